Background: an optimization exercise with open tools, aiming at small area, a short achievable clock period and few clock cycles per item. Do not read the settings as production practice. At most, simulation tests tie the RTL to the original design; equivalence was not proved. Runs are listed by start time; runs that overlapped did not see each other's results, and the first one shown may already differ from the original design. Some runs may be left out. An edit can pass the tests and still lose a function that they never use. The RTL of runs 4, 5, 7 to 15 and 25 was laid out without a check of its function.

### flow/run.sh
#!/bin/bash
# synth_recipe.tcl (not shown) runs the flow's synth.tcl, then flattens the netlist and writes it again
# the make line also repeats each setting of config.mk as NAME=value (left out here)
make -C /OpenROAD-flow-scripts/flow DESIGN_CONFIG=/design/flow/config.mk WORK_HOME=/design/flow/orfs CLKGATE_MAP_FILE= SYNTH_SCRIPT=/design/flow/synth_recipe.tcl finish
### flow/constraint.sdc
create_clock -name core_clock -period 10.5 [get_ports {clk}]
set_input_delay 2.1000 -clock core_clock [delete_from_list [all_inputs] [get_ports {clk}]]
set_output_delay 2.1000 -clock core_clock [all_outputs]
set_load 0.01 [all_outputs]
### flow/design.v
module ieee754_mul (
  input  logic [31:0] a,
  input  logic [31:0] b,
  output logic [31:0] s,
  output logic        OUVERFLOW,
  output logic        UNDERFLOW
);
  logic              sgn;
  logic              a_nan, b_nan, a_inf, b_inf, a_zero, b_zero;
  logic [47:0]       prod;
  logic [47:0]       prod_n;
  logic              rnd;
  logic [23:0]       man_r;
  logic signed [9:0] exp_n;
  always_comb begin
    sgn    = a[31] ^ b[31];
    a_nan  = (a[30:23] == 8'hff) && (a[22:0] != 23'd0);
    b_nan  = (b[30:23] == 8'hff) && (b[22:0] != 23'd0);
    a_inf  = (a[30:23] == 8'hff) && (a[22:0] == 23'd0);
    b_inf  = (b[30:23] == 8'hff) && (b[22:0] == 23'd0);
    a_zero = (a[30:23] == 8'h00);
    b_zero = (b[30:23] == 8'h00);
    prod   = 48'({1'b1, a[22:0]}) * 48'({1'b1, b[22:0]});
    prod_n = prod[47] ? prod : {prod[46:0], 1'b0};
    rnd    = prod_n[23] & ((|prod_n[22:0]) | prod_n[24]);
    man_r  = {1'b0, prod_n[46:24]} + {23'd0, rnd};
    exp_n  = $signed({2'b00, a[30:23]}) + $signed({2'b00, b[30:23]}) - 10'sd127
           + $signed({9'd0, prod[47]}) + $signed({9'd0, man_r[23]});
    s         = 32'd0;
    OUVERFLOW = 1'b0;
    UNDERFLOW = 1'b0;
    if (a_nan || b_nan || (a_inf && b_zero) || (b_inf && a_zero)) begin
      s = 32'h7fc00000;
    end else if (a_inf || b_inf) begin
      s = {sgn, 8'hff, 23'd0};
    end else if (a_zero || b_zero) begin
      s = {sgn, 31'd0};
    end else if (exp_n >= 10'sd255) begin
      s         = {sgn, 8'hff, 23'd0};
      OUVERFLOW = 1'b1;
    end else if (exp_n <= 10'sd0) begin
      s         = {sgn, 31'd0};
      UNDERFLOW = 1'b1;
    end else begin
      s = {sgn, exp_n[7:0], man_r[22:0]};
    end
  end
endmodule
module ieee754_mul_arb #(
  parameter int unsigned MUL_LAT = 1
) (
  input  logic        clk,
  input  logic        rst_n,
  input  logic        req0_valid,
  input  logic [31:0] req0_a,
  input  logic [31:0] req0_b,
  output logic        req0_ready,
  input  logic        req1_valid,
  input  logic [31:0] req1_a,
  input  logic [31:0] req1_b,
  output logic        req1_ready,
  output logic        rsp_valid,
  input  logic        rsp_ready,
  output logic        rsp_id,
  output logic [31:0] rsp_s,
  output logic        rsp_ovf,
  output logic        rsp_unf
);
  typedef enum logic [1:0] {IDLE, BUSY, DONE} state_t;
  localparam logic [3:0] CNT_INIT = 4'(MUL_LAT - 1);
  state_t      state_q, state_d;
  logic [3:0]  cnt_q, cnt_d;
  logic        prio_q, prio_d;
  logic        id_q, id_d;
  logic [31:0] op_a_q, op_a_d;
  logic [31:0] op_b_q, op_b_d;
  logic [31:0] rsp_s_q, rsp_s_d;
  logic        rsp_ovf_q, rsp_ovf_d;
  logic        rsp_unf_q, rsp_unf_d;
  logic        gnt0, gnt1;
  logic [31:0] mul_s;
  logic        mul_ovf, mul_unf;
  ieee754_mul u_mul (
    .a         (op_a_q),
    .b         (op_b_q),
    .s         (mul_s),
    .OUVERFLOW (mul_ovf),
    .UNDERFLOW (mul_unf)
  );
  assign gnt1 = (state_q == IDLE) && req1_valid && (!req0_valid || prio_q);
  assign gnt0 = (state_q == IDLE) && req0_valid && !gnt1;
  assign req0_ready = rst_n & gnt0;
  assign req1_ready = rst_n & gnt1;
  assign rsp_valid = (state_q == DONE);
  assign rsp_id    = id_q;
  assign rsp_s     = rsp_s_q;
  assign rsp_ovf   = rsp_ovf_q;
  assign rsp_unf   = rsp_unf_q;
  always_comb begin
    state_d   = state_q;
    cnt_d     = cnt_q;
    prio_d    = prio_q;
    id_d      = id_q;
    op_a_d    = op_a_q;
    op_b_d    = op_b_q;
    rsp_s_d   = rsp_s_q;
    rsp_ovf_d = rsp_ovf_q;
    rsp_unf_d = rsp_unf_q;
    case (state_q)
      IDLE: begin
        if (gnt0 || gnt1) begin
          id_d    = gnt1;
          op_a_d  = gnt1 ? req1_a : req0_a;
          op_b_d  = gnt1 ? req1_b : req0_b;
          cnt_d   = CNT_INIT;
          prio_d  = ~gnt1;
          state_d = BUSY;
        end
      end
      BUSY: begin
        if (cnt_q != 4'd0) begin
          cnt_d = cnt_q - 4'd1;
        end else begin
          rsp_s_d   = mul_s;
          rsp_ovf_d = mul_ovf;
          rsp_unf_d = mul_unf;
          state_d   = DONE;
        end
      end
      DONE: begin
        if (rsp_ready) state_d = IDLE;
      end
      default: state_d = IDLE;
    endcase
  end
  always_ff @(posedge clk or negedge rst_n) begin
    if (!rst_n) begin
      state_q   <= IDLE;
      cnt_q     <= 4'd0;
      prio_q    <= 1'b0;
      id_q      <= 1'b0;
      op_a_q    <= 32'd0;
      op_b_q    <= 32'd0;
      rsp_s_q   <= 32'd0;
      rsp_ovf_q <= 1'b0;
      rsp_unf_q <= 1'b0;
    end else begin
      state_q   <= state_d;
      cnt_q     <= cnt_d;
      prio_q    <= prio_d;
      id_q      <= id_d;
      op_a_q    <= op_a_d;
      op_b_q    <= op_b_d;
      rsp_s_q   <= rsp_s_d;
      rsp_ovf_q <= rsp_ovf_d;
      rsp_unf_q <= rsp_unf_d;
    end
  end
endmodule
### flow/config.mk
export PLATFORM = sky130hd
export DESIGN_NAME = ieee754_mul_arb
export DESIGN_NICKNAME = ieee754_mul_arb
export VERILOG_FILES = /design/flow/design.v
export SDC_FILE = /design/flow/constraint.sdc
export NUM_CORES = 4
export LEC_CHECK = 0
export CAP_MARGIN = 20
export CORE_MARGIN = 2
export CORE_UTILIZATION = 40
export SLEW_MARGIN = 20
==> out/metrics.yaml, run 1 <==
cap_violations: 0
path_clk_slew_ps: 80
cpMaxStageDelayCell: "fa_1"
regArea_sq_mm: 0.00272
yosysUniqueCellTypes: 101
drc: 0
first_pass_iters: 7
fin_util: 0.472
cts-buffers-inserted: 9
synth_edf_count: 0
ios: 171
fp.dieH_um: 259
synth_top_cell_by_area: "fa_1"
cts_buffer_depth: 2
cts-htree-levels: 3
reg2reg_depth: 38
ant_nets: 0
die_area_sq_mm: 0.0670
fp-row-count: 93
hold_viol: 0
grt_pass1_wl_mm: 131
finalClockSkew_ps: 16.9
hp-class: "reg2reg"
cts-root-buf: "clkbuf_16"
num_vias: 21500
setup_viol: 0
r2r_slack_ps: 370
antenna_found_initial: 3
timing.rr.end: "rsp_s_q[8]"
slew_viol_final: 0
viasPerCell: 5.36
min_to: "rsp_s_q[13]"
netlist_area_sq_mm: 0.0260
hpwl_mm: 69.2
netlist_instances: 2919
critPathLaunchType: "flip-flop"
cp-end-kind: "flip-flop"
final_net_count: 3964
insertion_delay_ps: 400
outcome: "finished clean"
finalCriticalPeriod_ps: 10130
drt-initial-drc-count: 1287
synth_area_per_cell_sq_um: 8.89
slowest_delay_ps: 660
synth_ff_type: "dfrtp_1"
grt_pass1_vias: 23100
crit_type: "reg2reg"
async_flop_share: 1.00
nFillCells: 6172
worstPathArrival_ps: 10440
drive_above_1_share: 0.112
fmaxAchievable_mhz: 98.7
path_max_fanout: 20
tns_ps: 0
area_delta_synth_final_pct: 17.0
synth-seq-cells: 106
wl_per_cell_um: 20.5
hold_path.startpoint: "rsp_s_q[13]"
yosys_warnings: 2
wl_mm: 82.5
core_area_sq_mm: 0.0643
die_w_um: 259
grt_usage: 0.251
setup_slack_ps: 371
tightest_slew_ps: 978
synth-seq-area-share: 0.102
holdPathStages: 2
ys_top_cells_by_area: "fa_1 (37%), dfrtp_1 (10%), ha_1 (9.1%)"
crit_top_cell: "fa_1"
finalCritPeriodShare: 0.965
cts_tree: "built"
initial_core_util: 0.403
synth_top_area_frac: 0.373
crit_required_ps: 10810
relSlewSlack: 0.348
place.gp.congestion: 0.945
gr-total-overflow: 0
port_buffers: 170
cts_hold_buf: 0
pre_cts_ws_ps: -133
r2r-start: "op_b_q[12]"
clkSinkCount: 106
grt_max_degree: 70
multi_input_area_sq_mm: 0.0206
-- how the worst max path moves through the flow --
stage / start / endpoint / slack (ps) / depth (start not counted)
final: op_b_q[12] / rsp_s_q[8] / 370 / 38
after global routing: op_b_q[0] / rsp_s_q[20] / -50 / 39
after CTS: op_b_q[6] / rsp_s_q[10] / 7 / 36
after detailed placement: op_b_q[0] / rsp_s_q[7] / -130 / 36
after global placement: op_b_q[0] / rsp_s_q[17] / -110 / 36
after floorplan: op_b_q[3] / rsp_s_q[17] / 730 / 39
-- flip-flops by register name (all words and copies together) (netlist names) --
name,cells
state_q,2
rsp_s_q,32
prio_q,1
cnt_q,4
rsp_ovf_q,1
rsp_unf_q,1
op_b_q,32
id_q,1
op_a_q,32
-- synth_stat cells (all sizes together), types with 4 or more instances --
cell     number
a2111oi       6
a211o         5
a211oi       11
a21boi        5
a21o         27
a21oi        78
a221o        67
a31oi        10
a32o          4
and2        258
and3         80
and4          6
buf          26
clkbuf      129
dfrtp       106
fa          484
ha          188
inv         602
mux2i        10
nand2       354
nand2b        4
nand3        24
nand4        24
nor2        108
nor2b         7
nor3         26
nor3b         4
nor4         24
o2111ai       8
o211ai       14
o21a         15
o21ai        55
o21bai        9
o221ai        5
o22ai         6
o311ai        5
or2           6
or3          10
xnor2        40
xor2         20
-- layout by cell type (no fill, tap or decap), drive strengths merged, types with 9 or more instances in the layout --
cell / synthesis / layout
o21a: 15 / 15
and3: 80 / 80
o21ai: 55 / 55
a21o: 27 / 27
a31oi: 10 / 10
clkdlybuf4s50: 0 / 169
nor3: 26 / 26
and2: 258 / 258
or3: 10 / 10
dfrtp: 106 / 106
nand2: 354 / 354
inv: 602 / 602
a211oi: 11 / 11
buf: 26 / 215
nand4: 24 / 24
nand3: 24 / 24
ha: 188 / 188
clkbuf: 129 / 9
fa: 484 / 484
nor4: 24 / 24
o211ai: 14 / 14
xor2: 20 / 20
mux2i: 10 / 10
o21bai: 9 / 9
nor2: 108 / 108
a221o: 67 / 67
xnor2: 40 / 40
a21oi: 78 / 78
-- metrics by stage --
| stage | area [sq um] | hold WS [ps] | cells |
|---|---|---|---|
| after global routing | 30400 | 512 | 4019 |
| after detailed placement | 29600 | 478 | 3989 |
| final | 30400 | 497 | 4021 |
| after floorplan | 26000 | 473 | 2919 |
| after global placement | 29600 | 471 | 3989 |
| after CTS | 29900 | 499 | 4005 |
-- final cells by class --
type / instances / share of cell area
Antenna cell: 2 / 0.000165
Clock buffer: 9 / 0.00741
Clock inverter: 7 / 0.00227
Inverter: 605 / 0.0755
Multi-Input combinational cell: 2053 / 0.678
Sequential cell: 106 / 0.0895
Tap cell: 855 / 0.0352
Timing Repair Buffer: 384 / 0.112
-- kinds of logic (layout without fill, tap and decap cells) --
group,Yosys count,after routing,synth area share
other cells,0,2,0
fa+ha+maj,673,673,0.464
flops,106,106,0.102
compound gates,362,362,0.109
mux,12,12,0.00472
buf+inv,760,1005,0.112
simple gates,946,946,0.187
xor+xnor,60,60,0.0215
-- worst max-delay path: cells and delay by family (launching register included) --
kind	cells	cell delay [ps]
adder cells (fa/ha/maj)	11	4990
AND/OR/NAND/NOR	10	1800
AO/OA/AOI/OAI	6	1410
buffers and inverters	10	1190
flip-flops	1	450
XOR/XNOR	1	190
-- repair_timing --
action                     CTS  global route
pin swaps                    0            14
setup buffers                0            13
resized for setup            6            94
setup endpoints to repair   30            33
-- per-layer routing --
layer,GRT usage,routed length (um)
met1,0.344,35200
met2,0.412,39300
met3,0.0321,4890
met4,0.0835,3040
met5,0,13
Testbench counts, summed over its fixed seeds: cycles 12,288, items 4,096.
Power of run 1 is not shown: default switching activity piles up to over one toggle a cycle in this logic, so the estimate is an artifact.
==> run 2, diff against run 1 <==
==> flow/design.v (replaced) <==
module mul_tree (
  input  logic [23:0] ma,
  input  logic [11:0] bneg,
  input  logic [11:0] bone,
  input  logic [11:0] btwo,
  output logic [47:0] r0,
  output logic [47:0] r1
);
  wire pp0_0 = ((bone[0] & ma[0])) ^ bneg[0];
  wire pp0_1 = ((bone[0] & ma[1]) | (btwo[0] & ma[0])) ^ bneg[0];
  wire pp0_2 = ((bone[0] & ma[2]) | (btwo[0] & ma[1])) ^ bneg[0];
  wire pp0_3 = ((bone[0] & ma[3]) | (btwo[0] & ma[2])) ^ bneg[0];
  wire pp0_4 = ((bone[0] & ma[4]) | (btwo[0] & ma[3])) ^ bneg[0];
  wire pp0_5 = ((bone[0] & ma[5]) | (btwo[0] & ma[4])) ^ bneg[0];
  wire pp0_6 = ((bone[0] & ma[6]) | (btwo[0] & ma[5])) ^ bneg[0];
  wire pp0_7 = ((bone[0] & ma[7]) | (btwo[0] & ma[6])) ^ bneg[0];
  wire pp0_8 = ((bone[0] & ma[8]) | (btwo[0] & ma[7])) ^ bneg[0];
  wire pp0_9 = ((bone[0] & ma[9]) | (btwo[0] & ma[8])) ^ bneg[0];
  wire pp0_10 = ((bone[0] & ma[10]) | (btwo[0] & ma[9])) ^ bneg[0];
  wire pp0_11 = ((bone[0] & ma[11]) | (btwo[0] & ma[10])) ^ bneg[0];
  wire pp0_12 = ((bone[0] & ma[12]) | (btwo[0] & ma[11])) ^ bneg[0];
  wire pp0_13 = ((bone[0] & ma[13]) | (btwo[0] & ma[12])) ^ bneg[0];
  wire pp0_14 = ((bone[0] & ma[14]) | (btwo[0] & ma[13])) ^ bneg[0];
  wire pp0_15 = ((bone[0] & ma[15]) | (btwo[0] & ma[14])) ^ bneg[0];
  wire pp0_16 = ((bone[0] & ma[16]) | (btwo[0] & ma[15])) ^ bneg[0];
  wire pp0_17 = ((bone[0] & ma[17]) | (btwo[0] & ma[16])) ^ bneg[0];
  wire pp0_18 = ((bone[0] & ma[18]) | (btwo[0] & ma[17])) ^ bneg[0];
  wire pp0_19 = ((bone[0] & ma[19]) | (btwo[0] & ma[18])) ^ bneg[0];
  wire pp0_20 = ((bone[0] & ma[20]) | (btwo[0] & ma[19])) ^ bneg[0];
  wire pp0_21 = ((bone[0] & ma[21]) | (btwo[0] & ma[20])) ^ bneg[0];
  wire pp0_22 = ((bone[0] & ma[22]) | (btwo[0] & ma[21])) ^ bneg[0];
  wire pp0_23 = ((bone[0] & ma[23]) | (btwo[0] & ma[22])) ^ bneg[0];
  wire pp0_24 = ((btwo[0] & ma[23])) ^ bneg[0];
  wire ppn0 = ~bneg[0];
  wire pp1_0 = ((bone[1] & ma[0])) ^ bneg[1];
  wire pp1_1 = ((bone[1] & ma[1]) | (btwo[1] & ma[0])) ^ bneg[1];
  wire pp1_2 = ((bone[1] & ma[2]) | (btwo[1] & ma[1])) ^ bneg[1];
  wire pp1_3 = ((bone[1] & ma[3]) | (btwo[1] & ma[2])) ^ bneg[1];
  wire pp1_4 = ((bone[1] & ma[4]) | (btwo[1] & ma[3])) ^ bneg[1];
  wire pp1_5 = ((bone[1] & ma[5]) | (btwo[1] & ma[4])) ^ bneg[1];
  wire pp1_6 = ((bone[1] & ma[6]) | (btwo[1] & ma[5])) ^ bneg[1];
  wire pp1_7 = ((bone[1] & ma[7]) | (btwo[1] & ma[6])) ^ bneg[1];
  wire pp1_8 = ((bone[1] & ma[8]) | (btwo[1] & ma[7])) ^ bneg[1];
  wire pp1_9 = ((bone[1] & ma[9]) | (btwo[1] & ma[8])) ^ bneg[1];
  wire pp1_10 = ((bone[1] & ma[10]) | (btwo[1] & ma[9])) ^ bneg[1];
  wire pp1_11 = ((bone[1] & ma[11]) | (btwo[1] & ma[10])) ^ bneg[1];
  wire pp1_12 = ((bone[1] & ma[12]) | (btwo[1] & ma[11])) ^ bneg[1];
  wire pp1_13 = ((bone[1] & ma[13]) | (btwo[1] & ma[12])) ^ bneg[1];
  wire pp1_14 = ((bone[1] & ma[14]) | (btwo[1] & ma[13])) ^ bneg[1];
  wire pp1_15 = ((bone[1] & ma[15]) | (btwo[1] & ma[14])) ^ bneg[1];
  wire pp1_16 = ((bone[1] & ma[16]) | (btwo[1] & ma[15])) ^ bneg[1];
  wire pp1_17 = ((bone[1] & ma[17]) | (btwo[1] & ma[16])) ^ bneg[1];
  wire pp1_18 = ((bone[1] & ma[18]) | (btwo[1] & ma[17])) ^ bneg[1];
  wire pp1_19 = ((bone[1] & ma[19]) | (btwo[1] & ma[18])) ^ bneg[1];
  wire pp1_20 = ((bone[1] & ma[20]) | (btwo[1] & ma[19])) ^ bneg[1];
  wire pp1_21 = ((bone[1] & ma[21]) | (btwo[1] & ma[20])) ^ bneg[1];
  wire pp1_22 = ((bone[1] & ma[22]) | (btwo[1] & ma[21])) ^ bneg[1];
  wire pp1_23 = ((bone[1] & ma[23]) | (btwo[1] & ma[22])) ^ bneg[1];
  wire pp1_24 = ((btwo[1] & ma[23])) ^ bneg[1];
  wire ppn1 = ~bneg[1];
  wire pp2_0 = ((bone[2] & ma[0])) ^ bneg[2];
  wire pp2_1 = ((bone[2] & ma[1]) | (btwo[2] & ma[0])) ^ bneg[2];
  wire pp2_2 = ((bone[2] & ma[2]) | (btwo[2] & ma[1])) ^ bneg[2];
  wire pp2_3 = ((bone[2] & ma[3]) | (btwo[2] & ma[2])) ^ bneg[2];
  wire pp2_4 = ((bone[2] & ma[4]) | (btwo[2] & ma[3])) ^ bneg[2];
  wire pp2_5 = ((bone[2] & ma[5]) | (btwo[2] & ma[4])) ^ bneg[2];
  wire pp2_6 = ((bone[2] & ma[6]) | (btwo[2] & ma[5])) ^ bneg[2];
  wire pp2_7 = ((bone[2] & ma[7]) | (btwo[2] & ma[6])) ^ bneg[2];
  wire pp2_8 = ((bone[2] & ma[8]) | (btwo[2] & ma[7])) ^ bneg[2];
  wire pp2_9 = ((bone[2] & ma[9]) | (btwo[2] & ma[8])) ^ bneg[2];
  wire pp2_10 = ((bone[2] & ma[10]) | (btwo[2] & ma[9])) ^ bneg[2];
  wire pp2_11 = ((bone[2] & ma[11]) | (btwo[2] & ma[10])) ^ bneg[2];
  wire pp2_12 = ((bone[2] & ma[12]) | (btwo[2] & ma[11])) ^ bneg[2];
  wire pp2_13 = ((bone[2] & ma[13]) | (btwo[2] & ma[12])) ^ bneg[2];
  wire pp2_14 = ((bone[2] & ma[14]) | (btwo[2] & ma[13])) ^ bneg[2];
  wire pp2_15 = ((bone[2] & ma[15]) | (btwo[2] & ma[14])) ^ bneg[2];
  wire pp2_16 = ((bone[2] & ma[16]) | (btwo[2] & ma[15])) ^ bneg[2];
  wire pp2_17 = ((bone[2] & ma[17]) | (btwo[2] & ma[16])) ^ bneg[2];
  wire pp2_18 = ((bone[2] & ma[18]) | (btwo[2] & ma[17])) ^ bneg[2];
  wire pp2_19 = ((bone[2] & ma[19]) | (btwo[2] & ma[18])) ^ bneg[2];
  wire pp2_20 = ((bone[2] & ma[20]) | (btwo[2] & ma[19])) ^ bneg[2];
  wire pp2_21 = ((bone[2] & ma[21]) | (btwo[2] & ma[20])) ^ bneg[2];
  wire pp2_22 = ((bone[2] & ma[22]) | (btwo[2] & ma[21])) ^ bneg[2];
  wire pp2_23 = ((bone[2] & ma[23]) | (btwo[2] & ma[22])) ^ bneg[2];
  wire pp2_24 = ((btwo[2] & ma[23])) ^ bneg[2];
  wire ppn2 = ~bneg[2];
  wire pp3_0 = ((bone[3] & ma[0])) ^ bneg[3];
  wire pp3_1 = ((bone[3] & ma[1]) | (btwo[3] & ma[0])) ^ bneg[3];
  wire pp3_2 = ((bone[3] & ma[2]) | (btwo[3] & ma[1])) ^ bneg[3];
  wire pp3_3 = ((bone[3] & ma[3]) | (btwo[3] & ma[2])) ^ bneg[3];
  wire pp3_4 = ((bone[3] & ma[4]) | (btwo[3] & ma[3])) ^ bneg[3];
  wire pp3_5 = ((bone[3] & ma[5]) | (btwo[3] & ma[4])) ^ bneg[3];
  wire pp3_6 = ((bone[3] & ma[6]) | (btwo[3] & ma[5])) ^ bneg[3];
  wire pp3_7 = ((bone[3] & ma[7]) | (btwo[3] & ma[6])) ^ bneg[3];
  wire pp3_8 = ((bone[3] & ma[8]) | (btwo[3] & ma[7])) ^ bneg[3];
  wire pp3_9 = ((bone[3] & ma[9]) | (btwo[3] & ma[8])) ^ bneg[3];
  wire pp3_10 = ((bone[3] & ma[10]) | (btwo[3] & ma[9])) ^ bneg[3];
  wire pp3_11 = ((bone[3] & ma[11]) | (btwo[3] & ma[10])) ^ bneg[3];
  wire pp3_12 = ((bone[3] & ma[12]) | (btwo[3] & ma[11])) ^ bneg[3];
  wire pp3_13 = ((bone[3] & ma[13]) | (btwo[3] & ma[12])) ^ bneg[3];
  wire pp3_14 = ((bone[3] & ma[14]) | (btwo[3] & ma[13])) ^ bneg[3];
  wire pp3_15 = ((bone[3] & ma[15]) | (btwo[3] & ma[14])) ^ bneg[3];
  wire pp3_16 = ((bone[3] & ma[16]) | (btwo[3] & ma[15])) ^ bneg[3];
  wire pp3_17 = ((bone[3] & ma[17]) | (btwo[3] & ma[16])) ^ bneg[3];
  wire pp3_18 = ((bone[3] & ma[18]) | (btwo[3] & ma[17])) ^ bneg[3];
  wire pp3_19 = ((bone[3] & ma[19]) | (btwo[3] & ma[18])) ^ bneg[3];
  wire pp3_20 = ((bone[3] & ma[20]) | (btwo[3] & ma[19])) ^ bneg[3];
  wire pp3_21 = ((bone[3] & ma[21]) | (btwo[3] & ma[20])) ^ bneg[3];
  wire pp3_22 = ((bone[3] & ma[22]) | (btwo[3] & ma[21])) ^ bneg[3];
  wire pp3_23 = ((bone[3] & ma[23]) | (btwo[3] & ma[22])) ^ bneg[3];
  wire pp3_24 = ((btwo[3] & ma[23])) ^ bneg[3];
  wire ppn3 = ~bneg[3];
  wire pp4_0 = ((bone[4] & ma[0])) ^ bneg[4];
  wire pp4_1 = ((bone[4] & ma[1]) | (btwo[4] & ma[0])) ^ bneg[4];
  wire pp4_2 = ((bone[4] & ma[2]) | (btwo[4] & ma[1])) ^ bneg[4];
  wire pp4_3 = ((bone[4] & ma[3]) | (btwo[4] & ma[2])) ^ bneg[4];
  wire pp4_4 = ((bone[4] & ma[4]) | (btwo[4] & ma[3])) ^ bneg[4];
  wire pp4_5 = ((bone[4] & ma[5]) | (btwo[4] & ma[4])) ^ bneg[4];
  wire pp4_6 = ((bone[4] & ma[6]) | (btwo[4] & ma[5])) ^ bneg[4];
  wire pp4_7 = ((bone[4] & ma[7]) | (btwo[4] & ma[6])) ^ bneg[4];
  wire pp4_8 = ((bone[4] & ma[8]) | (btwo[4] & ma[7])) ^ bneg[4];
  wire pp4_9 = ((bone[4] & ma[9]) | (btwo[4] & ma[8])) ^ bneg[4];
  wire pp4_10 = ((bone[4] & ma[10]) | (btwo[4] & ma[9])) ^ bneg[4];
  wire pp4_11 = ((bone[4] & ma[11]) | (btwo[4] & ma[10])) ^ bneg[4];
  wire pp4_12 = ((bone[4] & ma[12]) | (btwo[4] & ma[11])) ^ bneg[4];
  wire pp4_13 = ((bone[4] & ma[13]) | (btwo[4] & ma[12])) ^ bneg[4];
  wire pp4_14 = ((bone[4] & ma[14]) | (btwo[4] & ma[13])) ^ bneg[4];
  wire pp4_15 = ((bone[4] & ma[15]) | (btwo[4] & ma[14])) ^ bneg[4];
  wire pp4_16 = ((bone[4] & ma[16]) | (btwo[4] & ma[15])) ^ bneg[4];
  wire pp4_17 = ((bone[4] & ma[17]) | (btwo[4] & ma[16])) ^ bneg[4];
  wire pp4_18 = ((bone[4] & ma[18]) | (btwo[4] & ma[17])) ^ bneg[4];
  wire pp4_19 = ((bone[4] & ma[19]) | (btwo[4] & ma[18])) ^ bneg[4];
  wire pp4_20 = ((bone[4] & ma[20]) | (btwo[4] & ma[19])) ^ bneg[4];
  wire pp4_21 = ((bone[4] & ma[21]) | (btwo[4] & ma[20])) ^ bneg[4];
  wire pp4_22 = ((bone[4] & ma[22]) | (btwo[4] & ma[21])) ^ bneg[4];
  wire pp4_23 = ((bone[4] & ma[23]) | (btwo[4] & ma[22])) ^ bneg[4];
  wire pp4_24 = ((btwo[4] & ma[23])) ^ bneg[4];
  wire ppn4 = ~bneg[4];
  wire pp5_0 = ((bone[5] & ma[0])) ^ bneg[5];
  wire pp5_1 = ((bone[5] & ma[1]) | (btwo[5] & ma[0])) ^ bneg[5];
  wire pp5_2 = ((bone[5] & ma[2]) | (btwo[5] & ma[1])) ^ bneg[5];
  wire pp5_3 = ((bone[5] & ma[3]) | (btwo[5] & ma[2])) ^ bneg[5];
  wire pp5_4 = ((bone[5] & ma[4]) | (btwo[5] & ma[3])) ^ bneg[5];
  wire pp5_5 = ((bone[5] & ma[5]) | (btwo[5] & ma[4])) ^ bneg[5];
  wire pp5_6 = ((bone[5] & ma[6]) | (btwo[5] & ma[5])) ^ bneg[5];
  wire pp5_7 = ((bone[5] & ma[7]) | (btwo[5] & ma[6])) ^ bneg[5];
  wire pp5_8 = ((bone[5] & ma[8]) | (btwo[5] & ma[7])) ^ bneg[5];
  wire pp5_9 = ((bone[5] & ma[9]) | (btwo[5] & ma[8])) ^ bneg[5];
  wire pp5_10 = ((bone[5] & ma[10]) | (btwo[5] & ma[9])) ^ bneg[5];
  wire pp5_11 = ((bone[5] & ma[11]) | (btwo[5] & ma[10])) ^ bneg[5];
  wire pp5_12 = ((bone[5] & ma[12]) | (btwo[5] & ma[11])) ^ bneg[5];
  wire pp5_13 = ((bone[5] & ma[13]) | (btwo[5] & ma[12])) ^ bneg[5];
  wire pp5_14 = ((bone[5] & ma[14]) | (btwo[5] & ma[13])) ^ bneg[5];
  wire pp5_15 = ((bone[5] & ma[15]) | (btwo[5] & ma[14])) ^ bneg[5];
  wire pp5_16 = ((bone[5] & ma[16]) | (btwo[5] & ma[15])) ^ bneg[5];
  wire pp5_17 = ((bone[5] & ma[17]) | (btwo[5] & ma[16])) ^ bneg[5];
  wire pp5_18 = ((bone[5] & ma[18]) | (btwo[5] & ma[17])) ^ bneg[5];
  wire pp5_19 = ((bone[5] & ma[19]) | (btwo[5] & ma[18])) ^ bneg[5];
  wire pp5_20 = ((bone[5] & ma[20]) | (btwo[5] & ma[19])) ^ bneg[5];
  wire pp5_21 = ((bone[5] & ma[21]) | (btwo[5] & ma[20])) ^ bneg[5];
  wire pp5_22 = ((bone[5] & ma[22]) | (btwo[5] & ma[21])) ^ bneg[5];
  wire pp5_23 = ((bone[5] & ma[23]) | (btwo[5] & ma[22])) ^ bneg[5];
  wire pp5_24 = ((btwo[5] & ma[23])) ^ bneg[5];
  wire ppn5 = ~bneg[5];
  wire pp6_0 = ((bone[6] & ma[0])) ^ bneg[6];
  wire pp6_1 = ((bone[6] & ma[1]) | (btwo[6] & ma[0])) ^ bneg[6];
  wire pp6_2 = ((bone[6] & ma[2]) | (btwo[6] & ma[1])) ^ bneg[6];
  wire pp6_3 = ((bone[6] & ma[3]) | (btwo[6] & ma[2])) ^ bneg[6];
  wire pp6_4 = ((bone[6] & ma[4]) | (btwo[6] & ma[3])) ^ bneg[6];
  wire pp6_5 = ((bone[6] & ma[5]) | (btwo[6] & ma[4])) ^ bneg[6];
  wire pp6_6 = ((bone[6] & ma[6]) | (btwo[6] & ma[5])) ^ bneg[6];
  wire pp6_7 = ((bone[6] & ma[7]) | (btwo[6] & ma[6])) ^ bneg[6];
  wire pp6_8 = ((bone[6] & ma[8]) | (btwo[6] & ma[7])) ^ bneg[6];
  wire pp6_9 = ((bone[6] & ma[9]) | (btwo[6] & ma[8])) ^ bneg[6];
  wire pp6_10 = ((bone[6] & ma[10]) | (btwo[6] & ma[9])) ^ bneg[6];
  wire pp6_11 = ((bone[6] & ma[11]) | (btwo[6] & ma[10])) ^ bneg[6];
  wire pp6_12 = ((bone[6] & ma[12]) | (btwo[6] & ma[11])) ^ bneg[6];
  wire pp6_13 = ((bone[6] & ma[13]) | (btwo[6] & ma[12])) ^ bneg[6];
  wire pp6_14 = ((bone[6] & ma[14]) | (btwo[6] & ma[13])) ^ bneg[6];
  wire pp6_15 = ((bone[6] & ma[15]) | (btwo[6] & ma[14])) ^ bneg[6];
  wire pp6_16 = ((bone[6] & ma[16]) | (btwo[6] & ma[15])) ^ bneg[6];
  wire pp6_17 = ((bone[6] & ma[17]) | (btwo[6] & ma[16])) ^ bneg[6];
  wire pp6_18 = ((bone[6] & ma[18]) | (btwo[6] & ma[17])) ^ bneg[6];
  wire pp6_19 = ((bone[6] & ma[19]) | (btwo[6] & ma[18])) ^ bneg[6];
  wire pp6_20 = ((bone[6] & ma[20]) | (btwo[6] & ma[19])) ^ bneg[6];
  wire pp6_21 = ((bone[6] & ma[21]) | (btwo[6] & ma[20])) ^ bneg[6];
  wire pp6_22 = ((bone[6] & ma[22]) | (btwo[6] & ma[21])) ^ bneg[6];
  wire pp6_23 = ((bone[6] & ma[23]) | (btwo[6] & ma[22])) ^ bneg[6];
  wire pp6_24 = ((btwo[6] & ma[23])) ^ bneg[6];
  wire ppn6 = ~bneg[6];
  wire pp7_0 = ((bone[7] & ma[0])) ^ bneg[7];
  wire pp7_1 = ((bone[7] & ma[1]) | (btwo[7] & ma[0])) ^ bneg[7];
  wire pp7_2 = ((bone[7] & ma[2]) | (btwo[7] & ma[1])) ^ bneg[7];
  wire pp7_3 = ((bone[7] & ma[3]) | (btwo[7] & ma[2])) ^ bneg[7];
  wire pp7_4 = ((bone[7] & ma[4]) | (btwo[7] & ma[3])) ^ bneg[7];
  wire pp7_5 = ((bone[7] & ma[5]) | (btwo[7] & ma[4])) ^ bneg[7];
  wire pp7_6 = ((bone[7] & ma[6]) | (btwo[7] & ma[5])) ^ bneg[7];
  wire pp7_7 = ((bone[7] & ma[7]) | (btwo[7] & ma[6])) ^ bneg[7];
  wire pp7_8 = ((bone[7] & ma[8]) | (btwo[7] & ma[7])) ^ bneg[7];
  wire pp7_9 = ((bone[7] & ma[9]) | (btwo[7] & ma[8])) ^ bneg[7];
  wire pp7_10 = ((bone[7] & ma[10]) | (btwo[7] & ma[9])) ^ bneg[7];
  wire pp7_11 = ((bone[7] & ma[11]) | (btwo[7] & ma[10])) ^ bneg[7];
  wire pp7_12 = ((bone[7] & ma[12]) | (btwo[7] & ma[11])) ^ bneg[7];
  wire pp7_13 = ((bone[7] & ma[13]) | (btwo[7] & ma[12])) ^ bneg[7];
  wire pp7_14 = ((bone[7] & ma[14]) | (btwo[7] & ma[13])) ^ bneg[7];
  wire pp7_15 = ((bone[7] & ma[15]) | (btwo[7] & ma[14])) ^ bneg[7];
  wire pp7_16 = ((bone[7] & ma[16]) | (btwo[7] & ma[15])) ^ bneg[7];
  wire pp7_17 = ((bone[7] & ma[17]) | (btwo[7] & ma[16])) ^ bneg[7];
  wire pp7_18 = ((bone[7] & ma[18]) | (btwo[7] & ma[17])) ^ bneg[7];
  wire pp7_19 = ((bone[7] & ma[19]) | (btwo[7] & ma[18])) ^ bneg[7];
  wire pp7_20 = ((bone[7] & ma[20]) | (btwo[7] & ma[19])) ^ bneg[7];
  wire pp7_21 = ((bone[7] & ma[21]) | (btwo[7] & ma[20])) ^ bneg[7];
  wire pp7_22 = ((bone[7] & ma[22]) | (btwo[7] & ma[21])) ^ bneg[7];
  wire pp7_23 = ((bone[7] & ma[23]) | (btwo[7] & ma[22])) ^ bneg[7];
  wire pp7_24 = ((btwo[7] & ma[23])) ^ bneg[7];
  wire ppn7 = ~bneg[7];
  wire pp8_0 = ((bone[8] & ma[0])) ^ bneg[8];
  wire pp8_1 = ((bone[8] & ma[1]) | (btwo[8] & ma[0])) ^ bneg[8];
  wire pp8_2 = ((bone[8] & ma[2]) | (btwo[8] & ma[1])) ^ bneg[8];
  wire pp8_3 = ((bone[8] & ma[3]) | (btwo[8] & ma[2])) ^ bneg[8];
  wire pp8_4 = ((bone[8] & ma[4]) | (btwo[8] & ma[3])) ^ bneg[8];
  wire pp8_5 = ((bone[8] & ma[5]) | (btwo[8] & ma[4])) ^ bneg[8];
  wire pp8_6 = ((bone[8] & ma[6]) | (btwo[8] & ma[5])) ^ bneg[8];
  wire pp8_7 = ((bone[8] & ma[7]) | (btwo[8] & ma[6])) ^ bneg[8];
  wire pp8_8 = ((bone[8] & ma[8]) | (btwo[8] & ma[7])) ^ bneg[8];
  wire pp8_9 = ((bone[8] & ma[9]) | (btwo[8] & ma[8])) ^ bneg[8];
  wire pp8_10 = ((bone[8] & ma[10]) | (btwo[8] & ma[9])) ^ bneg[8];
  wire pp8_11 = ((bone[8] & ma[11]) | (btwo[8] & ma[10])) ^ bneg[8];
  wire pp8_12 = ((bone[8] & ma[12]) | (btwo[8] & ma[11])) ^ bneg[8];
  wire pp8_13 = ((bone[8] & ma[13]) | (btwo[8] & ma[12])) ^ bneg[8];
  wire pp8_14 = ((bone[8] & ma[14]) | (btwo[8] & ma[13])) ^ bneg[8];
  wire pp8_15 = ((bone[8] & ma[15]) | (btwo[8] & ma[14])) ^ bneg[8];
  wire pp8_16 = ((bone[8] & ma[16]) | (btwo[8] & ma[15])) ^ bneg[8];
  wire pp8_17 = ((bone[8] & ma[17]) | (btwo[8] & ma[16])) ^ bneg[8];
  wire pp8_18 = ((bone[8] & ma[18]) | (btwo[8] & ma[17])) ^ bneg[8];
  wire pp8_19 = ((bone[8] & ma[19]) | (btwo[8] & ma[18])) ^ bneg[8];
  wire pp8_20 = ((bone[8] & ma[20]) | (btwo[8] & ma[19])) ^ bneg[8];
  wire pp8_21 = ((bone[8] & ma[21]) | (btwo[8] & ma[20])) ^ bneg[8];
  wire pp8_22 = ((bone[8] & ma[22]) | (btwo[8] & ma[21])) ^ bneg[8];
  wire pp8_23 = ((bone[8] & ma[23]) | (btwo[8] & ma[22])) ^ bneg[8];
  wire pp8_24 = ((btwo[8] & ma[23])) ^ bneg[8];
  wire ppn8 = ~bneg[8];
  wire pp9_0 = ((bone[9] & ma[0])) ^ bneg[9];
  wire pp9_1 = ((bone[9] & ma[1]) | (btwo[9] & ma[0])) ^ bneg[9];
  wire pp9_2 = ((bone[9] & ma[2]) | (btwo[9] & ma[1])) ^ bneg[9];
  wire pp9_3 = ((bone[9] & ma[3]) | (btwo[9] & ma[2])) ^ bneg[9];
  wire pp9_4 = ((bone[9] & ma[4]) | (btwo[9] & ma[3])) ^ bneg[9];
  wire pp9_5 = ((bone[9] & ma[5]) | (btwo[9] & ma[4])) ^ bneg[9];
  wire pp9_6 = ((bone[9] & ma[6]) | (btwo[9] & ma[5])) ^ bneg[9];
  wire pp9_7 = ((bone[9] & ma[7]) | (btwo[9] & ma[6])) ^ bneg[9];
  wire pp9_8 = ((bone[9] & ma[8]) | (btwo[9] & ma[7])) ^ bneg[9];
  wire pp9_9 = ((bone[9] & ma[9]) | (btwo[9] & ma[8])) ^ bneg[9];
  wire pp9_10 = ((bone[9] & ma[10]) | (btwo[9] & ma[9])) ^ bneg[9];
  wire pp9_11 = ((bone[9] & ma[11]) | (btwo[9] & ma[10])) ^ bneg[9];
  wire pp9_12 = ((bone[9] & ma[12]) | (btwo[9] & ma[11])) ^ bneg[9];
  wire pp9_13 = ((bone[9] & ma[13]) | (btwo[9] & ma[12])) ^ bneg[9];
  wire pp9_14 = ((bone[9] & ma[14]) | (btwo[9] & ma[13])) ^ bneg[9];
  wire pp9_15 = ((bone[9] & ma[15]) | (btwo[9] & ma[14])) ^ bneg[9];
  wire pp9_16 = ((bone[9] & ma[16]) | (btwo[9] & ma[15])) ^ bneg[9];
  wire pp9_17 = ((bone[9] & ma[17]) | (btwo[9] & ma[16])) ^ bneg[9];
  wire pp9_18 = ((bone[9] & ma[18]) | (btwo[9] & ma[17])) ^ bneg[9];
  wire pp9_19 = ((bone[9] & ma[19]) | (btwo[9] & ma[18])) ^ bneg[9];
  wire pp9_20 = ((bone[9] & ma[20]) | (btwo[9] & ma[19])) ^ bneg[9];
  wire pp9_21 = ((bone[9] & ma[21]) | (btwo[9] & ma[20])) ^ bneg[9];
  wire pp9_22 = ((bone[9] & ma[22]) | (btwo[9] & ma[21])) ^ bneg[9];
  wire pp9_23 = ((bone[9] & ma[23]) | (btwo[9] & ma[22])) ^ bneg[9];
  wire pp9_24 = ((btwo[9] & ma[23])) ^ bneg[9];
  wire ppn9 = ~bneg[9];
  wire pp10_0 = ((bone[10] & ma[0])) ^ bneg[10];
  wire pp10_1 = ((bone[10] & ma[1]) | (btwo[10] & ma[0])) ^ bneg[10];
  wire pp10_2 = ((bone[10] & ma[2]) | (btwo[10] & ma[1])) ^ bneg[10];
  wire pp10_3 = ((bone[10] & ma[3]) | (btwo[10] & ma[2])) ^ bneg[10];
  wire pp10_4 = ((bone[10] & ma[4]) | (btwo[10] & ma[3])) ^ bneg[10];
  wire pp10_5 = ((bone[10] & ma[5]) | (btwo[10] & ma[4])) ^ bneg[10];
  wire pp10_6 = ((bone[10] & ma[6]) | (btwo[10] & ma[5])) ^ bneg[10];
  wire pp10_7 = ((bone[10] & ma[7]) | (btwo[10] & ma[6])) ^ bneg[10];
  wire pp10_8 = ((bone[10] & ma[8]) | (btwo[10] & ma[7])) ^ bneg[10];
  wire pp10_9 = ((bone[10] & ma[9]) | (btwo[10] & ma[8])) ^ bneg[10];
  wire pp10_10 = ((bone[10] & ma[10]) | (btwo[10] & ma[9])) ^ bneg[10];
  wire pp10_11 = ((bone[10] & ma[11]) | (btwo[10] & ma[10])) ^ bneg[10];
  wire pp10_12 = ((bone[10] & ma[12]) | (btwo[10] & ma[11])) ^ bneg[10];
  wire pp10_13 = ((bone[10] & ma[13]) | (btwo[10] & ma[12])) ^ bneg[10];
  wire pp10_14 = ((bone[10] & ma[14]) | (btwo[10] & ma[13])) ^ bneg[10];
  wire pp10_15 = ((bone[10] & ma[15]) | (btwo[10] & ma[14])) ^ bneg[10];
  wire pp10_16 = ((bone[10] & ma[16]) | (btwo[10] & ma[15])) ^ bneg[10];
  wire pp10_17 = ((bone[10] & ma[17]) | (btwo[10] & ma[16])) ^ bneg[10];
  wire pp10_18 = ((bone[10] & ma[18]) | (btwo[10] & ma[17])) ^ bneg[10];
  wire pp10_19 = ((bone[10] & ma[19]) | (btwo[10] & ma[18])) ^ bneg[10];
  wire pp10_20 = ((bone[10] & ma[20]) | (btwo[10] & ma[19])) ^ bneg[10];
  wire pp10_21 = ((bone[10] & ma[21]) | (btwo[10] & ma[20])) ^ bneg[10];
  wire pp10_22 = ((bone[10] & ma[22]) | (btwo[10] & ma[21])) ^ bneg[10];
  wire pp10_23 = ((bone[10] & ma[23]) | (btwo[10] & ma[22])) ^ bneg[10];
  wire pp10_24 = ((btwo[10] & ma[23])) ^ bneg[10];
  wire ppn10 = ~bneg[10];
  wire pp11_0 = ((bone[11] & ma[0])) ^ bneg[11];
  wire pp11_1 = ((bone[11] & ma[1]) | (btwo[11] & ma[0])) ^ bneg[11];
  wire pp11_2 = ((bone[11] & ma[2]) | (btwo[11] & ma[1])) ^ bneg[11];
  wire pp11_3 = ((bone[11] & ma[3]) | (btwo[11] & ma[2])) ^ bneg[11];
  wire pp11_4 = ((bone[11] & ma[4]) | (btwo[11] & ma[3])) ^ bneg[11];
  wire pp11_5 = ((bone[11] & ma[5]) | (btwo[11] & ma[4])) ^ bneg[11];
  wire pp11_6 = ((bone[11] & ma[6]) | (btwo[11] & ma[5])) ^ bneg[11];
  wire pp11_7 = ((bone[11] & ma[7]) | (btwo[11] & ma[6])) ^ bneg[11];
  wire pp11_8 = ((bone[11] & ma[8]) | (btwo[11] & ma[7])) ^ bneg[11];
  wire pp11_9 = ((bone[11] & ma[9]) | (btwo[11] & ma[8])) ^ bneg[11];
  wire pp11_10 = ((bone[11] & ma[10]) | (btwo[11] & ma[9])) ^ bneg[11];
  wire pp11_11 = ((bone[11] & ma[11]) | (btwo[11] & ma[10])) ^ bneg[11];
  wire pp11_12 = ((bone[11] & ma[12]) | (btwo[11] & ma[11])) ^ bneg[11];
  wire pp11_13 = ((bone[11] & ma[13]) | (btwo[11] & ma[12])) ^ bneg[11];
  wire pp11_14 = ((bone[11] & ma[14]) | (btwo[11] & ma[13])) ^ bneg[11];
  wire pp11_15 = ((bone[11] & ma[15]) | (btwo[11] & ma[14])) ^ bneg[11];
  wire pp11_16 = ((bone[11] & ma[16]) | (btwo[11] & ma[15])) ^ bneg[11];
  wire pp11_17 = ((bone[11] & ma[17]) | (btwo[11] & ma[16])) ^ bneg[11];
  wire pp11_18 = ((bone[11] & ma[18]) | (btwo[11] & ma[17])) ^ bneg[11];
  wire pp11_19 = ((bone[11] & ma[19]) | (btwo[11] & ma[18])) ^ bneg[11];
  wire pp11_20 = ((bone[11] & ma[20]) | (btwo[11] & ma[19])) ^ bneg[11];
  wire pp11_21 = ((bone[11] & ma[21]) | (btwo[11] & ma[20])) ^ bneg[11];
  wire pp11_22 = ((bone[11] & ma[22]) | (btwo[11] & ma[21])) ^ bneg[11];
  wire pp11_23 = ((bone[11] & ma[23]) | (btwo[11] & ma[22])) ^ bneg[11];
  wire pp11_24 = ((btwo[11] & ma[23])) ^ bneg[11];
  wire ppn11 = ~bneg[11];
  wire k1 = ~ma[1];
  wire k2 = ~ma[1];
  wire k3 = ~ma[4];
  wire k4 = ~ma[6];
  wire k5 = ~ma[8];
  wire k6 = ~ma[10];
  wire k7 = ~ma[12];
  wire k8 = ~ma[14];
  wire k9 = ~ma[16];
  wire k10 = ~ma[18];
  wire k11 = ~ma[20];
  wire k12 = ~ma[22];
  wire k13 = ~ma[22];
  wire s14 = pp0_16 ^ pp1_14;
  wire c15 = pp0_16 & pp1_14;
  wire s16 = pp0_17 ^ pp1_15;
  wire c17 = pp0_17 & pp1_15;
  wire s18 = pp0_18 ^ pp1_16 ^ pp2_14;
  wire c19 = (pp0_18 & pp1_16) | (pp0_18 & pp2_14) | (pp1_16 & pp2_14);
  wire s20 = pp3_12 ^ pp4_10;
  wire c21 = pp3_12 & pp4_10;
  wire s22 = pp0_19 ^ pp1_17 ^ pp2_15;
  wire c23 = (pp0_19 & pp1_17) | (pp0_19 & pp2_15) | (pp1_17 & pp2_15);
  wire s24 = pp3_13 ^ pp4_11;
  wire c25 = pp3_13 & pp4_11;
  wire s26 = pp0_20 ^ pp1_18 ^ pp2_16;
  wire c27 = (pp0_20 & pp1_18) | (pp0_20 & pp2_16) | (pp1_18 & pp2_16);
  wire s28 = pp3_14 ^ pp4_12 ^ pp5_10;
  wire c29 = (pp3_14 & pp4_12) | (pp3_14 & pp5_10) | (pp4_12 & pp5_10);
  wire s30 = pp6_8 ^ pp7_6;
  wire c31 = pp6_8 & pp7_6;
  wire s32 = pp0_21 ^ pp1_19 ^ pp2_17;
  wire c33 = (pp0_21 & pp1_19) | (pp0_21 & pp2_17) | (pp1_19 & pp2_17);
  wire s34 = pp3_15 ^ pp4_13 ^ pp5_11;
  wire c35 = (pp3_15 & pp4_13) | (pp3_15 & pp5_11) | (pp4_13 & pp5_11);
  wire s36 = pp6_9 ^ pp7_7;
  wire c37 = pp6_9 & pp7_7;
  wire s38 = pp0_22 ^ pp1_20 ^ pp2_18;
  wire c39 = (pp0_22 & pp1_20) | (pp0_22 & pp2_18) | (pp1_20 & pp2_18);
  wire s40 = pp3_16 ^ pp4_14 ^ pp5_12;
  wire c41 = (pp3_16 & pp4_14) | (pp3_16 & pp5_12) | (pp4_14 & pp5_12);
  wire s42 = pp6_10 ^ pp7_8 ^ pp8_6;
  wire c43 = (pp6_10 & pp7_8) | (pp6_10 & pp8_6) | (pp7_8 & pp8_6);
  wire s44 = pp9_4 ^ pp10_2;
  wire c45 = pp9_4 & pp10_2;
  wire s46 = pp0_23 ^ pp1_21 ^ pp2_19;
  wire c47 = (pp0_23 & pp1_21) | (pp0_23 & pp2_19) | (pp1_21 & pp2_19);
  wire s48 = pp3_17 ^ pp4_15 ^ pp5_13;
  wire c49 = (pp3_17 & pp4_15) | (pp3_17 & pp5_13) | (pp4_15 & pp5_13);
  wire s50 = pp6_11 ^ pp7_9 ^ pp8_7;
  wire c51 = (pp6_11 & pp7_9) | (pp6_11 & pp8_7) | (pp7_9 & pp8_7);
  wire s52 = pp9_5 ^ pp10_3;
  wire c53 = pp9_5 & pp10_3;
  wire s54 = pp0_24 ^ pp1_22 ^ pp2_20;
  wire c55 = (pp0_24 & pp1_22) | (pp0_24 & pp2_20) | (pp1_22 & pp2_20);
  wire s56 = pp3_18 ^ pp4_16 ^ pp5_14;
  wire c57 = (pp3_18 & pp4_16) | (pp3_18 & pp5_14) | (pp4_16 & pp5_14);
  wire s58 = pp6_12 ^ pp7_10 ^ pp8_8;
  wire c59 = (pp6_12 & pp7_10) | (pp6_12 & pp8_8) | (pp7_10 & pp8_8);
  wire s60 = pp9_6 ^ pp10_4 ^ pp11_2;
  wire c61 = (pp9_6 & pp10_4) | (pp9_6 & pp11_2) | (pp10_4 & pp11_2);
  wire s62 = ppn0 ^ pp1_23 ^ pp2_21;
  wire c63 = (ppn0 & pp1_23) | (ppn0 & pp2_21) | (pp1_23 & pp2_21);
  wire s64 = pp3_19 ^ pp4_17 ^ pp5_15;
  wire c65 = (pp3_19 & pp4_17) | (pp3_19 & pp5_15) | (pp4_17 & pp5_15);
  wire s66 = pp6_13 ^ pp7_11 ^ pp8_9;
  wire c67 = (pp6_13 & pp7_11) | (pp6_13 & pp8_9) | (pp7_11 & pp8_9);
  wire s68 = pp9_7 ^ pp10_5 ^ pp11_3;
  wire c69 = (pp9_7 & pp10_5) | (pp9_7 & pp11_3) | (pp10_5 & pp11_3);
  wire s70 = pp1_24 ^ pp2_22 ^ pp3_20;
  wire c71 = (pp1_24 & pp2_22) | (pp1_24 & pp3_20) | (pp2_22 & pp3_20);
  wire s72 = pp4_18 ^ pp5_16 ^ pp6_14;
  wire c73 = (pp4_18 & pp5_16) | (pp4_18 & pp6_14) | (pp5_16 & pp6_14);
  wire s74 = pp7_12 ^ pp8_10 ^ pp9_8;
  wire c75 = (pp7_12 & pp8_10) | (pp7_12 & pp9_8) | (pp8_10 & pp9_8);
  wire s76 = pp10_6 ^ pp11_4 ^ ma[2];
  wire c77 = (pp10_6 & pp11_4) | (pp10_6 & ma[2]) | (pp11_4 & ma[2]);
  wire s78 = ppn1 ^ pp2_23 ^ pp3_21;
  wire c79 = (ppn1 & pp2_23) | (ppn1 & pp3_21) | (pp2_23 & pp3_21);
  wire s80 = pp4_19 ^ pp5_17 ^ pp6_15;
  wire c81 = (pp4_19 & pp5_17) | (pp4_19 & pp6_15) | (pp5_17 & pp6_15);
  wire s82 = pp7_13 ^ pp8_11 ^ pp9_9;
  wire c83 = (pp7_13 & pp8_11) | (pp7_13 & pp9_9) | (pp8_11 & pp9_9);
  wire s84 = pp10_7 ^ pp11_5 ^ ma[3];
  wire c85 = (pp10_7 & pp11_5) | (pp10_7 & ma[3]) | (pp11_5 & ma[3]);
  wire s86 = pp2_24 ^ pp3_22 ^ pp4_20;
  wire c87 = (pp2_24 & pp3_22) | (pp2_24 & pp4_20) | (pp3_22 & pp4_20);
  wire s88 = pp5_18 ^ pp6_16 ^ pp7_14;
  wire c89 = (pp5_18 & pp6_16) | (pp5_18 & pp7_14) | (pp6_16 & pp7_14);
  wire s90 = pp8_12 ^ pp9_10 ^ pp10_8;
  wire c91 = (pp8_12 & pp9_10) | (pp8_12 & pp10_8) | (pp9_10 & pp10_8);
  wire s92 = ppn2 ^ pp3_23 ^ pp4_21;
  wire c93 = (ppn2 & pp3_23) | (ppn2 & pp4_21) | (pp3_23 & pp4_21);
  wire s94 = pp5_19 ^ pp6_17 ^ pp7_15;
  wire c95 = (pp5_19 & pp6_17) | (pp5_19 & pp7_15) | (pp6_17 & pp7_15);
  wire s96 = pp8_13 ^ pp9_11 ^ pp10_9;
  wire c97 = (pp8_13 & pp9_11) | (pp8_13 & pp10_9) | (pp9_11 & pp10_9);
  wire s98 = pp3_24 ^ pp4_22 ^ pp5_20;
  wire c99 = (pp3_24 & pp4_22) | (pp3_24 & pp5_20) | (pp4_22 & pp5_20);
  wire s100 = pp6_18 ^ pp7_16 ^ pp8_14;
  wire c101 = (pp6_18 & pp7_16) | (pp6_18 & pp8_14) | (pp7_16 & pp8_14);
  wire s102 = ppn3 ^ pp4_23 ^ pp5_21;
  wire c103 = (ppn3 & pp4_23) | (ppn3 & pp5_21) | (pp4_23 & pp5_21);
  wire s104 = pp6_19 ^ pp7_17 ^ pp8_15;
  wire c105 = (pp6_19 & pp7_17) | (pp6_19 & pp8_15) | (pp7_17 & pp8_15);
  wire s106 = pp4_24 ^ pp5_22 ^ pp6_20;
  wire c107 = (pp4_24 & pp5_22) | (pp4_24 & pp6_20) | (pp5_22 & pp6_20);
  wire s108 = ppn4 ^ pp5_23 ^ pp6_21;
  wire c109 = (ppn4 & pp5_23) | (ppn4 & pp6_21) | (pp5_23 & pp6_21);
  wire s110 = pp0_10 ^ pp1_8;
  wire c111 = pp0_10 & pp1_8;
  wire s112 = pp0_11 ^ pp1_9;
  wire c113 = pp0_11 & pp1_9;
  wire s114 = pp0_12 ^ pp1_10 ^ pp2_8;
  wire c115 = (pp0_12 & pp1_10) | (pp0_12 & pp2_8) | (pp1_10 & pp2_8);
  wire s116 = pp3_6 ^ pp4_4;
  wire c117 = pp3_6 & pp4_4;
  wire s118 = pp0_13 ^ pp1_11 ^ pp2_9;
  wire c119 = (pp0_13 & pp1_11) | (pp0_13 & pp2_9) | (pp1_11 & pp2_9);
  wire s120 = pp3_7 ^ pp4_5;
  wire c121 = pp3_7 & pp4_5;
  wire s122 = pp0_14 ^ pp1_12 ^ pp2_10;
  wire c123 = (pp0_14 & pp1_12) | (pp0_14 & pp2_10) | (pp1_12 & pp2_10);
  wire s124 = pp3_8 ^ pp4_6 ^ pp5_4;
  wire c125 = (pp3_8 & pp4_6) | (pp3_8 & pp5_4) | (pp4_6 & pp5_4);
  wire s126 = pp6_2 ^ pp7_0;
  wire c127 = pp6_2 & pp7_0;
  wire s128 = pp0_15 ^ pp1_13 ^ pp2_11;
  wire c129 = (pp0_15 & pp1_13) | (pp0_15 & pp2_11) | (pp1_13 & pp2_11);
  wire s130 = pp3_9 ^ pp4_7 ^ pp5_5;
  wire c131 = (pp3_9 & pp4_7) | (pp3_9 & pp5_5) | (pp4_7 & pp5_5);
  wire s132 = pp6_3 ^ pp7_1;
  wire c133 = pp6_3 & pp7_1;
  wire s134 = s14 ^ pp2_12 ^ pp3_10;
  wire c135 = (s14 & pp2_12) | (s14 & pp3_10) | (pp2_12 & pp3_10);
  wire s136 = pp4_8 ^ pp5_6 ^ pp6_4;
  wire c137 = (pp4_8 & pp5_6) | (pp4_8 & pp6_4) | (pp5_6 & pp6_4);
  wire s138 = pp7_2 ^ pp8_0 ^ bneg[8];
  wire c139 = (pp7_2 & pp8_0) | (pp7_2 & bneg[8]) | (pp8_0 & bneg[8]);
  wire s140 = s16 ^ pp2_13 ^ pp3_11;
  wire c141 = (s16 & pp2_13) | (s16 & pp3_11) | (pp2_13 & pp3_11);
  wire s142 = pp4_9 ^ pp5_7 ^ pp6_5;
  wire c143 = (pp4_9 & pp5_7) | (pp4_9 & pp6_5) | (pp5_7 & pp6_5);
  wire s144 = pp7_3 ^ pp8_1 ^ c15;
  wire c145 = (pp7_3 & pp8_1) | (pp7_3 & c15) | (pp8_1 & c15);
  wire s146 = s18 ^ s20 ^ pp5_8;
  wire c147 = (s18 & s20) | (s18 & pp5_8) | (s20 & pp5_8);
  wire s148 = pp6_6 ^ pp7_4 ^ pp8_2;
  wire c149 = (pp6_6 & pp7_4) | (pp6_6 & pp8_2) | (pp7_4 & pp8_2);
  wire s150 = pp9_0 ^ bneg[9] ^ c17;
  wire c151 = (pp9_0 & bneg[9]) | (pp9_0 & c17) | (bneg[9] & c17);
  wire s152 = s22 ^ s24 ^ pp5_9;
  wire c153 = (s22 & s24) | (s22 & pp5_9) | (s24 & pp5_9);
  wire s154 = pp6_7 ^ pp7_5 ^ pp8_3;
  wire c155 = (pp6_7 & pp7_5) | (pp6_7 & pp8_3) | (pp7_5 & pp8_3);
  wire s156 = pp9_1 ^ c19 ^ c21;
  wire c157 = (pp9_1 & c19) | (pp9_1 & c21) | (c19 & c21);
  wire s158 = s26 ^ s28 ^ s30;
  wire c159 = (s26 & s28) | (s26 & s30) | (s28 & s30);
  wire s160 = pp8_4 ^ pp9_2 ^ pp10_0;
  wire c161 = (pp8_4 & pp9_2) | (pp8_4 & pp10_0) | (pp9_2 & pp10_0);
  wire s162 = bneg[10] ^ c23 ^ c25;
  wire c163 = (bneg[10] & c23) | (bneg[10] & c25) | (c23 & c25);
  wire s164 = s32 ^ s34 ^ s36;
  wire c165 = (s32 & s34) | (s32 & s36) | (s34 & s36);
  wire s166 = pp8_5 ^ pp9_3 ^ pp10_1;
  wire c167 = (pp8_5 & pp9_3) | (pp8_5 & pp10_1) | (pp9_3 & pp10_1);
  wire s168 = c27 ^ c29 ^ c31;
  wire c169 = (c27 & c29) | (c27 & c31) | (c29 & c31);
  wire s170 = s38 ^ s40 ^ s42;
  wire c171 = (s38 & s40) | (s38 & s42) | (s40 & s42);
  wire s172 = s44 ^ pp11_0 ^ bneg[11];
  wire c173 = (s44 & pp11_0) | (s44 & bneg[11]) | (pp11_0 & bneg[11]);
  wire s174 = c33 ^ c35 ^ c37;
  wire c175 = (c33 & c35) | (c33 & c37) | (c35 & c37);
  wire s176 = s46 ^ s48 ^ s50;
  wire c177 = (s46 & s48) | (s46 & s50) | (s48 & s50);
  wire s178 = s52 ^ pp11_1 ^ c39;
  wire c179 = (s52 & pp11_1) | (s52 & c39) | (pp11_1 & c39);
  wire s180 = c41 ^ c43 ^ c45;
  wire c181 = (c41 & c43) | (c41 & c45) | (c43 & c45);
  wire s182 = s54 ^ s56 ^ s58;
  wire c183 = (s54 & s56) | (s54 & s58) | (s56 & s58);
  wire s184 = s60 ^ ma[0] ^ c47;
  wire c185 = (s60 & ma[0]) | (s60 & c47) | (ma[0] & c47);
  wire s186 = c49 ^ c51 ^ c53;
  wire c187 = (c49 & c51) | (c49 & c53) | (c51 & c53);
  wire s188 = s62 ^ s64 ^ s66;
  wire c189 = (s62 & s64) | (s62 & s66) | (s64 & s66);
  wire s190 = s68 ^ k1 ^ c55;
  wire c191 = (s68 & k1) | (s68 & c55) | (k1 & c55);
  wire s192 = c57 ^ c59 ^ c61;
  wire c193 = (c57 & c59) | (c57 & c61) | (c59 & c61);
  wire s194 = s70 ^ s72 ^ s74;
  wire c195 = (s70 & s72) | (s70 & s74) | (s72 & s74);
  wire s196 = s76 ^ k2 ^ c63;
  wire c197 = (s76 & k2) | (s76 & c63) | (k2 & c63);
  wire s198 = c65 ^ c67 ^ c69;
  wire c199 = (c65 & c67) | (c65 & c69) | (c67 & c69);
  wire s200 = s78 ^ s80 ^ s82;
  wire c201 = (s78 & s80) | (s78 & s82) | (s80 & s82);
  wire s202 = s84 ^ ma[1] ^ c71;
  wire c203 = (s84 & ma[1]) | (s84 & c71) | (ma[1] & c71);
  wire s204 = c73 ^ c75 ^ c77;
  wire c205 = (c73 & c75) | (c73 & c77) | (c75 & c77);
  wire s206 = s86 ^ s88 ^ s90;
  wire c207 = (s86 & s88) | (s86 & s90) | (s88 & s90);
  wire s208 = pp11_6 ^ k3 ^ c79;
  wire c209 = (pp11_6 & k3) | (pp11_6 & c79) | (k3 & c79);
  wire s210 = c81 ^ c83 ^ c85;
  wire c211 = (c81 & c83) | (c81 & c85) | (c83 & c85);
  wire s212 = s92 ^ s94 ^ s96;
  wire c213 = (s92 & s94) | (s92 & s96) | (s94 & s96);
  wire s214 = pp11_7 ^ ma[5] ^ ma[4];
  wire c215 = (pp11_7 & ma[5]) | (pp11_7 & ma[4]) | (ma[5] & ma[4]);
  wire s216 = c87 ^ c89 ^ c91;
  wire c217 = (c87 & c89) | (c87 & c91) | (c89 & c91);
  wire s218 = s98 ^ s100 ^ pp9_12;
  wire c219 = (s98 & s100) | (s98 & pp9_12) | (s100 & pp9_12);
  wire s220 = pp10_10 ^ pp11_8 ^ k4;
  wire c221 = (pp10_10 & pp11_8) | (pp10_10 & k4) | (pp11_8 & k4);
  wire s222 = c93 ^ c95 ^ c97;
  wire c223 = (c93 & c95) | (c93 & c97) | (c95 & c97);
  wire s224 = s102 ^ s104 ^ pp9_13;
  wire c225 = (s102 & s104) | (s102 & pp9_13) | (s104 & pp9_13);
  wire s226 = pp10_11 ^ pp11_9 ^ ma[7];
  wire c227 = (pp10_11 & pp11_9) | (pp10_11 & ma[7]) | (pp11_9 & ma[7]);
  wire s228 = ma[6] ^ c99 ^ c101;
  wire c229 = (ma[6] & c99) | (ma[6] & c101) | (c99 & c101);
  wire s230 = s106 ^ pp7_18 ^ pp8_16;
  wire c231 = (s106 & pp7_18) | (s106 & pp8_16) | (pp7_18 & pp8_16);
  wire s232 = pp9_14 ^ pp10_12 ^ pp11_10;
  wire c233 = (pp9_14 & pp10_12) | (pp9_14 & pp11_10) | (pp10_12 & pp11_10);
  wire s234 = k5 ^ c103 ^ c105;
  wire c235 = (k5 & c103) | (k5 & c105) | (c103 & c105);
  wire s236 = s108 ^ pp7_19 ^ pp8_17;
  wire c237 = (s108 & pp7_19) | (s108 & pp8_17) | (pp7_19 & pp8_17);
  wire s238 = pp9_15 ^ pp10_13 ^ pp11_11;
  wire c239 = (pp9_15 & pp10_13) | (pp9_15 & pp11_11) | (pp10_13 & pp11_11);
  wire s240 = ma[9] ^ ma[8] ^ c107;
  wire c241 = (ma[9] & ma[8]) | (ma[9] & c107) | (ma[8] & c107);
  wire s242 = pp5_24 ^ pp6_22 ^ pp7_20;
  wire c243 = (pp5_24 & pp6_22) | (pp5_24 & pp7_20) | (pp6_22 & pp7_20);
  wire s244 = pp8_18 ^ pp9_16 ^ pp10_14;
  wire c245 = (pp8_18 & pp9_16) | (pp8_18 & pp10_14) | (pp9_16 & pp10_14);
  wire s246 = pp11_12 ^ k6 ^ c109;
  wire c247 = (pp11_12 & k6) | (pp11_12 & c109) | (k6 & c109);
  wire s248 = ppn5 ^ pp6_23 ^ pp7_21;
  wire c249 = (ppn5 & pp6_23) | (ppn5 & pp7_21) | (pp6_23 & pp7_21);
  wire s250 = pp8_19 ^ pp9_17 ^ pp10_15;
  wire c251 = (pp8_19 & pp9_17) | (pp8_19 & pp10_15) | (pp9_17 & pp10_15);
  wire s252 = pp11_13 ^ ma[11] ^ ma[10];
  wire c253 = (pp11_13 & ma[11]) | (pp11_13 & ma[10]) | (ma[11] & ma[10]);
  wire s254 = pp6_24 ^ pp7_22 ^ pp8_20;
  wire c255 = (pp6_24 & pp7_22) | (pp6_24 & pp8_20) | (pp7_22 & pp8_20);
  wire s256 = pp9_18 ^ pp10_16 ^ pp11_14;
  wire c257 = (pp9_18 & pp10_16) | (pp9_18 & pp11_14) | (pp10_16 & pp11_14);
  wire s258 = ppn6 ^ pp7_23 ^ pp8_21;
  wire c259 = (ppn6 & pp7_23) | (ppn6 & pp8_21) | (pp7_23 & pp8_21);
  wire s260 = pp9_19 ^ pp10_17 ^ pp11_15;
  wire c261 = (pp9_19 & pp10_17) | (pp9_19 & pp11_15) | (pp10_17 & pp11_15);
  wire s262 = pp7_24 ^ pp8_22 ^ pp9_20;
  wire c263 = (pp7_24 & pp8_22) | (pp7_24 & pp9_20) | (pp8_22 & pp9_20);
  wire s264 = ppn7 ^ pp8_23 ^ pp9_21;
  wire c265 = (ppn7 & pp8_23) | (ppn7 & pp9_21) | (pp8_23 & pp9_21);
  wire s266 = pp0_6 ^ pp1_4;
  wire c267 = pp0_6 & pp1_4;
  wire s268 = pp0_7 ^ pp1_5;
  wire c269 = pp0_7 & pp1_5;
  wire s270 = pp0_8 ^ pp1_6 ^ pp2_4;
  wire c271 = (pp0_8 & pp1_6) | (pp0_8 & pp2_4) | (pp1_6 & pp2_4);
  wire s272 = pp3_2 ^ pp4_0;
  wire c273 = pp3_2 & pp4_0;
  wire s274 = pp0_9 ^ pp1_7 ^ pp2_5;
  wire c275 = (pp0_9 & pp1_7) | (pp0_9 & pp2_5) | (pp1_7 & pp2_5);
  wire s276 = pp3_3 ^ pp4_1;
  wire c277 = pp3_3 & pp4_1;
  wire s278 = s110 ^ pp2_6 ^ pp3_4;
  wire c279 = (s110 & pp2_6) | (s110 & pp3_4) | (pp2_6 & pp3_4);
  wire s280 = pp4_2 ^ pp5_0 ^ bneg[5];
  wire c281 = (pp4_2 & pp5_0) | (pp4_2 & bneg[5]) | (pp5_0 & bneg[5]);
  wire s282 = s112 ^ pp2_7 ^ pp3_5;
  wire c283 = (s112 & pp2_7) | (s112 & pp3_5) | (pp2_7 & pp3_5);
  wire s284 = pp4_3 ^ pp5_1 ^ c111;
  wire c285 = (pp4_3 & pp5_1) | (pp4_3 & c111) | (pp5_1 & c111);
  wire s286 = s114 ^ s116 ^ pp5_2;
  wire c287 = (s114 & s116) | (s114 & pp5_2) | (s116 & pp5_2);
  wire s288 = pp6_0 ^ bneg[6] ^ c113;
  wire c289 = (pp6_0 & bneg[6]) | (pp6_0 & c113) | (bneg[6] & c113);
  wire s290 = s118 ^ s120 ^ pp5_3;
  wire c291 = (s118 & s120) | (s118 & pp5_3) | (s120 & pp5_3);
  wire s292 = pp6_1 ^ c115 ^ c117;
  wire c293 = (pp6_1 & c115) | (pp6_1 & c117) | (c115 & c117);
  wire s294 = s122 ^ s124 ^ s126;
  wire c295 = (s122 & s124) | (s122 & s126) | (s124 & s126);
  wire s296 = bneg[7] ^ c119 ^ c121;
  wire c297 = (bneg[7] & c119) | (bneg[7] & c121) | (c119 & c121);
  wire s298 = s128 ^ s130 ^ s132;
  wire c299 = (s128 & s130) | (s128 & s132) | (s130 & s132);
  wire s300 = c123 ^ c125 ^ c127;
  wire c301 = (c123 & c125) | (c123 & c127) | (c125 & c127);
  wire s302 = s134 ^ s136 ^ s138;
  wire c303 = (s134 & s136) | (s134 & s138) | (s136 & s138);
  wire s304 = c129 ^ c131 ^ c133;
  wire c305 = (c129 & c131) | (c129 & c133) | (c131 & c133);
  wire s306 = s140 ^ s142 ^ s144;
  wire c307 = (s140 & s142) | (s140 & s144) | (s142 & s144);
  wire s308 = c135 ^ c137 ^ c139;
  wire c309 = (c135 & c137) | (c135 & c139) | (c137 & c139);
  wire s310 = s146 ^ s148 ^ s150;
  wire c311 = (s146 & s148) | (s146 & s150) | (s148 & s150);
  wire s312 = c141 ^ c143 ^ c145;
  wire c313 = (c141 & c143) | (c141 & c145) | (c143 & c145);
  wire s314 = s152 ^ s154 ^ s156;
  wire c315 = (s152 & s154) | (s152 & s156) | (s154 & s156);
  wire s316 = c147 ^ c149 ^ c151;
  wire c317 = (c147 & c149) | (c147 & c151) | (c149 & c151);
  wire s318 = s158 ^ s160 ^ s162;
  wire c319 = (s158 & s160) | (s158 & s162) | (s160 & s162);
  wire s320 = c153 ^ c155 ^ c157;
  wire c321 = (c153 & c155) | (c153 & c157) | (c155 & c157);
  wire s322 = s164 ^ s166 ^ s168;
  wire c323 = (s164 & s166) | (s164 & s168) | (s166 & s168);
  wire s324 = c159 ^ c161 ^ c163;
  wire c325 = (c159 & c161) | (c159 & c163) | (c161 & c163);
  wire s326 = s170 ^ s172 ^ s174;
  wire c327 = (s170 & s172) | (s170 & s174) | (s172 & s174);
  wire s328 = c165 ^ c167 ^ c169;
  wire c329 = (c165 & c167) | (c165 & c169) | (c167 & c169);
  wire s330 = s176 ^ s178 ^ s180;
  wire c331 = (s176 & s178) | (s176 & s180) | (s178 & s180);
  wire s332 = c171 ^ c173 ^ c175;
  wire c333 = (c171 & c173) | (c171 & c175) | (c173 & c175);
  wire s334 = s182 ^ s184 ^ s186;
  wire c335 = (s182 & s184) | (s182 & s186) | (s184 & s186);
  wire s336 = c177 ^ c179 ^ c181;
  wire c337 = (c177 & c179) | (c177 & c181) | (c179 & c181);
  wire s338 = s188 ^ s190 ^ s192;
  wire c339 = (s188 & s190) | (s188 & s192) | (s190 & s192);
  wire s340 = c183 ^ c185 ^ c187;
  wire c341 = (c183 & c185) | (c183 & c187) | (c185 & c187);
  wire s342 = s194 ^ s196 ^ s198;
  wire c343 = (s194 & s196) | (s194 & s198) | (s196 & s198);
  wire s344 = c189 ^ c191 ^ c193;
  wire c345 = (c189 & c191) | (c189 & c193) | (c191 & c193);
  wire s346 = s200 ^ s202 ^ s204;
  wire c347 = (s200 & s202) | (s200 & s204) | (s202 & s204);
  wire s348 = c195 ^ c197 ^ c199;
  wire c349 = (c195 & c197) | (c195 & c199) | (c197 & c199);
  wire s350 = s206 ^ s208 ^ s210;
  wire c351 = (s206 & s208) | (s206 & s210) | (s208 & s210);
  wire s352 = c201 ^ c203 ^ c205;
  wire c353 = (c201 & c203) | (c201 & c205) | (c203 & c205);
  wire s354 = s212 ^ s214 ^ s216;
  wire c355 = (s212 & s214) | (s212 & s216) | (s214 & s216);
  wire s356 = c207 ^ c209 ^ c211;
  wire c357 = (c207 & c209) | (c207 & c211) | (c209 & c211);
  wire s358 = s218 ^ s220 ^ s222;
  wire c359 = (s218 & s220) | (s218 & s222) | (s220 & s222);
  wire s360 = c213 ^ c215 ^ c217;
  wire c361 = (c213 & c215) | (c213 & c217) | (c215 & c217);
  wire s362 = s224 ^ s226 ^ s228;
  wire c363 = (s224 & s226) | (s224 & s228) | (s226 & s228);
  wire s364 = c219 ^ c221 ^ c223;
  wire c365 = (c219 & c221) | (c219 & c223) | (c221 & c223);
  wire s366 = s230 ^ s232 ^ s234;
  wire c367 = (s230 & s232) | (s230 & s234) | (s232 & s234);
  wire s368 = c225 ^ c227 ^ c229;
  wire c369 = (c225 & c227) | (c225 & c229) | (c227 & c229);
  wire s370 = s236 ^ s238 ^ s240;
  wire c371 = (s236 & s238) | (s236 & s240) | (s238 & s240);
  wire s372 = c231 ^ c233 ^ c235;
  wire c373 = (c231 & c233) | (c231 & c235) | (c233 & c235);
  wire s374 = s242 ^ s244 ^ s246;
  wire c375 = (s242 & s244) | (s242 & s246) | (s244 & s246);
  wire s376 = c237 ^ c239 ^ c241;
  wire c377 = (c237 & c239) | (c237 & c241) | (c239 & c241);
  wire s378 = s248 ^ s250 ^ s252;
  wire c379 = (s248 & s250) | (s248 & s252) | (s250 & s252);
  wire s380 = c243 ^ c245 ^ c247;
  wire c381 = (c243 & c245) | (c243 & c247) | (c245 & c247);
  wire s382 = s254 ^ s256 ^ k7;
  wire c383 = (s254 & s256) | (s254 & k7) | (s256 & k7);
  wire s384 = c249 ^ c251 ^ c253;
  wire c385 = (c249 & c251) | (c249 & c253) | (c251 & c253);
  wire s386 = s258 ^ s260 ^ ma[13];
  wire c387 = (s258 & s260) | (s258 & ma[13]) | (s260 & ma[13]);
  wire s388 = ma[12] ^ c255 ^ c257;
  wire c389 = (ma[12] & c255) | (ma[12] & c257) | (c255 & c257);
  wire s390 = s262 ^ pp10_18 ^ pp11_16;
  wire c391 = (s262 & pp10_18) | (s262 & pp11_16) | (pp10_18 & pp11_16);
  wire s392 = k8 ^ c259 ^ c261;
  wire c393 = (k8 & c259) | (k8 & c261) | (c259 & c261);
  wire s394 = s264 ^ pp10_19 ^ pp11_17;
  wire c395 = (s264 & pp10_19) | (s264 & pp11_17) | (pp10_19 & pp11_17);
  wire s396 = ma[15] ^ ma[14] ^ c263;
  wire c397 = (ma[15] & ma[14]) | (ma[15] & c263) | (ma[14] & c263);
  wire s398 = pp8_24 ^ pp9_22 ^ pp10_20;
  wire c399 = (pp8_24 & pp9_22) | (pp8_24 & pp10_20) | (pp9_22 & pp10_20);
  wire s400 = pp11_18 ^ k9 ^ c265;
  wire c401 = (pp11_18 & k9) | (pp11_18 & c265) | (k9 & c265);
  wire s402 = ppn8 ^ pp9_23 ^ pp10_21;
  wire c403 = (ppn8 & pp9_23) | (ppn8 & pp10_21) | (pp9_23 & pp10_21);
  wire s404 = pp11_19 ^ ma[17] ^ ma[16];
  wire c405 = (pp11_19 & ma[17]) | (pp11_19 & ma[16]) | (ma[17] & ma[16]);
  wire s406 = pp9_24 ^ pp10_22 ^ pp11_20;
  wire c407 = (pp9_24 & pp10_22) | (pp9_24 & pp11_20) | (pp10_22 & pp11_20);
  wire s408 = ppn9 ^ pp10_23 ^ pp11_21;
  wire c409 = (ppn9 & pp10_23) | (ppn9 & pp11_21) | (pp10_23 & pp11_21);
  wire s410 = pp0_4 ^ pp1_2;
  wire c411 = pp0_4 & pp1_2;
  wire s412 = pp0_5 ^ pp1_3;
  wire c413 = pp0_5 & pp1_3;
  wire s414 = s266 ^ pp2_2 ^ pp3_0;
  wire c415 = (s266 & pp2_2) | (s266 & pp3_0) | (pp2_2 & pp3_0);
  wire s416 = s268 ^ pp2_3 ^ pp3_1;
  wire c417 = (s268 & pp2_3) | (s268 & pp3_1) | (pp2_3 & pp3_1);
  wire s418 = s270 ^ s272 ^ bneg[4];
  wire c419 = (s270 & s272) | (s270 & bneg[4]) | (s272 & bneg[4]);
  wire s420 = s274 ^ s276 ^ c271;
  wire c421 = (s274 & s276) | (s274 & c271) | (s276 & c271);
  wire s422 = s278 ^ s280 ^ c275;
  wire c423 = (s278 & s280) | (s278 & c275) | (s280 & c275);
  wire s424 = s282 ^ s284 ^ c279;
  wire c425 = (s282 & s284) | (s282 & c279) | (s284 & c279);
  wire s426 = s286 ^ s288 ^ c283;
  wire c427 = (s286 & s288) | (s286 & c283) | (s288 & c283);
  wire s428 = s290 ^ s292 ^ c287;
  wire c429 = (s290 & s292) | (s290 & c287) | (s292 & c287);
  wire s430 = s294 ^ s296 ^ c291;
  wire c431 = (s294 & s296) | (s294 & c291) | (s296 & c291);
  wire s432 = s298 ^ s300 ^ c295;
  wire c433 = (s298 & s300) | (s298 & c295) | (s300 & c295);
  wire s434 = s302 ^ s304 ^ c299;
  wire c435 = (s302 & s304) | (s302 & c299) | (s304 & c299);
  wire s436 = s306 ^ s308 ^ c303;
  wire c437 = (s306 & s308) | (s306 & c303) | (s308 & c303);
  wire s438 = s310 ^ s312 ^ c307;
  wire c439 = (s310 & s312) | (s310 & c307) | (s312 & c307);
  wire s440 = s314 ^ s316 ^ c311;
  wire c441 = (s314 & s316) | (s314 & c311) | (s316 & c311);
  wire s442 = s318 ^ s320 ^ c315;
  wire c443 = (s318 & s320) | (s318 & c315) | (s320 & c315);
  wire s444 = s322 ^ s324 ^ c319;
  wire c445 = (s322 & s324) | (s322 & c319) | (s324 & c319);
  wire s446 = s326 ^ s328 ^ c323;
  wire c447 = (s326 & s328) | (s326 & c323) | (s328 & c323);
  wire s448 = s330 ^ s332 ^ c327;
  wire c449 = (s330 & s332) | (s330 & c327) | (s332 & c327);
  wire s450 = s334 ^ s336 ^ c331;
  wire c451 = (s334 & s336) | (s334 & c331) | (s336 & c331);
  wire s452 = s338 ^ s340 ^ c335;
  wire c453 = (s338 & s340) | (s338 & c335) | (s340 & c335);
  wire s454 = s342 ^ s344 ^ c339;
  wire c455 = (s342 & s344) | (s342 & c339) | (s344 & c339);
  wire s456 = s346 ^ s348 ^ c343;
  wire c457 = (s346 & s348) | (s346 & c343) | (s348 & c343);
  wire s458 = s350 ^ s352 ^ c347;
  wire c459 = (s350 & s352) | (s350 & c347) | (s352 & c347);
  wire s460 = s354 ^ s356 ^ c351;
  wire c461 = (s354 & s356) | (s354 & c351) | (s356 & c351);
  wire s462 = s358 ^ s360 ^ c355;
  wire c463 = (s358 & s360) | (s358 & c355) | (s360 & c355);
  wire s464 = s362 ^ s364 ^ c359;
  wire c465 = (s362 & s364) | (s362 & c359) | (s364 & c359);
  wire s466 = s366 ^ s368 ^ c363;
  wire c467 = (s366 & s368) | (s366 & c363) | (s368 & c363);
  wire s468 = s370 ^ s372 ^ c367;
  wire c469 = (s370 & s372) | (s370 & c367) | (s372 & c367);
  wire s470 = s374 ^ s376 ^ c371;
  wire c471 = (s374 & s376) | (s374 & c371) | (s376 & c371);
  wire s472 = s378 ^ s380 ^ c375;
  wire c473 = (s378 & s380) | (s378 & c375) | (s380 & c375);
  wire s474 = s382 ^ s384 ^ c379;
  wire c475 = (s382 & s384) | (s382 & c379) | (s384 & c379);
  wire s476 = s386 ^ s388 ^ c383;
  wire c477 = (s386 & s388) | (s386 & c383) | (s388 & c383);
  wire s478 = s390 ^ s392 ^ c387;
  wire c479 = (s390 & s392) | (s390 & c387) | (s392 & c387);
  wire s480 = s394 ^ s396 ^ c391;
  wire c481 = (s394 & s396) | (s394 & c391) | (s396 & c391);
  wire s482 = s398 ^ s400 ^ c395;
  wire c483 = (s398 & s400) | (s398 & c395) | (s400 & c395);
  wire s484 = s402 ^ s404 ^ c399;
  wire c485 = (s402 & s404) | (s402 & c399) | (s404 & c399);
  wire s486 = s406 ^ k10 ^ c403;
  wire c487 = (s406 & k10) | (s406 & c403) | (k10 & c403);
  wire s488 = s408 ^ ma[19] ^ ma[18];
  wire c489 = (s408 & ma[19]) | (s408 & ma[18]) | (ma[19] & ma[18]);
  wire s490 = pp10_24 ^ pp11_22 ^ k11;
  wire c491 = (pp10_24 & pp11_22) | (pp10_24 & k11) | (pp11_22 & k11);
  wire s492 = ppn10 ^ pp11_23 ^ ma[21];
  wire c493 = (ppn10 & pp11_23) | (ppn10 & ma[21]) | (pp11_23 & ma[21]);
  wire s494 = pp0_2 ^ pp1_0;
  wire c495 = pp0_2 & pp1_0;
  wire s496 = pp0_3 ^ pp1_1;
  wire c497 = pp0_3 & pp1_1;
  wire s498 = s410 ^ pp2_0 ^ bneg[2];
  wire c499 = (s410 & pp2_0) | (s410 & bneg[2]) | (pp2_0 & bneg[2]);
  wire s500 = s412 ^ pp2_1 ^ c411;
  wire c501 = (s412 & pp2_1) | (s412 & c411) | (pp2_1 & c411);
  wire s502 = s414 ^ bneg[3] ^ c413;
  wire c503 = (s414 & bneg[3]) | (s414 & c413) | (bneg[3] & c413);
  wire s504 = s416 ^ c267 ^ c415;
  wire c505 = (s416 & c267) | (s416 & c415) | (c267 & c415);
  wire s506 = s418 ^ c269 ^ c417;
  wire c507 = (s418 & c269) | (s418 & c417) | (c269 & c417);
  wire s508 = s420 ^ c273 ^ c419;
  wire c509 = (s420 & c273) | (s420 & c419) | (c273 & c419);
  wire s510 = s422 ^ c277 ^ c421;
  wire c511 = (s422 & c277) | (s422 & c421) | (c277 & c421);
  wire s512 = s424 ^ c281 ^ c423;
  wire c513 = (s424 & c281) | (s424 & c423) | (c281 & c423);
  wire s514 = s426 ^ c285 ^ c425;
  wire c515 = (s426 & c285) | (s426 & c425) | (c285 & c425);
  wire s516 = s428 ^ c289 ^ c427;
  wire c517 = (s428 & c289) | (s428 & c427) | (c289 & c427);
  wire s518 = s430 ^ c293 ^ c429;
  wire c519 = (s430 & c293) | (s430 & c429) | (c293 & c429);
  wire s520 = s432 ^ c297 ^ c431;
  wire c521 = (s432 & c297) | (s432 & c431) | (c297 & c431);
  wire s522 = s434 ^ c301 ^ c433;
  wire c523 = (s434 & c301) | (s434 & c433) | (c301 & c433);
  wire s524 = s436 ^ c305 ^ c435;
  wire c525 = (s436 & c305) | (s436 & c435) | (c305 & c435);
  wire s526 = s438 ^ c309 ^ c437;
  wire c527 = (s438 & c309) | (s438 & c437) | (c309 & c437);
  wire s528 = s440 ^ c313 ^ c439;
  wire c529 = (s440 & c313) | (s440 & c439) | (c313 & c439);
  wire s530 = s442 ^ c317 ^ c441;
  wire c531 = (s442 & c317) | (s442 & c441) | (c317 & c441);
  wire s532 = s444 ^ c321 ^ c443;
  wire c533 = (s444 & c321) | (s444 & c443) | (c321 & c443);
  wire s534 = s446 ^ c325 ^ c445;
  wire c535 = (s446 & c325) | (s446 & c445) | (c325 & c445);
  wire s536 = s448 ^ c329 ^ c447;
  wire c537 = (s448 & c329) | (s448 & c447) | (c329 & c447);
  wire s538 = s450 ^ c333 ^ c449;
  wire c539 = (s450 & c333) | (s450 & c449) | (c333 & c449);
  wire s540 = s452 ^ c337 ^ c451;
  wire c541 = (s452 & c337) | (s452 & c451) | (c337 & c451);
  wire s542 = s454 ^ c341 ^ c453;
  wire c543 = (s454 & c341) | (s454 & c453) | (c341 & c453);
  wire s544 = s456 ^ c345 ^ c455;
  wire c545 = (s456 & c345) | (s456 & c455) | (c345 & c455);
  wire s546 = s458 ^ c349 ^ c457;
  wire c547 = (s458 & c349) | (s458 & c457) | (c349 & c457);
  wire s548 = s460 ^ c353 ^ c459;
  wire c549 = (s460 & c353) | (s460 & c459) | (c353 & c459);
  wire s550 = s462 ^ c357 ^ c461;
  wire c551 = (s462 & c357) | (s462 & c461) | (c357 & c461);
  wire s552 = s464 ^ c361 ^ c463;
  wire c553 = (s464 & c361) | (s464 & c463) | (c361 & c463);
  wire s554 = s466 ^ c365 ^ c465;
  wire c555 = (s466 & c365) | (s466 & c465) | (c365 & c465);
  wire s556 = s468 ^ c369 ^ c467;
  wire c557 = (s468 & c369) | (s468 & c467) | (c369 & c467);
  wire s558 = s470 ^ c373 ^ c469;
  wire c559 = (s470 & c373) | (s470 & c469) | (c373 & c469);
  wire s560 = s472 ^ c377 ^ c471;
  wire c561 = (s472 & c377) | (s472 & c471) | (c377 & c471);
  wire s562 = s474 ^ c381 ^ c473;
  wire c563 = (s474 & c381) | (s474 & c473) | (c381 & c473);
  wire s564 = s476 ^ c385 ^ c475;
  wire c565 = (s476 & c385) | (s476 & c475) | (c385 & c475);
  wire s566 = s478 ^ c389 ^ c477;
  wire c567 = (s478 & c389) | (s478 & c477) | (c389 & c477);
  wire s568 = s480 ^ c393 ^ c479;
  wire c569 = (s480 & c393) | (s480 & c479) | (c393 & c479);
  wire s570 = s482 ^ c397 ^ c481;
  wire c571 = (s482 & c397) | (s482 & c481) | (c397 & c481);
  wire s572 = s484 ^ c401 ^ c483;
  wire c573 = (s484 & c401) | (s484 & c483) | (c401 & c483);
  wire s574 = s486 ^ c405 ^ c485;
  wire c575 = (s486 & c405) | (s486 & c485) | (c405 & c485);
  wire s576 = s488 ^ c407 ^ c487;
  wire c577 = (s488 & c407) | (s488 & c487) | (c407 & c487);
  wire s578 = s490 ^ c409 ^ c489;
  wire c579 = (s490 & c409) | (s490 & c489) | (c409 & c489);
  wire s580 = s492 ^ ma[20] ^ c491;
  wire c581 = (s492 & ma[20]) | (s492 & c491) | (ma[20] & c491);
  wire s582 = pp11_24 ^ k12 ^ c493;
  wire c583 = (pp11_24 & k12) | (pp11_24 & c493) | (k12 & c493);
  wire s584 = ppn11 ^ k13;
  wire c585 = ppn11 & k13;
  assign r0 = {s584, s582, s580, s578, s576, s574, s572, s570, s568, s566, s564, s562, s560, s558, s556, s554, s552, s550, s548, s546, s544, s542, s540, s538, s536, s534, s532, s530, s528, s526, s524, s522, s520, s518, s516, s514, s512, s510, s508, s506, s504, s502, s500, s498, s496, s494, pp0_1, pp0_0};
  assign r1 = {c583, c581, c579, c577, c575, c573, c571, c569, c567, c565, c563, c561, c559, c557, c555, c553, c551, c549, c547, c545, c543, c541, c539, c537, c535, c533, c531, c529, c527, c525, c523, c521, c519, c517, c515, c513, c511, c509, c507, c505, c503, c501, c499, c497, c495, bneg[1], 1'b0, bneg[0]};
endmodule
module round_add (
  input  logic [47:0] x,
  input  logic [47:0] y,
  output logic        c22,
  output logic        h24,
  output logic [22:0] t0,
  output logic [22:0] t1
);
  logic [23:0] h;
  wire lg586 = (x[1] & y[1]) | ((x[1] | y[1]) & (x[0] & y[0]));
  wire lt587 = (x[1] | y[1]) & (x[0] | y[0]);
  wire lg588 = (x[3] & y[3]) | ((x[3] | y[3]) & (x[2] & y[2]));
  wire lt589 = (x[3] | y[3]) & (x[2] | y[2]);
  wire lg590 = (x[5] & y[5]) | ((x[5] | y[5]) & (x[4] & y[4]));
  wire lt591 = (x[5] | y[5]) & (x[4] | y[4]);
  wire lg592 = (x[7] & y[7]) | ((x[7] | y[7]) & (x[6] & y[6]));
  wire lt593 = (x[7] | y[7]) & (x[6] | y[6]);
  wire lg594 = (x[9] & y[9]) | ((x[9] | y[9]) & (x[8] & y[8]));
  wire lt595 = (x[9] | y[9]) & (x[8] | y[8]);
  wire lg596 = (x[11] & y[11]) | ((x[11] | y[11]) & (x[10] & y[10]));
  wire lt597 = (x[11] | y[11]) & (x[10] | y[10]);
  wire lg598 = (x[13] & y[13]) | ((x[13] | y[13]) & (x[12] & y[12]));
  wire lt599 = (x[13] | y[13]) & (x[12] | y[12]);
  wire lg600 = (x[15] & y[15]) | ((x[15] | y[15]) & (x[14] & y[14]));
  wire lt601 = (x[15] | y[15]) & (x[14] | y[14]);
  wire lg602 = (x[17] & y[17]) | ((x[17] | y[17]) & (x[16] & y[16]));
  wire lt603 = (x[17] | y[17]) & (x[16] | y[16]);
  wire lg604 = (x[19] & y[19]) | ((x[19] | y[19]) & (x[18] & y[18]));
  wire lt605 = (x[19] | y[19]) & (x[18] | y[18]);
  wire lg606 = (x[21] & y[21]) | ((x[21] | y[21]) & (x[20] & y[20]));
  wire lt607 = (x[21] | y[21]) & (x[20] | y[20]);
  wire lg608 = (x[2] & y[2]) | ((x[2] | y[2]) & lg586);
  wire lt609 = (x[2] | y[2]) & lt587;
  wire lg610 = lg588 | (lt589 & lg586);
  wire lt611 = lt589 & lt587;
  wire lg612 = (x[6] & y[6]) | ((x[6] | y[6]) & lg590);
  wire lt613 = (x[6] | y[6]) & lt591;
  wire lg614 = lg592 | (lt593 & lg590);
  wire lt615 = lt593 & lt591;
  wire lg616 = (x[10] & y[10]) | ((x[10] | y[10]) & lg594);
  wire lt617 = (x[10] | y[10]) & lt595;
  wire lg618 = lg596 | (lt597 & lg594);
  wire lt619 = lt597 & lt595;
  wire lg620 = (x[14] & y[14]) | ((x[14] | y[14]) & lg598);
  wire lt621 = (x[14] | y[14]) & lt599;
  wire lg622 = lg600 | (lt601 & lg598);
  wire lt623 = lt601 & lt599;
  wire lg624 = (x[18] & y[18]) | ((x[18] | y[18]) & lg602);
  wire lt625 = (x[18] | y[18]) & lt603;
  wire lg626 = lg604 | (lt605 & lg602);
  wire lt627 = lt605 & lt603;
  wire lg628 = (x[4] & y[4]) | ((x[4] | y[4]) & lg610);
  wire lt629 = (x[4] | y[4]) & lt611;
  wire lg630 = lg590 | (lt591 & lg610);
  wire lt631 = lt591 & lt611;
  wire lg632 = lg612 | (lt613 & lg610);
  wire lt633 = lt613 & lt611;
  wire lg634 = lg614 | (lt615 & lg610);
  wire lt635 = lt615 & lt611;
  wire lg636 = (x[12] & y[12]) | ((x[12] | y[12]) & lg618);
  wire lt637 = (x[12] | y[12]) & lt619;
  wire lg638 = lg598 | (lt599 & lg618);
  wire lt639 = lt599 & lt619;
  wire lg640 = lg620 | (lt621 & lg618);
  wire lt641 = lt621 & lt619;
  wire lg642 = lg622 | (lt623 & lg618);
  wire lt643 = lt623 & lt619;
  wire lg644 = (x[20] & y[20]) | ((x[20] | y[20]) & lg626);
  wire lt645 = (x[20] | y[20]) & lt627;
  wire lg646 = lg606 | (lt607 & lg626);
  wire lt647 = lt607 & lt627;
  wire lg648 = (x[8] & y[8]) | ((x[8] | y[8]) & lg634);
  wire lt649 = (x[8] | y[8]) & lt635;
  wire lg650 = lg594 | (lt595 & lg634);
  wire lt651 = lt595 & lt635;
  wire lg652 = lg616 | (lt617 & lg634);
  wire lt653 = lt617 & lt635;
  wire lg654 = lg618 | (lt619 & lg634);
  wire lt655 = lt619 & lt635;
  wire lg656 = lg636 | (lt637 & lg634);
  wire lt657 = lt637 & lt635;
  wire lg658 = lg638 | (lt639 & lg634);
  wire lt659 = lt639 & lt635;
  wire lg660 = lg640 | (lt641 & lg634);
  wire lt661 = lt641 & lt635;
  wire lg662 = lg642 | (lt643 & lg634);
  wire lt663 = lt643 & lt635;
  wire lg664 = (x[16] & y[16]) | ((x[16] | y[16]) & lg662);
  wire lt665 = (x[16] | y[16]) & lt663;
  wire lg666 = lg602 | (lt603 & lg662);
  wire lt667 = lt603 & lt663;
  wire lg668 = lg624 | (lt625 & lg662);
  wire lt669 = lt625 & lt663;
  wire lg670 = lg626 | (lt627 & lg662);
  wire lt671 = lt627 & lt663;
  wire lg672 = lg644 | (lt645 & lg662);
  wire lt673 = lt645 & lt663;
  wire lg674 = lg646 | (lt647 & lg662);
  wire lt675 = lt647 & lt663;
  assign c22 = lg674;
  assign h[0] = x[24] ^ y[24];
  assign h[1] = x[25] ^ y[25];
  assign h[2] = x[26] ^ y[26];
  assign h[3] = x[27] ^ y[27];
  assign h[4] = x[28] ^ y[28];
  assign h[5] = x[29] ^ y[29];
  assign h[6] = x[30] ^ y[30];
  assign h[7] = x[31] ^ y[31];
  assign h[8] = x[32] ^ y[32];
  assign h[9] = x[33] ^ y[33];
  assign h[10] = x[34] ^ y[34];
  assign h[11] = x[35] ^ y[35];
  assign h[12] = x[36] ^ y[36];
  assign h[13] = x[37] ^ y[37];
  assign h[14] = x[38] ^ y[38];
  assign h[15] = x[39] ^ y[39];
  assign h[16] = x[40] ^ y[40];
  assign h[17] = x[41] ^ y[41];
  assign h[18] = x[42] ^ y[42];
  assign h[19] = x[43] ^ y[43];
  assign h[20] = x[44] ^ y[44];
  assign h[21] = x[45] ^ y[45];
  assign h[22] = x[46] ^ y[46];
  assign h[23] = x[47] ^ y[47];
  assign h24 = h[0];
  wire ug676 = (h[2] & (x[25] & y[25])) | ((h[2] | (x[25] & y[25])) & (h[1] & (x[24] & y[24])));
  wire ut677 = (h[2] | (x[25] & y[25])) & (h[1] | (x[24] & y[24]));
  wire ug678 = (h[4] & (x[27] & y[27])) | ((h[4] | (x[27] & y[27])) & (h[3] & (x[26] & y[26])));
  wire ut679 = (h[4] | (x[27] & y[27])) & (h[3] | (x[26] & y[26]));
  wire ug680 = (h[6] & (x[29] & y[29])) | ((h[6] | (x[29] & y[29])) & (h[5] & (x[28] & y[28])));
  wire ut681 = (h[6] | (x[29] & y[29])) & (h[5] | (x[28] & y[28]));
  wire ug682 = (h[8] & (x[31] & y[31])) | ((h[8] | (x[31] & y[31])) & (h[7] & (x[30] & y[30])));
  wire ut683 = (h[8] | (x[31] & y[31])) & (h[7] | (x[30] & y[30]));
  wire ug684 = (h[10] & (x[33] & y[33])) | ((h[10] | (x[33] & y[33])) & (h[9] & (x[32] & y[32])));
  wire ut685 = (h[10] | (x[33] & y[33])) & (h[9] | (x[32] & y[32]));
  wire ug686 = (h[12] & (x[35] & y[35])) | ((h[12] | (x[35] & y[35])) & (h[11] & (x[34] & y[34])));
  wire ut687 = (h[12] | (x[35] & y[35])) & (h[11] | (x[34] & y[34]));
  wire ug688 = (h[14] & (x[37] & y[37])) | ((h[14] | (x[37] & y[37])) & (h[13] & (x[36] & y[36])));
  wire ut689 = (h[14] | (x[37] & y[37])) & (h[13] | (x[36] & y[36]));
  wire ug690 = (h[16] & (x[39] & y[39])) | ((h[16] | (x[39] & y[39])) & (h[15] & (x[38] & y[38])));
  wire ut691 = (h[16] | (x[39] & y[39])) & (h[15] | (x[38] & y[38]));
  wire ug692 = (h[18] & (x[41] & y[41])) | ((h[18] | (x[41] & y[41])) & (h[17] & (x[40] & y[40])));
  wire ut693 = (h[18] | (x[41] & y[41])) & (h[17] | (x[40] & y[40]));
  wire ug694 = (h[20] & (x[43] & y[43])) | ((h[20] | (x[43] & y[43])) & (h[19] & (x[42] & y[42])));
  wire ut695 = (h[20] | (x[43] & y[43])) & (h[19] | (x[42] & y[42]));
  wire ug696 = (h[22] & (x[45] & y[45])) | ((h[22] | (x[45] & y[45])) & (h[21] & (x[44] & y[44])));
  wire ut697 = (h[22] | (x[45] & y[45])) & (h[21] | (x[44] & y[44]));
  wire ug698 = (h[3] & (x[26] & y[26])) | ((h[3] | (x[26] & y[26])) & ug676);
  wire ut699 = (h[3] | (x[26] & y[26])) & ut677;
  wire ug700 = ug678 | (ut679 & ug676);
  wire ut701 = ut679 & ut677;
  wire ug702 = (h[7] & (x[30] & y[30])) | ((h[7] | (x[30] & y[30])) & ug680);
  wire ut703 = (h[7] | (x[30] & y[30])) & ut681;
  wire ug704 = ug682 | (ut683 & ug680);
  wire ut705 = ut683 & ut681;
  wire ug706 = (h[11] & (x[34] & y[34])) | ((h[11] | (x[34] & y[34])) & ug684);
  wire ut707 = (h[11] | (x[34] & y[34])) & ut685;
  wire ug708 = ug686 | (ut687 & ug684);
  wire ut709 = ut687 & ut685;
  wire ug710 = (h[15] & (x[38] & y[38])) | ((h[15] | (x[38] & y[38])) & ug688);
  wire ut711 = (h[15] | (x[38] & y[38])) & ut689;
  wire ug712 = ug690 | (ut691 & ug688);
  wire ut713 = ut691 & ut689;
  wire ug714 = (h[19] & (x[42] & y[42])) | ((h[19] | (x[42] & y[42])) & ug692);
  wire ut715 = (h[19] | (x[42] & y[42])) & ut693;
  wire ug716 = ug694 | (ut695 & ug692);
  wire ut717 = ut695 & ut693;
  wire ug718 = (h[23] & (x[46] & y[46])) | ((h[23] | (x[46] & y[46])) & ug696);
  wire ut719 = (h[23] | (x[46] & y[46])) & ut697;
  wire ug720 = (h[5] & (x[28] & y[28])) | ((h[5] | (x[28] & y[28])) & ug700);
  wire ut721 = (h[5] | (x[28] & y[28])) & ut701;
  wire ug722 = ug680 | (ut681 & ug700);
  wire ut723 = ut681 & ut701;
  wire ug724 = ug702 | (ut703 & ug700);
  wire ut725 = ut703 & ut701;
  wire ug726 = ug704 | (ut705 & ug700);
  wire ut727 = ut705 & ut701;
  wire ug728 = (h[13] & (x[36] & y[36])) | ((h[13] | (x[36] & y[36])) & ug708);
  wire ut729 = (h[13] | (x[36] & y[36])) & ut709;
  wire ug730 = ug688 | (ut689 & ug708);
  wire ut731 = ut689 & ut709;
  wire ug732 = ug710 | (ut711 & ug708);
  wire ut733 = ut711 & ut709;
  wire ug734 = ug712 | (ut713 & ug708);
  wire ut735 = ut713 & ut709;
  wire ug736 = (h[21] & (x[44] & y[44])) | ((h[21] | (x[44] & y[44])) & ug716);
  wire ut737 = (h[21] | (x[44] & y[44])) & ut717;
  wire ug738 = ug696 | (ut697 & ug716);
  wire ut739 = ut697 & ut717;
  wire ug740 = ug718 | (ut719 & ug716);
  wire ut741 = ut719 & ut717;
  wire ug742 = (h[9] & (x[32] & y[32])) | ((h[9] | (x[32] & y[32])) & ug726);
  wire ut743 = (h[9] | (x[32] & y[32])) & ut727;
  wire ug744 = ug684 | (ut685 & ug726);
  wire ut745 = ut685 & ut727;
  wire ug746 = ug706 | (ut707 & ug726);
  wire ut747 = ut707 & ut727;
  wire ug748 = ug708 | (ut709 & ug726);
  wire ut749 = ut709 & ut727;
  wire ug750 = ug728 | (ut729 & ug726);
  wire ut751 = ut729 & ut727;
  wire ug752 = ug730 | (ut731 & ug726);
  wire ut753 = ut731 & ut727;
  wire ug754 = ug732 | (ut733 & ug726);
  wire ut755 = ut733 & ut727;
  wire ug756 = ug734 | (ut735 & ug726);
  wire ut757 = ut735 & ut727;
  wire ug758 = (h[17] & (x[40] & y[40])) | ((h[17] | (x[40] & y[40])) & ug756);
  wire ut759 = (h[17] | (x[40] & y[40])) & ut757;
  wire ug760 = ug692 | (ut693 & ug756);
  wire ut761 = ut693 & ut757;
  wire ug762 = ug714 | (ut715 & ug756);
  wire ut763 = ut715 & ut757;
  wire ug764 = ug716 | (ut717 & ug756);
  wire ut765 = ut717 & ut757;
  wire ug766 = ug736 | (ut737 & ug756);
  wire ut767 = ut737 & ut757;
  wire ug768 = ug738 | (ut739 & ug756);
  wire ut769 = ut739 & ut757;
  wire ug770 = ug740 | (ut741 & ug756);
  wire ut771 = ut741 & ut757;
  assign t0[0] = h[1] ^ (x[24] & y[24]);
  assign t1[0] = ~(h[1] ^ (x[24] & y[24]));
  assign t0[1] = h[2] ^ (x[25] & y[25]) ^ (h[1] & (x[24] & y[24]));
  assign t1[1] = h[2] ^ (x[25] & y[25]) ^ ((h[1] & (x[24] & y[24])) | (h[1] | (x[24] & y[24])));
  assign t0[2] = h[3] ^ (x[26] & y[26]) ^ ug676;
  assign t1[2] = h[3] ^ (x[26] & y[26]) ^ (ug676 | ut677);
  assign t0[3] = h[4] ^ (x[27] & y[27]) ^ ug698;
  assign t1[3] = h[4] ^ (x[27] & y[27]) ^ (ug698 | ut699);
  assign t0[4] = h[5] ^ (x[28] & y[28]) ^ ug700;
  assign t1[4] = h[5] ^ (x[28] & y[28]) ^ (ug700 | ut701);
  assign t0[5] = h[6] ^ (x[29] & y[29]) ^ ug720;
  assign t1[5] = h[6] ^ (x[29] & y[29]) ^ (ug720 | ut721);
  assign t0[6] = h[7] ^ (x[30] & y[30]) ^ ug722;
  assign t1[6] = h[7] ^ (x[30] & y[30]) ^ (ug722 | ut723);
  assign t0[7] = h[8] ^ (x[31] & y[31]) ^ ug724;
  assign t1[7] = h[8] ^ (x[31] & y[31]) ^ (ug724 | ut725);
  assign t0[8] = h[9] ^ (x[32] & y[32]) ^ ug726;
  assign t1[8] = h[9] ^ (x[32] & y[32]) ^ (ug726 | ut727);
  assign t0[9] = h[10] ^ (x[33] & y[33]) ^ ug742;
  assign t1[9] = h[10] ^ (x[33] & y[33]) ^ (ug742 | ut743);
  assign t0[10] = h[11] ^ (x[34] & y[34]) ^ ug744;
  assign t1[10] = h[11] ^ (x[34] & y[34]) ^ (ug744 | ut745);
  assign t0[11] = h[12] ^ (x[35] & y[35]) ^ ug746;
  assign t1[11] = h[12] ^ (x[35] & y[35]) ^ (ug746 | ut747);
  assign t0[12] = h[13] ^ (x[36] & y[36]) ^ ug748;
  assign t1[12] = h[13] ^ (x[36] & y[36]) ^ (ug748 | ut749);
  assign t0[13] = h[14] ^ (x[37] & y[37]) ^ ug750;
  assign t1[13] = h[14] ^ (x[37] & y[37]) ^ (ug750 | ut751);
  assign t0[14] = h[15] ^ (x[38] & y[38]) ^ ug752;
  assign t1[14] = h[15] ^ (x[38] & y[38]) ^ (ug752 | ut753);
  assign t0[15] = h[16] ^ (x[39] & y[39]) ^ ug754;
  assign t1[15] = h[16] ^ (x[39] & y[39]) ^ (ug754 | ut755);
  assign t0[16] = h[17] ^ (x[40] & y[40]) ^ ug756;
  assign t1[16] = h[17] ^ (x[40] & y[40]) ^ (ug756 | ut757);
  assign t0[17] = h[18] ^ (x[41] & y[41]) ^ ug758;
  assign t1[17] = h[18] ^ (x[41] & y[41]) ^ (ug758 | ut759);
  assign t0[18] = h[19] ^ (x[42] & y[42]) ^ ug760;
  assign t1[18] = h[19] ^ (x[42] & y[42]) ^ (ug760 | ut761);
  assign t0[19] = h[20] ^ (x[43] & y[43]) ^ ug762;
  assign t1[19] = h[20] ^ (x[43] & y[43]) ^ (ug762 | ut763);
  assign t0[20] = h[21] ^ (x[44] & y[44]) ^ ug764;
  assign t1[20] = h[21] ^ (x[44] & y[44]) ^ (ug764 | ut765);
  assign t0[21] = h[22] ^ (x[45] & y[45]) ^ ug766;
  assign t1[21] = h[22] ^ (x[45] & y[45]) ^ (ug766 | ut767);
  assign t0[22] = h[23] ^ (x[46] & y[46]) ^ ug768;
  assign t1[22] = h[23] ^ (x[46] & y[46]) ^ (ug768 | ut769);
endmodule
module tz23 (
  input  logic [22:0] f,
  output logic [4:0]  n
);
  always_comb begin
    n = 5'd23;
    for (int i = 22; i >= 0; i--) begin
      if (f[i]) n = 5'(i);
    end
  end
endmodule
module ieee754_mul_arb (
  input  logic        clk,
  input  logic        rst_n,
  input  logic        req0_valid,
  input  logic [31:0] req0_a,
  input  logic [31:0] req0_b,
  output logic        req0_ready,
  input  logic        req1_valid,
  input  logic [31:0] req1_a,
  input  logic [31:0] req1_b,
  output logic        req1_ready,
  output logic        rsp_valid,
  input  logic        rsp_ready,
  output logic        rsp_id,
  output logic [31:0] rsp_s,
  output logic        rsp_ovf,
  output logic        rsp_unf
);
  logic       turn_q, rdy0_q, rdy1_q;
  logic       v1_q, v2_q;
  logic [1:0] cnt_q;           
  logic acc, push_ok, en2, en1, push, pop;
  logic v1_d, v2_d;
  logic [1:0] cnt_d;
  logic rdy_d, turn_d;
  assign acc     = (req0_valid & rdy0_q) | (req1_valid & rdy1_q);
  assign pop     = (cnt_q != 2'd0) & rsp_ready;
  assign push_ok = (cnt_q != 2'd2);
  assign en2     = ~v2_q | push_ok;
  assign push    = v2_q & push_ok;
  assign en1     = ~v1_q | en2;
  always_comb begin
    v1_d   = en1 ? acc : v1_q;
    v2_d   = en2 ? v1_q : v2_q;
    cnt_d  = cnt_q + {1'b0, push} - {1'b0, pop};
    rdy_d  = ~(v1_d & v2_d & (cnt_d == 2'd2));
    turn_d = turn_q ^ (rdy0_q | rdy1_q);
  end
  always_ff @(posedge clk or negedge rst_n) begin
    if (!rst_n) begin
      turn_q <= 1'b0;
      rdy0_q <= 1'b0;
      rdy1_q <= 1'b0;
      v1_q   <= 1'b0;
      v2_q   <= 1'b0;
      cnt_q  <= 2'd0;
    end else begin
      turn_q <= turn_d;
      rdy0_q <= rdy_d & ~turn_d;
      rdy1_q <= rdy_d & turn_d;
      v1_q   <= v1_d;
      v2_q   <= v2_d;
      cnt_q  <= cnt_d;
    end
  end
  assign req0_ready = rdy0_q;
  assign req1_ready = rdy1_q;
  logic [31:0] a_in, b_in;
  logic [11:0] one_in, two_in;
  logic [31:0] a1_q, b1_q;
  logic [11:0] one1_q, two1_q;
  logic        id1_q;
  assign a_in = turn_q ? req1_a : req0_a;
  assign b_in = turn_q ? req1_b : req0_b;
  always_comb begin
    logic [24:0] mbx;
    mbx = {1'b1, b_in[22:0], 1'b0};    
    for (int i = 0; i < 12; i++) begin
      one_in[i] = mbx[2*i+1] ^ mbx[2*i];
      two_in[i] = (mbx[2*i+2] & ~mbx[2*i+1] & ~mbx[2*i]) | (~mbx[2*i+2] & mbx[2*i+1] & mbx[2*i]);
    end
  end
  always_ff @(posedge clk) begin
    if (en1) begin
      a1_q   <= a_in;
      b1_q   <= b_in;
      one1_q <= one_in;
      two1_q <= two_in;
      id1_q  <= turn_q;
    end
  end
  logic [7:0]  ea, eb;
  logic        a_zero, b_zero, a_inf, b_inf, a_nan, b_nan;
  logic        nan_a, inf_a, zero_a;
  logic [9:0]  esum_a;
  logic [4:0]  tza, tzb;
  logic [5:0]  tzs;
  logic        st_lo_a, st_hi_a;
  logic [11:0] bneg;
  logic [47:0] r0_a, r1_a;
  assign ea     = a1_q[30:23];
  assign eb     = b1_q[30:23];
  assign a_zero = (ea == 8'h00);
  assign b_zero = (eb == 8'h00);
  assign a_inf  = (ea == 8'hff) && (a1_q[22:0] == 23'd0);
  assign b_inf  = (eb == 8'hff) && (b1_q[22:0] == 23'd0);
  assign a_nan  = (ea == 8'hff) && (a1_q[22:0] != 23'd0);
  assign b_nan  = (eb == 8'hff) && (b1_q[22:0] != 23'd0);
  assign nan_a  = a_nan | b_nan | (a_inf & b_zero) | (b_inf & a_zero);
  assign inf_a  = a_inf | b_inf;
  assign zero_a = a_zero | b_zero;
  assign esum_a = {2'b00, ea} + {2'b00, eb} - 10'd127;
  tz23 u_tza (.f(a1_q[22:0]), .n(tza));
  tz23 u_tzb (.f(b1_q[22:0]), .n(tzb));
  assign tzs     = {1'b0, tza} + {1'b0, tzb};
  assign st_lo_a = (tzs < 6'd22);    
  assign st_hi_a = (tzs < 6'd23);    
  always_comb begin
    for (int i = 0; i < 11; i++) bneg[i] = b1_q[2*i+1];
    bneg[11] = 1'b1;
  end
  mul_tree u_tree (
    .ma   ({1'b1, a1_q[22:0]}),
    .bneg (bneg),
    .bone (one1_q),
    .btwo (two1_q),
    .r0   (r0_a),
    .r1   (r1_a)
  );
  logic [47:0] r0_q, r1_q;
  logic [9:0]  esum_q;
  logic        sgn_q, spec_q, spec_ff_q, spec_nan_q, st_lo_q, st_hi_q, id2_q;
  always_ff @(posedge clk) begin
    if (en2) begin
      r0_q       <= r0_a;
      r1_q       <= r1_a;
      esum_q     <= esum_a;
      sgn_q      <= (a1_q[31] ^ b1_q[31]) & ~nan_a;
      spec_q     <= nan_a | inf_a | zero_a;
      spec_ff_q  <= nan_a | inf_a;
      spec_nan_q <= nan_a;
      st_lo_q    <= st_lo_a;
      st_hi_q    <= st_hi_a;
      id2_q      <= id1_q;
    end
  end
  logic        c22, h24;
  logic [22:0] t0, t1;
  logic [3:0]  zb, za, zc;             
  logic [3:0]  zd;                     
  logic        sel_u, sel_h, sel_l, bh, bl2, bl1, p23, p22;
  logic        tie_h, tie_l, hi, ovl;
  logic [22:0] uh, ul;
  logic [22:0] mant_h, mant_l;
  logic [9:0]  e1;
  logic        ovf0, ovf1, unf0, unf1, nrm0, nrm1;
  logic [7:0]  fill0, fill1;
  logic [31:0] s_h, s_l, s_b;
  logic        ovf_b, unf_b;
  round_add u_add (.x(r0_q), .y(r1_q), .c22(c22), .h24(h24), .t0(t0), .t1(t1));
  always_comb begin
    zb    = {1'b0, h24, 2'b00} + {2'b00, r0_q[23], 1'b0} + {2'b00, r1_q[23], 1'b0}
          + {3'b000, r0_q[22]} + {3'b000, r1_q[22]};
    za    = zb + 4'd1;
    zc    = zb + 4'd2;
    zd    = zb + 4'd3;
    sel_u = c22 ? za[3] : zb[3];       
    sel_h = c22 ? zd[3] : zc[3];       
    sel_l = c22 ? zc[3] : za[3];       
    bh    = c22 ? zd[2] : zc[2];       
    bl2   = c22 ? zc[2] : za[2];       
    bl1   = c22 ? zc[1] : za[1];       
    p23   = c22 ? za[1] : zb[1];       
    p22   = c22 ? ~zb[0] : zb[0];      
    tie_h = p23 & ~st_hi_q;            
    tie_l = p22 & ~st_lo_q;            
    uh    = sel_h ? t1 : t0;           
    ul    = sel_l ? t1 : t0;           
    hi    = sel_u ? t1[22] : t0[22];   
    ovl   = ul[22];                    
    mant_h = {uh[21:0], bh & ~tie_h};
    mant_l = {ul[20:0], bl2, bl1 & ~tie_l};
    e1    = esum_q + 10'd1;
    ovf0  = !esum_q[9] && (esum_q[8] || esum_q[7:0] == 8'hff);
    unf0  = esum_q[9] || esum_q == 10'd0;
    ovf1  = !e1[9] && (e1[8] || e1[7:0] == 8'hff);
    unf1  = e1[9] || e1 == 10'd0;
    nrm0  = ~spec_q & ~ovf0 & ~unf0;
    nrm1  = ~spec_q & ~ovf1 & ~unf1;
    fill0 = {8{spec_ff_q | (~spec_q & ovf0)}};
    fill1 = {8{spec_ff_q | (~spec_q & ovf1)}};
    s_h = nrm1 ? {sgn_q, e1[7:0], mant_h} : {sgn_q, fill1, spec_nan_q, 22'd0};
    if (ovl) s_l = nrm1 ? {sgn_q, e1[7:0], mant_l} : {sgn_q, fill1, spec_nan_q, 22'd0};
    else     s_l = nrm0 ? {sgn_q, esum_q[7:0], mant_l} : {sgn_q, fill0, spec_nan_q, 22'd0};
    s_b   = hi ? s_h : s_l;
    ovf_b = ~spec_q & ((hi | ovl) ? ovf1 : ovf0);
    unf_b = ~spec_q & ((hi | ovl) ? unf1 : unf0) & ~((hi | ovl) ? ovf1 : ovf0);
  end
  logic [34:0] out_q, sk_q, res_b;
  assign res_b = {id2_q, ovf_b, unf_b, s_b};
  always_ff @(posedge clk) begin
    if (cnt_q == 2'd2) begin
      if (pop) out_q <= sk_q;
    end else if (push && (cnt_q == 2'd0 || pop)) begin
      out_q <= res_b;
    end
    if (push && cnt_q == 2'd1 && !pop) sk_q <= res_b;
  end
  assign rsp_valid = (cnt_q != 2'd0);
  assign rsp_id    = out_q[34];
  assign rsp_ovf   = out_q[33];
  assign rsp_unf   = out_q[32];
  assign rsp_s     = out_q[31:0];
endmodule
==> flow/flow/run.sh (new file) <==
#!/bin/bash
# The standard layout (standard.sh), with its timing repair aiming at a setup slack of
# SETUP_SLACK_MARGIN ns instead of the default; the clock and constraints are the design's.
set -euo pipefail
export SETUP_SLACK_MARGIN=6.8
bash standard.sh > standard.log 2>&1
==> flow/standard.sh (new file) <==
#!/bin/bash
# synth_recipe.tcl (not shown) runs the flow's synth.tcl, then flattens the netlist and writes it again
# the make line also repeats each setting of config.mk as NAME=value (left out here)
make -C /OpenROAD-flow-scripts/flow DESIGN_CONFIG=/design/flow/config.mk WORK_HOME=/design/flow/orfs CLKGATE_MAP_FILE= SYNTH_SCRIPT=/design/flow/synth_recipe.tcl "${@:-finish}"
--- a/flow/config.mk
+++ b/flow/config.mk
@@ -9,3 +9,3 @@
 export CORE_MARGIN = 2
-export CORE_UTILIZATION = 40
+export CORE_UTILIZATION = 55
 export SLEW_MARGIN = 20
removed: flow/run.sh
==> run 2 against run 1 <==
- setup slack improved by 6100 ps
- via count shrank 3.7%
- still clean
- global-route usage is 6.6 points higher
- cell count decreased by 17%
- largest cell class unchanged
==> out/metrics.yaml, run 2 <==
drive_above_1_share: 0.222  # +0.110
tns_ps: 0  # unchanged
crit_type: "reg2reg"
fp-row-count: 80  # -14%
timing.hold.ws_ps: 438  # -58.9 ps
drt-initial-drc-count: 2219  # +72%
crit_top_cell: "fa_2"
finalCriticalPeriod_ps: 4010  # -6120 ps
cts_tree: "built"
relSlewSlack: 0.393  # +0.0452
grt_pass1_wl_mm: 122  # -7.3%
core_area_sq_mm: 0.0479  # -25%
largest_reg_flops: 48
initial_core_util: 0.559  # +0.156
synth_top_area_frac: 0.302  # -0.0710
yosysMostFrequentCell: "inv_1"
crit_required_ps: 10860  # +50 ps
hpwl_mm: 52.5  # -24%
slowest_delay_ps: 620  # -40 ps
gr-total-overflow: 0  # unchanged
regArea_sq_mm: 0.00829  # +200%
cts_hold_buf: 0  # unchanged
cap_violations: 0  # unchanged
nFillCells: 3549  # -42%
cts-root-buf: "clkbuf_16"
area_delta_synth_final_pct: 25.0
wl_mm: 82.5  # about the same
final_common_cell: "inv_1"
synthTopCellsByCount: "inv_1 (338), edfxtp_1 (270), a22oi_1 (265), fa_1 (265), xnor2_1 (208)"
num_vias: 20700  # -3.7%
grt_usage: 0.317  # +0.0664
netlist_area_sq_mm: 0.0268  # +3.3%
top_layer: "met4"
synth_edf_count: 270  # +270
diodes: 0  # -2
synth-seq-area-share: 0.309  # +0.207
grt_pass1_vias: 20900  # -9.7%
cp-end-kind: "flip-flop"
synth_area_per_cell_sq_um: 10.8  # +22%
die_w_um: 225  # -13%
viasPerCell: 6.22  # +16%
async_flop_share: 0.0253  # -0.975
final_cell_mix: "inv_1 (330), edfxtp_1 (270), fa_1 (223)"
insertion_delay_ps: 620  # +220 ps
ys_top_cells_by_area: "edfxtp_1 (30%), fa_1 (20%), a22oi_1 (7.4%)"
die_area_sq_mm: 0.0506  # -24%
fp.dieH_um: 225  # -13%
drc: 0  # unchanged
worstPathArrival_ps: 4360  # -6080 ps
finalClockSkew_ps: 19.8  # +2.85 ps
yosys_warnings: 2  # unchanged
top_register: "r0_q"
netlist_instances: 2481  # -15%
rsz0062_at_grt: "true"
ant_nets: 0  # unchanged
clkSinkCount: 277  # +160%
path_cells: "buf_12, buf_12, buf_6, a22oi_2, xor2_1, fa_1, inv_1, fa_2, fa_2, fa_2, fa_2"
critPathLaunchType: "flip-flop"
reg.largest.list: "r0_q: 48 flops, r1_q: 47 flops"
tightest_slew_ps: 910  # -67.7 ps
yosysUniqueCellTypes: 91  # -9.9%
drt-met1-wl_mm: 33.4  # -5.1%
port_buffers: 170  # unchanged
wl_met2_mm: 36.7  # -6.6%
place.gp.congestion: 0.860  # -9.0%
wl_per_cell_um: 24.7  # +21%
hold_viol: 0  # unchanged
crit_family: "adder cells"
cts-htree-levels: 1  # -2
synth_top_cell_by_area: "edfxtp_1"
cpMaxStageDelayCell: "fa_1"
synth_ff_type: "edfxtp_1"
setup_viol: 0  # unchanged
hp-class: "reg2reg"
first_pass_iters: 8  # +1
synth-seq-cells: 277  # +160%
crit_buf_inv: 4  # -6
slew_viol_final: 0  # unchanged
finalCritPeriodShare: 0.381  # -0.583
final_net_count: 3219  # -19%
grt_max_degree: 90  # +29%
ios: 171  # unchanged
antenna_found_initial: 1  # -2
path_max_fanout: 8  # -60%
outcome: "finished clean"
multi_input_area_sq_mm: 0.0181  # -12%
cts_buffer_depth: 3  # +1
fmaxAchievable_mhz: 250  # +150%
wl_met3_mm: 9.45  # +93%
cts-buffers-inserted: 31  # +22
path_clk_slew_ps: 60  # -20 ps
==> run 2: through the flow <==
step / instances / instance area (sq um) / utilization / setup slack (ps)
6_report: 3334 / 33500 / 0.700 / 6490
5_1_grt: 3334 / 33500 / 0.700 / 6400
4_1_cts: 3277 / 32200 / 0.672 / 6550
3_5_place_dp: 3151 / 29500 / 0.616 / 5800
3_3_place_gp: 3150 / 29500 / 0.615 / 5880
2_1_floorplan: 2481 / 27800 / - / 6620
==> run 2: path summary, 6_finish.rpt <==
path	start	end	slack, ps	cells past startpoint
min in group asynchronous	rst_n	rdy0_q	1750	1
max reg2reg	a1_q[22]	r0_q[22]	6490	11
max	a1_q[22]	r0_q[22]	6490	11
max in group asynchronous	rst_n	cnt_q[1]	8500	1
min reg2reg	id1_q	id2_q	440	0
min	id1_q	id2_q	440	0
==> run 2: cell families (layout without fill, tap and decap cells) <==
group | after synthesis | count (layout) | share of synthesized area
fa+ha+maj | 393 | 393 | 0.257
simple gates | 316 | 316 | 0.0586
buf+inv | 524 | 760 | 0.0744
xor+xnor | 350 | 350 | 0.115
flops | 277 | 277 | 0.309
mux | 110 | 112 | 0.0450
compound gates | 511 | 511 | 0.141
==> run 2: worst reg2reg max path, stage by stage, from the launching register on <==
cell,delay (ps)
edfxtp_1,450
buf_12,190
buf_12,150
buf_6,110
a22oi_2,120
xor2_1,110
fa_1,630
inv_1,70
fa_2,540
fa_2,440
fa_2,540
fa_2,420
==> run 2: metal layers <==
| layer | GRT usage | up-vias |
|---|---|---|
| met5 | 0 | - |
| met4 | 0.108 | 0 |
| met3 | 0.0789 | 216 |
| met2 | 0.488 | 1236 |
| met1 | 0.440 | 10300 |
| li1 | - | 8975 |
==> run 2: timing repair <==
action	4_1_cts	5_1_grt
endpoints found under the hold margin	0	0
setup buffers	58	50
resized for setup	209	163
gates cloned	10	6
endpoints found under the setup margin	122	116
pin swaps	52	112
==> run 2: area by class of cell <==
type,instances,share of cell area
clock buffer,36,0.0237
multi-input combinational,1682,0.540
inverter,341,0.0390
sequential,277,0.247
tap,615,0.0229
clock inverter,22,0.00720
timing repair buffer,361,0.120
Testbench counts for the RTL of run 2, summed over its fixed seeds: cycles 4,120, items 4,096.
Power of run 2 is left out for the same reason.
==> run 3, diff against run 2 <==
==> flow/run.sh (new file) <==
#!/bin/bash
# synth_recipe.tcl (not shown) runs the flow's synth.tcl, then flattens the netlist and writes it again
# the make line also repeats each setting of config.mk as NAME=value (left out here)
make -C /OpenROAD-flow-scripts/flow DESIGN_CONFIG=/design/flow/config.mk WORK_HOME=/design/flow/orfs CLKGATE_MAP_FILE= SYNTH_SCRIPT=/design/flow/synth_recipe.tcl finish
--- a/flow/config.mk
+++ b/flow/config.mk
@@ -9,3 +9,3 @@
 export CORE_MARGIN = 2
-export CORE_UTILIZATION = 55
+export CORE_UTILIZATION = 40
 export SLEW_MARGIN = 20
removed: flow/flow/run.sh
removed: flow/standard.sh
==> run 3 against run 2 <==
- register-to-register slack got worse by 730 ps
- synthesized cell count is the same
- count of clock-buffer cells in the layout increased by 4
- critical path type unchanged
==> out/metrics.yaml, run 3 <==
outcome: "finished clean"
num_vias: 19600  # -5.5%
post-cts-setup-buffers: 0  # -100%
grt_usage: 0.219  # -0.0981
yosysUniqueCellTypes: 91  # unchanged
initial_core_util: 0.406  # -0.154
cts_buffer_depth: 3  # unchanged
cts-root-buf: "clkbuf_16"
core_area_sq_mm: 0.0661  # +38%
first_pass_iters: 6  # -2
reg.largest.list: "r0_q: 48 flops, r1_q: 47 flops"
hp-class: "reg2reg"
largest_reg_flops: 48  # unchanged
cap_violations: 0  # unchanged
synth_area_per_cell_sq_um: 10.8  # unchanged
reg2reg_depth: 10  # -1
ios: 171  # unchanged
rsz0062_at_grt: "false"
timing.rr.end: "r0_q[21]"
slew_viol_final: 0  # unchanged
place.gp.congestion: 0.891  # +3.6%
crit_type: "reg2reg"
clkSinkCount: 277  # unchanged
die_w_um: 263  # +17%
diodes: 0  # unchanged
finalClockSkew_ps: 42.7  # +22.9 ps
hold_path.startpoint: "id1_q"
synth-seq-cells: 277  # unchanged
path_clk_slew_ps: 60  # about the same
r2r-start: "a1_q[21]"
synth-seq-area-share: 0.309  # unchanged
tns_ps: 0  # unchanged
relSlewSlack: 0.191  # -0.202
hold_viol: 0  # unchanged
port_buffers: 170  # unchanged
drt-initial-drc-count: 1704  # -23%
crit_path_start: "a1_q[21]"
synthTopCellsByCount: "inv_1 (338), edfxtp_1 (270), a22oi_1 (265), fa_1 (265), xnor2_1 (208)"
tightest_slew_ps: 1210  # +303 ps
top_register: "r0_q"
ant_nets: 0  # unchanged
yosys_warnings: 2  # unchanged
final_net_count: 3095  # -3.9%
critPathLaunchType: "flip-flop"
cts_tree: "built"
cts_resized: 0  # -100%
wl_mm: 76.6  # -7.1%
wl_per_cell_um: 22.2  # -10%
fp.dieH_um: 263  # +17%
crit_required_ps: 10780  # -80 ps
yosysMostFrequentCell: "inv_1"
gr-total-overflow: 0  # unchanged
nFillCells: 6051  # +70%
final_cell_mix: "inv_1 (338), edfxtp_1 (270), a22oi_1 (265), fa_1 (265), xnor2_1 (208)"
area_delta_synth_final_pct: 14.1
fp-row-count: 94  # +18%
setup_viol: 0  # unchanged
fmaxAchievable_mhz: 211  # -15%
path_max_fanout: 27  # +19
holdPathStages: 0  # unchanged
hpwl_mm: 53.3  # +1.5%
drive_above_1_share: 0.0933  # -0.129
antenna_found_initial: 0  # -1
cts-htree-levels: 2  # +1
finalCritPeriodShare: 0.451  # +0.0694
async_flop_share: 0.0253  # unchanged
viasPerCell: 5.66  # -8.9%
grt_pass1_wl_mm: 119  # -2.4%
cts_hold_buf: 0  # unchanged
synth_top_area_frac: 0.302  # unchanged
final_common_cell: "inv_1"
cts-buffers-inserted: 35  # +13%
synth_ff_type: "edfxtp_1"
die_area_sq_mm: 0.0692  # +37%
insertion_delay_ps: 590  # -30 ps
cp-end-kind: "flip-flop"
drc: 0  # unchanged
worstPathArrival_ps: 5020  # +660 ps
netlist_area_sq_mm: 0.0268  # unchanged
synth_top_cell_by_area: "edfxtp_1"
synth_edf_count: 270  # unchanged
grt_pass1_vias: 20400  # -2.4%
grt_max_degree: 77  # -14%
netlist_instances: 2481  # unchanged
finalCriticalPeriod_ps: 4730  # +729 ps
r2r_slack_ps: 5770  # -730 ps
ys_top_cells_by_area: "edfxtp_1 (30%), fa_1 (20%), a22oi_1 (7.4%)"
min_to: "id2_q"
==> run 3: cell counts after synthesis <==
Identical to the previous run, type by type.
==> run 3: layout make-up <==
class	count	area, sq um	area share
sequential	277	8280	0.271
clock buffer	40	895	0.0292
timing repair buffer	235	2200	0.0719
tap	864	1080	0.0353
inverter	341	1280	0.0418
multi-input combinational	1680	16600	0.542
clock inverter	22	283	0.00924
==> run 3: cells by family (layout without fill, tap and decap cells) <==
group	Yosys count	count (layout)	share of synthesized area
buffers and inverters	524	638	0.0744
AO/OA/AOI/OAI	511	511	0.141
adder cells (fa/ha/maj)	393	393	0.257
XOR/XNOR	350	350	0.115
AND/OR/NAND/NOR	316	316	0.0586
flip-flops	277	277	0.309
multiplexers	110	110	0.0450
==> run 3: per-stage QoR <==
step                area [sq um]  hold slack [ps]   util  setup WS, ps  cells
finish                     30600              422  0.463          5770   3459
global route               30600              442  0.463          5480   3459
CTS                        30600              422  0.463          5800   3459
detailed placement         29400              408  0.445          5860   3397
global placement           29400              407  0.445          5960   3396
floorplan                  26800              400      -          4180   2481
==> run 3: critical path, stage by stage, from the launching register on <==
cell      delay (ps)
edfxtp_1        1150
a22oi_1          240
xor2_1           220
fa_1             560
inv_1             60
fa_1             520
inv_1             60
fa_1             530
inv_1             60
fa_1             510
fa_1             500
==> run 3: how the worst max path moves through the flow <==
stage / slack (ps) / to / cells past startpoint
after floorplan: 4180 / sk_q[0] / 1
after detailed placement: 5860 / out_q[11] / 12
final: 5770 / r0_q[21] / 10
after global routing: 5480 / out_q[11] / 12
after global placement: 5960 / r0_q[21] / 10
after CTS: 5800 / r0_q[21] / 10
==> run 3: per-layer routing <==
metal	vias up	global-route usage	part of all wire
li1	8701	-	-
met1	9630	0.293	0.42
met2	1017	0.350	0.45
met3	243	0.0390	0.083
met4	0	0.0941	0.044
met5	-	0	0
Power of run 3 is left out for the same reason.
==> run 4: too many edits to list; what changed since run 3 <==
flow/design.v: 1391 -> 1410 lines; modules unchanged: 3
  csa_fa: new, 10 lines
  csa_ha: new, 9 lines
  mul_tree: edited, 908 -> 908 lines, shown in part
==> module csa_fa as of run 4 <==
module csa_fa (
  input  logic a,
  input  logic b,
  input  logic c,
  output logic s,
  output logic co
);
  assign s  = a ^ b ^ c;
  assign co = (a & b) | (a & c) | (b & c);
endmodule
==> module csa_ha as of run 4 <==
module csa_ha (
  input  logic a,
  input  logic b,
  output logic s,
  output logic co
);
  assign s  = a ^ b;
  assign co = a & b;
endmodule
==> module mul_tree as of run 4, first 32 of 908 lines <==
module mul_tree (
  input  logic [23:0] ma,
  input  logic [11:0] bneg,
  input  logic [11:0] bone,
  input  logic [11:0] btwo,
  output logic [47:0] r0,
  output logic [47:0] r1
);
  wire pp0_0 = ((bone[0] & ma[0])) ^ bneg[0];
  wire pp0_1 = ((bone[0] & ma[1]) | (btwo[0] & ma[0])) ^ bneg[0];
  wire pp0_2 = ((bone[0] & ma[2]) | (btwo[0] & ma[1])) ^ bneg[0];
  wire pp0_3 = ((bone[0] & ma[3]) | (btwo[0] & ma[2])) ^ bneg[0];
  wire pp0_4 = ((bone[0] & ma[4]) | (btwo[0] & ma[3])) ^ bneg[0];
  wire pp0_5 = ((bone[0] & ma[5]) | (btwo[0] & ma[4])) ^ bneg[0];
  wire pp0_6 = ((bone[0] & ma[6]) | (btwo[0] & ma[5])) ^ bneg[0];
  wire pp0_7 = ((bone[0] & ma[7]) | (btwo[0] & ma[6])) ^ bneg[0];
  wire pp0_8 = ((bone[0] & ma[8]) | (btwo[0] & ma[7])) ^ bneg[0];
  wire pp0_9 = ((bone[0] & ma[9]) | (btwo[0] & ma[8])) ^ bneg[0];
  wire pp0_10 = ((bone[0] & ma[10]) | (btwo[0] & ma[9])) ^ bneg[0];
  wire pp0_11 = ((bone[0] & ma[11]) | (btwo[0] & ma[10])) ^ bneg[0];
  wire pp0_12 = ((bone[0] & ma[12]) | (btwo[0] & ma[11])) ^ bneg[0];
  wire pp0_13 = ((bone[0] & ma[13]) | (btwo[0] & ma[12])) ^ bneg[0];
  wire pp0_14 = ((bone[0] & ma[14]) | (btwo[0] & ma[13])) ^ bneg[0];
  wire pp0_15 = ((bone[0] & ma[15]) | (btwo[0] & ma[14])) ^ bneg[0];
  wire pp0_16 = ((bone[0] & ma[16]) | (btwo[0] & ma[15])) ^ bneg[0];
  wire pp0_17 = ((bone[0] & ma[17]) | (btwo[0] & ma[16])) ^ bneg[0];
  wire pp0_18 = ((bone[0] & ma[18]) | (btwo[0] & ma[17])) ^ bneg[0];
  wire pp0_19 = ((bone[0] & ma[19]) | (btwo[0] & ma[18])) ^ bneg[0];
  wire pp0_20 = ((bone[0] & ma[20]) | (btwo[0] & ma[19])) ^ bneg[0];
  wire pp0_21 = ((bone[0] & ma[21]) | (btwo[0] & ma[20])) ^ bneg[0];
  wire pp0_22 = ((bone[0] & ma[22]) | (btwo[0] & ma[21])) ^ bneg[0];
  wire pp0_23 = ((bone[0] & ma[23]) | (btwo[0] & ma[22])) ^ bneg[0];
removed: flow/run.sh
==> flow/flow/run.sh (new file) <==
#!/bin/bash
# The standard layout (standard.sh), with its timing repair aiming at a setup slack of
# SETUP_SLACK_MARGIN ns instead of the default; the clock and constraints are the design's.
set -euo pipefail
export SETUP_SLACK_MARGIN=6.8
bash standard.sh > standard.log 2>&1
==> flow/standard.sh (new file) <==
#!/bin/bash
# synth_recipe.tcl (not shown) runs the flow's synth.tcl, then flattens the netlist and writes it again
# the make line also repeats each setting of config.mk as NAME=value (left out here)
make -C /OpenROAD-flow-scripts/flow DESIGN_CONFIG=/design/flow/config.mk WORK_HOME=/design/flow/orfs CLKGATE_MAP_FILE= SYNTH_SCRIPT=/design/flow/synth_recipe.tcl "${@:-finish}"
--- a/flow/config.mk
+++ b/flow/config.mk
@@ -9,3 +9,4 @@
 export CORE_MARGIN = 2
-export CORE_UTILIZATION = 40
+export CORE_UTILIZATION = 55
 export SLEW_MARGIN = 20
+export SYNTH_HIERARCHICAL = 1
==> run 4 against run 3 <==
- setup slack better by 610 ps
- largest cell class unchanged
- highest routed layer is now met5
- synthesized area is 3.6% higher
- cell count is 6.2% lower
- worst hold slack better by 7.4 ps
- via count is 5.4% higher
- register-to-register slack better by 610 ps
- critical path depth is 8 higher
- still clean on timing, DRC and antenna
- routed wire length is 12% higher
- first-iteration DRC count is 17% higher
==> out/metrics.yaml, run 4 <==
grt_pass1_wl_mm: 129  # +8.3%
drive_above_1_share: 0.259  # +0.165
synth_edf_count: 271  # +0.37%
grt_pass1_vias: 21600  # +6.3%
insertion_delay_ps: 580  # about the same
holdPathStages: 0  # unchanged
tightest_slew_ps: 946  # -267 ps
outcome: "finished clean"
viasPerCell: 6.37  # +12%
cap_violations: 0  # unchanged
crit_buf_inv: 5  # +2
cts_buffer_depth: 3  # unchanged
path_max_fanout: 6  # -78%
clkSinkCount: 278  # +0.36%
antenna_found_initial: 2  # +2
cts-htree-levels: 2  # unchanged
rsz0062_at_grt: "true"
cts-root-buf: "clkbuf_16"
cts_tree: "built"
final_common_cell: "xnor2_1"
multi_input_area_sq_mm: 0.0188  # +13%
synth_top_area_frac: 0.293  # -0.00945
synth-seq-area-share: 0.299  # -0.00968
finalCritPeriodShare: 0.393  # -0.0578
wl_mm: 86.1  # +12%
crit_type: "reg2reg"
grt_usage: 0.323  # +0.104
netlist_instances: 2411  # -2.8%
nFillCells: 3805  # -37%
ys_top_cells_by_area: "edfxtp_1 (29%), fa_1 (20%), xnor2_1 (11%)"
netlist_area_sq_mm: 0.0278  # +3.6%
fp.dieH_um: 229  # -13%
setup_viol: 0  # unchanged
reg.largest.list: "r0_q: 48 flops, r1_q: 48 flops"
cts-buffers-inserted: 35  # unchanged
finalClockSkew_ps: 21.2  # -21.5 ps
drt-initial-drc-count: 2002  # +17%
path_clk_slew_ps: 60  # about the same
yosys_warnings: 8  # +6
regArea_sq_mm: 0.00832  # +0.39%
first_pass_iters: 7  # +1
wl_per_cell_um: 26.6  # +20%
tns_ps: 0  # unchanged
async_flop_share: 0.0252  # -0.0000909
synth_top_cell_by_area: "edfxtp_1"
yosysMostFrequentCell: "xnor2_1"
hp-class: "reg2reg"
hpwl_mm: 51.1  # -4.0%
synth-seq-cells: 278  # +0.36%
crit_top_cell: "buf_4"
final_net_count: 3070  # -0.81%
drc: 0  # unchanged
fp-row-count: 82  # -13%
finalCriticalPeriod_ps: 4130  # -607 ps
die_area_sq_mm: 0.0523  # -24%
cp-end-kind: "flip-flop"
core_area_sq_mm: 0.0501  # -24%
place.gp.congestion: 0.860  # -3.4%
yosysUniqueCellTypes: 92  # +1.1%
crit_required_ps: 10830  # +50 ps
slew_viol_final: 0  # unchanged
worstPathArrival_ps: 4460  # -560 ps
synth_ff_type: "edfxtp_1"
final_cell_mix: "xnor2_1 (310), edfxtp_1 (271), fa_1 (190)"
initial_core_util: 0.555  # +0.149
num_vias: 20700  # +5.4%
relSlewSlack: 0.369  # +0.178
ios: 171  # unchanged
synth_area_per_cell_sq_um: 11.5  # +6.6%
path_cells: "ha_4, ha_4, inv_2, fa_2, nor3_2, nor3_2, buf_4, o211ai_4, a2111oi_4, buf_4, a311oi_4, buf_4, nor3b_4, or3_4, a21bo_4, buf_6, o32ai_4, mux2_4"
die_w_um: 229  # -13%
synthTopCellsByCount: "xnor2_1 (342), a22oi_1 (271), edfxtp_1 (271), fa_1 (271), buf_4 (144)"
hold_viol: 0  # unchanged
slowest_delay_ps: 420  # -730 ps
crit_cells: 18  # +8
cpMaxStageDelayCell: "edfxtp_1"
grt_max_degree: 71  # -7.8%
crit_family: "compound AO/OA/AOI/OAI gates"
gr-total-overflow: 0  # unchanged
fmaxAchievable_mhz: 242  # +15%
port_buffers: 170  # unchanged
area_delta_synth_final_pct: 21.6
ant_nets: 0  # unchanged
critPathLaunchType: "flip-flop"
reg2reg_depth: 18  # +8
==> run 4: cell count changes after synthesis, sizes merged, moves of 16 or more <==
cell and change:
xor2 -116, nor2 -16, clkbuf -99, buf +185, nand2 +27, o21ai +26, a21oi -29, inv -211
o221ai +21, xnor2 +132, a22oi +16, o22ai -18
==> run 4: per-module statistics from Yosys (local to each module, per instance) <==
module	flops+latches	cells	copies in the design	area, sq um
ieee754_mul_arb	278	849	1	12500
mul_tree	0	863	1	6750
round_add	0	329	1	2560
tz23	0	42	2	236
csa_fa	0	1	263	20.0
csa_ha	0	1	23	12.5
==> run 4: area by class of cell <==
class,instances,share of cell area
Clock inverter,25,0.00807
Tap cell,672,0.0249
Multi-Input combinational cell,1749,0.555
Timing Repair Buffer,351,0.125
Clock buffer,39,0.0264
Sequential cell,278,0.246
Inverter,128,0.0142
Antenna cell,1,0.0000740
==> run 4: stage by stage <==
stage / std cells / cell area (sq um) / hold slack (ps) / util / setup slack (ps)
finish: 3243 / 33800 / 430 / 0.675 / 6370
global route: 3242 / 33800 / 454 / 0.675 / 6260
CTS: 3211 / 33000 / 428 / 0.658 / 6470
detailed placement: 3060 / 29600 / 416 / 0.591 / 5390
global placement: 3060 / 29600 / 401 / 0.591 / 5520
floorplan: 2418 / 28600 / 400 / - / 6410
==> run 4: cell families after synthesis <==
family                     synth area share
muxes                                0.0491
AOI/OAI and AO/OA                     0.137
DFF                                   0.299
adders and majority gates             0.251
xor gates and xnor gates              0.115
other                              0.000270
and+or+nand+nor                      0.0610
buffers and inverters                0.0872
==> run 4: timing repair <==
item | in CTS | in global routing
setup endpoints to repair | 110 | 119
gates cloned | 23 | 5
pin swaps | 76 | 109
setup buffers | 64 | 26
resized for setup | 242 | 125
hold buffers | 0 | 0
endpoints found under the hold margin | 0 | 0
==> run 4: final timing paths <==
kind                            startpoint       end  slack (ps)
worst max register to register    r0_q[25]  out_q[1]        6370
worst min register to register       id1_q     id2_q         430
min in group asynchronous            rst_n    rdy0_q        1790
max in group asynchronous            rst_n  cnt_q[1]        8450
worst max-delay path              r0_q[25]  out_q[1]        6370
worst min-delay path                 id1_q     id2_q         430
==> run 4: routing by layer <==
| layer | global-route usage | wire, um |
|---|---|---|
| met5 | 0 | 11 |
| met3 | 0.0842 | 9120 |
| met4 | 0.147 | 4070 |
| met2 | 0.508 | 39100 |
| met1 | 0.423 | 33900 |
Power of run 4 is left out for the same reason.
==> run 5: too many edits to list; what changed since run 4 <==
flow/design.v: 1410 -> 2204 lines; modules unchanged: 1
  csa_x2: new, 7 lines
  csa_mj: new, 8 lines
  omux3: new, 11 lines
  mul_tree: edited, 908 -> 1489 lines, shown in part
  round_add: edited, 268 -> 452 lines, not shown
  ieee754_mul_arb: edited, 204 -> 226 lines
  removed: csa_fa, csa_ha
==> module csa_x2 as of run 5 <==
module csa_x2 (
  input  logic a,
  input  logic b,
  output logic y
);
  assign y = a ^ b;
endmodule
==> module csa_mj as of run 5 <==
module csa_mj (
  input  logic a,
  input  logic b,
  input  logic c,
  output logic y
);
  assign y = (a & b) | (a & c) | (b & c);
endmodule
==> module omux3 as of run 5 <==
module omux3 (
  input  logic a,
  input  logic b,
  input  logic c,
  input  logic sa,
  input  logic sb,
  input  logic sc,
  output logic y
);
  assign y = (sa & a) | (sb & b) | (sc & c);
endmodule
==> module mul_tree, changes in run 5, first 45 of 1722 lines <==
@@ -6,3 +6,4 @@
   output logic [47:0] r0,
-  output logic [47:0] r1
+  output logic [47:0] r1,
+  output logic        c10      
 );
@@ -334,575 +335,1155 @@
   wire s14, c15;
-  csa_ha u_s14 (.a(pp0_16), .b(pp1_14), .s(s14), .co(c15));
+  csa_x2 u_s14 (.a(pp0_16), .b(pp1_14), .y(s14));
+  assign c15 = pp0_16 & pp1_14;
   wire s16, c17;
-  csa_ha u_s16 (.a(pp0_17), .b(pp1_15), .s(s16), .co(c17));
-  wire s18, c19;
-  csa_fa u_s18 (.a(pp0_18), .b(pp1_16), .c(pp2_14), .s(s18), .co(c19));
-  wire s20, c21;
-  csa_ha u_s20 (.a(pp3_12), .b(pp4_10), .s(s20), .co(c21));
-  wire s22, c23;
-  csa_fa u_s22 (.a(pp0_19), .b(pp1_17), .c(pp2_15), .s(s22), .co(c23));
-  wire s24, c25;
-  csa_ha u_s24 (.a(pp3_13), .b(pp4_11), .s(s24), .co(c25));
+  csa_x2 u_s16 (.a(pp0_17), .b(pp1_15), .y(s16));
+  assign c17 = pp0_17 & pp1_15;
+  wire s18, c19, p20;
+  csa_x2 u_p20 (.a(pp0_18), .b(pp1_16), .y(p20));
+  csa_x2 u_s18 (.a(p20), .b(pp2_14), .y(s18));
+  csa_mj u_c19 (.a(pp0_18), .b(pp1_16), .c(pp2_14), .y(c19));
+  wire s21, c22;
+  csa_x2 u_s21 (.a(pp3_12), .b(pp4_10), .y(s21));
+  assign c22 = pp3_12 & pp4_10;
+  wire s23, c24, p25;
+  csa_x2 u_p25 (.a(pp0_19), .b(pp1_17), .y(p25));
+  csa_x2 u_s23 (.a(p25), .b(pp2_15), .y(s23));
+  csa_mj u_c24 (.a(pp0_19), .b(pp1_17), .c(pp2_15), .y(c24));
   wire s26, c27;
-  csa_fa u_s26 (.a(pp0_20), .b(pp1_18), .c(pp2_16), .s(s26), .co(c27));
-  wire s28, c29;
-  csa_fa u_s28 (.a(pp3_14), .b(pp4_12), .c(pp5_10), .s(s28), .co(c29));
-  wire s30, c31;
-  csa_ha u_s30 (.a(pp6_8), .b(pp7_6), .s(s30), .co(c31));
-  wire s32, c33;
-  csa_fa u_s32 (.a(pp0_21), .b(pp1_19), .c(pp2_17), .s(s32), .co(c33));
+  csa_x2 u_s26 (.a(pp3_13), .b(pp4_11), .y(s26));
+  assign c27 = pp3_13 & pp4_11;
+  wire s28, c29, p30;
==> module ieee754_mul_arb, changes in run 5 <==
@@ -90,2 +90,3 @@
   logic [47:0] r0_a, r1_a;
+  logic        c10_a;
   assign ea     = a1_q[30:23];
@@ -117,5 +118,7 @@
     .r0   (r0_a),
-    .r1   (r1_a)
+    .r1   (r1_a),
+    .c10  (c10_a)
   );
-  logic [47:0] r0_q, r1_q;
+  logic [47:10] r0_q, r1_q;
+  logic        c10_q;
   logic [9:0]  esum_q;
@@ -124,4 +127,5 @@
     if (en2) begin
-      r0_q       <= r0_a;
-      r1_q       <= r1_a;
+      r0_q       <= r0_a[47:10];
+      r1_q       <= r1_a[47:10];
+      c10_q      <= c10_a;
       esum_q     <= esum_a;
@@ -147,5 +151,7 @@
   logic [7:0]  fill0, fill1;
-  logic [31:0] s_h, s_l, s_b;
-  logic        ovf_b, unf_b;
-  round_add u_add (.x(r0_q), .y(r1_q), .c22(c22), .h24(h24), .t0(t0), .t1(t1));
+  logic        inc;
+  logic [7:0]  ex0, ex1;
+  logic [22:0] fr_h, fr_l;
+  logic        ovf_1, ovf_0, unf_1, unf_0;
+  round_add u_add (.x(r0_q), .y(r1_q), .c10(c10_q), .c22(c22), .h24(h24), .t0(t0), .t1(t1));
   always_comb begin
@@ -181,18 +187,34 @@
     fill1 = {8{spec_ff_q | (~spec_q & ovf1)}};
-    s_h = nrm1 ? {sgn_q, e1[7:0], mant_h} : {sgn_q, fill1, spec_nan_q, 22'd0};
-    if (ovl) s_l = nrm1 ? {sgn_q, e1[7:0], mant_l} : {sgn_q, fill1, spec_nan_q, 22'd0};
-    else     s_l = nrm0 ? {sgn_q, esum_q[7:0], mant_l} : {sgn_q, fill0, spec_nan_q, 22'd0};
-    s_b   = hi ? s_h : s_l;
-    ovf_b = ~spec_q & ((hi | ovl) ? ovf1 : ovf0);
-    unf_b = ~spec_q & ((hi | ovl) ? unf1 : unf0) & ~((hi | ovl) ? ovf1 : ovf0);
-  end
-  logic [34:0] out_q, sk_q, res_b;
-  assign res_b = {id2_q, ovf_b, unf_b, s_b};
+    inc   = hi | ovl;
+    ex0   = nrm0 ? esum_q[7:0] : fill0;
+    ex1   = nrm1 ? e1[7:0] : fill1;
+    fr_h  = (mant_h & {23{nrm1}}) | {spec_nan_q, 22'd0};
+    fr_l  = (mant_l & {23{nrm0}}) | {spec_nan_q, 22'd0};
+    ovf_1 = ~spec_q & ovf1;
+    ovf_0 = ~spec_q & ovf0;
+    unf_1 = ~spec_q & unf1 & ~ovf1;
+    unf_0 = ~spec_q & unf0 & ~ovf0;
+  end
+  logic [34:0] out_q, sk_q, q_d;
+  logic        c2, h1, h0, i1, i0, out_en, sk_en;
+  assign c2     = (cnt_q == 2'd2);
+  assign h1     = hi & ~c2;
+  assign h0     = ~hi & ~c2;
+  assign i1     = inc & ~c2;
+  assign i0     = ~inc & ~c2;
+  assign out_en = c2 ? pop : push & (cnt_q == 2'd0 || pop);
+  assign sk_en  = push & (cnt_q == 2'd1) & ~pop;
+  for (genvar j = 0; j < 23; j++) begin : g_fr
+    omux3 u_m (.a(fr_h[j]), .b(fr_l[j]), .c(sk_q[j]), .sa(h1), .sb(h0), .sc(c2), .y(q_d[j]));
+  end
+  for (genvar k = 0; k < 8; k++) begin : g_ex
+    omux3 u_m (.a(ex1[k]), .b(ex0[k]), .c(sk_q[23+k]), .sa(i1), .sb(i0), .sc(c2), .y(q_d[23+k]));
+  end
+  omux3 u_unf (.a(unf_1), .b(unf_0), .c(sk_q[32]), .sa(i1), .sb(i0), .sc(c2), .y(q_d[32]));
+  omux3 u_ovf (.a(ovf_1), .b(ovf_0), .c(sk_q[33]), .sa(i1), .sb(i0), .sc(c2), .y(q_d[33]));
+  assign q_d[31] = c2 ? sk_q[31] : sgn_q;
+  assign q_d[34] = c2 ? sk_q[34] : id2_q;
   always_ff @(posedge clk) begin
-    if (cnt_q == 2'd2) begin
-      if (pop) out_q <= sk_q;
-    end else if (push && (cnt_q == 2'd0 || pop)) begin
-      out_q <= res_b;
-    end
-    if (push && cnt_q == 2'd1 && !pop) sk_q <= res_b;
+    if (out_en) out_q <= q_d;
+    if (sk_en)  sk_q  <= q_d;
   end
--- a/flow/flow/run.sh
+++ b/flow/flow/run.sh
@@ -4,3 +4,3 @@
 set -euo pipefail
-export SETUP_SLACK_MARGIN=6.8
+export SETUP_SLACK_MARGIN=7.2
 bash standard.sh > standard.log 2>&1
==> run 5 against run 4 <==
- still clean on timing, DRC and antenna
- first-iteration DRC count is 7.3% higher
- count of clock-buffer cells in the layout decreased by 3
- register-to-register slack better by 560 ps
- via count is 12% higher
- final area rose by 2.0%
- setup slack improved by 560 ps
- die area grew 5.2%
- worst hold slack better by 8.0 ps
- sequential share of layout area down 2.1 points
- critical path depth down 3
- flip-flop and latch count is 19 lower
- critical path type unchanged
==> out/metrics.yaml, run 5 <==
core_area_sq_mm: 0.0526  # +5.0%
tightest_slew_ps: 1120  # +171 ps
wl_met2_mm: 40.9  # +4.7%
netlist_area_sq_mm: 0.0293  # +5.3%
hold_viol: 0  # unchanged
cts_buffer_depth: 3  # unchanged
cts_tree: "built"
synth_area_per_cell_sq_um: 9.81  # -15%
insertion_delay_ps: 620  # +40 ps
finalCriticalPeriod_ps: 3570  # -560 ps
final_cell_mix: "xor2_1 (593), xnor2_1 (313), maj3_2 (270)"
initial_core_util: 0.557  # +0.00199
fp-row-count: 84  # +2.4%
final_net_count: 3267  # +6.4%
outcome: "finished clean"
cts-root-buf: "clkbuf_16"
cts_hold_buf: 0  # unchanged
path_max_fanout: 8  # +2
finalCritPeriodShare: 0.340  # -0.0533
drt-initial-drc-count: 2149  # +7.3%
grt_pass1_vias: 22700  # +4.7%
drive_above_1_share: 0.267  # +0.00870
finalClockSkew_ps: 16.4  # -4.74 ps
grt_pass1_wl_mm: 129  # +0.55%
gr-total-overflow: 0  # unchanged
drt-met1-wl_mm: 36.5  # +7.6%
critPathLaunchType: "flip-flop"
wl_per_cell_um: 22.6  # -15%
port_buffers: 170  # unchanged
yosys_warnings: 8  # unchanged
hp-class: "reg2reg"
crit_type: "reg2reg"
cpMaxStageDelayCell: "edfxtp_1"
first_pass_iters: 8  # +1
path_cells: "xor2_4, nand3_2, o21ai_2, maj3_2, maj3_2, a211oi_4, o21ai_2, xor2_2, mux2i_4, buf_6, buf_6, nor2b_4, buf_12, a222oi_1, inv_1"
grt_usage: 0.293  # -0.0306
num_vias: 23200  # +12%
ios: 171  # unchanged
cp-end-kind: "flip-flop"
slowest_delay_ps: 530  # +110 ps
place.gp.congestion: 0.846  # -1.7%
hpwl_mm: 55.6  # +8.8%
rsz0062_at_grt: "true"
area_delta_synth_final_pct: 17.8
cts-buffers-inserted: 31  # -11%
ant_nets: 0  # unchanged
die_area_sq_mm: 0.0551  # +5.2%
tns_ps: 0  # unchanged
fmaxAchievable_mhz: 280  # +16%
die_w_um: 235  # +2.6%
viasPerCell: 6.08  # -4.5%
top_layer: "met4"
drc: 0  # unchanged
slew_viol_final: 0  # unchanged
clkSinkCount: 259  # -6.8%
cts-htree-levels: 1  # -1
grt_max_degree: 90  # +27%
wl_mm: 86.1  # about the same
cap_violations: 0  # unchanged
setup_viol: 0  # unchanged
relSlewSlack: 0.253  # -0.116
final_common_cell: "xor2_1"
path_clk_slew_ps: 60  # about the same
antenna_found_initial: 1  # -1
worstPathArrival_ps: 3930  # -530 ps
wl_met3_mm: 6.10  # -33%
crit_required_ps: 10860  # +30 ps
fp.dieH_um: 235  # +2.6%
reg.largest.list: "r0_q: 38 flops, r1_q: 38 flops"
netlist_instances: 2983  # +24%
==> run 5: cell count changes in the layout (fill, tap and decap cells not counted), sizes merged, moves of 26 or more <==
cell | previous run | this run
maj3 | 1 | 274
buf | 164 | 216
ha | 123 | 34
clkdlybuf4s50 | 169 | 131
and2 | 4 | 46
a222oi | 0 | 33
xor2 | 24 | 643
nand2 | 105 | 72
fa | 271 | 3
mux2 | 87 | 56
mux2i | 38 | 64
==> run 5: cell type report <==
| cell class | instances | area (sq um) |
|---|---|---|
| diodes | 2 | 5.00 |
| clock buffers | 36 | 805 |
| clock inverters | 22 | 294 |
| fillers | 4290 | 18100 |
| inverters | 119 | 449 |
| multi-input cells | 2331 | 20700 |
| flip-flops and latches | 259 | 7750 |
| well taps | 688 | 861 |
| repair buffers | 355 | 3620 |
==> run 5: critical path: cells and delay by family (launching register included) <==
family,cells,cell delay [ps]
compound gates,4,710
xor+xnor,2,510
fa+ha+maj,2,650
buf+inv,4,530
flops,1,530
mux,1,120
simple gates,2,240
==> run 5: stage by stage <==
step / worst slack [ps] / hold WS, ps / instances / utilization / instance area (sq um)
floorplan: 6730 / 400 / 2991 / - / 29400
global placement: 6220 / 409 / 3628 / 0.586 / 30800
detailed placement: 6180 / 415 / 3628 / 0.586 / 30800
CTS: 6970 / 429 / 3728 / 0.623 / 32700
global route: 6780 / 437 / 3810 / 0.656 / 34500
finish: 6930 / 437 / 3812 / 0.656 / 34500
==> run 5: final timing paths <==
| kind | start | to | slack (ps) | cells past startpoint |
|---|---|---|---|---|
| worst max-delay path | r1_q[43] | out_q[11] | 6930 | 15 |
| worst min-delay path | id1_q | id2_q | 440 | 0 |
| worst max register to register | r1_q[43] | out_q[11] | 6930 | 15 |
| worst min register to register | id1_q | id2_q | 440 | 0 |
| max in group asynchronous | rst_n | cnt_q[1] | 8500 | 1 |
| min in group asynchronous | rst_n | rdy0_q | 1740 | 1 |
==> run 5: layer usage <==
layer / GRT usage / up-vias
met4: 0.0865 / 0
met3: 0.0430 / 139
li1: - / 10700
met1: 0.395 / 11400
met2: 0.486 / 939
met5: 0 / -
==> run 5: what timing repair did <==
| item | CTS | global route |
|---|---|---|
| setup buffers | 32 | 77 |
| resized for setup | 272 | 226 |
| hold endpoints to repair | 0 | 0 |
| endpoints found under the setup margin | 131 | 105 |
| gates cloned | 10 | 5 |
| pin swaps | 35 | 147 |
Power of run 5 is left out for the same reason.
==> run 6, diff against run 5 <==
--- a/flow/design.v
+++ b/flow/design.v
@@ -15,13 +15,2 @@
 endmodule
-module omux3 (
-  input  logic a,
-  input  logic b,
-  input  logic c,
-  input  logic sa,
-  input  logic sb,
-  input  logic sc,
-  output logic y
-);
-  assign y = (sa & a) | (sb & b) | (sc & c);
-endmodule
 module mul_tree (
@@ -32,4 +21,3 @@
   output logic [47:0] r0,
-  output logic [47:0] r1,
-  output logic        c10      
+  output logic [47:0] r1
 );
@@ -1483,38 +1471,6 @@
   assign r1 = {c845, c842, c839, c836, c833, c830, c827, c824, c821, c818, c815, c812, c809, c806, c803, c800, c797, c794, c791, c788, c785, c782, c779, c776, c773, c770, c767, c764, c761, c758, c755, c752, c749, c746, c743, c740, c737, c734, c731, c728, c725, c722, c719, c717, c715, bneg[1], 1'b0, bneg[0]};
-  wire qg849 = (pp0_1 & 1'b0) | ((pp0_1 | 1'b0) & (pp0_0 & bneg[0]));
-  wire qt850 = (pp0_1 | 1'b0) & (pp0_0 | bneg[0]);
-  wire qg851 = (s716 & c715) | ((s716 | c715) & (s714 & bneg[1]));
-  wire qt852 = (s716 | c715) & (s714 | bneg[1]);
-  wire qg853 = (s721 & c719) | ((s721 | c719) & (s718 & c717));
-  wire qt854 = (s721 | c719) & (s718 | c717);
-  wire qg855 = (s727 & c725) | ((s727 | c725) & (s724 & c722));
-  wire qt856 = (s727 | c725) & (s724 | c722);
-  wire qg857 = (s733 & c731) | ((s733 | c731) & (s730 & c728));
-  wire qt858 = (s733 | c731) & (s730 | c728);
-  wire qg859 = (s714 & bneg[1]) | ((s714 | bneg[1]) & qg849);
-  wire qt860 = (s714 | bneg[1]) & qt850;
-  wire qg861 = qg851 | (qt852 & qg849);
-  wire qt862 = qt852 & qt850;
-  wire qg863 = (s724 & c722) | ((s724 | c722) & qg853);
-  wire qt864 = (s724 | c722) & qt854;
-  wire qg865 = qg855 | (qt856 & qg853);
-  wire qt866 = qt856 & qt854;
-  wire qg867 = (s718 & c717) | ((s718 | c717) & qg861);
-  wire qt868 = (s718 | c717) & qt862;
-  wire qg869 = qg853 | (qt854 & qg861);
-  wire qt870 = qt854 & qt862;
-  wire qg871 = qg863 | (qt864 & qg861);
-  wire qt872 = qt864 & qt862;
-  wire qg873 = qg865 | (qt866 & qg861);
-  wire qt874 = qt866 & qt862;
-  wire qg875 = (s730 & c728) | ((s730 | c728) & qg873);
-  wire qt876 = (s730 | c728) & qt874;
-  wire qg877 = qg857 | (qt858 & qg873);
-  wire qt878 = qt858 & qt874;
-  assign c10 = qg877;
 endmodule
 module round_add (
-  input  logic [47:10] x,
-  input  logic [47:10] y,
-  input  logic        c10,       
+  input  logic [47:0] x,
+  input  logic [47:0] y,
   output logic        c22,
@@ -1524,47 +1480,93 @@
 );
-  wire lg879 = (x[10] & y[10]) | ((x[10] | y[10]) & c10);
-  wire lt880 = (x[10] | y[10]) & 1'b0;
-  wire lg881 = (x[12] & y[12]) | ((x[12] | y[12]) & (x[11] & y[11]));
-  wire lt882 = (x[12] | y[12]) & (x[11] | y[11]);
-  wire lg883 = (x[14] & y[14]) | ((x[14] | y[14]) & (x[13] & y[13]));
-  wire lt884 = (x[14] | y[14]) & (x[13] | y[13]);
-  wire lg885 = (x[16] & y[16]) | ((x[16] | y[16]) & (x[15] & y[15]));
-  wire lt886 = (x[16] | y[16]) & (x[15] | y[15]);
-  wire lg887 = (x[18] & y[18]) | ((x[18] | y[18]) & (x[17] & y[17]));
-  wire lt888 = (x[18] | y[18]) & (x[17] | y[17]);
-  wire lg889 = (x[20] & y[20]) | ((x[20] | y[20]) & (x[19] & y[19]));
-  wire lt890 = (x[20] | y[20]) & (x[19] | y[19]);
-  wire lg891 = (x[11] & y[11]) | ((x[11] | y[11]) & lg879);
-  wire lt892 = (x[11] | y[11]) & lt880;
-  wire lg893 = lg881 | (lt882 & lg879);
-  wire lt894 = lt882 & lt880;
-  wire lg895 = (x[15] & y[15]) | ((x[15] | y[15]) & lg883);
-  wire lt896 = (x[15] | y[15]) & lt884;
-  wire lg897 = lg885 | (lt886 & lg883);
-  wire lt898 = lt886 & lt884;
-  wire lg899 = (x[19] & y[19]) | ((x[19] | y[19]) & lg887);
-  wire lt900 = (x[19] | y[19]) & lt888;
-  wire lg901 = lg889 | (lt890 & lg887);
-  wire lt902 = lt890 & lt888;
-  wire lg903 = (x[13] & y[13]) | ((x[13] | y[13]) & lg893);
-  wire lt904 = (x[13] | y[13]) & lt894;
-  wire lg905 = lg883 | (lt884 & lg893);
-  wire lt906 = lt884 & lt894;
-  wire lg907 = lg895 | (lt896 & lg893);
-  wire lt908 = lt896 & lt894;
-  wire lg909 = lg897 | (lt898 & lg893);
-  wire lt910 = lt898 & lt894;
-  wire lg911 = (x[21] & y[21]) | ((x[21] | y[21]) & lg901);
-  wire lt912 = (x[21] | y[21]) & lt902;
-  wire lg913 = (x[17] & y[17]) | ((x[17] | y[17]) & lg909);
-  wire lt914 = (x[17] | y[17]) & lt910;
-  wire lg915 = lg887 | (lt888 & lg909);
-  wire lt916 = lt888 & lt910;
-  wire lg917 = lg899 | (lt900 & lg909);
-  wire lt918 = lt900 & lt910;
-  wire lg919 = lg901 | (lt902 & lg909);
-  wire lt920 = lt902 & lt910;
-  wire lg921 = lg911 | (lt912 & lg909);
-  wire lt922 = lt912 & lt910;
-  assign c22 = lg921;
+  wire lg849 = (x[1] & y[1]) | ((x[1] | y[1]) & (x[0] & y[0]));
+  wire lt850 = (x[1] | y[1]) & (x[0] | y[0]);
+  wire lg851 = (x[3] & y[3]) | ((x[3] | y[3]) & (x[2] & y[2]));
+  wire lt852 = (x[3] | y[3]) & (x[2] | y[2]);
+  wire lg853 = (x[5] & y[5]) | ((x[5] | y[5]) & (x[4] & y[4]));
+  wire lt854 = (x[5] | y[5]) & (x[4] | y[4]);
+  wire lg855 = (x[7] & y[7]) | ((x[7] | y[7]) & (x[6] & y[6]));
+  wire lt856 = (x[7] | y[7]) & (x[6] | y[6]);
+  wire lg857 = (x[9] & y[9]) | ((x[9] | y[9]) & (x[8] & y[8]));
+  wire lt858 = (x[9] | y[9]) & (x[8] | y[8]);
+  wire lg859 = (x[11] & y[11]) | ((x[11] | y[11]) & (x[10] & y[10]));
+  wire lt860 = (x[11] | y[11]) & (x[10] | y[10]);
+  wire lg861 = (x[13] & y[13]) | ((x[13] | y[13]) & (x[12] & y[12]));
+  wire lt862 = (x[13] | y[13]) & (x[12] | y[12]);
+  wire lg863 = (x[15] & y[15]) | ((x[15] | y[15]) & (x[14] & y[14]));
+  wire lt864 = (x[15] | y[15]) & (x[14] | y[14]);
+  wire lg865 = (x[17] & y[17]) | ((x[17] | y[17]) & (x[16] & y[16]));
+  wire lt866 = (x[17] | y[17]) & (x[16] | y[16]);
+  wire lg867 = (x[19] & y[19]) | ((x[19] | y[19]) & (x[18] & y[18]));
+  wire lt868 = (x[19] | y[19]) & (x[18] | y[18]);
+  wire lg869 = (x[21] & y[21]) | ((x[21] | y[21]) & (x[20] & y[20]));
+  wire lt870 = (x[21] | y[21]) & (x[20] | y[20]);
+  wire lg871 = (x[2] & y[2]) | ((x[2] | y[2]) & lg849);
+  wire lt872 = (x[2] | y[2]) & lt850;
+  wire lg873 = lg851 | (lt852 & lg849);
+  wire lt874 = lt852 & lt850;
+  wire lg875 = (x[6] & y[6]) | ((x[6] | y[6]) & lg853);
+  wire lt876 = (x[6] | y[6]) & lt854;
+  wire lg877 = lg855 | (lt856 & lg853);
+  wire lt878 = lt856 & lt854;
+  wire lg879 = (x[10] & y[10]) | ((x[10] | y[10]) & lg857);
+  wire lt880 = (x[10] | y[10]) & lt858;
+  wire lg881 = lg859 | (lt860 & lg857);
+  wire lt882 = lt860 & lt858;
+  wire lg883 = (x[14] & y[14]) | ((x[14] | y[14]) & lg861);
+  wire lt884 = (x[14] | y[14]) & lt862;
+  wire lg885 = lg863 | (lt864 & lg861);
+  wire lt886 = lt864 & lt862;
+  wire lg887 = (x[18] & y[18]) | ((x[18] | y[18]) & lg865);
+  wire lt888 = (x[18] | y[18]) & lt866;
+  wire lg889 = lg867 | (lt868 & lg865);
+  wire lt890 = lt868 & lt866;
+  wire lg891 = (x[4] & y[4]) | ((x[4] | y[4]) & lg873);
+  wire lt892 = (x[4] | y[4]) & lt874;
+  wire lg893 = lg853 | (lt854 & lg873);
+  wire lt894 = lt854 & lt874;
+  wire lg895 = lg875 | (lt876 & lg873);
+  wire lt896 = lt876 & lt874;
+  wire lg897 = lg877 | (lt878 & lg873);
+  wire lt898 = lt878 & lt874;
+  wire lg899 = (x[12] & y[12]) | ((x[12] | y[12]) & lg881);
+  wire lt900 = (x[12] | y[12]) & lt882;
+  wire lg901 = lg861 | (lt862 & lg881);
+  wire lt902 = lt862 & lt882;
+  wire lg903 = lg883 | (lt884 & lg881);
+  wire lt904 = lt884 & lt882;
+  wire lg905 = lg885 | (lt886 & lg881);
+  wire lt906 = lt886 & lt882;
+  wire lg907 = (x[20] & y[20]) | ((x[20] | y[20]) & lg889);
+  wire lt908 = (x[20] | y[20]) & lt890;
+  wire lg909 = lg869 | (lt870 & lg889);
+  wire lt910 = lt870 & lt890;
+  wire lg911 = (x[8] & y[8]) | ((x[8] | y[8]) & lg897);
+  wire lt912 = (x[8] | y[8]) & lt898;
+  wire lg913 = lg857 | (lt858 & lg897);
+  wire lt914 = lt858 & lt898;
+  wire lg915 = lg879 | (lt880 & lg897);
+  wire lt916 = lt880 & lt898;
+  wire lg917 = lg881 | (lt882 & lg897);
+  wire lt918 = lt882 & lt898;
+  wire lg919 = lg899 | (lt900 & lg897);
+  wire lt920 = lt900 & lt898;
+  wire lg921 = lg901 | (lt902 & lg897);
+  wire lt922 = lt902 & lt898;
+  wire lg923 = lg903 | (lt904 & lg897);
+  wire lt924 = lt904 & lt898;
+  wire lg925 = lg905 | (lt906 & lg897);
+  wire lt926 = lt906 & lt898;
+  wire lg927 = (x[16] & y[16]) | ((x[16] | y[16]) & lg925);
+  wire lt928 = (x[16] | y[16]) & lt926;
+  wire lg929 = lg865 | (lt866 & lg925);
+  wire lt930 = lt866 & lt926;
+  wire lg931 = lg887 | (lt888 & lg925);
+  wire lt932 = lt888 & lt926;
+  wire lg933 = lg889 | (lt890 & lg925);
+  wire lt934 = lt890 & lt926;
+  wire lg935 = lg907 | (lt908 & lg925);
+  wire lt936 = lt908 & lt926;
+  wire lg937 = lg909 | (lt910 & lg925);
+  wire lt938 = lt910 & lt926;
+  assign c22 = lg937;
   wire hx24;
@@ -1618,64 +1620,48 @@
   assign h24 = hx24;
-  wire ug923 = (hx26 & (x[25] & y[25])) | ((hx26 | (x[25] & y[25])) & (hx25 & (x[24] & y[24])));
-  wire ut924 = (hx26 | (x[25] & y[25])) & (hx25 | (x[24] & y[24]));
-  wire ug925 = (hx27 & (x[26] & y[26])) | ((hx27 | (x[26] & y[26])) & (hx26 & (x[25] & y[25])));
-  wire ut926 = (hx27 | (x[26] & y[26])) & (hx26 | (x[25] & y[25]));
-  wire ug927 = (hx28 & (x[27] & y[27])) | ((hx28 | (x[27] & y[27])) & (hx27 & (x[26] & y[26])));
-  wire ut928 = (hx28 | (x[27] & y[27])) & (hx27 | (x[26] & y[26]));
-  wire ug929 = (hx29 & (x[28] & y[28])) | ((hx29 | (x[28] & y[28])) & (hx28 & (x[27] & y[27])));
-  wire ut930 = (hx29 | (x[28] & y[28])) & (hx28 | (x[27] & y[27]));
-  wire ug931 = (hx30 & (x[29] & y[29])) | ((hx30 | (x[29] & y[29])) & (hx29 & (x[28] & y[28])));
-  wire ut932 = (hx30 | (x[29] & y[29])) & (hx29 | (x[28] & y[28]));
-  wire ug933 = (hx31 & (x[30] & y[30])) | ((hx31 | (x[30] & y[30])) & (hx30 & (x[29] & y[29])));
-  wire ut934 = (hx31 | (x[30] & y[30])) & (hx30 | (x[29] & y[29]));
-  wire ug935 = (hx32 & (x[31] & y[31])) | ((hx32 | (x[31] & y[31])) & (hx31 & (x[30] & y[30])));
-  wire ut936 = (hx32 | (x[31] & y[31])) & (hx31 | (x[30] & y[30]));
-  wire ug937 = (hx33 & (x[32] & y[32])) | ((hx33 | (x[32] & y[32])) & (hx32 & (x[31] & y[31])));
-  wire ut938 = (hx33 | (x[32] & y[32])) & (hx32 | (x[31] & y[31]));
-  wire ug939 = (hx34 & (x[33] & y[33])) | ((hx34 | (x[33] & y[33])) & (hx33 & (x[32] & y[32])));
-  wire ut940 = (hx34 | (x[33] & y[33])) & (hx33 | (x[32] & y[32]));
-  wire ug941 = (hx35 & (x[34] & y[34])) | ((hx35 | (x[34] & y[34])) & (hx34 & (x[33] & y[33])));
-  wire ut942 = (hx35 | (x[34] & y[34])) & (hx34 | (x[33] & y[33]));
-  wire ug943 = (hx36 & (x[35] & y[35])) | ((hx36 | (x[35] & y[35])) & (hx35 & (x[34] & y[34])));
-  wire ut944 = (hx36 | (x[35] & y[35])) & (hx35 | (x[34] & y[34]));
-  wire ug945 = (hx37 & (x[36] & y[36])) | ((hx37 | (x[36] & y[36])) & (hx36 & (x[35] & y[35])));
-  wire ut946 = (hx37 | (x[36] & y[36])) & (hx36 | (x[35] & y[35]));
-  wire ug947 = (hx38 & (x[37] & y[37])) | ((hx38 | (x[37] & y[37])) & (hx37 & (x[36] & y[36])));
-  wire ut948 = (hx38 | (x[37] & y[37])) & (hx37 | (x[36] & y[36]));
-  wire ug949 = (hx39 & (x[38] & y[38])) | ((hx39 | (x[38] & y[38])) & (hx38 & (x[37] & y[37])));
-  wire ut950 = (hx39 | (x[38] & y[38])) & (hx38 | (x[37] & y[37]));
-  wire ug951 = (hx40 & (x[39] & y[39])) | ((hx40 | (x[39] & y[39])) & (hx39 & (x[38] & y[38])));
-  wire ut952 = (hx40 | (x[39] & y[39])) & (hx39 | (x[38] & y[38]));
-  wire ug953 = (hx41 & (x[40] & y[40])) | ((hx41 | (x[40] & y[40])) & (hx40 & (x[39] & y[39])));
-  wire ut954 = (hx41 | (x[40] & y[40])) & (hx40 | (x[39] & y[39]));
-  wire ug955 = (hx42 & (x[41] & y[41])) | ((hx42 | (x[41] & y[41])) & (hx41 & (x[40] & y[40])));
-  wire ut956 = (hx42 | (x[41] & y[41])) & (hx41 | (x[40] & y[40]));
-  wire ug957 = (hx43 & (x[42] & y[42])) | ((hx43 | (x[42] & y[42])) & (hx42 & (x[41] & y[41])));
-  wire ut958 = (hx43 | (x[42] & y[42])) & (hx42 | (x[41] & y[41]));
-  wire ug959 = (hx44 & (x[43] & y[43])) | ((hx44 | (x[43] & y[43])) & (hx43 & (x[42] & y[42])));
-  wire ut960 = (hx44 | (x[43] & y[43])) & (hx43 | (x[42] & y[42]));
-  wire ug961 = (hx45 & (x[44] & y[44])) | ((hx45 | (x[44] & y[44])) & (hx44 & (x[43] & y[43])));
-  wire ut962 = (hx45 | (x[44] & y[44])) & (hx44 | (x[43] & y[43]));
-  wire ug963 = (hx46 & (x[45] & y[45])) | ((hx46 | (x[45] & y[45])) & (hx45 & (x[44] & y[44])));
-  wire ut964 = (hx46 | (x[45] & y[45])) & (hx45 | (x[44] & y[44]));
-  wire ug965 = (hx47 & (x[46] & y[46])) | ((hx47 | (x[46] & y[46])) & (hx46 & (x[45] & y[45])));
-  wire ut966 = (hx47 | (x[46] & y[46])) & (hx46 | (x[45] & y[45]));
-  wire ug967 = ug925 | (ut926 & (hx25 & (x[24] & y[24])));
-  wire ut968 = ut926 & (hx25 | (x[24] & y[24]));
-  wire ug969 = ug927 | (ut928 & ug923);
-  wire ut970 = ut928 & ut924;
-  wire ug971 = ug929 | (ut930 & ug925);
-  wire ut972 = ut930 & ut926;
-  wire ug973 = ug931 | (ut932 & ug927);
-  wire ut974 = ut932 & ut928;
-  wire ug975 = ug933 | (ut934 & ug929);
-  wire ut976 = ut934 & ut930;
-  wire ug977 = ug935 | (ut936 & ug931);
-  wire ut978 = ut936 & ut932;
-  wire ug979 = ug937 | (ut938 & ug933);
-  wire ut980 = ut938 & ut934;
-  wire ug981 = ug939 | (ut940 & ug935);
-  wire ut982 = ut940 & ut936;
-  wire ug983 = ug941 | (ut942 & ug937);
-  wire ut984 = ut942 & ut938;
+  wire ug939 = (hx26 & (x[25] & y[25])) | ((hx26 | (x[25] & y[25])) & (hx25 & (x[24] & y[24])));
+  wire ut940 = (hx26 | (x[25] & y[25])) & (hx25 | (x[24] & y[24]));
+  wire ug941 = (hx27 & (x[26] & y[26])) | ((hx27 | (x[26] & y[26])) & (hx26 & (x[25] & y[25])));
+  wire ut942 = (hx27 | (x[26] & y[26])) & (hx26 | (x[25] & y[25]));
+  wire ug943 = (hx28 & (x[27] & y[27])) | ((hx28 | (x[27] & y[27])) & (hx27 & (x[26] & y[26])));
+  wire ut944 = (hx28 | (x[27] & y[27])) & (hx27 | (x[26] & y[26]));
+  wire ug945 = (hx29 & (x[28] & y[28])) | ((hx29 | (x[28] & y[28])) & (hx28 & (x[27] & y[27])));
+  wire ut946 = (hx29 | (x[28] & y[28])) & (hx28 | (x[27] & y[27]));
+  wire ug947 = (hx30 & (x[29] & y[29])) | ((hx30 | (x[29] & y[29])) & (hx29 & (x[28] & y[28])));
+  wire ut948 = (hx30 | (x[29] & y[29])) & (hx29 | (x[28] & y[28]));
+  wire ug949 = (hx31 & (x[30] & y[30])) | ((hx31 | (x[30] & y[30])) & (hx30 & (x[29] & y[29])));
+  wire ut950 = (hx31 | (x[30] & y[30])) & (hx30 | (x[29] & y[29]));
+  wire ug951 = (hx32 & (x[31] & y[31])) | ((hx32 | (x[31] & y[31])) & (hx31 & (x[30] & y[30])));
+  wire ut952 = (hx32 | (x[31] & y[31])) & (hx31 | (x[30] & y[30]));
+  wire ug953 = (hx33 & (x[32] & y[32])) | ((hx33 | (x[32] & y[32])) & (hx32 & (x[31] & y[31])));
+  wire ut954 = (hx33 | (x[32] & y[32])) & (hx32 | (x[31] & y[31]));
+  wire ug955 = (hx34 & (x[33] & y[33])) | ((hx34 | (x[33] & y[33])) & (hx33 & (x[32] & y[32])));
+  wire ut956 = (hx34 | (x[33] & y[33])) & (hx33 | (x[32] & y[32]));
+  wire ug957 = (hx35 & (x[34] & y[34])) | ((hx35 | (x[34] & y[34])) & (hx34 & (x[33] & y[33])));
+  wire ut958 = (hx35 | (x[34] & y[34])) & (hx34 | (x[33] & y[33]));
+  wire ug959 = (hx36 & (x[35] & y[35])) | ((hx36 | (x[35] & y[35])) & (hx35 & (x[34] & y[34])));
+  wire ut960 = (hx36 | (x[35] & y[35])) & (hx35 | (x[34] & y[34]));
+  wire ug961 = (hx37 & (x[36] & y[36])) | ((hx37 | (x[36] & y[36])) & (hx36 & (x[35] & y[35])));
+  wire ut962 = (hx37 | (x[36] & y[36])) & (hx36 | (x[35] & y[35]));
+  wire ug963 = (hx38 & (x[37] & y[37])) | ((hx38 | (x[37] & y[37])) & (hx37 & (x[36] & y[36])));
+  wire ut964 = (hx38 | (x[37] & y[37])) & (hx37 | (x[36] & y[36]));
+  wire ug965 = (hx39 & (x[38] & y[38])) | ((hx39 | (x[38] & y[38])) & (hx38 & (x[37] & y[37])));
+  wire ut966 = (hx39 | (x[38] & y[38])) & (hx38 | (x[37] & y[37]));
+  wire ug967 = (hx40 & (x[39] & y[39])) | ((hx40 | (x[39] & y[39])) & (hx39 & (x[38] & y[38])));
+  wire ut968 = (hx40 | (x[39] & y[39])) & (hx39 | (x[38] & y[38]));
+  wire ug969 = (hx41 & (x[40] & y[40])) | ((hx41 | (x[40] & y[40])) & (hx40 & (x[39] & y[39])));
+  wire ut970 = (hx41 | (x[40] & y[40])) & (hx40 | (x[39] & y[39]));
+  wire ug971 = (hx42 & (x[41] & y[41])) | ((hx42 | (x[41] & y[41])) & (hx41 & (x[40] & y[40])));
+  wire ut972 = (hx42 | (x[41] & y[41])) & (hx41 | (x[40] & y[40]));
+  wire ug973 = (hx43 & (x[42] & y[42])) | ((hx43 | (x[42] & y[42])) & (hx42 & (x[41] & y[41])));
+  wire ut974 = (hx43 | (x[42] & y[42])) & (hx42 | (x[41] & y[41]));
+  wire ug975 = (hx44 & (x[43] & y[43])) | ((hx44 | (x[43] & y[43])) & (hx43 & (x[42] & y[42])));
+  wire ut976 = (hx44 | (x[43] & y[43])) & (hx43 | (x[42] & y[42]));
+  wire ug977 = (hx45 & (x[44] & y[44])) | ((hx45 | (x[44] & y[44])) & (hx44 & (x[43] & y[43])));
+  wire ut978 = (hx45 | (x[44] & y[44])) & (hx44 | (x[43] & y[43]));
+  wire ug979 = (hx46 & (x[45] & y[45])) | ((hx46 | (x[45] & y[45])) & (hx45 & (x[44] & y[44])));
+  wire ut980 = (hx46 | (x[45] & y[45])) & (hx45 | (x[44] & y[44]));
+  wire ug981 = (hx47 & (x[46] & y[46])) | ((hx47 | (x[46] & y[46])) & (hx46 & (x[45] & y[45])));
+  wire ut982 = (hx47 | (x[46] & y[46])) & (hx46 | (x[45] & y[45]));
+  wire ug983 = ug941 | (ut942 & (hx25 & (x[24] & y[24])));
+  wire ut984 = ut942 & (hx25 | (x[24] & y[24]));
   wire ug985 = ug943 | (ut944 & ug939);
@@ -1704,22 +1690,22 @@
   wire ut1008 = ut966 & ut962;
-  wire ug1009 = ug971 | (ut972 & (hx25 & (x[24] & y[24])));
-  wire ut1010 = ut972 & (hx25 | (x[24] & y[24]));
-  wire ug1011 = ug973 | (ut974 & ug923);
-  wire ut1012 = ut974 & ut924;
-  wire ug1013 = ug975 | (ut976 & ug967);
-  wire ut1014 = ut976 & ut968;
-  wire ug1015 = ug977 | (ut978 & ug969);
-  wire ut1016 = ut978 & ut970;
-  wire ug1017 = ug979 | (ut980 & ug971);
-  wire ut1018 = ut980 & ut972;
-  wire ug1019 = ug981 | (ut982 & ug973);
-  wire ut1020 = ut982 & ut974;
-  wire ug1021 = ug983 | (ut984 & ug975);
-  wire ut1022 = ut984 & ut976;
-  wire ug1023 = ug985 | (ut986 & ug977);
-  wire ut1024 = ut986 & ut978;
-  wire ug1025 = ug987 | (ut988 & ug979);
-  wire ut1026 = ut988 & ut980;
-  wire ug1027 = ug989 | (ut990 & ug981);
-  wire ut1028 = ut990 & ut982;
+  wire ug1009 = ug967 | (ut968 & ug963);
+  wire ut1010 = ut968 & ut964;
+  wire ug1011 = ug969 | (ut970 & ug965);
+  wire ut1012 = ut970 & ut966;
+  wire ug1013 = ug971 | (ut972 & ug967);
+  wire ut1014 = ut972 & ut968;
+  wire ug1015 = ug973 | (ut974 & ug969);
+  wire ut1016 = ut974 & ut970;
+  wire ug1017 = ug975 | (ut976 & ug971);
+  wire ut1018 = ut976 & ut972;
+  wire ug1019 = ug977 | (ut978 & ug973);
+  wire ut1020 = ut978 & ut974;
+  wire ug1021 = ug979 | (ut980 & ug975);
+  wire ut1022 = ut980 & ut976;
+  wire ug1023 = ug981 | (ut982 & ug977);
+  wire ut1024 = ut982 & ut978;
+  wire ug1025 = ug987 | (ut988 & (hx25 & (x[24] & y[24])));
+  wire ut1026 = ut988 & (hx25 | (x[24] & y[24]));
+  wire ug1027 = ug989 | (ut990 & ug939);
+  wire ut1028 = ut990 & ut940;
   wire ug1029 = ug991 | (ut992 & ug983);
@@ -1742,26 +1728,26 @@
   wire ut1046 = ut1008 & ut1000;
-  wire ug1047 = ug1017 | (ut1018 & (hx25 & (x[24] & y[24])));
-  wire ut1048 = ut1018 & (hx25 | (x[24] & y[24]));
-  wire ug1049 = ug1019 | (ut1020 & ug923);
-  wire ut1050 = ut1020 & ut924;
-  wire ug1051 = ug1021 | (ut1022 & ug967);
-  wire ut1052 = ut1022 & ut968;
-  wire ug1053 = ug1023 | (ut1024 & ug969);
-  wire ut1054 = ut1024 & ut970;
-  wire ug1055 = ug1025 | (ut1026 & ug1009);
-  wire ut1056 = ut1026 & ut1010;
-  wire ug1057 = ug1027 | (ut1028 & ug1011);
-  wire ut1058 = ut1028 & ut1012;
-  wire ug1059 = ug1029 | (ut1030 & ug1013);
-  wire ut1060 = ut1030 & ut1014;
-  wire ug1061 = ug1031 | (ut1032 & ug1015);
-  wire ut1062 = ut1032 & ut1016;
-  wire ug1063 = ug1033 | (ut1034 & ug1017);
-  wire ut1064 = ut1034 & ut1018;
-  wire ug1065 = ug1035 | (ut1036 & ug1019);
-  wire ut1066 = ut1036 & ut1020;
-  wire ug1067 = ug1037 | (ut1038 & ug1021);
-  wire ut1068 = ut1038 & ut1022;
-  wire ug1069 = ug1039 | (ut1040 & ug1023);
-  wire ut1070 = ut1040 & ut1024;
+  wire ug1047 = ug1009 | (ut1010 & ug1001);
+  wire ut1048 = ut1010 & ut1002;
+  wire ug1049 = ug1011 | (ut1012 & ug1003);
+  wire ut1050 = ut1012 & ut1004;
+  wire ug1051 = ug1013 | (ut1014 & ug1005);
+  wire ut1052 = ut1014 & ut1006;
+  wire ug1053 = ug1015 | (ut1016 & ug1007);
+  wire ut1054 = ut1016 & ut1008;
+  wire ug1055 = ug1017 | (ut1018 & ug1009);
+  wire ut1056 = ut1018 & ut1010;
+  wire ug1057 = ug1019 | (ut1020 & ug1011);
+  wire ut1058 = ut1020 & ut1012;
+  wire ug1059 = ug1021 | (ut1022 & ug1013);
+  wire ut1060 = ut1022 & ut1014;
+  wire ug1061 = ug1023 | (ut1024 & ug1015);
+  wire ut1062 = ut1024 & ut1016;
+  wire ug1063 = ug1033 | (ut1034 & (hx25 & (x[24] & y[24])));
+  wire ut1064 = ut1034 & (hx25 | (x[24] & y[24]));
+  wire ug1065 = ug1035 | (ut1036 & ug939);
+  wire ut1066 = ut1036 & ut940;
+  wire ug1067 = ug1037 | (ut1038 & ug983);
+  wire ut1068 = ut1038 & ut984;
+  wire ug1069 = ug1039 | (ut1040 & ug985);
+  wire ut1070 = ut1040 & ut986;
   wire ug1071 = ug1041 | (ut1042 & ug1025);
@@ -1772,16 +1758,32 @@
   wire ut1076 = ut1046 & ut1030;
-  wire ug1077 = ug1063 | (ut1064 & (hx25 & (x[24] & y[24])));
-  wire ut1078 = ut1064 & (hx25 | (x[24] & y[24]));
-  wire ug1079 = ug1065 | (ut1066 & ug923);
-  wire ut1080 = ut1066 & ut924;
-  wire ug1081 = ug1067 | (ut1068 & ug967);
-  wire ut1082 = ut1068 & ut968;
-  wire ug1083 = ug1069 | (ut1070 & ug969);
-  wire ut1084 = ut1070 & ut970;
-  wire ug1085 = ug1071 | (ut1072 & ug1009);
-  wire ut1086 = ut1072 & ut1010;
-  wire ug1087 = ug1073 | (ut1074 & ug1011);
-  wire ut1088 = ut1074 & ut1012;
-  wire ug1089 = ug1075 | (ut1076 & ug1013);
-  wire ut1090 = ut1076 & ut1014;
+  wire ug1077 = ug1047 | (ut1048 & ug1031);
+  wire ut1078 = ut1048 & ut1032;
+  wire ug1079 = ug1049 | (ut1050 & ug1033);
+  wire ut1080 = ut1050 & ut1034;
+  wire ug1081 = ug1051 | (ut1052 & ug1035);
+  wire ut1082 = ut1052 & ut1036;
+  wire ug1083 = ug1053 | (ut1054 & ug1037);
+  wire ut1084 = ut1054 & ut1038;
+  wire ug1085 = ug1055 | (ut1056 & ug1039);
+  wire ut1086 = ut1056 & ut1040;
+  wire ug1087 = ug1057 | (ut1058 & ug1041);
+  wire ut1088 = ut1058 & ut1042;
+  wire ug1089 = ug1059 | (ut1060 & ug1043);
+  wire ut1090 = ut1060 & ut1044;
+  wire ug1091 = ug1061 | (ut1062 & ug1045);
+  wire ut1092 = ut1062 & ut1046;
+  wire ug1093 = ug1079 | (ut1080 & (hx25 & (x[24] & y[24])));
+  wire ut1094 = ut1080 & (hx25 | (x[24] & y[24]));
+  wire ug1095 = ug1081 | (ut1082 & ug939);
+  wire ut1096 = ut1082 & ut940;
+  wire ug1097 = ug1083 | (ut1084 & ug983);
+  wire ut1098 = ut1084 & ut984;
+  wire ug1099 = ug1085 | (ut1086 & ug985);
+  wire ut1100 = ut1086 & ut986;
+  wire ug1101 = ug1087 | (ut1088 & ug1025);
+  wire ut1102 = ut1088 & ut1026;
+  wire ug1103 = ug1089 | (ut1090 & ug1027);
+  wire ut1104 = ut1090 & ut1028;
+  wire ug1105 = ug1091 | (ut1092 & ug1029);
+  wire ut1106 = ut1092 & ut1030;
   wire px0, ca0, cb0, s0x0, s1x0;
@@ -1800,4 +1802,4 @@
   csa_x2 u_px2 (.a(hx27), .b((x[26] & y[26])), .y(px2));
-  assign ca2 = ug923;
-  assign cb2 = ug923 | ut924;
+  assign ca2 = ug939;
+  assign cb2 = ug939 | ut940;
   csa_x2 u_s0x2 (.a(px2), .b(ca2), .y(s0x2));
@@ -1808,4 +1810,4 @@
   csa_x2 u_px3 (.a(hx28), .b((x[27] & y[27])), .y(px3));
-  assign ca3 = ug967;
-  assign cb3 = ug967 | ut968;
+  assign ca3 = ug983;
+  assign cb3 = ug983 | ut984;
   csa_x2 u_s0x3 (.a(px3), .b(ca3), .y(s0x3));
@@ -1816,4 +1818,4 @@
   csa_x2 u_px4 (.a(hx29), .b((x[28] & y[28])), .y(px4));
-  assign ca4 = ug969;
-  assign cb4 = ug969 | ut970;
+  assign ca4 = ug985;
+  assign cb4 = ug985 | ut986;
   csa_x2 u_s0x4 (.a(px4), .b(ca4), .y(s0x4));
@@ -1824,4 +1826,4 @@
   csa_x2 u_px5 (.a(hx30), .b((x[29] & y[29])), .y(px5));
-  assign ca5 = ug1009;
-  assign cb5 = ug1009 | ut1010;
+  assign ca5 = ug1025;
+  assign cb5 = ug1025 | ut1026;
   csa_x2 u_s0x5 (.a(px5), .b(ca5), .y(s0x5));
@@ -1832,4 +1834,4 @@
   csa_x2 u_px6 (.a(hx31), .b((x[30] & y[30])), .y(px6));
-  assign ca6 = ug1011;
-  assign cb6 = ug1011 | ut1012;
+  assign ca6 = ug1027;
+  assign cb6 = ug1027 | ut1028;
   csa_x2 u_s0x6 (.a(px6), .b(ca6), .y(s0x6));
@@ -1840,4 +1842,4 @@
   csa_x2 u_px7 (.a(hx32), .b((x[31] & y[31])), .y(px7));
-  assign ca7 = ug1013;
-  assign cb7 = ug1013 | ut1014;
+  assign ca7 = ug1029;
+  assign cb7 = ug1029 | ut1030;
   csa_x2 u_s0x7 (.a(px7), .b(ca7), .y(s0x7));
@@ -1848,4 +1850,4 @@
   csa_x2 u_px8 (.a(hx33), .b((x[32] & y[32])), .y(px8));
-  assign ca8 = ug1015;
-  assign cb8 = ug1015 | ut1016;
+  assign ca8 = ug1031;
+  assign cb8 = ug1031 | ut1032;
   csa_x2 u_s0x8 (.a(px8), .b(ca8), .y(s0x8));
@@ -1856,4 +1858,4 @@
   csa_x2 u_px9 (.a(hx34), .b((x[33] & y[33])), .y(px9));
-  assign ca9 = ug1047;
-  assign cb9 = ug1047 | ut1048;
+  assign ca9 = ug1063;
+  assign cb9 = ug1063 | ut1064;
   csa_x2 u_s0x9 (.a(px9), .b(ca9), .y(s0x9));
@@ -1864,4 +1866,4 @@
   csa_x2 u_px10 (.a(hx35), .b((x[34] & y[34])), .y(px10));
-  assign ca10 = ug1049;
-  assign cb10 = ug1049 | ut1050;
+  assign ca10 = ug1065;
+  assign cb10 = ug1065 | ut1066;
   csa_x2 u_s0x10 (.a(px10), .b(ca10), .y(s0x10));
@@ -1872,4 +1874,4 @@
   csa_x2 u_px11 (.a(hx36), .b((x[35] & y[35])), .y(px11));
-  assign ca11 = ug1051;
-  assign cb11 = ug1051 | ut1052;
+  assign ca11 = ug1067;
+  assign cb11 = ug1067 | ut1068;
   csa_x2 u_s0x11 (.a(px11), .b(ca11), .y(s0x11));
@@ -1880,4 +1882,4 @@
   csa_x2 u_px12 (.a(hx37), .b((x[36] & y[36])), .y(px12));
-  assign ca12 = ug1053;
-  assign cb12 = ug1053 | ut1054;
+  assign ca12 = ug1069;
+  assign cb12 = ug1069 | ut1070;
   csa_x2 u_s0x12 (.a(px12), .b(ca12), .y(s0x12));
@@ -1888,4 +1890,4 @@
   csa_x2 u_px13 (.a(hx38), .b((x[37] & y[37])), .y(px13));
-  assign ca13 = ug1055;
-  assign cb13 = ug1055 | ut1056;
+  assign ca13 = ug1071;
+  assign cb13 = ug1071 | ut1072;
   csa_x2 u_s0x13 (.a(px13), .b(ca13), .y(s0x13));
@@ -1896,4 +1898,4 @@
   csa_x2 u_px14 (.a(hx39), .b((x[38] & y[38])), .y(px14));
-  assign ca14 = ug1057;
-  assign cb14 = ug1057 | ut1058;
+  assign ca14 = ug1073;
+  assign cb14 = ug1073 | ut1074;
   csa_x2 u_s0x14 (.a(px14), .b(ca14), .y(s0x14));
@@ -1904,4 +1906,4 @@
   csa_x2 u_px15 (.a(hx40), .b((x[39] & y[39])), .y(px15));
-  assign ca15 = ug1059;
-  assign cb15 = ug1059 | ut1060;
+  assign ca15 = ug1075;
+  assign cb15 = ug1075 | ut1076;
   csa_x2 u_s0x15 (.a(px15), .b(ca15), .y(s0x15));
@@ -1912,4 +1914,4 @@
   csa_x2 u_px16 (.a(hx41), .b((x[40] & y[40])), .y(px16));
-  assign ca16 = ug1061;
-  assign cb16 = ug1061 | ut1062;
+  assign ca16 = ug1077;
+  assign cb16 = ug1077 | ut1078;
   csa_x2 u_s0x16 (.a(px16), .b(ca16), .y(s0x16));
@@ -1920,4 +1922,4 @@
   csa_x2 u_px17 (.a(hx42), .b((x[41] & y[41])), .y(px17));
-  assign ca17 = ug1077;
-  assign cb17 = ug1077 | ut1078;
+  assign ca17 = ug1093;
+  assign cb17 = ug1093 | ut1094;
   csa_x2 u_s0x17 (.a(px17), .b(ca17), .y(s0x17));
@@ -1928,4 +1930,4 @@
   csa_x2 u_px18 (.a(hx43), .b((x[42] & y[42])), .y(px18));
-  assign ca18 = ug1079;
-  assign cb18 = ug1079 | ut1080;
+  assign ca18 = ug1095;
+  assign cb18 = ug1095 | ut1096;
   csa_x2 u_s0x18 (.a(px18), .b(ca18), .y(s0x18));
@@ -1936,4 +1938,4 @@
   csa_x2 u_px19 (.a(hx44), .b((x[43] & y[43])), .y(px19));
-  assign ca19 = ug1081;
-  assign cb19 = ug1081 | ut1082;
+  assign ca19 = ug1097;
+  assign cb19 = ug1097 | ut1098;
   csa_x2 u_s0x19 (.a(px19), .b(ca19), .y(s0x19));
@@ -1944,4 +1946,4 @@
   csa_x2 u_px20 (.a(hx45), .b((x[44] & y[44])), .y(px20));
-  assign ca20 = ug1083;
-  assign cb20 = ug1083 | ut1084;
+  assign ca20 = ug1099;
+  assign cb20 = ug1099 | ut1100;
   csa_x2 u_s0x20 (.a(px20), .b(ca20), .y(s0x20));
@@ -1952,4 +1954,4 @@
   csa_x2 u_px21 (.a(hx46), .b((x[45] & y[45])), .y(px21));
-  assign ca21 = ug1085;
-  assign cb21 = ug1085 | ut1086;
+  assign ca21 = ug1101;
+  assign cb21 = ug1101 | ut1102;
   csa_x2 u_s0x21 (.a(px21), .b(ca21), .y(s0x21));
@@ -1960,4 +1962,4 @@
   csa_x2 u_px22 (.a(hx47), .b((x[46] & y[46])), .y(px22));
-  assign ca22 = ug1087;
-  assign cb22 = ug1087 | ut1088;
+  assign ca22 = ug1103;
+  assign cb22 = ug1103 | ut1104;
   csa_x2 u_s0x22 (.a(px22), .b(ca22), .y(s0x22));
@@ -2068,3 +2070,2 @@
   logic [47:0] r0_a, r1_a;
-  logic        c10_a;
   assign ea     = a1_q[30:23];
@@ -2096,7 +2097,5 @@
     .r0   (r0_a),
-    .r1   (r1_a),
-    .c10  (c10_a)
+    .r1   (r1_a)
   );
-  logic [47:10] r0_q, r1_q;
-  logic        c10_q;
+  logic [47:0] r0_q, r1_q;
   logic [9:0]  esum_q;
@@ -2105,5 +2104,4 @@
     if (en2) begin
-      r0_q       <= r0_a[47:10];
-      r1_q       <= r1_a[47:10];
-      c10_q      <= c10_a;
+      r0_q       <= r0_a;
+      r1_q       <= r1_a;
       esum_q     <= esum_a;
@@ -2129,7 +2127,5 @@
   logic [7:0]  fill0, fill1;
-  logic        inc;
-  logic [7:0]  ex0, ex1;
-  logic [22:0] fr_h, fr_l;
-  logic        ovf_1, ovf_0, unf_1, unf_0;
-  round_add u_add (.x(r0_q), .y(r1_q), .c10(c10_q), .c22(c22), .h24(h24), .t0(t0), .t1(t1));
+  logic [31:0] s_h, s_l, s_b;
+  logic        ovf_b, unf_b;
+  round_add u_add (.x(r0_q), .y(r1_q), .c22(c22), .h24(h24), .t0(t0), .t1(t1));
   always_comb begin
@@ -2165,34 +2161,18 @@
     fill1 = {8{spec_ff_q | (~spec_q & ovf1)}};
-    inc   = hi | ovl;
-    ex0   = nrm0 ? esum_q[7:0] : fill0;
-    ex1   = nrm1 ? e1[7:0] : fill1;
-    fr_h  = (mant_h & {23{nrm1}}) | {spec_nan_q, 22'd0};
-    fr_l  = (mant_l & {23{nrm0}}) | {spec_nan_q, 22'd0};
-    ovf_1 = ~spec_q & ovf1;
-    ovf_0 = ~spec_q & ovf0;
-    unf_1 = ~spec_q & unf1 & ~ovf1;
-    unf_0 = ~spec_q & unf0 & ~ovf0;
-  end
-  logic [34:0] out_q, sk_q, q_d;
-  logic        c2, h1, h0, i1, i0, out_en, sk_en;
-  assign c2     = (cnt_q == 2'd2);
-  assign h1     = hi & ~c2;
-  assign h0     = ~hi & ~c2;
-  assign i1     = inc & ~c2;
-  assign i0     = ~inc & ~c2;
-  assign out_en = c2 ? pop : push & (cnt_q == 2'd0 || pop);
-  assign sk_en  = push & (cnt_q == 2'd1) & ~pop;
-  for (genvar j = 0; j < 23; j++) begin : g_fr
-    omux3 u_m (.a(fr_h[j]), .b(fr_l[j]), .c(sk_q[j]), .sa(h1), .sb(h0), .sc(c2), .y(q_d[j]));
+    s_h = nrm1 ? {sgn_q, e1[7:0], mant_h} : {sgn_q, fill1, spec_nan_q, 22'd0};
+    if (ovl) s_l = nrm1 ? {sgn_q, e1[7:0], mant_l} : {sgn_q, fill1, spec_nan_q, 22'd0};
+    else     s_l = nrm0 ? {sgn_q, esum_q[7:0], mant_l} : {sgn_q, fill0, spec_nan_q, 22'd0};
+    s_b   = hi ? s_h : s_l;
+    ovf_b = ~spec_q & ((hi | ovl) ? ovf1 : ovf0);
+    unf_b = ~spec_q & ((hi | ovl) ? unf1 : unf0) & ~((hi | ovl) ? ovf1 : ovf0);
   end
-  for (genvar k = 0; k < 8; k++) begin : g_ex
-    omux3 u_m (.a(ex1[k]), .b(ex0[k]), .c(sk_q[23+k]), .sa(i1), .sb(i0), .sc(c2), .y(q_d[23+k]));
-  end
-  omux3 u_unf (.a(unf_1), .b(unf_0), .c(sk_q[32]), .sa(i1), .sb(i0), .sc(c2), .y(q_d[32]));
-  omux3 u_ovf (.a(ovf_1), .b(ovf_0), .c(sk_q[33]), .sa(i1), .sb(i0), .sc(c2), .y(q_d[33]));
-  assign q_d[31] = c2 ? sk_q[31] : sgn_q;
-  assign q_d[34] = c2 ? sk_q[34] : id2_q;
+  logic [34:0] out_q, sk_q, res_b;
+  assign res_b = {id2_q, ovf_b, unf_b, s_b};
   always_ff @(posedge clk) begin
-    if (out_en) out_q <= q_d;
-    if (sk_en)  sk_q  <= q_d;
+    if (cnt_q == 2'd2) begin
+      if (pop) out_q <= sk_q;
+    end else if (push && (cnt_q == 2'd0 || pop)) begin
+      out_q <= res_b;
+    end
+    if (push && cnt_q == 2'd1 && !pop) sk_q <= res_b;
   end
--- a/flow/flow/run.sh
+++ b/flow/flow/run.sh
@@ -4,3 +4,3 @@
 set -euo pipefail
-export SETUP_SLACK_MARGIN=7.2
+export SETUP_SLACK_MARGIN=7.0
 bash standard.sh > standard.log 2>&1
==> run 6 against run 5 <==
- synthesized area grew 3.4%
- count of clock-buffer cells in the layout is 5 higher
- via count rose by 1.2%
- final area decreased by 0.11%
- critical endpoint is now out_q[24]
==> out/metrics.yaml, run 6 <==
synth_comb_area_leader: "XOR/XNOR gates"
cts-htree-levels: 2  # +1
finalCriticalPeriod_ps: 3820  # +250 ps
cts_tree: "built"
critPathLaunchType: "flip-flop"
num_vias: 23500  # +1.2%
insertion_delay_ps: 580  # -40 ps
yosysUniqueCellTypes: 89
synth-seq-cells: 278
fp.dieH_um: 239  # +1.6%
synth_edf_count: 271
port_buffers: 170  # unchanged
hold_viol: 0  # unchanged
synth-simple-area-share: 0.0658
finalCritPeriodShare: 0.364  # +0.0238
ios: 171  # unchanged
synth_area_per_cell_sq_um: 9.91  # +1.0%
final_cell_mix: "xor2_1 (619), xnor2_1 (324), a22oi_1 (273)"
netlist_area_sq_mm: 0.0303  # +3.4%
antenna_found_initial: 1  # unchanged
die_w_um: 239  # +1.6%
viasPerCell: 6.13  # +0.81%
crit_end: "out_q[24]"
crit_path_start: "r0_q[42]"
post_dp_cell_area_sq_mm: 0.0315  # +2.3%
synthTopCellsByCount: "xor2_1 (645), xnor2_1 (329), a22oi_1 (275)"
fmaxAchievable_mhz: 262  # -6.5%
hp-class: "reg2reg"
timing.rr.end: "out_q[24]"
synth_xor_area_frac: 0.282
cts-root-buf: "clkbuf_16"
cts-buffers-inserted: 35  # +13%
drc: 0  # unchanged
grt_max_degree: 71  # -21%
hpwl_mm: 54.9  # -1.3%
crit_required_ps: 10800  # -60 ps
grt_usage: 0.295  # +0.00225
r2r_slack_ps: 6680  # -250 ps
wl_per_cell_um: 22.2  # -1.7%
finalClockSkew_ps: 38.3  # +21.8 ps
setup_viol: 0  # unchanged
area_delta_synth_final_pct: 13.9
stdcell_area_sq_mm: 0.0345  # -0.11%
relSlewSlack: 0.300  # +0.0462
cts_buffer_depth: 3  # unchanged
worstPathArrival_ps: 4110  # +180 ps
drive_above_1_share: 0.234  # -0.0330
async_flop_share: 0.0252
ant_nets: 0  # unchanged
cpMaxStageDelayCell: "or4b_4"
die_area_sq_mm: 0.0569  # +3.3%
fp-row-count: 85  # +1.2%
holdPathStages: 0  # unchanged
synth_top_cell_by_area: "edfxtp_1"
tns_ps: 0  # unchanged
grt_pass1_vias: 23900  # +5.4%
slowest_delay_ps: 590  # +60 ps
r2r-start: "r0_q[42]"
crit_type: "reg2reg"
fin_util: 0.636  # -0.0199
synth_fa_ha_area_frac: 0.115
yosys_warnings: 8  # unchanged
reg.largest.list: "r0_q: 48 flops, r1_q: 48 flops"
path_max_fanout: 5  # -3
final_common_cell: "xor2_1"
synth-seq-area-share: 0.275
path_clk_slew_ps: 60  # about the same
grt_pass1_wl_mm: 132  # +2.2%
initial_core_util: 0.559  # +0.00183
synth-compound-area-share: 0.134
hold_path.startpoint: "id1_q"
place.gp.congestion: 0.874  # +3.3%
drt-initial-drc-count: 1728  # -20%
core_area_sq_mm: 0.0541  # +3.0%
gr-total-overflow: 0  # unchanged
rsz0062_at_grt: "true"
netlist_instances: 3052  # +2.3%
wl_mm: 85.0  # -1.3%
outcome: "finished clean"
clkSinkCount: 278  # +7.3%
synth_top_area_frac: 0.269
slew_viol_final: 0  # unchanged
first_pass_iters: 9  # +1
path_cells: "xor2_2, a21oi_2, nor2_2, nand2_1, or4b_4, o21bai_4, xor2_4, and3b_2, or3_4, a221o_1, a2bb2oi_1, mux2_2"
cp-end-kind: "flip-flop"
cap_violations: 0  # unchanged
reg2reg_depth: 12  # -3
diodes: 0  # -2
tightest_slew_ps: 1040  # -75.7 ps
synthMuxAreaShare: 0.0497
synth_ff_type: "edfxtp_1"
yosysMostFrequentCell: "xor2_1"
ys_top_cells_by_area: "edfxtp_1 (27%), xor2_1 (19%), maj3_2 (9.9%)"
final_net_count: 3279  # +0.37%
==> run 6: critical path, delay by kind of cell (launching register included) <==
family / cells / cell delay, ps
DFF: 1 / 430
AOI/OAI and AO/OA: 4 / 810
and+or+nand+nor: 5 / 1540
muxes: 1 / 270
xor gates and xnor gates: 2 / 480
==> run 6: worst min path at each step <==
| stage | endpoint | slack (ps) |
|---|---|---|
| finish | id2_q | 430 |
| global route | id2_q | 450 |
| CTS | id2_q | 440 |
| detailed placement | id2_q | 410 |
| global placement | id2_q | 410 |
| floorplan | id2_q | 400 |
==> run 6: logic make-up (layout without fill, tap and decap cells) <==
group / count (synthesis) / in the layout
mux: 138 / 138
simple gates: 387 / 388
flops: 278 / 278
other cells: 2 / 10
fa+ha+maj: 304 / 304
compound gates: 558 / 559
xor+xnor: 974 / 974
buf+inv: 411 / 480
==> run 6: per-stage QoR <==
stage          hold WS, ps  cells  setup slack [ps]
2_1_floorplan          400   3060              6730
3_3_place_gp           413   3671              6000
3_5_place_dp           412   3672              5860
4_1_cts                437   3802              6710
5_1_grt                447   3827              6520
6_report               433   3827              6680
==> run 6: per-module statistics from Yosys, one instance, submodules excluded <==
module	cell area [sq um]	flops+latches	cells inside
tz23	236	0	42
csa_mj	11.3	0	1
mul_tree	6550	0	885
ieee754_mul_arb	12700	278	848
round_add	2000	0	332
csa_x2	8.76	0	1
==> run 6: repair_timing <==
action | CTS | global route
pin swaps | 34 | 18
hold buffers | 0 | 0
setup endpoints to repair | 107 | 88
gates cloned | 9 | 0
gates resized for setup | 174 | 87
setup buffers | 63 | 25
==> run 6: layout make-up <==
class                   count  area (sq um)
clock buffers              41           898
clock inverters            17           153
fillers                  4453         19700
inverters                  89           337
multi-input cells        2373         20500
flip-flops and latches    278          8320
well taps                 696           871
repair buffers            333          3350
==> run 6: metal layers <==
| metal | wire (um) | vias to the layer above | part of all wire | GRT usage |
|---|---|---|---|---|
| li1 | - | 10900 | - | - |
| met1 | 36100 | 11500 | 0.42 | 0.379 |
| met2 | 40800 | 890 | 0.48 | 0.506 |
| met3 | 5460 | 205 | 0.064 | 0.0433 |
| met4 | 2640 | 0 | 0.031 | 0.105 |
| met5 | 0 | - | 0 | 0 |
Testbench counts for the RTL of run 6, summed over its fixed seeds: cycles 4,120, items 4,096.
Power of run 6 is left out for the same reason.
## Run 7: large edit since run 6, in outline
flow/design.v: 2184 -> 2207 lines; modules unchanged: 3
  omux3: new, 11 lines
  mul_tree: edited, 1457 -> 1489 lines
  round_add: edited, 497 -> 452 lines, shown in part
  ieee754_mul_arb: edited, 204 -> 229 lines
==> module omux3 as of run 7 <==
module omux3 (
  input  logic a,
  input  logic b,
  input  logic c,
  input  logic sa,
  input  logic sb,
  input  logic sc,
  output logic y
);
  assign y = (sa & a) | (sb & b) | (sc & c);
endmodule
==> module mul_tree, changes in run 7 <==
@@ -6,3 +6,4 @@
   output logic [47:0] r0,
-  output logic [47:0] r1
+  output logic [47:0] r1,
+  output logic        c10      
 );
@@ -1456,2 +1457,33 @@
   assign r1 = {c845, c842, c839, c836, c833, c830, c827, c824, c821, c818, c815, c812, c809, c806, c803, c800, c797, c794, c791, c788, c785, c782, c779, c776, c773, c770, c767, c764, c761, c758, c755, c752, c749, c746, c743, c740, c737, c734, c731, c728, c725, c722, c719, c717, c715, bneg[1], 1'b0, bneg[0]};
+  wire qg849 = (pp0_1 & 1'b0) | ((pp0_1 | 1'b0) & (pp0_0 & bneg[0]));
+  wire qt850 = (pp0_1 | 1'b0) & (pp0_0 | bneg[0]);
+  wire qg851 = (s716 & c715) | ((s716 | c715) & (s714 & bneg[1]));
+  wire qt852 = (s716 | c715) & (s714 | bneg[1]);
+  wire qg853 = (s721 & c719) | ((s721 | c719) & (s718 & c717));
+  wire qt854 = (s721 | c719) & (s718 | c717);
+  wire qg855 = (s727 & c725) | ((s727 | c725) & (s724 & c722));
+  wire qt856 = (s727 | c725) & (s724 | c722);
+  wire qg857 = (s733 & c731) | ((s733 | c731) & (s730 & c728));
+  wire qt858 = (s733 | c731) & (s730 | c728);
+  wire qg859 = (s714 & bneg[1]) | ((s714 | bneg[1]) & qg849);
+  wire qt860 = (s714 | bneg[1]) & qt850;
+  wire qg861 = qg851 | (qt852 & qg849);
+  wire qt862 = qt852 & qt850;
+  wire qg863 = (s724 & c722) | ((s724 | c722) & qg853);
+  wire qt864 = (s724 | c722) & qt854;
+  wire qg865 = qg855 | (qt856 & qg853);
+  wire qt866 = qt856 & qt854;
+  wire qg867 = (s718 & c717) | ((s718 | c717) & qg861);
+  wire qt868 = (s718 | c717) & qt862;
+  wire qg869 = qg853 | (qt854 & qg861);
+  wire qt870 = qt854 & qt862;
+  wire qg871 = qg863 | (qt864 & qg861);
+  wire qt872 = qt864 & qt862;
+  wire qg873 = qg865 | (qt866 & qg861);
+  wire qt874 = qt866 & qt862;
+  wire qg875 = (s730 & c728) | ((s730 | c728) & qg873);
+  wire qt876 = (s730 | c728) & qt874;
+  wire qg877 = qg857 | (qt858 & qg873);
+  wire qt878 = qt858 & qt874;
+  assign c10 = qg877;
 endmodule
==> module round_add as of run 7, first 42 of 452 lines <==
module round_add (
  input  logic [47:10] x,
  input  logic [47:10] y,
  input  logic        c10,       
  output logic        c22,
  output logic        h24,
  output logic [22:0] t0,
  output logic [22:0] t1
);
  wire lg879 = (x[10] & y[10]) | ((x[10] | y[10]) & c10);
  wire lt880 = (x[10] | y[10]) & 1'b0;
  wire lg881 = (x[12] & y[12]) | ((x[12] | y[12]) & (x[11] & y[11]));
  wire lt882 = (x[12] | y[12]) & (x[11] | y[11]);
  wire lg883 = (x[14] & y[14]) | ((x[14] | y[14]) & (x[13] & y[13]));
  wire lt884 = (x[14] | y[14]) & (x[13] | y[13]);
  wire lg885 = (x[16] & y[16]) | ((x[16] | y[16]) & (x[15] & y[15]));
  wire lt886 = (x[16] | y[16]) & (x[15] | y[15]);
  wire lg887 = (x[18] & y[18]) | ((x[18] | y[18]) & (x[17] & y[17]));
  wire lt888 = (x[18] | y[18]) & (x[17] | y[17]);
  wire lg889 = (x[20] & y[20]) | ((x[20] | y[20]) & (x[19] & y[19]));
  wire lt890 = (x[20] | y[20]) & (x[19] | y[19]);
  wire lg891 = (x[11] & y[11]) | ((x[11] | y[11]) & lg879);
  wire lt892 = (x[11] | y[11]) & lt880;
  wire lg893 = lg881 | (lt882 & lg879);
  wire lt894 = lt882 & lt880;
  wire lg895 = (x[15] & y[15]) | ((x[15] | y[15]) & lg883);
  wire lt896 = (x[15] | y[15]) & lt884;
  wire lg897 = lg885 | (lt886 & lg883);
  wire lt898 = lt886 & lt884;
  wire lg899 = (x[19] & y[19]) | ((x[19] | y[19]) & lg887);
  wire lt900 = (x[19] | y[19]) & lt888;
  wire lg901 = lg889 | (lt890 & lg887);
  wire lt902 = lt890 & lt888;
  wire lg903 = (x[13] & y[13]) | ((x[13] | y[13]) & lg893);
  wire lt904 = (x[13] | y[13]) & lt894;
  wire lg905 = lg883 | (lt884 & lg893);
  wire lt906 = lt884 & lt894;
  wire lg907 = lg895 | (lt896 & lg893);
  wire lt908 = lt896 & lt894;
  wire lg909 = lg897 | (lt898 & lg893);
  wire lt910 = lt898 & lt894;
  wire lg911 = (x[21] & y[21]) | ((x[21] | y[21]) & lg901);
==> module ieee754_mul_arb, changes in run 7 <==
@@ -21,2 +21,3 @@
   logic [1:0] cnt_q;           
+  logic       vld_q;           
   logic acc, push_ok, en2, en1, push, pop;
@@ -26,3 +27,3 @@
   assign acc     = (req0_valid & rdy0_q) | (req1_valid & rdy1_q);
-  assign pop     = (cnt_q != 2'd0) & rsp_ready;
+  assign pop     = vld_q & rsp_ready;
   assign push_ok = (cnt_q != 2'd2);
@@ -46,2 +47,3 @@
       cnt_q  <= 2'd0;
+      vld_q  <= 1'b0;
     end else begin
@@ -53,2 +55,3 @@
       cnt_q  <= cnt_d;
+      vld_q  <= (cnt_d != 2'd0);
     end
@@ -90,2 +93,3 @@
   logic [47:0] r0_a, r1_a;
+  logic        c10_a;
   assign ea     = a1_q[30:23];
@@ -117,5 +121,7 @@
     .r0   (r0_a),
-    .r1   (r1_a)
+    .r1   (r1_a),
+    .c10  (c10_a)
   );
-  logic [47:0] r0_q, r1_q;
+  logic [47:10] r0_q, r1_q;
+  logic        c10_q;
   logic [9:0]  esum_q;
@@ -124,4 +130,5 @@
     if (en2) begin
-      r0_q       <= r0_a;
-      r1_q       <= r1_a;
+      r0_q       <= r0_a[47:10];
+      r1_q       <= r1_a[47:10];
+      c10_q      <= c10_a;
       esum_q     <= esum_a;
@@ -147,5 +154,7 @@
   logic [7:0]  fill0, fill1;
-  logic [31:0] s_h, s_l, s_b;
-  logic        ovf_b, unf_b;
-  round_add u_add (.x(r0_q), .y(r1_q), .c22(c22), .h24(h24), .t0(t0), .t1(t1));
+  logic        inc;
+  logic [7:0]  ex0, ex1;
+  logic [22:0] fr_h, fr_l;
+  logic        ovf_1, ovf_0, unf_1, unf_0;
+  round_add u_add (.x(r0_q), .y(r1_q), .c10(c10_q), .c22(c22), .h24(h24), .t0(t0), .t1(t1));
   always_comb begin
@@ -181,20 +190,36 @@
     fill1 = {8{spec_ff_q | (~spec_q & ovf1)}};
-    s_h = nrm1 ? {sgn_q, e1[7:0], mant_h} : {sgn_q, fill1, spec_nan_q, 22'd0};
-    if (ovl) s_l = nrm1 ? {sgn_q, e1[7:0], mant_l} : {sgn_q, fill1, spec_nan_q, 22'd0};
-    else     s_l = nrm0 ? {sgn_q, esum_q[7:0], mant_l} : {sgn_q, fill0, spec_nan_q, 22'd0};
-    s_b   = hi ? s_h : s_l;
-    ovf_b = ~spec_q & ((hi | ovl) ? ovf1 : ovf0);
-    unf_b = ~spec_q & ((hi | ovl) ? unf1 : unf0) & ~((hi | ovl) ? ovf1 : ovf0);
-  end
-  logic [34:0] out_q, sk_q, res_b;
-  assign res_b = {id2_q, ovf_b, unf_b, s_b};
+    inc   = hi | ovl;
+    ex0   = nrm0 ? esum_q[7:0] : fill0;
+    ex1   = nrm1 ? e1[7:0] : fill1;
+    fr_h  = (mant_h & {23{nrm1}}) | {spec_nan_q, 22'd0};
+    fr_l  = (mant_l & {23{nrm0}}) | {spec_nan_q, 22'd0};
+    ovf_1 = ~spec_q & ovf1;
+    ovf_0 = ~spec_q & ovf0;
+    unf_1 = ~spec_q & unf1 & ~ovf1;
+    unf_0 = ~spec_q & unf0 & ~ovf0;
+  end
+  logic [34:0] out_q, sk_q, q_d;
+  logic        c2, h1, h0, i1, i0, out_en, sk_en;
+  assign c2     = (cnt_q == 2'd2);
+  assign h1     = hi & ~c2;
+  assign h0     = ~hi & ~c2;
+  assign i1     = inc & ~c2;
+  assign i0     = ~inc & ~c2;
+  assign out_en = c2 ? pop : push & (cnt_q == 2'd0 || pop);
+  assign sk_en  = push & (cnt_q == 2'd1) & ~pop;
+  for (genvar j = 0; j < 23; j++) begin : g_fr
+    omux3 u_m (.a(fr_h[j]), .b(fr_l[j]), .c(sk_q[j]), .sa(h1), .sb(h0), .sc(c2), .y(q_d[j]));
+  end
+  for (genvar k = 0; k < 8; k++) begin : g_ex
+    omux3 u_m (.a(ex1[k]), .b(ex0[k]), .c(sk_q[23+k]), .sa(i1), .sb(i0), .sc(c2), .y(q_d[23+k]));
+  end
+  omux3 u_unf (.a(unf_1), .b(unf_0), .c(sk_q[32]), .sa(i1), .sb(i0), .sc(c2), .y(q_d[32]));
+  omux3 u_ovf (.a(ovf_1), .b(ovf_0), .c(sk_q[33]), .sa(i1), .sb(i0), .sc(c2), .y(q_d[33]));
+  assign q_d[31] = c2 ? sk_q[31] : sgn_q;
+  assign q_d[34] = c2 ? sk_q[34] : id2_q;
   always_ff @(posedge clk) begin
-    if (cnt_q == 2'd2) begin
-      if (pop) out_q <= sk_q;
-    end else if (push && (cnt_q == 2'd0 || pop)) begin
-      out_q <= res_b;
-    end
-    if (push && cnt_q == 2'd1 && !pop) sk_q <= res_b;
-  end
-  assign rsp_valid = (cnt_q != 2'd0);
+    if (out_en) out_q <= q_d;
+    if (sk_en)  sk_q  <= q_d;
+  end
+  assign rsp_valid = vld_q;
   assign rsp_id    = out_q[34];
==> flow/flow/run.sh (replaced) <==
#!/bin/bash
# The standard layout (standard.sh) with two changes to how it is made, not to what it must
# meet (the clock and constraints are the design's):
#  - timing repair aims at a setup slack of SETUP_SLACK_MARGIN ns instead of the default;
#  - the buffers that every port gets are buf_2 cells instead of the default delay buffers.
# standard.sh's output (make and every tool it runs) goes to standard.log here.
set -euo pipefail
export SETUP_SLACK_MARGIN=7.2
export BUFFER_PORTS_ARGS="-buffer_cell sky130_fd_sc_hd__buf_2"
bash standard.sh > standard.log 2>&1
==> run 7 against run 6 <==
- utilization rose by 1.3 points
- sequential share of layout area fell by 1.3 points
- non-clock buffer count rose by 47
- die area fell by 3.9%
- flip-flop and latch count fell by 18
- still clean
- synthesized cell count fell by 2.2%
- critical endpoint is now r1_q[32]
- first-iteration DRC count rose by 24%
- setup slack improved by 350 ps
- largest cell class unchanged
- highest routed layer unchanged
- final area fell by 1.4%
==> out/metrics.yaml, run 7 <==
insertion_delay_ps: 610  # +30 ps
fmaxAchievable_mhz: 289  # +10%
final_net_count: 3287  # +0.24%
die_area_sq_mm: 0.0547  # -3.9%
crit_type: "reg2reg"
pre_cts_ws_ps: 6240  # +374 ps
synth_area_per_cell_sq_um: 9.73  # -1.8%
reg.largest.list: "r0_q: 38 flops, r1_q: 38 flops"
cp-end-kind: "flip-flop"
critPathLaunchType: "flip-flop"
final_cell_mix: "xor2_1 (585), xnor2_1 (290), maj3_2 (270)"
worstPathArrival_ps: 3790  # -320 ps
crit_buf_inv: 3  # +3
cpMaxStageDelayCell: "edfxtp_1"
cts_tree: "built"
initial_core_util: 0.555  # -0.00397
wl_mm: 85.4  # +0.54%
finalCritPeriodShare: 0.330  # -0.0337
viasPerCell: 6.05  # -1.2%
cts_buffer_depth: 3  # unchanged
fp.dieH_um: 234  # -2.0%
core_area_sq_mm: 0.0523  # -3.3%
final_common_cell: "xor2_1"
ant_nets: 0  # unchanged
cts-root-buf: "clkbuf_16"
path_max_fanout: 5  # unchanged
slowest_delay_ps: 470  # -120 ps
finalClockSkew_ps: 29.9  # -8.37 ps
finalCriticalPeriod_ps: 3460  # -354 ps
multi_input_area_sq_mm: 0.0206  # +0.27%
netlist_instances: 2985  # -2.2%
grt_max_degree: 65  # -8.5%
drive_above_1_share: 0.310  # +0.0759
grt_usage: 0.284  # -0.0110
tightest_slew_ps: 951  # -90.2 ps
nFillCells: 4266  # -4.2%
hp-class: "reg2reg"
slew_viol_final: 0  # unchanged
setup_slack_ps: 7040  # +354 ps
rsz0062_at_grt: "true"
fp-row-count: 84  # -1.2%
hpwl_mm: 52.2  # -5.0%
clkSinkCount: 260  # -6.5%
outcome: "finished clean"
first_pass_iters: 7  # -2
cts-buffers-inserted: 29  # -17%
port_buffers: 170  # unchanged
path_clk_slew_ps: 70  # about the same
gr-total-overflow: 0  # unchanged
drc: 0  # unchanged
relSlewSlack: 0.348  # +0.0484
grt_pass1_vias: 22500  # -5.8%
crit_family: "adder cells"
wl_per_cell_um: 22.3  # +0.62%
grt_pass1_wl_mm: 123  # -7.3%
hold_viol: 0  # unchanged
drt-initial-drc-count: 2150  # +24%
setup_viol: 0  # unchanged
tns_ps: 0  # unchanged
cts-htree-levels: 1  # -1
num_vias: 23200  # -1.3%
die_w_um: 234  # -2.0%
regArea_sq_mm: 0.00777  # -6.6%
path_cells: "buf_4, clkbuf_16, a22oi_2, xnor2_2, maj3_2, xor2_2, xor2_1, xor2_1, xor2_1, buf_4, maj3_2, maj3_2"
yosys_warnings: 8  # unchanged
place.gp.congestion: 0.886  # +1.4%
ios: 171  # unchanged
crit_required_ps: 10830  # +30 ps
area_delta_synth_final_pct: 17.0
cap_violations: 0  # unchanged
antenna_found_initial: 1  # unchanged
netlist_area_sq_mm: 0.0290  # -4.0%
[run 7: stage by stage]
stage	cells	instance area (sq um)	hold slack [ps]	util
2_1_floorplan	2993	29200	400	-
3_3_place_gp	3623	29700	405	0.568
3_5_place_dp	3623	29700	405	0.568
4_1_cts	3716	31500	421	0.603
5_1_grt	3824	34000	443	0.649
6_report	3824	34000	421	0.649
[run 7: worst register-to-register path: stages (launching register included)]
cell and delay [ps]:
edfxtp_1 470, buf_4 210, clkbuf_16 170, a22oi_2 200, xnor2_2 100, maj3_2 370
xor2_2 160, xor2_1 250, xor2_1 230, xor2_1 150, buf_4 170, maj3_2 340
maj3_2 370
[run 7: final timing paths]
| path | startpoint | end | slack, ps | cells past startpoint |
|---|---|---|---|---|
| worst max-delay path | two1_q[4] | r1_q[32] | 7040 | 12 |
| worst min-delay path | id1_q | id2_q | 420 | 0 |
| worst max register to register | two1_q[4] | r1_q[32] | 7040 | 12 |
| worst min register to register | id1_q | id2_q | 420 | 0 |
| max in group asynchronous | rst_n | turn_q | 8970 | 1 |
| min in group asynchronous | rst_n | rdy1_q | 1340 | 1 |
[run 7: area by class of cell]
type | instances | share of cell area
diodes | 1 | 0.0000737
repair buffers | 380 | 0.101
well taps | 688 | 0.0253
flip-flops and latches | 260 | 0.229
inverters | 124 | 0.0138
multi-input cells | 2322 | 0.606
clock inverters | 12 | 0.00291
clock buffers | 37 | 0.0222
[run 7: what timing repair did]
action | 4_1_cts | 5_1_grt
pin swaps | 47 | 163
endpoints found under the setup margin | 108 | 100
hold endpoints to repair | 0 | 0
hold buffers | 0 | 0
cloned | 4 | 21
resized for setup | 119 | 246
setup buffers | 40 | 86
[run 7: per-layer routing]
layer	GRT usage	vias up	wire length, um
met2	0.483	955	39900
met5	0	-	0
met3	0.0474	234	6330
met4	0.106	0	4020
met1	0.362	11200	35200
li1	-	10700	-
Power of run 7 is left out for the same reason.
==> run 8, diff against run 7 <==
--- a/flow/design.v
+++ b/flow/design.v
@@ -15,2 +15,23 @@
 endmodule
+module pfx_g (
+  input  logic gh,
+  input  logic th,
+  input  logic gl,
+  output logic g
+);
+  assign g = gh | (th & gl);
+endmodule
+module hisel (
+  input  logic a0,
+  input  logic a1,
+  input  logic sel,
+  input  logic c2,
+  output logic s1,
+  output logic s0
+);
+  logic v;
+  assign v  = sel ? a1 : a0;
+  assign s1 = v & ~c2;
+  assign s0 = ~v & ~c2;
+endmodule
 module omux3 (
@@ -1481,4 +1502,52 @@
   assign c848 = ppn11 & k13;
-  assign r0 = {s847, s844, s841, s838, s835, s832, s829, s826, s823, s820, s817, s814, s811, s808, s805, s802, s799, s796, s793, s790, s787, s784, s781, s778, s775, s772, s769, s766, s763, s760, s757, s754, s751, s748, s745, s742, s739, s736, s733, s730, s727, s724, s721, s718, s716, s714, pp0_1, pp0_0};
-  assign r1 = {c845, c842, c839, c836, c833, c830, c827, c824, c821, c818, c815, c812, c809, c806, c803, c800, c797, c794, c791, c788, c785, c782, c779, c776, c773, c770, c767, c764, c761, c758, c755, c752, c749, c746, c743, c740, c737, c734, c731, c728, c725, c722, c719, c717, c715, bneg[1], 1'b0, bneg[0]};
+  wire hr24;
+  csa_x2 u_hr24 (.a(s778), .b(c776), .y(hr24));
+  wire hr25;
+  csa_x2 u_hr25 (.a(s781), .b(c779), .y(hr25));
+  wire hr26;
+  csa_x2 u_hr26 (.a(s784), .b(c782), .y(hr26));
+  wire hr27;
+  csa_x2 u_hr27 (.a(s787), .b(c785), .y(hr27));
+  wire hr28;
+  csa_x2 u_hr28 (.a(s790), .b(c788), .y(hr28));
+  wire hr29;
+  csa_x2 u_hr29 (.a(s793), .b(c791), .y(hr29));
+  wire hr30;
+  csa_x2 u_hr30 (.a(s796), .b(c794), .y(hr30));
+  wire hr31;
+  csa_x2 u_hr31 (.a(s799), .b(c797), .y(hr31));
+  wire hr32;
+  csa_x2 u_hr32 (.a(s802), .b(c800), .y(hr32));
+  wire hr33;
+  csa_x2 u_hr33 (.a(s805), .b(c803), .y(hr33));
+  wire hr34;
+  csa_x2 u_hr34 (.a(s808), .b(c806), .y(hr34));
+  wire hr35;
+  csa_x2 u_hr35 (.a(s811), .b(c809), .y(hr35));
+  wire hr36;
+  csa_x2 u_hr36 (.a(s814), .b(c812), .y(hr36));
+  wire hr37;
+  csa_x2 u_hr37 (.a(s817), .b(c815), .y(hr37));
+  wire hr38;
+  csa_x2 u_hr38 (.a(s820), .b(c818), .y(hr38));
+  wire hr39;
+  csa_x2 u_hr39 (.a(s823), .b(c821), .y(hr39));
+  wire hr40;
+  csa_x2 u_hr40 (.a(s826), .b(c824), .y(hr40));
+  wire hr41;
+  csa_x2 u_hr41 (.a(s829), .b(c827), .y(hr41));
+  wire hr42;
+  csa_x2 u_hr42 (.a(s832), .b(c830), .y(hr42));
+  wire hr43;
+  csa_x2 u_hr43 (.a(s835), .b(c833), .y(hr43));
+  wire hr44;
+  csa_x2 u_hr44 (.a(s838), .b(c836), .y(hr44));
+  wire hr45;
+  csa_x2 u_hr45 (.a(s841), .b(c839), .y(hr45));
+  wire hr46;
+  csa_x2 u_hr46 (.a(s844), .b(c842), .y(hr46));
+  wire hr47;
+  csa_x2 u_hr47 (.a(s847), .b(c845), .y(hr47));
+  assign r0 = {hr47, hr46, hr45, hr44, hr43, hr42, hr41, hr40, hr39, hr38, hr37, hr36, hr35, hr34, hr33, hr32, hr31, hr30, hr29, hr28, hr27, hr26, hr25, hr24, s775, s772, s769, s766, s763, s760, s757, s754, s751, s748, s745, s742, s739, s736, s733, s730, s727, s724, s721, s718, s716, s714, pp0_1, pp0_0};
+  assign r1 = {(s844 & c842), (s841 & c839), (s838 & c836), (s835 & c833), (s832 & c830), (s829 & c827), (s826 & c824), (s823 & c821), (s820 & c818), (s817 & c815), (s814 & c812), (s811 & c809), (s808 & c806), (s805 & c803), (s802 & c800), (s799 & c797), (s796 & c794), (s793 & c791), (s790 & c788), (s787 & c785), (s784 & c782), (s781 & c779), (s778 & c776), 1'b0, c773, c770, c767, c764, c761, c758, c755, c752, c749, c746, c743, c740, c737, c734, c731, c728, c725, c722, c719, c717, c715, bneg[1], 1'b0, bneg[0]};
   wire qg849 = (pp0_1 & 1'b0) | ((pp0_1 | 1'b0) & (pp0_0 & bneg[0]));
@@ -1569,221 +1638,257 @@
   assign c22 = lg921;
-  wire hx24;
-  csa_x2 u_hx24 (.a(x[24]), .b(y[24]), .y(hx24));
-  wire hx25;
-  csa_x2 u_hx25 (.a(x[25]), .b(y[25]), .y(hx25));
-  wire hx26;
-  csa_x2 u_hx26 (.a(x[26]), .b(y[26]), .y(hx26));
-  wire hx27;
-  csa_x2 u_hx27 (.a(x[27]), .b(y[27]), .y(hx27));
-  wire hx28;
-  csa_x2 u_hx28 (.a(x[28]), .b(y[28]), .y(hx28));
-  wire hx29;
-  csa_x2 u_hx29 (.a(x[29]), .b(y[29]), .y(hx29));
-  wire hx30;
-  csa_x2 u_hx30 (.a(x[30]), .b(y[30]), .y(hx30));
-  wire hx31;
-  csa_x2 u_hx31 (.a(x[31]), .b(y[31]), .y(hx31));
-  wire hx32;
-  csa_x2 u_hx32 (.a(x[32]), .b(y[32]), .y(hx32));
-  wire hx33;
-  csa_x2 u_hx33 (.a(x[33]), .b(y[33]), .y(hx33));
-  wire hx34;
-  csa_x2 u_hx34 (.a(x[34]), .b(y[34]), .y(hx34));
-  wire hx35;
-  csa_x2 u_hx35 (.a(x[35]), .b(y[35]), .y(hx35));
-  wire hx36;
-  csa_x2 u_hx36 (.a(x[36]), .b(y[36]), .y(hx36));
-  wire hx37;
-  csa_x2 u_hx37 (.a(x[37]), .b(y[37]), .y(hx37));
-  wire hx38;
-  csa_x2 u_hx38 (.a(x[38]), .b(y[38]), .y(hx38));
-  wire hx39;
-  csa_x2 u_hx39 (.a(x[39]), .b(y[39]), .y(hx39));
-  wire hx40;
-  csa_x2 u_hx40 (.a(x[40]), .b(y[40]), .y(hx40));
-  wire hx41;
-  csa_x2 u_hx41 (.a(x[41]), .b(y[41]), .y(hx41));
-  wire hx42;
-  csa_x2 u_hx42 (.a(x[42]), .b(y[42]), .y(hx42));
-  wire hx43;
-  csa_x2 u_hx43 (.a(x[43]), .b(y[43]), .y(hx43));
-  wire hx44;
-  csa_x2 u_hx44 (.a(x[44]), .b(y[44]), .y(hx44));
-  wire hx45;
-  csa_x2 u_hx45 (.a(x[45]), .b(y[45]), .y(hx45));
-  wire hx46;
-  csa_x2 u_hx46 (.a(x[46]), .b(y[46]), .y(hx46));
-  wire hx47;
-  csa_x2 u_hx47 (.a(x[47]), .b(y[47]), .y(hx47));
-  assign h24 = hx24;
-  wire ug923 = (hx26 & (x[25] & y[25])) | ((hx26 | (x[25] & y[25])) & (hx25 & (x[24] & y[24])));
-  wire ut924 = (hx26 | (x[25] & y[25])) & (hx25 | (x[24] & y[24]));
-  wire ug925 = (hx27 & (x[26] & y[26])) | ((hx27 | (x[26] & y[26])) & (hx26 & (x[25] & y[25])));
-  wire ut926 = (hx27 | (x[26] & y[26])) & (hx26 | (x[25] & y[25]));
-  wire ug927 = (hx28 & (x[27] & y[27])) | ((hx28 | (x[27] & y[27])) & (hx27 & (x[26] & y[26])));
-  wire ut928 = (hx28 | (x[27] & y[27])) & (hx27 | (x[26] & y[26]));
-  wire ug929 = (hx29 & (x[28] & y[28])) | ((hx29 | (x[28] & y[28])) & (hx28 & (x[27] & y[27])));
-  wire ut930 = (hx29 | (x[28] & y[28])) & (hx28 | (x[27] & y[27]));
-  wire ug931 = (hx30 & (x[29] & y[29])) | ((hx30 | (x[29] & y[29])) & (hx29 & (x[28] & y[28])));
-  wire ut932 = (hx30 | (x[29] & y[29])) & (hx29 | (x[28] & y[28]));
-  wire ug933 = (hx31 & (x[30] & y[30])) | ((hx31 | (x[30] & y[30])) & (hx30 & (x[29] & y[29])));
-  wire ut934 = (hx31 | (x[30] & y[30])) & (hx30 | (x[29] & y[29]));
-  wire ug935 = (hx32 & (x[31] & y[31])) | ((hx32 | (x[31] & y[31])) & (hx31 & (x[30] & y[30])));
-  wire ut936 = (hx32 | (x[31] & y[31])) & (hx31 | (x[30] & y[30]));
-  wire ug937 = (hx33 & (x[32] & y[32])) | ((hx33 | (x[32] & y[32])) & (hx32 & (x[31] & y[31])));
-  wire ut938 = (hx33 | (x[32] & y[32])) & (hx32 | (x[31] & y[31]));
-  wire ug939 = (hx34 & (x[33] & y[33])) | ((hx34 | (x[33] & y[33])) & (hx33 & (x[32] & y[32])));
-  wire ut940 = (hx34 | (x[33] & y[33])) & (hx33 | (x[32] & y[32]));
-  wire ug941 = (hx35 & (x[34] & y[34])) | ((hx35 | (x[34] & y[34])) & (hx34 & (x[33] & y[33])));
-  wire ut942 = (hx35 | (x[34] & y[34])) & (hx34 | (x[33] & y[33]));
-  wire ug943 = (hx36 & (x[35] & y[35])) | ((hx36 | (x[35] & y[35])) & (hx35 & (x[34] & y[34])));
-  wire ut944 = (hx36 | (x[35] & y[35])) & (hx35 | (x[34] & y[34]));
-  wire ug945 = (hx37 & (x[36] & y[36])) | ((hx37 | (x[36] & y[36])) & (hx36 & (x[35] & y[35])));
-  wire ut946 = (hx37 | (x[36] & y[36])) & (hx36 | (x[35] & y[35]));
-  wire ug947 = (hx38 & (x[37] & y[37])) | ((hx38 | (x[37] & y[37])) & (hx37 & (x[36] & y[36])));
-  wire ut948 = (hx38 | (x[37] & y[37])) & (hx37 | (x[36] & y[36]));
-  wire ug949 = (hx39 & (x[38] & y[38])) | ((hx39 | (x[38] & y[38])) & (hx38 & (x[37] & y[37])));
-  wire ut950 = (hx39 | (x[38] & y[38])) & (hx38 | (x[37] & y[37]));
-  wire ug951 = (hx40 & (x[39] & y[39])) | ((hx40 | (x[39] & y[39])) & (hx39 & (x[38] & y[38])));
-  wire ut952 = (hx40 | (x[39] & y[39])) & (hx39 | (x[38] & y[38]));
-  wire ug953 = (hx41 & (x[40] & y[40])) | ((hx41 | (x[40] & y[40])) & (hx40 & (x[39] & y[39])));
-  wire ut954 = (hx41 | (x[40] & y[40])) & (hx40 | (x[39] & y[39]));
-  wire ug955 = (hx42 & (x[41] & y[41])) | ((hx42 | (x[41] & y[41])) & (hx41 & (x[40] & y[40])));
-  wire ut956 = (hx42 | (x[41] & y[41])) & (hx41 | (x[40] & y[40]));
-  wire ug957 = (hx43 & (x[42] & y[42])) | ((hx43 | (x[42] & y[42])) & (hx42 & (x[41] & y[41])));
-  wire ut958 = (hx43 | (x[42] & y[42])) & (hx42 | (x[41] & y[41]));
-  wire ug959 = (hx44 & (x[43] & y[43])) | ((hx44 | (x[43] & y[43])) & (hx43 & (x[42] & y[42])));
-  wire ut960 = (hx44 | (x[43] & y[43])) & (hx43 | (x[42] & y[42]));
-  wire ug961 = (hx45 & (x[44] & y[44])) | ((hx45 | (x[44] & y[44])) & (hx44 & (x[43] & y[43])));
-  wire ut962 = (hx45 | (x[44] & y[44])) & (hx44 | (x[43] & y[43]));
-  wire ug963 = (hx46 & (x[45] & y[45])) | ((hx46 | (x[45] & y[45])) & (hx45 & (x[44] & y[44])));
-  wire ut964 = (hx46 | (x[45] & y[45])) & (hx45 | (x[44] & y[44]));
-  wire ug965 = (hx47 & (x[46] & y[46])) | ((hx47 | (x[46] & y[46])) & (hx46 & (x[45] & y[45])));
-  wire ut966 = (hx47 | (x[46] & y[46])) & (hx46 | (x[45] & y[45]));
-  wire ug967 = ug925 | (ut926 & (hx25 & (x[24] & y[24])));
-  wire ut968 = ut926 & (hx25 | (x[24] & y[24]));
-  wire ug969 = ug927 | (ut928 & ug923);
-  wire ut970 = ut928 & ut924;
-  wire ug971 = ug929 | (ut930 & ug925);
-  wire ut972 = ut930 & ut926;
-  wire ug973 = ug931 | (ut932 & ug927);
-  wire ut974 = ut932 & ut928;
-  wire ug975 = ug933 | (ut934 & ug929);
-  wire ut976 = ut934 & ut930;
-  wire ug977 = ug935 | (ut936 & ug931);
-  wire ut978 = ut936 & ut932;
-  wire ug979 = ug937 | (ut938 & ug933);
-  wire ut980 = ut938 & ut934;
-  wire ug981 = ug939 | (ut940 & ug935);
-  wire ut982 = ut940 & ut936;
-  wire ug983 = ug941 | (ut942 & ug937);
-  wire ut984 = ut942 & ut938;
-  wire ug985 = ug943 | (ut944 & ug939);
-  wire ut986 = ut944 & ut940;
-  wire ug987 = ug945 | (ut946 & ug941);
-  wire ut988 = ut946 & ut942;
-  wire ug989 = ug947 | (ut948 & ug943);
-  wire ut990 = ut948 & ut944;
-  wire ug991 = ug949 | (ut950 & ug945);
-  wire ut992 = ut950 & ut946;
-  wire ug993 = ug951 | (ut952 & ug947);
-  wire ut994 = ut952 & ut948;
-  wire ug995 = ug953 | (ut954 & ug949);
-  wire ut996 = ut954 & ut950;
-  wire ug997 = ug955 | (ut956 & ug951);
-  wire ut998 = ut956 & ut952;
-  wire ug999 = ug957 | (ut958 & ug953);
-  wire ut1000 = ut958 & ut954;
-  wire ug1001 = ug959 | (ut960 & ug955);
-  wire ut1002 = ut960 & ut956;
-  wire ug1003 = ug961 | (ut962 & ug957);
-  wire ut1004 = ut962 & ut958;
-  wire ug1005 = ug963 | (ut964 & ug959);
-  wire ut1006 = ut964 & ut960;
-  wire ug1007 = ug965 | (ut966 & ug961);
-  wire ut1008 = ut966 & ut962;
-  wire ug1009 = ug971 | (ut972 & (hx25 & (x[24] & y[24])));
-  wire ut1010 = ut972 & (hx25 | (x[24] & y[24]));
-  wire ug1011 = ug973 | (ut974 & ug923);
-  wire ut1012 = ut974 & ut924;
-  wire ug1013 = ug975 | (ut976 & ug967);
-  wire ut1014 = ut976 & ut968;
-  wire ug1015 = ug977 | (ut978 & ug969);
-  wire ut1016 = ut978 & ut970;
-  wire ug1017 = ug979 | (ut980 & ug971);
-  wire ut1018 = ut980 & ut972;
-  wire ug1019 = ug981 | (ut982 & ug973);
-  wire ut1020 = ut982 & ut974;
-  wire ug1021 = ug983 | (ut984 & ug975);
-  wire ut1022 = ut984 & ut976;
-  wire ug1023 = ug985 | (ut986 & ug977);
-  wire ut1024 = ut986 & ut978;
-  wire ug1025 = ug987 | (ut988 & ug979);
-  wire ut1026 = ut988 & ut980;
-  wire ug1027 = ug989 | (ut990 & ug981);
-  wire ut1028 = ut990 & ut982;
-  wire ug1029 = ug991 | (ut992 & ug983);
-  wire ut1030 = ut992 & ut984;
-  wire ug1031 = ug993 | (ut994 & ug985);
-  wire ut1032 = ut994 & ut986;
-  wire ug1033 = ug995 | (ut996 & ug987);
-  wire ut1034 = ut996 & ut988;
-  wire ug1035 = ug997 | (ut998 & ug989);
-  wire ut1036 = ut998 & ut990;
-  wire ug1037 = ug999 | (ut1000 & ug991);
-  wire ut1038 = ut1000 & ut992;
-  wire ug1039 = ug1001 | (ut1002 & ug993);
-  wire ut1040 = ut1002 & ut994;
-  wire ug1041 = ug1003 | (ut1004 & ug995);
-  wire ut1042 = ut1004 & ut996;
-  wire ug1043 = ug1005 | (ut1006 & ug997);
-  wire ut1044 = ut1006 & ut998;
-  wire ug1045 = ug1007 | (ut1008 & ug999);
-  wire ut1046 = ut1008 & ut1000;
-  wire ug1047 = ug1017 | (ut1018 & (hx25 & (x[24] & y[24])));
-  wire ut1048 = ut1018 & (hx25 | (x[24] & y[24]));
-  wire ug1049 = ug1019 | (ut1020 & ug923);
-  wire ut1050 = ut1020 & ut924;
-  wire ug1051 = ug1021 | (ut1022 & ug967);
-  wire ut1052 = ut1022 & ut968;
-  wire ug1053 = ug1023 | (ut1024 & ug969);
-  wire ut1054 = ut1024 & ut970;
-  wire ug1055 = ug1025 | (ut1026 & ug1009);
-  wire ut1056 = ut1026 & ut1010;
-  wire ug1057 = ug1027 | (ut1028 & ug1011);
-  wire ut1058 = ut1028 & ut1012;
-  wire ug1059 = ug1029 | (ut1030 & ug1013);
-  wire ut1060 = ut1030 & ut1014;
-  wire ug1061 = ug1031 | (ut1032 & ug1015);
-  wire ut1062 = ut1032 & ut1016;
-  wire ug1063 = ug1033 | (ut1034 & ug1017);
-  wire ut1064 = ut1034 & ut1018;
-  wire ug1065 = ug1035 | (ut1036 & ug1019);
-  wire ut1066 = ut1036 & ut1020;
-  wire ug1067 = ug1037 | (ut1038 & ug1021);
-  wire ut1068 = ut1038 & ut1022;
-  wire ug1069 = ug1039 | (ut1040 & ug1023);
-  wire ut1070 = ut1040 & ut1024;
-  wire ug1071 = ug1041 | (ut1042 & ug1025);
-  wire ut1072 = ut1042 & ut1026;
-  wire ug1073 = ug1043 | (ut1044 & ug1027);
-  wire ut1074 = ut1044 & ut1028;
-  wire ug1075 = ug1045 | (ut1046 & ug1029);
-  wire ut1076 = ut1046 & ut1030;
-  wire ug1077 = ug1063 | (ut1064 & (hx25 & (x[24] & y[24])));
-  wire ut1078 = ut1064 & (hx25 | (x[24] & y[24]));
-  wire ug1079 = ug1065 | (ut1066 & ug923);
-  wire ut1080 = ut1066 & ut924;
-  wire ug1081 = ug1067 | (ut1068 & ug967);
-  wire ut1082 = ut1068 & ut968;
-  wire ug1083 = ug1069 | (ut1070 & ug969);
-  wire ut1084 = ut1070 & ut970;
-  wire ug1085 = ug1071 | (ut1072 & ug1009);
-  wire ut1086 = ut1072 & ut1010;
-  wire ug1087 = ug1073 | (ut1074 & ug1011);
-  wire ut1088 = ut1074 & ut1012;
-  wire ug1089 = ug1075 | (ut1076 & ug1013);
-  wire ut1090 = ut1076 & ut1014;
+  assign h24 = x[24];
+  wire ug923, ut924;
+  pfx_g u_ug923 (.gh((x[26] & y[26])), .th((x[26] | y[26])), .gl((x[25] & y[25])), .g(ug923));
+  assign ut924 = (x[26] | y[26]) & (x[25] | y[25]);
+  wire ug925, ut926;
+  pfx_g u_ug925 (.gh((x[27] & y[27])), .th((x[27] | y[27])), .gl((x[26] & y[26])), .g(ug925));
+  assign ut926 = (x[27] | y[27]) & (x[26] | y[26]);
+  wire ug927, ut928;
+  pfx_g u_ug927 (.gh((x[28] & y[28])), .th((x[28] | y[28])), .gl((x[27] & y[27])), .g(ug927));
+  assign ut928 = (x[28] | y[28]) & (x[27] | y[27]);
+  wire ug929, ut930;
+  pfx_g u_ug929 (.gh((x[29] & y[29])), .th((x[29] | y[29])), .gl((x[28] & y[28])), .g(ug929));
+  assign ut930 = (x[29] | y[29]) & (x[28] | y[28]);
+  wire ug931, ut932;
+  pfx_g u_ug931 (.gh((x[30] & y[30])), .th((x[30] | y[30])), .gl((x[29] & y[29])), .g(ug931));
+  assign ut932 = (x[30] | y[30]) & (x[29] | y[29]);
+  wire ug933, ut934;
+  pfx_g u_ug933 (.gh((x[31] & y[31])), .th((x[31] | y[31])), .gl((x[30] & y[30])), .g(ug933));
+  assign ut934 = (x[31] | y[31]) & (x[30] | y[30]);
+  wire ug935, ut936;
+  pfx_g u_ug935 (.gh((x[32] & y[32])), .th((x[32] | y[32])), .gl((x[31] & y[31])), .g(ug935));
+  assign ut936 = (x[32] | y[32]) & (x[31] | y[31]);
+  wire ug937, ut938;
+  pfx_g u_ug937 (.gh((x[33] & y[33])), .th((x[33] | y[33])), .gl((x[32] & y[32])), .g(ug937));
+  assign ut938 = (x[33] | y[33]) & (x[32] | y[32]);
+  wire ug939, ut940;
+  pfx_g u_ug939 (.gh((x[34] & y[34])), .th((x[34] | y[34])), .gl((x[33] & y[33])), .g(ug939));
+  assign ut940 = (x[34] | y[34]) & (x[33] | y[33]);
+  wire ug941, ut942;
+  pfx_g u_ug941 (.gh((x[35] & y[35])), .th((x[35] | y[35])), .gl((x[34] & y[34])), .g(ug941));
+  assign ut942 = (x[35] | y[35]) & (x[34] | y[34]);
+  wire ug943, ut944;
+  pfx_g u_ug943 (.gh((x[36] & y[36])), .th((x[36] | y[36])), .gl((x[35] & y[35])), .g(ug943));
+  assign ut944 = (x[36] | y[36]) & (x[35] | y[35]);
+  wire ug945, ut946;
+  pfx_g u_ug945 (.gh((x[37] & y[37])), .th((x[37] | y[37])), .gl((x[36] & y[36])), .g(ug945));
+  assign ut946 = (x[37] | y[37]) & (x[36] | y[36]);
+  wire ug947, ut948;
+  pfx_g u_ug947 (.gh((x[38] & y[38])), .th((x[38] | y[38])), .gl((x[37] & y[37])), .g(ug947));
+  assign ut948 = (x[38] | y[38]) & (x[37] | y[37]);
+  wire ug949, ut950;
+  pfx_g u_ug949 (.gh((x[39] & y[39])), .th((x[39] | y[39])), .gl((x[38] & y[38])), .g(ug949));
+  assign ut950 = (x[39] | y[39]) & (x[38] | y[38]);
+  wire ug951, ut952;
+  pfx_g u_ug951 (.gh((x[40] & y[40])), .th((x[40] | y[40])), .gl((x[39] & y[39])), .g(ug951));
+  assign ut952 = (x[40] | y[40]) & (x[39] | y[39]);
+  wire ug953, ut954;
+  pfx_g u_ug953 (.gh((x[41] & y[41])), .th((x[41] | y[41])), .gl((x[40] & y[40])), .g(ug953));
+  assign ut954 = (x[41] | y[41]) & (x[40] | y[40]);
+  wire ug955, ut956;
+  pfx_g u_ug955 (.gh((x[42] & y[42])), .th((x[42] | y[42])), .gl((x[41] & y[41])), .g(ug955));
+  assign ut956 = (x[42] | y[42]) & (x[41] | y[41]);
+  wire ug957, ut958;
+  pfx_g u_ug957 (.gh((x[43] & y[43])), .th((x[43] | y[43])), .gl((x[42] & y[42])), .g(ug957));
+  assign ut958 = (x[43] | y[43]) & (x[42] | y[42]);
+  wire ug959, ut960;
+  pfx_g u_ug959 (.gh((x[44] & y[44])), .th((x[44] | y[44])), .gl((x[43] & y[43])), .g(ug959));
+  assign ut960 = (x[44] | y[44]) & (x[43] | y[43]);
+  wire ug961, ut962;
+  pfx_g u_ug961 (.gh((x[45] & y[45])), .th((x[45] | y[45])), .gl((x[44] & y[44])), .g(ug961));
+  assign ut962 = (x[45] | y[45]) & (x[44] | y[44]);
+  wire ug963, ut964;
+  pfx_g u_ug963 (.gh((x[46] & y[46])), .th((x[46] | y[46])), .gl((x[45] & y[45])), .g(ug963));
+  assign ut964 = (x[46] | y[46]) & (x[45] | y[45]);
+  wire ug965, ut966;
+  pfx_g u_ug965 (.gh((x[47] & y[47])), .th((x[47] | y[47])), .gl((x[46] & y[46])), .g(ug965));
+  assign ut966 = (x[47] | y[47]) & (x[46] | y[46]);
+  wire ug967, ut968;
+  pfx_g u_ug967 (.gh(ug925), .th(ut926), .gl((x[25] & y[25])), .g(ug967));
+  assign ut968 = ut926 & (x[25] | y[25]);
+  wire ug969, ut970;
+  pfx_g u_ug969 (.gh(ug927), .th(ut928), .gl(ug923), .g(ug969));
+  assign ut970 = ut928 & ut924;
+  wire ug971, ut972;
+  pfx_g u_ug971 (.gh(ug929), .th(ut930), .gl(ug925), .g(ug971));
+  assign ut972 = ut930 & ut926;
+  wire ug973, ut974;
+  pfx_g u_ug973 (.gh(ug931), .th(ut932), .gl(ug927), .g(ug973));
+  assign ut974 = ut932 & ut928;
+  wire ug975, ut976;
+  pfx_g u_ug975 (.gh(ug933), .th(ut934), .gl(ug929), .g(ug975));
+  assign ut976 = ut934 & ut930;
+  wire ug977, ut978;
+  pfx_g u_ug977 (.gh(ug935), .th(ut936), .gl(ug931), .g(ug977));
+  assign ut978 = ut936 & ut932;
+  wire ug979, ut980;
+  pfx_g u_ug979 (.gh(ug937), .th(ut938), .gl(ug933), .g(ug979));
+  assign ut980 = ut938 & ut934;
+  wire ug981, ut982;
+  pfx_g u_ug981 (.gh(ug939), .th(ut940), .gl(ug935), .g(ug981));
+  assign ut982 = ut940 & ut936;
+  wire ug983, ut984;
+  pfx_g u_ug983 (.gh(ug941), .th(ut942), .gl(ug937), .g(ug983));
+  assign ut984 = ut942 & ut938;
+  wire ug985, ut986;
+  pfx_g u_ug985 (.gh(ug943), .th(ut944), .gl(ug939), .g(ug985));
+  assign ut986 = ut944 & ut940;
+  wire ug987, ut988;
+  pfx_g u_ug987 (.gh(ug945), .th(ut946), .gl(ug941), .g(ug987));
+  assign ut988 = ut946 & ut942;
+  wire ug989, ut990;
+  pfx_g u_ug989 (.gh(ug947), .th(ut948), .gl(ug943), .g(ug989));
+  assign ut990 = ut948 & ut944;
+  wire ug991, ut992;
+  pfx_g u_ug991 (.gh(ug949), .th(ut950), .gl(ug945), .g(ug991));
+  assign ut992 = ut950 & ut946;
+  wire ug993, ut994;
+  pfx_g u_ug993 (.gh(ug951), .th(ut952), .gl(ug947), .g(ug993));
+  assign ut994 = ut952 & ut948;
+  wire ug995, ut996;
+  pfx_g u_ug995 (.gh(ug953), .th(ut954), .gl(ug949), .g(ug995));
+  assign ut996 = ut954 & ut950;
+  wire ug997, ut998;
+  pfx_g u_ug997 (.gh(ug955), .th(ut956), .gl(ug951), .g(ug997));
+  assign ut998 = ut956 & ut952;
+  wire ug999, ut1000;
+  pfx_g u_ug999 (.gh(ug957), .th(ut958), .gl(ug953), .g(ug999));
+  assign ut1000 = ut958 & ut954;
+  wire ug1001, ut1002;
+  pfx_g u_ug1001 (.gh(ug959), .th(ut960), .gl(ug955), .g(ug1001));
+  assign ut1002 = ut960 & ut956;
+  wire ug1003, ut1004;
+  pfx_g u_ug1003 (.gh(ug961), .th(ut962), .gl(ug957), .g(ug1003));
+  assign ut1004 = ut962 & ut958;
+  wire ug1005, ut1006;
+  pfx_g u_ug1005 (.gh(ug963), .th(ut964), .gl(ug959), .g(ug1005));
+  assign ut1006 = ut964 & ut960;
+  wire ug1007, ut1008;
+  pfx_g u_ug1007 (.gh(ug965), .th(ut966), .gl(ug961), .g(ug1007));
+  assign ut1008 = ut966 & ut962;
+  wire ug1009, ut1010;
+  pfx_g u_ug1009 (.gh(ug971), .th(ut972), .gl((x[25] & y[25])), .g(ug1009));
+  assign ut1010 = ut972 & (x[25] | y[25]);
+  wire ug1011, ut1012;
+  pfx_g u_ug1011 (.gh(ug973), .th(ut974), .gl(ug923), .g(ug1011));
+  assign ut1012 = ut974 & ut924;
+  wire ug1013, ut1014;
+  pfx_g u_ug1013 (.gh(ug975), .th(ut976), .gl(ug967), .g(ug1013));
+  assign ut1014 = ut976 & ut968;
+  wire ug1015, ut1016;
+  pfx_g u_ug1015 (.gh(ug977), .th(ut978), .gl(ug969), .g(ug1015));
+  assign ut1016 = ut978 & ut970;
+  wire ug1017, ut1018;
+  pfx_g u_ug1017 (.gh(ug979), .th(ut980), .gl(ug971), .g(ug1017));
+  assign ut1018 = ut980 & ut972;
+  wire ug1019, ut1020;
+  pfx_g u_ug1019 (.gh(ug981), .th(ut982), .gl(ug973), .g(ug1019));
+  assign ut1020 = ut982 & ut974;
+  wire ug1021, ut1022;
+  pfx_g u_ug1021 (.gh(ug983), .th(ut984), .gl(ug975), .g(ug1021));
+  assign ut1022 = ut984 & ut976;
+  wire ug1023, ut1024;
+  pfx_g u_ug1023 (.gh(ug985), .th(ut986), .gl(ug977), .g(ug1023));
+  assign ut1024 = ut986 & ut978;
+  wire ug1025, ut1026;
+  pfx_g u_ug1025 (.gh(ug987), .th(ut988), .gl(ug979), .g(ug1025));
+  assign ut1026 = ut988 & ut980;
+  wire ug1027, ut1028;
+  pfx_g u_ug1027 (.gh(ug989), .th(ut990), .gl(ug981), .g(ug1027));
+  assign ut1028 = ut990 & ut982;
+  wire ug1029, ut1030;
+  pfx_g u_ug1029 (.gh(ug991), .th(ut992), .gl(ug983), .g(ug1029));
+  assign ut1030 = ut992 & ut984;
+  wire ug1031, ut1032;
+  pfx_g u_ug1031 (.gh(ug993), .th(ut994), .gl(ug985), .g(ug1031));
+  assign ut1032 = ut994 & ut986;
+  wire ug1033, ut1034;
+  pfx_g u_ug1033 (.gh(ug995), .th(ut996), .gl(ug987), .g(ug1033));
+  assign ut1034 = ut996 & ut988;
+  wire ug1035, ut1036;
+  pfx_g u_ug1035 (.gh(ug997), .th(ut998), .gl(ug989), .g(ug1035));
+  assign ut1036 = ut998 & ut990;
+  wire ug1037, ut1038;
+  pfx_g u_ug1037 (.gh(ug999), .th(ut1000), .gl(ug991), .g(ug1037));
+  assign ut1038 = ut1000 & ut992;
+  wire ug1039, ut1040;
+  pfx_g u_ug1039 (.gh(ug1001), .th(ut1002), .gl(ug993), .g(ug1039));
+  assign ut1040 = ut1002 & ut994;
+  wire ug1041, ut1042;
+  pfx_g u_ug1041 (.gh(ug1003), .th(ut1004), .gl(ug995), .g(ug1041));
+  assign ut1042 = ut1004 & ut996;
+  wire ug1043, ut1044;
+  pfx_g u_ug1043 (.gh(ug1005), .th(ut1006), .gl(ug997), .g(ug1043));
+  assign ut1044 = ut1006 & ut998;
+  wire ug1045, ut1046;
+  pfx_g u_ug1045 (.gh(ug1007), .th(ut1008), .gl(ug999), .g(ug1045));
+  assign ut1046 = ut1008 & ut1000;
+  wire ug1047, ut1048;
+  pfx_g u_ug1047 (.gh(ug1017), .th(ut1018), .gl((x[25] & y[25])), .g(ug1047));
+  assign ut1048 = ut1018 & (x[25] | y[25]);
+  wire ug1049, ut1050;
+  pfx_g u_ug1049 (.gh(ug1019), .th(ut1020), .gl(ug923), .g(ug1049));
+  assign ut1050 = ut1020 & ut924;
+  wire ug1051, ut1052;
+  pfx_g u_ug1051 (.gh(ug1021), .th(ut1022), .gl(ug967), .g(ug1051));
+  assign ut1052 = ut1022 & ut968;
+  wire ug1053, ut1054;
+  pfx_g u_ug1053 (.gh(ug1023), .th(ut1024), .gl(ug969), .g(ug1053));
+  assign ut1054 = ut1024 & ut970;
+  wire ug1055, ut1056;
+  pfx_g u_ug1055 (.gh(ug1025), .th(ut1026), .gl(ug1009), .g(ug1055));
+  assign ut1056 = ut1026 & ut1010;
+  wire ug1057, ut1058;
+  pfx_g u_ug1057 (.gh(ug1027), .th(ut1028), .gl(ug1011), .g(ug1057));
+  assign ut1058 = ut1028 & ut1012;
+  wire ug1059, ut1060;
+  pfx_g u_ug1059 (.gh(ug1029), .th(ut1030), .gl(ug1013), .g(ug1059));
+  assign ut1060 = ut1030 & ut1014;
+  wire ug1061, ut1062;
+  pfx_g u_ug1061 (.gh(ug1031), .th(ut1032), .gl(ug1015), .g(ug1061));
+  assign ut1062 = ut1032 & ut1016;
+  wire ug1063, ut1064;
+  pfx_g u_ug1063 (.gh(ug1033), .th(ut1034), .gl(ug1017), .g(ug1063));
+  assign ut1064 = ut1034 & ut1018;
+  wire ug1065, ut1066;
+  pfx_g u_ug1065 (.gh(ug1035), .th(ut1036), .gl(ug1019), .g(ug1065));
+  assign ut1066 = ut1036 & ut1020;
+  wire ug1067, ut1068;
+  pfx_g u_ug1067 (.gh(ug1037), .th(ut1038), .gl(ug1021), .g(ug1067));
+  assign ut1068 = ut1038 & ut1022;
+  wire ug1069, ut1070;
+  pfx_g u_ug1069 (.gh(ug1039), .th(ut1040), .gl(ug1023), .g(ug1069));
+  assign ut1070 = ut1040 & ut1024;
+  wire ug1071, ut1072;
+  pfx_g u_ug1071 (.gh(ug1041), .th(ut1042), .gl(ug1025), .g(ug1071));
+  assign ut1072 = ut1042 & ut1026;
+  wire ug1073, ut1074;
+  pfx_g u_ug1073 (.gh(ug1043), .th(ut1044), .gl(ug1027), .g(ug1073));
+  assign ut1074 = ut1044 & ut1028;
+  wire ug1075, ut1076;
+  pfx_g u_ug1075 (.gh(ug1045), .th(ut1046), .gl(ug1029), .g(ug1075));
+  assign ut1076 = ut1046 & ut1030;
+  wire ug1077, ut1078;
+  pfx_g u_ug1077 (.gh(ug1063), .th(ut1064), .gl((x[25] & y[25])), .g(ug1077));
+  assign ut1078 = ut1064 & (x[25] | y[25]);
+  wire ug1079, ut1080;
+  pfx_g u_ug1079 (.gh(ug1065), .th(ut1066), .gl(ug923), .g(ug1079));
+  assign ut1080 = ut1066 & ut924;
+  wire ug1081, ut1082;
+  pfx_g u_ug1081 (.gh(ug1067), .th(ut1068), .gl(ug967), .g(ug1081));
+  assign ut1082 = ut1068 & ut968;
+  wire ug1083, ut1084;
+  pfx_g u_ug1083 (.gh(ug1069), .th(ut1070), .gl(ug969), .g(ug1083));
+  assign ut1084 = ut1070 & ut970;
+  wire ug1085, ut1086;
+  pfx_g u_ug1085 (.gh(ug1071), .th(ut1072), .gl(ug1009), .g(ug1085));
+  assign ut1086 = ut1072 & ut1010;
+  wire ug1087, ut1088;
+  pfx_g u_ug1087 (.gh(ug1073), .th(ut1074), .gl(ug1011), .g(ug1087));
+  assign ut1088 = ut1074 & ut1012;
+  wire ug1089, ut1090;
+  pfx_g u_ug1089 (.gh(ug1075), .th(ut1076), .gl(ug1013), .g(ug1089));
+  assign ut1090 = ut1076 & ut1014;
   wire px0, ca0, cb0, s0x0, s1x0;
-  csa_x2 u_px0 (.a(hx25), .b((x[24] & y[24])), .y(px0));
+  csa_x2 u_px0 (.a(x[25]), .b(y[25]), .y(px0));
   assign t0[0] = px0;
@@ -1791,5 +1896,5 @@
   wire px1, ca1, cb1, s0x1, s1x1;
-  csa_x2 u_px1 (.a(hx26), .b((x[25] & y[25])), .y(px1));
-  assign ca1 = (hx25 & (x[24] & y[24]));
-  assign cb1 = (hx25 & (x[24] & y[24])) | (hx25 | (x[24] & y[24]));
+  csa_x2 u_px1 (.a(x[26]), .b(y[26]), .y(px1));
+  assign ca1 = (x[25] & y[25]);
+  assign cb1 = (x[25] & y[25]) | (x[25] | y[25]);
   csa_x2 u_s0x1 (.a(px1), .b(ca1), .y(s0x1));
@@ -1799,3 +1904,3 @@
   wire px2, ca2, cb2, s0x2, s1x2;
-  csa_x2 u_px2 (.a(hx27), .b((x[26] & y[26])), .y(px2));
+  csa_x2 u_px2 (.a(x[27]), .b(y[27]), .y(px2));
   assign ca2 = ug923;
@@ -1807,3 +1912,3 @@
   wire px3, ca3, cb3, s0x3, s1x3;
-  csa_x2 u_px3 (.a(hx28), .b((x[27] & y[27])), .y(px3));
+  csa_x2 u_px3 (.a(x[28]), .b(y[28]), .y(px3));
   assign ca3 = ug967;
@@ -1815,3 +1920,3 @@
   wire px4, ca4, cb4, s0x4, s1x4;
-  csa_x2 u_px4 (.a(hx29), .b((x[28] & y[28])), .y(px4));
+  csa_x2 u_px4 (.a(x[29]), .b(y[29]), .y(px4));
   assign ca4 = ug969;
@@ -1823,3 +1928,3 @@
   wire px5, ca5, cb5, s0x5, s1x5;
-  csa_x2 u_px5 (.a(hx30), .b((x[29] & y[29])), .y(px5));
+  csa_x2 u_px5 (.a(x[30]), .b(y[30]), .y(px5));
   assign ca5 = ug1009;
@@ -1831,3 +1936,3 @@
   wire px6, ca6, cb6, s0x6, s1x6;
-  csa_x2 u_px6 (.a(hx31), .b((x[30] & y[30])), .y(px6));
+  csa_x2 u_px6 (.a(x[31]), .b(y[31]), .y(px6));
   assign ca6 = ug1011;
@@ -1839,3 +1944,3 @@
   wire px7, ca7, cb7, s0x7, s1x7;
-  csa_x2 u_px7 (.a(hx32), .b((x[31] & y[31])), .y(px7));
+  csa_x2 u_px7 (.a(x[32]), .b(y[32]), .y(px7));
   assign ca7 = ug1013;
@@ -1847,3 +1952,3 @@
   wire px8, ca8, cb8, s0x8, s1x8;
-  csa_x2 u_px8 (.a(hx33), .b((x[32] & y[32])), .y(px8));
+  csa_x2 u_px8 (.a(x[33]), .b(y[33]), .y(px8));
   assign ca8 = ug1015;
@@ -1855,3 +1960,3 @@
   wire px9, ca9, cb9, s0x9, s1x9;
-  csa_x2 u_px9 (.a(hx34), .b((x[33] & y[33])), .y(px9));
+  csa_x2 u_px9 (.a(x[34]), .b(y[34]), .y(px9));
   assign ca9 = ug1047;
@@ -1863,3 +1968,3 @@
   wire px10, ca10, cb10, s0x10, s1x10;
-  csa_x2 u_px10 (.a(hx35), .b((x[34] & y[34])), .y(px10));
+  csa_x2 u_px10 (.a(x[35]), .b(y[35]), .y(px10));
   assign ca10 = ug1049;
@@ -1871,3 +1976,3 @@
   wire px11, ca11, cb11, s0x11, s1x11;
-  csa_x2 u_px11 (.a(hx36), .b((x[35] & y[35])), .y(px11));
+  csa_x2 u_px11 (.a(x[36]), .b(y[36]), .y(px11));
   assign ca11 = ug1051;
@@ -1879,3 +1984,3 @@
   wire px12, ca12, cb12, s0x12, s1x12;
-  csa_x2 u_px12 (.a(hx37), .b((x[36] & y[36])), .y(px12));
+  csa_x2 u_px12 (.a(x[37]), .b(y[37]), .y(px12));
   assign ca12 = ug1053;
@@ -1887,3 +1992,3 @@
   wire px13, ca13, cb13, s0x13, s1x13;
-  csa_x2 u_px13 (.a(hx38), .b((x[37] & y[37])), .y(px13));
+  csa_x2 u_px13 (.a(x[38]), .b(y[38]), .y(px13));
   assign ca13 = ug1055;
@@ -1895,3 +2000,3 @@
   wire px14, ca14, cb14, s0x14, s1x14;
-  csa_x2 u_px14 (.a(hx39), .b((x[38] & y[38])), .y(px14));
+  csa_x2 u_px14 (.a(x[39]), .b(y[39]), .y(px14));
   assign ca14 = ug1057;
@@ -1903,3 +2008,3 @@
   wire px15, ca15, cb15, s0x15, s1x15;
-  csa_x2 u_px15 (.a(hx40), .b((x[39] & y[39])), .y(px15));
+  csa_x2 u_px15 (.a(x[40]), .b(y[40]), .y(px15));
   assign ca15 = ug1059;
@@ -1911,3 +2016,3 @@
   wire px16, ca16, cb16, s0x16, s1x16;
-  csa_x2 u_px16 (.a(hx41), .b((x[40] & y[40])), .y(px16));
+  csa_x2 u_px16 (.a(x[41]), .b(y[41]), .y(px16));
   assign ca16 = ug1061;
@@ -1919,3 +2024,3 @@
   wire px17, ca17, cb17, s0x17, s1x17;
-  csa_x2 u_px17 (.a(hx42), .b((x[41] & y[41])), .y(px17));
+  csa_x2 u_px17 (.a(x[42]), .b(y[42]), .y(px17));
   assign ca17 = ug1077;
@@ -1927,3 +2032,3 @@
   wire px18, ca18, cb18, s0x18, s1x18;
-  csa_x2 u_px18 (.a(hx43), .b((x[42] & y[42])), .y(px18));
+  csa_x2 u_px18 (.a(x[43]), .b(y[43]), .y(px18));
   assign ca18 = ug1079;
@@ -1935,3 +2040,3 @@
   wire px19, ca19, cb19, s0x19, s1x19;
-  csa_x2 u_px19 (.a(hx44), .b((x[43] & y[43])), .y(px19));
+  csa_x2 u_px19 (.a(x[44]), .b(y[44]), .y(px19));
   assign ca19 = ug1081;
@@ -1943,3 +2048,3 @@
   wire px20, ca20, cb20, s0x20, s1x20;
-  csa_x2 u_px20 (.a(hx45), .b((x[44] & y[44])), .y(px20));
+  csa_x2 u_px20 (.a(x[45]), .b(y[45]), .y(px20));
   assign ca20 = ug1083;
@@ -1951,3 +2056,3 @@
   wire px21, ca21, cb21, s0x21, s1x21;
-  csa_x2 u_px21 (.a(hx46), .b((x[45] & y[45])), .y(px21));
+  csa_x2 u_px21 (.a(x[46]), .b(y[46]), .y(px21));
   assign ca21 = ug1085;
@@ -1959,3 +2064,3 @@
   wire px22, ca22, cb22, s0x22, s1x22;
-  csa_x2 u_px22 (.a(hx47), .b((x[46] & y[46])), .y(px22));
+  csa_x2 u_px22 (.a(x[47]), .b(y[47]), .y(px22));
   assign ca22 = ug1087;
@@ -2179,8 +2284,11 @@
   logic [34:0] out_q, sk_q, q_d;
-  logic        c2, h1, h0, i1, i0, out_en, sk_en;
+  logic        c2, i1, i0, out_en, sk_en;
   assign c2     = (cnt_q == 2'd2);
-  assign h1     = hi & ~c2;
-  assign h0     = ~hi & ~c2;
-  assign i1     = inc & ~c2;
-  assign i0     = ~inc & ~c2;
+  logic [3:0] h1g, h0g;
+  logic       ovl_u;
+  for (genvar q = 0; q < 4; q++) begin : g_hi
+    hisel u_h (.a0(t0[22]), .a1(t1[22]), .sel(sel_u), .c2(c2), .s1(h1g[q]), .s0(h0g[q]));
+  end
+  assign ovl_u = sel_l ? t1[22] : t0[22];
+  hisel u_inc (.a0(ovl_u), .a1(1'b1), .sel(hi), .c2(c2), .s1(i1), .s0(i0));
   assign out_en = c2 ? pop : push & (cnt_q == 2'd0 || pop);
@@ -2188,3 +2296,4 @@
   for (genvar j = 0; j < 23; j++) begin : g_fr
-    omux3 u_m (.a(fr_h[j]), .b(fr_l[j]), .c(sk_q[j]), .sa(h1), .sb(h0), .sc(c2), .y(q_d[j]));
+    omux3 u_m (.a(fr_h[j]), .b(fr_l[j]), .c(sk_q[j]), .sa(h1g[j / 6]), .sb(h0g[j / 6]), .sc(c2),
+               .y(q_d[j]));
   end
==> run 8 against run 7 <==
- still clean
- routed wire length decreased by 1.3%
- critical path depth grew 1
- clock skew decreased by 4.7 ps
- die area is 0.66% higher
- critical endpoint unchanged
- largest cell class unchanged
==> out/metrics.yaml, run 8 <==
cap_violations: 0  # unchanged
multi_input_area_sq_mm: 0.0209  # +1.4%
setup_viol: 0  # unchanged
final_net_count: 3355  # +2.1%
place_inst: 3677  # +1.5%
cts-htree-levels: 1  # unchanged
cts_tree: "built"
num_vias: 23400  # +1.1%
area_delta_synth_final_pct: 17.6
die_area_sq_mm: 0.0550  # +0.66%
final_common_cell: "xor2_1"
grt_usage: 0.291  # +0.00686
antenna_found_initial: 0  # -1
largest_reg_flops: 38
drt-initial-drc-count: 1691  # -21%
tightest_slew_ps: 1060  # +109 ps
first_pass_iters: 6  # -1
critPathLaunchType: "flip-flop"
hpwl_mm: 53.2  # +2.1%
place.gp.congestion: 0.898  # +1.4%
netlist_area_sq_mm: 0.0292  # +0.67%
relSlewSlack: 0.292  # -0.0563
cts-buffers-inserted: 30  # +3.4%
slew_viol_final: 0  # unchanged
viasPerCell: 6.01  # -0.78%
slowest_delay_ps: 450  # -20 ps
die_w_um: 235  # +0.33%
hold_viol: 0  # unchanged
path_max_fanout: 14  # +9
cp-end-kind: "flip-flop"
finalCriticalPeriod_ps: 3630  # +163 ps
fp-row-count: 84  # unchanged
diodes: 0  # -1
core_area_sq_mm: 0.0526  # +0.40%
cts_buffer_depth: 3  # unchanged
reg.largest.list: "r0_q: 38 flops, r1_q: 37 flops"
grt_pass1_wl_mm: 125  # +2.0%
grt_pass1_vias: 22300  # -0.87%
nFillCells: 4267  # +0.023%
crit_type: "reg2reg"
fp.dieH_um: 235  # +0.33%
yosys_warnings: 8  # unchanged
path_clk_slew_ps: 60  # about the same
final_cell_mix: "xor2_1 (597), xnor2_1 (295), maj3_2 (264)"
hp-class: "reg2reg"
cts_hold_buf: 0  # unchanged
netlist_instances: 3011  # +0.87%
initial_core_util: 0.556  # +0.00149
gr-total-overflow: 0  # unchanged
instances_no_fill: 3897  # +1.9%
synth_area_per_cell_sq_um: 9.71  # -0.20%
finalClockSkew_ps: 25.2  # -4.66 ps
worstPathArrival_ps: 3970  # +180 ps
ios: 171  # unchanged
drc: 0  # unchanged
crit_top_cell: "xor2_1"
drive_above_1_share: 0.316  # +0.00562
rsz0062_at_grt: "true"
wl_per_cell_um: 21.6  # -3.1%
cts-root-buf: "clkbuf_16"
regArea_sq_mm: 0.00774  # -0.39%
path_cells: "buf_12, a22oi_2, xnor2_2, xor2_1, xor2_1, xor2_1, xor2_1, xor2_1, buf_4, buf_4, maj3_2, maj3_2, and2_1"
tns_ps: 0  # unchanged
ant_nets: 0  # unchanged
wl_mm: 84.3  # -1.3%
cpMaxStageDelayCell: "edfxtp_1"
outcome: "finished clean"
top_register: "r0_q"
crit_required_ps: 10840  # about the same
clkSinkCount: 259  # -0.38%
insertion_delay_ps: 590  # -20 ps
port_buffers: 170  # unchanged
fmaxAchievable_mhz: 276  # -4.5%
grt_max_degree: 79  # +22%
finalCritPeriodShare: 0.345  # +0.0155
-- run 8: worst paths after layout --
kind | start | endpoint | slack [ps] | depth (start not counted)
setup reg to reg | a1_q[19] | r1_q[32] | 6870 | 13
hold / removal | id1_q | id2_q | 420 | 0
hold reg to reg | id1_q | id2_q | 420 | 0
setup / recovery | a1_q[19] | r1_q[32] | 6870 | 13
min in group asynchronous | rst_n | turn_q | 1350 | 1
max in group asynchronous | rst_n | turn_q | 8960 | 1
-- run 8: per-stage QoR --
stage / util / setup WS, ps / hold slack (ps) / cell area, sq um
2_1_floorplan: - / 6920 / 400 / 30000
3_3_place_gp: 0.578 / 6330 / 406 / 30400
3_5_place_dp: 0.578 / 6230 / 411 / 30400
4_1_cts: 0.622 / 7070 / 422 / 32700
5_1_grt: 0.655 / 6840 / 432 / 34400
6_report: 0.655 / 6870 / 419 / 34400
-- run 8: worst max-delay path: cells and delay by family, from the launching register on --
| family | cells | cell delay, ps |
|---|---|---|
| DFF | 1 | 450 |
| and+or+nand+nor | 1 | 150 |
| buffers and inverters | 3 | 470 |
| adders and majority gates | 2 | 690 |
| xor gates and xnor gates | 6 | 1370 |
| AOI/OAI and AO/OA | 1 | 230 |
-- run 8: cell type report --
type                    count  share of cell area
clock buffers              32              0.0220
clock inverters            24             0.00800
inverters                 135              0.0147
multi-input cells        2363               0.607
flip-flops and latches    259               0.225
well taps                 688              0.0250
repair buffers            396              0.0985
-- run 8: per-layer routing --
layer,global-route usage,vias to the layer above,wire (um)
li1,-,10900,-
met1,0.382,11400,35700
met2,0.485,928,39500
met3,0.0504,182,6360
met4,0.0983,0,2720
met5,0,-,0
-- run 8: repair_timing --
action / CTS / global route
gates resized for setup: 144 / 145
gates cloned: 5 / 10
setup endpoints to repair: 106 / 110
setup buffers: 61 / 87
pin swaps: 77 / 185
Power of run 8 is left out for the same reason.
==> run 9, diff against run 8 <==
==> flow/design.v: back to that of run 7 <==
--- a/flow/flow/run.sh
+++ b/flow/flow/run.sh
@@ -7,3 +7,3 @@
 set -euo pipefail
-export SETUP_SLACK_MARGIN=7.2
+export SETUP_SLACK_MARGIN=7.0
 export BUFFER_PORTS_ARGS="-buffer_cell sky130_fd_sc_hd__buf_2"
==> run 9 against run 8 <==
- synthesized cell count fell by 0.86%
- cell count fell by 3.7%
- worst hold slack improved by 28 ps
- flip-flop and latch count rose by 1
- still clean
- global-route usage barely moved
- synthesized area fell by 0.67%
- register-to-register slack improved by 100 ps
- die area fell by 0.66%
- critical path type unchanged
- sequential share of layout area rose by 1.8 points
- non-clock buffer count fell by 94
- critical path depth did not move
==> out/metrics.yaml, run 9 <==
viasPerCell: 6.01  # about the same
fp.dieH_um: 234  # -0.33%
crit_path_start: "r1_q[44]"
r2r_slack_ps: 6980  # +100 ps
cts-root-buf: "clkbuf_16"
cp-end-kind: "flip-flop"
cap_violations: 0  # unchanged
path_max_fanout: 5  # -9
nFillCells: 4465  # +4.6%
finalClockSkew_ps: 20.5  # -4.75 ps
drt-initial-drc-count: 1848  # +9.3%
crit_buf_inv: 2  # -1
core_area_sq_mm: 0.0523  # -0.40%
grt_usage: 0.291  # about the same
hold_viol: 0  # unchanged
cts-buffers-inserted: 30  # unchanged
ant_nets: 0  # unchanged
cpMaxStageDelayCell: "edfxtp_1"
crit_type: "reg2reg"
worstPathArrival_ps: 3870  # -100 ps
place.gp.congestion: 0.893  # -0.62%
tns_ps: 0  # unchanged
die_area_sq_mm: 0.0547  # -0.66%
clkSinkCount: 260  # +0.39%
finalCriticalPeriod_ps: 3520  # -103 ps
grt_max_degree: 84  # +6.3%
slew_viol_final: 0  # unchanged
initial_core_util: 0.555  # -0.00149
hpwl_mm: 53.8  # +0.98%
antenna_found_initial: 1  # +1
finalCritPeriodShare: 0.336  # -0.00976
critPathLaunchType: "flip-flop"
yosys_warnings: 8  # unchanged
first_pass_iters: 6  # unchanged
cts-htree-levels: 1  # unchanged
final_cell_mix: "xor2_1 (628), xnor2_1 (319), a22oi_1 (274)"
hp-class: "reg2reg"
cts_hold_buf: 0  # unchanged
setup_viol: 0  # unchanged
r2r-start: "r1_q[44]"
slowest_delay_ps: 420  # -30 ps
netlist_instances: 2985  # -0.86%
insertion_delay_ps: 610  # +20 ps
synth_area_per_cell_sq_um: 9.73  # +0.20%
drive_above_1_share: 0.253  # -0.0629
die_w_um: 234  # -0.33%
ios: 171  # unchanged
wl_per_cell_um: 21.6  # -0.10%
cts_tree: "built"
drc: 0  # unchanged
tightest_slew_ps: 1000  # -57.1 ps
rsz0062_at_grt: "true"
crit_required_ps: 10850  # about the same
netlist_area_sq_mm: 0.0290  # -0.67%
wl_mm: 81.1  # -3.8%
relSlewSlack: 0.331  # +0.0397
area_delta_synth_final_pct: 9.98
path_cells: "xor2_2, a21oi_2, o21ai_4, maj3_2, maj3_2, a211oi_4, o21ai_4, xor2_2, buf_4, mux2i_4, a21oi_4, a222oi_1, inv_1"
reg.largest.list: "r0_q: 38 flops, r1_q: 38 flops"
cts_buffer_depth: 3  # unchanged
final_net_count: 3208  # -4.4%
fmaxAchievable_mhz: 284  # +2.9%
grt_pass1_vias: 22100  # -0.83%
fp-row-count: 84  # unchanged
hold_path.startpoint: "id1_q"
grt_pass1_wl_mm: 125  # -0.39%
crit_family: "compound AO/OA/AOI/OAI gates"
final_common_cell: "xor2_1"
path_clk_slew_ps: 60  # about the same
outcome: "finished clean"
num_vias: 22500  # -3.7%
gr-total-overflow: 0  # unchanged
port_buffers: 170  # unchanged
-- run 9: worst reg2reg max path: cells and delay by family (launching register included) --
family	cells	cell delay, ps
compound gates	6	1250
flops	1	420
xor+xnor	2	420
fa+ha+maj	2	630
buf+inv	2	280
mux	1	250
-- run 9: final cells by class --
cell class	instances	area, sq um	share of cell area
sequential	260	7770	0.243
multi-input combinational	2320	19700	0.617
tap	688	861	0.0269
clock buffer	38	896	0.0280
timing repair buffer	302	2090	0.0656
antenna	1	2.50	0.0000783
inverter	124	465	0.0146
clock inverter	18	131	0.00411
-- run 9: layer usage --
metal	up-vias	wire length, um	share of wire	track usage
met5	-	0	0	0
met4	0	2080	0.026	0.0934
met3	129	4810	0.059	0.0362
met2	777	39400	0.49	0.501
met1	11000	34800	0.43	0.379
li1	10600	-	-	-
-- run 9: final timing paths --
path                       cells past startpoint   endpoint
max reg2reg                                   13  out_q[28]
max in group asynchronous                      1     turn_q
min in group asynchronous                      1      vld_q
max                                           13  out_q[28]
min reg2reg                                    0      id2_q
min                                            0      id2_q
-- run 9: what timing repair did --
item	in CTS	in global routing
gates resized for setup	56	82
setup buffers	27	38
endpoints found under the setup margin	77	87
gates cloned	2	0
pin swaps	22	52
-- run 9: stage by stage --
stage	hold slack (ps)	worst slack, ps	cell area, sq um	utilization	std cells
CTS	454	6980	31300	0.598	3711
finish	447	6980	31900	0.610	3751
floorplan	400	6990	29100	-	2993
global route	468	6770	31900	0.610	3750
detailed placement	432	6120	29700	0.568	3626
global placement	421	6260	29700	0.568	3626
Power of run 9 is left out for the same reason.
==> run 10, diff against run 9 <==
==> flow/flow/run.sh (replaced) <==
#!/bin/bash
# The standard layout (standard.sh) with changes to how it is made, not to what it must meet
# (the clock and constraints are the design's):
#  - timing repair aims at a setup slack of SETUP_SLACK_MARGIN ns instead of the default;
#  - the buffers that every port gets are buf_2 cells instead of the default delay buffers;
#  - clock tree synthesis builds the tree from clkbuf_8 cells (clkbuf_16 at the root) and adds
#    no dummy loads.
# standard.sh's output goes to standard.log here; each ORFS step logs to orfs/logs/.
set -euo pipefail
export SETUP_SLACK_MARGIN=7.0
export BUFFER_PORTS_ARGS="-buffer_cell sky130_fd_sc_hd__buf_2"
export CTS_ARGS="-sink_clustering_enable -repair_clock_nets -dont_use_dummy_load -root_buf sky130_fd_sc_hd__clkbuf_16 -buf_list sky130_fd_sc_hd__clkbuf_8"
bash standard.sh > standard.log 2>&1
==> run 10 against run 9 <==
- non-clock buffer count down 2
- utilization decreased by 0.59 points
- count of clock-buffer cells in the layout is 9 higher
- final area shrank 0.96%
- sequential share of layout area up 0.24 points
- worst hold slack lost 8.0 ps
- flip-flop and latch count is the same
- register-to-register slack worse by 20 ps
- critical path type unchanged
- clock skew grew 12 ps
- still clean on timing, DRC and antenna
- first-iteration DRC count fell by 6.3%
- synthesized area stayed put
==> out/metrics.yaml, run 10 <==
grt_pass1_vias: 22200  # +0.28%
grt_usage: 0.291  # +0.000595
viasPerCell: 6.05  # +0.65%
final_net_count: 3224  # +0.50%
fp.dieH_um: 234  # unchanged
stdcell_area_sq_mm: 0.0316  # -0.96%
rsz0062_at_grt: "true"
finalCritPeriodShare: 0.338  # +0.00220
outcome: "finished clean"
antenna_found_initial: 0  # -1
setup_slack_ps: 6950  # -23.1 ps
relSlewSlack: 0.330  # -0.00107
area_delta_synth_final_pct: 8.92
place.gp.congestion: 0.893  # unchanged
netlist_area_sq_mm: 0.0290  # unchanged
port_buffers: 170  # unchanged
slew_viol_final: 0  # unchanged
synth_area_per_cell_sq_um: 9.73  # unchanged
finalCriticalPeriod_ps: 3550  # +23.1 ps
cts-root-buf: "clkbuf_16"
crit_type: "reg2reg"
wl_per_cell_um: 21.8  # +0.90%
final_common_cell: "xor2_1"
pre_cts_ws_ps: 6120  # unchanged
die_w_um: 234  # unchanged
path_clk_slew_ps: 60  # about the same
hp-class: "reg2reg"
critPathLaunchType: "flip-flop"
regArea_sq_mm: 0.00777  # unchanged
path_max_fanout: 5  # unchanged
ios: 171  # unchanged
cts_tree: "built"
post_dp_cell_area_sq_mm: 0.0297  # unchanged
crit_family: "compound AO/OA/AOI/OAI gates"
hpwl_mm: 53.8  # unchanged
diodes: 0  # -1
core_area_sq_mm: 0.0523  # unchanged
grt_max_degree: 84  # unchanged
crit_buf_inv: 2  # unchanged
wl_mm: 81.6  # +0.61%
cts-htree-levels: 2  # +1
finalClockSkew_ps: 32.9  # +12.5 ps
reg.largest.list: "r0_q: 38 flops, r1_q: 38 flops"
tightest_slew_ps: 1000  # +1.61 ps
tns_ps: 0  # unchanged
ant_nets: 0  # unchanged
instances_no_fill: 3740  # -0.29%
multi_input_area_sq_mm: 0.0197  # about the same
crit_required_ps: 10780  # -70 ps
final_cell_mix: "xor2_1 (627), xnor2_1 (320), a22oi_1 (276)"
grt_pass1_wl_mm: 124  # -0.22%
cts_buffer_depth: 3  # unchanged
hold_viol: 0  # unchanged
drc: 0  # unchanged
num_vias: 22600  # +0.36%
die_area_sq_mm: 0.0547  # unchanged
setup_viol: 0  # unchanged
first_pass_iters: 5  # -1
netlist_instances: 2985  # unchanged
cp-end-kind: "flip-flop"
fmaxAchievable_mhz: 282  # -0.65%
yosys_warnings: 8  # unchanged
cts-buffers-inserted: 47  # +57%
cap_violations: 0  # unchanged
drt-initial-drc-count: 1732  # -6.3%
slowest_delay_ps: 510  # +90 ps
worstPathArrival_ps: 3820  # -50 ps
cpMaxStageDelayCell: "edfxtp_1"
fp-row-count: 84  # unchanged
nFillCells: 4512  # +1.1%
insertion_delay_ps: 540  # -70 ps
clkSinkCount: 260  # unchanged
place_inst: 3626  # unchanged
gr-total-overflow: 0  # unchanged
drive_above_1_share: 0.251  # -0.00179
initial_core_util: 0.555  # unchanged
path_cells: "xor2_4, nand3_2, o21ai_4, maj3_2, maj3_2, a211oi_4, o21ai_4, xor2_2, buf_4, mux2i_4, a21oi_2, a222oi_1, inv_1"
## run 10: cell count changes in the layout (fill, tap and decap cells not counted), moves of 2 or more
| cell | delta |
|---|---|
| a22oi_1 | +2 |
| a22oi_2 | -2 |
| buf_12 | +3 |
| buf_4 | -6 |
| buf_6 | +4 |
| clkbuf_16 | -29 |
| clkbuf_8 | +37 |
| clkinv_1 | -2 |
| clkinv_2 | -9 |
| clkinv_4 | -2 |
| inv_6 | -2 |
| xor2_2 | +2 |
## run 10: stage by stage
step | hold WS [ps] | utilization
final | 439 | 0.604
after detailed placement | 432 | 0.568
after CTS | 442 | 0.590
after global routing | 458 | 0.604
after global placement | 421 | 0.568
after floorplan | 400 | -
## run 10: final cells by class
type | count | area share
clock buffers | 47 | 0.0222
inverters | 124 | 0.0147
multi-input cells | 2321 | 0.623
flip-flops and latches | 260 | 0.246
well taps | 688 | 0.0272
repair buffers | 300 | 0.0669
## run 10: timing repair
action / in CTS / in global routing
gates resized for setup: 48 / 85
setup buffers: 20 / 42
pin swaps: 15 / 50
endpoints found under the setup margin: 76 / 86
cloned: 1 / 3
hold buffers: 0 / 0
## run 10: worst reg2reg max path: stages, from the launching register on
cell and delay [ps]:
edfxtp_1 510, xor2_4 220, nand3_2 130, o21ai_4 60, maj3_2 300, maj3_2 340
a211oi_4 350, o21ai_4 140, xor2_2 220, buf_4 190, mux2i_4 230, a21oi_2 160
a222oi_1 350, inv_1 90
## run 10: path summary, 6_finish.rpt
kind / startpoint / to / slack, ps / cells after the start
worst max-delay path: r0_q[43] / sk_q[23] / 6950 / 13
worst min-delay path: id1_q / id2_q / 440 / 0
worst max register to register: r0_q[43] / sk_q[23] / 6950 / 13
worst min register to register: id1_q / id2_q / 440 / 0
max in group asynchronous: rst_n / turn_q / 8910 / 1
min in group asynchronous: rst_n / vld_q / 1400 / 1
## run 10: per-layer routing
metal,GRT usage,share of wire
met5,0,0
met2,0.500,0.49
met1,0.377,0.42
met4,0.0987,0.027
met3,0.0409,0.061
Power of run 10 is left out for the same reason.
==> run 11, diff against run 10 <==
==> flow/flow/run.sh (replaced) <==
#!/bin/bash
# The standard layout (standard.sh) with two changes to how it is made, not to what it must
# meet (the clock and constraints are the design's):
#  - timing repair aims at a setup slack of SETUP_SLACK_MARGIN ns instead of the default;
#  - the buffers that every port gets are buf_2 cells instead of the default delay buffers.
# standard.sh's output (make and every tool it runs) goes to standard.log here.
set -euo pipefail
export SETUP_SLACK_MARGIN=6.9
export BUFFER_PORTS_ARGS="-buffer_cell sky130_fd_sc_hd__buf_2"
bash standard.sh > standard.log 2>&1
==> run 11 against run 10 <==
- flip-flop and latch count stayed put
- critical path type unchanged
- fmax down 1.6%
- largest cell class unchanged
- synthesized area unchanged
- critical path depth up 1
- final area is 0.57% higher
- cell count about the same
- first-iteration DRC count rose by 9.3%
- global-route usage shrank 0.55 points
==> out/metrics.yaml, run 11 <==
first_pass_iters: 6  # +1
netlist_instances: 2985  # unchanged
cts_hold_buf: 0  # unchanged
cts-htree-levels: 1  # -1
drt-initial-drc-count: 1893  # +9.3%
critPathLaunchType: "flip-flop"
netlist_area_sq_mm: 0.0290  # unchanged
diodes: 0  # unchanged
nFillCells: 4569  # +1.3%
path_max_fanout: 6  # +1
path_clk_slew_ps: 60  # about the same
clkSinkCount: 260  # unchanged
finalCriticalPeriod_ps: 3610  # +58.0 ps
setup_viol: 0  # unchanged
relSlewSlack: 0.374  # +0.0438
num_vias: 22600  # -0.18%
wl_per_cell_um: 21.4  # -1.7%
port_buffers: 170  # unchanged
drc: 0  # unchanged
wl_mm: 80.2  # -1.7%
crit_required_ps: 10840  # +60 ps
core_area_sq_mm: 0.0523  # unchanged
cts_buffer_depth: 3  # unchanged
fmaxAchievable_mhz: 277  # -1.6%
grt_usage: 0.286  # -0.00552
grt_pass1_vias: 21900  # -1.5%
hp-class: "reg2reg"
ant_nets: 0  # unchanged
die_w_um: 234  # unchanged
cts-root-buf: "clkbuf_16"
ios: 171  # unchanged
place.gp.congestion: 0.892  # about the same
final_common_cell: "xor2_1"
slew_viol_final: 0  # unchanged
crit_path_start: "r0_q[44]"
reg.largest.list: "r0_q: 38 flops, r1_q: 38 flops"
grt_pass1_wl_mm: 123  # -1.0%
die_area_sq_mm: 0.0547  # unchanged
insertion_delay_ps: 620  # +80 ps
final_net_count: 3200  # -0.74%
crit_type: "reg2reg"
grt_use_met1: 0.374  # -0.00254
finalClockSkew_ps: 26.2  # -6.78 ps
hold_path.startpoint: "id1_q"
hold_viol: 0  # unchanged
rsz0062_at_grt: "true"
initial_core_util: 0.555  # unchanged
grt_max_degree: 83  # -1.2%
antenna_found_initial: 0  # unchanged
area_delta_synth_final_pct: 9.53
cap_violations: 0  # unchanged
synth_area_per_cell_sq_um: 9.73  # unchanged
cp-end-kind: "flip-flop"
cts-buffers-inserted: 30  # -36%
viasPerCell: 6.03  # -0.23%
tightest_slew_ps: 936  # -68.3 ps
cts_tree: "built"
outcome: "finished clean"
use_met2: 0.477  # -0.0229
gr-total-overflow: 0  # unchanged
drive_above_1_share: 0.250  # -0.00115
worstPathArrival_ps: 3950  # +130 ps
r2r-start: "r0_q[44]"
fp.dieH_um: 234  # unchanged
met3_usage: 0.0360  # -0.00486
finalCritPeriodShare: 0.343  # +0.00552
final_cell_mix: "xor2_1 (628), xnor2_1 (321), a22oi_1 (276)"
gr-max-usage-layer: "met2"
yosys_warnings: 8  # unchanged
tns_ps: 0  # unchanged
fp-row-count: 84  # unchanged
hpwl_mm: 52.7  # -2.0%
[run 11: metrics by stage]
step	setup WS (ps)	instances	util	cell area (sq um)	hold slack [ps]
6_report	6890	3742	0.608	31800	440
2_1_floorplan	6920	2993	-	29100	400
3_5_place_dp	6170	3625	0.567	29700	423
3_3_place_gp	6270	3625	0.567	29700	420
5_1_grt	6770	3742	0.608	31800	448
4_1_cts	6860	3700	0.593	31000	440
[run 11: final timing paths]
| path | depth (start not counted) | slack (ps) | endpoint |
|---|---|---|---|
| min in group asynchronous | 1 | 1330 | rdy0_q |
| max in group asynchronous | 1 | 8990 | turn_q |
| min | 0 | 440 | id2_q |
| max reg2reg | 14 | 6890 | sk_q[24] |
| min reg2reg | 0 | 440 | id2_q |
| max | 14 | 6890 | sk_q[24] |
[run 11: layout make-up]
cell class                      instances  area [sq um]  area share
Multi-Input combinational cell       2323         19700       0.620
Sequential cell                       260          7770       0.244
Timing Repair Buffer                  291          1980      0.0623
Clock buffer                           40           871      0.0274
Tap cell                              688           861      0.0271
Inverter                              124           468      0.0147
Clock inverter                         16           134     0.00421
[run 11: layer usage]
metal,up-vias,part of all wire,wire length (um)
li1,10600,-,-
met3,176,0.060,4790
met5,-,0,0
met2,787,0.47,37900
met4,0,0.037,3000
met1,11000,0.43,34500
[run 11: repair_timing]
item,4_1_cts,5_1_grt
setup buffers,15,38
resized for setup,43,100
pin swaps,13,51
cloned,4,3
endpoints found under the setup margin,76,82
endpoints found under the hold margin,0,0
[run 11: critical path, stage by stage (launching register included)]
cell      delay [ps]
edfxtp_1         420
xor2_2           240
a21oi_4          190
o21ai_4           80
maj3_2           290
maj3_2           320
a211oi_4         360
o21ai_4          130
xor2_2           220
mux2i_2          270
buf_6            160
a21oi_4           80
buf_6            150
a222oi_1         340
inv_1            100
Power of run 11 is left out for the same reason.
--- run 12: outline of the changes from run 11 ---
flow/design.v: 2207 -> 2148 lines; modules unchanged: 4
  csa_fa: new, 10 lines
  mul_tree: edited, 1489 -> 1411 lines, shown in part
  round_add: edited, 452 -> 452 lines, not shown
  ieee754_mul_arb: edited, 229 -> 238 lines
==> module csa_fa as of run 12 <==
module csa_fa (
  input  logic a,
  input  logic b,
  input  logic c,
  output logic s,
  output logic co
);
  assign s  = a ^ b ^ c;
  assign co = (a & b) | (a & c) | (b & c);
endmodule
==> module mul_tree as of run 12, first 32 of 1411 lines <==
module mul_tree (
  input  logic [23:0] ma,
  input  logic [11:0] bneg,
  input  logic [11:0] bone,
  input  logic [11:0] btwo,
  output logic [47:0] r0,
  output logic [47:0] r1,
  output logic        c10      
);
  wire pp0_0 = ((bone[0] & ma[0])) ^ bneg[0];
  wire pp0_1 = ((bone[0] & ma[1]) | (btwo[0] & ma[0])) ^ bneg[0];
  wire pp0_2 = ((bone[0] & ma[2]) | (btwo[0] & ma[1])) ^ bneg[0];
  wire pp0_3 = ((bone[0] & ma[3]) | (btwo[0] & ma[2])) ^ bneg[0];
  wire pp0_4 = ((bone[0] & ma[4]) | (btwo[0] & ma[3])) ^ bneg[0];
  wire pp0_5 = ((bone[0] & ma[5]) | (btwo[0] & ma[4])) ^ bneg[0];
  wire pp0_6 = ((bone[0] & ma[6]) | (btwo[0] & ma[5])) ^ bneg[0];
  wire pp0_7 = ((bone[0] & ma[7]) | (btwo[0] & ma[6])) ^ bneg[0];
  wire pp0_8 = ((bone[0] & ma[8]) | (btwo[0] & ma[7])) ^ bneg[0];
  wire pp0_9 = ((bone[0] & ma[9]) | (btwo[0] & ma[8])) ^ bneg[0];
  wire pp0_10 = ((bone[0] & ma[10]) | (btwo[0] & ma[9])) ^ bneg[0];
  wire pp0_11 = ((bone[0] & ma[11]) | (btwo[0] & ma[10])) ^ bneg[0];
  wire pp0_12 = ((bone[0] & ma[12]) | (btwo[0] & ma[11])) ^ bneg[0];
  wire pp0_13 = ((bone[0] & ma[13]) | (btwo[0] & ma[12])) ^ bneg[0];
  wire pp0_14 = ((bone[0] & ma[14]) | (btwo[0] & ma[13])) ^ bneg[0];
  wire pp0_15 = ((bone[0] & ma[15]) | (btwo[0] & ma[14])) ^ bneg[0];
  wire pp0_16 = ((bone[0] & ma[16]) | (btwo[0] & ma[15])) ^ bneg[0];
  wire pp0_17 = ((bone[0] & ma[17]) | (btwo[0] & ma[16])) ^ bneg[0];
  wire pp0_18 = ((bone[0] & ma[18]) | (btwo[0] & ma[17])) ^ bneg[0];
  wire pp0_19 = ((bone[0] & ma[19]) | (btwo[0] & ma[18])) ^ bneg[0];
  wire pp0_20 = ((bone[0] & ma[20]) | (btwo[0] & ma[19])) ^ bneg[0];
  wire pp0_21 = ((bone[0] & ma[21]) | (btwo[0] & ma[20])) ^ bneg[0];
  wire pp0_22 = ((bone[0] & ma[22]) | (btwo[0] & ma[21])) ^ bneg[0];
==> module ieee754_mul_arb, changes in run 12 <==
@@ -62,3 +62,5 @@
   logic [11:0] one_in, two_in;
-  logic [31:0] a1_q, b1_q;
+  logic [31:0] a1_q;
+  logic [8:0]  bse1_q;         
+  logic [10:0] bodd1_q;        
   logic [11:0] one1_q, two1_q;
@@ -78,3 +80,4 @@
       a1_q   <= a_in;
-      b1_q   <= b_in;
+      bse1_q <= b_in[31:23];
+      for (int i = 0; i < 11; i++) bodd1_q[i] <= b_in[2*i+1];
       one1_q <= one_in;
@@ -94,4 +97,10 @@
   logic        c10_a;
+  logic [22:0] bf;
+  always_comb begin
+    for (int i = 0; i < 11; i++) bf[2*i+1] = bodd1_q[i];
+    bf[0] = one1_q[0];
+    for (int i = 1; i < 12; i++) bf[2*i] = one1_q[i] ^ bf[2*i-1];
+  end
   assign ea     = a1_q[30:23];
-  assign eb     = b1_q[30:23];
+  assign eb     = bse1_q[7:0];
   assign a_zero = (ea == 8'h00);
@@ -99,5 +108,5 @@
   assign a_inf  = (ea == 8'hff) && (a1_q[22:0] == 23'd0);
-  assign b_inf  = (eb == 8'hff) && (b1_q[22:0] == 23'd0);
+  assign b_inf  = (eb == 8'hff) && (bf == 23'd0);
   assign a_nan  = (ea == 8'hff) && (a1_q[22:0] != 23'd0);
-  assign b_nan  = (eb == 8'hff) && (b1_q[22:0] != 23'd0);
+  assign b_nan  = (eb == 8'hff) && (bf != 23'd0);
   assign nan_a  = a_nan | b_nan | (a_inf & b_zero) | (b_inf & a_zero);
@@ -107,3 +116,3 @@
   tz23 u_tza (.f(a1_q[22:0]), .n(tza));
-  tz23 u_tzb (.f(b1_q[22:0]), .n(tzb));
+  tz23 u_tzb (.f(bf), .n(tzb));
   assign tzs     = {1'b0, tza} + {1'b0, tzb};
@@ -112,3 +121,3 @@
   always_comb begin
-    for (int i = 0; i < 11; i++) bneg[i] = b1_q[2*i+1];
+    for (int i = 0; i < 11; i++) bneg[i] = bodd1_q[i];
     bneg[11] = 1'b1;
@@ -134,3 +143,3 @@
       esum_q     <= esum_a;
-      sgn_q      <= (a1_q[31] ^ b1_q[31]) & ~nan_a;
+      sgn_q      <= (a1_q[31] ^ bse1_q[8]) & ~nan_a;
       spec_q     <= nan_a | inf_a | zero_a;
==> flow/flow/run.sh (replaced) <==
#!/bin/bash
# The standard layout (standard.sh) with changes to how it is made, not to what it must meet
# (the clock and constraints are the design's):
#  - timing repair aims at a setup slack of SETUP_SLACK_MARGIN ns instead of the default;
#  - the buffers that every port gets are buf_2 cells instead of the default delay buffers;
#  - clock tree synthesis builds the tree from clkbuf_8 cells (clkbuf_16 at the root) and adds
#    no dummy loads.
# standard.sh's output goes to standard.log here; each ORFS step logs to orfs/logs/.
set -euo pipefail
export SETUP_SLACK_MARGIN=7.0
export BUFFER_PORTS_ARGS="-buffer_cell sky130_fd_sc_hd__buf_2"
export CTS_ARGS="-sink_clustering_enable -repair_clock_nets -dont_use_dummy_load -root_buf sky130_fd_sc_hd__clkbuf_16 -buf_list sky130_fd_sc_hd__clkbuf_8"
bash standard.sh > standard.log 2>&1
==> run 12 against run 11 <==
- via count shrank 1.6%
- first-iteration DRC count increased by 3.9%
- cell count decreased by 2.8%
- global-route usage up 0.45 points
- synthesized area decreased by 2.3%
- critical path depth increased by 1
- critical path type unchanged
- largest cell class unchanged
==> out/metrics.yaml, run 12 <==
instances_no_fill: 3639  # -2.8%
tightest_slew_ps: 1080  # +139 ps
worstPathArrival_ps: 3830  # -120 ps
crit_required_ps: 10760  # -80 ps
cap_violations: 0  # unchanged
wl_mm: 80.2  # about the same
place_inst: 3530  # -2.6%
grt_pass1_vias: 22100  # +1.1%
stdcell_area_sq_mm: 0.0311  # -2.3%
gr-total-overflow: 0  # unchanged
ios: 171  # unchanged
die_area_sq_mm: 0.0534  # -2.3%
place.gp.congestion: 0.873  # -2.1%
tns_ps: 0  # unchanged
wl_per_cell_um: 22.0  # +2.9%
post_dp_cell_area_sq_mm: 0.0290  # -2.2%
final_net_count: 3170  # -0.94%
reg2reg_depth: 15  # +1
antenna_found_initial: 0  # unchanged
critPathLaunchType: "flip-flop"
grt_usage: 0.290  # +0.00452
cts-root-buf: "clkbuf_16"
core_area_sq_mm: 0.0512  # -2.2%
die_w_um: 231  # -1.1%
finalCritPeriodShare: 0.339  # -0.00391
cts-htree-levels: 2  # +1
cts_hold_buf: 0  # unchanged
num_vias: 22200  # -1.6%
ant_nets: 0  # unchanged
reg.largest.list: "r0_q: 38 flops, r1_q: 38 flops"
hpwl_mm: 54.1  # +2.7%
path_clk_slew_ps: 60  # about the same
path_max_fanout: 5  # -1
holdPathStages: 0  # unchanged
setup_viol: 0  # unchanged
yosys_warnings: 8  # unchanged
fp-row-count: 83  # -1.2%
grt_max_degree: 79  # -4.8%
fp.dieH_um: 231  # -1.1%
rsz0062_at_grt: "true"
netlist_area_sq_mm: 0.0284  # -2.3%
netlist_instances: 2893  # -3.1%
final_cell_mix: "xor2_1 (562), xnor2_1 (321), a22oi_1 (275)"
finalClockSkew_ps: 47.8  # +21.7 ps
hold_viol: 0  # unchanged
finalCriticalPeriod_ps: 3560  # -41.0 ps
outcome: "finished clean"
port_buffers: 170  # unchanged
cts-buffers-inserted: 46  # +53%
insertion_delay_ps: 550  # -70 ps
hp-class: "reg2reg"
area_delta_synth_final_pct: 9.59  # about the same
slew_viol_final: 0  # unchanged
grt_pass1_wl_mm: 122  # -0.47%
final_common_cell: "xor2_1"
initial_core_util: 0.554  # -0.000789
diodes: 0  # unchanged
viasPerCell: 6.11  # +1.2%
fmaxAchievable_mhz: 281  # +1.2%
cts_tree: "built"
first_pass_iters: 9  # +3
clkSinkCount: 249  # -4.2%
synth_area_per_cell_sq_um: 9.81  # +0.78%
nFillCells: 4349  # -4.8%
relSlewSlack: 0.277  # -0.0974
fin_util: 0.607  # about the same
drt-initial-drc-count: 1966  # +3.9%
drc: 0  # unchanged
crit_type: "reg2reg"
cts_buffer_depth: 3  # unchanged
drive_above_1_share: 0.245  # -0.00549
cp-end-kind: "flip-flop"
-- run 12: critical path: stages, from the launching register on --
cell      delay, ps
edfxtp_1        380
maj3_2          320
maj3_2          350
o221ai_4        160
a211oi_2        110
o21ai_2         230
a31oi_1         110
buf_4           180
o21ai_4         140
xor2_2          230
buf_12          160
mux2i_4         270
buf_6           140
a21oi_4          70
a222oi_1        340
inv_1           100
-- run 12: path summary, 6_finish.rpt --
kind | slack, ps | end | start
worst min-delay path | 460 | id2_q | id1_q
worst min register to register | 460 | id2_q | id1_q
worst max register to register | 6940 | sk_q[24] | r1_q[10]
min in group asynchronous | 1400 | vld_q | rst_n
max in group asynchronous | 8910 | v2_q | rst_n
worst max-delay path | 6940 | sk_q[24] | r1_q[10]
-- run 12: stage by stage --
step	worst slack, ps	hold WS (ps)
2_1_floorplan	6760	400
3_3_place_gp	6160	412
3_5_place_dp	6080	425
4_1_cts	6970	464
5_1_grt	6790	475
6_report	6940	461
-- run 12: area by class of cell --
| class | count | area, sq um | area share |
|---|---|---|---|
| multi-input combinational | 2250 | 19500 | 0.627 |
| sequential | 249 | 7440 | 0.239 |
| timing repair buffer | 297 | 2190 | 0.0704 |
| tap | 680 | 851 | 0.0274 |
| clock buffer | 46 | 689 | 0.0222 |
| inverter | 117 | 439 | 0.0141 |
-- run 12: repair_timing --
item,4_1_cts,5_1_grt
setup buffers,20,32
endpoints found under the setup margin,95,85
pin swaps,15,28
resized for setup,62,115
gates cloned,2,7
-- run 12: per-layer routing --
metal,vias to the layer above,GRT usage,share of wire
met4,0,0.0869,0.021
li1,10300,-,-
met3,124,0.0469,0.072
met5,-,0,0
met1,10900,0.388,0.43
met2,923,0.484,0.47
Power of run 12 is left out for the same reason.
## Run 13: large edit since run 12, in outline
flow/design.v: 2148 -> 2188 lines; modules unchanged: 6
  csa_xn: new, 7 lines
  pfx_n: new, 11 lines
  pfx_p: new, 11 lines
  hisel: new, 13 lines
  round_add: edited, 452 -> 446 lines, shown in part
  ieee754_mul_arb: edited, 238 -> 242 lines
==> module csa_xn as of run 13 <==
module csa_xn (
  input  logic a,
  input  logic b,
  output logic y
);
  assign y = ~(a ^ b);
endmodule
==> module pfx_n as of run 13 <==
module pfx_n (
  input  logic gh,
  input  logic th,
  input  logic gl,
  input  logic tl,
  output logic gn,
  output logic tn
);
  assign gn = ~(gh | (th & gl));
  assign tn = ~(th & tl);
endmodule
==> module pfx_p as of run 13 <==
module pfx_p (
  input  logic ghn,
  input  logic thn,
  input  logic gln,
  input  logic tln,
  output logic g,
  output logic t
);
  assign g = ~(ghn & (thn | gln));
  assign t = ~(thn | tln);
endmodule
==> module hisel as of run 13 <==
module hisel (
  input  logic a0,
  input  logic a1,
  input  logic sel,
  input  logic c2,
  output logic s1,
  output logic s0
);
  logic v;
  assign v  = sel ? a1 : a0;
  assign s1 = v & ~c2;
  assign s0 = ~v & ~c2;
endmodule
==> module round_add as of run 13, first 33 of 446 lines <==
module round_add (
  input  logic [47:10] x,
  input  logic [47:10] y,
  input  logic        c10,       
  output logic        c22,
  output logic        h24,
  output logic [22:0] t0,
  output logic [22:0] t1
);
  wire lg616, lt617;
  pfx_n u_lg616 (.gh((x[10] & y[10])), .th((x[10] | y[10])), .gl(c10), .tl(1'b0), .gn(lg616), .tn(lt617));
  wire lg618, lt619;
  pfx_n u_lg618 (.gh((x[12] & y[12])), .th((x[12] | y[12])), .gl((x[11] & y[11])), .tl((x[11] | y[11])), .gn(lg618), .tn(lt619));
  wire lg620, lt621;
  pfx_n u_lg620 (.gh((x[14] & y[14])), .th((x[14] | y[14])), .gl((x[13] & y[13])), .tl((x[13] | y[13])), .gn(lg620), .tn(lt621));
  wire lg622, lt623;
  pfx_n u_lg622 (.gh((x[16] & y[16])), .th((x[16] | y[16])), .gl((x[15] & y[15])), .tl((x[15] | y[15])), .gn(lg622), .tn(lt623));
  wire lg624, lt625;
  pfx_n u_lg624 (.gh((x[18] & y[18])), .th((x[18] | y[18])), .gl((x[17] & y[17])), .tl((x[17] | y[17])), .gn(lg624), .tn(lt625));
  wire lg626, lt627;
  pfx_n u_lg626 (.gh((x[20] & y[20])), .th((x[20] | y[20])), .gl((x[19] & y[19])), .tl((x[19] | y[19])), .gn(lg626), .tn(lt627));
  wire lg628, lt629;
  pfx_p u_lg628 (.ghn(lg618), .thn(lt619), .gln(lg616), .tln(lt617), .g(lg628), .t(lt629));
  wire lg630, lt631;
  pfx_p u_lg630 (.ghn(lg622), .thn(lt623), .gln(lg620), .tln(lt621), .g(lg630), .t(lt631));
  wire lg632, lt633;
  pfx_p u_lg632 (.ghn(lg626), .thn(lt627), .gln(lg624), .tln(lt625), .g(lg632), .t(lt633));
  wire lg634, lt635;
  pfx_n u_lg634 (.gh(lg630), .th(lt631), .gl(lg628), .tl(lt629), .gn(lg634), .tn(lt635));
  wire lg636, lt637;
  pfx_n u_lg636 (.gh((x[21] & y[21])), .th((x[21] | y[21])), .gl(lg632), .tl(lt633), .gn(lg636), .tn(lt637));
  wire lg638, lt639;
  pfx_p u_lg638 (.ghn(lg636), .thn(lt637), .gln(lg634), .tln(lt635), .g(lg638), .t(lt639));
==> module ieee754_mul_arb, changes in run 13 <==
@@ -210,8 +210,11 @@
   logic [34:0] out_q, sk_q, q_d;
-  logic        c2, h1, h0, i1, i0, out_en, sk_en;
+  logic        c2, i1, i0, out_en, sk_en;
   assign c2     = (cnt_q == 2'd2);
-  assign h1     = hi & ~c2;
-  assign h0     = ~hi & ~c2;
-  assign i1     = inc & ~c2;
-  assign i0     = ~inc & ~c2;
+  logic [3:0] h1g, h0g;
+  logic       ovl_u;
+  for (genvar q = 0; q < 4; q++) begin : g_hi
+    hisel u_h (.a0(t0[22]), .a1(t1[22]), .sel(sel_u), .c2(c2), .s1(h1g[q]), .s0(h0g[q]));
+  end
+  assign ovl_u = sel_l ? t1[22] : t0[22];
+  hisel u_inc (.a0(ovl_u), .a1(1'b1), .sel(hi), .c2(c2), .s1(i1), .s0(i0));
   assign out_en = c2 ? pop : push & (cnt_q == 2'd0 || pop);
@@ -219,3 +222,4 @@
   for (genvar j = 0; j < 23; j++) begin : g_fr
-    omux3 u_m (.a(fr_h[j]), .b(fr_l[j]), .c(sk_q[j]), .sa(h1), .sb(h0), .sc(c2), .y(q_d[j]));
+    omux3 u_m (.a(fr_h[j]), .b(fr_l[j]), .c(sk_q[j]), .sa(h1g[j / 6]), .sb(h0g[j / 6]), .sc(c2),
+               .y(q_d[j]));
   end
==> run 13 against run 12 <==
- flip-flop and latch count stayed put
- critical path depth shrank 2
- first-iteration DRC count is 2.4% lower
- count of clock-buffer cells in the layout unchanged
- synthesized cell count increased by 3.0%
- register-to-register slack improved by 110 ps
- global-route usage rose by 0.45 points
- cell count up 2.4%
- via count is 2.5% higher
- setup slack better by 110 ps
- die area grew 2.9%
- critical path type unchanged
==> out/metrics.yaml, run 13 <==
outcome: "finished clean"
ant_nets: 0  # unchanged
final_net_count: 3249  # +2.5%
tns_ps: 0  # unchanged
viasPerCell: 6.11  # about the same
cts-root-buf: "clkbuf_16"
cts-htree-levels: 2  # unchanged
initial_core_util: 0.556  # +0.00145
crit_required_ps: 10770  # about the same
num_vias: 22800  # +2.5%
critPathLaunchType: "flip-flop"
port_buffers: 170  # unchanged
finalCritPeriodShare: 0.329  # -0.0108
wl_per_cell_um: 22.5  # +2.2%
netlist_instances: 2980  # +3.0%
fmaxAchievable_mhz: 290  # +3.3%
hp-class: "reg2reg"
wl_mm: 84.0  # +4.7%
finalClockSkew_ps: 50.5  # +2.63 ps
cts-buffers-inserted: 46  # unchanged
synth_area_per_cell_sq_um: 9.80  # about the same
final_cell_mix: "xor2_1 (554), xnor2_1 (332), a22oi_1 (274)"
tightest_slew_ps: 989  # -86.6 ps
nFillCells: 4566  # +5.0%
insertion_delay_ps: 550  # about the same
rsz0062_at_grt: "true"
hpwl_mm: 56.3  # +4.0%
core_area_sq_mm: 0.0526  # +2.6%
path_max_fanout: 7  # +2
first_pass_iters: 7  # -2
grt_pass1_wl_mm: 126  # +2.6%
crit_top_cell: "inv_1"
relSlewSlack: 0.335  # +0.0582
setup_viol: 0  # unchanged
slowest_delay_ps: 470  # +90 ps
netlist_area_sq_mm: 0.0292  # +2.9%
worstPathArrival_ps: 3720  # -110 ps
cpMaxStageDelayCell: "fa_2"
path_cells: "ha_1, inv_1, fa_2, inv_1, ha_2, o21ai_2, xor2_2, buf_12, mux2_2, mux2i_4, nor2_4, a222oi_1, inv_1"
cts_hold_buf: 0  # unchanged
place.gp.congestion: 0.903  # +3.4%
area_delta_synth_final_pct: 8.48
fp-row-count: 84  # +1.2%
cts_tree: "built"
grt_pass1_vias: 22200  # +0.55%
fp.dieH_um: 234  # +1.4%
crit_type: "reg2reg"
final_common_cell: "xor2_1"
yosys_warnings: 8  # unchanged
slew_viol_final: 0  # unchanged
path_clk_slew_ps: 50  # about the same
die_w_um: 234  # +1.4%
gr-total-overflow: 0  # unchanged
hold_viol: 0  # unchanged
ios: 171  # unchanged
antenna_found_initial: 0  # unchanged
cts_buffer_depth: 3  # unchanged
reg.largest.list: "r0_q: 38 flops, r1_q: 38 flops"
drive_above_1_share: 0.264  # +0.0196
grt_max_degree: 79  # unchanged
finalCriticalPeriod_ps: 3450  # -113 ps
grt_usage: 0.295  # +0.00454
drc: 0  # unchanged
clkSinkCount: 249  # unchanged
drt-initial-drc-count: 1919  # -2.4%
die_area_sq_mm: 0.0549  # +2.9%
cap_violations: 0  # unchanged
cp-end-kind: "flip-flop"
-- run 13: final timing paths --
path	from	endpoint	slack, ps	cells after the start
max	r0_q[22]	out_q[27]	7050	13
min	id1_q	id2_q	420	0
max reg2reg	r0_q[22]	out_q[27]	7050	13
min reg2reg	id1_q	id2_q	420	0
max in group asynchronous	rst_n	v2_q	8910	1
min in group asynchronous	rst_n	rdy0_q	1400	1
-- run 13: worst max-delay path: cells and delay by family, from the launching register on --
kind            cells  cell delay, ps
xor+xnor            1             230
buf+inv             4             430
compound gates      2             440
simple gates        1             110
flops               1             380
fa+ha+maj           3             910
mux                 2             660
-- run 13: metal layers --
metal	GRT usage	vias to the layer above	part of all wire
li1	-	10500	-
met1	0.404	11100	0.44
met2	0.472	996	0.46
met3	0.0465	179	0.075
met4	0.108	0	0.027
met5	0	-	0
-- run 13: metrics by stage --
step	utilization	hold slack, ps	area (sq um)	cells	worst slack (ps)
floorplan	-	400	29200	2989	6910
global placement	0.566	401	29700	3615	6470
detailed placement	0.566	412	29700	3615	6370
CTS	0.585	424	30800	3680	7010
global route	0.603	437	31700	3726	6920
finish	0.603	421	31700	3727	7050
-- run 13: area by class of cell --
cell class	instances	area [sq um]	area share
Antenna cell	1	2.50	0.0000790
Clock buffer	46	689	0.0218
Timing Repair Buffer	291	2170	0.0686
Tap cell	688	861	0.0272
Inverter	116	435	0.0137
Sequential cell	249	7440	0.235
Multi-Input combinational cell	2336	20100	0.634
-- run 13: repair_timing --
action / CTS / global route
hold endpoints to repair: 0 / 0
gates resized for setup: 31 / 104
setup buffers: 18 / 40
cloned: 1 / 4
pin swaps: 4 / 35
setup endpoints to repair: 101 / 88
Power of run 13 is left out for the same reason.
==> run 14, diff against run 13 <==
--- a/flow/flow/run.sh
+++ b/flow/flow/run.sh
@@ -9,3 +9,3 @@
 set -euo pipefail
-export SETUP_SLACK_MARGIN=7.0
+export SETUP_SLACK_MARGIN=7.1
 export BUFFER_PORTS_ARGS="-buffer_cell sky130_fd_sc_hd__buf_2"
==> run 14 against run 13 <==
- utilization grew 1.9 points
- register-to-register slack is essentially flat
- fmax grew 0.39%
- global-route usage grew 0.49 points
- flip-flop and latch count is the same
- first-iteration DRC count grew 12%
- critical path type unchanged
- synthesized cell count is the same
- highest routed layer is now met5
- cell count grew 1.1%
- non-clock buffer count grew 42
- critical path depth grew 1
- sequential share of layout area shrank 0.71 points
- final area grew 3.1%
==> out/metrics.yaml, run 14 <==
post_dp_cell_area_sq_mm: 0.0298  # about the same
cap_violations: 0  # unchanged
crit_family: "compound AO/OA/AOI/OAI gates"
fmaxAchievable_mhz: 291  # +0.39%
path_cells: "xor2_2, a21o_1, a21oi_2, o21ai_2, a21oi_4, inv_2, a21oi_4, nand2_2, xor2_2, mux2_4, mux2i_4, nor2_2, a222oi_1, inv_1"
die_area_sq_mm: 0.0549  # unchanged
die_w_um: 234  # unchanged
crit_type: "reg2reg"
slew_viol_final: 0  # unchanged
tns_ps: 0  # unchanged
area_delta_synth_final_pct: 11.9
grt_pass1_vias: 22400  # +0.75%
grt_pass1_wl_mm: 127  # +1.4%
cts-root-buf: "clkbuf_16"
cp-end-kind: "flip-flop"
num_vias: 22900  # +0.55%
synth_area_per_cell_sq_um: 9.80  # unchanged
drive_above_1_share: 0.294  # +0.0293
r2r-start: "r1_q[28]"
antenna_found_initial: 2  # +2
drc: 0  # unchanged
stdcell_area_sq_mm: 0.0327  # +3.1%
netlist_instances: 2980  # unchanged
cts_tree: "built"
wl_per_cell_um: 22.9  # +1.6%
final_common_cell: "xor2_1"
netlist_area_sq_mm: 0.0292  # unchanged
core_area_sq_mm: 0.0526  # unchanged
relSlewSlack: 0.211  # -0.124
hpwl_mm: 56.4  # +0.19%
grt_max_degree: 80  # +1.3%
final_net_count: 3290  # +1.3%
cts_buffer_depth: 3  # unchanged
place.gp.congestion: 0.904  # about the same
drt-initial-drc-count: 2148  # +12%
slowest_delay_ps: 480  # about the same
gr-total-overflow: 0  # unchanged
cpMaxStageDelayCell: "edfxtp_1"
wl_mm: 86.3  # +2.7%
rsz0062_at_grt: "true"
ios: 171  # unchanged
cts-buffers-inserted: 45  # -2.2%
path_max_fanout: 6  # -1
final_cell_mix: "xor2_1 (527), xnor2_1 (323), a22oi_1 (257)"
yosys_warnings: 8  # unchanged
initial_core_util: 0.556  # unchanged
cts-htree-levels: 2  # unchanged
worstPathArrival_ps: 3710  # about the same
clkSinkCount: 249  # unchanged
crit_path_start: "r1_q[28]"
finalCritPeriodShare: 0.327  # -0.00127
diodes: 0  # -1
path_clk_slew_ps: 50  # about the same
hold_path.startpoint: "id1_q"
fp.dieH_um: 234  # unchanged
insertion_delay_ps: 540  # about the same
critPathLaunchType: "flip-flop"
setup_viol: 0  # unchanged
ant_nets: 0  # unchanged
reg.largest.list: "r0_q: 38 flops, r1_q: 38 flops"
finalCriticalPeriod_ps: 3440  # -13.3 ps
outcome: "finished clean"
first_pass_iters: 9  # +2
finalClockSkew_ps: 34.5  # -16.0 ps
grt_usage: 0.300  # +0.00493
crit_required_ps: 10770  # about the same
hold_viol: 0  # unchanged
viasPerCell: 6.08  # -0.52%
tightest_slew_ps: 1170  # +184 ps
port_buffers: 170  # unchanged
hp-class: "reg2reg"
crit_buf_inv: 2  # -2
fp-row-count: 84  # unchanged
==> run 14: final timing paths <==
kind                       slack, ps        to  cells past startpoint
setup / recovery                7060  sk_q[32]                     14
hold / removal                   420     id2_q                      0
setup reg to reg                7060  sk_q[32]                     14
hold reg to reg                  420     id2_q                      0
max in group asynchronous       8930    turn_q                      1
min in group asynchronous       1390    rdy1_q                      1
==> run 14: what timing repair did <==
item / CTS / global route
gates resized for setup: 61 / 191
hold buffers: 0 / 0
hold endpoints to repair: 0 / 0
setup buffers: 19 / 72
setup endpoints to repair: 107 / 97
gates cloned: 2 / 10
pin swaps: 7 / 99
==> run 14: stage by stage <==
stage                     cells  utilization  hold WS (ps)  setup slack (ps)
final                      3767        0.622           421              7060
after global routing       3767        0.622           444              6940
after CTS                  3683        0.589           424              7110
after detailed placement   3617        0.566           411              6420
after global placement     3617        0.566           403              6480
after floorplan            2989            -           400              7070
==> run 14: area by class of cell <==
class	count	area, sq um
fill	4414	19900
sequential	249	7440
multi-input combinational	2336	20500
tap	688	861
inverter	116	435
clock buffer	45	676
timing repair buffer	333	2780
==> run 14: per-layer routing <==
layer  up-vias  global-route usage  part of all wire  routed length [um]
met1     11100               0.406              0.44               37600
met2      1010               0.478              0.45               39200
li1      10600                   -                 -                   -
met5         -                   0           0.00031                  27
met3       180              0.0619             0.079                6860
met4         4               0.102             0.030                2580
Power of run 14 is left out for the same reason.
==> run 15, diff against run 14 <==
--- a/flow/flow/run.sh
+++ b/flow/flow/run.sh
@@ -9,3 +9,3 @@
 set -euo pipefail
-export SETUP_SLACK_MARGIN=7.1
+export SETUP_SLACK_MARGIN=7.2
 export BUFFER_PORTS_ARGS="-buffer_cell sky130_fd_sc_hd__buf_2"
==> run 15 against run 14 <==
- largest cell class unchanged
- setup slack better by 62 ps
- final area increased by 5.1%
- clock skew rose by 42 ps
- fmax increased by 1.8%
- first-iteration DRC count grew 9.0%
- die area unchanged
- register-to-register slack better by 60 ps
- sequential share of layout area down 1.1 points
- critical endpoint is now out_q[33]
==> out/metrics.yaml, run 15 <==
antenna_found_initial: 0  # -2
hp-class: "reg2reg"
die_w_um: 234  # unchanged
drive_above_1_share: 0.341  # +0.0470
fmaxAchievable_mhz: 296  # +1.8%
crit_type: "reg2reg"
cp-end-kind: "flip-flop"
place.gp.congestion: 0.878  # -2.9%
critPathLaunchType: "flip-flop"
outcome: "finished clean"
reg.largest.list: "r0_q: 38 flops, r1_q: 38 flops"
final_cell_mix: "xor2_1 (511), xnor2_1 (310), edfxtp_1 (241)"
path_cells: "xor2_2, a21o_1, a21oi_4, o21ai_4, a21oi_4, inv_2, a21oi_4, nand2_2, xor2_2, mux2_4, mux2i_4, nor2_4, a222oi_1, inv_1"
finalCriticalPeriod_ps: 3380  # -62.0 ps
stdcell_area_sq_mm: 0.0343  # +5.1%
gr-total-overflow: 0  # unchanged
r2r-start: "r1_q[28]"
slew_viol_final: 0  # unchanged
first_pass_iters: 6  # -3
wl_per_cell_um: 22.9  # +0.14%
cpMaxStageDelayCell: "edfxtp_1"
finalCritPeriodShare: 0.322  # -0.00591
initial_core_util: 0.556  # unchanged
post_dp_cell_area_sq_mm: 0.0298  # about the same
regArea_sq_mm: 0.00744  # about the same
r2r_slack_ps: 7120  # +60 ps
setup_slack_ps: 7120  # +62.0 ps
netlist_area_sq_mm: 0.0292  # unchanged
setup_viol: 0  # unchanged
die_area_sq_mm: 0.0549  # unchanged
tightest_slew_ps: 863  # -310 ps
pre_cts_ws_ps: 6500  # +81.2 ps
multi_input_area_sq_mm: 0.0211  # +3.2%
relSlewSlack: 0.424  # +0.214
cts-buffers-inserted: 46  # +2.2%
slowest_delay_ps: 500  # +20 ps
grt_pass1_wl_mm: 126  # -1.3%
area_delta_synth_final_pct: 17.6
hpwl_mm: 54.8  # -2.9%
grt_max_degree: 79  # -1.3%
cap_violations: 0  # unchanged
synth_area_per_cell_sq_um: 9.80  # unchanged
fp-row-count: 84  # unchanged
cts-htree-levels: 2  # unchanged
cts-root-buf: "clkbuf_16"
reg2reg_depth: 14  # unchanged
path_max_fanout: 5  # -1
fp.dieH_um: 234  # unchanged
insertion_delay_ps: 560  # +20 ps
final_common_cell: "xor2_1"
crit_end: "out_q[33]"
timing.rr.end: "out_q[33]"
final_net_count: 3373  # +2.5%
ant_nets: 0  # unchanged
fin_util: 0.653  # +0.0317
core_area_sq_mm: 0.0526  # unchanged
ios: 171  # unchanged
viasPerCell: 6.08  # about the same
drc: 0  # unchanged
tns_ps: 0  # unchanged
yosys_warnings: 8  # unchanged
clkSinkCount: 249  # unchanged
path_clk_slew_ps: 50  # about the same
worstPathArrival_ps: 3620  # -90 ps
nFillCells: 4236  # -4.0%
finalClockSkew_ps: 76.4  # +41.9 ps
cts_buffer_depth: 3  # unchanged
drt-initial-drc-count: 2341  # +9.0%
hold_viol: 0  # unchanged
netlist_instances: 2980  # unchanged
grt_usage: 0.296  # -0.00383
wl_mm: 88.3  # +2.4%
port_buffers: 170  # unchanged
cts_tree: "built"
grt_pass1_vias: 22400  # -0.0089%
num_vias: 23400  # +2.3%
crit_required_ps: 10740  # -30 ps
crit_path_start: "r1_q[28]"
rsz0062_at_grt: "true"
crit_top_cell: "a21oi_4"
-- run 15: cell count changes in the layout (fill, tap and decap cells not counted), sizes merged --
cell | before | now
diode | 0 | 1
clkbuf | 55 | 65
buf | 322 | 391
bufbuf | 1 | 5
-- run 15: area by class of cell --
type | instances | share of cell area
Antenna cell | 1 | 0.0000729
Clock buffer | 46 | 0.0201
Inverter | 116 | 0.0127
Multi-Input combinational cell | 2336 | 0.615
Sequential cell | 249 | 0.217
Tap cell | 688 | 0.0251
Timing Repair Buffer | 415 | 0.110
-- run 15: timing repair --
item,in CTS,in global routing
gates resized for setup,123,255
cloned,7,17
setup buffers,76,90
setup endpoints to repair,124,98
pin swaps,42,179
hold buffers,0,0
-- run 15: worst min path at each step --
stage | slack [ps] | from | cells after the start | end
4_1_cts | 430 | id1_q | 0 | id2_q
3_3_place_gp | 410 | id1_q | 0 | id2_q
2_1_floorplan | 400 | id1_q | 0 | id2_q
6_report | 420 | id1_q | 0 | id2_q
5_1_grt | 420 | id1_q | 0 | id2_q
3_5_place_dp | 410 | id1_q | 0 | id2_q
-- run 15: critical path, delay by kind of cell (launching register included) --
family / cells / cell delay (ps)
compound gates: 6 / 1200
xor+xnor: 2 / 410
buf+inv: 2 / 170
flops: 1 / 500
mux: 2 / 630
simple gates: 2 / 190
-- run 15: through the flow --
step / hold WS [ps] / instances
final: 420 / 3851
after global routing: 420 / 3850
after CTS: 427 / 3741
after detailed placement: 414 / 3612
after global placement: 406 / 3612
after floorplan: 400 / 2989
-- run 15: routing by layer --
metal | wire length (um) | track usage
met5 | 0 | 0
met1 | 37400 | 0.402
met4 | 3010 | 0.0896
met3 | 7700 | 0.0620
met2 | 40200 | 0.475
Power of run 15 is left out for the same reason.
==> run 16, diff against run 15 <==
--- a/flow/design.v
+++ b/flow/design.v
@@ -1935,13 +1935,2 @@
 endmodule
-module tz23 (
-  input  logic [22:0] f,
-  output logic [4:0]  n
-);
-  always_comb begin
-    n = 5'd23;
-    for (int i = 22; i >= 0; i--) begin
-      if (f[i]) n = 5'(i);
-    end
-  end
-endmodule
 module ieee754_mul_arb (
@@ -2037,4 +2026,3 @@
   logic [9:0]  esum_a;
-  logic [4:0]  tza, tzb;
-  logic [5:0]  tzs;
+  logic [23:0] tza, tzb;
   logic        st_lo_a, st_hi_a;
@@ -2061,7 +2049,14 @@
   assign esum_a = {2'b00, ea} + {2'b00, eb} - 10'd127;
-  tz23 u_tza (.f(a1_q[22:0]), .n(tza));
-  tz23 u_tzb (.f(bf), .n(tzb));
-  assign tzs     = {1'b0, tza} + {1'b0, tzb};
-  assign st_lo_a = (tzs < 6'd22);    
-  assign st_hi_a = (tzs < 6'd23);    
+  always_comb begin
+    tza[0] = 1'b1;
+    tzb[0] = 1'b1;
+    for (int k = 1; k < 24; k++) begin
+      tza[k] = tza[k-1] & ~a1_q[k-1];
+      tzb[k] = tzb[k-1] & ~bf[k-1];
+    end
+    st_lo_a = 1'b1;                    
+    st_hi_a = 1'b1;                    
+    for (int k = 0; k < 23; k++) if (tza[k] && tzb[22-k]) st_lo_a = 1'b0;
+    for (int k = 0; k < 24; k++) if (tza[k] && tzb[23-k]) st_hi_a = 1'b0;
+  end
   always_comb begin
--- a/flow/flow/run.sh
+++ b/flow/flow/run.sh
@@ -9,3 +9,3 @@
 set -euo pipefail
-export SETUP_SLACK_MARGIN=7.2
+export SETUP_SLACK_MARGIN=7.0
 export BUFFER_PORTS_ARGS="-buffer_cell sky130_fd_sc_hd__buf_2"
--- a/flow/config.mk
+++ b/flow/config.mk
@@ -10,2 +10,3 @@
 export CORE_UTILIZATION = 55
+export PLACE_DENSITY = 0.72
 export SLEW_MARGIN = 20
==> run 16 against run 15 <==
- first-iteration DRC count grew 5.1%
- clock skew shrank 33 ps
- worst hold slack gained 25 ps
- synthesized cell count shrank 2.7%
- routed wire length shrank 14%
- final area shrank 10%
- flip-flop and latch count is the same
- global-route usage shrank 2.5 points
- utilization shrank 5.2 points
- fmax grew 0.30%
==> out/metrics.yaml, run 16 <==
use_met2: 0.437  # -0.0385
slowest_delay_ps: 410  # -90 ps
fmaxAchievable_mhz: 297  # +0.30%
min_to: "id2_q"
core_area_sq_mm: 0.0513  # -2.4%
holdPathStages: 0  # unchanged
grt_use_met1: 0.359  # -0.0427
r2r_slack_ps: 7130  # about the same
cap_violations: 0  # unchanged
crit_type: "reg2reg"
drt-initial-drc-count: 2460  # +5.1%
num_vias: 22200  # -5.4%
initial_core_util: 0.557  # +0.00121
timing.rr.end: "r0_q[30]"
reg.largest.list: "r0_q: 38 flops, r1_q: 38 flops"
rsz0062_at_grt: "true"
fp.dieH_um: 232  # -1.1%
grt_usage: 0.271  # -0.0248
wl_per_cell_um: 21.0  # -8.6%
final_net_count: 3164  # -6.2%
cts_tree: "built"
cpMaxStageDelayCell: "buf_4"
drive_above_1_share: 0.261  # -0.0800
viasPerCell: 6.09  # about the same
setup_viol: 0  # unchanged
cts-buffers-inserted: 43  # -6.5%
clkSinkCount: 249  # unchanged
gr-max-usage-layer: "met2"
place.gp.congestion: 0.906  # +3.2%
met3_usage: 0.0513  # -0.0107
relSlewSlack: 0.183  # -0.241
tns_ps: 0  # unchanged
hold_path.startpoint: "id1_q"
final_cell_mix: "xor2_1 (545), xnor2_1 (332), a22oi_1 (276)"
fp-row-count: 83  # -1.2%
path_max_fanout: 30  # +25
worstPathArrival_ps: 3610  # about the same
antenna_found_initial: 1  # +1
grt_pass1_vias: 21900  # -2.3%
slew_viol_final: 0  # unchanged
cts_hold_buf: 0  # unchanged
grt_pass1_wl_mm: 116  # -7.5%
hold_viol: 0  # unchanged
crit_top_cell: "xor2_1"
netlist_instances: 2901  # -2.7%
port_buffers: 170  # unchanged
critPathLaunchType: "flip-flop"
final_common_cell: "xor2_1"
cts_buffer_depth: 3  # unchanged
die_w_um: 232  # -1.1%
first_pass_iters: 7  # +1
area_delta_synth_final_pct: 7.95
finalCriticalPeriod_ps: 3370  # -10.2 ps
crit_required_ps: 10740  # about the same
finalClockSkew_ps: 43.5  # -32.8 ps
stdcell_area_sq_mm: 0.0308  # -10%
grt_max_degree: 79  # unchanged
ios: 171  # unchanged
insertion_delay_ps: 530  # -30 ps
path_clk_slew_ps: 60  # about the same
drc: 0  # unchanged
path_cells: "buf_4, a22oi_1, xnor2_1, xor2_1, xor2_1, maj3_2, xor2_1, xor2_1, xor2_1, xor2_1, xor2_1"
hp-class: "reg2reg"
tightest_slew_ps: 1210  # +345 ps
reg2reg_depth: 11  # -3
ant_nets: 0  # unchanged
hpwl_mm: 51.0  # -6.9%
cp-end-kind: "flip-flop"
wl_mm: 76.3  # -14%
r2r-start: "a1_q[12]"
post_dp_cell_area_sq_mm: 0.0291  # -2.3%
yosys_warnings: 7  # -1
cts-htree-levels: 2  # unchanged
outcome: "finished clean"
cts-root-buf: "clkbuf_16"
diodes: 0  # -1
synth_area_per_cell_sq_um: 9.85  # +0.50%
netlist_area_sq_mm: 0.0286  # -2.2%
die_area_sq_mm: 0.0538  # -2.1%
finalCritPeriodShare: 0.321  # -0.000968
gr-total-overflow: 0  # unchanged
-- run 16: final cells by class --
cell class / instances / area [sq um]
Sequential cell: 249 / 7440
Tap cell: 680 / 851
Clock buffer: 43 / 648
Multi-Input combinational cell: 2273 / 19400
Fill cell: 4338 / 20500
Inverter: 99 / 372
Timing Repair Buffer: 295 / 2110
-- run 16: metrics by stage --
step	std cells	hold WS (ps)	util	setup slack [ps]
CTS	3581	439	0.584	7040
detailed placement	3525	407	0.567	6420
finish	3639	445	0.601	7130
floorplan	2910	400	-	6940
global placement	3525	404	0.567	6560
global route	3639	452	0.601	6930
-- run 16: worst max-delay path: cells and delay by family, from the launching register on --
family | cells | cell delay [ps]
buffers and inverters | 1 | 410
flip-flops | 1 | 320
XOR/XNOR | 8 | 1880
AO/OA/AOI/OAI | 1 | 170
adder cells (fa/ha/maj) | 1 | 300
-- run 16: layer usage --
metal / share of wire / wire length, um / up-vias
li1: - / - / 10200
met1: 0.42 / 32200 / 10700
met2: 0.46 / 35400 / 1062
met3: 0.082 / 6220 / 181
met4: 0.032 / 2460 / 2
met5: 0.00024 / 18 / -
-- run 16: how the worst max path moves through the flow --
stage | startpoint | to | slack, ps | cells past startpoint
final | a1_q[12] | r0_q[30] | 7130 | 11
after global routing | a1_q[13] | r0_q[26] | 6930 | 11
after CTS | esum_q[0] | out_q[30] | 7040 | 10
after detailed placement | r0_q[22] | sk_q[28] | 6420 | 11
after global placement | r0_q[22] | out_q[24] | 6560 | 11
after floorplan | rsp_ready | rdy1_q | 6940 | 8
-- run 16: repair_timing --
item                       CTS  global route
pin swaps                    3            15
resized for setup           14            46
setup endpoints to repair   97            94
gates cloned                 1             1
setup buffers               12            54
Testbench counts for the RTL of run 16, summed over its fixed seeds: cycles 4,120, items 4,096.
Power of run 16 is left out for the same reason.
==> run 17, diff against run 16 <==
--- a/flow/config.mk
+++ b/flow/config.mk
@@ -10,3 +10,2 @@
 export CORE_UTILIZATION = 55
-export PLACE_DENSITY = 0.72
 export SLEW_MARGIN = 20
==> run 17 against run 16 <==
- still clean
- global-route usage is 2.0 points higher
- count of clock-buffer cells in the layout is 1 higher
- sequential share of layout area is 0.068 points lower
- register-to-register slack worse by 60 ps
- non-clock buffer count is 3 higher
- worst hold slack worse by 27 ps
- routed wire length is 5.7% higher
- setup slack worse by 60 ps
- die area stayed put
- fmax is 1.7% lower
==> out/metrics.yaml, run 17 <==
die_w_um: 232  # unchanged
num_vias: 22000  # -0.74%
grt_max_degree: 79  # unchanged
rsz0062_at_grt: "true"
drc: 0  # unchanged
cts-htree-levels: 2  # unchanged
final_cell_mix: "xor2_1 (540), xnor2_1 (331), a22oi_1 (273)"
path_max_fanout: 6  # -80%
netlist_instances: 2901  # unchanged
ant_nets: 0  # unchanged
crit_type: "reg2reg"
finalCritPeriodShare: 0.326  # +0.00570
final_common_cell: "xor2_1"
cts-root-buf: "clkbuf_16"
area_delta_synth_final_pct: 8.25
drive_above_1_share: 0.269  # +0.00867
cts-buffers-inserted: 44  # +2.3%
wl_mm: 80.6  # +5.7%
cts_tree: "built"
hp-class: "reg2reg"
critPathLaunchType: "flip-flop"
insertion_delay_ps: 540  # about the same
relSlewSlack: 0.360  # +0.177
reg.largest.list: "r0_q: 38 flops, r1_q: 38 flops"
cts_buffer_depth: 3  # unchanged
port_buffers: 170  # unchanged
timing.hold.ws_ps: 418  # -26.5 ps
initial_core_util: 0.557  # unchanged
final_net_count: 3169  # +0.16%
tns_ps: 0  # unchanged
crit_required_ps: 10760  # +20 ps
fp-row-count: 83  # unchanged
antenna_found_initial: 3  # +2
hpwl_mm: 54.5  # +6.9%
tightest_slew_ps: 952  # -256 ps
cap_violations: 0  # unchanged
core_area_sq_mm: 0.0513  # unchanged
clkSinkCount: 249  # unchanged
finalClockSkew_ps: 44.7  # +1.13 ps
drt-initial-drc-count: 1821  # -26%
outcome: "finished clean"
yosys_warnings: 7  # unchanged
setup_viol: 0  # unchanged
path_clk_slew_ps: 60  # about the same
worstPathArrival_ps: 3690  # +80 ps
synth_area_per_cell_sq_um: 9.85  # unchanged
slew_viol_final: 0  # unchanged
ios: 171  # unchanged
place.gp.congestion: 0.865  # -4.5%
fmaxAchievable_mhz: 292  # -1.7%
r2r_slack_ps: 7070  # -60 ps
viasPerCell: 6.03  # -0.91%
fp.dieH_um: 232  # unchanged
grt_pass1_vias: 22000  # +0.41%
finalCriticalPeriod_ps: 3430  # +59.9 ps
cts_hold_buf: 0  # unchanged
cp-end-kind: "flip-flop"
gr-total-overflow: 0  # unchanged
first_pass_iters: 6  # -1
grt_pass1_wl_mm: 122  # +5.2%
grt_usage: 0.291  # +0.0200
die_area_sq_mm: 0.0538  # unchanged
wl_per_cell_um: 22.1  # +5.5%
hold_viol: 0  # unchanged
netlist_area_sq_mm: 0.0286  # unchanged
[run 17: path summary, 6_finish.rpt]
check                           startpoint  endpoint  cells after the start
worst max-delay path              r0_q[25]  sk_q[25]                     14
worst min-delay path                 id1_q     id2_q                      0
worst max register to register    r0_q[25]  sk_q[25]                     14
worst min register to register       id1_q     id2_q                      0
max in group asynchronous            rst_n    turn_q                      1
min in group asynchronous            rst_n     vld_q                      1
[run 17: per-stage QoR]
stage                     utilization  instance area [sq um]  instances  worst slack (ps)
final                           0.603                  30900       3645              7070
after global routing            0.603                  30900       3644              6940
after CTS                       0.583                  29900       3580              7000
after detailed placement        0.568                  29200       3534              6290
after global placement          0.568                  29200       3534              6430
after floorplan                     -                  28600       2910              6940
[run 17: critical path, stage by stage, from the launching register on]
cell	delay, ps
edfxtp_1	440
xor2_2	230
and3_4	220
a21oi_4	170
inv_2	80
a21oi_4	190
inv_1	90
a21oi_4	200
nand2_2	90
xor2_2	210
mux2_4	330
mux2i_4	340
nor2_4	110
a222oi_1	380
inv_1	100
[run 17: cell type report]
class / instances / area (sq um)
Antenna cell: 1 / 2.50
Clock buffer: 44 / 662
Fill cell: 4367 / 20400
Inverter: 99 / 372
Multi-Input combinational cell: 2274 / 19600
Sequential cell: 249 / 7440
Tap cell: 680 / 851
Timing Repair Buffer: 298 / 2040
[run 17: what timing repair did]
action / in CTS / in global routing
setup endpoints to repair: 66 / 86
pin swaps: 3 / 33
setup buffers: 2 / 58
gates resized for setup: 16 / 97
cloned: 0 / 3
[run 17: per-layer routing]
metal,global-route usage,wire length (um),up-vias
li1,-,-,10200
met1,0.396,35300,10800
met2,0.477,37500,865
met3,0.0452,5940,137
met4,0.0885,1900,4
met5,0,23,-
Power of run 17 is left out for the same reason.
==> run 18, diff against run 17 <==
==> flow/flow/run.sh (replaced) <==
#!/bin/bash
# The standard layout (standard.sh) with changes to how it is made, not to what it must meet
# (the clock and constraints are the design's):
#  - timing repair aims at a setup slack of SETUP_SLACK_MARGIN ns instead of the default;
#  - the buffers that every port gets are buf_1 cells instead of the default delay buffers;
#  - clock tree synthesis builds the tree from clkbuf_4 cells (clkbuf_16 at the root) and adds
#    no dummy loads.
# standard.sh's output goes to standard.log here; each ORFS step logs to orfs/logs/.
set -euo pipefail
export SETUP_SLACK_MARGIN=7.0
export BUFFER_PORTS_ARGS="-buffer_cell sky130_fd_sc_hd__buf_1"
export CTS_ARGS="-sink_clustering_enable -repair_clock_nets -dont_use_dummy_load -root_buf sky130_fd_sc_hd__clkbuf_16 -buf_list sky130_fd_sc_hd__clkbuf_4"
bash standard.sh > standard.log 2>&1
--- a/flow/config.mk
+++ b/flow/config.mk
@@ -10,2 +10,3 @@
 export CORE_UTILIZATION = 55
+export PLACE_DENSITY = 0.72
 export SLEW_MARGIN = 20
==> run 18 against run 17 <==
- die area is the same
- clock skew grew 14 ps
- worst hold slack improved by 0.91 ps
- sequential share of layout area grew 0.31 points
- synthesized cell count unchanged
- cell count rose by 0.11%
- critical path type unchanged
- utilization decreased by 0.76 points
- routed wire length fell by 3.3%
- flip-flop and latch count unchanged
- still clean
- critical path depth down 2
==> out/metrics.yaml, run 18 <==
outcome: "finished clean"
hp-class: "reg2reg"
grt_max_degree: 79  # unchanged
num_vias: 22500  # +2.2%
wl_per_cell_um: 21.4  # -3.4%
cpMaxStageDelayCell: "fa_1"
die_w_um: 232  # unchanged
hold_viol: 0  # unchanged
final_common_cell: "xor2_1"
relSlewSlack: 0.300  # -0.0595
synth_area_per_cell_sq_um: 9.85  # unchanged
critPathLaunchType: "flip-flop"
fmaxAchievable_mhz: 296  # +1.3%
port_buffers: 170  # unchanged
antenna_found_initial: 1  # -2
drive_above_1_share: 0.206  # -0.0634
drt-initial-drc-count: 2250  # +24%
grt_usage: 0.280  # -0.0118
finalClockSkew_ps: 58.3  # +13.6 ps
netlist_instances: 2901  # unchanged
yosys_warnings: 7  # unchanged
path_clk_slew_ps: 60  # about the same
slowest_delay_ps: 420  # -20 ps
r2r_slack_ps: 7120  # +40 ps
initial_core_util: 0.557  # unchanged
setup_viol: 0  # unchanged
ios: 171  # unchanged
min_to: "id2_q"
final_cell_mix: "xor2_1 (548), xnor2_1 (332), a22oi_1 (276)"
die_area_sq_mm: 0.0538  # unchanged
finalCritPeriodShare: 0.322  # -0.00407
hold_path.startpoint: "id1_q"
grt_pass1_wl_mm: 119  # -2.7%
core_area_sq_mm: 0.0513  # unchanged
cts_hold_buf: 0  # unchanged
regArea_sq_mm: 0.00744  # unchanged
worstPathArrival_ps: 3670  # -20 ps
r2r-start: "r0_q[22]"
hpwl_mm: 51.8  # -5.0%
first_pass_iters: 8  # +2
final_net_count: 3174  # +0.16%
cts-buffers-inserted: 72  # +64%
crit_buf_inv: 2  # -1
fp.dieH_um: 232  # unchanged
insertion_delay_ps: 570  # +30 ps
nFillCells: 4299  # -1.6%
place.gp.congestion: 0.901  # +4.1%
cap_violations: 0  # unchanged
cts-htree-levels: 3  # +1
drc: 0  # unchanged
fp-row-count: 83  # unchanged
timing.rr.end: "out_q[25]"
crit_family: "adder cells"
gr-total-overflow: 0  # unchanged
crit_top_cell: "ha_1"
netlist_area_sq_mm: 0.0286  # unchanged
slew_viol_final: 0  # unchanged
viasPerCell: 6.16  # +2.1%
cts_buffer_depth: 3  # unchanged
tns_ps: 0  # unchanged
wl_mm: 77.9  # -3.3%
ant_nets: 0  # unchanged
cp-end-kind: "flip-flop"
diodes: 0  # -1
rsz0062_at_grt: "true"
tightest_slew_ps: 1050  # +94.2 ps
grt_pass1_vias: 22300  # +1.5%
crit_required_ps: 10790  # +30 ps
crit_path_start: "r0_q[22]"
path_cells: "ha_1, fa_1, xor2_2, ha_1, o21ai_2, xor2_4, buf_12, mux2_2, mux2i_4, nor2_4, a222oi_1, inv_1"
cts-root-buf: "clkbuf_16"
crit_type: "reg2reg"
clkSinkCount: 249  # unchanged
path_max_fanout: 11  # +5
area_delta_synth_final_pct: 6.89
cts_tree: "built"
holdPathStages: 0  # unchanged
multi_input_area_sq_mm: 0.0195  # -0.54%
reg2reg_depth: 12  # -2
finalCriticalPeriod_ps: 3380  # -42.8 ps
reg.largest.list: "r0_q: 38 flops, r1_q: 38 flops"
-- run 18: metal layers --
layer,share of wire,GRT usage,vias to the layer above
met2,0.47,0.458,1172
li1,-,-,10200
met3,0.082,0.0553,188
met4,0.028,0.108,2
met5,0.00023,0,-
met1,0.42,0.364,10900
-- run 18: cell type report --
type | instances | share of cell area
Sequential cell | 249 | 0.244
Inverter | 99 | 0.0122
Clock buffer | 72 | 0.0229
Multi-Input combinational cell | 2274 | 0.637
Tap cell | 680 | 0.0279
Timing Repair Buffer | 275 | 0.0563
-- run 18: timing repair --
item | 4_1_cts | 5_1_grt
pin swaps | 2 | 15
gates resized for setup | 13 | 62
setup buffers | 12 | 33
gates cloned | 0 | 3
setup endpoints to repair | 83 | 90
-- run 18: worst register-to-register path: stages, from the launching register on --
cell,delay [ps]
edfxtp_1,360
ha_1,240
fa_1,420
xor2_2,180
ha_1,270
o21ai_2,130
xor2_4,210
buf_12,180
mux2_2,370
mux2i_4,210
nor2_4,100
a222oi_1,380
inv_1,100
-- run 18: worst max-delay path by stage --
stage / endpoint / slack, ps / cells after the start
final: out_q[25] / 7120 / 12
after global routing: sk_q[30] / 6970 / 14
after CTS: r1_q[27] / 7050 / 10
after detailed placement: out_q[28] / 6380 / 11
after global placement: out_q[29] / 6530 / 11
after floorplan: rdy1_q / 6940 / 8
-- run 18: through the flow --
stage / util / hold WS (ps) / setup slack, ps / std cells / area [sq um]
floorplan: - / 400 / 6940 / 2910 / 28600
global placement: 0.563 / 405 / 6530 / 3526 / 28900
detailed placement: 0.563 / 412 / 6380 / 3526 / 28900
CTS: 0.580 / 422 / 7050 / 3610 / 29800
global route: 0.595 / 421 / 6970 / 3649 / 30500
finish: 0.595 / 419 / 7120 / 3649 / 30500
Power of run 18 is left out for the same reason.
==> run 19, diff against run 18 <==
--- a/flow/config.mk
+++ b/flow/config.mk
@@ -9,4 +9,4 @@
 export CORE_MARGIN = 2
-export CORE_UTILIZATION = 55
-export PLACE_DENSITY = 0.72
+export CORE_UTILIZATION = 65
+export PLACE_DENSITY = 0.78
 export SLEW_MARGIN = 20
==> run 19 against run 18 <==
- clock skew is 13 ps lower
- synthesized area stayed put
- first-iteration DRC count is 15% higher
- worst hold slack better by 10 ps
- flip-flop and latch count stayed put
- sequential share of layout area is 0.24 points lower
==> out/metrics.yaml, run 19 <==
outcome: "finished clean"
hold_viol: 0  # unchanged
area_delta_synth_final_pct: 7.93
cts-root-buf: "clkbuf_16"
reg2reg_depth: 14  # +2
clkSinkCount: 249  # unchanged
cts-htree-levels: 3  # unchanged
crit_required_ps: 10780  # about the same
finalCritPeriodShare: 0.326  # +0.00345
hp-class: "reg2reg"
netlist_instances: 2901  # unchanged
drc: 0  # unchanged
finalCriticalPeriod_ps: 3420  # +36.2 ps
crit_buf_inv: 3  # +1
wl_met3_mm: 7.40  # +16%
grt_usage: 0.331  # +0.0510
core_area_sq_mm: 0.0433  # -16%
slowest_delay_ps: 420  # about the same
critPathLaunchType: "flip-flop"
gr-total-overflow: 0  # unchanged
yosys_warnings: 7  # unchanged
die_area_sq_mm: 0.0456  # -15%
stdcell_area_sq_mm: 0.0308  # +0.98%
fp-row-count: 76  # -8.4%
die_w_um: 214  # -7.9%
synth_area_per_cell_sq_um: 9.85  # unchanged
cts_buffer_depth: 3  # unchanged
worstPathArrival_ps: 3690  # +20 ps
path_clk_slew_ps: 60  # about the same
initial_core_util: 0.660  # +0.103
tightest_slew_ps: 1210  # +167 ps
final_net_count: 3204  # +0.95%
drt-met1-wl_mm: 30.8  # -5.3%
final_common_cell: "xor2_1"
diodes: 0  # unchanged
antenna_found_initial: 0  # -1
setup_viol: 0  # unchanged
wl_per_cell_um: 21.5  # +0.64%
tns_ps: 0  # unchanged
place.gp.congestion: 0.902  # +0.13%
hpwl_mm: 51.2  # -1.1%
cpMaxStageDelayCell: "edfxtp_1"
crit_cells: 14  # +2
rsz0062_at_grt: "true"
port_buffers: 170  # unchanged
crit_type: "reg2reg"
fp.dieH_um: 214  # -7.9%
cts-buffers-inserted: 69  # -4.2%
insertion_delay_ps: 560  # about the same
drive_above_1_share: 0.220  # +0.0143
cts_hold_buf: 0  # unchanged
path_max_fanout: 6  # -5
ant_nets: 0  # unchanged
wl_mm: 77.0  # -1.2%
path_cells: "xor2_1, and3_4, a21oi_4, inv_2, a21oi_4, inv_2, a21oi_2, nand2_1, xor2_2, mux2_4, mux2i_4, nor2_2, a222oi_1, inv_1"
relSlewSlack: 0.184  # -0.117
top_layer: "met4"
final_cell_mix: "xor2_1 (541), xnor2_1 (332), a22oi_1 (276)"
slew_viol_final: 0  # unchanged
crit_family: "compound AO/OA/AOI/OAI gates"
first_pass_iters: 9  # +1
finalClockSkew_ps: 45.0  # -13.3 ps
reg.largest.list: "r0_q: 38 flops, r1_q: 38 flops"
post_dp_cell_area_sq_mm: 0.0287  # -0.52%
cp-end-kind: "flip-flop"
grt_pass1_wl_mm: 118  # -0.78%
fmaxAchievable_mhz: 292  # -1.1%
netlist_area_sq_mm: 0.0286  # unchanged
wl_met2_mm: 36.5  # -0.95%
cap_violations: 0  # unchanged
cts_tree: "built"
num_vias: 22800  # +1.3%
drt-initial-drc-count: 2578  # +15%
grt_max_degree: 79  # unchanged
holdPathStages: 0  # unchanged
grt_pass1_vias: 22600  # +1.4%
ios: 171  # unchanged
viasPerCell: 6.35  # +3.2%
run 19: timing repair:
action                                  4_1_cts  5_1_grt
pin swaps                                     3       28
setup buffers                                17       66
gates cloned                                  0        3
gates resized for setup                      15       85
endpoints found under the setup margin       95       91
run 19: worst paths after layout:
path,slack (ps),start,end
max in group asynchronous,8710,rst_n,turn_q
min in group asynchronous,1460,rst_n,rdy0_q
worst max-delay path,7080,r1_q[25],sk_q[29]
worst min-delay path,430,id1_q,id2_q
worst max register to register,7080,r1_q[25],sk_q[29]
worst min register to register,430,id1_q,id2_q
run 19: cell type report:
class | count | area (sq um)
flip-flops and latches | 249 | 7440
fillers | 3184 | 12400
multi-input cells | 2274 | 19600
well taps | 585 | 732
repair buffers | 308 | 2060
clock buffers | 69 | 676
inverters | 99 | 372
run 19: routing by layer:
metal,track usage,vias to the layer above
met5,0,-
met4,0.142,0
met3,0.0729,232
met2,0.540,1264
met1,0.423,11000
li1,-,10300
run 19: metrics by stage:
stage,instances,setup WS [ps],hold slack [ps],utilization
floorplan,2910,6940,400,-
global placement,3427,6430,407,0.664
detailed placement,3427,6290,406,0.664
CTS,3513,7010,424,0.686
global route,3584,6950,433,0.713
finish,3584,7080,430,0.713
Power of run 19 is left out for the same reason.
==> run 20, diff against run 19 <==
--- a/flow/design.v
+++ b/flow/design.v
@@ -602,6 +602,4 @@
   assign c113 = pp0_11 & pp1_9;
-  wire s114, c115, p114;
-  csa_x2 u_p114 (.a(pp0_12), .b(pp1_10), .y(p114));
-  csa_x2 u_s114 (.a(p114), .b(pp2_8), .y(s114));
-  csa_mj u_c115 (.a(pp0_12), .b(pp1_10), .c(pp2_8), .y(c115));
+  wire s114, c115;
+  csa_fa u_s114 (.a(pp0_12), .b(pp1_10), .c(pp2_8), .s(s114), .co(c115));
   wire s116, c117;
@@ -609,6 +607,4 @@
   assign c117 = pp3_6 & pp4_4;
-  wire s118, c119, p118;
-  csa_x2 u_p118 (.a(pp0_13), .b(pp1_11), .y(p118));
-  csa_x2 u_s118 (.a(p118), .b(pp2_9), .y(s118));
-  csa_mj u_c119 (.a(pp0_13), .b(pp1_11), .c(pp2_9), .y(c119));
+  wire s118, c119;
+  csa_fa u_s118 (.a(pp0_13), .b(pp1_11), .c(pp2_9), .s(s118), .co(c119));
   wire s120, c121;
@@ -616,10 +612,6 @@
   assign c121 = pp3_7 & pp4_5;
-  wire s122, c123, p122;
-  csa_x2 u_p122 (.a(pp0_14), .b(pp1_12), .y(p122));
-  csa_x2 u_s122 (.a(p122), .b(pp2_10), .y(s122));
-  csa_mj u_c123 (.a(pp0_14), .b(pp1_12), .c(pp2_10), .y(c123));
-  wire s124, c125, p124;
-  csa_x2 u_p124 (.a(pp3_8), .b(pp4_6), .y(p124));
-  csa_x2 u_s124 (.a(p124), .b(pp5_4), .y(s124));
-  csa_mj u_c125 (.a(pp3_8), .b(pp4_6), .c(pp5_4), .y(c125));
+  wire s122, c123;
+  csa_fa u_s122 (.a(pp0_14), .b(pp1_12), .c(pp2_10), .s(s122), .co(c123));
+  wire s124, c125;
+  csa_fa u_s124 (.a(pp3_8), .b(pp4_6), .c(pp5_4), .s(s124), .co(c125));
   wire s126, c127;
@@ -627,10 +619,6 @@
   assign c127 = pp6_2 & pp7_0;
-  wire s128, c129, p128;
-  csa_x2 u_p128 (.a(pp0_15), .b(pp1_13), .y(p128));
-  csa_x2 u_s128 (.a(p128), .b(pp2_11), .y(s128));
-  csa_mj u_c129 (.a(pp0_15), .b(pp1_13), .c(pp2_11), .y(c129));
-  wire s130, c131, p130;
-  csa_x2 u_p130 (.a(pp3_9), .b(pp4_7), .y(p130));
-  csa_x2 u_s130 (.a(p130), .b(pp5_5), .y(s130));
-  csa_mj u_c131 (.a(pp3_9), .b(pp4_7), .c(pp5_5), .y(c131));
+  wire s128, c129;
+  csa_fa u_s128 (.a(pp0_15), .b(pp1_13), .c(pp2_11), .s(s128), .co(c129));
+  wire s130, c131;
+  csa_fa u_s130 (.a(pp3_9), .b(pp4_7), .c(pp5_5), .s(s130), .co(c131));
   wire s132, c133;
@@ -638,10 +626,6 @@
   assign c133 = pp6_3 & pp7_1;
-  wire s134, c135, p134;
-  csa_x2 u_p134 (.a(pp2_12), .b(pp3_10), .y(p134));
-  csa_x2 u_s134 (.a(p134), .b(pp4_8), .y(s134));
-  csa_mj u_c135 (.a(pp2_12), .b(pp3_10), .c(pp4_8), .y(c135));
-  wire s136, c137, p136;
-  csa_x2 u_p136 (.a(pp5_6), .b(pp6_4), .y(p136));
-  csa_x2 u_s136 (.a(p136), .b(pp7_2), .y(s136));
-  csa_mj u_c137 (.a(pp5_6), .b(pp6_4), .c(pp7_2), .y(c137));
+  wire s134, c135;
+  csa_fa u_s134 (.a(pp2_12), .b(pp3_10), .c(pp4_8), .s(s134), .co(c135));
+  wire s136, c137;
+  csa_fa u_s136 (.a(pp5_6), .b(pp6_4), .c(pp7_2), .s(s136), .co(c137));
   wire s138, c139, p138;
@@ -650,10 +634,6 @@
   csa_mj u_c139 (.a(pp8_0), .b(bneg[8]), .c(s14), .y(c139));
-  wire s140, c141, p140;
-  csa_x2 u_p140 (.a(pp2_13), .b(pp3_11), .y(p140));
-  csa_x2 u_s140 (.a(p140), .b(pp4_9), .y(s140));
-  csa_mj u_c141 (.a(pp2_13), .b(pp3_11), .c(pp4_9), .y(c141));
-  wire s142, c143, p142;
-  csa_x2 u_p142 (.a(pp5_7), .b(pp6_5), .y(p142));
-  csa_x2 u_s142 (.a(p142), .b(pp7_3), .y(s142));
-  csa_mj u_c143 (.a(pp5_7), .b(pp6_5), .c(pp7_3), .y(c143));
+  wire s140, c141;
+  csa_fa u_s140 (.a(pp2_13), .b(pp3_11), .c(pp4_9), .s(s140), .co(c141));
+  wire s142, c143;
+  csa_fa u_s142 (.a(pp5_7), .b(pp6_5), .c(pp7_3), .s(s142), .co(c143));
   wire s144, c145, p144;
@@ -662,10 +642,6 @@
   csa_mj u_c145 (.a(pp8_1), .b(s16), .c(c15), .y(c145));
-  wire s146, c147, p146;
-  csa_x2 u_p146 (.a(pp5_8), .b(pp6_6), .y(p146));
-  csa_x2 u_s146 (.a(p146), .b(pp7_4), .y(s146));
-  csa_mj u_c147 (.a(pp5_8), .b(pp6_6), .c(pp7_4), .y(c147));
-  wire s148, c149, p148;
-  csa_x2 u_p148 (.a(pp8_2), .b(pp9_0), .y(p148));
-  csa_x2 u_s148 (.a(p148), .b(bneg[9]), .y(s148));
-  csa_mj u_c149 (.a(pp8_2), .b(pp9_0), .c(bneg[9]), .y(c149));
+  wire s146, c147;
+  csa_fa u_s146 (.a(pp5_8), .b(pp6_6), .c(pp7_4), .s(s146), .co(c147));
+  wire s148, c149;
+  csa_fa u_s148 (.a(pp8_2), .b(pp9_0), .c(bneg[9]), .s(s148), .co(c149));
   wire s150, c151, p150;
@@ -674,6 +650,4 @@
   csa_mj u_c151 (.a(s20), .b(c17), .c(s18), .y(c151));
-  wire s152, c153, p152;
-  csa_x2 u_p152 (.a(pp5_9), .b(pp6_7), .y(p152));
-  csa_x2 u_s152 (.a(p152), .b(pp7_5), .y(s152));
-  csa_mj u_c153 (.a(pp5_9), .b(pp6_7), .c(pp7_5), .y(c153));
+  wire s152, c153;
+  csa_fa u_s152 (.a(pp5_9), .b(pp6_7), .c(pp7_5), .s(s152), .co(c153));
   wire s154, c155, p154;
@@ -686,6 +660,4 @@
   csa_mj u_c157 (.a(c21), .b(c19), .c(s22), .y(c157));
-  wire s158, c159, p158;
-  csa_x2 u_p158 (.a(pp8_4), .b(pp9_2), .y(p158));
-  csa_x2 u_s158 (.a(p158), .b(pp10_0), .y(s158));
-  csa_mj u_c159 (.a(pp8_4), .b(pp9_2), .c(pp10_0), .y(c159));
+  wire s158, c159;
+  csa_fa u_s158 (.a(pp8_4), .b(pp9_2), .c(pp10_0), .s(s158), .co(c159));
   wire s160, c161, p160;
@@ -698,6 +670,4 @@
   csa_mj u_c163 (.a(c23), .b(s26), .c(s28), .y(c163));
-  wire s164, c165, p164;
-  csa_x2 u_p164 (.a(pp8_5), .b(pp9_3), .y(p164));
-  csa_x2 u_s164 (.a(p164), .b(pp10_1), .y(s164));
-  csa_mj u_c165 (.a(pp8_5), .b(pp9_3), .c(pp10_1), .y(c165));
+  wire s164, c165;
+  csa_fa u_s164 (.a(pp8_5), .b(pp9_3), .c(pp10_1), .s(s164), .co(c165));
   wire s166, c167, p166;
@@ -794,6 +764,4 @@
   csa_mj u_c211 (.a(s86), .b(s88), .c(s90), .y(c211));
-  wire s212, c213, p212;
-  csa_x2 u_p212 (.a(pp11_7), .b(ma[5]), .y(p212));
-  csa_x2 u_s212 (.a(p212), .b(ma[4]), .y(s212));
-  csa_mj u_c213 (.a(pp11_7), .b(ma[5]), .c(ma[4]), .y(c213));
+  wire s212, c213;
+  csa_fa u_s212 (.a(pp11_7), .b(ma[5]), .c(ma[4]), .s(s212), .co(c213));
   wire s214, c215, p214;
@@ -806,6 +774,4 @@
   csa_mj u_c217 (.a(s92), .b(s94), .c(s96), .y(c217));
-  wire s218, c219, p218;
-  csa_x2 u_p218 (.a(pp9_12), .b(pp10_10), .y(p218));
-  csa_x2 u_s218 (.a(p218), .b(pp11_8), .y(s218));
-  csa_mj u_c219 (.a(pp9_12), .b(pp10_10), .c(pp11_8), .y(c219));
+  wire s218, c219;
+  csa_fa u_s218 (.a(pp9_12), .b(pp10_10), .c(pp11_8), .s(s218), .co(c219));
   wire s220, c221, p220;
@@ -818,6 +784,4 @@
   csa_mj u_c223 (.a(c97), .b(s98), .c(s100), .y(c223));
-  wire s224, c225, p224;
-  csa_x2 u_p224 (.a(pp9_13), .b(pp10_11), .y(p224));
-  csa_x2 u_s224 (.a(p224), .b(pp11_9), .y(s224));
-  csa_mj u_c225 (.a(pp9_13), .b(pp10_11), .c(pp11_9), .y(c225));
+  wire s224, c225;
+  csa_fa u_s224 (.a(pp9_13), .b(pp10_11), .c(pp11_9), .s(s224), .co(c225));
   wire s226, c227, p226;
@@ -830,10 +794,6 @@
   csa_mj u_c229 (.a(c101), .b(s102), .c(s104), .y(c229));
-  wire s230, c231, p230;
-  csa_x2 u_p230 (.a(pp7_18), .b(pp8_16), .y(p230));
-  csa_x2 u_s230 (.a(p230), .b(pp9_14), .y(s230));
-  csa_mj u_c231 (.a(pp7_18), .b(pp8_16), .c(pp9_14), .y(c231));
-  wire s232, c233, p232;
-  csa_x2 u_p232 (.a(pp10_12), .b(pp11_10), .y(p232));
-  csa_x2 u_s232 (.a(p232), .b(k5), .y(s232));
-  csa_mj u_c233 (.a(pp10_12), .b(pp11_10), .c(k5), .y(c233));
+  wire s230, c231;
+  csa_fa u_s230 (.a(pp7_18), .b(pp8_16), .c(pp9_14), .s(s230), .co(c231));
+  wire s232, c233;
+  csa_fa u_s232 (.a(pp10_12), .b(pp11_10), .c(k5), .s(s232), .co(c233));
   wire s234, c235, p234;
@@ -842,10 +802,6 @@
   csa_mj u_c235 (.a(c103), .b(c105), .c(s106), .y(c235));
-  wire s236, c237, p236;
-  csa_x2 u_p236 (.a(pp7_19), .b(pp8_17), .y(p236));
-  csa_x2 u_s236 (.a(p236), .b(pp9_15), .y(s236));
-  csa_mj u_c237 (.a(pp7_19), .b(pp8_17), .c(pp9_15), .y(c237));
-  wire s238, c239, p238;
-  csa_x2 u_p238 (.a(pp10_13), .b(pp11_11), .y(p238));
-  csa_x2 u_s238 (.a(p238), .b(ma[9]), .y(s238));
-  csa_mj u_c239 (.a(pp10_13), .b(pp11_11), .c(ma[9]), .y(c239));
+  wire s236, c237;
+  csa_fa u_s236 (.a(pp7_19), .b(pp8_17), .c(pp9_15), .s(s236), .co(c237));
+  wire s238, c239;
+  csa_fa u_s238 (.a(pp10_13), .b(pp11_11), .c(ma[9]), .s(s238), .co(c239));
   wire s240, c241, p240;
@@ -854,10 +810,6 @@
   csa_mj u_c241 (.a(ma[8]), .b(c107), .c(s108), .y(c241));
-  wire s242, c243, p242;
-  csa_x2 u_p242 (.a(pp5_24), .b(pp6_22), .y(p242));
-  csa_x2 u_s242 (.a(p242), .b(pp7_20), .y(s242));
-  csa_mj u_c243 (.a(pp5_24), .b(pp6_22), .c(pp7_20), .y(c243));
-  wire s244, c245, p244;
-  csa_x2 u_p244 (.a(pp8_18), .b(pp9_16), .y(p244));
-  csa_x2 u_s244 (.a(p244), .b(pp10_14), .y(s244));
-  csa_mj u_c245 (.a(pp8_18), .b(pp9_16), .c(pp10_14), .y(c245));
+  wire s242, c243;
+  csa_fa u_s242 (.a(pp5_24), .b(pp6_22), .c(pp7_20), .s(s242), .co(c243));
+  wire s244, c245;
+  csa_fa u_s244 (.a(pp8_18), .b(pp9_16), .c(pp10_14), .s(s244), .co(c245));
   wire s246, c247, p246;
@@ -866,38 +818,20 @@
   csa_mj u_c247 (.a(pp11_12), .b(k6), .c(c109), .y(c247));
-  wire s248, c249, p248;
-  csa_x2 u_p248 (.a(ppn5), .b(pp6_23), .y(p248));
-  csa_x2 u_s248 (.a(p248), .b(pp7_21), .y(s248));
-  csa_mj u_c249 (.a(ppn5), .b(pp6_23), .c(pp7_21), .y(c249));
-  wire s250, c251, p250;
-  csa_x2 u_p250 (.a(pp8_19), .b(pp9_17), .y(p250));
-  csa_x2 u_s250 (.a(p250), .b(pp10_15), .y(s250));
-  csa_mj u_c251 (.a(pp8_19), .b(pp9_17), .c(pp10_15), .y(c251));
-  wire s252, c253, p252;
-  csa_x2 u_p252 (.a(pp11_13), .b(ma[11]), .y(p252));
-  csa_x2 u_s252 (.a(p252), .b(ma[10]), .y(s252));
-  csa_mj u_c253 (.a(pp11_13), .b(ma[11]), .c(ma[10]), .y(c253));
-  wire s254, c255, p254;
-  csa_x2 u_p254 (.a(pp6_24), .b(pp7_22), .y(p254));
-  csa_x2 u_s254 (.a(p254), .b(pp8_20), .y(s254));
-  csa_mj u_c255 (.a(pp6_24), .b(pp7_22), .c(pp8_20), .y(c255));
-  wire s256, c257, p256;
-  csa_x2 u_p256 (.a(pp9_18), .b(pp10_16), .y(p256));
-  csa_x2 u_s256 (.a(p256), .b(pp11_14), .y(s256));
-  csa_mj u_c257 (.a(pp9_18), .b(pp10_16), .c(pp11_14), .y(c257));
-  wire s258, c259, p258;
-  csa_x2 u_p258 (.a(ppn6), .b(pp7_23), .y(p258));
-  csa_x2 u_s258 (.a(p258), .b(pp8_21), .y(s258));
-  csa_mj u_c259 (.a(ppn6), .b(pp7_23), .c(pp8_21), .y(c259));
-  wire s260, c261, p260;
-  csa_x2 u_p260 (.a(pp9_19), .b(pp10_17), .y(p260));
-  csa_x2 u_s260 (.a(p260), .b(pp11_15), .y(s260));
-  csa_mj u_c261 (.a(pp9_19), .b(pp10_17), .c(pp11_15), .y(c261));
-  wire s262, c263, p262;
-  csa_x2 u_p262 (.a(pp7_24), .b(pp8_22), .y(p262));
-  csa_x2 u_s262 (.a(p262), .b(pp9_20), .y(s262));
-  csa_mj u_c263 (.a(pp7_24), .b(pp8_22), .c(pp9_20), .y(c263));
-  wire s264, c265, p264;
-  csa_x2 u_p264 (.a(ppn7), .b(pp8_23), .y(p264));
-  csa_x2 u_s264 (.a(p264), .b(pp9_21), .y(s264));
-  csa_mj u_c265 (.a(ppn7), .b(pp8_23), .c(pp9_21), .y(c265));
+  wire s248, c249;
+  csa_fa u_s248 (.a(ppn5), .b(pp6_23), .c(pp7_21), .s(s248), .co(c249));
+  wire s250, c251;
+  csa_fa u_s250 (.a(pp8_19), .b(pp9_17), .c(pp10_15), .s(s250), .co(c251));
+  wire s252, c253;
+  csa_fa u_s252 (.a(pp11_13), .b(ma[11]), .c(ma[10]), .s(s252), .co(c253));
+  wire s254, c255;
+  csa_fa u_s254 (.a(pp6_24), .b(pp7_22), .c(pp8_20), .s(s254), .co(c255));
+  wire s256, c257;
+  csa_fa u_s256 (.a(pp9_18), .b(pp10_16), .c(pp11_14), .s(s256), .co(c257));
+  wire s258, c259;
+  csa_fa u_s258 (.a(ppn6), .b(pp7_23), .c(pp8_21), .s(s258), .co(c259));
+  wire s260, c261;
+  csa_fa u_s260 (.a(pp9_19), .b(pp10_17), .c(pp11_15), .s(s260), .co(c261));
+  wire s262, c263;
+  csa_fa u_s262 (.a(pp7_24), .b(pp8_22), .c(pp9_20), .s(s262), .co(c263));
+  wire s264, c265;
+  csa_fa u_s264 (.a(ppn7), .b(pp8_23), .c(pp9_21), .s(s264), .co(c265));
   wire s266, c267;
@@ -934,24 +868,14 @@
   csa_fa u_s290 (.a(pp5_3), .b(pp6_1), .c(s120), .s(s290), .co(c291));
-  wire s292, c293, p292;
-  csa_x2 u_p292 (.a(c117), .b(c115), .y(p292));
-  csa_x2 u_s292 (.a(p292), .b(s118), .y(s292));
-  csa_mj u_c293 (.a(c117), .b(c115), .c(s118), .y(c293));
+  wire s292, c293;
+  csa_fa u_s292 (.a(c117), .b(c115), .c(s118), .s(s292), .co(c293));
   wire s294, c295;
   csa_fa u_s294 (.a(bneg[7]), .b(s126), .c(c121), .s(s294), .co(c295));
-  wire s296, c297, p296;
-  csa_x2 u_p296 (.a(c119), .b(s122), .y(p296));
-  csa_x2 u_s296 (.a(p296), .b(s124), .y(s296));
-  csa_mj u_c297 (.a(c119), .b(s122), .c(s124), .y(c297));
-  wire s298, c299, p298;
-  csa_x2 u_p298 (.a(s132), .b(c127), .y(p298));
-  csa_x2 u_s298 (.a(p298), .b(c123), .y(s298));
-  csa_mj u_c299 (.a(s132), .b(c127), .c(c123), .y(c299));
-  wire s300, c301, p300;
-  csa_x2 u_p300 (.a(c125), .b(s128), .y(p300));
-  csa_x2 u_s300 (.a(p300), .b(s130), .y(s300));
-  csa_mj u_c301 (.a(c125), .b(s128), .c(s130), .y(c301));
-  wire s302, c303, p302;
-  csa_x2 u_p302 (.a(c133), .b(c129), .y(p302));
-  csa_x2 u_s302 (.a(p302), .b(c131), .y(s302));
-  csa_mj u_c303 (.a(c133), .b(c129), .c(c131), .y(c303));
+  wire s296, c297;
+  csa_fa u_s296 (.a(c119), .b(s122), .c(s124), .s(s296), .co(c297));
+  wire s298, c299;
+  csa_fa u_s298 (.a(s132), .b(c127), .c(c123), .s(s298), .co(c299));
+  wire s300, c301;
+  csa_fa u_s300 (.a(c125), .b(s128), .c(s130), .s(s300), .co(c301));
+  wire s302, c303;
+  csa_fa u_s302 (.a(c133), .b(c129), .c(c131), .s(s302), .co(c303));
   wire s304, c305, p304;
@@ -960,12 +884,8 @@
   csa_mj u_c305 (.a(s134), .b(s136), .c(s138), .y(c305));
-  wire s306, c307, p306;
-  csa_x2 u_p306 (.a(c135), .b(c137), .y(p306));
-  csa_x2 u_s306 (.a(p306), .b(s140), .y(s306));
-  csa_mj u_c307 (.a(c135), .b(c137), .c(s140), .y(c307));
+  wire s306, c307;
+  csa_fa u_s306 (.a(c135), .b(c137), .c(s140), .s(s306), .co(c307));
   wire s308, c309;
   csa_fa u_s308 (.a(s142), .b(c139), .c(s144), .s(s308), .co(c309));
-  wire s310, c311, p310;
-  csa_x2 u_p310 (.a(c141), .b(c143), .y(p310));
-  csa_x2 u_s310 (.a(p310), .b(s146), .y(s310));
-  csa_mj u_c311 (.a(c141), .b(c143), .c(s146), .y(c311));
+  wire s310, c311;
+  csa_fa u_s310 (.a(c141), .b(c143), .c(s146), .s(s310), .co(c311));
   wire s312, c313, p312;
@@ -974,6 +894,4 @@
   csa_mj u_c313 (.a(s148), .b(c145), .c(s150), .y(c313));
-  wire s314, c315, p314;
-  csa_x2 u_p314 (.a(c147), .b(c149), .y(p314));
-  csa_x2 u_s314 (.a(p314), .b(s152), .y(s314));
-  csa_mj u_c315 (.a(c147), .b(c149), .c(s152), .y(c315));
+  wire s314, c315;
+  csa_fa u_s314 (.a(c147), .b(c149), .c(s152), .s(s314), .co(c315));
   wire s316, c317, p316;
@@ -986,6 +904,4 @@
   csa_mj u_c319 (.a(c153), .b(s158), .c(c155), .y(c319));
-  wire s320, c321, p320;
-  csa_x2 u_p320 (.a(s160), .b(c157), .y(p320));
-  csa_x2 u_s320 (.a(p320), .b(s162), .y(s320));
-  csa_mj u_c321 (.a(s160), .b(c157), .c(s162), .y(c321));
+  wire s320, c321;
+  csa_fa u_s320 (.a(s160), .b(c157), .c(s162), .s(s320), .co(c321));
   wire s322, c323, p322;
@@ -1078,6 +994,4 @@
   csa_mj u_c365 (.a(c221), .b(c223), .c(s228), .y(c365));
-  wire s366, c367, p366;
-  csa_x2 u_p366 (.a(c225), .b(s230), .y(p366));
-  csa_x2 u_s366 (.a(p366), .b(s232), .y(s366));
-  csa_mj u_c367 (.a(c225), .b(s230), .c(s232), .y(c367));
+  wire s366, c367;
+  csa_fa u_s366 (.a(c225), .b(s230), .c(s232), .s(s366), .co(c367));
   wire s368, c369, p368;
@@ -1086,14 +1000,8 @@
   csa_mj u_c369 (.a(c227), .b(s234), .c(c229), .y(c369));
-  wire s370, c371, p370;
-  csa_x2 u_p370 (.a(c231), .b(c233), .y(p370));
-  csa_x2 u_s370 (.a(p370), .b(s236), .y(s370));
-  csa_mj u_c371 (.a(c231), .b(c233), .c(s236), .y(c371));
-  wire s372, c373, p372;
-  csa_x2 u_p372 (.a(s238), .b(s240), .y(p372));
-  csa_x2 u_s372 (.a(p372), .b(c235), .y(s372));
-  csa_mj u_c373 (.a(s238), .b(s240), .c(c235), .y(c373));
-  wire s374, c375, p374;
-  csa_x2 u_p374 (.a(c237), .b(c239), .y(p374));
-  csa_x2 u_s374 (.a(p374), .b(s242), .y(s374));
-  csa_mj u_c375 (.a(c237), .b(c239), .c(s242), .y(c375));
+  wire s370, c371;
+  csa_fa u_s370 (.a(c231), .b(c233), .c(s236), .s(s370), .co(c371));
+  wire s372, c373;
+  csa_fa u_s372 (.a(s238), .b(s240), .c(c235), .s(s372), .co(c373));
+  wire s374, c375;
+  csa_fa u_s374 (.a(c237), .b(c239), .c(s242), .s(s374), .co(c375));
   wire s376, c377, p376;
@@ -1102,6 +1010,4 @@
   csa_mj u_c377 (.a(s244), .b(s246), .c(c241), .y(c377));
-  wire s378, c379, p378;
-  csa_x2 u_p378 (.a(c243), .b(c245), .y(p378));
-  csa_x2 u_s378 (.a(p378), .b(s248), .y(s378));
-  csa_mj u_c379 (.a(c243), .b(c245), .c(s248), .y(c379));
+  wire s378, c379;
+  csa_fa u_s378 (.a(c243), .b(c245), .c(s248), .s(s378), .co(c379));
   wire s380, c381, p380;
@@ -1110,14 +1016,8 @@
   csa_mj u_c381 (.a(s250), .b(s252), .c(c247), .y(c381));
-  wire s382, c383, p382;
-  csa_x2 u_p382 (.a(k7), .b(c249), .y(p382));
-  csa_x2 u_s382 (.a(p382), .b(c251), .y(s382));
-  csa_mj u_c383 (.a(k7), .b(c249), .c(c251), .y(c383));
-  wire s384, c385, p384;
-  csa_x2 u_p384 (.a(c253), .b(s254), .y(p384));
-  csa_x2 u_s384 (.a(p384), .b(s256), .y(s384));
-  csa_mj u_c385 (.a(c253), .b(s254), .c(s256), .y(c385));
-  wire s386, c387, p386;
-  csa_x2 u_p386 (.a(ma[13]), .b(ma[12]), .y(p386));
-  csa_x2 u_s386 (.a(p386), .b(c255), .y(s386));
-  csa_mj u_c387 (.a(ma[13]), .b(ma[12]), .c(c255), .y(c387));
+  wire s382, c383;
+  csa_fa u_s382 (.a(k7), .b(c249), .c(c251), .s(s382), .co(c383));
+  wire s384, c385;
+  csa_fa u_s384 (.a(c253), .b(s254), .c(s256), .s(s384), .co(c385));
+  wire s386, c387;
+  csa_fa u_s386 (.a(ma[13]), .b(ma[12]), .c(c255), .s(s386), .co(c387));
   wire s388, c389;
@@ -1126,18 +1026,12 @@
   csa_fa u_s390 (.a(pp10_18), .b(pp11_16), .c(k8), .s(s390), .co(c391));
-  wire s392, c393, p392;
-  csa_x2 u_p392 (.a(c259), .b(c261), .y(p392));
-  csa_x2 u_s392 (.a(p392), .b(s262), .y(s392));
-  csa_mj u_c393 (.a(c259), .b(c261), .c(s262), .y(c393));
+  wire s392, c393;
+  csa_fa u_s392 (.a(c259), .b(c261), .c(s262), .s(s392), .co(c393));
   wire s394, c395;
   csa_fa u_s394 (.a(pp10_19), .b(pp11_17), .c(ma[15]), .s(s394), .co(c395));
-  wire s396, c397, p396;
-  csa_x2 u_p396 (.a(ma[14]), .b(c263), .y(p396));
-  csa_x2 u_s396 (.a(p396), .b(s264), .y(s396));
-  csa_mj u_c397 (.a(ma[14]), .b(c263), .c(s264), .y(c397));
+  wire s396, c397;
+  csa_fa u_s396 (.a(ma[14]), .b(c263), .c(s264), .s(s396), .co(c397));
   wire s398, c399;
   csa_fa u_s398 (.a(pp8_24), .b(pp9_22), .c(pp10_20), .s(s398), .co(c399));
-  wire s400, c401, p400;
-  csa_x2 u_p400 (.a(pp11_18), .b(k9), .y(p400));
-  csa_x2 u_s400 (.a(p400), .b(c265), .y(s400));
-  csa_mj u_c401 (.a(pp11_18), .b(k9), .c(c265), .y(c401));
+  wire s400, c401;
+  csa_fa u_s400 (.a(pp11_18), .b(k9), .c(c265), .s(s400), .co(c401));
   wire s402, c403;
@@ -1158,10 +1052,6 @@
   csa_fa u_s414 (.a(pp2_2), .b(pp3_0), .c(bneg[3]), .s(s414), .co(c415));
-  wire s416, c417, p416;
-  csa_x2 u_p416 (.a(pp2_3), .b(pp3_1), .y(p416));
-  csa_x2 u_s416 (.a(p416), .b(s268), .y(s416));
-  csa_mj u_c417 (.a(pp2_3), .b(pp3_1), .c(s268), .y(c417));
-  wire s418, c419, p418;
-  csa_x2 u_p418 (.a(bneg[4]), .b(s272), .y(p418));
-  csa_x2 u_s418 (.a(p418), .b(c269), .y(s418));
-  csa_mj u_c419 (.a(bneg[4]), .b(s272), .c(c269), .y(c419));
+  wire s416, c417;
+  csa_fa u_s416 (.a(pp2_3), .b(pp3_1), .c(s268), .s(s416), .co(c417));
+  wire s418, c419;
+  csa_fa u_s418 (.a(bneg[4]), .b(s272), .c(c269), .s(s418), .co(c419));
   wire s420, c421, p420;
@@ -1176,18 +1066,10 @@
   csa_fa u_s426 (.a(c283), .b(s286), .c(c285), .s(s426), .co(c427));
-  wire s428, c429, p428;
-  csa_x2 u_p428 (.a(c287), .b(s290), .y(p428));
-  csa_x2 u_s428 (.a(p428), .b(s292), .y(s428));
-  csa_mj u_c429 (.a(c287), .b(s290), .c(s292), .y(c429));
-  wire s430, c431, p430;
-  csa_x2 u_p430 (.a(c291), .b(s294), .y(p430));
-  csa_x2 u_s430 (.a(p430), .b(c293), .y(s430));
-  csa_mj u_c431 (.a(c291), .b(s294), .c(c293), .y(c431));
-  wire s432, c433, p432;
-  csa_x2 u_p432 (.a(c295), .b(s298), .y(p432));
-  csa_x2 u_s432 (.a(p432), .b(c297), .y(s432));
-  csa_mj u_c433 (.a(c295), .b(s298), .c(c297), .y(c433));
-  wire s434, c435, p434;
-  csa_x2 u_p434 (.a(c299), .b(s302), .y(p434));
-  csa_x2 u_s434 (.a(p434), .b(c301), .y(s434));
-  csa_mj u_c435 (.a(c299), .b(s302), .c(c301), .y(c435));
+  wire s428, c429;
+  csa_fa u_s428 (.a(c287), .b(s290), .c(s292), .s(s428), .co(c429));
+  wire s430, c431;
+  csa_fa u_s430 (.a(c291), .b(s294), .c(c293), .s(s430), .co(c431));
+  wire s432, c433;
+  csa_fa u_s432 (.a(c295), .b(s298), .c(c297), .s(s432), .co(c433));
+  wire s434, c435;
+  csa_fa u_s434 (.a(c299), .b(s302), .c(c301), .s(s434), .co(c435));
   wire s436, c437, p436;
@@ -1268,22 +1150,12 @@
   csa_mj u_c473 (.a(s378), .b(c375), .c(s380), .y(c473));
-  wire s474, c475, p474;
-  csa_x2 u_p474 (.a(s382), .b(c379), .y(p474));
-  csa_x2 u_s474 (.a(p474), .b(s384), .y(s474));
-  csa_mj u_c475 (.a(s382), .b(c379), .c(s384), .y(c475));
-  wire s476, c477, p476;
-  csa_x2 u_p476 (.a(s386), .b(c383), .y(p476));
-  csa_x2 u_s476 (.a(p476), .b(c385), .y(s476));
-  csa_mj u_c477 (.a(s386), .b(c383), .c(c385), .y(c477));
-  wire s478, c479, p478;
-  csa_x2 u_p478 (.a(s390), .b(c387), .y(p478));
-  csa_x2 u_s478 (.a(p478), .b(s392), .y(s478));
-  csa_mj u_c479 (.a(s390), .b(c387), .c(s392), .y(c479));
-  wire s480, c481, p480;
-  csa_x2 u_p480 (.a(c391), .b(s394), .y(p480));
-  csa_x2 u_s480 (.a(p480), .b(s396), .y(s480));
-  csa_mj u_c481 (.a(c391), .b(s394), .c(s396), .y(c481));
-  wire s482, c483, p482;
-  csa_x2 u_p482 (.a(c395), .b(s398), .y(p482));
-  csa_x2 u_s482 (.a(p482), .b(s400), .y(s482));
-  csa_mj u_c483 (.a(c395), .b(s398), .c(s400), .y(c483));
+  wire s474, c475;
+  csa_fa u_s474 (.a(s382), .b(c379), .c(s384), .s(s474), .co(c475));
+  wire s476, c477;
+  csa_fa u_s476 (.a(s386), .b(c383), .c(c385), .s(s476), .co(c477));
+  wire s478, c479;
+  csa_fa u_s478 (.a(s390), .b(c387), .c(s392), .s(s478), .co(c479));
+  wire s480, c481;
+  csa_fa u_s480 (.a(c391), .b(s394), .c(s396), .s(s480), .co(c481));
+  wire s482, c483;
+  csa_fa u_s482 (.a(c395), .b(s398), .c(s400), .s(s482), .co(c483));
   wire s484, c485;
@@ -1310,10 +1182,6 @@
   csa_fa u_s502 (.a(s266), .b(c413), .c(s414), .s(s502), .co(c503));
-  wire s504, c505, p504;
-  csa_x2 u_p504 (.a(c267), .b(c415), .y(p504));
-  csa_x2 u_s504 (.a(p504), .b(s416), .y(s504));
-  csa_mj u_c505 (.a(c267), .b(c415), .c(s416), .y(c505));
-  wire s506, c507, p506;
-  csa_x2 u_p506 (.a(s270), .b(c417), .y(p506));
-  csa_x2 u_s506 (.a(p506), .b(s418), .y(s506));
-  csa_mj u_c507 (.a(s270), .b(c417), .c(s418), .y(c507));
+  wire s504, c505;
+  csa_fa u_s504 (.a(c267), .b(c415), .c(s416), .s(s504), .co(c505));
+  wire s506, c507;
+  csa_fa u_s506 (.a(s270), .b(c417), .c(s418), .s(s506), .co(c507));
   wire s508, c509, p508;
@@ -1328,18 +1196,10 @@
   csa_fa u_s514 (.a(s288), .b(s426), .c(c425), .s(s514), .co(c515));
-  wire s516, c517, p516;
-  csa_x2 u_p516 (.a(c289), .b(c427), .y(p516));
-  csa_x2 u_s516 (.a(p516), .b(s428), .y(s516));
-  csa_mj u_c517 (.a(c289), .b(c427), .c(s428), .y(c517));
-  wire s518, c519, p518;
-  csa_x2 u_p518 (.a(s296), .b(s430), .y(p518));
-  csa_x2 u_s518 (.a(p518), .b(c429), .y(s518));
-  csa_mj u_c519 (.a(s296), .b(s430), .c(c429), .y(c519));
-  wire s520, c521, p520;
-  csa_x2 u_p520 (.a(s300), .b(s432), .y(p520));
-  csa_x2 u_s520 (.a(p520), .b(c431), .y(s520));
-  csa_mj u_c521 (.a(s300), .b(s432), .c(c431), .y(c521));
-  wire s522, c523, p522;
-  csa_x2 u_p522 (.a(s304), .b(c433), .y(p522));
-  csa_x2 u_s522 (.a(p522), .b(s434), .y(s522));
-  csa_mj u_c523 (.a(s304), .b(c433), .c(s434), .y(c523));
+  wire s516, c517;
+  csa_fa u_s516 (.a(c289), .b(c427), .c(s428), .s(s516), .co(c517));
+  wire s518, c519;
+  csa_fa u_s518 (.a(s296), .b(s430), .c(c429), .s(s518), .co(c519));
+  wire s520, c521;
+  csa_fa u_s520 (.a(s300), .b(s432), .c(c431), .s(s520), .co(c521));
+  wire s522, c523;
+  csa_fa u_s522 (.a(s304), .b(c433), .c(s434), .s(s522), .co(c523));
   wire s524, c525, p524;
@@ -1424,18 +1284,10 @@
   csa_mj u_c563 (.a(c381), .b(s474), .c(c473), .y(c563));
-  wire s564, c565, p564;
-  csa_x2 u_p564 (.a(s388), .b(s476), .y(p564));
-  csa_x2 u_s564 (.a(p564), .b(c475), .y(s564));
-  csa_mj u_c565 (.a(s388), .b(s476), .c(c475), .y(c565));
-  wire s566, c567, p566;
-  csa_x2 u_p566 (.a(c389), .b(s478), .y(p566));
-  csa_x2 u_s566 (.a(p566), .b(c477), .y(s566));
-  csa_mj u_c567 (.a(c389), .b(s478), .c(c477), .y(c567));
-  wire s568, c569, p568;
-  csa_x2 u_p568 (.a(c393), .b(s480), .y(p568));
-  csa_x2 u_s568 (.a(p568), .b(c479), .y(s568));
-  csa_mj u_c569 (.a(c393), .b(s480), .c(c479), .y(c569));
-  wire s570, c571, p570;
-  csa_x2 u_p570 (.a(c397), .b(s482), .y(p570));
-  csa_x2 u_s570 (.a(p570), .b(c481), .y(s570));
-  csa_mj u_c571 (.a(c397), .b(s482), .c(c481), .y(c571));
+  wire s564, c565;
+  csa_fa u_s564 (.a(s388), .b(s476), .c(c475), .s(s564), .co(c565));
+  wire s566, c567;
+  csa_fa u_s566 (.a(c389), .b(s478), .c(c477), .s(s566), .co(c567));
+  wire s568, c569;
+  csa_fa u_s568 (.a(c393), .b(s480), .c(c479), .s(s568), .co(c569));
+  wire s570, c571;
+  csa_fa u_s570 (.a(c397), .b(s482), .c(c481), .s(s570), .co(c571));
   wire s572, c573;
--- a/flow/config.mk
+++ b/flow/config.mk
@@ -9,4 +9,4 @@
 export CORE_MARGIN = 2
-export CORE_UTILIZATION = 65
-export PLACE_DENSITY = 0.78
+export CORE_UTILIZATION = 55
+export PLACE_DENSITY = 0.72
 export SLEW_MARGIN = 20
==> run 20 against run 19 <==
- fmax up 0.33%
- flip-flop and latch count unchanged
- cell count down 1.6%
- synthesized cell count down 5.1%
==> out/metrics.yaml, run 20 <==
outcome: "finished clean"
min_to: "id2_q"
die_area_sq_mm: 0.0526  # +15%
hp-class: "reg2reg"
yosys_warnings: 7  # unchanged
die_w_um: 229  # +7.3%
final_net_count: 3132  # -2.2%
r2r-start: "one1_q[7]"
drt-initial-drc-count: 2242  # -13%
wl_per_cell_um: 21.3  # -0.72%
cts-htree-levels: 3  # unchanged
core_area_sq_mm: 0.0502  # +16%
nFillCells: 4122  # +29%
grt_pass1_vias: 21800  # -3.6%
finalCritPeriodShare: 0.325  # -0.00106
critPathLaunchType: "flip-flop"
multi_input_area_sq_mm: 0.0188  # -4.1%
first_pass_iters: 9  # unchanged
path_cells: "buf_4, a22oi_1, xnor2_1, xor2_1, xor2_1, maj3_2, xor2_1, xor2_1, xor2_1, xor2_1, xor2_1"
num_vias: 21500  # -5.6%
area_delta_synth_final_pct: 7.86  # about the same
worstPathArrival_ps: 3690  # about the same
grt_max_degree: 79  # unchanged
rsz0062_at_grt: "false"
place.gp.congestion: 0.917  # +1.6%
insertion_delay_ps: 560  # about the same
antenna_found_initial: 1  # +1
crit_type: "reg2reg"
cts_tree: "built"
initial_core_util: 0.556  # -0.104
relSlewSlack: 0.303  # +0.119
grt_pass1_wl_mm: 117  # -1.4%
cp-end-kind: "flip-flop"
tns_ps: 0  # unchanged
clkSinkCount: 249  # unchanged
finalCriticalPeriod_ps: 3410  # -11.1 ps
fp.dieH_um: 229  # +7.3%
tightest_slew_ps: 1030  # -182 ps
drc: 0  # unchanged
timing.rr.end: "r0_q[31]"
fmaxAchievable_mhz: 293  # +0.33%
path_clk_slew_ps: 60  # about the same
slowest_delay_ps: 380  # -40 ps
netlist_instances: 2753  # -5.1%
slew_viol_final: 0  # unchanged
synth_area_per_cell_sq_um: 10.1  # +3.0%
final_cell_mix: "xor2_1 (401), xnor2_1 (332), a22oi_1 (276)"
cts_hold_buf: 0  # unchanged
crit_required_ps: 10780  # about the same
cpMaxStageDelayCell: "buf_4"
setup_viol: 0  # unchanged
fp-row-count: 82  # +7.9%
holdPathStages: 0  # unchanged
netlist_area_sq_mm: 0.0279  # -2.3%
viasPerCell: 6.09  # -4.1%
gr-total-overflow: 0  # unchanged
final_common_cell: "xor2_1"
crit_top_cell: "xor2_1"
port_buffers: 170  # unchanged
ant_nets: 0  # unchanged
path_max_fanout: 28  # +22
drive_above_1_share: 0.198  # -0.0220
grt_usage: 0.279  # -0.0515
wl_mm: 75.2  # -2.4%
cts-buffers-inserted: 70  # +1.4%
cts-root-buf: "clkbuf_16"
hold_viol: 0  # unchanged
hpwl_mm: 48.9  # -4.5%
ios: 171  # unchanged
r2r_slack_ps: 7090  # about the same
reg.largest.list: "r0_q: 38 flops, r1_q: 38 flops"
regArea_sq_mm: 0.00744  # unchanged
cts_buffer_depth: 3  # unchanged
cap_violations: 0  # unchanged
diodes: 0  # unchanged
reg2reg_depth: 11  # -3
finalClockSkew_ps: 56.4  # +11.4 ps
hold_path.startpoint: "id1_q"
==> run 20: worst max-delay path by stage <==
stage	startpoint	endpoint	slack, ps
after floorplan	rsp_ready	rdy1_q	6940
after global placement	r0_q[22]	out_q[24]	6580
after detailed placement	r0_q[22]	out_q[28]	6480
after CTS	a1_q[21]	r1_q[30]	7010
after global routing	r1_q[35]	out_q[23]	6960
final	one1_q[7]	r0_q[31]	7090
==> run 20: through the flow <==
stage	area (sq um)	worst slack [ps]	hold slack, ps	cells	utilization
finish	30100	7090	428	3525	0.600
global route	30100	6960	447	3525	0.600
CTS	29200	7010	427	3458	0.582
detailed placement	28100	6480	405	3358	0.561
global placement	28100	6580	406	3358	0.561
floorplan	28000	6940	400	2762	-
==> run 20: critical path, delay by kind of cell, from the launching register on <==
kind / cells / cell delay [ps]
buf+inv: 1 / 380
flops: 1 / 340
compound gates: 1 / 210
xor+xnor: 8 / 1920
fa+ha+maj: 1 / 290
==> run 20: layout make-up <==
cell class,count,area share
multi-input combinational,2126,0.623
sequential,249,0.247
timing repair buffer,309,0.0674
tap,672,0.0279
clock buffer,70,0.0227
inverter,99,0.0123
==> run 20: what timing repair did <==
action	in CTS	in global routing
cloned	0	2
setup endpoints to repair	123	112
setup buffers	30	62
resized for setup	12	37
pin swaps	2	12
==> run 20: metal layers <==
layer | vias up | wire (um) | track usage
met2 | 1183 | 35000 | 0.444
met3 | 225 | 6640 | 0.0527
met1 | 10300 | 30400 | 0.361
met4 | 0 | 3220 | 0.151
met5 | - | 0 | 0
li1 | 9748 | - | -
Testbench counts for the RTL of run 20, summed over its fixed seeds: cycles 4,120, items 4,096.
Power of run 20 is left out for the same reason.
==> run 21, diff against run 20 <==
==> flow/flow/run.sh (replaced) <==
#!/bin/bash
# The standard layout (standard.sh) with changes to how it is made, not to what it must meet
# (the clock and constraints are the design's):
#  - timing repair aims at a setup slack of SETUP_SLACK_MARGIN ns instead of the default;
#  - the buffers that every port gets are buf_2 cells instead of the default delay buffers;
#  - clock tree synthesis builds the tree from clkbuf_8 cells (clkbuf_16 at the root) and adds
#    no dummy loads.
# standard.sh's output goes to standard.log here; each ORFS step logs to orfs/logs/.
set -euo pipefail
export SETUP_SLACK_MARGIN=7.0
export BUFFER_PORTS_ARGS="-buffer_cell sky130_fd_sc_hd__buf_2"
export CTS_ARGS="-sink_clustering_enable -repair_clock_nets -dont_use_dummy_load -root_buf sky130_fd_sc_hd__clkbuf_16 -buf_list sky130_fd_sc_hd__clkbuf_8"
bash standard.sh > standard.log 2>&1
==> run 21 against run 20 <==
- synthesized area unchanged
- final area is 0.20% higher
- via count down 0.63%
- non-clock buffer count is 16 lower
- clock skew is 1.9 ps higher
- setup slack better by 21 ps
- still clean on timing, DRC and antenna
- die area is the same
- largest cell class unchanged
- global-route usage decreased by 0.31 points
==> out/metrics.yaml, run 21 <==
setup_slack_ps: 7110  # +20.9 ps
cpMaxStageDelayCell: "buf_4"
critPathLaunchType: "flip-flop"
ios: 171  # unchanged
crit_type: "reg2reg"
yosys_warnings: 7  # unchanged
crit_family: "XOR/XNOR gates"
fp-row-count: 82  # unchanged
crit_path_start: "a1_q[21]"
finalClockSkew_ps: 58.3  # +1.90 ps
grt_pass1_wl_mm: 116  # -0.37%
relSlewSlack: 0.270  # -0.0333
outcome: "finished clean"
pre_cts_ws_ps: 6440  # -31.3 ps
cts_buffer_depth: 3  # unchanged
path_cells: "buf_4, a22oi_1, xnor2_1, maj3_2, xor2_1, xor2_1, xor2_1, xor2_1, xor2_1, xor2_1, xor2_1"
path_clk_slew_ps: 70  # about the same
netlist_instances: 2753  # unchanged
gr-total-overflow: 0  # unchanged
clkSinkCount: 249  # unchanged
crit_required_ps: 10750  # -30 ps
grt_usage: 0.276  # -0.00314
final_common_cell: "xor2_1"
initial_core_util: 0.556  # unchanged
fp.dieH_um: 229  # unchanged
cap_violations: 0  # unchanged
port_buffers: 170  # unchanged
grt_pass1_vias: 21400  # -1.9%
reg2reg_depth: 11  # unchanged
drt-initial-drc-count: 2433  # +8.5%
slew_viol_final: 0  # unchanged
place.gp.congestion: 0.896  # -2.3%
cts_tree: "built"
cts-buffers-inserted: 42  # -40%
netlist_area_sq_mm: 0.0279  # unchanged
wl_mm: 74.6  # -0.87%
cp-end-kind: "flip-flop"
crit_buf_inv: 1  # unchanged
cts-root-buf: "clkbuf_16"
tightest_slew_ps: 1080  # +49.2 ps
grt_max_degree: 79  # unchanged
diodes: 0  # unchanged
core_area_sq_mm: 0.0502  # unchanged
hpwl_mm: 48.6  # -0.51%
fmaxAchievable_mhz: 295  # +0.62%
hp-class: "reg2reg"
cts-htree-levels: 2  # -1
drive_above_1_share: 0.245  # +0.0470
viasPerCell: 6.13  # +0.66%
wl_per_cell_um: 21.4  # +0.41%
die_area_sq_mm: 0.0526  # unchanged
setup_viol: 0  # unchanged
tns_ps: 0  # unchanged
hold_viol: 0  # unchanged
reg.largest.list: "r0_q: 38 flops, r1_q: 38 flops"
cts_hold_buf: 0  # unchanged
ant_nets: 0  # unchanged
final_net_count: 3087  # -1.4%
antenna_found_initial: 1  # unchanged
crit_top_cell: "xor2_1"
worstPathArrival_ps: 3640  # -50 ps
drc: 0  # unchanged
timing.rr.end: "r0_q[32]"
r2r-start: "a1_q[21]"
insertion_delay_ps: 530  # -30 ps
holdPathStages: 0  # unchanged
crit_cells: 11  # unchanged
slowest_delay_ps: 360  # -20 ps
first_pass_iters: 9  # unchanged
nFillCells: 4104  # -0.44%
synth_area_per_cell_sq_um: 10.1  # unchanged
crit_end: "r0_q[32]"
path_max_fanout: 28  # unchanged
rsz0062_at_grt: "false"
finalCriticalPeriod_ps: 3390  # -20.9 ps
finalCritPeriodShare: 0.323  # -0.00199
r2r_slack_ps: 7110  # +20 ps
die_w_um: 229  # unchanged
area_delta_synth_final_pct: 8.08
final_cell_mix: "xor2_1 (399), xnor2_1 (332), a22oi_1 (276)"
num_vias: 21300  # -0.63%
-- run 21: stage by stage --
step	utilization	cells	hold slack (ps)	cell area (sq um)
floorplan	-	2762	400	28000
global placement	0.565	3358	410	28300
detailed placement	0.565	3358	411	28300
CTS	0.585	3431	416	29400
global route	0.601	3480	430	30200
finish	0.601	3480	407	30200
-- run 21: how the worst min path moves through the flow --
| stage | start | end |
|---|---|---|
| detailed placement | id1_q | id2_q |
| global placement | id1_q | id2_q |
| global route | id1_q | id2_q |
| CTS | id1_q | id2_q |
| floorplan | id1_q | id2_q |
| finish | id1_q | id2_q |
-- run 21: what timing repair did --
action,in CTS,in global routing
gates resized for setup,10,37
pin swaps,2,10
setup buffers,31,44
gates cloned,0,2
hold endpoints to repair,0,0
endpoints found under the setup margin,116,115
-- run 21: final cells by class --
type | instances | area [sq um] | area share
flip-flops and latches | 249 | 7440 | 0.247
well taps | 672 | 841 | 0.0279
clock buffers | 42 | 634 | 0.0210
multi-input cells | 2125 | 18700 | 0.621
inverters | 99 | 372 | 0.0123
repair buffers | 293 | 2160 | 0.0714
-- run 21: routing by layer --
metal / vias to the layer above / share of wire / wire, um / GRT usage
met4: 2 / 0.041 / 3090 / 0.122
met1: 10300 / 0.41 / 30500 / 0.360
met5: - / 0.00017 / 13 / 0
li1: 9642 / - / - / -
met2: 1167 / 0.46 / 34200 / 0.443
met3: 236 / 0.092 / 6850 / 0.0584
Power of run 21 is left out for the same reason.
==> run 22, diff against run 21 <==
--- a/flow/flow/run.sh
+++ b/flow/flow/run.sh
@@ -9,3 +9,3 @@
 set -euo pipefail
-export SETUP_SLACK_MARGIN=7.0
+export SETUP_SLACK_MARGIN=6.95
 export BUFFER_PORTS_ARGS="-buffer_cell sky130_fd_sc_hd__buf_2"
==> run 22 against run 21 <==
- final area down 0.41%
- fmax down 0.42%
- setup slack worse by 14 ps
- non-clock buffer count down 6
- routed wire length down 0.39%
- still clean on timing, DRC and antenna
- die area unchanged
- flip-flop and latch count unchanged
- global-route usage down 0.11 points
- synthesized area unchanged
==> out/metrics.yaml, run 22 <==
outcome: "finished clean"
place_inst: 3358  # unchanged
tns_ps: 0  # unchanged
final_net_count: 3081  # -0.19%
grt_pass1_wl_mm: 116  # -0.36%
antenna_found_initial: 1  # unchanged
instances_no_fill: 3474  # -0.17%
drc: 0  # unchanged
hpwl_mm: 48.6  # unchanged
ant_nets: 0  # unchanged
nFillCells: 4128  # +0.58%
finalCritPeriodShare: 0.324  # +0.00135
synth_area_per_cell_sq_um: 10.1  # unchanged
drt-initial-drc-count: 2327  # -4.4%
clkSinkCount: 249  # unchanged
stdcell_area_sq_mm: 0.0301  # -0.41%
netlist_instances: 2753  # unchanged
cts_buffer_depth: 3  # unchanged
rsz0062_at_grt: "true"
fp.dieH_um: 229  # unchanged
die_w_um: 229  # unchanged
grt_pass1_vias: 21200  # -0.64%
crit_type: "reg2reg"
drive_above_1_share: 0.243  # -0.00233
cp-end-kind: "flip-flop"
path_clk_slew_ps: 60  # about the same
drt-met1-wl_mm: 30.3  # -0.41%
critPathLaunchType: "flip-flop"
ios: 171  # unchanged
first_pass_iters: 10  # +1
wl_per_cell_um: 21.4  # -0.22%
finalClockSkew_ps: 59.0  # +0.755 ps
die_area_sq_mm: 0.0526  # unchanged
slew_viol_final: 0  # unchanged
cts_hold_buf: 0  # unchanged
setup_viol: 0  # unchanged
netlist_area_sq_mm: 0.0279  # unchanged
final_cell_mix: "xor2_1 (402), xnor2_1 (332), a22oi_1 (276)"
path_max_fanout: 27  # -3.6%
crit_required_ps: 10760  # about the same
cts-root-buf: "clkbuf_16"
reg.largest.list: "r0_q: 38 flops, r1_q: 38 flops"
num_vias: 21100  # -1.0%
core_area_sq_mm: 0.0502  # unchanged
hp-class: "reg2reg"
gr-total-overflow: 0  # unchanged
grt_usage: 0.275  # -0.00108
place.gp.congestion: 0.896  # unchanged
fmaxAchievable_mhz: 294  # -0.42%
hold_viol: 0  # unchanged
wl_mm: 74.3  # -0.39%
cts-buffers-inserted: 42  # unchanged
fp-row-count: 82  # unchanged
cts_tree: "built"
timing.hold.ws_ps: 407  # -0.112 ps
area_delta_synth_final_pct: 7.64
top_layer: "met5"
cap_violations: 0  # unchanged
worstPathArrival_ps: 3660  # +20 ps
relSlewSlack: 0.282  # +0.0121
yosys_warnings: 7  # unchanged
post_dp_cell_area_sq_mm: 0.0283  # unchanged
final_common_cell: "xor2_1"
finalCriticalPeriod_ps: 3400  # +14.1 ps
tightest_slew_ps: 1060  # -17.9 ps
port_buffers: 170  # unchanged
wl_met3_mm: 6.82  # -0.47%
viasPerCell: 6.08  # -0.83%
initial_core_util: 0.556  # unchanged
grt_max_degree: 79  # unchanged
cts-htree-levels: 2  # unchanged
wl_met2_mm: 33.9  # -0.72%
diodes: 0  # unchanged
insertion_delay_ps: 530  # about the same
run 22: through the flow:
stage / setup slack (ps) / utilization
after floorplan: 6940 / -
final: 7100 / 0.599
after global routing: 6950 / 0.599
after CTS: 6950 / 0.584
after detailed placement: 6440 / 0.565
after global placement: 6570 / 0.565
run 22: layout make-up:
class / count / area, sq um / area share
multi-input cells: 2125 / 18700 / 0.622
flip-flops and latches: 249 / 7440 / 0.248
repair buffers: 287 / 2070 / 0.0689
well taps: 672 / 841 / 0.0280
clock buffers: 42 / 634 / 0.0211
inverters: 99 / 372 / 0.0124
run 22: worst max-delay path, cell delays in order, from the launching register on:
cell      delay, ps
edfxtp_1        330
buf_4           370
a22oi_1         180
xnor2_1         270
xor2_1          220
xor2_1          330
maj3_2          310
xor2_1          200
xor2_1          340
xor2_1          300
xor2_1          200
xor2_1           80
run 22: layer usage:
| metal | track usage | up-vias |
|---|---|---|
| met1 | 0.359 | 10100 |
| li1 | - | 9644 |
| met5 | 0 | - |
| met4 | 0.120 | 2 |
| met3 | 0.0585 | 239 |
| met2 | 0.441 | 1095 |
run 22: repair_timing:
| item | CTS | global route |
|---|---|---|
| setup buffers | 23 | 47 |
| pin swaps | 1 | 8 |
| gates cloned | 0 | 1 |
| gates resized for setup | 10 | 25 |
| setup endpoints to repair | 104 | 111 |
run 22: worst paths after layout:
check | from | to | slack [ps] | cells past startpoint
setup reg to reg | a1_q[17] | r0_q[31] | 7100 | 11
min in group asynchronous | rst_n | rdy0_q | 1430 | 1
setup / recovery | a1_q[17] | r0_q[31] | 7100 | 11
hold / removal | id1_q | id2_q | 410 | 0
max in group asynchronous | rst_n | turn_q | 8880 | 1
hold reg to reg | id1_q | id2_q | 410 | 0
Power of run 22 is left out for the same reason.
==> run 23, diff against run 22 <==
--- a/flow/flow/run.sh
+++ b/flow/flow/run.sh
@@ -9,3 +9,3 @@
 set -euo pipefail
-export SETUP_SLACK_MARGIN=6.95
+export SETUP_SLACK_MARGIN=7.0
 export BUFFER_PORTS_ARGS="-buffer_cell sky130_fd_sc_hd__buf_2"
--- a/flow/config.mk
+++ b/flow/config.mk
@@ -10,2 +10,3 @@
 export CORE_UTILIZATION = 55
+export GPL_ROUTABILITY_DRIVEN = 0
 export PLACE_DENSITY = 0.72
==> run 23 against run 22 <==
- still clean
- routed wire length grew 1.4%
- clock skew shrank 2.3 ps
- sequential share of layout area shrank 0.31 points
- synthesized area is the same
- utilization grew 0.76 points
==> out/metrics.yaml, run 23 <==
outcome: "finished clean"
slowest_delay_ps: 490  # +120 ps
grt_max_degree: 79  # unchanged
first_pass_iters: 7  # -3
hold_viol: 0  # unchanged
diodes: 0  # unchanged
insertion_delay_ps: 530  # about the same
cpMaxStageDelayCell: "edfxtp_1"
area_delta_synth_final_pct: 9.00
pre_cts_ws_ps: 6410  # -36.9 ps
wl_mm: 75.3  # +1.4%
die_area_sq_mm: 0.0526  # unchanged
cts-buffers-inserted: 44  # +4.8%
setup_viol: 0  # unchanged
slew_viol_final: 0  # unchanged
hpwl_mm: 48.4  # -0.42%
initial_core_util: 0.556  # unchanged
port_buffers: 170  # unchanged
cts_hold_buf: 0  # unchanged
cts-root-buf: "clkbuf_16"
reg.largest.list: "r0_q: 38 flops, r1_q: 38 flops"
fin_util: 0.607  # +0.00758
crit_required_ps: 10770  # about the same
final_common_cell: "xor2_1"
holdPathStages: 0  # unchanged
netlist_instances: 2753  # unchanged
grt_usage: 0.277  # +0.00198
die_w_um: 229  # unchanged
path_clk_slew_ps: 60  # about the same
fmaxAchievable_mhz: 292  # -0.66%
path_max_fanout: 5  # -81%
tightest_slew_ps: 1040  # -19.2 ps
cp-end-kind: "flip-flop"
drc: 0  # unchanged
finalClockSkew_ps: 56.7  # -2.31 ps
cts_tree: "built"
cap_violations: 0  # unchanged
ios: 171  # unchanged
final_cell_mix: "xor2_1 (397), xnor2_1 (332), a22oi_1 (276)"
netlist_area_sq_mm: 0.0279  # unchanged
relSlewSlack: 0.298  # +0.0164
cts-htree-levels: 2  # unchanged
grt_pass1_vias: 21700  # +2.1%
wl_per_cell_um: 21.5  # +0.63%
hp-class: "reg2reg"
critPathLaunchType: "flip-flop"
worstPathArrival_ps: 3700  # +40 ps
timing.hold.ws_ps: 424  # +16.5 ps
fp-row-count: 82  # unchanged
grt_pass1_wl_mm: 116  # +0.31%
synth_area_per_cell_sq_um: 10.1  # unchanged
crit_type: "reg2reg"
core_area_sq_mm: 0.0502  # unchanged
drt-initial-drc-count: 2549  # +9.5%
drive_above_1_share: 0.252  # +0.00970
yosys_warnings: 7  # unchanged
num_vias: 21600  # +2.4%
antenna_found_initial: 1  # unchanged
nFillCells: 4060  # -1.6%
clkSinkCount: 249  # unchanged
fp.dieH_um: 229  # unchanged
reg2reg_depth: 14  # +3
gr-total-overflow: 0  # unchanged
finalCritPeriodShare: 0.326  # +0.00215
setup_slack_ps: 7080  # -22.6 ps
tns_ps: 0  # unchanged
rsz0062_at_grt: "true"
ant_nets: 0  # unchanged
path_cells: "xor2_2, and3_1, a21oi_2, o21ai_2, a21oi_2, o21ai_2, a21oi_4, nand2_4, xor2_4, mux2_4, mux2i_4, nor2_2, a222oi_1, inv_1"
viasPerCell: 6.18  # +1.6%
finalCriticalPeriod_ps: 3420  # +22.6 ps
cts_buffer_depth: 3  # unchanged
final_net_count: 3108  # +0.88%
[run 23: repair_timing]
action | CTS | global route
pin swaps | 4 | 17
endpoints found under the setup margin | 121 | 114
setup buffers | 40 | 54
cloned | 0 | 3
resized for setup | 12 | 40
[run 23: layout make-up]
type | instances | area [sq um] | share of cell area
inverter | 99 | 372 | 0.0122
clock buffer | 44 | 662 | 0.0217
sequential | 249 | 7440 | 0.244
timing repair buffer | 311 | 2320 | 0.0763
multi-input combinational | 2126 | 18800 | 0.618
tap | 672 | 841 | 0.0276
[run 23: through the flow]
step | cell area, sq um | std cells
finish | 30400 | 3501
global route | 30400 | 3501
CTS | 29500 | 3441
detailed placement | 28300 | 3357
global placement | 28300 | 3357
floorplan | 28000 | 2762
[run 23: critical path: cells and delay by family, from the launching register on]
kind,cells,cell delay (ps)
DFF,1,490
buffers and inverters,1,110
xor gates and xnor gates,2,440
AOI/OAI and AO/OA,6,1060
and+or+nand+nor,3,480
muxes,2,580
[run 23: per-layer routing]
| metal | routed length, um | vias to the layer above | track usage |
|---|---|---|---|
| li1 | - | 9687 | - |
| met1 | 30000 | 10400 | 0.359 |
| met2 | 34700 | 1258 | 0.442 |
| met3 | 7090 | 250 | 0.0525 |
| met4 | 3560 | 2 | 0.141 |
| met5 | 13 | - | 0 |
[run 23: worst paths after layout]
kind | slack [ps] | startpoint | to
worst max-delay path | 7080 | r1_q[44] | out_q[30]
worst min-delay path | 420 | id1_q | id2_q
worst max register to register | 7080 | r1_q[44] | out_q[30]
worst min register to register | 420 | id1_q | id2_q
max in group asynchronous | 8910 | rst_n | turn_q
min in group asynchronous | 1420 | rst_n | rdy0_q
Power of run 23 is left out for the same reason.
==> run 24, diff against run 23 <==
--- a/flow/config.mk
+++ b/flow/config.mk
@@ -9,5 +9,4 @@
 export CORE_MARGIN = 2
-export CORE_UTILIZATION = 55
-export GPL_ROUTABILITY_DRIVEN = 0
-export PLACE_DENSITY = 0.72
+export CORE_UTILIZATION = 50
+export PLACE_DENSITY = 0.66
 export SLEW_MARGIN = 20
==> run 24 against run 23 <==
- still clean
- routed wire length grew 0.69%
- clock skew up 10 ps
- final area rose by 0.11%
- critical path depth is 3 lower
- cell count rose by 2.1%
- worst hold slack worse by 4.7 ps
- register-to-register slack worse by 20 ps
- flip-flop and latch count is the same
- critical path type unchanged
==> out/metrics.yaml, run 24 <==
outcome: "finished clean"
cp-end-kind: "flip-flop"
fp.dieH_um: 240  # +4.8%
tns_ps: 0  # unchanged
slew_viol_final: 0  # unchanged
gr-total-overflow: 0  # unchanged
min_to: "id2_q"
yosys_warnings: 7  # unchanged
drt-initial-drc-count: 1962  # -23%
final_cell_mix: "xor2_1 (395), xnor2_1 (331), a22oi_1 (276)"
synth_area_per_cell_sq_um: 10.1  # unchanged
tightest_slew_ps: 1100  # +61.8 ps
grt_pass1_vias: 21200  # -2.0%
crit_type: "reg2reg"
finalClockSkew_ps: 67.0  # +10.2 ps
grt_max_degree: 79  # unchanged
insertion_delay_ps: 540  # about the same
worstPathArrival_ps: 3670  # -30 ps
cts_tree: "built"
reg.largest.list: "r0_q: 38 flops, r1_q: 38 flops"
initial_core_util: 0.506  # -0.0507
finalCritPeriodShare: 0.328  # +0.00187
netlist_area_sq_mm: 0.0279  # unchanged
wl_per_cell_um: 21.2  # -1.4%
cts-root-buf: "clkbuf_16"
wl_mm: 75.8  # +0.69%
path_max_fanout: 26  # +21
viasPerCell: 5.91  # -4.3%
fp-row-count: 86  # +4.9%
holdPathStages: 0  # unchanged
path_clk_slew_ps: 50  # about the same
die_area_sq_mm: 0.0577  # +9.8%
ant_nets: 0  # unchanged
grt_pass1_wl_mm: 117  # +0.68%
fmaxAchievable_mhz: 290  # -0.57%
first_pass_iters: 9  # +2
timing.rr.end: "r0_q[30]"
crit_path_start: "a1_q[11]"
r2r-start: "a1_q[11]"
drive_above_1_share: 0.254  # +0.00204
final_net_count: 3105  # -0.097%
core_area_sq_mm: 0.0552  # +10%
relSlewSlack: 0.257  # -0.0416
grt_usage: 0.258  # -0.0189
post_dp_cell_area_sq_mm: 0.0285  # +0.47%
critPathLaunchType: "flip-flop"
cts-buffers-inserted: 47  # +6.8%
hold_viol: 0  # unchanged
cts_buffer_depth: 3  # unchanged
drc: 0  # unchanged
finalCriticalPeriod_ps: 3440  # +19.6 ps
diodes: 0  # unchanged
antenna_found_initial: 3  # +2
place.gp.congestion: 0.888
clkSinkCount: 249  # unchanged
num_vias: 21100  # -2.3%
netlist_instances: 2753  # unchanged
stdcell_area_sq_mm: 0.0305  # +0.11%
area_delta_synth_final_pct: 9.12
hp-class: "reg2reg"
hpwl_mm: 49.8  # +2.9%
rsz0062_at_grt: "true"
cap_violations: 0  # unchanged
setup_viol: 0  # unchanged
r2r_slack_ps: 7060  # -20 ps
cts-htree-levels: 2  # unchanged
reg2reg_depth: 11  # -3
hold_path.startpoint: "id1_q"
die_w_um: 240  # +4.8%
final_common_cell: "xor2_1"
crit_required_ps: 10730  # -40 ps
port_buffers: 170  # unchanged
ios: 171  # unchanged
-- run 24: cell type report --
type	count	area (sq um)
timing repair buffer	305	2200
sequential	249	7440
clock buffer	47	703
multi-input combinational	2126	18800
tap	748	936
fill	4859	24700
inverter	99	372
-- run 24: layer usage --
layer  GRT usage  up-vias  wire length, um  part of all wire
li1            -     9683                -                 -
met1       0.347    10300            32300              0.43
met2       0.413      981            34600              0.46
met3      0.0435      176             6220             0.082
met4       0.106        4             2650             0.035
met5           0        -               33           0.00044
-- run 24: worst max-delay path by stage --
stage / endpoint / cells after the start
after global placement: out_q[29] / 11
after floorplan: rdy1_q / 8
after global routing: sk_q[23] / 14
after detailed placement: out_q[25] / 11
after CTS: r0_q[29] / 10
final: r0_q[30] / 11
-- run 24: timing repair --
action	in CTS	in global routing
resized for setup	12	58
pin swaps	2	23
cloned	0	3
endpoints found under the setup margin	99	102
endpoints found under the hold margin	0	0
setup buffers	25	58
hold buffers	0	0
-- run 24: worst max-delay path, cell delays in order (launching register included) --
cell and delay [ps]:
edfxtp_1 310, buf_4 380, a22oi_1 180, xnor2_1 280, xor2_1 200, xor2_1 340, maj3_2 320, xor2_1 290
xor2_2 290, xor2_1 270, xor2_1 210, xor2_1 80
-- run 24: through the flow --
step | instances | utilization | hold slack [ps] | setup slack (ps)
2_1_floorplan | 2762 | - | 400 | 6940
3_3_place_gp | 3438 | 0.516 | 402 | 6570
3_5_place_dp | 3438 | 0.516 | 411 | 6490
4_1_cts | 3510 | 0.534 | 423 | 7000
5_1_grt | 3574 | 0.552 | 433 | 6900
6_report | 3574 | 0.552 | 419 | 7060
Power of run 24 is left out for the same reason.
==> run 25, diff against run 24 <==
--- a/flow/design.v
+++ b/flow/design.v
@@ -67,6 +67,6 @@
 endmodule
-module omux3 (
+module omux3n (
   input  logic a,
   input  logic b,
-  input  logic c,
+  input  logic cn,
   input  logic sa,
@@ -74,5 +74,5 @@
   input  logic sc,
-  output logic y
+  output logic yn
 );
-  assign y = (sa & a) | (sb & b) | (sc & c);
+  assign yn = ~((sa & a) | (sb & b) | (sc & ~cn));
 endmodule
@@ -2002,3 +2002,3 @@
   end
-  logic [34:0] out_q, sk_q, q_d;
+  logic [34:0] outn_q, skn_q, qn_d;
   logic        c2, i1, i0, out_en, sk_en;
@@ -2015,21 +2015,22 @@
   for (genvar j = 0; j < 23; j++) begin : g_fr
-    omux3 u_m (.a(fr_h[j]), .b(fr_l[j]), .c(sk_q[j]), .sa(h1g[j / 6]), .sb(h0g[j / 6]), .sc(c2),
-               .y(q_d[j]));
+    omux3n u_m (.a(fr_h[j]), .b(fr_l[j]), .cn(skn_q[j]), .sa(h1g[j / 6]), .sb(h0g[j / 6]),
+                .sc(c2), .yn(qn_d[j]));
   end
   for (genvar k = 0; k < 8; k++) begin : g_ex
-    omux3 u_m (.a(ex1[k]), .b(ex0[k]), .c(sk_q[23+k]), .sa(i1), .sb(i0), .sc(c2), .y(q_d[23+k]));
+    omux3n u_m (.a(ex1[k]), .b(ex0[k]), .cn(skn_q[23+k]), .sa(i1), .sb(i0), .sc(c2),
+                .yn(qn_d[23+k]));
   end
-  omux3 u_unf (.a(unf_1), .b(unf_0), .c(sk_q[32]), .sa(i1), .sb(i0), .sc(c2), .y(q_d[32]));
-  omux3 u_ovf (.a(ovf_1), .b(ovf_0), .c(sk_q[33]), .sa(i1), .sb(i0), .sc(c2), .y(q_d[33]));
-  assign q_d[31] = c2 ? sk_q[31] : sgn_q;
-  assign q_d[34] = c2 ? sk_q[34] : id2_q;
+  omux3n u_unf (.a(unf_1), .b(unf_0), .cn(skn_q[32]), .sa(i1), .sb(i0), .sc(c2), .yn(qn_d[32]));
+  omux3n u_ovf (.a(ovf_1), .b(ovf_0), .cn(skn_q[33]), .sa(i1), .sb(i0), .sc(c2), .yn(qn_d[33]));
+  assign qn_d[31] = c2 ? skn_q[31] : ~sgn_q;
+  assign qn_d[34] = c2 ? skn_q[34] : ~id2_q;
   always_ff @(posedge clk) begin
-    if (out_en) out_q <= q_d;
-    if (sk_en)  sk_q  <= q_d;
+    if (out_en) outn_q <= qn_d;
+    if (sk_en)  skn_q  <= qn_d;
   end
   assign rsp_valid = vld_q;
-  assign rsp_id    = out_q[34];
-  assign rsp_ovf   = out_q[33];
-  assign rsp_unf   = out_q[32];
-  assign rsp_s     = out_q[31:0];
+  assign rsp_id    = ~outn_q[34];
+  assign rsp_ovf   = ~outn_q[33];
+  assign rsp_unf   = ~outn_q[32];
+  assign rsp_s     = ~outn_q[31:0];
 endmodule
--- a/flow/config.mk
+++ b/flow/config.mk
@@ -9,4 +9,4 @@
 export CORE_MARGIN = 2
-export CORE_UTILIZATION = 50
-export PLACE_DENSITY = 0.66
+export CORE_UTILIZATION = 55
+export PLACE_DENSITY = 0.72
 export SLEW_MARGIN = 20
==> run 25 against run 24 <==
- clock skew shrank 9.2 ps
- via count grew 1.5%
- first-iteration DRC count grew 3.0%
- sequential share of layout area grew 0.21 points
- routed wire length shrank 0.65%
- non-clock buffer count shrank 14
- count of clock-buffer cells in the layout shrank 2
- critical path type unchanged
==> out/metrics.yaml, run 25 <==
outcome: "finished clean"
fmaxAchievable_mhz: 288  # -0.99%
core_area_sq_mm: 0.0502  # -9.1%
finalCriticalPeriod_ps: 3480  # +34.3 ps
finalClockSkew_ps: 57.7  # -9.24 ps
die_area_sq_mm: 0.0527  # -8.8%
setup_viol: 0  # unchanged
finalCritPeriodShare: 0.331  # +0.00327
cts-root-buf: "clkbuf_16"
critPathLaunchType: "flip-flop"
yosys_warnings: 7  # unchanged
slew_viol_final: 0  # unchanged
final_cell_mix: "xor2_1 (406), xnor2_1 (330), a22oi_1 (276)"
grt_usage: 0.277  # +0.0188
drc: 0  # unchanged
drive_above_1_share: 0.236  # -0.0187
initial_core_util: 0.558  # +0.0518
final_common_cell: "xor2_1"
crit_required_ps: 10730  # about the same
insertion_delay_ps: 530  # about the same
port_buffers: 170  # unchanged
cts_hold_buf: 0  # unchanged
cts-buffers-inserted: 45  # -4.3%
die_w_um: 230  # -4.5%
fp.dieH_um: 230  # -4.5%
ant_nets: 0  # unchanged
clkSinkCount: 249  # unchanged
wl_per_cell_um: 21.4  # +0.76%
hp-class: "reg2reg"
multi_input_area_sq_mm: 0.0187  # -0.74%
hpwl_mm: 50.0  # +0.28%
instances_no_fill: 3524  # -1.4%
viasPerCell: 6.08  # +2.9%
wl_mm: 75.3  # -0.65%
cpMaxStageDelayCell: "fa_1"
cap_violations: 0  # unchanged
regArea_sq_mm: 0.00744  # unchanged
cts_buffer_depth: 3  # unchanged
path_max_fanout: 30  # +15%
netlist_area_sq_mm: 0.0280  # +0.20%
cts_tree: "built"
relSlewSlack: 0.354  # +0.0969
ios: 171  # unchanged
crit_top_cell: "xor2_1"
netlist_instances: 2792  # +1.4%
gr-total-overflow: 0  # unchanged
cp-end-kind: "flip-flop"
nFillCells: 4171  # -14%
hold_viol: 0  # unchanged
antenna_found_initial: 1  # -2
final_net_count: 3130  # +0.81%
tns_ps: 0  # unchanged
grt_pass1_wl_mm: 117  # about the same
reg.largest.list: "r0_q: 38 flops, r1_q: 38 flops"
path_clk_slew_ps: 50  # about the same
path_cells: "buf_4, a22oi_1, xnor2_1, fa_1, fa_1, xor2_1, xor2_1, xor2_1, xor2_1"
first_pass_iters: 8  # -1
tightest_slew_ps: 967  # -138 ps
place_inst: 3402  # -1.0%
crit_type: "reg2reg"
synth_area_per_cell_sq_um: 10.0  # -1.2%
grt_pass1_vias: 21900  # +3.0%
post_dp_cell_area_sq_mm: 0.0285  # about the same
worstPathArrival_ps: 3710  # +40 ps
drt-initial-drc-count: 2020  # +3.0%
cts-htree-levels: 2  # unchanged
area_delta_synth_final_pct: 7.96
fp-row-count: 82  # -4.7%
slowest_delay_ps: 570  # +190 ps
fin_util: 0.602  # +0.0500
place.gp.congestion: 0.937  # +5.5%
num_vias: 21400  # +1.5%
stdcell_area_sq_mm: 0.0302  # -0.87%
rsz0062_at_grt: "false"
grt_max_degree: 79  # unchanged
-- run 25: routing by layer --
layer | track usage | vias to the layer above | part of all wire
met3 | 0.0534 | 248 | 0.089
met1 | 0.355 | 10300 | 0.40
met5 | 0 | - | 0
met4 | 0.114 | 0 | 0.041
li1 | - | 9751 | -
met2 | 0.458 | 1103 | 0.47
-- run 25: final timing paths --
check                              start       end  slack (ps)  depth (start not counted)
worst max-delay path            a1_q[18]  r0_q[33]        7020                          9
worst min-delay path               id1_q     id2_q         420                          0
worst max register to register  a1_q[18]  r0_q[33]        7020                          9
worst min register to register     id1_q     id2_q         420                          0
max in group asynchronous          rst_n    turn_q        8910                          1
min in group asynchronous          rst_n      v1_q        1410                          1
-- run 25: stage by stage --
stage,worst slack [ps],hold WS (ps)
2_1_floorplan,6920,400
3_3_place_gp,6590,401
3_5_place_dp,6460,413
4_1_cts,7010,426
5_1_grt,6950,449
6_report,7020,424
-- run 25: area by class of cell --
type | count | share of cell area
diodes | 1 | 0.0000829
flip-flops and latches | 249 | 0.246
well taps | 672 | 0.0278
inverters | 134 | 0.0167
multi-input cells | 2132 | 0.619
repair buffers | 291 | 0.0682
clock buffers | 45 | 0.0224
-- run 25: what timing repair did --
action / in CTS / in global routing
gates resized for setup: 15 / 29
endpoints found under the setup margin: 123 / 87
endpoints found under the hold margin: 0 / 0
pin swaps: 6 / 6
setup buffers: 28 / 45
-- run 25: worst max-delay path: cells and delay by family, from the launching register on --
kind | cells | cell delay (ps)
AOI/OAI and AO/OA | 1 | 220
buffers and inverters | 1 | 370
DFF | 1 | 320
xor gates and xnor gates | 5 | 1160
adders and majority gates | 2 | 1110
Power of run 25 is left out for the same reason.

-- afterwards: timing with drivers on the ports --
In the flow no input, the clock included, has a driving cell. The finished layouts below were timed again as built, in two steps.
Step 1, drivers: a clkbuf_16 drives clk and a buf_2 each remaining input, both assumed.
Step 2 adds t to the input delays and takes it off the output delays; t is the mean of the earliest and latest rising clock arrival at the registers after step 1. Input paths then give back, and output paths get back, about the clock's delay inside the block.
Three values: ideal ports, drivers, drivers and shift; two values: the first two.
| run | t (ns) | slack for setup (ns) | worst slew at a driven data input, ns |
|---|---|---|---|
| run 1 | 0.450 | 0.371 / 0.371 / 0.371 | 0.06 |
| run 2 | 0.667 | 6.495 / 6.495 / 6.495 | 0.05 |
| run 3 | 0.627 | 5.766 / 5.766 / 5.766 | 0.07 |
| run 4 | 0.635 | 6.372 / 6.372 / 6.371 | 0.05 |
| run 5 | 0.675 | 6.932 / 6.932 / 6.624 | 0.07 |
| run 6 | 0.625 | 6.682 / 6.682 / 6.572 | 0.05 |
| run 7 | 0.656 | 7.036 / 7.036 / 6.756 | 0.04 |
| run 8 | 0.644 | 6.873 / 6.873 / 6.702 | 0.04 |
| run 9 | 0.665 | 6.976 / 6.976 / 6.778 | 0.04 |
| run 10 | 0.584 | 6.953 / 6.953 / 6.784 | 0.04 |
| run 11 | 0.665 | 6.895 / 6.895 / 6.703 | 0.04 |
| run 12 | 0.587 | 6.936 / 6.936 / 6.694 | 0.06 |
| run 13 | 0.584 | 7.049 / 7.049 / 6.790 | 0.05 |
| run 14 | 0.590 | 7.062 / 7.062 / 6.881 | 0.05 |
| run 15 | 0.586 | 7.124 / 7.124 / 6.968 | 0.05 |
| run 16 | 0.568 | 7.134 / 7.134 / 6.696 | 0.04 |
| run 17 | 0.580 | 7.074 / 7.074 / 6.753 | 0.06 |
| run 18 | 0.592 | 7.117 / 7.117 / 6.757 | 0.05 |
| run 19 | 0.593 | 7.081 / 7.081 / 6.747 | 0.05 |
| run 20 | 0.589 | 7.092 / 7.092 / 6.774 | 0.05 |
| run 21 | 0.558 | 7.113 / 7.113 / 6.725 | 0.05 |
| run 22 | 0.555 | 7.099 / 7.099 / 6.723 | 0.04 |
| run 23 | 0.565 | 7.076 / 7.076 / 6.670 | 0.04 |
| run 24 | 0.571 | 7.057 / 7.057 / 6.756 | 0.04 |
| run 25 | 0.561 | 7.022 / 7.022 / 6.675 | 0.06 |
After both steps every run listed still meets setup and hold. The setup slack of run 16, which loses most, moves by 0.000 ns with the drivers and by -0.438 ns with both steps.
